This design comes from an exercise in tuning for small area, a short achievable clock period and few clock cycles per item on the open sky130 flow, not from production work. Where RTL was checked, it was by simulation tests only, not by an equivalence proof against the original. Order is by start time. A run may have started before the one above it ended, and the first run may already hold edits. Not every run is shown, and edits may drop behaviour that the tests do not exercise. No functional check of the RTL was part of runs 2 to 13, 15, 17, 19 and 24. Power and IR drop assume default switching activity.

`design/flow/design.v`:
```
package mbsd_pkg;
    localparam int COUNT_W  = 16;
    localparam int MINUTE_W = 11;
    localparam int BASE_W   = 19;
    localparam int TOTAL_W  = 11;
    localparam int CFG_W    = 16;
    localparam logic [TOTAL_W-1:0] TOTAL_MAX = {TOTAL_W{1'b1}};
    localparam int CFG_IDX_W = 2;
    localparam logic [CFG_IDX_W-1:0] CFG_MIN_THRESHOLD = 2'd0;
    localparam logic [CFG_IDX_W-1:0] CFG_SPIKE_MULT    = 2'd1;
    localparam logic [CFG_W-1:0] MIN_THRESHOLD_RST = 16'd5;
    localparam logic [CFG_W-1:0] SPIKE_MULT_RST    = 16'd768;
    typedef struct packed {
        logic [CFG_W-1:0] min_threshold;
        logic [CFG_W-1:0] spike_multiplier;
    } t_cfg;
endpackage
module mbsd_decide #(
    parameter int WINDOW = 8,
    parameter int SUM_W  = 19
) (
    input  logic [mbsd_pkg::COUNT_W-1:0] i_count,
    input  logic [SUM_W-1:0]             i_sum,
    input  mbsd_pkg::t_cfg               i_cfg,
    input  logic                         i_in_window,
    output logic                         o_flag
);
    localparam int PROD_W = SUM_W + mbsd_pkg::CFG_W;
    logic [PROD_W-1:0] w_lhs;
    logic [PROD_W-1:0] w_rhs;
    logic              w_above_min;
    assign w_lhs = (PROD_W'(i_count) * PROD_W'(WINDOW)) << 8;
    assign w_rhs = PROD_W'(i_sum) * PROD_W'(i_cfg.spike_multiplier);
    assign w_above_min = i_count >= i_cfg.min_threshold;
    assign o_flag = i_in_window && w_above_min && ((i_sum == '0) || (w_lhs > w_rhs));
endmodule
module moving_baseline_spike_detector #(
    parameter int WINDOW     = 8,
    parameter int DAY_LENGTH = 1440
) (
    input  logic                             i_clk,
    input  logic                             i_rst_n,
    input  logic                             i_valid,
    output logic                             o_ready,
    input  logic [mbsd_pkg::COUNT_W-1:0]     i_error_count,
    input  logic                             i_start_of_day,
    output logic                             o_valid,
    input  logic                             i_ready,
    output logic                             o_decision_valid,
    output logic                             o_anomaly,
    output logic [mbsd_pkg::MINUTE_W-1:0]    o_minute_index,
    output logic [mbsd_pkg::BASE_W-1:0]      o_baseline_sum,
    output logic [mbsd_pkg::TOTAL_W-1:0]     o_anomaly_total,
    input  logic                             i_cfg_valid,
    output logic                             o_cfg_ready,
    input  logic [mbsd_pkg::CFG_IDX_W-1:0]   i_cfg_index,
    input  logic [mbsd_pkg::CFG_W-1:0]       i_cfg_data
);
    localparam int COUNT_W = mbsd_pkg::COUNT_W;
    localparam int TOTAL_W = mbsd_pkg::TOTAL_W;
    localparam int SUM_W   = $clog2(WINDOW * 65535 + 1);
    localparam int MC_LIM  = (DAY_LENGTH > WINDOW) ? DAY_LENGTH : WINDOW;
    localparam int MC_W    = $clog2(MC_LIM + 1);
    mbsd_pkg::t_cfg r_cfg;
    logic               r_in_valid;
    logic [COUNT_W-1:0] r_in_count;
    logic               r_in_sod;
    logic [COUNT_W-1:0] r_hist [WINDOW];
    logic [COUNT_W-1:0] n_hist [WINDOW];
    logic [SUM_W-1:0]   r_sum;
    logic [SUM_W-1:0]   n_sum;
    logic [MC_W-1:0]    r_minute;
    logic [MC_W-1:0]    n_minute;
    logic [TOTAL_W-1:0] r_total;
    logic [TOTAL_W-1:0] n_total;
    logic                           r_out_valid;
    logic                           r_out_dvalid;
    logic                           r_out_anomaly;
    logic [mbsd_pkg::MINUTE_W-1:0]  r_out_minute;
    logic [mbsd_pkg::BASE_W-1:0]    r_out_base;
    logic [TOTAL_W-1:0]             r_out_total;
    logic               w_advance;
    logic               w_accept;
    logic [SUM_W-1:0]   w_sum;
    logic [MC_W-1:0]    w_minute;
    logic [TOTAL_W-1:0] w_total;
    logic [COUNT_W-1:0] w_oldest;
    logic               w_in_day;
    logic               w_in_window;
    logic               w_flag;
    assign w_advance = r_in_valid && (!r_out_valid || i_ready);
    assign o_ready   = !r_in_valid || w_advance;
    assign w_accept  = i_valid && o_ready;
    assign o_cfg_ready = 1'b1;
    always_ff @(posedge i_clk) begin
        if (!i_rst_n) begin
            r_cfg.min_threshold    <= mbsd_pkg::MIN_THRESHOLD_RST;
            r_cfg.spike_multiplier <= mbsd_pkg::SPIKE_MULT_RST;
        end else if (i_cfg_valid) begin
            case (i_cfg_index)
                mbsd_pkg::CFG_MIN_THRESHOLD: r_cfg.min_threshold    <= i_cfg_data;
                mbsd_pkg::CFG_SPIKE_MULT:    r_cfg.spike_multiplier <= i_cfg_data;
                default: ;
            endcase
        end
    end
    always_ff @(posedge i_clk) begin
        if (!i_rst_n) begin
            r_in_valid <= 1'b0;
        end else if (w_accept) begin
            r_in_valid <= 1'b1;
        end else if (w_advance) begin
            r_in_valid <= 1'b0;
        end
    end
    always_ff @(posedge i_clk) begin
        if (w_accept) begin
            r_in_count <= i_error_count;
            r_in_sod   <= i_start_of_day;
        end
    end
    assign w_sum    = r_in_sod ? '0 : r_sum;
    assign w_minute = r_in_sod ? '0 : r_minute;
    assign w_total  = r_in_sod ? '0 : r_total;
    assign w_oldest = r_in_sod ? '0 : r_hist[WINDOW-1];
    assign w_in_day    = w_minute < MC_W'(DAY_LENGTH);
    assign w_in_window = w_in_day && (w_minute >= MC_W'(WINDOW));
    mbsd_decide #(
        .WINDOW (WINDOW),
        .SUM_W  (SUM_W)
    ) u_decide (
        .i_count     (r_in_count),
        .i_sum       (w_sum),
        .i_cfg       (r_cfg),
        .i_in_window (w_in_window),
        .o_flag      (w_flag)
    );
    always_comb begin
        n_total = w_total;
        if (w_flag && (w_total != mbsd_pkg::TOTAL_MAX)) begin
            n_total = w_total + TOTAL_W'(1);
        end
        n_sum    = w_sum;
        n_minute = w_minute;
        for (int i = 0; i < WINDOW; i++) begin
            n_hist[i] = r_in_sod ? '0 : r_hist[i];
        end
        if (w_in_day) begin
            n_sum    = w_sum - SUM_W'(w_oldest) + SUM_W'(r_in_count);
            n_minute = w_minute + MC_W'(1);
            n_hist[0] = r_in_count;
            for (int i = 1; i < WINDOW; i++) begin
                n_hist[i] = r_in_sod ? '0 : r_hist[i-1];
            end
        end
    end
    always_ff @(posedge i_clk) begin
        if (!i_rst_n) begin
            for (int i = 0; i < WINDOW; i++) begin
                r_hist[i] <= '0;
            end
            r_sum    <= '0;
            r_minute <= '0;
            r_total  <= '0;
        end else if (w_advance) begin
            for (int i = 0; i < WINDOW; i++) begin
                r_hist[i] <= n_hist[i];
            end
            r_sum    <= n_sum;
            r_minute <= n_minute;
            r_total  <= n_total;
        end
    end
    always_ff @(posedge i_clk) begin
        if (!i_rst_n) begin
            r_out_valid <= 1'b0;
        end else if (w_advance) begin
            r_out_valid <= 1'b1;
        end else if (i_ready) begin
            r_out_valid <= 1'b0;
        end
    end
    always_ff @(posedge i_clk) begin
        if (w_advance) begin
            r_out_dvalid  <= w_in_window;
            r_out_anomaly <= w_flag;
            r_out_minute  <= mbsd_pkg::MINUTE_W'(w_minute);
            r_out_base    <= mbsd_pkg::BASE_W'(w_sum);
            r_out_total   <= n_total;
        end
    end
    assign o_valid          = r_out_valid;
    assign o_decision_valid = r_out_dvalid;
    assign o_anomaly        = r_out_anomaly;
    assign o_minute_index   = r_out_minute;
    assign o_baseline_sum   = r_out_base;
    assign o_anomaly_total  = r_out_total;
endmodule
```
`design/flow/run.sh`:
```
#!/bin/bash
# synth_recipe.tcl (not shown) runs the flow's synth.tcl, then flattens the netlist and writes it again
# the make line also repeats each setting of config.mk as NAME=value (left out here)
make -C /OpenROAD-flow-scripts/flow DESIGN_CONFIG=/design/flow/config.mk WORK_HOME=/design/flow/orfs CLKGATE_MAP_FILE= SYNTH_SCRIPT=/design/flow/synth_recipe.tcl finish
```
`design/flow/config.mk`:
```
export PLATFORM = sky130hd
export DESIGN_NAME = moving_baseline_spike_detector
export DESIGN_NICKNAME = moving_baseline_spike_detector
export VERILOG_FILES = /design/flow/design.v
export SDC_FILE = /design/flow/constraint.sdc
export NUM_CORES = 4
export LEC_CHECK = 0
export CAP_MARGIN = 20
export CORE_MARGIN = 2
export CORE_UTILIZATION = 40
export SLEW_MARGIN = 20
```
`design/flow/constraint.sdc`:
```
create_clock -name core_clock -period 10.0 [get_ports {i_clk}]
set_input_delay 2.0000 -clock core_clock [delete_from_list [all_inputs] [get_ports {i_clk}]]
set_output_delay 2.0000 -clock core_clock [all_outputs]
set_load 0.01 [all_outputs]
```
==> results of run 1 <==
-- final cells by class --
cell class | count | area share [%]
clock inverters | 14 | 0.4394
flip-flops and latches | 263 | 23.68
inverters | 328 | 4.990
multi-input cells | 1798 | 59.04
repair buffers | 125 | 4.637
well taps | 748 | 3.778
clock buffers | 43 | 3.435
-- power groups by stage --
stage	logic [uW]	registers, uW	clock network [uW]
finish	494	1160	1080
global route	550	1160	1150
CTS	494	1160	1110
detailed placement	489	1180	0
global placement	481	1180	0
floorplan	334	1160	0
-- stage by stage --
stage / power, uW / cells
2_1_floorplan: 1490 / 2550
3_3_place_gp: 1659 / 3262
3_5_place_dp: 1668 / 3262
4_1_cts: 2762 / 3319
5_1_grt: 2862 / 3319
6_report: 2732 / 3319
-- path summary, 6_finish.rpt --
path              slack (ns)              to  startpoint  cells past startpoint
hold / removal          0.45       r_sum[13]   r_sum[13]                      2
hold reg to reg         0.45       r_sum[13]   r_sum[13]                      2
setup reg to reg        0.65  r_out_total[8]    r_in_sod                     35
setup / recovery        0.65  r_out_total[8]    r_in_sod                     35
-- cell families after synthesis --
logic type / share of synthesized area [%]
other: 0.01678
xor gates and xnor gates: 1.999
AOI/OAI and AO/OA: 9.733
muxes: 0.2688
and+or+nand+nor: 21.72
adders and majority gates: 31.65
DFF: 26.25
buffers and inverters: 8.355
-- critical path: cells and delay by family (launching register included) --
family / cells / cell delay [ns]
flip-flops: 1 / 0.53
AO/OA/AOI/OAI: 7 / 1.59
buffers and inverters: 8 / 1.13
AND/OR/NAND/NOR: 11 / 1.78
adder cells (fa/ha/maj): 8 / 3.89
XOR/XNOR: 1 / 0.15
-- routing by layer --
metal / global-route usage (%) / wire length [um] / up-vias
met5: 0 / 13 / -
met4: 6.079 / 1752 / 2
met3: 3.444 / 3531 / 106
met2: 36.19 / 28840 / 432
met1: 29.30 / 26990 / 8698
li1: - / - / 8170
-- state kept, by name (all words and copies together) (netlist names) --
name / count
r_out_anomaly: 1
r_in_count: 16
r_out_minute: 11
r_out_base: 19
r_hist: 128
r_minute: 11
r_sum: 19
r_total: 11
r_in_valid: 1
r_in_sod: 1
r_out_total: 11
r_out_valid: 1
r_out_dvalid: 1
r_cfg: 32
-- cell usage after synthesis, drive strengths merged (17+ instances only) --
library cell,number,area (um^2)
xnor2,32,280.3
ha,162,2027
nand4,17,106.4
nand3,34,170.2
fa,252,5045
nor2,66,250.2
nor3,17,90.09
edfxtp,60,1802
clkbuf,152,570.6
xor2,19,166.4
dfxtp,203,4064
nand2b,27,168.9
inv,327,1227
nand2,461,1730
a21oi,222,1126
nand3b,117,878.3
nor2b,36,225.2
o21ai,36,183.9
a21o,30,225.2
and2,139,869.6
==> impl_metrics.py, run 1 <==
metrics = {
    "status": {
        "status": "finished clean",
    },
    "global_routing": {
        "grt_max_degree": 112,
        "antenna_found_initial": 1,
        "track_usage_pct": 21.75,
        "grt-ovfl-total": 0,
        "grt_pass1_vias": 17630,
        "grt_pass1_wl_mm": 98.09,
    },
    "layout": {
        "n_antenna_cell": 0,
        "seqCellArea_um2": 5866,
        "syn_to_final_growth_pct": 10.87,
        "mostFrequentLayoutCells": "460 x nand2_1, 325 x inv_1, 252 x fa_1",
        "drive_gt1_share_pct": 4.317,
        "final_area_um2": 24770,
        "multi_input_area_um2": 14630,
        "num-fill-cells": 5378,
        "layout_commonest_cell": "nand2_1",
        "finalNetCount": 3001,
        "final_core_util_pct": 44.88,
    },
    "yosys": {
        "syn-num-nets": 3004,
        "synth_cell_types": 76,
        "ys_ff_latch": 263,
        "synth_warnings": 3,
        "postSynthCellCount": 2550,
        "synth_edf_count": 60,
        "synth_flop_cell": "dfxtp_1",
        "ys_seq_area_share_pct": 26.25,
        "syn_area_um2": 22340,
        "syn_area_per_cell_um2": 8.762,
        "async_reset_ff_share_pct": 0,
    },
    "detailed_routing": {
        "via_count": 17410,
        "ant_nets": 0,
        "wl_per_cell_um": 18.42,
        "viasPerCell": 5.245,
        "first_iter_violations": 1160,
        "route.detailed.drc": 0,
        "routed_wl_mm": 61.12,
        "drtPass1Iterations": 5,
    },
    "cts": {
        "path_clk_slew_ns": 0.06,
        "clk-insertion-delay-late_ns": 0.61,
        "cts_num_sinks": 263,
        "cts_setup_buffers": 0,
        "numCtsBuffers": 31,
        "cts_resized": 0,
        "htree_num_levels": 1,
        "root_buffer": "clkbuf_16",
        "clockBufferDepth": 3,
        "ctsHoldBuffers": 0,
        "cts_tree": "done",
    },
    "die": {
        "dieArea_um2": 57760,
        "die_w_um": 240.3,
        "placementRows": 86,
        "die_h_um": 240.3,
        "ios": 86,
        "initial_core_util_pct": 40.48,
        "coreArea_um2": 55200,
    },
    "sta": {
        "worst_pin_slew_ns": 1.090,
        "fin_worst_skew_ns": 0.02604,
        "fin_crit_sh_pct": 93.50,
        "rsz0062_at_grt": "false",
        "period_minus_slack_ns": 9.350,
        "setup_slack_ns": 0.6498,
        "setup_viol": 0,
        "setup_tns_ns": 0,
        "hold_viol_final": 0,
        "slew_viol_final": 0,
        "max_freq_ghz": 0.1069,
        "slew_headroom_pct": 27.22,
        "worst_hold_slack_ns": 0.4496,
    },
    "critical_path": {
        "endpoint_kind": "register",
        "required_ns": 10.35,
        "cpMaxStageDelayCell": "fa_1",
        "crit_type": "register to register",
        "crit_arrival_ns": 9.70,
        "critPathLaunchType": "register",
        "critical_path.most_common_cell": "fa_1",
        "critPathMaxStageDelay_ns": 0.57,
        "path_max_fanout": 28,
    },
    "pwr": {
        "switching_share_pct": 30.14,
        "p_leak_uw": 0.01027,
        "pwr-share-clk_pct": 39.6,
        "power_frac_seq_pct": 42.3,
        "peakVddDrop_mv": 0.1211,
        "cellInternalPower_uw": 1909,
        "power.switching_uw": 823.7,
        "pwr-share-comb_pct": 18.1,
        "pwr_density_cell_nw_per_um2": 110.3,
    },
    "flow_run": {
        "max-cap-violations": 0,
    },
    "placement": {
        "place_ws_ns": 0.7812,
        "placed_area_um2": 23810,
        "dp.final_hpwl_mm": 43.59,
        "portBuffers": 84,
        "routabilityCongestion": 0.8940,
    },
    "worst_hold_path": {
        "hp-class": "register to register",
    },
}
Testbench counts, summed over its fixed seeds: cycles 23,056, items 23,040.
==> run 2, diff against run 1 <==
==> design/flow/design.v (replaced) <==
package mbsd_pkg;
    localparam int COUNT_W  = 16;
    localparam int MINUTE_W = 11;
    localparam int BASE_W   = 19;
    localparam int TOTAL_W  = 11;
    localparam int CFG_W    = 16;
    localparam logic [TOTAL_W-1:0] TOTAL_MAX = {TOTAL_W{1'b1}};
    localparam int CFG_IDX_W = 2;
    localparam logic [CFG_IDX_W-1:0] CFG_MIN_THRESHOLD = 2'd0;
    localparam logic [CFG_IDX_W-1:0] CFG_SPIKE_MULT    = 2'd1;
    localparam logic [CFG_W-1:0] MIN_THRESHOLD_RST = 16'd5;
    localparam logic [CFG_W-1:0] SPIKE_MULT_RST    = 16'd768;
    typedef struct packed {
        logic [CFG_W-1:0] min_threshold;
        logic [CFG_W-1:0] spike_multiplier;
    } t_cfg;
endpackage
module mbsd_decide (
    input  logic [18:0] s,
    input  logic [15:0] m,
    input  logic [15:0] c,
    output logic [35:0] x,
    output logic [35:0] y
);
    logic one0, two0, neg0;
    logic [19:0] pp0;
    logic one1, two1, neg1;
    logic [19:0] pp1;
    logic one2, two2, neg2;
    logic [19:0] pp2;
    logic one3, two3, neg3;
    logic [19:0] pp3;
    logic one4, two4, neg4;
    logic [19:0] pp4;
    logic one5, two5, neg5;
    logic [19:0] pp5;
    logic one6, two6, neg6;
    logic [19:0] pp6;
    logic one7, two7, neg7;
    logic [19:0] pp7;
    logic t1;
    logic t2;
    logic t3;
    logic t4;
    logic t5;
    logic t6;
    logic t7;
    logic t8;
    logic t9;
    logic t10;
    logic t11;
    logic t12;
    logic t13;
    logic t14;
    logic t15;
    logic t16;
    logic t17;
    logic t18;
    logic t19;
    logic t20;
    logic t21;
    logic t22;
    logic t23;
    logic t24;
    logic t25;
    logic t26;
    logic t27;
    logic t28;
    logic t29;
    logic t30;
    logic t31;
    logic t32;
    logic t33;
    logic t34;
    logic t35;
    logic t36;
    logic t37;
    logic t38;
    logic t39;
    logic t40;
    logic t41;
    logic t42;
    logic t43;
    logic t44;
    logic t45;
    logic t46;
    logic t47;
    logic t48;
    logic t49;
    logic t50;
    logic t51;
    logic t52;
    logic t53;
    logic t54;
    logic t55;
    logic t56;
    logic t57;
    logic t58;
    logic t59;
    logic t60;
    logic t61;
    logic t62;
    logic t63;
    logic t64;
    logic t65;
    logic t66;
    logic t67;
    logic t68;
    logic t69;
    logic t70;
    logic t71;
    logic t72;
    logic t73;
    logic t74;
    logic t75;
    logic t76;
    logic t77;
    logic t78;
    logic t79;
    logic t80;
    logic t81;
    logic t82;
    logic t83;
    logic t84;
    logic t85;
    logic t86;
    logic t87;
    logic t88;
    logic t89;
    logic t90;
    logic t91;
    logic t92;
    logic t93;
    logic t94;
    logic t95;
    logic t96;
    logic t97;
    logic t98;
    logic t99;
    logic t100;
    logic t101;
    logic t102;
    logic t103;
    logic t104;
    logic t105;
    logic t106;
    logic t107;
    logic t108;
    logic t109;
    logic t110;
    logic t111;
    logic t112;
    logic t113;
    logic t114;
    logic t115;
    logic t116;
    logic t117;
    logic t118;
    logic t119;
    logic t120;
    logic t121;
    logic t122;
    logic t123;
    logic t124;
    logic t125;
    logic t126;
    logic t127;
    logic t128;
    logic t129;
    logic t130;
    logic t131;
    logic t132;
    logic t133;
    logic t134;
    logic t135;
    logic t136;
    logic t137;
    logic t138;
    logic t139;
    logic t140;
    logic t141;
    logic t142;
    logic t143;
    logic t144;
    logic t145;
    logic t146;
    logic t147;
    logic t148;
    logic t149;
    logic t150;
    logic t151;
    logic t152;
    logic t153;
    logic t154;
    logic t155;
    logic t156;
    logic t157;
    logic t158;
    logic t159;
    logic t160;
    logic t161;
    logic t162;
    logic t163;
    logic t164;
    logic t165;
    logic t166;
    logic t167;
    logic t168;
    logic t169;
    logic t170;
    logic t171;
    logic t172;
    logic t173;
    logic t174;
    logic t175;
    logic t176;
    logic t177;
    logic t178;
    logic t179;
    logic t180;
    logic t181;
    logic t182;
    logic t183;
    logic t184;
    logic t185;
    logic t186;
    logic t187;
    logic t188;
    logic t189;
    logic t190;
    logic t191;
    logic t192;
    logic t193;
    logic t194;
    logic t195;
    logic t196;
    logic t197;
    logic t198;
    logic t199;
    logic t200;
    logic t201;
    logic t202;
    logic t203;
    logic t204;
    logic t205;
    logic t206;
    logic t207;
    logic t208;
    logic t209;
    logic t210;
    logic t211;
    logic t212;
    logic t213;
    logic t214;
    logic t215;
    logic t216;
    logic t217;
    logic t218;
    logic t219;
    logic t220;
    logic t221;
    logic t222;
    logic t223;
    logic t224;
    logic t225;
    logic t226;
    logic t227;
    logic t228;
    logic t229;
    logic t230;
    logic t231;
    logic t232;
    logic t233;
    logic t234;
    logic t235;
    logic t236;
    logic t237;
    logic t238;
    logic t239;
    logic t240;
    logic t241;
    logic t242;
    logic t243;
    logic t244;
    logic t245;
    logic t246;
    logic t247;
    logic t248;
    logic t249;
    logic t250;
    logic t251;
    logic t252;
    logic t253;
    logic t254;
    logic t255;
    logic t256;
    logic t257;
    logic t258;
    logic t259;
    logic t260;
    logic t261;
    logic t262;
    logic t263;
    logic t264;
    logic t265;
    logic t266;
    logic t267;
    logic t268;
    logic t269;
    logic t270;
    logic t271;
    logic t272;
    logic t273;
    logic t274;
    logic t275;
    logic t276;
    logic t277;
    logic t278;
    logic t279;
    logic t280;
    logic t281;
    logic t282;
    logic t283;
    logic t284;
    logic t285;
    logic t286;
    logic t287;
    logic t288;
    logic t289;
    logic t290;
    logic t291;
    logic t292;
    logic t293;
    logic t294;
    logic t295;
    logic t296;
    logic t297;
    logic t298;
    logic t299;
    logic t300;
    logic t301;
    logic t302;
    logic t303;
    logic t304;
    logic t305;
    logic t306;
    logic t307;
    logic t308;
    logic t309;
    logic t310;
    logic t311;
    logic t312;
    logic t313;
    logic t314;
    logic t315;
    logic t316;
    logic t317;
    logic t318;
    logic t319;
    logic t320;
    logic t321;
    logic t322;
    logic t323;
    logic t324;
    logic t325;
    logic t326;
    logic t327;
    logic t328;
    logic t329;
    logic t330;
    logic t331;
    logic t332;
    logic t333;
    logic t334;
    logic t335;
    logic t336;
    logic t337;
    logic t338;
    logic t339;
    logic t340;
    logic t341;
    logic t342;
    assign one0 = m[0] ^ 1'b0;
    assign two0 = (m[1] & ~m[0] & ~1'b0) | (~m[1] & m[0] & 1'b0);
    assign neg0 = m[1];
    assign pp0[0] = ((one0 & s[0]) | (two0 & 1'b0)) ^ neg0;
    assign pp0[1] = ((one0 & s[1]) | (two0 & s[0])) ^ neg0;
    assign pp0[2] = ((one0 & s[2]) | (two0 & s[1])) ^ neg0;
    assign pp0[3] = ((one0 & s[3]) | (two0 & s[2])) ^ neg0;
    assign pp0[4] = ((one0 & s[4]) | (two0 & s[3])) ^ neg0;
    assign pp0[5] = ((one0 & s[5]) | (two0 & s[4])) ^ neg0;
    assign pp0[6] = ((one0 & s[6]) | (two0 & s[5])) ^ neg0;
    assign pp0[7] = ((one0 & s[7]) | (two0 & s[6])) ^ neg0;
    assign pp0[8] = ((one0 & s[8]) | (two0 & s[7])) ^ neg0;
    assign pp0[9] = ((one0 & s[9]) | (two0 & s[8])) ^ neg0;
    assign pp0[10] = ((one0 & s[10]) | (two0 & s[9])) ^ neg0;
    assign pp0[11] = ((one0 & s[11]) | (two0 & s[10])) ^ neg0;
    assign pp0[12] = ((one0 & s[12]) | (two0 & s[11])) ^ neg0;
    assign pp0[13] = ((one0 & s[13]) | (two0 & s[12])) ^ neg0;
    assign pp0[14] = ((one0 & s[14]) | (two0 & s[13])) ^ neg0;
    assign pp0[15] = ((one0 & s[15]) | (two0 & s[14])) ^ neg0;
    assign pp0[16] = ((one0 & s[16]) | (two0 & s[15])) ^ neg0;
    assign pp0[17] = ((one0 & s[17]) | (two0 & s[16])) ^ neg0;
    assign pp0[18] = ((one0 & s[18]) | (two0 & s[17])) ^ neg0;
    assign pp0[19] = ((one0 & 1'b0) | (two0 & s[18])) ^ neg0;
    assign one1 = m[2] ^ m[1];
    assign two1 = (m[3] & ~m[2] & ~m[1]) | (~m[3] & m[2] & m[1]);
    assign neg1 = m[3];
    assign pp1[0] = ((one1 & s[0]) | (two1 & 1'b0)) ^ neg1;
    assign pp1[1] = ((one1 & s[1]) | (two1 & s[0])) ^ neg1;
    assign pp1[2] = ((one1 & s[2]) | (two1 & s[1])) ^ neg1;
    assign pp1[3] = ((one1 & s[3]) | (two1 & s[2])) ^ neg1;
    assign pp1[4] = ((one1 & s[4]) | (two1 & s[3])) ^ neg1;
    assign pp1[5] = ((one1 & s[5]) | (two1 & s[4])) ^ neg1;
    assign pp1[6] = ((one1 & s[6]) | (two1 & s[5])) ^ neg1;
    assign pp1[7] = ((one1 & s[7]) | (two1 & s[6])) ^ neg1;
    assign pp1[8] = ((one1 & s[8]) | (two1 & s[7])) ^ neg1;
    assign pp1[9] = ((one1 & s[9]) | (two1 & s[8])) ^ neg1;
    assign pp1[10] = ((one1 & s[10]) | (two1 & s[9])) ^ neg1;
    assign pp1[11] = ((one1 & s[11]) | (two1 & s[10])) ^ neg1;
    assign pp1[12] = ((one1 & s[12]) | (two1 & s[11])) ^ neg1;
    assign pp1[13] = ((one1 & s[13]) | (two1 & s[12])) ^ neg1;
    assign pp1[14] = ((one1 & s[14]) | (two1 & s[13])) ^ neg1;
    assign pp1[15] = ((one1 & s[15]) | (two1 & s[14])) ^ neg1;
    assign pp1[16] = ((one1 & s[16]) | (two1 & s[15])) ^ neg1;
    assign pp1[17] = ((one1 & s[17]) | (two1 & s[16])) ^ neg1;
    assign pp1[18] = ((one1 & s[18]) | (two1 & s[17])) ^ neg1;
    assign pp1[19] = ((one1 & 1'b0) | (two1 & s[18])) ^ neg1;
    assign one2 = m[4] ^ m[3];
    assign two2 = (m[5] & ~m[4] & ~m[3]) | (~m[5] & m[4] & m[3]);
    assign neg2 = m[5];
    assign pp2[0] = ((one2 & s[0]) | (two2 & 1'b0)) ^ neg2;
    assign pp2[1] = ((one2 & s[1]) | (two2 & s[0])) ^ neg2;
    assign pp2[2] = ((one2 & s[2]) | (two2 & s[1])) ^ neg2;
    assign pp2[3] = ((one2 & s[3]) | (two2 & s[2])) ^ neg2;
    assign pp2[4] = ((one2 & s[4]) | (two2 & s[3])) ^ neg2;
    assign pp2[5] = ((one2 & s[5]) | (two2 & s[4])) ^ neg2;
    assign pp2[6] = ((one2 & s[6]) | (two2 & s[5])) ^ neg2;
    assign pp2[7] = ((one2 & s[7]) | (two2 & s[6])) ^ neg2;
    assign pp2[8] = ((one2 & s[8]) | (two2 & s[7])) ^ neg2;
    assign pp2[9] = ((one2 & s[9]) | (two2 & s[8])) ^ neg2;
    assign pp2[10] = ((one2 & s[10]) | (two2 & s[9])) ^ neg2;
    assign pp2[11] = ((one2 & s[11]) | (two2 & s[10])) ^ neg2;
    assign pp2[12] = ((one2 & s[12]) | (two2 & s[11])) ^ neg2;
    assign pp2[13] = ((one2 & s[13]) | (two2 & s[12])) ^ neg2;
    assign pp2[14] = ((one2 & s[14]) | (two2 & s[13])) ^ neg2;
    assign pp2[15] = ((one2 & s[15]) | (two2 & s[14])) ^ neg2;
    assign pp2[16] = ((one2 & s[16]) | (two2 & s[15])) ^ neg2;
    assign pp2[17] = ((one2 & s[17]) | (two2 & s[16])) ^ neg2;
    assign pp2[18] = ((one2 & s[18]) | (two2 & s[17])) ^ neg2;
    assign pp2[19] = ((one2 & 1'b0) | (two2 & s[18])) ^ neg2;
    assign one3 = m[6] ^ m[5];
    assign two3 = (m[7] & ~m[6] & ~m[5]) | (~m[7] & m[6] & m[5]);
    assign neg3 = m[7];
    assign pp3[0] = ((one3 & s[0]) | (two3 & 1'b0)) ^ neg3;
    assign pp3[1] = ((one3 & s[1]) | (two3 & s[0])) ^ neg3;
    assign pp3[2] = ((one3 & s[2]) | (two3 & s[1])) ^ neg3;
    assign pp3[3] = ((one3 & s[3]) | (two3 & s[2])) ^ neg3;
    assign pp3[4] = ((one3 & s[4]) | (two3 & s[3])) ^ neg3;
    assign pp3[5] = ((one3 & s[5]) | (two3 & s[4])) ^ neg3;
    assign pp3[6] = ((one3 & s[6]) | (two3 & s[5])) ^ neg3;
    assign pp3[7] = ((one3 & s[7]) | (two3 & s[6])) ^ neg3;
    assign pp3[8] = ((one3 & s[8]) | (two3 & s[7])) ^ neg3;
    assign pp3[9] = ((one3 & s[9]) | (two3 & s[8])) ^ neg3;
    assign pp3[10] = ((one3 & s[10]) | (two3 & s[9])) ^ neg3;
    assign pp3[11] = ((one3 & s[11]) | (two3 & s[10])) ^ neg3;
    assign pp3[12] = ((one3 & s[12]) | (two3 & s[11])) ^ neg3;
    assign pp3[13] = ((one3 & s[13]) | (two3 & s[12])) ^ neg3;
    assign pp3[14] = ((one3 & s[14]) | (two3 & s[13])) ^ neg3;
    assign pp3[15] = ((one3 & s[15]) | (two3 & s[14])) ^ neg3;
    assign pp3[16] = ((one3 & s[16]) | (two3 & s[15])) ^ neg3;
    assign pp3[17] = ((one3 & s[17]) | (two3 & s[16])) ^ neg3;
    assign pp3[18] = ((one3 & s[18]) | (two3 & s[17])) ^ neg3;
    assign pp3[19] = ((one3 & 1'b0) | (two3 & s[18])) ^ neg3;
    assign one4 = m[8] ^ m[7];
    assign two4 = (m[9] & ~m[8] & ~m[7]) | (~m[9] & m[8] & m[7]);
    assign neg4 = m[9];
    assign pp4[0] = ((one4 & s[0]) | (two4 & 1'b0)) ^ neg4;
    assign pp4[1] = ((one4 & s[1]) | (two4 & s[0])) ^ neg4;
    assign pp4[2] = ((one4 & s[2]) | (two4 & s[1])) ^ neg4;
    assign pp4[3] = ((one4 & s[3]) | (two4 & s[2])) ^ neg4;
    assign pp4[4] = ((one4 & s[4]) | (two4 & s[3])) ^ neg4;
    assign pp4[5] = ((one4 & s[5]) | (two4 & s[4])) ^ neg4;
    assign pp4[6] = ((one4 & s[6]) | (two4 & s[5])) ^ neg4;
    assign pp4[7] = ((one4 & s[7]) | (two4 & s[6])) ^ neg4;
    assign pp4[8] = ((one4 & s[8]) | (two4 & s[7])) ^ neg4;
    assign pp4[9] = ((one4 & s[9]) | (two4 & s[8])) ^ neg4;
    assign pp4[10] = ((one4 & s[10]) | (two4 & s[9])) ^ neg4;
    assign pp4[11] = ((one4 & s[11]) | (two4 & s[10])) ^ neg4;
    assign pp4[12] = ((one4 & s[12]) | (two4 & s[11])) ^ neg4;
    assign pp4[13] = ((one4 & s[13]) | (two4 & s[12])) ^ neg4;
    assign pp4[14] = ((one4 & s[14]) | (two4 & s[13])) ^ neg4;
    assign pp4[15] = ((one4 & s[15]) | (two4 & s[14])) ^ neg4;
    assign pp4[16] = ((one4 & s[16]) | (two4 & s[15])) ^ neg4;
    assign pp4[17] = ((one4 & s[17]) | (two4 & s[16])) ^ neg4;
    assign pp4[18] = ((one4 & s[18]) | (two4 & s[17])) ^ neg4;
    assign pp4[19] = ((one4 & 1'b0) | (two4 & s[18])) ^ neg4;
    assign one5 = m[10] ^ m[9];
    assign two5 = (m[11] & ~m[10] & ~m[9]) | (~m[11] & m[10] & m[9]);
    assign neg5 = m[11];
    assign pp5[0] = ((one5 & s[0]) | (two5 & 1'b0)) ^ neg5;
    assign pp5[1] = ((one5 & s[1]) | (two5 & s[0])) ^ neg5;
    assign pp5[2] = ((one5 & s[2]) | (two5 & s[1])) ^ neg5;
    assign pp5[3] = ((one5 & s[3]) | (two5 & s[2])) ^ neg5;
    assign pp5[4] = ((one5 & s[4]) | (two5 & s[3])) ^ neg5;
    assign pp5[5] = ((one5 & s[5]) | (two5 & s[4])) ^ neg5;
    assign pp5[6] = ((one5 & s[6]) | (two5 & s[5])) ^ neg5;
    assign pp5[7] = ((one5 & s[7]) | (two5 & s[6])) ^ neg5;
    assign pp5[8] = ((one5 & s[8]) | (two5 & s[7])) ^ neg5;
    assign pp5[9] = ((one5 & s[9]) | (two5 & s[8])) ^ neg5;
    assign pp5[10] = ((one5 & s[10]) | (two5 & s[9])) ^ neg5;
    assign pp5[11] = ((one5 & s[11]) | (two5 & s[10])) ^ neg5;
    assign pp5[12] = ((one5 & s[12]) | (two5 & s[11])) ^ neg5;
    assign pp5[13] = ((one5 & s[13]) | (two5 & s[12])) ^ neg5;
    assign pp5[14] = ((one5 & s[14]) | (two5 & s[13])) ^ neg5;
    assign pp5[15] = ((one5 & s[15]) | (two5 & s[14])) ^ neg5;
    assign pp5[16] = ((one5 & s[16]) | (two5 & s[15])) ^ neg5;
    assign pp5[17] = ((one5 & s[17]) | (two5 & s[16])) ^ neg5;
    assign pp5[18] = ((one5 & s[18]) | (two5 & s[17])) ^ neg5;
    assign pp5[19] = ((one5 & 1'b0) | (two5 & s[18])) ^ neg5;
    assign one6 = m[12] ^ m[11];
    assign two6 = (m[13] & ~m[12] & ~m[11]) | (~m[13] & m[12] & m[11]);
    assign neg6 = m[13];
    assign pp6[0] = ((one6 & s[0]) | (two6 & 1'b0)) ^ neg6;
    assign pp6[1] = ((one6 & s[1]) | (two6 & s[0])) ^ neg6;
    assign pp6[2] = ((one6 & s[2]) | (two6 & s[1])) ^ neg6;
    assign pp6[3] = ((one6 & s[3]) | (two6 & s[2])) ^ neg6;
    assign pp6[4] = ((one6 & s[4]) | (two6 & s[3])) ^ neg6;
    assign pp6[5] = ((one6 & s[5]) | (two6 & s[4])) ^ neg6;
    assign pp6[6] = ((one6 & s[6]) | (two6 & s[5])) ^ neg6;
    assign pp6[7] = ((one6 & s[7]) | (two6 & s[6])) ^ neg6;
    assign pp6[8] = ((one6 & s[8]) | (two6 & s[7])) ^ neg6;
    assign pp6[9] = ((one6 & s[9]) | (two6 & s[8])) ^ neg6;
    assign pp6[10] = ((one6 & s[10]) | (two6 & s[9])) ^ neg6;
    assign pp6[11] = ((one6 & s[11]) | (two6 & s[10])) ^ neg6;
    assign pp6[12] = ((one6 & s[12]) | (two6 & s[11])) ^ neg6;
    assign pp6[13] = ((one6 & s[13]) | (two6 & s[12])) ^ neg6;
    assign pp6[14] = ((one6 & s[14]) | (two6 & s[13])) ^ neg6;
    assign pp6[15] = ((one6 & s[15]) | (two6 & s[14])) ^ neg6;
    assign pp6[16] = ((one6 & s[16]) | (two6 & s[15])) ^ neg6;
    assign pp6[17] = ((one6 & s[17]) | (two6 & s[16])) ^ neg6;
    assign pp6[18] = ((one6 & s[18]) | (two6 & s[17])) ^ neg6;
    assign pp6[19] = ((one6 & 1'b0) | (two6 & s[18])) ^ neg6;
    assign one7 = m[14] ^ m[13];
    assign two7 = (m[15] & ~m[14] & ~m[13]) | (~m[15] & m[14] & m[13]);
    assign neg7 = m[15];
    assign pp7[0] = ((one7 & s[0]) | (two7 & 1'b0)) ^ neg7;
    assign pp7[1] = ((one7 & s[1]) | (two7 & s[0])) ^ neg7;
    assign pp7[2] = ((one7 & s[2]) | (two7 & s[1])) ^ neg7;
    assign pp7[3] = ((one7 & s[3]) | (two7 & s[2])) ^ neg7;
    assign pp7[4] = ((one7 & s[4]) | (two7 & s[3])) ^ neg7;
    assign pp7[5] = ((one7 & s[5]) | (two7 & s[4])) ^ neg7;
    assign pp7[6] = ((one7 & s[6]) | (two7 & s[5])) ^ neg7;
    assign pp7[7] = ((one7 & s[7]) | (two7 & s[6])) ^ neg7;
    assign pp7[8] = ((one7 & s[8]) | (two7 & s[7])) ^ neg7;
    assign pp7[9] = ((one7 & s[9]) | (two7 & s[8])) ^ neg7;
    assign pp7[10] = ((one7 & s[10]) | (two7 & s[9])) ^ neg7;
    assign pp7[11] = ((one7 & s[11]) | (two7 & s[10])) ^ neg7;
    assign pp7[12] = ((one7 & s[12]) | (two7 & s[11])) ^ neg7;
    assign pp7[13] = ((one7 & s[13]) | (two7 & s[12])) ^ neg7;
    assign pp7[14] = ((one7 & s[14]) | (two7 & s[13])) ^ neg7;
    assign pp7[15] = ((one7 & s[15]) | (two7 & s[14])) ^ neg7;
    assign pp7[16] = ((one7 & s[16]) | (two7 & s[15])) ^ neg7;
    assign pp7[17] = ((one7 & s[17]) | (two7 & s[16])) ^ neg7;
    assign pp7[18] = ((one7 & s[18]) | (two7 & s[17])) ^ neg7;
    assign pp7[19] = ((one7 & 1'b0) | (two7 & s[18])) ^ neg7;
    assign t1 = pp0[14] ^ pp1[12];
    assign t2 = pp0[14] & pp1[12];
    assign t3 = pp0[15] ^ pp1[13];
    assign t4 = pp0[15] & pp1[13];
    assign t5 = pp0[16] ^ pp1[14] ^ pp2[12];
    assign t6 = (pp0[16] & pp1[14]) | (pp0[16] & pp2[12]) | (pp1[14] & pp2[12]);
    assign t7 = pp0[17] ^ pp1[15] ^ pp2[13];
    assign t8 = (pp0[17] & pp1[15]) | (pp0[17] & pp2[13]) | (pp1[15] & pp2[13]);
    assign t9 = pp0[18] ^ pp1[16] ^ pp2[14];
    assign t10 = (pp0[18] & pp1[16]) | (pp0[18] & pp2[14]) | (pp1[16] & pp2[14]);
    assign t11 = pp0[19] ^ pp1[17] ^ pp2[15];
    assign t12 = (pp0[19] & pp1[17]) | (pp0[19] & pp2[15]) | (pp1[17] & pp2[15]);
    assign t13 = ~neg0 ^ pp1[18] ^ pp2[16];
    assign t14 = (~neg0 & pp1[18]) | (~neg0 & pp2[16]) | (pp1[18] & pp2[16]);
    assign t15 = pp3[14] ^ pp4[12];
    assign t16 = pp3[14] & pp4[12];
    assign t17 = pp1[19] ^ pp2[17] ^ pp3[15];
    assign t18 = (pp1[19] & pp2[17]) | (pp1[19] & pp3[15]) | (pp2[17] & pp3[15]);
    assign t19 = pp4[13] ^ pp5[11];
    assign t20 = pp4[13] & pp5[11];
    assign t21 = ~neg1 ^ pp2[18] ^ pp3[16];
    assign t22 = (~neg1 & pp2[18]) | (~neg1 & pp3[16]) | (pp2[18] & pp3[16]);
    assign t23 = pp2[19] ^ pp3[17];
    assign t24 = pp2[19] & pp3[17];
    assign t25 = pp0[10] ^ pp1[8];
    assign t26 = pp0[10] & pp1[8];
    assign t27 = pp0[11] ^ pp1[9] ^ pp2[7];
    assign t28 = (pp0[11] & pp1[9]) | (pp0[11] & pp2[7]) | (pp1[9] & pp2[7]);
    assign t29 = pp3[5] ^ pp4[3];
    assign t30 = pp3[5] & pp4[3];
    assign t31 = pp0[12] ^ pp1[10] ^ pp2[8];
    assign t32 = (pp0[12] & pp1[10]) | (pp0[12] & pp2[8]) | (pp1[10] & pp2[8]);
    assign t33 = pp3[6] ^ pp4[4] ^ pp5[2];
    assign t34 = (pp3[6] & pp4[4]) | (pp3[6] & pp5[2]) | (pp4[4] & pp5[2]);
    assign t35 = pp6[0] ^ neg6;
    assign t36 = pp6[0] & neg6;
    assign t37 = pp0[13] ^ pp1[11] ^ pp2[9];
    assign t38 = (pp0[13] & pp1[11]) | (pp0[13] & pp2[9]) | (pp1[11] & pp2[9]);
    assign t39 = pp3[7] ^ pp4[5] ^ pp5[3];
    assign t40 = (pp3[7] & pp4[5]) | (pp3[7] & pp5[3]) | (pp4[5] & pp5[3]);
    assign t41 = pp6[1] ^ ~c[2];
    assign t42 = pp6[1] & ~c[2];
    assign t43 = t1 ^ pp2[10] ^ pp3[8];
    assign t44 = (t1 & pp2[10]) | (t1 & pp3[8]) | (pp2[10] & pp3[8]);
    assign t45 = pp4[6] ^ pp5[4] ^ pp6[2];
    assign t46 = (pp4[6] & pp5[4]) | (pp4[6] & pp6[2]) | (pp5[4] & pp6[2]);
    assign t47 = pp7[0] ^ neg7 ^ ~c[3];
    assign t48 = (pp7[0] & neg7) | (pp7[0] & ~c[3]) | (neg7 & ~c[3]);
    assign t49 = t2 ^ t3 ^ pp2[11];
    assign t50 = (t2 & t3) | (t2 & pp2[11]) | (t3 & pp2[11]);
    assign t51 = pp3[9] ^ pp4[7] ^ pp5[5];
    assign t52 = (pp3[9] & pp4[7]) | (pp3[9] & pp5[5]) | (pp4[7] & pp5[5]);
    assign t53 = pp6[3] ^ pp7[1] ^ ~c[4];
    assign t54 = (pp6[3] & pp7[1]) | (pp6[3] & ~c[4]) | (pp7[1] & ~c[4]);
    assign t55 = t4 ^ t5 ^ pp3[10];
    assign t56 = (t4 & t5) | (t4 & pp3[10]) | (t5 & pp3[10]);
    assign t57 = pp4[8] ^ pp5[6] ^ pp6[4];
    assign t58 = (pp4[8] & pp5[6]) | (pp4[8] & pp6[4]) | (pp5[6] & pp6[4]);
    assign t59 = pp7[2] ^ (m[15] & s[0]) ^ ~c[5];
    assign t60 = (pp7[2] & (m[15] & s[0])) | (pp7[2] & ~c[5]) | ((m[15] & s[0]) & ~c[5]);
    assign t61 = t6 ^ t7 ^ pp3[11];
    assign t62 = (t6 & t7) | (t6 & pp3[11]) | (t7 & pp3[11]);
    assign t63 = pp4[9] ^ pp5[7] ^ pp6[5];
    assign t64 = (pp4[9] & pp5[7]) | (pp4[9] & pp6[5]) | (pp5[7] & pp6[5]);
    assign t65 = pp7[3] ^ (m[15] & s[1]) ^ ~c[6];
    assign t66 = (pp7[3] & (m[15] & s[1])) | (pp7[3] & ~c[6]) | ((m[15] & s[1]) & ~c[6]);
    assign t67 = t8 ^ t9 ^ pp3[12];
    assign t68 = (t8 & t9) | (t8 & pp3[12]) | (t9 & pp3[12]);
    assign t69 = pp4[10] ^ pp5[8] ^ pp6[6];
    assign t70 = (pp4[10] & pp5[8]) | (pp4[10] & pp6[6]) | (pp5[8] & pp6[6]);
    assign t71 = pp7[4] ^ (m[15] & s[2]) ^ ~c[7];
    assign t72 = (pp7[4] & (m[15] & s[2])) | (pp7[4] & ~c[7]) | ((m[15] & s[2]) & ~c[7]);
    assign t73 = t10 ^ t11 ^ pp3[13];
    assign t74 = (t10 & t11) | (t10 & pp3[13]) | (t11 & pp3[13]);
    assign t75 = pp4[11] ^ pp5[9] ^ pp6[7];
    assign t76 = (pp4[11] & pp5[9]) | (pp4[11] & pp6[7]) | (pp5[9] & pp6[7]);
    assign t77 = pp7[5] ^ (m[15] & s[3]) ^ ~c[8];
    assign t78 = (pp7[5] & (m[15] & s[3])) | (pp7[5] & ~c[8]) | ((m[15] & s[3]) & ~c[8]);
    assign t79 = t12 ^ t13 ^ t15;
    assign t80 = (t12 & t13) | (t12 & t15) | (t13 & t15);
    assign t81 = pp5[10] ^ pp6[8] ^ pp7[6];
    assign t82 = (pp5[10] & pp6[8]) | (pp5[10] & pp7[6]) | (pp6[8] & pp7[6]);
    assign t83 = (m[15] & s[4]) ^ ~c[9] ^ 1'b1;
    assign t84 = ((m[15] & s[4]) & ~c[9]) | ((m[15] & s[4]) & 1'b1) | (~c[9] & 1'b1);
    assign t85 = t14 ^ t16 ^ t17;
    assign t86 = (t14 & t16) | (t14 & t17) | (t16 & t17);
    assign t87 = t19 ^ pp6[9] ^ pp7[7];
    assign t88 = (t19 & pp6[9]) | (t19 & pp7[7]) | (pp6[9] & pp7[7]);
    assign t89 = (m[15] & s[5]) ^ ~c[10] ^ 1'b1;
    assign t90 = ((m[15] & s[5]) & ~c[10]) | ((m[15] & s[5]) & 1'b1) | (~c[10] & 1'b1);
    assign t91 = t18 ^ t20 ^ t21;
    assign t92 = (t18 & t20) | (t18 & t21) | (t20 & t21);
    assign t93 = pp4[14] ^ pp5[12] ^ pp6[10];
    assign t94 = (pp4[14] & pp5[12]) | (pp4[14] & pp6[10]) | (pp5[12] & pp6[10]);
    assign t95 = pp7[8] ^ (m[15] & s[6]) ^ ~c[11];
    assign t96 = (pp7[8] & (m[15] & s[6])) | (pp7[8] & ~c[11]) | ((m[15] & s[6]) & ~c[11]);
    assign t97 = t22 ^ t23 ^ pp4[15];
    assign t98 = (t22 & t23) | (t22 & pp4[15]) | (t23 & pp4[15]);
    assign t99 = pp5[13] ^ pp6[11] ^ pp7[9];
    assign t100 = (pp5[13] & pp6[11]) | (pp5[13] & pp7[9]) | (pp6[11] & pp7[9]);
    assign t101 = (m[15] & s[7]) ^ ~c[12] ^ 1'b1;
    assign t102 = ((m[15] & s[7]) & ~c[12]) | ((m[15] & s[7]) & 1'b1) | (~c[12] & 1'b1);
    assign t103 = t24 ^ ~neg2 ^ pp3[18];
    assign t104 = (t24 & ~neg2) | (t24 & pp3[18]) | (~neg2 & pp3[18]);
    assign t105 = pp4[16] ^ pp5[14] ^ pp6[12];
    assign t106 = (pp4[16] & pp5[14]) | (pp4[16] & pp6[12]) | (pp5[14] & pp6[12]);
    assign t107 = pp7[10] ^ (m[15] & s[8]) ^ ~c[13];
    assign t108 = (pp7[10] & (m[15] & s[8])) | (pp7[10] & ~c[13]) | ((m[15] & s[8]) & ~c[13]);
    assign t109 = pp3[19] ^ pp4[17] ^ pp5[15];
    assign t110 = (pp3[19] & pp4[17]) | (pp3[19] & pp5[15]) | (pp4[17] & pp5[15]);
    assign t111 = pp6[13] ^ pp7[11] ^ (m[15] & s[9]);
    assign t112 = (pp6[13] & pp7[11]) | (pp6[13] & (m[15] & s[9])) | (pp7[11] & (m[15] & s[9]));
    assign t113 = ~c[14] ^ 1'b1;
    assign t114 = ~c[14] & 1'b1;
    assign t115 = ~neg3 ^ pp4[18] ^ pp5[16];
    assign t116 = (~neg3 & pp4[18]) | (~neg3 & pp5[16]) | (pp4[18] & pp5[16]);
    assign t117 = pp6[14] ^ pp7[12] ^ (m[15] & s[10]);
    assign t118 = (pp6[14] & pp7[12]) | (pp6[14] & (m[15] & s[10])) | (pp7[12] & (m[15] & s[10]));
    assign t119 = pp4[19] ^ pp5[17];
    assign t120 = pp4[19] & pp5[17];
    assign t121 = pp0[6] ^ pp1[4];
    assign t122 = pp0[6] & pp1[4];
    assign t123 = pp0[7] ^ pp1[5];
    assign t124 = pp0[7] & pp1[5];
    assign t125 = pp0[8] ^ pp1[6] ^ pp2[4];
    assign t126 = (pp0[8] & pp1[6]) | (pp0[8] & pp2[4]) | (pp1[6] & pp2[4]);
    assign t127 = pp3[2] ^ pp4[0];
    assign t128 = pp3[2] & pp4[0];
    assign t129 = pp0[9] ^ pp1[7] ^ pp2[5];
    assign t130 = (pp0[9] & pp1[7]) | (pp0[9] & pp2[5]) | (pp1[7] & pp2[5]);
    assign t131 = pp3[3] ^ pp4[1];
    assign t132 = pp3[3] & pp4[1];
    assign t133 = t25 ^ pp2[6] ^ pp3[4];
    assign t134 = (t25 & pp2[6]) | (t25 & pp3[4]) | (pp2[6] & pp3[4]);
    assign t135 = pp4[2] ^ pp5[0] ^ neg5;
    assign t136 = (pp4[2] & pp5[0]) | (pp4[2] & neg5) | (pp5[0] & neg5);
    assign t137 = t26 ^ t27 ^ t29;
    assign t138 = (t26 & t27) | (t26 & t29) | (t27 & t29);
    assign t139 = pp5[1] ^ ~c[0] ^ 1'b1;
    assign t140 = (pp5[1] & ~c[0]) | (pp5[1] & 1'b1) | (~c[0] & 1'b1);
    assign t141 = t28 ^ t30 ^ t31;
    assign t142 = (t28 & t30) | (t28 & t31) | (t30 & t31);
    assign t143 = t33 ^ t35 ^ ~c[1];
    assign t144 = (t33 & t35) | (t33 & ~c[1]) | (t35 & ~c[1]);
    assign t145 = t32 ^ t34 ^ t36;
    assign t146 = (t32 & t34) | (t32 & t36) | (t34 & t36);
    assign t147 = t37 ^ t39 ^ t41;
    assign t148 = (t37 & t39) | (t37 & t41) | (t39 & t41);
    assign t149 = t38 ^ t40 ^ t42;
    assign t150 = (t38 & t40) | (t38 & t42) | (t40 & t42);
    assign t151 = t43 ^ t45 ^ t47;
    assign t152 = (t43 & t45) | (t43 & t47) | (t45 & t47);
    assign t153 = t44 ^ t46 ^ t48;
    assign t154 = (t44 & t46) | (t44 & t48) | (t46 & t48);
    assign t155 = t49 ^ t51 ^ t53;
    assign t156 = (t49 & t51) | (t49 & t53) | (t51 & t53);
    assign t157 = t50 ^ t52 ^ t54;
    assign t158 = (t50 & t52) | (t50 & t54) | (t52 & t54);
    assign t159 = t55 ^ t57 ^ t59;
    assign t160 = (t55 & t57) | (t55 & t59) | (t57 & t59);
    assign t161 = t56 ^ t58 ^ t60;
    assign t162 = (t56 & t58) | (t56 & t60) | (t58 & t60);
    assign t163 = t61 ^ t63 ^ t65;
    assign t164 = (t61 & t63) | (t61 & t65) | (t63 & t65);
    assign t165 = t62 ^ t64 ^ t66;
    assign t166 = (t62 & t64) | (t62 & t66) | (t64 & t66);
    assign t167 = t67 ^ t69 ^ t71;
    assign t168 = (t67 & t69) | (t67 & t71) | (t69 & t71);
    assign t169 = t68 ^ t70 ^ t72;
    assign t170 = (t68 & t70) | (t68 & t72) | (t70 & t72);
    assign t171 = t73 ^ t75 ^ t77;
    assign t172 = (t73 & t75) | (t73 & t77) | (t75 & t77);
    assign t173 = t74 ^ t76 ^ t78;
    assign t174 = (t74 & t76) | (t74 & t78) | (t76 & t78);
    assign t175 = t79 ^ t81 ^ t83;
    assign t176 = (t79 & t81) | (t79 & t83) | (t81 & t83);
    assign t177 = t80 ^ t82 ^ t84;
    assign t178 = (t80 & t82) | (t80 & t84) | (t82 & t84);
    assign t179 = t85 ^ t87 ^ t89;
    assign t180 = (t85 & t87) | (t85 & t89) | (t87 & t89);
    assign t181 = t86 ^ t88 ^ t90;
    assign t182 = (t86 & t88) | (t86 & t90) | (t88 & t90);
    assign t183 = t91 ^ t93 ^ t95;
    assign t184 = (t91 & t93) | (t91 & t95) | (t93 & t95);
    assign t185 = t92 ^ t94 ^ t96;
    assign t186 = (t92 & t94) | (t92 & t96) | (t94 & t96);
    assign t187 = t97 ^ t99 ^ t101;
    assign t188 = (t97 & t99) | (t97 & t101) | (t99 & t101);
    assign t189 = t98 ^ t100 ^ t102;
    assign t190 = (t98 & t100) | (t98 & t102) | (t100 & t102);
    assign t191 = t103 ^ t105 ^ t107;
    assign t192 = (t103 & t105) | (t103 & t107) | (t105 & t107);
    assign t193 = t104 ^ t106 ^ t108;
    assign t194 = (t104 & t106) | (t104 & t108) | (t106 & t108);
    assign t195 = t109 ^ t111 ^ t113;
    assign t196 = (t109 & t111) | (t109 & t113) | (t111 & t113);
    assign t197 = t110 ^ t112 ^ t114;
    assign t198 = (t110 & t112) | (t110 & t114) | (t112 & t114);
    assign t199 = t115 ^ t117 ^ ~c[15];
    assign t200 = (t115 & t117) | (t115 & ~c[15]) | (t117 & ~c[15]);
    assign t201 = t116 ^ t118 ^ t119;
    assign t202 = (t116 & t118) | (t116 & t119) | (t118 & t119);
    assign t203 = pp6[15] ^ pp7[13] ^ (m[15] & s[11]);
    assign t204 = (pp6[15] & pp7[13]) | (pp6[15] & (m[15] & s[11])) | (pp7[13] & (m[15] & s[11]));
    assign t205 = t120 ^ ~neg4 ^ pp5[18];
    assign t206 = (t120 & ~neg4) | (t120 & pp5[18]) | (~neg4 & pp5[18]);
    assign t207 = pp6[16] ^ pp7[14] ^ (m[15] & s[12]);
    assign t208 = (pp6[16] & pp7[14]) | (pp6[16] & (m[15] & s[12])) | (pp7[14] & (m[15] & s[12]));
    assign t209 = pp5[19] ^ pp6[17] ^ pp7[15];
    assign t210 = (pp5[19] & pp6[17]) | (pp5[19] & pp7[15]) | (pp6[17] & pp7[15]);
    assign t211 = (m[15] & s[13]) ^ 1'b1;
    assign t212 = (m[15] & s[13]) & 1'b1;
    assign t213 = ~neg5 ^ pp6[18] ^ pp7[16];
    assign t214 = (~neg5 & pp6[18]) | (~neg5 & pp7[16]) | (pp6[18] & pp7[16]);
    assign t215 = pp6[19] ^ pp7[17];
    assign t216 = pp6[19] & pp7[17];
    assign t217 = pp0[4] ^ pp1[2];
    assign t218 = pp0[4] & pp1[2];
    assign t219 = pp0[5] ^ pp1[3];
    assign t220 = pp0[5] & pp1[3];
    assign t221 = t121 ^ pp2[2] ^ pp3[0];
    assign t222 = (t121 & pp2[2]) | (t121 & pp3[0]) | (pp2[2] & pp3[0]);
    assign t223 = t122 ^ t123 ^ pp2[3];
    assign t224 = (t122 & t123) | (t122 & pp2[3]) | (t123 & pp2[3]);
    assign t225 = t124 ^ t125 ^ t127;
    assign t226 = (t124 & t125) | (t124 & t127) | (t125 & t127);
    assign t227 = t126 ^ t128 ^ t129;
    assign t228 = (t126 & t128) | (t126 & t129) | (t128 & t129);
    assign t229 = t130 ^ t132 ^ t133;
    assign t230 = (t130 & t132) | (t130 & t133) | (t132 & t133);
    assign t231 = t134 ^ t136 ^ t137;
    assign t232 = (t134 & t136) | (t134 & t137) | (t136 & t137);
    assign t233 = t138 ^ t140 ^ t141;
    assign t234 = (t138 & t140) | (t138 & t141) | (t140 & t141);
    assign t235 = t142 ^ t144 ^ t145;
    assign t236 = (t142 & t144) | (t142 & t145) | (t144 & t145);
    assign t237 = t146 ^ t148 ^ t149;
    assign t238 = (t146 & t148) | (t146 & t149) | (t148 & t149);
    assign t239 = t150 ^ t152 ^ t153;
    assign t240 = (t150 & t152) | (t150 & t153) | (t152 & t153);
    assign t241 = t154 ^ t156 ^ t157;
    assign t242 = (t154 & t156) | (t154 & t157) | (t156 & t157);
    assign t243 = t158 ^ t160 ^ t161;
    assign t244 = (t158 & t160) | (t158 & t161) | (t160 & t161);
    assign t245 = t162 ^ t164 ^ t165;
    assign t246 = (t162 & t164) | (t162 & t165) | (t164 & t165);
    assign t247 = t166 ^ t168 ^ t169;
    assign t248 = (t166 & t168) | (t166 & t169) | (t168 & t169);
    assign t249 = t170 ^ t172 ^ t173;
    assign t250 = (t170 & t172) | (t170 & t173) | (t172 & t173);
    assign t251 = t174 ^ t176 ^ t177;
    assign t252 = (t174 & t176) | (t174 & t177) | (t176 & t177);
    assign t253 = t178 ^ t180 ^ t181;
    assign t254 = (t178 & t180) | (t178 & t181) | (t180 & t181);
    assign t255 = t182 ^ t184 ^ t185;
    assign t256 = (t182 & t184) | (t182 & t185) | (t184 & t185);
    assign t257 = t186 ^ t188 ^ t189;
    assign t258 = (t186 & t188) | (t186 & t189) | (t188 & t189);
    assign t259 = t190 ^ t192 ^ t193;
    assign t260 = (t190 & t192) | (t190 & t193) | (t192 & t193);
    assign t261 = t194 ^ t196 ^ t197;
    assign t262 = (t194 & t196) | (t194 & t197) | (t196 & t197);
    assign t263 = t198 ^ t200 ^ t201;
    assign t264 = (t198 & t200) | (t198 & t201) | (t200 & t201);
    assign t265 = t202 ^ t204 ^ t205;
    assign t266 = (t202 & t204) | (t202 & t205) | (t204 & t205);
    assign t267 = t206 ^ t208 ^ t209;
    assign t268 = (t206 & t208) | (t206 & t209) | (t208 & t209);
    assign t269 = t210 ^ t212 ^ t213;
    assign t270 = (t210 & t212) | (t210 & t213) | (t212 & t213);
    assign t271 = t214 ^ t215 ^ (m[15] & s[15]);
    assign t272 = (t214 & t215) | (t214 & (m[15] & s[15])) | (t215 & (m[15] & s[15]));
    assign t273 = t216 ^ ~neg6 ^ pp7[18];
    assign t274 = (t216 & ~neg6) | (t216 & pp7[18]) | (~neg6 & pp7[18]);
    assign t275 = pp7[19] ^ (m[15] & s[17]);
    assign t276 = pp7[19] & (m[15] & s[17]);
    assign t277 = pp0[2] ^ pp1[0];
    assign t278 = pp0[2] & pp1[0];
    assign t279 = pp0[3] ^ pp1[1];
    assign t280 = pp0[3] & pp1[1];
    assign t281 = t217 ^ pp2[0] ^ neg2;
    assign t282 = (t217 & pp2[0]) | (t217 & neg2) | (pp2[0] & neg2);
    assign t283 = t218 ^ t219 ^ pp2[1];
    assign t284 = (t218 & t219) | (t218 & pp2[1]) | (t219 & pp2[1]);
    assign t285 = t220 ^ t221 ^ neg3;
    assign t286 = (t220 & t221) | (t220 & neg3) | (t221 & neg3);
    assign t287 = t222 ^ t223 ^ pp3[1];
    assign t288 = (t222 & t223) | (t222 & pp3[1]) | (t223 & pp3[1]);
    assign t289 = t224 ^ t225 ^ neg4;
    assign t290 = (t224 & t225) | (t224 & neg4) | (t225 & neg4);
    assign t291 = t226 ^ t227 ^ t131;
    assign t292 = (t226 & t227) | (t226 & t131) | (t227 & t131);
    assign t293 = t228 ^ t229 ^ t135;
    assign t294 = (t228 & t229) | (t228 & t135) | (t229 & t135);
    assign t295 = t230 ^ t231 ^ t139;
    assign t296 = (t230 & t231) | (t230 & t139) | (t231 & t139);
    assign t297 = t232 ^ t233 ^ t143;
    assign t298 = (t232 & t233) | (t232 & t143) | (t233 & t143);
    assign t299 = t234 ^ t235 ^ t147;
    assign t300 = (t234 & t235) | (t234 & t147) | (t235 & t147);
    assign t301 = t236 ^ t237 ^ t151;
    assign t302 = (t236 & t237) | (t236 & t151) | (t237 & t151);
    assign t303 = t238 ^ t239 ^ t155;
    assign t304 = (t238 & t239) | (t238 & t155) | (t239 & t155);
    assign t305 = t240 ^ t241 ^ t159;
    assign t306 = (t240 & t241) | (t240 & t159) | (t241 & t159);
    assign t307 = t242 ^ t243 ^ t163;
    assign t308 = (t242 & t243) | (t242 & t163) | (t243 & t163);
    assign t309 = t244 ^ t245 ^ t167;
    assign t310 = (t244 & t245) | (t244 & t167) | (t245 & t167);
    assign t311 = t246 ^ t247 ^ t171;
    assign t312 = (t246 & t247) | (t246 & t171) | (t247 & t171);
    assign t313 = t248 ^ t249 ^ t175;
    assign t314 = (t248 & t249) | (t248 & t175) | (t249 & t175);
    assign t315 = t250 ^ t251 ^ t179;
    assign t316 = (t250 & t251) | (t250 & t179) | (t251 & t179);
    assign t317 = t252 ^ t253 ^ t183;
    assign t318 = (t252 & t253) | (t252 & t183) | (t253 & t183);
    assign t319 = t254 ^ t255 ^ t187;
    assign t320 = (t254 & t255) | (t254 & t187) | (t255 & t187);
    assign t321 = t256 ^ t257 ^ t191;
    assign t322 = (t256 & t257) | (t256 & t191) | (t257 & t191);
    assign t323 = t258 ^ t259 ^ t195;
    assign t324 = (t258 & t259) | (t258 & t195) | (t259 & t195);
    assign t325 = t260 ^ t261 ^ t199;
    assign t326 = (t260 & t261) | (t260 & t199) | (t261 & t199);
    assign t327 = t262 ^ t263 ^ t203;
    assign t328 = (t262 & t263) | (t262 & t203) | (t263 & t203);
    assign t329 = t264 ^ t265 ^ t207;
    assign t330 = (t264 & t265) | (t264 & t207) | (t265 & t207);
    assign t331 = t266 ^ t267 ^ t211;
    assign t332 = (t266 & t267) | (t266 & t211) | (t267 & t211);
    assign t333 = t268 ^ t269 ^ (m[15] & s[14]);
    assign t334 = (t268 & t269) | (t268 & (m[15] & s[14])) | (t269 & (m[15] & s[14]));
    assign t335 = t270 ^ t271 ^ 1'b1;
    assign t336 = (t270 & t271) | (t270 & 1'b1) | (t271 & 1'b1);
    assign t337 = t272 ^ t273 ^ (m[15] & s[16]);
    assign t338 = (t272 & t273) | (t272 & (m[15] & s[16])) | (t273 & (m[15] & s[16]));
    assign t339 = t274 ^ t275 ^ 1'b1;
    assign t340 = (t274 & t275) | (t274 & 1'b1) | (t275 & 1'b1);
    assign t341 = t276 ^ ~neg7 ^ (m[15] & s[18]);
    assign t342 = (t276 & ~neg7) | (t276 & (m[15] & s[18])) | (~neg7 & (m[15] & s[18]));
    assign x[0] = pp0[0];
    assign y[0] = neg0;
    assign x[1] = pp0[1];
    assign y[1] = 1'b0;
    assign x[2] = t277;
    assign y[2] = neg1;
    assign x[3] = t278;
    assign y[3] = t279;
    assign x[4] = t280;
    assign y[4] = t281;
    assign x[5] = t282;
    assign y[5] = t283;
    assign x[6] = t284;
    assign y[6] = t285;
    assign x[7] = t286;
    assign y[7] = t287;
    assign x[8] = t288;
    assign y[8] = t289;
    assign x[9] = t290;
    assign y[9] = t291;
    assign x[10] = t292;
    assign y[10] = t293;
    assign x[11] = t294;
    assign y[11] = t295;
    assign x[12] = t296;
    assign y[12] = t297;
    assign x[13] = t298;
    assign y[13] = t299;
    assign x[14] = t300;
    assign y[14] = t301;
    assign x[15] = t302;
    assign y[15] = t303;
    assign x[16] = t304;
    assign y[16] = t305;
    assign x[17] = t306;
    assign y[17] = t307;
    assign x[18] = t308;
    assign y[18] = t309;
    assign x[19] = t310;
    assign y[19] = t311;
    assign x[20] = t312;
    assign y[20] = t313;
    assign x[21] = t314;
    assign y[21] = t315;
    assign x[22] = t316;
    assign y[22] = t317;
    assign x[23] = t318;
    assign y[23] = t319;
    assign x[24] = t320;
    assign y[24] = t321;
    assign x[25] = t322;
    assign y[25] = t323;
    assign x[26] = t324;
    assign y[26] = t325;
    assign x[27] = t326;
    assign y[27] = t327;
    assign x[28] = t328;
    assign y[28] = t329;
    assign x[29] = t330;
    assign y[29] = t331;
    assign x[30] = t332;
    assign y[30] = t333;
    assign x[31] = t334;
    assign y[31] = t335;
    assign x[32] = t336;
    assign y[32] = t337;
    assign x[33] = t338;
    assign y[33] = t339;
    assign x[34] = t340;
    assign y[34] = t341;
    assign x[35] = t342;
    assign y[35] = 1'b1;
endmodule
module moving_baseline_spike_detector #(
    parameter int WINDOW     = 8,
    parameter int DAY_LENGTH = 1440
) (
    input  logic                             i_clk,
    input  logic                             i_rst_n,
    input  logic                             i_valid,
    output logic                             o_ready,
    input  logic [mbsd_pkg::COUNT_W-1:0]     i_error_count,
    input  logic                             i_start_of_day,
    output logic                             o_valid,
    input  logic                             i_ready,
    output logic                             o_decision_valid,
    output logic                             o_anomaly,
    output logic [mbsd_pkg::MINUTE_W-1:0]    o_minute_index,
    output logic [mbsd_pkg::BASE_W-1:0]      o_baseline_sum,
    output logic [mbsd_pkg::TOTAL_W-1:0]     o_anomaly_total,
    input  logic                             i_cfg_valid,
    output logic                             o_cfg_ready,
    input  logic [mbsd_pkg::CFG_IDX_W-1:0]   i_cfg_index,
    input  logic [mbsd_pkg::CFG_W-1:0]       i_cfg_data
);
    localparam int COUNT_W = mbsd_pkg::COUNT_W;
    localparam int TOTAL_W = mbsd_pkg::TOTAL_W;
    localparam int SUM_W   = 19;
    localparam int MC_W    = 11;
    logic [15:0] r_thr;
    logic [15:0] r_mult;
    logic               r_sk_valid;
    logic [COUNT_W-1:0] r_sk_count;
    logic               r_sk_sod;
    logic               r_in_valid;
    logic [COUNT_W-1:0] r_in_count;
    logic               r_in_sod;
    logic [COUNT_W-1:0] r_hist [WINDOW];
    logic [SUM_W-1:0]   r_sum;
    logic [MC_W-1:0]    r_minute;
    logic               r_dc_valid;
    logic               r_dc_sod;
    logic               r_dc_above;
    logic [35:0]        r_dc_x;
    logic [35:0]        r_dc_y;
    logic [SUM_W-1:0]   r_dc_sum;
    logic [MC_W-1:0]    r_dc_minute;
    logic               r_out_valid;
    logic               r_out_dvalid;
    logic               r_out_anomaly;
    logic [MC_W-1:0]    r_out_minute;
    logic [SUM_W-1:0]   r_out_base;
    logic [TOTAL_W-1:0] r_out_total;
    logic               w_adv;
    logic               w_accept;
    logic               w_step;
    logic               w_first;
    logic               w_in_day;
    logic               w_full;
    logic [SUM_W-1:0]   w_sum;
    logic [MC_W-1:0]    w_minute;
    logic [COUNT_W-1:0] w_oldest;
    logic [35:0]        w_x;
    logic [35:0]        w_y;
    logic [35:0]        w_z;
    logic               w_dvalid;
    logic               w_flag;
    logic [TOTAL_W-1:0] w_tprev;
    logic [TOTAL_W-1:0] w_total;
    assign w_adv       = !r_out_valid || i_ready;
    assign o_ready     = !r_sk_valid;
    assign w_accept    = i_valid && !r_sk_valid;
    assign o_cfg_ready = 1'b1;
    always_ff @(posedge i_clk) begin
        if (!i_rst_n) begin
            r_thr  <= mbsd_pkg::MIN_THRESHOLD_RST;
            r_mult <= mbsd_pkg::SPIKE_MULT_RST;
        end else if (i_cfg_valid) begin
            if (i_cfg_index == mbsd_pkg::CFG_MIN_THRESHOLD) r_thr  <= i_cfg_data;
            if (i_cfg_index == mbsd_pkg::CFG_SPIKE_MULT)    r_mult <= i_cfg_data;
        end
    end
    always_ff @(posedge i_clk) begin
        if (!i_rst_n) begin
            r_sk_valid <= 1'b0;
        end else if (w_adv) begin
            r_sk_valid <= 1'b0;
        end else if (w_accept && r_in_valid) begin
            r_sk_valid <= 1'b1;
        end
    end
    always_ff @(posedge i_clk) begin
        if (w_accept) begin
            r_sk_count <= i_error_count;
            r_sk_sod   <= i_start_of_day;
        end
    end
    always_ff @(posedge i_clk) begin
        if (!i_rst_n) begin
            r_in_valid <= 1'b0;
        end else if (w_adv || !r_in_valid) begin
            r_in_valid <= r_sk_valid || w_accept;
        end
    end
    always_ff @(posedge i_clk) begin
        if (w_adv || !r_in_valid) begin
            if (r_sk_valid) begin
                r_in_count <= r_sk_count;
                r_in_sod   <= r_sk_sod;
            end else begin
                r_in_count <= i_error_count;
                r_in_sod   <= i_start_of_day;
            end
        end
    end
    assign w_sum    = r_in_sod ? '0 : r_sum;
    assign w_minute = r_in_sod ? '0 : r_minute;
    assign w_in_day = r_in_sod || (r_minute != MC_W'(DAY_LENGTH));
    assign w_full   = !r_in_sod && (r_minute >= MC_W'(WINDOW));
    assign w_oldest = w_full ? r_hist[WINDOW-1] : '0;
    assign w_step   = w_adv && r_in_valid;
    mbsd_decide u_decide (
        .s (w_sum),
        .m (r_mult),
        .c (r_in_count),
        .x (w_x),
        .y (w_y)
    );
    always_ff @(posedge i_clk) begin
        if (!i_rst_n) begin
            r_sum    <= '0;
            r_minute <= '0;
        end else if (w_step && w_in_day) begin
            r_sum    <= w_sum - SUM_W'(w_oldest) + SUM_W'(r_in_count);
            r_minute <= w_minute + MC_W'(1);
        end
    end
    always_ff @(posedge i_clk) begin
        if (w_step && w_in_day) begin
            r_hist[0] <= r_in_count;
            for (int i = 1; i < WINDOW; i++) begin
                r_hist[i] <= r_hist[i-1];
            end
        end
    end
    always_ff @(posedge i_clk) begin
        if (!i_rst_n) begin
            r_dc_valid <= 1'b0;
        end else if (w_adv) begin
            r_dc_valid <= r_in_valid;
        end
    end
    always_ff @(posedge i_clk) begin
        if (w_adv) begin
            r_dc_sod    <= r_in_sod;
            r_dc_above  <= r_in_count >= r_thr;
            r_dc_x      <= w_x;
            r_dc_y      <= w_y;
            r_dc_sum    <= w_sum;
            r_dc_minute <= w_minute;
        end
    end
    assign w_z      = r_dc_x + r_dc_y;
    assign w_dvalid = (r_dc_minute >= MC_W'(WINDOW)) && (r_dc_minute < MC_W'(DAY_LENGTH));
    assign w_flag   = w_dvalid && r_dc_above && ((r_dc_sum == '0) || w_z[35]);
    assign w_tprev  = r_dc_sod ? '0 : r_out_total;
    assign w_total  = (w_flag && (w_tprev != mbsd_pkg::TOTAL_MAX)) ? w_tprev + TOTAL_W'(1) : w_tprev;
    always_ff @(posedge i_clk) begin
        if (!i_rst_n) begin
            r_out_valid <= 1'b0;
            r_out_total <= '0;
        end else if (w_adv) begin
            r_out_valid <= r_dc_valid;
            if (r_dc_valid) begin
                r_out_total <= w_total;
            end
        end
    end
    always_ff @(posedge i_clk) begin
        if (w_adv) begin
            r_out_dvalid  <= w_dvalid;
            r_out_anomaly <= w_flag;
            r_out_minute  <= r_dc_minute;
            r_out_base    <= r_dc_sum;
        end
    end
    assign o_valid          = r_out_valid;
    assign o_decision_valid = r_out_dvalid;
    assign o_anomaly        = r_out_anomaly;
    assign o_minute_index   = r_out_minute;
    assign o_baseline_sum   = r_out_base;
    assign o_anomaly_total  = r_out_total;
endmodule
--- a/design/flow/config.mk
+++ b/design/flow/config.mk
@@ -5,7 +5,9 @@
 export SDC_FILE = /design/flow/constraint.sdc
 export NUM_CORES = 4
 export LEC_CHECK = 0
+export ABC_CLOCK_PERIOD_IN_PS = 3000
 export CAP_MARGIN = 20
 export CORE_MARGIN = 2
 export CORE_UTILIZATION = 40
+export SETUP_SLACK_MARGIN = 5
 export SLEW_MARGIN = 20
==> run 2 against run 1 <==
Net effect:
- core utilization up 0.22 points
- cell count increased by 7.7%
- clock power rose by 45%
- final area increased by 17%
- die area increased by 16%
- area after synthesis rose by 16%
- global-route usage down 1.3 points
- still clean
- register-to-register slack gained 4.5 ns
- worst hold slack worse by 0.039 ns
- flip-flop and latch count up 110
- non-clock buffer count grew 25
==> impl_metrics.py, run 2 <==
metrics = {
    "status": {
        "status": "finished clean",
    },
    "yosys": {
        "postSynthCellCount": 2746,
        "synth_top_area_share_pct": 34.26,
        "synth_cell_types": 71,
        "synth_edf_count": 296,
        "netlist_top_cells_area": "edfxtp_1 34%, fa_1 12%, dfxtp_1 5.9%, nand2_1 5.2%, ha_1 4.6%",
        "syn-num-nets": 3034,
        "ys_ff_latch": 373,
        "synthMostInstantiatedCell": "nand2_1",
        "syn_area_um2": 25950,
        "ys_seq_area_share_pct": 40.20,
        "yosys.area.top_type": "edfxtp_1",
        "synth_warnings": 2,
        "synth_common_cells": "362 x nand2_1, 296 x edfxtp_1, 228 x a21oi_1, 224 x clkbuf_1, 217 x inv_1",
        "async_reset_ff_share_pct": 0,
        "synth_flop_cell": "edfxtp_1",
        "syn_area_per_cell_um2": 9.449,
    },
    "critical_path": {
        "crit_start": "r_in_sod",
        "path_max_fanout": 43,
        "critPathMaxStageDelay_ns": 0.59,
        "reg2reg_from": "r_in_sod",
        "cpMaxStageDelayCell": "fa_1",
        "reg2reg_slack_ns": 5.18,
        "crit_type": "register to register",
        "endpoint_kind": "register",
        "critPathLaunchType": "register",
        "rr_worst_depth": 13,
        "crit_chain": "buf_6 -> nand2b_4 -> clkinvlp_4 -> maj3_1 -> o22ai_1 -> a31oi_1 -> fa_1 -> inv_1 -> fa_1 -> fa_1 -> fa_1 -> inv_1 -> fa_1",
        "cp-endpoint": "r_dc_y[18]",
        "r2r-end": "r_dc_y[18]",
        "critical_path.most_common_cell": "fa_1",
        "required_ns": 10.32,
        "crit_arrival_ns": 5.15,
    },
    "global_routing": {
        "grt_max_degree": 127,
        "grt_pass1_wl_mm": 107.8,
        "grt-ovfl-total": 0,
        "grt_pass1_vias": 19060,
        "track_usage_pct": 20.42,
        "antenna_found_initial": 0,
    },
    "cts": {
        "cts_num_sinks": 373,
        "root_buffer": "clkbuf_16",
        "numCtsBuffers": 42,
        "clk-insertion-delay-late_ns": 0.60,
        "cts_tree": "done",
        "path_clk_slew_ns": 0.07,
        "clockBufferDepth": 3,
        "htree_num_levels": 2,
    },
    "sta": {
        "setup_slack_ns": 5.178,
        "fin_crit_sh_pct": 48.22,
        "slew_headroom_pct": 25.30,
        "worst_hold_slack_ns": 0.4106,
        "fin_worst_skew_ns": 0.03370,
        "period_minus_slack_ns": 4.822,
        "setup_tns_ns": 0,
        "worst_pin_slew_ns": 1.120,
        "setup_viol": 0,
        "hold_viol_final": 0,
        "slew_viol_final": 0,
        "max_freq_ghz": 0.2074,
        "rsz0062_at_grt": "true",
    },
    "layout": {
        "n_antenna_cell": 0,
        "num-fill-cells": 5988,
        "drive_gt1_share_pct": 8.389,
        "instances_no_fill": 3573,
        "finalNetCount": 2974,
        "syn_to_final_growth_pct": 11.84,
        "top_regs": "r_hist (128), r_dc_x (36), r_dc_y (34)",
        "layout_commonest_cell": "nand2_1",
        "largest_reg_flops": 128,
        "multi_input_area_um2": 13800,
        "top_register": "r_hist",
        "seqCellArea_um2": 10460,
        "mostFrequentLayoutCells": "360 x nand2_1, 296 x edfxtp_1, 227 x a21oi_1",
    },
    "detailed_routing": {
        "via_count": 20140,
        "first_iter_violations": 1673,
        "wl_per_cell_um": 19.44,
        "viasPerCell": 5.636,
        "route.detailed.drc": 0,
        "routed_wl_mm": 69.46,
        "ant_nets": 0,
        "drtPass1Iterations": 6,
    },
    "placement": {
        "dp.final_hpwl_mm": 47.19,
        "place_ws_ns": 4.454,
        "dp.cells": 3477,
        "portBuffers": 84,
        "routabilityCongestion": 0.8856,
    },
    "flow_run": {
        "max-cap-violations": 0,
    },
    "pwr": {
        "pwr_density_cell_nw_per_um2": 157.6,
        "peakVddDrop_mv": 0.1269,
        "p_leak_uw": 0.01081,
    },
    "die": {
        "coreArea_um2": 64350,
        "ios": 86,
        "die_w_um": 258.7,
        "initial_core_util_pct": 40.32,
        "placementRows": 93,
        "die_h_um": 258.7,
        "dieArea_um2": 66920,
    },
    "worst_hold_path": {
        "hp-class": "register to register",
        "min-delay-start": "r_hist[6][14]",
    },
}
-- run 2: repair_timing --
| action | 4_1_cts | 5_1_grt |
|---|---|---|
| pin swaps | 0 | 0 |
| endpoints found under the setup margin | 25 | 101 |
| hold buffers | 0 | 0 |
| gates cloned | 5 | 0 |
| setup buffers | 3 | 12 |
| gates resized for setup | 23 | 6 |
-- run 2: layer usage --
layer  GRT usage, %  wire length [um]
met4          7.258              2162
met2          33.38             32730
met3          3.453              4567
met1          27.38             30000
met5              0                 0
-- run 2: final cells by class --
class / instances / area share [%]
repair buffers: 150 / 4.700
multi-input cells: 1889 / 47.57
clock buffers: 50 / 3.725
repair inverters: 5 / 0.08623
flip-flops and latches: 373 / 36.05
inverters: 225 / 3.053
clock inverters: 26 / 1.134
well taps: 855 / 3.686
-- run 2: cell families after synthesis --
| kind of cell | count (synthesis) | synth area share [%] |
|---|---|---|
| simple gates | 722 | 12.33 |
| compound gates | 715 | 16.36 |
| buf+inv | 484 | 7.035 |
| flops | 373 | 40.20 |
| fa+ha+maj | 359 | 20.64 |
| xor+xnor | 57 | 1.924 |
| mux | 35 | 1.505 |
| other cells | 1 | 0.01445 |
-- run 2: through the flow --
step	utilization (%)	cell area [um^2]	power [uW]
global placement	42.53	27370	2980
finish	45.10	29020	4574
floorplan	-	26080	2687
CTS	44.90	28890	4614
detailed placement	42.53	27370	3024
global route	45.10	29020	4847
-- run 2: report_power, final --
group	total, uW	internal [uW]	switching [uW]
logic	1050	420	628
registers	1960	1880	76.4
clock network	1570	914	657
-- run 2: worst min-delay path by stage --
stage / cells after the start / end / slack (ns)
floorplan: 0 / r_hist[1][0] / 0.40
global placement: 0 / r_hist[3][4] / 0.40
detailed placement: 0 / r_hist[1][4] / 0.40
CTS: 0 / r_hist[7][14] / 0.41
global route: 0 / r_hist[7][14] / 0.41
finish: 0 / r_hist[7][14] / 0.41
-- run 2: worst max-delay path, delay by kind of cell, from the launching register on --
| family | cells | cell delay [ns] |
|---|---|---|
| adder cells (fa/ha/maj) | 6 | 2.91 |
| AO/OA/AOI/OAI | 2 | 0.27 |
| flip-flops | 1 | 0.34 |
| AND/OR/NAND/NOR | 1 | 0.32 |
| buffers and inverters | 4 | 0.70 |
==> run 3, diff against run 2 <==
--- a/design/flow/config.mk
+++ b/design/flow/config.mk
@@ -5,9 +5,7 @@
 export SDC_FILE = /design/flow/constraint.sdc
 export NUM_CORES = 4
 export LEC_CHECK = 0
-export ABC_CLOCK_PERIOD_IN_PS = 3000
 export CAP_MARGIN = 20
 export CORE_MARGIN = 2
 export CORE_UTILIZATION = 40
-export SETUP_SLACK_MARGIN = 5
 export SLEW_MARGIN = 20
==> run 3 against run 2 <==
Net effect:
- sequential share of layout area up 0.33 points
- largest cell class unchanged
- area after synthesis unchanged
- sequential power barely moved
- core utilization decreased by 0.42 points
- still clean on timing, DRC and antenna
- critical path type unchanged
- synthesized cell count did not move
==> impl_metrics.py, run 3 <==
metrics = {
    "status": {
        "status": "finished clean",
    },
    "yosys": {
        "ys_seq_area_share_pct": 40.20,
        "async_reset_ff_share_pct": 0,
        "ys_ff_latch": 373,
        "yosys.area.top_type": "edfxtp_1",
        "synth_common_cells": "362 x nand2_1, 296 x edfxtp_1, 228 x a21oi_1, 224 x clkbuf_1, 217 x inv_1",
        "postSynthCellCount": 2746,
        "synth_cell_types": 71,
        "syn_area_um2": 25950,
        "netlist_top_cells_area": "edfxtp_1 34%, fa_1 12%, dfxtp_1 5.9%, nand2_1 5.2%, ha_1 4.6%",
        "synth_flop_cell": "edfxtp_1",
        "syn_area_per_cell_um2": 9.449,
        "synthMostInstantiatedCell": "nand2_1",
        "synth_top_area_share_pct": 34.26,
        "synth_edf_count": 296,
        "synth_warnings": 2,
        "syn-num-nets": 3034,
    },
    "critical_path": {
        "critPathLaunchType": "register",
        "endpoint_kind": "register",
        "r2r-end": "r_dc_y[16]",
        "rr_worst_depth": 13,
        "path_max_fanout": 43,
        "crit_start": "r_in_sod",
        "required_ns": 10.29,
        "crit_type": "register to register",
        "crit_arrival_ns": 5.86,
        "reg2reg_slack_ns": 4.43,
        "reg2reg_from": "r_in_sod",
    },
    "layout": {
        "mostFrequentLayoutCells": "362 x nand2_1, 296 x edfxtp_1, 228 x a21oi_1",
        "top_register": "r_hist",
        "finalNetCount": 2956,
        "seqCellArea_um2": 10460,
        "largest_reg_flops": 128,
        "drive_gt1_share_pct": 6.590,
        "num-fill-cells": 6020,
        "syn_to_final_growth_pct": 10.80,
        "multi_input_area_um2": 13700,
        "top_regs": "r_hist (128), r_dc_x (36), r_dc_y (34)",
        "layout_commonest_cell": "nand2_1",
        "n_antenna_cell": 0,
    },
    "sta": {
        "slew_viol_final": 0,
        "period_minus_slack_ns": 5.571,
        "fin_crit_sh_pct": 55.71,
        "rsz0062_at_grt": "false",
        "slew_headroom_pct": 24.74,
        "setup_tns_ns": 0,
        "setup_viol": 0,
        "fin_worst_skew_ns": 0.06259,
        "max_freq_ghz": 0.1795,
        "hold_viol_final": 0,
        "worst_pin_slew_ns": 1.129,
    },
    "placement": {
        "portBuffers": 84,
        "dp.final_hpwl_mm": 47.79,
        "routabilityCongestion": 0.8853,
    },
    "cts": {
        "clockBufferDepth": 3,
        "root_buffer": "clkbuf_16",
        "numCtsBuffers": 44,
        "htree_num_levels": 2,
        "path_clk_slew_ns": 0.06,
        "ctsHoldBuffers": 0,
        "cts_tree": "done",
        "cts_setup_buffers": 0,
        "clk-insertion-delay-late_ns": 0.61,
        "cts_num_sinks": 373,
        "cts_resized": 0,
    },
    "flow_run": {
        "max-cap-violations": 0,
    },
    "pwr": {
        "switching_share_pct": 30.13,
        "pwr-share-comb_pct": 22.8,
        "power_frac_seq_pct": 42.3,
        "pwr_density_cell_nw_per_um2": 160.9,
        "pwr-share-clk_pct": 34.9,
        "peakVddDrop_mv": 0.1688,
        "p_leak_uw": 0.01073,
        "cellInternalPower_uw": 3231,
        "power.switching_uw": 1393,
        "total_power_uw": 4624,
    },
    "die": {
        "ios": 86,
        "placementRows": 93,
        "die_w_um": 258.7,
        "die_h_um": 258.7,
        "initial_core_util_pct": 40.32,
        "coreArea_um2": 64350,
        "dieArea_um2": 66920,
    },
    "detailed_routing": {
        "via_count": 20150,
        "route.detailed.drc": 0,
        "wl_per_cell_um": 19.69,
        "viasPerCell": 5.666,
        "ant_nets": 0,
        "drtPass1Iterations": 5,
        "routed_wl_mm": 70.01,
        "first_iter_violations": 1935,
    },
    "worst_hold_path": {
        "hp-class": "register to register",
        "min_path_cells": 0,
        "hold_end": "r_hist[7][0]",
        "min-delay-start": "r_hist[6][0]",
    },
    "global_routing": {
        "antenna_found_initial": 0,
        "grt_pass1_vias": 19270,
        "track_usage_pct": 20.85,
        "grt_max_degree": 112,
        "grt_pass1_wl_mm": 110.3,
        "grt-ovfl-total": 0,
    },
}
## run 3: cell counts after synthesis
No cell type changed its count.
## run 3: area by class of cell
cell class                      count  share of cell area, %
Multi-Input combinational cell   1889                  47.64
Tap cell                          855                  3.721
Clock buffer                       56                  4.021
Inverter                          225                  2.973
Clock inverter                     23                  1.005
Timing Repair Buffer              135                  4.256
Sequential cell                   373                  36.38
## run 3: through the flow
step	instance area [um^2]	hold slack [ns]	cells	worst slack, ns	util, %
finish	28750	0.3757	3556	4.429	44.68
global route	28750	0.3708	3556	4.170	44.68
global placement	27300	0.4005	3477	4.715	42.43
detailed placement	27300	0.4045	3477	4.580	42.43
CTS	28750	0.3751	3556	4.494	44.68
floorplan	25950	0.4003	2746	0.4697	-
## run 3: kinds of logic after synthesis
family / count (synthesis) / share of synthesized area, %
other: 1 / 0.01445
buffers and inverters: 484 / 7.035
AND/OR/NAND/NOR: 722 / 12.33
XOR/XNOR: 57 / 1.924
multiplexers: 35 / 1.505
flip-flops: 373 / 40.20
AO/OA/AOI/OAI: 715 / 16.36
adder cells (fa/ha/maj): 359 / 20.64
## run 3: how the worst max path moves through the flow
stage                         endpoint  slack, ns
after floorplan           r_hist[0][0]       0.47
after detailed placement    r_dc_y[16]       4.58
final                       r_dc_y[16]       4.43
after global routing        r_dc_y[15]       4.17
after CTS                   r_dc_y[16]       4.49
after global placement      r_dc_y[18]       4.72
## run 3: routing by layer
layer  track usage [%]  share of wire, %
met1             28.93                44
met2             33.47                46
met3             3.013               6.6
met4             7.081               3.0
met5                 0                 0
## run 3: worst max-delay path, cell delays in order (launching register included)
cell      delay (ns)
edfxtp_1        0.32
buf_4           0.40
nand2b_1        0.49
clkinv_1        0.77
maj3_1          0.63
o22ai_1         0.19
a31oi_1         0.08
ha_1            0.35
inv_1           0.05
fa_1            0.45
fa_1            0.48
fa_1            0.55
inv_1           0.05
fa_1            0.45
## run 3: power groups by stage
stage | Sequential, uW | Combinational, uW | Clock (uW)
final | 1960 | 1050 | 1610
after global routing | 1970 | 1200 | 1720
after CTS | 1960 | 1060 | 1660
after detailed placement | 1990 | 1050 | 0
after global placement | 1980 | 1010 | 0
after floorplan | 1960 | 727 | 0
==> run 4, diff against run 3 <==
--- a/design/flow/design.v
+++ b/design/flow/design.v
@@ -19,8 +19,8 @@
     input  logic [18:0] s,
     input  logic [15:0] m,
     input  logic [15:0] c,
-    output logic [35:0] x,
-    output logic [35:0] y
+    output logic [35:0] r0,
+    output logic [35:0] r1
 );
     logic one0, two0, neg0;
     logic [19:0] pp0;
@@ -906,78 +906,78 @@
     assign t340 = (t274 & t275) | (t274 & 1'b1) | (t275 & 1'b1);
     assign t341 = t276 ^ ~neg7 ^ (m[15] & s[18]);
     assign t342 = (t276 & ~neg7) | (t276 & (m[15] & s[18])) | (~neg7 & (m[15] & s[18]));
-    assign x[0] = pp0[0];
-    assign y[0] = neg0;
-    assign x[1] = pp0[1];
-    assign y[1] = 1'b0;
-    assign x[2] = t277;
-    assign y[2] = neg1;
-    assign x[3] = t278;
-    assign y[3] = t279;
-    assign x[4] = t280;
-    assign y[4] = t281;
-    assign x[5] = t282;
-    assign y[5] = t283;
-    assign x[6] = t284;
-    assign y[6] = t285;
-    assign x[7] = t286;
-    assign y[7] = t287;
-    assign x[8] = t288;
-    assign y[8] = t289;
-    assign x[9] = t290;
-    assign y[9] = t291;
-    assign x[10] = t292;
-    assign y[10] = t293;
-    assign x[11] = t294;
-    assign y[11] = t295;
-    assign x[12] = t296;
-    assign y[12] = t297;
-    assign x[13] = t298;
-    assign y[13] = t299;
-    assign x[14] = t300;
-    assign y[14] = t301;
-    assign x[15] = t302;
-    assign y[15] = t303;
-    assign x[16] = t304;
-    assign y[16] = t305;
-    assign x[17] = t306;
-    assign y[17] = t307;
-    assign x[18] = t308;
-    assign y[18] = t309;
-    assign x[19] = t310;
-    assign y[19] = t311;
-    assign x[20] = t312;
-    assign y[20] = t313;
-    assign x[21] = t314;
-    assign y[21] = t315;
-    assign x[22] = t316;
-    assign y[22] = t317;
-    assign x[23] = t318;
-    assign y[23] = t319;
-    assign x[24] = t320;
-    assign y[24] = t321;
-    assign x[25] = t322;
-    assign y[25] = t323;
-    assign x[26] = t324;
-    assign y[26] = t325;
-    assign x[27] = t326;
-    assign y[27] = t327;
-    assign x[28] = t328;
-    assign y[28] = t329;
-    assign x[29] = t330;
-    assign y[29] = t331;
-    assign x[30] = t332;
-    assign y[30] = t333;
-    assign x[31] = t334;
-    assign y[31] = t335;
-    assign x[32] = t336;
-    assign y[32] = t337;
-    assign x[33] = t338;
-    assign y[33] = t339;
-    assign x[34] = t340;
-    assign y[34] = t341;
-    assign x[35] = t342;
-    assign y[35] = 1'b1;
+    assign r0[0] = pp0[0];
+    assign r0[1] = pp0[1];
+    assign r0[2] = t277;
+    assign r0[3] = t278;
+    assign r0[4] = t280;
+    assign r0[5] = t282;
+    assign r0[6] = t284;
+    assign r0[7] = t286;
+    assign r0[8] = t288;
+    assign r0[9] = t290;
+    assign r0[10] = t292;
+    assign r0[11] = t294;
+    assign r0[12] = t296;
+    assign r0[13] = t298;
+    assign r0[14] = t300;
+    assign r0[15] = t302;
+    assign r0[16] = t304;
+    assign r0[17] = t306;
+    assign r0[18] = t308;
+    assign r0[19] = t310;
+    assign r0[20] = t312;
+    assign r0[21] = t314;
+    assign r0[22] = t316;
+    assign r0[23] = t318;
+    assign r0[24] = t320;
+    assign r0[25] = t322;
+    assign r0[26] = t324;
+    assign r0[27] = t326;
+    assign r0[28] = t328;
+    assign r0[29] = t330;
+    assign r0[30] = t332;
+    assign r0[31] = t334;
+    assign r0[32] = t336;
+    assign r0[33] = t338;
+    assign r0[34] = t340;
+    assign r0[35] = t342;
+    assign r1[0] = neg0;
+    assign r1[1] = 1'b0;
+    assign r1[2] = neg1;
+    assign r1[3] = t279;
+    assign r1[4] = t281;
+    assign r1[5] = t283;
+    assign r1[6] = t285;
+    assign r1[7] = t287;
+    assign r1[8] = t289;
+    assign r1[9] = t291;
+    assign r1[10] = t293;
+    assign r1[11] = t295;
+    assign r1[12] = t297;
+    assign r1[13] = t299;
+    assign r1[14] = t301;
+    assign r1[15] = t303;
+    assign r1[16] = t305;
+    assign r1[17] = t307;
+    assign r1[18] = t309;
+    assign r1[19] = t311;
+    assign r1[20] = t313;
+    assign r1[21] = t315;
+    assign r1[22] = t317;
+    assign r1[23] = t319;
+    assign r1[24] = t321;
+    assign r1[25] = t323;
+    assign r1[26] = t325;
+    assign r1[27] = t327;
+    assign r1[28] = t329;
+    assign r1[29] = t331;
+    assign r1[30] = t333;
+    assign r1[31] = t335;
+    assign r1[32] = t337;
+    assign r1[33] = t339;
+    assign r1[34] = t341;
+    assign r1[35] = 1'b1;
 endmodule
 module moving_baseline_spike_detector #(
     parameter int WINDOW     = 8,
@@ -1019,8 +1019,8 @@
     logic               r_dc_valid;
     logic               r_dc_sod;
     logic               r_dc_above;
-    logic [35:0]        r_dc_x;
-    logic [35:0]        r_dc_y;
+    logic [35:0]        r_dc_r0;
+    logic [35:0]        r_dc_r1;
     logic [SUM_W-1:0]   r_dc_sum;
     logic [MC_W-1:0]    r_dc_minute;
     logic               r_out_valid;
@@ -1031,15 +1031,16 @@
     logic [TOTAL_W-1:0] r_out_total;
     logic               w_adv;
     logic               w_accept;
+    logic               w_load;
+    logic               w_nx_valid;
+    logic [COUNT_W-1:0] w_nx_count;
+    logic               w_nx_sod;
+    logic               w_clear;
     logic               w_step;
-    logic               w_first;
     logic               w_in_day;
-    logic               w_full;
-    logic [SUM_W-1:0]   w_sum;
-    logic [MC_W-1:0]    w_minute;
     logic [COUNT_W-1:0] w_oldest;
-    logic [35:0]        w_x;
-    logic [35:0]        w_y;
+    logic [35:0]        w_r0;
+    logic [35:0]        w_r1;
     logic [35:0]        w_z;
     logic               w_dvalid;
     logic               w_flag;
@@ -1073,44 +1074,34 @@
             r_sk_sod   <= i_start_of_day;
         end
     end
+    assign w_load     = w_adv || !r_in_valid;
+    assign w_nx_valid = r_sk_valid || w_accept;
+    assign w_nx_count = r_sk_valid ? r_sk_count : i_error_count;
+    assign w_nx_sod   = r_sk_valid ? r_sk_sod : i_start_of_day;
     always_ff @(posedge i_clk) begin
         if (!i_rst_n) begin
             r_in_valid <= 1'b0;
-        end else if (w_adv || !r_in_valid) begin
-            r_in_valid <= r_sk_valid || w_accept;
+        end else if (w_load) begin
+            r_in_valid <= w_nx_valid;
         end
     end
     always_ff @(posedge i_clk) begin
-        if (w_adv || !r_in_valid) begin
-            if (r_sk_valid) begin
-                r_in_count <= r_sk_count;
-                r_in_sod   <= r_sk_sod;
-            end else begin
-                r_in_count <= i_error_count;
-                r_in_sod   <= i_start_of_day;
-            end
+        if (w_load) begin
+            r_in_count <= w_nx_count;
+            r_in_sod   <= w_nx_sod;
         end
     end
-    assign w_sum    = r_in_sod ? '0 : r_sum;
-    assign w_minute = r_in_sod ? '0 : r_minute;
-    assign w_in_day = r_in_sod || (r_minute != MC_W'(DAY_LENGTH));
-    assign w_full   = !r_in_sod && (r_minute >= MC_W'(WINDOW));
-    assign w_oldest = w_full ? r_hist[WINDOW-1] : '0;
+    assign w_clear  = w_load && w_nx_valid && w_nx_sod;
     assign w_step   = w_adv && r_in_valid;
-    mbsd_decide u_decide (
-        .s (w_sum),
-        .m (r_mult),
-        .c (r_in_count),
-        .x (w_x),
-        .y (w_y)
-    );
+    assign w_in_day = r_minute != MC_W'(DAY_LENGTH);
+    assign w_oldest = (r_minute >= MC_W'(WINDOW)) ? r_hist[WINDOW-1] : '0;
     always_ff @(posedge i_clk) begin
-        if (!i_rst_n) begin
+        if (!i_rst_n || w_clear) begin
             r_sum    <= '0;
             r_minute <= '0;
         end else if (w_step && w_in_day) begin
-            r_sum    <= w_sum - SUM_W'(w_oldest) + SUM_W'(r_in_count);
-            r_minute <= w_minute + MC_W'(1);
+            r_sum    <= r_sum - SUM_W'(w_oldest) + SUM_W'(r_in_count);
+            r_minute <= r_minute + MC_W'(1);
         end
     end
     always_ff @(posedge i_clk) begin
@@ -1121,6 +1112,13 @@
             end
         end
     end
+    mbsd_decide u_decide (
+        .s  (r_sum),
+        .m  (r_mult),
+        .c  (r_in_count),
+        .r0 (w_r0),
+        .r1 (w_r1)
+    );
     always_ff @(posedge i_clk) begin
         if (!i_rst_n) begin
             r_dc_valid <= 1'b0;
@@ -1132,14 +1130,14 @@
         if (w_adv) begin
             r_dc_sod    <= r_in_sod;
             r_dc_above  <= r_in_count >= r_thr;
-            r_dc_x      <= w_x;
-            r_dc_y      <= w_y;
-            r_dc_sum    <= w_sum;
-            r_dc_minute <= w_minute;
+            r_dc_r0     <= w_r0;
+            r_dc_r1     <= w_r1;
+            r_dc_sum    <= r_sum;
+            r_dc_minute <= r_minute;
         end
     end
-    assign w_z      = r_dc_x + r_dc_y;
-    assign w_dvalid = (r_dc_minute >= MC_W'(WINDOW)) && (r_dc_minute < MC_W'(DAY_LENGTH));
+    assign w_z      = r_dc_r0 + r_dc_r1;
+    assign w_dvalid = (r_dc_minute >= MC_W'(WINDOW)) && (r_dc_minute != MC_W'(DAY_LENGTH));
     assign w_flag   = w_dvalid && r_dc_above && ((r_dc_sum == '0) || w_z[35]);
     assign w_tprev  = r_dc_sod ? '0 : r_out_total;
     assign w_total  = (w_flag && (w_tprev != mbsd_pkg::TOTAL_MAX)) ? w_tprev + TOTAL_W'(1) : w_tprev;
--- a/design/flow/config.mk
+++ b/design/flow/config.mk
@@ -5,7 +5,9 @@
 export SDC_FILE = /design/flow/constraint.sdc
 export NUM_CORES = 4
 export LEC_CHECK = 0
+export ABC_CLOCK_PERIOD_IN_PS = 3000
 export CAP_MARGIN = 20
 export CORE_MARGIN = 2
 export CORE_UTILIZATION = 40
+export SETUP_SLACK_MARGIN = 5
 export SLEW_MARGIN = 20
==> run 4 against run 3 <==
Net effect:
- sequential share of layout area increased by 3.8 points
- sequential power about the same
- final area decreased by 9.6%
- flip-flop and latch count unchanged
- power increased by 0.10%
- die area decreased by 11%
- area after synthesis decreased by 12%
- critical endpoint is now r_dc_r1[22]
- largest cell class unchanged
- largest power group unchanged
==> impl_metrics.py, run 4 <==
metrics = {
    "yosys": {
        "yosys.area.top_type": "edfxtp_1",
        "async_reset_ff_share_pct": 0,
        "synth_edf_count": 296,
        "ys_ff_latch": 373,
        "synth_top_area_share_pct": 38.71,
        "synth_common_cells": "296 x edfxtp_1, 238 x nor2_1, 235 x inv_1, 162 x nand2_1, 154 x clkbuf_1",
        "syn-num-nets": 2471,
        "synth_flop_cell": "edfxtp_1",
        "synthMostInstantiatedCell": "edfxtp_1",
        "synth_cell_types": 62,
        "ys_seq_area_share_pct": 45.43,
        "postSynthCellCount": 2182,
        "synth_warnings": 2,
        "netlist_top_cells_area": "edfxtp_1 39%, fa_1 13%, dfxtp_1 6.7%, ha_1 5.3%, a221oi_1 4.1%",
        "syn_area_um2": 22960,
        "syn_area_per_cell_um2": 10.52,
    },
    "detailed_routing": {
        "via_count": 16860,
        "wl_per_cell_um": 21.82,
        "routed_wl_mm": 64.88,
        "drtPass1Iterations": 6,
        "first_iter_violations": 1570,
        "drt-met1-wl_mm": 26.71,
        "dr_wl_met2_mm": 29.06,
        "route.detailed.drc": 0,
        "ant_nets": 0,
        "met3WireLength_mm": 6.306,
        "viasPerCell": 5.670,
        "routed.top_layer": "met4",
    },
    "layout": {
        "finalNetCount": 2473,
        "top_register": "r_hist",
        "drive_gt1_share_pct": 7.033,
        "mostFrequentLayoutCells": "296 x edfxtp_1, 233 x inv_1, 232 x nor2_1",
        "top_regs": "r_hist (128), r_dc_r0 (36), r_dc_r1 (34)",
        "num-fill-cells": 5329,
        "syn_to_final_growth_pct": 13.13,
        "layout_commonest_cell": "edfxtp_1",
        "largest_reg_flops": 128,
        "n_antenna_cell": 0,
    },
    "sta": {
        "slew_headroom_pct": 28.75,
        "fin_worst_skew_ns": 0.03700,
        "period_minus_slack_ns": 4.744,
        "rsz0062_at_grt": "false",
        "hold_viol_final": 0,
        "slew_viol_final": 0,
        "fin_crit_sh_pct": 47.44,
        "max_freq_ghz": 0.2108,
        "setup_viol": 0,
        "worst_pin_slew_ns": 1.069,
        "worst_hold_slack_ns": 0.4171,
        "setup_tns_ns": 0,
    },
    "global_routing": {
        "grt-ovfl-total": 0,
        "grt_pass1_wl_mm": 100.1,
        "antenna_found_initial": 0,
        "track_usage_pct": 21.97,
        "grt_pass1_vias": 16840,
        "grt_max_degree": 87,
    },
    "die": {
        "initial_core_util_pct": 40.56,
        "ios": 86,
        "coreArea_um2": 56600,
        "die_h_um": 243.6,
        "placementRows": 87,
        "die_w_um": 243.6,
        "dieArea_um2": 59330,
    },
    "pwr": {
        "pwr-share-clk_pct": 34.7,
        "peakVddDrop_mv": 0.1355,
        "p_leak_uw": 0.01005,
        "pwr_density_cell_nw_per_um2": 178.2,
        "pwr-share-comb_pct": 23.2,
        "switching_share_pct": 30.11,
        "power.switching_uw": 1394,
        "cellInternalPower_uw": 3235,
        "power_frac_seq_pct": 42.1,
    },
    "critical_path": {
        "crit_chain": "buf_4 -> and2_1 -> nor3_2 -> buf_4 -> a221oi_1 -> ha_1 -> inv_1 -> fa_1 -> fa_1 -> fa_1 -> inv_1 -> fa_1",
        "critPathLaunchType": "register",
        "crit_arrival_ns": 5.05,
        "endpoint_kind": "register",
        "path_max_fanout": 33,
        "crit_type": "register to register",
        "required_ns": 10.31,
        "critical_path.most_common_cell": "fa_1",
        "cpMaxStageDelayCell": "and2_1",
        "critPathMaxStageDelay_ns": 0.84,
    },
    "cts": {
        "clockBufferDepth": 3,
        "cts_tree": "done",
        "ctsHoldBuffers": 0,
        "cts_resized": 0,
        "root_buffer": "clkbuf_16",
        "cts_num_sinks": 373,
        "htree_num_levels": 2,
        "numCtsBuffers": 42,
        "path_clk_slew_ns": 0.06,
        "cts_setup_buffers": 0,
        "clk-insertion-delay-late_ns": 0.59,
    },
    "flow_run": {
        "max-cap-violations": 0,
    },
    "placement": {
        "dp.final_hpwl_mm": 45.34,
        "routabilityCongestion": 0.9434,
        "portBuffers": 84,
    },
    "worst_hold_path": {
        "hp-class": "register to register",
    },
    "status": {
        "status": "finished clean",
    },
}
[run 4: cell types whose count changed in the layout (fill, tap and decap cells not counted), moves of 52 or more]
cell      before  now
nand2_1      362  161
a221oi_1       1  107
o22ai_1       71   19
o21ai_0      212   80
a211oi_1       2  113
nand3_1       96   21
nor2_1       127  232
o221ai_1      54    0
maj3_1       111    3
a21oi_1      228  107
[run 4: critical path: cells and delay by family, from the launching register on]
family	cells	cell delay [ns]
simple gates	2	0.90
compound gates	1	0.33
fa+ha+maj	5	2.13
buf+inv	4	0.75
flops	1	0.32
[run 4: logic make-up after synthesis]
| group | count (synthesis) | synth area share [%] |
|---|---|---|
| AOI/OAI and AO/OA | 514 | 15.38 |
| xor gates and xnor gates | 55 | 2.098 |
| adders and majority gates | 252 | 18.67 |
| buffers and inverters | 426 | 7.013 |
| DFF | 373 | 45.43 |
| muxes | 21 | 1.014 |
| other | 1 | 0.01633 |
| and+or+nand+nor | 540 | 10.38 |
[run 4: final cells by class]
class	count	area (um^2)	share of cell area (%)
Tap cell	756	945.9	3.642
Inverter	250	947.2	3.646
Timing Repair Buffer	134	1216	4.682
Sequential cell	373	10430	40.16
Clock inverter	25	319.1	1.228
Clock buffer	53	1144	4.403
Multi-Input combinational cell	1383	10970	42.24
[run 4: through the flow]
stage / setup slack, ns / util (%) / total power [uW] / cell area [um^2] / std cells
finish: 5.256 / 45.89 / 4629 / 25970 / 2974
global route: 5.077 / 45.89 / 4902 / 25970 / 2974
CTS: 5.227 / 45.89 / 4685 / 25970 / 2974
detailed placement: 5.194 / 43.30 / 3056 / 24510 / 2896
global placement: 5.284 / 43.28 / 3020 / 24500 / 2896
floorplan: 4.392 / - / 2662 / 23010 / 2182
[run 4: worst paths after layout]
| path | from | endpoint | slack [ns] | depth (start not counted) |
|---|---|---|---|---|
| hold / removal | r_hist[4][10] | r_hist[5][10] | 0.42 | 0 |
| setup / recovery | r_mult[9] | r_dc_r1[22] | 5.26 | 12 |
| hold reg to reg | r_hist[4][10] | r_hist[5][10] | 0.42 | 0 |
| setup reg to reg | r_mult[9] | r_dc_r1[22] | 5.26 | 12 |
[run 4: power groups by stage]
| stage | Clock (uW) | Combinational [uW] | Sequential, uW |
|---|---|---|---|
| after floorplan | 0 | 705 | 1960 |
| after global placement | 0 | 1040 | 1980 |
| after detailed placement | 0 | 1070 | 1980 |
| after CTS | 1650 | 1080 | 1950 |
| after global routing | 1710 | 1220 | 1970 |
| final | 1610 | 1070 | 1950 |
[run 4: per-layer routing]
metal	GRT usage, %	vias up
met1	29.19	8224
met2	33.68	798
met4	10.31	0
met5	0	-
met3	5.618	169
li1	-	7672
==> run 5, diff against run 4 <==
--- a/design/flow/design.v
+++ b/design/flow/design.v
@@ -20,7 +20,8 @@
     input  logic [15:0] m,
     input  logic [15:0] c,
     output logic [35:0] r0,
-    output logic [35:0] r1
+    output logic [35:0] r1,
+    output logic [35:0] r2
 );
     logic one0, two0, neg0;
     logic [19:0] pp0;
@@ -314,72 +315,6 @@
     logic t274;
     logic t275;
     logic t276;
-    logic t277;
-    logic t278;
-    logic t279;
-    logic t280;
-    logic t281;
-    logic t282;
-    logic t283;
-    logic t284;
-    logic t285;
-    logic t286;
-    logic t287;
-    logic t288;
-    logic t289;
-    logic t290;
-    logic t291;
-    logic t292;
-    logic t293;
-    logic t294;
-    logic t295;
-    logic t296;
-    logic t297;
-    logic t298;
-    logic t299;
-    logic t300;
-    logic t301;
-    logic t302;
-    logic t303;
-    logic t304;
-    logic t305;
-    logic t306;
-    logic t307;
-    logic t308;
-    logic t309;
-    logic t310;
-    logic t311;
-    logic t312;
-    logic t313;
-    logic t314;
-    logic t315;
-    logic t316;
-    logic t317;
-    logic t318;
-    logic t319;
-    logic t320;
-    logic t321;
-    logic t322;
-    logic t323;
-    logic t324;
-    logic t325;
-    logic t326;
-    logic t327;
-    logic t328;
-    logic t329;
-    logic t330;
-    logic t331;
-    logic t332;
-    logic t333;
-    logic t334;
-    logic t335;
-    logic t336;
-    logic t337;
-    logic t338;
-    logic t339;
-    logic t340;
-    logic t341;
-    logic t342;
     assign one0 = m[0] ^ 1'b0;
     assign two0 = (m[1] & ~m[0] & ~1'b0) | (~m[1] & m[0] & 1'b0);
     assign neg0 = m[1];
@@ -840,144 +775,114 @@
     assign t274 = (t216 & ~neg6) | (t216 & pp7[18]) | (~neg6 & pp7[18]);
     assign t275 = pp7[19] ^ (m[15] & s[17]);
     assign t276 = pp7[19] & (m[15] & s[17]);
-    assign t277 = pp0[2] ^ pp1[0];
-    assign t278 = pp0[2] & pp1[0];
-    assign t279 = pp0[3] ^ pp1[1];
-    assign t280 = pp0[3] & pp1[1];
-    assign t281 = t217 ^ pp2[0] ^ neg2;
-    assign t282 = (t217 & pp2[0]) | (t217 & neg2) | (pp2[0] & neg2);
-    assign t283 = t218 ^ t219 ^ pp2[1];
-    assign t284 = (t218 & t219) | (t218 & pp2[1]) | (t219 & pp2[1]);
-    assign t285 = t220 ^ t221 ^ neg3;
-    assign t286 = (t220 & t221) | (t220 & neg3) | (t221 & neg3);
-    assign t287 = t222 ^ t223 ^ pp3[1];
-    assign t288 = (t222 & t223) | (t222 & pp3[1]) | (t223 & pp3[1]);
-    assign t289 = t224 ^ t225 ^ neg4;
-    assign t290 = (t224 & t225) | (t224 & neg4) | (t225 & neg4);
-    assign t291 = t226 ^ t227 ^ t131;
-    assign t292 = (t226 & t227) | (t226 & t131) | (t227 & t131);
-    assign t293 = t228 ^ t229 ^ t135;
-    assign t294 = (t228 & t229) | (t228 & t135) | (t229 & t135);
-    assign t295 = t230 ^ t231 ^ t139;
-    assign t296 = (t230 & t231) | (t230 & t139) | (t231 & t139);
-    assign t297 = t232 ^ t233 ^ t143;
-    assign t298 = (t232 & t233) | (t232 & t143) | (t233 & t143);
-    assign t299 = t234 ^ t235 ^ t147;
-    assign t300 = (t234 & t235) | (t234 & t147) | (t235 & t147);
-    assign t301 = t236 ^ t237 ^ t151;
-    assign t302 = (t236 & t237) | (t236 & t151) | (t237 & t151);
-    assign t303 = t238 ^ t239 ^ t155;
-    assign t304 = (t238 & t239) | (t238 & t155) | (t239 & t155);
-    assign t305 = t240 ^ t241 ^ t159;
-    assign t306 = (t240 & t241) | (t240 & t159) | (t241 & t159);
-    assign t307 = t242 ^ t243 ^ t163;
-    assign t308 = (t242 & t243) | (t242 & t163) | (t243 & t163);
-    assign t309 = t244 ^ t245 ^ t167;
-    assign t310 = (t244 & t245) | (t244 & t167) | (t245 & t167);
-    assign t311 = t246 ^ t247 ^ t171;
-    assign t312 = (t246 & t247) | (t246 & t171) | (t247 & t171);
-    assign t313 = t248 ^ t249 ^ t175;
-    assign t314 = (t248 & t249) | (t248 & t175) | (t249 & t175);
-    assign t315 = t250 ^ t251 ^ t179;
-    assign t316 = (t250 & t251) | (t250 & t179) | (t251 & t179);
-    assign t317 = t252 ^ t253 ^ t183;
-    assign t318 = (t252 & t253) | (t252 & t183) | (t253 & t183);
-    assign t319 = t254 ^ t255 ^ t187;
-    assign t320 = (t254 & t255) | (t254 & t187) | (t255 & t187);
-    assign t321 = t256 ^ t257 ^ t191;
-    assign t322 = (t256 & t257) | (t256 & t191) | (t257 & t191);
-    assign t323 = t258 ^ t259 ^ t195;
-    assign t324 = (t258 & t259) | (t258 & t195) | (t259 & t195);
-    assign t325 = t260 ^ t261 ^ t199;
-    assign t326 = (t260 & t261) | (t260 & t199) | (t261 & t199);
-    assign t327 = t262 ^ t263 ^ t203;
-    assign t328 = (t262 & t263) | (t262 & t203) | (t263 & t203);
-    assign t329 = t264 ^ t265 ^ t207;
-    assign t330 = (t264 & t265) | (t264 & t207) | (t265 & t207);
-    assign t331 = t266 ^ t267 ^ t211;
-    assign t332 = (t266 & t267) | (t266 & t211) | (t267 & t211);
-    assign t333 = t268 ^ t269 ^ (m[15] & s[14]);
-    assign t334 = (t268 & t269) | (t268 & (m[15] & s[14])) | (t269 & (m[15] & s[14]));
-    assign t335 = t270 ^ t271 ^ 1'b1;
-    assign t336 = (t270 & t271) | (t270 & 1'b1) | (t271 & 1'b1);
-    assign t337 = t272 ^ t273 ^ (m[15] & s[16]);
-    assign t338 = (t272 & t273) | (t272 & (m[15] & s[16])) | (t273 & (m[15] & s[16]));
-    assign t339 = t274 ^ t275 ^ 1'b1;
-    assign t340 = (t274 & t275) | (t274 & 1'b1) | (t275 & 1'b1);
-    assign t341 = t276 ^ ~neg7 ^ (m[15] & s[18]);
-    assign t342 = (t276 & ~neg7) | (t276 & (m[15] & s[18])) | (~neg7 & (m[15] & s[18]));
     assign r0[0] = pp0[0];
     assign r0[1] = pp0[1];
-    assign r0[2] = t277;
-    assign r0[3] = t278;
-    assign r0[4] = t280;
-    assign r0[5] = t282;
-    assign r0[6] = t284;
-    assign r0[7] = t286;
-    assign r0[8] = t288;
-    assign r0[9] = t290;
-    assign r0[10] = t292;
-    assign r0[11] = t294;
-    assign r0[12] = t296;
-    assign r0[13] = t298;
-    assign r0[14] = t300;
-    assign r0[15] = t302;
-    assign r0[16] = t304;
-    assign r0[17] = t306;
-    assign r0[18] = t308;
-    assign r0[19] = t310;
-    assign r0[20] = t312;
-    assign r0[21] = t314;
-    assign r0[22] = t316;
-    assign r0[23] = t318;
-    assign r0[24] = t320;
-    assign r0[25] = t322;
-    assign r0[26] = t324;
-    assign r0[27] = t326;
-    assign r0[28] = t328;
-    assign r0[29] = t330;
-    assign r0[30] = t332;
-    assign r0[31] = t334;
-    assign r0[32] = t336;
-    assign r0[33] = t338;
-    assign r0[34] = t340;
-    assign r0[35] = t342;
+    assign r0[2] = pp0[2];
+    assign r0[3] = pp0[3];
+    assign r0[4] = t217;
+    assign r0[5] = t218;
+    assign r0[6] = t220;
+    assign r0[7] = t222;
+    assign r0[8] = t224;
+    assign r0[9] = t226;
+    assign r0[10] = t228;
+    assign r0[11] = t230;
+    assign r0[12] = t232;
+    assign r0[13] = t234;
+    assign r0[14] = t236;
+    assign r0[15] = t238;
+    assign r0[16] = t240;
+    assign r0[17] = t242;
+    assign r0[18] = t244;
+    assign r0[19] = t246;
+    assign r0[20] = t248;
+    assign r0[21] = t250;
+    assign r0[22] = t252;
+    assign r0[23] = t254;
+    assign r0[24] = t256;
+    assign r0[25] = t258;
+    assign r0[26] = t260;
+    assign r0[27] = t262;
+    assign r0[28] = t264;
+    assign r0[29] = t266;
+    assign r0[30] = t268;
+    assign r0[31] = t270;
+    assign r0[32] = t272;
+    assign r0[33] = t274;
+    assign r0[34] = t276;
+    assign r0[35] = 1'b1;
     assign r1[0] = neg0;
     assign r1[1] = 1'b0;
-    assign r1[2] = neg1;
-    assign r1[3] = t279;
-    assign r1[4] = t281;
-    assign r1[5] = t283;
-    assign r1[6] = t285;
-    assign r1[7] = t287;
-    assign r1[8] = t289;
-    assign r1[9] = t291;
-    assign r1[10] = t293;
-    assign r1[11] = t295;
-    assign r1[12] = t297;
-    assign r1[13] = t299;
-    assign r1[14] = t301;
-    assign r1[15] = t303;
-    assign r1[16] = t305;
-    assign r1[17] = t307;
-    assign r1[18] = t309;
-    assign r1[19] = t311;
-    assign r1[20] = t313;
-    assign r1[21] = t315;
-    assign r1[22] = t317;
-    assign r1[23] = t319;
-    assign r1[24] = t321;
-    assign r1[25] = t323;
-    assign r1[26] = t325;
-    assign r1[27] = t327;
-    assign r1[28] = t329;
-    assign r1[29] = t331;
-    assign r1[30] = t333;
-    assign r1[31] = t335;
-    assign r1[32] = t337;
-    assign r1[33] = t339;
-    assign r1[34] = t341;
-    assign r1[35] = 1'b1;
+    assign r1[2] = pp1[0];
+    assign r1[3] = pp1[1];
+    assign r1[4] = pp2[0];
+    assign r1[5] = t219;
+    assign r1[6] = t221;
+    assign r1[7] = t223;
+    assign r1[8] = t225;
+    assign r1[9] = t227;
+    assign r1[10] = t229;
+    assign r1[11] = t231;
+    assign r1[12] = t233;
+    assign r1[13] = t235;
+    assign r1[14] = t237;
+    assign r1[15] = t239;
+    assign r1[16] = t241;
+    assign r1[17] = t243;
+    assign r1[18] = t245;
+    assign r1[19] = t247;
+    assign r1[20] = t249;
+    assign r1[21] = t251;
+    assign r1[22] = t253;
+    assign r1[23] = t255;
+    assign r1[24] = t257;
+    assign r1[25] = t259;
+    assign r1[26] = t261;
+    assign r1[27] = t263;
+    assign r1[28] = t265;
+    assign r1[29] = t267;
+    assign r1[30] = t269;
+    assign r1[31] = t271;
+    assign r1[32] = t273;
+    assign r1[33] = t275;
+    assign r1[34] = ~neg7;
+    assign r1[35] = 1'b0;
+    assign r2[0] = 1'b0;
+    assign r2[1] = 1'b0;
+    assign r2[2] = neg1;
+    assign r2[3] = 1'b0;
+    assign r2[4] = neg2;
+    assign r2[5] = pp2[1];
+    assign r2[6] = neg3;
+    assign r2[7] = pp3[1];
+    assign r2[8] = neg4;
+    assign r2[9] = t131;
+    assign r2[10] = t135;
+    assign r2[11] = t139;
+    assign r2[12] = t143;
+    assign r2[13] = t147;
+    assign r2[14] = t151;
+    assign r2[15] = t155;
+    assign r2[16] = t159;
+    assign r2[17] = t163;
+    assign r2[18] = t167;
+    assign r2[19] = t171;
+    assign r2[20] = t175;
+    assign r2[21] = t179;
+    assign r2[22] = t183;
+    assign r2[23] = t187;
+    assign r2[24] = t191;
+    assign r2[25] = t195;
+    assign r2[26] = t199;
+    assign r2[27] = t203;
+    assign r2[28] = t207;
+    assign r2[29] = t211;
+    assign r2[30] = (m[15] & s[14]);
+    assign r2[31] = 1'b1;
+    assign r2[32] = (m[15] & s[16]);
+    assign r2[33] = 1'b1;
+    assign r2[34] = (m[15] & s[18]);
+    assign r2[35] = 1'b0;
 endmodule
 module moving_baseline_spike_detector #(
     parameter int WINDOW     = 8,
@@ -1021,6 +926,7 @@
     logic               r_dc_above;
     logic [35:0]        r_dc_r0;
     logic [35:0]        r_dc_r1;
+    logic [35:0]        r_dc_r2;
     logic [SUM_W-1:0]   r_dc_sum;
     logic [MC_W-1:0]    r_dc_minute;
     logic               r_out_valid;
@@ -1041,6 +947,7 @@
     logic [COUNT_W-1:0] w_oldest;
     logic [35:0]        w_r0;
     logic [35:0]        w_r1;
+    logic [35:0]        w_r2;
     logic [35:0]        w_z;
     logic               w_dvalid;
     logic               w_flag;
@@ -1117,7 +1024,8 @@
         .m  (r_mult),
         .c  (r_in_count),
         .r0 (w_r0),
-        .r1 (w_r1)
+        .r1 (w_r1),
+        .r2 (w_r2)
     );
     always_ff @(posedge i_clk) begin
         if (!i_rst_n) begin
@@ -1132,11 +1040,12 @@
             r_dc_above  <= r_in_count >= r_thr;
             r_dc_r0     <= w_r0;
             r_dc_r1     <= w_r1;
+            r_dc_r2     <= w_r2;
             r_dc_sum    <= r_sum;
             r_dc_minute <= r_minute;
         end
     end
-    assign w_z      = r_dc_r0 + r_dc_r1;
+    assign w_z      = r_dc_r0 + r_dc_r1 + r_dc_r2;
     assign w_dvalid = (r_dc_minute >= MC_W'(WINDOW)) && (r_dc_minute != MC_W'(DAY_LENGTH));
     assign w_flag   = w_dvalid && r_dc_above && ((r_dc_sum == '0) || w_z[35]);
     assign w_tprev  = r_dc_sod ? '0 : r_out_total;
==> run 5 against run 4 <==
Net effect:
- sequential power increased by 9%
- final area rose by 14%
- die area up 16%
- flip-flop and latch count rose by 29
- cell count increased by 23%
- sequential share of layout area fell by 1.9 points
- critical path type is now input pin to register
- highest routed layer unchanged
==> impl_metrics.py, run 5 <==
metrics = {
    "global_routing": {
        "grt_pass1_vias": 19790,
        "antenna_found_initial": 0,
        "grt_pass1_wl_mm": 114.3,
        "grt_max_degree": 96,
        "track_usage_pct": 21.55,
        "grt-ovfl-total": 0,
    },
    "layout": {
        "syn_to_final_growth_pct": 10.97,
        "mostFrequentLayoutCells": "348 x nand2_1, 325 x edfxtp_1, 296 x a21oi_1",
        "largest_reg_flops": 128,
        "num-fill-cells": 6214,
        "finalNetCount": 3052,
        "instances_no_fill": 3660,
        "top_register": "r_hist",
        "layout_commonest_cell": "nand2_1",
        "drive_gt1_share_pct": 6.366,
        "final_core_util_pct": 44.92,
        "top_regs": "r_hist (128), r_dc_r0 (35), r_dc_r1 (34)",
        "final_area_um2": 29580,
        "n_antenna_cell": 0,
    },
    "worst_hold_path": {
        "min-delay-start": "r_hist[0][1]",
        "hp-class": "register to register",
    },
    "cts": {
        "htree_num_levels": 2,
        "cts_num_sinks": 402,
        "path_clk_slew_ns": 0.07,
        "clk-insertion-delay-late_ns": 0.59,
        "root_buffer": "clkbuf_16",
        "numCtsBuffers": 44,
        "clockBufferDepth": 3,
        "cts_tree": "done",
    },
    "sta": {
        "hold_viol_final": 0,
        "worst_pin_slew_ns": 1.119,
        "slew_viol_final": 0,
        "fin_crit_sh_pct": 46.91,
        "max_freq_ghz": 0.2132,
        "rsz0062_at_grt": "false",
        "setup_tns_ns": 0,
        "setup_viol": 0,
        "period_minus_slack_ns": 4.691,
        "fin_worst_skew_ns": 0.02743,
        "slew_headroom_pct": 24.81,
    },
    "placement": {
        "placed_area_um2": 28070,
        "routabilityCongestion": 0.8612,
        "portBuffers": 84,
        "dp.final_hpwl_mm": 49.31,
        "dp.cells": 3579,
    },
    "yosys": {
        "synthSimpleGateAreaFrac_pct": 12.22,
        "synth_cell_types": 68,
        "synth_comb_area_leader": "adder cells",
        "async_reset_ff_share_pct": 0,
        "ys_seq_area_share_pct": 42.39,
        "ys_ff_latch": 402,
        "synth_common_cells": "354 x nand2_1, 325 x edfxtp_1, 296 x a21oi_1, 274 x o21ai_0, 224 x inv_1",
        "synth_warnings": 2,
        "yosys.area.top_type": "edfxtp_1",
        "synth_xor_area_share_pct": 1.774,
        "synth_fa_ha_area_share_pct": 19.21,
        "netlist_top_cells_area": "edfxtp_1 37%, fa_1 12%, dfxtp_1 5.8%, a21oi_1 5.6%, o21ai_0 5.1%",
        "synth_flop_cell": "edfxtp_1",
        "synthMostInstantiatedCell": "nand2_1",
        "postSynthCellCount": 2835,
        "syn_area_um2": 26660,
        "synth_mux_area_share_pct": 0.9387,
        "synth_compound_area_share_pct": 16.48,
        "syn-num-nets": 3125,
        "synth_top_area_share_pct": 36.61,
        "syn_area_per_cell_um2": 9.404,
        "synth_edf_count": 325,
    },
    "die": {
        "dieArea_um2": 68730,
        "ios": 86,
        "coreArea_um2": 65860,
        "initial_core_util_pct": 40.48,
        "placementRows": 94,
        "die_h_um": 262.2,
        "die_w_um": 262.2,
    },
    "critical_path": {
        "crit_type": "input pin to register",
        "path_buf_inv": 5,
        "required_ns": 10.50,
        "critPathMaxStageDelay_ns": 0.51,
        "reg2reg_from": "r_minute[3]",
        "cpMaxStageDelayCell": "or3_1",
        "critPathLaunchType": "input pin",
        "crit_arrival_ns": 5.20,
        "endpoint_kind": "register",
        "path_max_fanout": 87,
        "crit_start": "i_ready",
        "critical_path.most_common_cell": "buf_4",
        "cpLargestDelayFamily": "buffers and inverters",
        "crit_chain": "clkdlybuf4s50_1 -> nor2b_4 -> clkinvlp_4 -> nand3_1 -> buf_4 -> inv_6 -> buf_4 -> or3_1 -> o31ai_1",
    },
    "detailed_routing": {
        "viasPerCell": 5.694,
        "first_iter_violations": 1941,
        "ant_nets": 0,
        "wl_per_cell_um": 20.26,
        "routed_wl_mm": 74.14,
        "via_count": 20840,
        "route.detailed.drc": 0,
        "drtPass1Iterations": 6,
    },
    "pwr": {
        "total_power_uw": 5061,
        "pwr_density_cell_nw_per_um2": 171.1,
        "pwr-share-comb_pct": 25.1,
        "power.switching_uw": 1586,
        "switching_share_pct": 31.34,
        "pwr-share-clk_pct": 33.0,
        "peakVddDrop_mv": 0.1105,
        "cellInternalPower_uw": 3474,
        "p_leak_uw": 0.01091,
        "power_frac_seq_pct": 41.9,
    },
    "status": {
        "status": "finished clean",
    },
    "flow_run": {
        "max-cap-violations": 0,
    },
}
run 5: cell types whose count changed after synthesis, sizes merged, moves of 39 or more:
cell    before  now
a221oi     108    0
o21ai       81  276
nor2       238  172
o22ai       19   70
clkbuf     154  193
a211oi     115    6
a21oi      108  296
maj3         3   83
nand2      162  354
nand3       21  121
o211ai       5   63
run 5: timing repair:
action / 4_1_cts / 5_1_grt
gates resized for setup: 0 / 1
hold buffers: 0 / 0
setup buffers: 0 / 0
endpoints found under the setup margin: 0 / 3
run 5: final cells by class:
cell class,count,area [um^2],area share [%]
Multi-Input combinational cell,1943,13580,45.90
Sequential cell,402,11320,38.28
Clock buffer,56,1206,4.077
Timing Repair Buffer,131,1197,4.048
Tap cell,864,1081,3.654
Inverter,239,905.9,3.062
Clock inverter,24,286.5,0.9685
Timing Repair inverter,1,5.005,0.01692
run 5: cell families (layout without fill, tap and decap cells):
logic type | Yosys count | in the layout
compound gates | 780 | 780
simple gates | 753 | 753
buf+inv | 490 | 451
fa+ha+maj | 333 | 333
mux | 22 | 22
xor+xnor | 54 | 54
flops | 402 | 402
other cells | 1 | 1
run 5: layer usage:
metal	part of all wire (%)	global-route usage, %
met1	42	28.87
met2	48	36.05
met3	6.3	2.238
met4	3.5	8.271
met5	0	0
run 5: final timing paths:
check                 endpoint  depth (start not counted)  slack [ns]
hold / removal    r_hist[1][1]                          0        0.40
setup reg to reg     r_sum[17]                         15        5.45
hold reg to reg   r_hist[1][1]                          0        0.40
setup / recovery     r_sum[12]                          9        5.31
run 5: power groups by stage:
stage	logic (uW)	registers [uW]	clock network, uW
5_1_grt	1440	2140	1770
2_1_floorplan	868	2110	0
3_3_place_gp	1230	2150	0
6_report	1270	2120	1670
4_1_cts	1280	2120	1710
3_5_place_dp	1270	2160	0
run 5: through the flow:
step / hold WS [ns] / worst slack, ns
2_1_floorplan: 0.4003 / 4.439
3_3_place_gp: 0.4005 / 4.776
3_5_place_dp: 0.4045 / 4.627
4_1_cts: 0.4027 / 5.257
5_1_grt: 0.4143 / 5.075
6_report: 0.4024 / 5.309
==> run 6, diff against run 5 <==
==> design/flow/design.v: back to that of run 4 <==
==> design/flow/flow/run.sh (new file) <==
#!/bin/bash
# Standard ORFS layout (standard.sh), with a larger setup-slack margin for
# timing repair so that repair keeps improving paths below the clock period.
set -euo pipefail
MARGIN=$(cat flow/margin.txt)
sed -e "s/SETUP_SLACK_MARGIN=[0-9.]*/SETUP_SLACK_MARGIN=${MARGIN}/" standard.sh > standard_margin.sh
grep -q "SETUP_SLACK_MARGIN=${MARGIN}" standard_margin.sh
bash standard_margin.sh > make_flow.log 2>&1
==> design/flow/flow/margin.txt (new file) <==
6.8
==> design/flow/standard.sh (new file) <==
#!/bin/bash
# synth_recipe.tcl (not shown) runs the flow's synth.tcl, then flattens the netlist and writes it again
# the make line also repeats each setting of config.mk as NAME=value (left out here)
make -C /OpenROAD-flow-scripts/flow DESIGN_CONFIG=/design/flow/config.mk WORK_HOME=/design/flow/orfs CLKGATE_MAP_FILE= SYNTH_SCRIPT=/design/flow/synth_recipe.tcl "${@:-finish}"
removed: design/flow/run.sh
==> run 6 against run 5 <==
Net effect:
- still clean on timing, DRC and antenna
- power down 5.1%
- worst hold slack better by 0.010 ns
- global-route usage up 2.5 points
- non-clock buffer count up 181
- critical path depth up 3
- fmax up 22%
- flip-flop and latch count down 29
- combinational power up 6%
- critical path type is now register to register
- largest power group unchanged
==> impl_metrics.py, run 6 <==
metrics = {
    "global_routing": {
        "antenna_found_initial": 4,
        "grt_pass1_vias": 17810,
        "grt_max_degree": 69,
        "grt-ovfl-total": 0,
        "track_usage_pct": 24.04,
        "grt_pass1_wl_mm": 109.0,
    },
    "sta": {
        "period_minus_slack_ns": 3.844,
        "hold_viol_final": 0,
        "fin_crit_sh_pct": 38.44,
        "worst_hold_slack_ns": 0.4124,
        "setup_tns_ns": 0,
        "slew_headroom_pct": 53.14,
        "setup_viol": 0,
        "setup_slack_ns": 6.156,
        "fin_worst_skew_ns": 0.02442,
        "worst_pin_slew_ns": 0.6956,
        "max_freq_ghz": 0.2601,
        "rsz0062_at_grt": "true",
        "slew_viol_final": 0,
    },
    "cts": {
        "clockBufferDepth": 3,
        "htree_num_levels": 2,
        "numCtsBuffers": 41,
        "cts_num_sinks": 373,
        "path_clk_slew_ns": 0.06,
        "cts_tree": "done",
        "root_buffer": "clkbuf_16",
        "clk-insertion-delay-late_ns": 0.58,
        "ctsHoldBuffers": 0,
    },
    "layout": {
        "drive_gt1_share_pct": 29.71,
        "num-fill-cells": 4922,
        "layout_commonest_cell": "edfxtp_1",
        "largest_reg_flops": 128,
        "finalNetCount": 2664,
        "mostFrequentLayoutCells": "296 x edfxtp_1, 223 x nor2_1, 184 x inv_1",
        "instances_no_fill": 3166,
        "top_register": "r_hist",
        "top_regs": "r_hist (128), r_dc_r0 (36), r_dc_r1 (34)",
        "syn_to_final_growth_pct": 29.83,
    },
    "pwr": {
        "pwr-share-clk_pct": 31.1,
        "total_power_uw": 4804,
        "peakVddDrop_mv": 0.1060,
        "pwr_density_cell_nw_per_um2": 161.2,
        "power_frac_seq_pct": 40.7,
        "pwr-share-comb_pct": 28.2,
        "switching_share_pct": 31.52,
        "p_leak_uw": 0.01165,
        "cellInternalPower_uw": 3290,
        "power.switching_uw": 1515,
    },
    "yosys": {
        "async_reset_ff_share_pct": 0,
        "synth_fa_ha_area_share_pct": 18.67,
        "synth_compound_area_share_pct": 15.38,
        "synth_common_cells": "296 x edfxtp_1, 238 x nor2_1, 235 x inv_1, 162 x nand2_1, 154 x clkbuf_1",
        "synth_mux_area_share_pct": 1.014,
        "synth_warnings": 2,
        "ys_ff_latch": 373,
        "synth_flop_cell": "edfxtp_1",
        "syn_area_per_cell_um2": 10.52,
        "synth_xor_area_share_pct": 2.098,
        "syn-num-nets": 2471,
        "synthSimpleGateAreaFrac_pct": 10.38,
        "ys_seq_area_share_pct": 45.43,
        "synth_top_area_share_pct": 38.71,
        "synth_cell_types": 62,
        "synth_edf_count": 296,
        "netlist_top_cells_area": "edfxtp_1 39%, fa_1 13%, dfxtp_1 6.7%, ha_1 5.3%, a221oi_1 4.1%",
        "yosys.area.top_type": "edfxtp_1",
        "postSynthCellCount": 2182,
        "synthMostInstantiatedCell": "edfxtp_1",
        "syn_area_um2": 22960,
        "synth_comb_area_leader": "adder cells",
    },
    "detailed_routing": {
        "ant_nets": 0,
        "route.detailed.drc": 0,
        "viasPerCell": 5.798,
        "via_count": 18360,
        "first_iter_violations": 2408,
        "wl_per_cell_um": 23.27,
        "routed_wl_mm": 73.68,
        "drtPass1Iterations": 7,
    },
    "worst_hold_path": {
        "hold_end": "r_hist[1][4]",
        "hp-class": "register to register",
        "min-delay-start": "r_hist[0][4]",
        "min_path_cells": 0,
    },
    "flow_run": {
        "max-cap-violations": 0,
    },
    "critical_path": {
        "cpMaxStageDelayCell": "fa_2",
        "critPathLaunchType": "register",
        "rr_worst_depth": 12,
        "reg2reg_slack_ns": 6.16,
        "required_ns": 10.29,
        "crit_arrival_ns": 4.13,
        "path_max_fanout": 7,
        "critical_path.most_common_cell": "fa_2",
        "endpoint_kind": "register",
        "r2r-end": "r_dc_r1[15]",
        "critPathMaxStageDelay_ns": 0.55,
        "crit_type": "register to register",
        "crit_chain": "xor2_2 -> and2_4 -> buf_12 -> buf_12 -> a221oi_4 -> ha_1 -> fa_2 -> inv_2 -> fa_2 -> fa_2 -> inv_2 -> fa_2",
        "reg2reg_from": "r_mult[2]",
    },
    "placement": {
        "portBuffers": 84,
        "dp.cells": 2890,
        "routabilityCongestion": 0.8982,
        "place_ws_ns": 5.144,
        "dp.final_hpwl_mm": 44.53,
    },
    "die": {
        "die_w_um": 243.6,
        "die_h_um": 243.6,
        "coreArea_um2": 56600,
        "ios": 86,
        "placementRows": 87,
        "dieArea_um2": 59330,
        "initial_core_util_pct": 40.56,
    },
    "status": {
        "status": "finished clean",
    },
}
run 6: changes by cell type after synthesis, sizes merged, moves of 36 or more:
cell,change
clkbuf,-39
o21ai,-195
maj3,-80
o211ai,-58
a211oi,+109
o22ai,-51
a221oi,+108
buf,-36
nand3,-100
nor2,+66
a21oi,-188
nand2,-192
run 6: worst max path at each step:
stage / slack, ns / endpoint / start / depth (start not counted)
floorplan: 4.39 / r_minute[1] / i_ready / 8
global placement: 5.18 / r_sum[11] / i_ready / 9
detailed placement: 5.14 / r_sum[11] / i_ready / 9
CTS: 6.14 / r_sum[18] / r_minute[9] / 14
global route: 6.06 / r_sum[18] / r_minute[4] / 14
finish: 6.16 / r_dc_r1[15] / r_mult[2] / 12
run 6: layout make-up:
cell class | instances | area [um^2] | share of cell area [%]
Sequential cell | 373 | 10530 | 35.33
Timing Repair inverter | 3 | 22.52 | 0.07555
Antenna cell | 3 | 7.507 | 0.02518
Timing Repair Buffer | 312 | 3338 | 11.20
Inverter | 250 | 1030 | 3.454
Clock inverter | 25 | 234.0 | 0.7849
Multi-Input combinational cell | 1394 | 12590 | 42.22
Clock buffer | 50 | 1112 | 3.731
Tap cell | 756 | 945.9 | 3.173
run 6: cell families after synthesis:
logic type	Yosys count
AND/OR/NAND/NOR	540
AO/OA/AOI/OAI	514
buffers and inverters	426
flip-flops	373
adder cells (fa/ha/maj)	252
XOR/XNOR	55
multiplexers	21
other	1
run 6: repair_timing:
action,in CTS,in global routing
endpoints found under the setup margin,402,182
setup buffers,109,57
resized for setup,405,164
pin swaps,84,86
gates cloned,23,9
run 6: critical path: cells and delay by family (launching register included):
| family | cells | cell delay (ns) |
|---|---|---|
| adders and majority gates | 5 | 2.19 |
| DFF | 1 | 0.41 |
| buffers and inverters | 4 | 0.37 |
| AOI/OAI and AO/OA | 1 | 0.22 |
| xor gates and xnor gates | 1 | 0.20 |
| and+or+nand+nor | 1 | 0.17 |
run 6: per-layer routing:
layer  track usage [%]  part of all wire (%)  up-vias
met5                 0                     0        -
met4             10.76                   5.4        0
met3             5.629                    11      289
met2             37.56                    44     1059
met1             31.88                    40     8910
li1                  -                     -     8098
run 6: per-stage QoR:
step	utilization (%)	cell area (um^2)
global route	52.65	29800
finish	52.66	29810
global placement	44.14	24980
detailed placement	44.14	24980
floorplan	-	23960
CTS	50.60	28640
run 6: power groups by stage:
stage                     Sequential, uW  Combinational, uW  Clock (uW)
final                               1960               1350        1500
after floorplan                     1960                758           0
after CTS                           1960               1250        1530
after global routing                1970               1490        1600
after detailed placement            1990               1120           0
after global placement              1980               1090           0
==> run 7, diff against run 6 <==
==> design/flow/design.v (replaced) <==
package mbsd_pkg;
    localparam int COUNT_W  = 16;
    localparam int MINUTE_W = 11;
    localparam int BASE_W   = 19;
    localparam int TOTAL_W  = 11;
    localparam int CFG_W    = 16;
    localparam logic [TOTAL_W-1:0] TOTAL_MAX = {TOTAL_W{1'b1}};
    localparam int CFG_IDX_W = 2;
    localparam logic [CFG_IDX_W-1:0] CFG_MIN_THRESHOLD = 2'd0;
    localparam logic [CFG_IDX_W-1:0] CFG_SPIKE_MULT    = 2'd1;
    localparam logic [CFG_W-1:0] MIN_THRESHOLD_RST = 16'd5;
    localparam logic [CFG_W-1:0] SPIKE_MULT_RST    = 16'd768;
    typedef struct packed {
        logic [CFG_W-1:0] min_threshold;
        logic [CFG_W-1:0] spike_multiplier;
    } t_cfg;
endpackage
module mbsd_decide (
    input  logic [18:0] s,
    input  logic [15:0] m,
    input  logic [15:0] c,
    output logic [35:0] r0,
    output logic [35:0] r1
);
    logic one0, two0, neg0;
    logic [19:0] pp0;
    logic one1, two1, neg1;
    logic [19:0] pp1;
    logic one2, two2, neg2;
    logic [19:0] pp2;
    logic one3, two3, neg3;
    logic [19:0] pp3;
    logic one4, two4, neg4;
    logic [19:0] pp4;
    logic one5, two5, neg5;
    logic [19:0] pp5;
    logic one6, two6, neg6;
    logic [19:0] pp6;
    logic one7, two7, neg7;
    logic [19:0] pp7;
    logic t1;
    logic t2;
    logic t3;
    logic t4;
    logic t5;
    logic t6;
    logic t7;
    logic t8;
    logic t9;
    logic t10;
    logic t11;
    logic t12;
    logic t13;
    logic t14;
    logic t15;
    logic t16;
    logic t17;
    logic t18;
    logic t19;
    logic t20;
    logic t21;
    logic t22;
    logic t23;
    logic t24;
    logic t25;
    logic t26;
    logic t27;
    logic t28;
    logic t29;
    logic t30;
    logic t31;
    logic t32;
    logic t33;
    logic t34;
    logic t35;
    logic t36;
    logic t37;
    logic t38;
    logic t39;
    logic t40;
    logic t41;
    logic t42;
    logic t43;
    logic t44;
    logic t45;
    logic t46;
    logic t47;
    logic t48;
    logic t49;
    logic t50;
    logic t51;
    logic t52;
    logic t53;
    logic t54;
    logic t55;
    logic t56;
    logic t57;
    logic t58;
    logic t59;
    logic t60;
    logic t61;
    logic t62;
    logic t63;
    logic t64;
    logic t65;
    logic t66;
    logic t67;
    logic t68;
    logic t69;
    logic t70;
    logic t71;
    logic t72;
    logic t73;
    logic t74;
    logic t75;
    logic t76;
    logic t77;
    logic t78;
    logic t79;
    logic t80;
    logic t81;
    logic t82;
    logic t83;
    logic t84;
    logic t85;
    logic t86;
    logic t87;
    logic t88;
    logic t89;
    logic t90;
    logic t91;
    logic t92;
    logic t93;
    logic t94;
    logic t95;
    logic t96;
    logic t97;
    logic t98;
    logic t99;
    logic t100;
    logic t101;
    logic t102;
    logic t103;
    logic t104;
    logic t105;
    logic t106;
    logic t107;
    logic t108;
    logic t109;
    logic t110;
    logic t111;
    logic t112;
    logic t113;
    logic t114;
    logic t115;
    logic t116;
    logic t117;
    logic t118;
    logic t119;
    logic t120;
    logic t121;
    logic t122;
    logic t123;
    logic t124;
    logic t125;
    logic t126;
    logic t127;
    logic t128;
    logic t129;
    logic t130;
    logic t131;
    logic t132;
    logic t133;
    logic t134;
    logic t135;
    logic t136;
    logic t137;
    logic t138;
    logic t139;
    logic t140;
    logic t141;
    logic t142;
    logic t143;
    logic t144;
    logic t145;
    logic t146;
    logic t147;
    logic t148;
    logic t149;
    logic t150;
    logic t151;
    logic t152;
    logic t153;
    logic t154;
    logic t155;
    logic t156;
    logic t157;
    logic t158;
    logic t159;
    logic t160;
    logic t161;
    logic t162;
    logic t163;
    logic t164;
    logic t165;
    logic t166;
    logic t167;
    logic t168;
    logic t169;
    logic t170;
    logic t171;
    logic t172;
    logic t173;
    logic t174;
    logic t175;
    logic t176;
    logic t177;
    logic t178;
    logic t179;
    logic t180;
    logic t181;
    logic t182;
    logic t183;
    logic t184;
    logic t185;
    logic t186;
    logic t187;
    logic t188;
    logic t189;
    logic t190;
    logic t191;
    logic t192;
    logic t193;
    logic t194;
    logic t195;
    logic t196;
    logic t197;
    logic t198;
    logic t199;
    logic t200;
    logic t201;
    logic t202;
    logic t203;
    logic t204;
    logic t205;
    logic t206;
    logic t207;
    logic t208;
    logic t209;
    logic t210;
    logic t211;
    logic t212;
    logic t213;
    logic t214;
    logic t215;
    logic t216;
    logic t217;
    logic t218;
    logic t219;
    logic t220;
    logic t221;
    logic t222;
    logic t223;
    logic t224;
    logic t225;
    logic t226;
    logic t227;
    logic t228;
    logic t229;
    logic t230;
    logic t231;
    logic t232;
    logic t233;
    logic t234;
    logic t235;
    logic t236;
    logic t237;
    logic t238;
    logic t239;
    logic t240;
    logic t241;
    logic t242;
    logic t243;
    logic t244;
    logic t245;
    logic t246;
    logic t247;
    logic t248;
    logic t249;
    logic t250;
    logic t251;
    logic t252;
    logic t253;
    logic t254;
    logic t255;
    logic t256;
    logic t257;
    logic t258;
    logic t259;
    logic t260;
    logic t261;
    logic t262;
    logic t263;
    logic t264;
    logic t265;
    logic t266;
    logic t267;
    logic t268;
    logic t269;
    logic t270;
    logic t271;
    logic t272;
    logic t273;
    logic t274;
    logic t275;
    logic t276;
    logic t277;
    logic t278;
    logic t279;
    logic t280;
    logic t281;
    logic t282;
    logic t283;
    logic t284;
    logic t285;
    logic t286;
    logic t287;
    logic t288;
    logic t289;
    logic t290;
    logic t291;
    logic t292;
    logic t293;
    logic t294;
    logic t295;
    logic t296;
    assign one0 = m[0] ^ 1'b0;
    assign two0 = (m[1] & ~m[0] & ~1'b0) | (~m[1] & m[0] & 1'b0);
    assign neg0 = m[1];
    assign pp0[0] = ((one0 & s[0]) | (two0 & 1'b0)) ^ neg0;
    assign pp0[1] = ((one0 & s[1]) | (two0 & s[0])) ^ neg0;
    assign pp0[2] = ((one0 & s[2]) | (two0 & s[1])) ^ neg0;
    assign pp0[3] = ((one0 & s[3]) | (two0 & s[2])) ^ neg0;
    assign pp0[4] = ((one0 & s[4]) | (two0 & s[3])) ^ neg0;
    assign pp0[5] = ((one0 & s[5]) | (two0 & s[4])) ^ neg0;
    assign pp0[6] = ((one0 & s[6]) | (two0 & s[5])) ^ neg0;
    assign pp0[7] = ((one0 & s[7]) | (two0 & s[6])) ^ neg0;
    assign pp0[8] = ((one0 & s[8]) | (two0 & s[7])) ^ neg0;
    assign pp0[9] = ((one0 & s[9]) | (two0 & s[8])) ^ neg0;
    assign pp0[10] = ((one0 & s[10]) | (two0 & s[9])) ^ neg0;
    assign pp0[11] = ((one0 & s[11]) | (two0 & s[10])) ^ neg0;
    assign pp0[12] = ((one0 & s[12]) | (two0 & s[11])) ^ neg0;
    assign pp0[13] = ((one0 & s[13]) | (two0 & s[12])) ^ neg0;
    assign pp0[14] = ((one0 & s[14]) | (two0 & s[13])) ^ neg0;
    assign pp0[15] = ((one0 & s[15]) | (two0 & s[14])) ^ neg0;
    assign pp0[16] = ((one0 & s[16]) | (two0 & s[15])) ^ neg0;
    assign pp0[17] = ((one0 & s[17]) | (two0 & s[16])) ^ neg0;
    assign pp0[18] = ((one0 & s[18]) | (two0 & s[17])) ^ neg0;
    assign pp0[19] = ((one0 & 1'b0) | (two0 & s[18])) ^ neg0;
    assign one1 = m[2] ^ m[1];
    assign two1 = (m[3] & ~m[2] & ~m[1]) | (~m[3] & m[2] & m[1]);
    assign neg1 = m[3];
    assign pp1[0] = ((one1 & s[0]) | (two1 & 1'b0)) ^ neg1;
    assign pp1[1] = ((one1 & s[1]) | (two1 & s[0])) ^ neg1;
    assign pp1[2] = ((one1 & s[2]) | (two1 & s[1])) ^ neg1;
    assign pp1[3] = ((one1 & s[3]) | (two1 & s[2])) ^ neg1;
    assign pp1[4] = ((one1 & s[4]) | (two1 & s[3])) ^ neg1;
    assign pp1[5] = ((one1 & s[5]) | (two1 & s[4])) ^ neg1;
    assign pp1[6] = ((one1 & s[6]) | (two1 & s[5])) ^ neg1;
    assign pp1[7] = ((one1 & s[7]) | (two1 & s[6])) ^ neg1;
    assign pp1[8] = ((one1 & s[8]) | (two1 & s[7])) ^ neg1;
    assign pp1[9] = ((one1 & s[9]) | (two1 & s[8])) ^ neg1;
    assign pp1[10] = ((one1 & s[10]) | (two1 & s[9])) ^ neg1;
    assign pp1[11] = ((one1 & s[11]) | (two1 & s[10])) ^ neg1;
    assign pp1[12] = ((one1 & s[12]) | (two1 & s[11])) ^ neg1;
    assign pp1[13] = ((one1 & s[13]) | (two1 & s[12])) ^ neg1;
    assign pp1[14] = ((one1 & s[14]) | (two1 & s[13])) ^ neg1;
    assign pp1[15] = ((one1 & s[15]) | (two1 & s[14])) ^ neg1;
    assign pp1[16] = ((one1 & s[16]) | (two1 & s[15])) ^ neg1;
    assign pp1[17] = ((one1 & s[17]) | (two1 & s[16])) ^ neg1;
    assign pp1[18] = ((one1 & s[18]) | (two1 & s[17])) ^ neg1;
    assign pp1[19] = ((one1 & 1'b0) | (two1 & s[18])) ^ neg1;
    assign one2 = m[4] ^ m[3];
    assign two2 = (m[5] & ~m[4] & ~m[3]) | (~m[5] & m[4] & m[3]);
    assign neg2 = m[5];
    assign pp2[0] = ((one2 & s[0]) | (two2 & 1'b0)) ^ neg2;
    assign pp2[1] = ((one2 & s[1]) | (two2 & s[0])) ^ neg2;
    assign pp2[2] = ((one2 & s[2]) | (two2 & s[1])) ^ neg2;
    assign pp2[3] = ((one2 & s[3]) | (two2 & s[2])) ^ neg2;
    assign pp2[4] = ((one2 & s[4]) | (two2 & s[3])) ^ neg2;
    assign pp2[5] = ((one2 & s[5]) | (two2 & s[4])) ^ neg2;
    assign pp2[6] = ((one2 & s[6]) | (two2 & s[5])) ^ neg2;
    assign pp2[7] = ((one2 & s[7]) | (two2 & s[6])) ^ neg2;
    assign pp2[8] = ((one2 & s[8]) | (two2 & s[7])) ^ neg2;
    assign pp2[9] = ((one2 & s[9]) | (two2 & s[8])) ^ neg2;
    assign pp2[10] = ((one2 & s[10]) | (two2 & s[9])) ^ neg2;
    assign pp2[11] = ((one2 & s[11]) | (two2 & s[10])) ^ neg2;
    assign pp2[12] = ((one2 & s[12]) | (two2 & s[11])) ^ neg2;
    assign pp2[13] = ((one2 & s[13]) | (two2 & s[12])) ^ neg2;
    assign pp2[14] = ((one2 & s[14]) | (two2 & s[13])) ^ neg2;
    assign pp2[15] = ((one2 & s[15]) | (two2 & s[14])) ^ neg2;
    assign pp2[16] = ((one2 & s[16]) | (two2 & s[15])) ^ neg2;
    assign pp2[17] = ((one2 & s[17]) | (two2 & s[16])) ^ neg2;
    assign pp2[18] = ((one2 & s[18]) | (two2 & s[17])) ^ neg2;
    assign pp2[19] = ((one2 & 1'b0) | (two2 & s[18])) ^ neg2;
    assign one3 = m[6] ^ m[5];
    assign two3 = (m[7] & ~m[6] & ~m[5]) | (~m[7] & m[6] & m[5]);
    assign neg3 = m[7];
    assign pp3[0] = ((one3 & s[0]) | (two3 & 1'b0)) ^ neg3;
    assign pp3[1] = ((one3 & s[1]) | (two3 & s[0])) ^ neg3;
    assign pp3[2] = ((one3 & s[2]) | (two3 & s[1])) ^ neg3;
    assign pp3[3] = ((one3 & s[3]) | (two3 & s[2])) ^ neg3;
    assign pp3[4] = ((one3 & s[4]) | (two3 & s[3])) ^ neg3;
    assign pp3[5] = ((one3 & s[5]) | (two3 & s[4])) ^ neg3;
    assign pp3[6] = ((one3 & s[6]) | (two3 & s[5])) ^ neg3;
    assign pp3[7] = ((one3 & s[7]) | (two3 & s[6])) ^ neg3;
    assign pp3[8] = ((one3 & s[8]) | (two3 & s[7])) ^ neg3;
    assign pp3[9] = ((one3 & s[9]) | (two3 & s[8])) ^ neg3;
    assign pp3[10] = ((one3 & s[10]) | (two3 & s[9])) ^ neg3;
    assign pp3[11] = ((one3 & s[11]) | (two3 & s[10])) ^ neg3;
    assign pp3[12] = ((one3 & s[12]) | (two3 & s[11])) ^ neg3;
    assign pp3[13] = ((one3 & s[13]) | (two3 & s[12])) ^ neg3;
    assign pp3[14] = ((one3 & s[14]) | (two3 & s[13])) ^ neg3;
    assign pp3[15] = ((one3 & s[15]) | (two3 & s[14])) ^ neg3;
    assign pp3[16] = ((one3 & s[16]) | (two3 & s[15])) ^ neg3;
    assign pp3[17] = ((one3 & s[17]) | (two3 & s[16])) ^ neg3;
    assign pp3[18] = ((one3 & s[18]) | (two3 & s[17])) ^ neg3;
    assign pp3[19] = ((one3 & 1'b0) | (two3 & s[18])) ^ neg3;
    assign one4 = m[8] ^ m[7];
    assign two4 = (m[9] & ~m[8] & ~m[7]) | (~m[9] & m[8] & m[7]);
    assign neg4 = m[9];
    assign pp4[0] = ((one4 & s[0]) | (two4 & 1'b0)) ^ neg4;
    assign pp4[1] = ((one4 & s[1]) | (two4 & s[0])) ^ neg4;
    assign pp4[2] = ((one4 & s[2]) | (two4 & s[1])) ^ neg4;
    assign pp4[3] = ((one4 & s[3]) | (two4 & s[2])) ^ neg4;
    assign pp4[4] = ((one4 & s[4]) | (two4 & s[3])) ^ neg4;
    assign pp4[5] = ((one4 & s[5]) | (two4 & s[4])) ^ neg4;
    assign pp4[6] = ((one4 & s[6]) | (two4 & s[5])) ^ neg4;
    assign pp4[7] = ((one4 & s[7]) | (two4 & s[6])) ^ neg4;
    assign pp4[8] = ((one4 & s[8]) | (two4 & s[7])) ^ neg4;
    assign pp4[9] = ((one4 & s[9]) | (two4 & s[8])) ^ neg4;
    assign pp4[10] = ((one4 & s[10]) | (two4 & s[9])) ^ neg4;
    assign pp4[11] = ((one4 & s[11]) | (two4 & s[10])) ^ neg4;
    assign pp4[12] = ((one4 & s[12]) | (two4 & s[11])) ^ neg4;
    assign pp4[13] = ((one4 & s[13]) | (two4 & s[12])) ^ neg4;
    assign pp4[14] = ((one4 & s[14]) | (two4 & s[13])) ^ neg4;
    assign pp4[15] = ((one4 & s[15]) | (two4 & s[14])) ^ neg4;
    assign pp4[16] = ((one4 & s[16]) | (two4 & s[15])) ^ neg4;
    assign pp4[17] = ((one4 & s[17]) | (two4 & s[16])) ^ neg4;
    assign pp4[18] = ((one4 & s[18]) | (two4 & s[17])) ^ neg4;
    assign pp4[19] = ((one4 & 1'b0) | (two4 & s[18])) ^ neg4;
    assign one5 = m[10] ^ m[9];
    assign two5 = (m[11] & ~m[10] & ~m[9]) | (~m[11] & m[10] & m[9]);
    assign neg5 = m[11];
    assign pp5[0] = ((one5 & s[0]) | (two5 & 1'b0)) ^ neg5;
    assign pp5[1] = ((one5 & s[1]) | (two5 & s[0])) ^ neg5;
    assign pp5[2] = ((one5 & s[2]) | (two5 & s[1])) ^ neg5;
    assign pp5[3] = ((one5 & s[3]) | (two5 & s[2])) ^ neg5;
    assign pp5[4] = ((one5 & s[4]) | (two5 & s[3])) ^ neg5;
    assign pp5[5] = ((one5 & s[5]) | (two5 & s[4])) ^ neg5;
    assign pp5[6] = ((one5 & s[6]) | (two5 & s[5])) ^ neg5;
    assign pp5[7] = ((one5 & s[7]) | (two5 & s[6])) ^ neg5;
    assign pp5[8] = ((one5 & s[8]) | (two5 & s[7])) ^ neg5;
    assign pp5[9] = ((one5 & s[9]) | (two5 & s[8])) ^ neg5;
    assign pp5[10] = ((one5 & s[10]) | (two5 & s[9])) ^ neg5;
    assign pp5[11] = ((one5 & s[11]) | (two5 & s[10])) ^ neg5;
    assign pp5[12] = ((one5 & s[12]) | (two5 & s[11])) ^ neg5;
    assign pp5[13] = ((one5 & s[13]) | (two5 & s[12])) ^ neg5;
    assign pp5[14] = ((one5 & s[14]) | (two5 & s[13])) ^ neg5;
    assign pp5[15] = ((one5 & s[15]) | (two5 & s[14])) ^ neg5;
    assign pp5[16] = ((one5 & s[16]) | (two5 & s[15])) ^ neg5;
    assign pp5[17] = ((one5 & s[17]) | (two5 & s[16])) ^ neg5;
    assign pp5[18] = ((one5 & s[18]) | (two5 & s[17])) ^ neg5;
    assign pp5[19] = ((one5 & 1'b0) | (two5 & s[18])) ^ neg5;
    assign one6 = m[12] ^ m[11];
    assign two6 = (m[13] & ~m[12] & ~m[11]) | (~m[13] & m[12] & m[11]);
    assign neg6 = m[13];
    assign pp6[0] = ((one6 & s[0]) | (two6 & 1'b0)) ^ neg6;
    assign pp6[1] = ((one6 & s[1]) | (two6 & s[0])) ^ neg6;
    assign pp6[2] = ((one6 & s[2]) | (two6 & s[1])) ^ neg6;
    assign pp6[3] = ((one6 & s[3]) | (two6 & s[2])) ^ neg6;
    assign pp6[4] = ((one6 & s[4]) | (two6 & s[3])) ^ neg6;
    assign pp6[5] = ((one6 & s[5]) | (two6 & s[4])) ^ neg6;
    assign pp6[6] = ((one6 & s[6]) | (two6 & s[5])) ^ neg6;
    assign pp6[7] = ((one6 & s[7]) | (two6 & s[6])) ^ neg6;
    assign pp6[8] = ((one6 & s[8]) | (two6 & s[7])) ^ neg6;
    assign pp6[9] = ((one6 & s[9]) | (two6 & s[8])) ^ neg6;
    assign pp6[10] = ((one6 & s[10]) | (two6 & s[9])) ^ neg6;
    assign pp6[11] = ((one6 & s[11]) | (two6 & s[10])) ^ neg6;
    assign pp6[12] = ((one6 & s[12]) | (two6 & s[11])) ^ neg6;
    assign pp6[13] = ((one6 & s[13]) | (two6 & s[12])) ^ neg6;
    assign pp6[14] = ((one6 & s[14]) | (two6 & s[13])) ^ neg6;
    assign pp6[15] = ((one6 & s[15]) | (two6 & s[14])) ^ neg6;
    assign pp6[16] = ((one6 & s[16]) | (two6 & s[15])) ^ neg6;
    assign pp6[17] = ((one6 & s[17]) | (two6 & s[16])) ^ neg6;
    assign pp6[18] = ((one6 & s[18]) | (two6 & s[17])) ^ neg6;
    assign pp6[19] = ((one6 & 1'b0) | (two6 & s[18])) ^ neg6;
    assign one7 = m[14] ^ m[13];
    assign two7 = (m[15] & ~m[14] & ~m[13]) | (~m[15] & m[14] & m[13]);
    assign neg7 = m[15];
    assign pp7[0] = ((one7 & s[0]) | (two7 & 1'b0)) ^ neg7;
    assign pp7[1] = ((one7 & s[1]) | (two7 & s[0])) ^ neg7;
    assign pp7[2] = ((one7 & s[2]) | (two7 & s[1])) ^ neg7;
    assign pp7[3] = ((one7 & s[3]) | (two7 & s[2])) ^ neg7;
    assign pp7[4] = ((one7 & s[4]) | (two7 & s[3])) ^ neg7;
    assign pp7[5] = ((one7 & s[5]) | (two7 & s[4])) ^ neg7;
    assign pp7[6] = ((one7 & s[6]) | (two7 & s[5])) ^ neg7;
    assign pp7[7] = ((one7 & s[7]) | (two7 & s[6])) ^ neg7;
    assign pp7[8] = ((one7 & s[8]) | (two7 & s[7])) ^ neg7;
    assign pp7[9] = ((one7 & s[9]) | (two7 & s[8])) ^ neg7;
    assign pp7[10] = ((one7 & s[10]) | (two7 & s[9])) ^ neg7;
    assign pp7[11] = ((one7 & s[11]) | (two7 & s[10])) ^ neg7;
    assign pp7[12] = ((one7 & s[12]) | (two7 & s[11])) ^ neg7;
    assign pp7[13] = ((one7 & s[13]) | (two7 & s[12])) ^ neg7;
    assign pp7[14] = ((one7 & s[14]) | (two7 & s[13])) ^ neg7;
    assign pp7[15] = ((one7 & s[15]) | (two7 & s[14])) ^ neg7;
    assign pp7[16] = ((one7 & s[16]) | (two7 & s[15])) ^ neg7;
    assign pp7[17] = ((one7 & s[17]) | (two7 & s[16])) ^ neg7;
    assign pp7[18] = ((one7 & s[18]) | (two7 & s[17])) ^ neg7;
    assign pp7[19] = ((one7 & 1'b0) | (two7 & s[18])) ^ neg7;
    assign t1 = pp0[10] ^ pp1[8];
    assign t2 = pp0[10] & pp1[8];
    assign t3 = pp0[11] ^ pp1[9] ^ pp2[7];
    assign t4 = (pp0[11] & pp1[9]) | (pp0[11] & pp2[7]) | (pp1[9] & pp2[7]);
    assign t5 = pp3[5] ^ pp4[3];
    assign t6 = pp3[5] & pp4[3];
    assign t7 = pp0[12] ^ pp1[10] ^ pp2[8];
    assign t8 = (pp0[12] & pp1[10]) | (pp0[12] & pp2[8]) | (pp1[10] & pp2[8]);
    assign t9 = pp3[6] ^ pp4[4] ^ pp5[2];
    assign t10 = (pp3[6] & pp4[4]) | (pp3[6] & pp5[2]) | (pp4[4] & pp5[2]);
    assign t11 = pp6[0] ^ neg6;
    assign t12 = pp6[0] & neg6;
    assign t13 = pp0[13] ^ pp1[11] ^ pp2[9];
    assign t14 = (pp0[13] & pp1[11]) | (pp0[13] & pp2[9]) | (pp1[11] & pp2[9]);
    assign t15 = pp3[7] ^ pp4[5] ^ pp5[3];
    assign t16 = (pp3[7] & pp4[5]) | (pp3[7] & pp5[3]) | (pp4[5] & pp5[3]);
    assign t17 = pp6[1] ^ ~c[2];
    assign t18 = pp6[1] & ~c[2];
    assign t19 = pp0[14] ^ pp1[12] ^ pp2[10];
    assign t20 = (pp0[14] & pp1[12]) | (pp0[14] & pp2[10]) | (pp1[12] & pp2[10]);
    assign t21 = pp3[8] ^ pp4[6] ^ pp5[4];
    assign t22 = (pp3[8] & pp4[6]) | (pp3[8] & pp5[4]) | (pp4[6] & pp5[4]);
    assign t23 = pp6[2] ^ pp7[0] ^ ~c[3];
    assign t24 = (pp6[2] & pp7[0]) | (pp6[2] & ~c[3]) | (pp7[0] & ~c[3]);
    assign t25 = pp0[15] ^ pp1[13] ^ pp2[11];
    assign t26 = (pp0[15] & pp1[13]) | (pp0[15] & pp2[11]) | (pp1[13] & pp2[11]);
    assign t27 = pp3[9] ^ pp4[7] ^ pp5[5];
    assign t28 = (pp3[9] & pp4[7]) | (pp3[9] & pp5[5]) | (pp4[7] & pp5[5]);
    assign t29 = pp6[3] ^ pp7[1] ^ ~c[4];
    assign t30 = (pp6[3] & pp7[1]) | (pp6[3] & ~c[4]) | (pp7[1] & ~c[4]);
    assign t31 = pp0[16] ^ pp1[14] ^ pp2[12];
    assign t32 = (pp0[16] & pp1[14]) | (pp0[16] & pp2[12]) | (pp1[14] & pp2[12]);
    assign t33 = pp3[10] ^ pp4[8] ^ pp5[6];
    assign t34 = (pp3[10] & pp4[8]) | (pp3[10] & pp5[6]) | (pp4[8] & pp5[6]);
    assign t35 = pp6[4] ^ pp7[2] ^ ~c[5];
    assign t36 = (pp6[4] & pp7[2]) | (pp6[4] & ~c[5]) | (pp7[2] & ~c[5]);
    assign t37 = pp0[17] ^ pp1[15] ^ pp2[13];
    assign t38 = (pp0[17] & pp1[15]) | (pp0[17] & pp2[13]) | (pp1[15] & pp2[13]);
    assign t39 = pp3[11] ^ pp4[9] ^ pp5[7];
    assign t40 = (pp3[11] & pp4[9]) | (pp3[11] & pp5[7]) | (pp4[9] & pp5[7]);
    assign t41 = pp6[5] ^ pp7[3] ^ ~c[6];
    assign t42 = (pp6[5] & pp7[3]) | (pp6[5] & ~c[6]) | (pp7[3] & ~c[6]);
    assign t43 = pp0[18] ^ pp1[16] ^ pp2[14];
    assign t44 = (pp0[18] & pp1[16]) | (pp0[18] & pp2[14]) | (pp1[16] & pp2[14]);
    assign t45 = pp3[12] ^ pp4[10] ^ pp5[8];
    assign t46 = (pp3[12] & pp4[10]) | (pp3[12] & pp5[8]) | (pp4[10] & pp5[8]);
    assign t47 = pp6[6] ^ pp7[4] ^ ~c[7];
    assign t48 = (pp6[6] & pp7[4]) | (pp6[6] & ~c[7]) | (pp7[4] & ~c[7]);
    assign t49 = pp0[19] ^ pp1[17] ^ pp2[15];
    assign t50 = (pp0[19] & pp1[17]) | (pp0[19] & pp2[15]) | (pp1[17] & pp2[15]);
    assign t51 = pp3[13] ^ pp4[11] ^ pp5[9];
    assign t52 = (pp3[13] & pp4[11]) | (pp3[13] & pp5[9]) | (pp4[11] & pp5[9]);
    assign t53 = pp6[7] ^ pp7[5] ^ ~c[8];
    assign t54 = (pp6[7] & pp7[5]) | (pp6[7] & ~c[8]) | (pp7[5] & ~c[8]);
    assign t55 = neg0 ^ pp1[18] ^ pp2[16];
    assign t56 = (neg0 & pp1[18]) | (neg0 & pp2[16]) | (pp1[18] & pp2[16]);
    assign t57 = pp3[14] ^ pp4[12] ^ pp5[10];
    assign t58 = (pp3[14] & pp4[12]) | (pp3[14] & pp5[10]) | (pp4[12] & pp5[10]);
    assign t59 = pp6[8] ^ pp7[6] ^ ~c[9];
    assign t60 = (pp6[8] & pp7[6]) | (pp6[8] & ~c[9]) | (pp7[6] & ~c[9]);
    assign t61 = neg0 ^ pp1[19] ^ pp2[17];
    assign t62 = (neg0 & pp1[19]) | (neg0 & pp2[17]) | (pp1[19] & pp2[17]);
    assign t63 = pp3[15] ^ pp4[13] ^ pp5[11];
    assign t64 = (pp3[15] & pp4[13]) | (pp3[15] & pp5[11]) | (pp4[13] & pp5[11]);
    assign t65 = pp6[9] ^ pp7[7] ^ ~c[10];
    assign t66 = (pp6[9] & pp7[7]) | (pp6[9] & ~c[10]) | (pp7[7] & ~c[10]);
    assign t67 = ~neg0 ^ ~neg1 ^ pp2[18];
    assign t68 = (~neg0 & ~neg1) | (~neg0 & pp2[18]) | (~neg1 & pp2[18]);
    assign t69 = pp3[16] ^ pp4[14] ^ pp5[12];
    assign t70 = (pp3[16] & pp4[14]) | (pp3[16] & pp5[12]) | (pp4[14] & pp5[12]);
    assign t71 = pp6[10] ^ pp7[8] ^ ~c[11];
    assign t72 = (pp6[10] & pp7[8]) | (pp6[10] & ~c[11]) | (pp7[8] & ~c[11]);
    assign t73 = pp2[19] ^ pp3[17] ^ pp4[15];
    assign t74 = (pp2[19] & pp3[17]) | (pp2[19] & pp4[15]) | (pp3[17] & pp4[15]);
    assign t75 = pp5[13] ^ pp6[11] ^ pp7[9];
    assign t76 = (pp5[13] & pp6[11]) | (pp5[13] & pp7[9]) | (pp6[11] & pp7[9]);
    assign t77 = ~c[12] ^ 1'b1;
    assign t78 = ~c[12] & 1'b1;
    assign t79 = ~neg2 ^ pp3[18] ^ pp4[16];
    assign t80 = (~neg2 & pp3[18]) | (~neg2 & pp4[16]) | (pp3[18] & pp4[16]);
    assign t81 = pp5[14] ^ pp6[12] ^ pp7[10];
    assign t82 = (pp5[14] & pp6[12]) | (pp5[14] & pp7[10]) | (pp6[12] & pp7[10]);
    assign t83 = pp3[19] ^ pp4[17] ^ pp5[15];
    assign t84 = (pp3[19] & pp4[17]) | (pp3[19] & pp5[15]) | (pp4[17] & pp5[15]);
    assign t85 = pp6[13] ^ pp7[11];
    assign t86 = pp6[13] & pp7[11];
    assign t87 = ~neg3 ^ pp4[18] ^ pp5[16];
    assign t88 = (~neg3 & pp4[18]) | (~neg3 & pp5[16]) | (pp4[18] & pp5[16]);
    assign t89 = pp0[6] ^ pp1[4];
    assign t90 = pp0[6] & pp1[4];
    assign t91 = pp0[7] ^ pp1[5];
    assign t92 = pp0[7] & pp1[5];
    assign t93 = pp0[8] ^ pp1[6] ^ pp2[4];
    assign t94 = (pp0[8] & pp1[6]) | (pp0[8] & pp2[4]) | (pp1[6] & pp2[4]);
    assign t95 = pp3[2] ^ pp4[0];
    assign t96 = pp3[2] & pp4[0];
    assign t97 = pp0[9] ^ pp1[7] ^ pp2[5];
    assign t98 = (pp0[9] & pp1[7]) | (pp0[9] & pp2[5]) | (pp1[7] & pp2[5]);
    assign t99 = pp3[3] ^ pp4[1];
    assign t100 = pp3[3] & pp4[1];
    assign t101 = t1 ^ pp2[6] ^ pp3[4];
    assign t102 = (t1 & pp2[6]) | (t1 & pp3[4]) | (pp2[6] & pp3[4]);
    assign t103 = pp4[2] ^ pp5[0] ^ neg5;
    assign t104 = (pp4[2] & pp5[0]) | (pp4[2] & neg5) | (pp5[0] & neg5);
    assign t105 = t2 ^ t3 ^ t5;
    assign t106 = (t2 & t3) | (t2 & t5) | (t3 & t5);
    assign t107 = pp5[1] ^ ~c[0] ^ 1'b1;
    assign t108 = (pp5[1] & ~c[0]) | (pp5[1] & 1'b1) | (~c[0] & 1'b1);
    assign t109 = t4 ^ t6 ^ t7;
    assign t110 = (t4 & t6) | (t4 & t7) | (t6 & t7);
    assign t111 = t9 ^ t11 ^ ~c[1];
    assign t112 = (t9 & t11) | (t9 & ~c[1]) | (t11 & ~c[1]);
    assign t113 = t8 ^ t10 ^ t12;
    assign t114 = (t8 & t10) | (t8 & t12) | (t10 & t12);
    assign t115 = t13 ^ t15 ^ t17;
    assign t116 = (t13 & t15) | (t13 & t17) | (t15 & t17);
    assign t117 = t14 ^ t16 ^ t18;
    assign t118 = (t14 & t16) | (t14 & t18) | (t16 & t18);
    assign t119 = t19 ^ t21 ^ t23;
    assign t120 = (t19 & t21) | (t19 & t23) | (t21 & t23);
    assign t121 = t20 ^ t22 ^ t24;
    assign t122 = (t20 & t22) | (t20 & t24) | (t22 & t24);
    assign t123 = t25 ^ t27 ^ t29;
    assign t124 = (t25 & t27) | (t25 & t29) | (t27 & t29);
    assign t125 = t26 ^ t28 ^ t30;
    assign t126 = (t26 & t28) | (t26 & t30) | (t28 & t30);
    assign t127 = t31 ^ t33 ^ t35;
    assign t128 = (t31 & t33) | (t31 & t35) | (t33 & t35);
    assign t129 = t32 ^ t34 ^ t36;
    assign t130 = (t32 & t34) | (t32 & t36) | (t34 & t36);
    assign t131 = t37 ^ t39 ^ t41;
    assign t132 = (t37 & t39) | (t37 & t41) | (t39 & t41);
    assign t133 = t38 ^ t40 ^ t42;
    assign t134 = (t38 & t40) | (t38 & t42) | (t40 & t42);
    assign t135 = t43 ^ t45 ^ t47;
    assign t136 = (t43 & t45) | (t43 & t47) | (t45 & t47);
    assign t137 = t44 ^ t46 ^ t48;
    assign t138 = (t44 & t46) | (t44 & t48) | (t46 & t48);
    assign t139 = t49 ^ t51 ^ t53;
    assign t140 = (t49 & t51) | (t49 & t53) | (t51 & t53);
    assign t141 = t50 ^ t52 ^ t54;
    assign t142 = (t50 & t52) | (t50 & t54) | (t52 & t54);
    assign t143 = t55 ^ t57 ^ t59;
    assign t144 = (t55 & t57) | (t55 & t59) | (t57 & t59);
    assign t145 = t56 ^ t58 ^ t60;
    assign t146 = (t56 & t58) | (t56 & t60) | (t58 & t60);
    assign t147 = t61 ^ t63 ^ t65;
    assign t148 = (t61 & t63) | (t61 & t65) | (t63 & t65);
    assign t149 = t62 ^ t64 ^ t66;
    assign t150 = (t62 & t64) | (t62 & t66) | (t64 & t66);
    assign t151 = t67 ^ t69 ^ t71;
    assign t152 = (t67 & t69) | (t67 & t71) | (t69 & t71);
    assign t153 = t68 ^ t70 ^ t72;
    assign t154 = (t68 & t70) | (t68 & t72) | (t70 & t72);
    assign t155 = t73 ^ t75 ^ t77;
    assign t156 = (t73 & t75) | (t73 & t77) | (t75 & t77);
    assign t157 = t74 ^ t76 ^ t78;
    assign t158 = (t74 & t76) | (t74 & t78) | (t76 & t78);
    assign t159 = t79 ^ t81 ^ ~c[13];
    assign t160 = (t79 & t81) | (t79 & ~c[13]) | (t81 & ~c[13]);
    assign t161 = t80 ^ t82 ^ t83;
    assign t162 = (t80 & t82) | (t80 & t83) | (t82 & t83);
    assign t163 = t85 ^ ~c[14] ^ 1'b1;
    assign t164 = (t85 & ~c[14]) | (t85 & 1'b1) | (~c[14] & 1'b1);
    assign t165 = t84 ^ t86 ^ t87;
    assign t166 = (t84 & t86) | (t84 & t87) | (t86 & t87);
    assign t167 = pp6[14] ^ pp7[12] ^ ~c[15];
    assign t168 = (pp6[14] & pp7[12]) | (pp6[14] & ~c[15]) | (pp7[12] & ~c[15]);
    assign t169 = t88 ^ pp4[19] ^ pp5[17];
    assign t170 = (t88 & pp4[19]) | (t88 & pp5[17]) | (pp4[19] & pp5[17]);
    assign t171 = pp6[15] ^ pp7[13];
    assign t172 = pp6[15] & pp7[13];
    assign t173 = ~neg4 ^ pp5[18] ^ pp6[16];
    assign t174 = (~neg4 & pp5[18]) | (~neg4 & pp6[16]) | (pp5[18] & pp6[16]);
    assign t175 = pp5[19] ^ pp6[17];
    assign t176 = pp5[19] & pp6[17];
    assign t177 = pp0[4] ^ pp1[2];
    assign t178 = pp0[4] & pp1[2];
    assign t179 = pp0[5] ^ pp1[3];
    assign t180 = pp0[5] & pp1[3];
    assign t181 = t89 ^ pp2[2] ^ pp3[0];
    assign t182 = (t89 & pp2[2]) | (t89 & pp3[0]) | (pp2[2] & pp3[0]);
    assign t183 = t90 ^ t91 ^ pp2[3];
    assign t184 = (t90 & t91) | (t90 & pp2[3]) | (t91 & pp2[3]);
    assign t185 = t92 ^ t93 ^ t95;
    assign t186 = (t92 & t93) | (t92 & t95) | (t93 & t95);
    assign t187 = t94 ^ t96 ^ t97;
    assign t188 = (t94 & t96) | (t94 & t97) | (t96 & t97);
    assign t189 = t98 ^ t100 ^ t101;
    assign t190 = (t98 & t100) | (t98 & t101) | (t100 & t101);
    assign t191 = t102 ^ t104 ^ t105;
    assign t192 = (t102 & t104) | (t102 & t105) | (t104 & t105);
    assign t193 = t106 ^ t108 ^ t109;
    assign t194 = (t106 & t108) | (t106 & t109) | (t108 & t109);
    assign t195 = t110 ^ t112 ^ t113;
    assign t196 = (t110 & t112) | (t110 & t113) | (t112 & t113);
    assign t197 = t114 ^ t116 ^ t117;
    assign t198 = (t114 & t116) | (t114 & t117) | (t116 & t117);
    assign t199 = t118 ^ t120 ^ t121;
    assign t200 = (t118 & t120) | (t118 & t121) | (t120 & t121);
    assign t201 = t122 ^ t124 ^ t125;
    assign t202 = (t122 & t124) | (t122 & t125) | (t124 & t125);
    assign t203 = t126 ^ t128 ^ t129;
    assign t204 = (t126 & t128) | (t126 & t129) | (t128 & t129);
    assign t205 = t130 ^ t132 ^ t133;
    assign t206 = (t130 & t132) | (t130 & t133) | (t132 & t133);
    assign t207 = t134 ^ t136 ^ t137;
    assign t208 = (t134 & t136) | (t134 & t137) | (t136 & t137);
    assign t209 = t138 ^ t140 ^ t141;
    assign t210 = (t138 & t140) | (t138 & t141) | (t140 & t141);
    assign t211 = t142 ^ t144 ^ t145;
    assign t212 = (t142 & t144) | (t142 & t145) | (t144 & t145);
    assign t213 = t146 ^ t148 ^ t149;
    assign t214 = (t146 & t148) | (t146 & t149) | (t148 & t149);
    assign t215 = t150 ^ t152 ^ t153;
    assign t216 = (t150 & t152) | (t150 & t153) | (t152 & t153);
    assign t217 = t154 ^ t156 ^ t157;
    assign t218 = (t154 & t156) | (t154 & t157) | (t156 & t157);
    assign t219 = t158 ^ t160 ^ t161;
    assign t220 = (t158 & t160) | (t158 & t161) | (t160 & t161);
    assign t221 = t162 ^ t164 ^ t165;
    assign t222 = (t162 & t164) | (t162 & t165) | (t164 & t165);
    assign t223 = t166 ^ t168 ^ t169;
    assign t224 = (t166 & t168) | (t166 & t169) | (t168 & t169);
    assign t225 = t170 ^ t172 ^ t173;
    assign t226 = (t170 & t172) | (t170 & t173) | (t172 & t173);
    assign t227 = t174 ^ t175 ^ pp7[15];
    assign t228 = (t174 & t175) | (t174 & pp7[15]) | (t175 & pp7[15]);
    assign t229 = t176 ^ ~neg5 ^ pp6[18];
    assign t230 = (t176 & ~neg5) | (t176 & pp6[18]) | (~neg5 & pp6[18]);
    assign t231 = pp6[19] ^ pp7[17];
    assign t232 = pp6[19] & pp7[17];
    assign t233 = pp0[2] ^ pp1[0];
    assign t234 = pp0[2] & pp1[0];
    assign t235 = pp0[3] ^ pp1[1];
    assign t236 = pp0[3] & pp1[1];
    assign t237 = t177 ^ pp2[0] ^ neg2;
    assign t238 = (t177 & pp2[0]) | (t177 & neg2) | (pp2[0] & neg2);
    assign t239 = t178 ^ t179 ^ pp2[1];
    assign t240 = (t178 & t179) | (t178 & pp2[1]) | (t179 & pp2[1]);
    assign t241 = t180 ^ t181 ^ neg3;
    assign t242 = (t180 & t181) | (t180 & neg3) | (t181 & neg3);
    assign t243 = t182 ^ t183 ^ pp3[1];
    assign t244 = (t182 & t183) | (t182 & pp3[1]) | (t183 & pp3[1]);
    assign t245 = t184 ^ t185 ^ neg4;
    assign t246 = (t184 & t185) | (t184 & neg4) | (t185 & neg4);
    assign t247 = t186 ^ t187 ^ t99;
    assign t248 = (t186 & t187) | (t186 & t99) | (t187 & t99);
    assign t249 = t188 ^ t189 ^ t103;
    assign t250 = (t188 & t189) | (t188 & t103) | (t189 & t103);
    assign t251 = t190 ^ t191 ^ t107;
    assign t252 = (t190 & t191) | (t190 & t107) | (t191 & t107);
    assign t253 = t192 ^ t193 ^ t111;
    assign t254 = (t192 & t193) | (t192 & t111) | (t193 & t111);
    assign t255 = t194 ^ t195 ^ t115;
    assign t256 = (t194 & t195) | (t194 & t115) | (t195 & t115);
    assign t257 = t196 ^ t197 ^ t119;
    assign t258 = (t196 & t197) | (t196 & t119) | (t197 & t119);
    assign t259 = t198 ^ t199 ^ t123;
    assign t260 = (t198 & t199) | (t198 & t123) | (t199 & t123);
    assign t261 = t200 ^ t201 ^ t127;
    assign t262 = (t200 & t201) | (t200 & t127) | (t201 & t127);
    assign t263 = t202 ^ t203 ^ t131;
    assign t264 = (t202 & t203) | (t202 & t131) | (t203 & t131);
    assign t265 = t204 ^ t205 ^ t135;
    assign t266 = (t204 & t205) | (t204 & t135) | (t205 & t135);
    assign t267 = t206 ^ t207 ^ t139;
    assign t268 = (t206 & t207) | (t206 & t139) | (t207 & t139);
    assign t269 = t208 ^ t209 ^ t143;
    assign t270 = (t208 & t209) | (t208 & t143) | (t209 & t143);
    assign t271 = t210 ^ t211 ^ t147;
    assign t272 = (t210 & t211) | (t210 & t147) | (t211 & t147);
    assign t273 = t212 ^ t213 ^ t151;
    assign t274 = (t212 & t213) | (t212 & t151) | (t213 & t151);
    assign t275 = t214 ^ t215 ^ t155;
    assign t276 = (t214 & t215) | (t214 & t155) | (t215 & t155);
    assign t277 = t216 ^ t217 ^ t159;
    assign t278 = (t216 & t217) | (t216 & t159) | (t217 & t159);
    assign t279 = t218 ^ t219 ^ t163;
    assign t280 = (t218 & t219) | (t218 & t163) | (t219 & t163);
    assign t281 = t220 ^ t221 ^ t167;
    assign t282 = (t220 & t221) | (t220 & t167) | (t221 & t167);
    assign t283 = t222 ^ t223 ^ t171;
    assign t284 = (t222 & t223) | (t222 & t171) | (t223 & t171);
    assign t285 = t224 ^ t225 ^ pp7[14];
    assign t286 = (t224 & t225) | (t224 & pp7[14]) | (t225 & pp7[14]);
    assign t287 = t226 ^ t227 ^ 1'b1;
    assign t288 = (t226 & t227) | (t226 & 1'b1) | (t227 & 1'b1);
    assign t289 = t228 ^ t229 ^ pp7[16];
    assign t290 = (t228 & t229) | (t228 & pp7[16]) | (t229 & pp7[16]);
    assign t291 = t230 ^ t231 ^ 1'b1;
    assign t292 = (t230 & t231) | (t230 & 1'b1) | (t231 & 1'b1);
    assign t293 = t232 ^ ~neg6 ^ pp7[18];
    assign t294 = (t232 & ~neg6) | (t232 & pp7[18]) | (~neg6 & pp7[18]);
    assign t295 = pp7[19] ^ 1'b1;
    assign t296 = pp7[19] & 1'b1;
    assign r0[0] = pp0[0];
    assign r0[1] = pp0[1];
    assign r0[2] = t233;
    assign r0[3] = t234;
    assign r0[4] = t236;
    assign r0[5] = t238;
    assign r0[6] = t240;
    assign r0[7] = t242;
    assign r0[8] = t244;
    assign r0[9] = t246;
    assign r0[10] = t248;
    assign r0[11] = t250;
    assign r0[12] = t252;
    assign r0[13] = t254;
    assign r0[14] = t256;
    assign r0[15] = t258;
    assign r0[16] = t260;
    assign r0[17] = t262;
    assign r0[18] = t264;
    assign r0[19] = t266;
    assign r0[20] = t268;
    assign r0[21] = t270;
    assign r0[22] = t272;
    assign r0[23] = t274;
    assign r0[24] = t276;
    assign r0[25] = t278;
    assign r0[26] = t280;
    assign r0[27] = t282;
    assign r0[28] = t284;
    assign r0[29] = t286;
    assign r0[30] = t288;
    assign r0[31] = t290;
    assign r0[32] = t292;
    assign r0[33] = t294;
    assign r0[34] = t296;
    assign r0[35] = 1'b1;
    assign r1[0] = neg0;
    assign r1[1] = 1'b0;
    assign r1[2] = neg1;
    assign r1[3] = t235;
    assign r1[4] = t237;
    assign r1[5] = t239;
    assign r1[6] = t241;
    assign r1[7] = t243;
    assign r1[8] = t245;
    assign r1[9] = t247;
    assign r1[10] = t249;
    assign r1[11] = t251;
    assign r1[12] = t253;
    assign r1[13] = t255;
    assign r1[14] = t257;
    assign r1[15] = t259;
    assign r1[16] = t261;
    assign r1[17] = t263;
    assign r1[18] = t265;
    assign r1[19] = t267;
    assign r1[20] = t269;
    assign r1[21] = t271;
    assign r1[22] = t273;
    assign r1[23] = t275;
    assign r1[24] = t277;
    assign r1[25] = t279;
    assign r1[26] = t281;
    assign r1[27] = t283;
    assign r1[28] = t285;
    assign r1[29] = t287;
    assign r1[30] = t289;
    assign r1[31] = t291;
    assign r1[32] = t293;
    assign r1[33] = t295;
    assign r1[34] = ~neg7;
    assign r1[35] = 1'b0;
endmodule
module moving_baseline_spike_detector #(
    parameter int WINDOW     = 8,
    parameter int DAY_LENGTH = 1440
) (
    input  logic                             i_clk,
    input  logic                             i_rst_n,
    input  logic                             i_valid,
    output logic                             o_ready,
    input  logic [mbsd_pkg::COUNT_W-1:0]     i_error_count,
    input  logic                             i_start_of_day,
    output logic                             o_valid,
    input  logic                             i_ready,
    output logic                             o_decision_valid,
    output logic                             o_anomaly,
    output logic [mbsd_pkg::MINUTE_W-1:0]    o_minute_index,
    output logic [mbsd_pkg::BASE_W-1:0]      o_baseline_sum,
    output logic [mbsd_pkg::TOTAL_W-1:0]     o_anomaly_total,
    input  logic                             i_cfg_valid,
    output logic                             o_cfg_ready,
    input  logic [mbsd_pkg::CFG_IDX_W-1:0]   i_cfg_index,
    input  logic [mbsd_pkg::CFG_W-1:0]       i_cfg_data
);
    localparam int COUNT_W = mbsd_pkg::COUNT_W;
    localparam int TOTAL_W = mbsd_pkg::TOTAL_W;
    localparam int SUM_W   = 19;
    localparam int MC_W    = 11;
    logic [15:0] r_thr;
    logic [15:0] r_mult;
    logic               r_sk_valid;
    logic [COUNT_W-1:0] r_sk_count;
    logic               r_sk_sod;
    logic               r_in_valid;
    logic [COUNT_W-1:0] r_in_count;
    logic               r_in_sod;
    logic [COUNT_W-1:0] r_hist [WINDOW];
    logic [SUM_W-1:0]   r_sum;
    logic [MC_W-1:0]    r_minute;
    logic               r_full;
    logic               r_in_day;
    logic               r_dc_valid;
    logic               r_dc_sod;
    logic               r_dc_above;
    logic               r_dc_dvalid;
    logic [35:0]        r_dc_r0;
    logic [35:0]        r_dc_r1;
    logic [SUM_W-1:0]   r_dc_sum;
    logic [MC_W-1:0]    r_dc_minute;
    logic               r_out_valid;
    logic               r_out_dvalid;
    logic               r_out_anomaly;
    logic [MC_W-1:0]    r_out_minute;
    logic [SUM_W-1:0]   r_out_base;
    logic [TOTAL_W-1:0] r_out_total;
    logic               w_adv;
    logic               w_accept;
    logic               w_load;
    logic               w_nx_valid;
    logic [COUNT_W-1:0] w_nx_count;
    logic               w_nx_sod;
    logic               w_clear;
    logic               w_step;
    logic [COUNT_W-1:0] w_oldest;
    logic [35:0]        w_r0;
    logic [35:0]        w_r1;
    logic [35:0]        w_q;
    logic [35:0]        w_cs_s;
    logic [35:0]        w_cs_c;
    logic [35:0]        w_cs_maj;
    logic [35:0]        w_z;
    logic [SUM_W-1:0]   w_sum_b;
    logic [SUM_W-1:0]   w_sum_c;
    logic [SUM_W-1:0]   w_sum_maj;
    logic [SUM_W-1:0]   w_sum_cs_s;
    logic [SUM_W-1:0]   w_sum_cs_c;
    logic [SUM_W-1:0]   w_sum_next;
    logic               w_dvalid;
    logic               w_flag;
    logic [TOTAL_W-1:0] w_tprev;
    logic [TOTAL_W-1:0] w_total;
    assign w_adv       = !r_out_valid || i_ready;
    assign o_ready     = !r_sk_valid;
    assign w_accept    = i_valid && !r_sk_valid;
    assign o_cfg_ready = 1'b1;
    always_ff @(posedge i_clk) begin
        if (!i_rst_n) begin
            r_thr  <= mbsd_pkg::MIN_THRESHOLD_RST;
            r_mult <= mbsd_pkg::SPIKE_MULT_RST;
        end else if (i_cfg_valid) begin
            if (i_cfg_index == mbsd_pkg::CFG_MIN_THRESHOLD) r_thr  <= i_cfg_data;
            if (i_cfg_index == mbsd_pkg::CFG_SPIKE_MULT)    r_mult <= i_cfg_data;
        end
    end
    always_ff @(posedge i_clk) begin
        if (!i_rst_n) begin
            r_sk_valid <= 1'b0;
        end else if (w_adv) begin
            r_sk_valid <= 1'b0;
        end else if (w_accept && r_in_valid) begin
            r_sk_valid <= 1'b1;
        end
    end
    always_ff @(posedge i_clk) begin
        if (w_accept) begin
            r_sk_count <= i_error_count;
            r_sk_sod   <= i_start_of_day;
        end
    end
    assign w_load     = w_adv || !r_in_valid;
    assign w_nx_valid = r_sk_valid || w_accept;
    assign w_nx_count = r_sk_valid ? r_sk_count : i_error_count;
    assign w_nx_sod   = r_sk_valid ? r_sk_sod : i_start_of_day;
    always_ff @(posedge i_clk) begin
        if (!i_rst_n) begin
            r_in_valid <= 1'b0;
        end else if (w_load) begin
            r_in_valid <= w_nx_valid;
        end
    end
    always_ff @(posedge i_clk) begin
        if (w_load) begin
            r_in_count <= w_nx_count;
            r_in_sod   <= w_nx_sod;
        end
    end
    assign w_clear  = w_load && w_nx_valid && w_nx_sod;
    assign w_step   = w_adv && r_in_valid;
    assign w_oldest = r_full ? r_hist[WINDOW-1] : '0;
    assign w_sum_b    = SUM_W'(r_in_count);
    assign w_sum_c    = ~(SUM_W'(w_oldest));
    assign w_sum_cs_s = r_sum ^ w_sum_b ^ w_sum_c;
    assign w_sum_maj  = (r_sum & w_sum_b) | (r_sum & w_sum_c) | (w_sum_b & w_sum_c);
    assign w_sum_cs_c = {w_sum_maj[SUM_W-2:0], 1'b0};
    mbsd_add #(.W(SUM_W)) u_sum_add (
        .a   (w_sum_cs_s),
        .b   (w_sum_cs_c),
        .cin (1'b1),
        .s   (w_sum_next)
    );
    always_ff @(posedge i_clk) begin
        if (!i_rst_n || w_clear) begin
            r_sum    <= '0;
            r_minute <= '0;
            r_full   <= 1'b0;
            r_in_day <= 1'b1;
        end else if (w_step && r_in_day) begin
            r_sum    <= w_sum_next;
            r_minute <= r_minute + MC_W'(1);
            r_full   <= r_full || (r_minute == MC_W'(WINDOW - 1));
            r_in_day <= r_minute != MC_W'(DAY_LENGTH - 1);
        end
    end
    always_ff @(posedge i_clk) begin
        if (w_step && r_in_day) begin
            r_hist[0] <= r_in_count;
            for (int i = 1; i < WINDOW; i++) begin
                r_hist[i] <= r_hist[i-1];
            end
        end
    end
    mbsd_decide u_decide (
        .s  (r_sum),
        .m  (r_mult),
        .c  (r_in_count),
        .r0 (w_r0),
        .r1 (w_r1)
    );
    always_ff @(posedge i_clk) begin
        if (!i_rst_n) begin
            r_dc_valid <= 1'b0;
        end else if (w_adv) begin
            r_dc_valid <= r_in_valid;
        end
    end
    always_ff @(posedge i_clk) begin
        if (w_adv) begin
            r_dc_sod    <= r_in_sod;
            r_dc_above  <= r_in_count >= r_thr;
            r_dc_dvalid <= r_full && r_in_day;
            r_dc_r0     <= w_r0;
            r_dc_r1     <= w_r1;
            r_dc_sum    <= r_sum;
            r_dc_minute <= r_minute;
        end
    end
    assign w_q    = r_mult[15] ? ((36'(r_dc_sum) << 16) | 36'(1 << 14)) : '0;
    assign w_cs_s = r_dc_r0 ^ r_dc_r1 ^ w_q;
    assign w_cs_maj = (r_dc_r0 & r_dc_r1) | (r_dc_r0 & w_q) | (r_dc_r1 & w_q);
    assign w_cs_c   = {w_cs_maj[34:0], 1'b0};
    mbsd_add #(.W(36)) u_cmp_add (
        .a   (w_cs_s),
        .b   (w_cs_c),
        .cin (1'b0),
        .s   (w_z)
    );
    assign w_dvalid = r_dc_dvalid;
    assign w_flag   = w_dvalid && r_dc_above && ((r_dc_sum == '0) || w_z[35]);
    assign w_tprev  = r_dc_sod ? '0 : r_out_total;
    assign w_total  = (w_flag && (w_tprev != mbsd_pkg::TOTAL_MAX)) ? w_tprev + TOTAL_W'(1) : w_tprev;
    always_ff @(posedge i_clk) begin
        if (!i_rst_n) begin
            r_out_valid <= 1'b0;
            r_out_total <= '0;
        end else if (w_adv) begin
            r_out_valid <= r_dc_valid;
            if (r_dc_valid) begin
                r_out_total <= w_total;
            end
        end
    end
    always_ff @(posedge i_clk) begin
        if (w_adv) begin
            r_out_dvalid  <= w_dvalid;
            r_out_anomaly <= w_flag;
            r_out_minute  <= r_dc_minute;
            r_out_base    <= r_dc_sum;
        end
    end
    assign o_valid          = r_out_valid;
    assign o_decision_valid = r_out_dvalid;
    assign o_anomaly        = r_out_anomaly;
    assign o_minute_index   = r_out_minute;
    assign o_baseline_sum   = r_out_base;
    assign o_anomaly_total  = r_out_total;
endmodule
module mbsd_add #(
    parameter int W = 19
) (
    input  logic [W-1:0] a,
    input  logic [W-1:0] b,
    input  logic         cin,
    output logic [W-1:0] s
);
    localparam int L = $clog2(W + 1);
    logic [W:0] g [L+1];
    logic [W:0] p [L+1];
    assign g[0][0] = cin;
    assign p[0][0] = 1'b0;
    assign g[0][W:1] = a & b;
    assign p[0][W:1] = a ^ b;
    for (genvar l = 0; l < L; l++) begin : g_level
        for (genvar i = 0; i <= W; i++) begin : g_bit
            if (((i >> l) & 1) == 1) begin : g_merge
                localparam int J = ((i >> l) << l) - 1;
                assign g[l+1][i] = g[l][i] | (p[l][i] & g[l][J]);
                assign p[l+1][i] = p[l][i] & p[l][J];
            end else begin : g_pass
                assign g[l+1][i] = g[l][i];
                assign p[l+1][i] = p[l][i];
            end
        end
    end
    assign s = p[0][W:1] ^ g[L][W-1:0];
endmodule
--- a/design/flow/config.mk
+++ b/design/flow/config.mk
@@ -5,7 +5,7 @@
 export SDC_FILE = /design/flow/constraint.sdc
 export NUM_CORES = 4
 export LEC_CHECK = 0
-export ABC_CLOCK_PERIOD_IN_PS = 3000
+export ABC_AREA = 1
 export CAP_MARGIN = 20
 export CORE_MARGIN = 2
 export CORE_UTILIZATION = 40
==> run 7 against run 6 <==
Net effect:
- area after synthesis shrank 4.3%
- critical endpoint unchanged
- fmax grew 9.3%
- register-to-register slack better by 0.33 ns
- global-route usage down 3.4 points
- critical path depth grew 2
- clock power increased by 7%
- synthesized cell count down 7.7%
- cell count shrank 6.2%
- final area shrank 6.4%
- flip-flop and latch count up 2
- power increased by 11%
- highest routed layer is now met5
==> impl_metrics.py, run 7 <==
metrics = {
    "status": {
        "status": "finished clean",
    },
    "layout": {
        "final_area_um2": 27910,
        "layout_commonest_cell": "inv_1",
        "top_regs": "r_hist (128), r_dc_r0 (35), r_dc_r1 (34)",
        "syn_to_final_growth_pct": 27.07,
        "num-fill-cells": 4652,
        "finalNetCount": 2542,
        "top_register": "r_hist",
        "seqCellArea_um2": 10540,
        "multi_input_area_um2": 11000,
        "final_core_util_pct": 51.66,
        "mostFrequentLayoutCells": "316 x inv_1, 296 x edfxtp_1, 233 x nand2_1",
        "largest_reg_flops": 128,
        "drive_gt1_share_pct": 27.38,
    },
    "sta": {
        "period_minus_slack_ns": 3.517,
        "setup_viol": 0,
        "hold_viol_final": 0,
        "fin_worst_skew_ns": 0.03144,
        "fin_crit_sh_pct": 35.17,
        "rsz0062_at_grt": "true",
        "slew_viol_final": 0,
        "setup_tns_ns": 0,
        "worst_pin_slew_ns": 0.7688,
        "max_freq_ghz": 0.2843,
        "slew_headroom_pct": 48.21,
    },
    "critical_path": {
        "path_max_fanout": 5,
        "critical_path.most_common_cell": "fa_2",
        "critPathLaunchType": "register",
        "crit_type": "register to register",
        "crit_arrival_ns": 3.82,
        "critPathMaxStageDelay_ns": 0.53,
        "required_ns": 10.30,
        "endpoint_kind": "register",
        "crit_chain": "buf_6 -> nor2_4 -> nand2_2 -> o21ai_4 -> buf_12 -> inv_12 -> o22ai_2 -> xor2_1 -> fa_2 -> inv_1 -> fa_2 -> fa_1 -> inv_1 -> fa_2",
        "cpMaxStageDelayCell": "fa_2",
    },
    "cts": {
        "htree_num_levels": 2,
        "numCtsBuffers": 42,
        "cts_num_sinks": 375,
        "clk-insertion-delay-late_ns": 0.59,
        "clockBufferDepth": 3,
        "cts_tree": "done",
        "ctsHoldBuffers": 0,
        "root_buffer": "clkbuf_16",
        "path_clk_slew_ns": 0.06,
    },
    "detailed_routing": {
        "route.detailed.drc": 0,
        "wl_per_cell_um": 19.76,
        "ant_nets": 0,
        "first_iter_violations": 1436,
        "routed_wl_mm": 58.66,
        "drtPass1Iterations": 6,
        "via_count": 15490,
        "viasPerCell": 5.218,
    },
    "pwr": {
        "switching_share_pct": 32.38,
        "pwr_density_cell_nw_per_um2": 190.7,
        "p_leak_uw": 0.01217,
        "pwr-share-comb_pct": 32.1,
        "peakVddDrop_mv": 0.1142,
        "power_frac_seq_pct": 37.8,
        "cellInternalPower_uw": 3598,
        "pwr-share-clk_pct": 30.0,
        "power.switching_uw": 1723,
    },
    "yosys": {
        "synth_common_cells": "345 x inv_1, 296 x edfxtp_1, 261 x nand2_1, 162 x fa_1, 161 x xor2_1",
        "yosys.area.top_type": "edfxtp_1",
        "netlist_top_cells_area": "edfxtp_1 40%, fa_1 15%, dfxtp_1 7.2%, xor2_1 6.4%, inv_1 5.9%",
        "async_reset_ff_share_pct": 0,
        "ys_seq_area_share_pct": 47.66,
        "synthMostInstantiatedCell": "inv_1",
        "ys_ff_latch": 375,
        "synth_edf_count": 296,
        "synth_flop_cell": "edfxtp_1",
        "syn_area_um2": 21970,
        "postSynthCellCount": 2015,
        "syn-num-nets": 2317,
        "syn_area_per_cell_um2": 10.90,
        "synth_cell_types": 55,
        "synth_top_area_share_pct": 40.46,
        "synth_warnings": 8,
    },
    "global_routing": {
        "grt_pass1_wl_mm": 89.23,
        "grt_pass1_vias": 15380,
        "antenna_found_initial": 2,
        "track_usage_pct": 20.62,
        "grt-ovfl-total": 0,
        "grt_max_degree": 80,
    },
    "placement": {
        "dp.final_hpwl_mm": 36.92,
        "portBuffers": 84,
        "routabilityCongestion": 0.8705,
        "placed_area_um2": 23870,
    },
    "die": {
        "coreArea_um2": 54030,
        "initial_core_util_pct": 40.66,
        "placementRows": 85,
        "die_w_um": 238.3,
        "dieArea_um2": 56810,
        "die_h_um": 238.3,
        "ios": 86,
    },
    "flow_run": {
        "max-cap-violations": 0,
    },
    "worst_hold_path": {
        "hp-class": "register to register",
    },
}
==> run 7: cell types whose count changed after synthesis, moves of 30 or more <==
cell      previous run  this run
a21oi_1            107        77
a211oi_1           114         3
xor2_1              17       161
o22ai_1             19       145
nand2_1            162       261
inv_1              235       345
nor2_1             238        73
and2_1              41         0
clkbuf_1           154        48
a221oi_1           107         1
==> run 7: routing by layer <==
layer	wire (um)	global-route usage (%)	vias to the layer above	part of all wire (%)
met5	11	0	-	0.019
met4	2593	9.053	2	4.4
met3	5162	5.472	190	8.8
met2	26530	31.88	680	45
met1	24360	27.35	7528	42
li1	-	-	7091	-
==> run 7: cell families after synthesis <==
logic type	count (synthesis)	synth area share (%)
and+or+nand+nor	424	8.453
xor gates and xnor gates	174	6.938
DFF	375	47.66
adders and majority gates	262	20.46
AOI/OAI and AO/OA	312	8.322
other	1	0.01707
buffers and inverters	467	8.145
==> run 7: metrics by stage <==
step / cells / setup slack [ns] / power, uW / hold slack [ns]
2_1_floorplan: 2015 / 5.395 / 3013 / 0.4003
4_1_cts: 2913 / 6.522 / 5180 / 0.4125
6_report: 2969 / 6.483 / 5322 / 0.4141
3_5_place_dp: 2726 / 5.028 / 3447 / 0.4045
5_1_grt: 2968 / 6.392 / 5676 / 0.4192
3_3_place_gp: 2726 / 5.066 / 3377 / 0.4012
==> run 7: timing repair <==
item,in CTS,in global routing
resized for setup,385,113
pin swaps,42,54
endpoints found under the setup margin,364,78
cloned,13,1
setup buffers,98,54
==> run 7: path summary, 6_finish.rpt <==
kind / from / slack (ns) / cells after the start / endpoint
max: r_mult[9] / 6.48 / 14 / r_dc_r1[15]
min: r_hist[5][12] / 0.41 / 0 / r_hist[6][12]
max reg2reg: r_mult[9] / 6.48 / 14 / r_dc_r1[15]
min reg2reg: r_hist[5][12] / 0.41 / 0 / r_hist[6][12]
==> run 7: area by class of cell <==
class                      count  share of cell area, %
clock buffer                  51                  3.958
sequential                   375                  37.77
timing repair buffer         249                  8.271
multi-input combinational   1174                  39.42
clock inverter                25                  1.210
antenna                        1               0.008965
tap                          696                  3.120
timing repair inverter        10                 0.2869
inverter                     388                  5.957
==> run 7: power by group through the flow <==
stage / clock network (uW) / logic, uW / registers, uW
6_report: 1600 / 1710 / 2010
5_1_grt: 1700 / 1940 / 2030
4_1_cts: 1640 / 1530 / 2010
3_5_place_dp: 0 / 1390 / 2050
3_3_place_gp: 0 / 1330 / 2050
2_1_floorplan: 0 / 998 / 2020
==> run 7: critical path, delay by kind of cell, from the launching register on <==
family | cells | cell delay [ns]
and+or+nand+nor | 2 | 0.23
AOI/OAI and AO/OA | 2 | 0.22
DFF | 1 | 0.34
adders and majority gates | 4 | 1.86
buffers and inverters | 5 | 0.50
xor gates and xnor gates | 1 | 0.11
==> run 8, diff against run 7 <==
--- a/design/flow/design.v
+++ b/design/flow/design.v
@@ -17,7 +17,9 @@
 endpackage
 module mbsd_decide (
     input  logic [18:0] s,
-    input  logic [15:0] m,
+    input  logic [7:0]  m_one,
+    input  logic [7:0]  m_two,
+    input  logic [7:0]  m_neg,
     input  logic [15:0] c,
     output logic [35:0] r0,
     output logic [35:0] r1
@@ -334,9 +336,9 @@
     logic t294;
     logic t295;
     logic t296;
-    assign one0 = m[0] ^ 1'b0;
-    assign two0 = (m[1] & ~m[0] & ~1'b0) | (~m[1] & m[0] & 1'b0);
-    assign neg0 = m[1];
+    assign one0 = m_one[0];
+    assign two0 = m_two[0];
+    assign neg0 = m_neg[0];
     assign pp0[0] = ((one0 & s[0]) | (two0 & 1'b0)) ^ neg0;
     assign pp0[1] = ((one0 & s[1]) | (two0 & s[0])) ^ neg0;
     assign pp0[2] = ((one0 & s[2]) | (two0 & s[1])) ^ neg0;
@@ -357,9 +359,9 @@
     assign pp0[17] = ((one0 & s[17]) | (two0 & s[16])) ^ neg0;
     assign pp0[18] = ((one0 & s[18]) | (two0 & s[17])) ^ neg0;
     assign pp0[19] = ((one0 & 1'b0) | (two0 & s[18])) ^ neg0;
-    assign one1 = m[2] ^ m[1];
-    assign two1 = (m[3] & ~m[2] & ~m[1]) | (~m[3] & m[2] & m[1]);
-    assign neg1 = m[3];
+    assign one1 = m_one[1];
+    assign two1 = m_two[1];
+    assign neg1 = m_neg[1];
     assign pp1[0] = ((one1 & s[0]) | (two1 & 1'b0)) ^ neg1;
     assign pp1[1] = ((one1 & s[1]) | (two1 & s[0])) ^ neg1;
     assign pp1[2] = ((one1 & s[2]) | (two1 & s[1])) ^ neg1;
@@ -380,9 +382,9 @@
     assign pp1[17] = ((one1 & s[17]) | (two1 & s[16])) ^ neg1;
     assign pp1[18] = ((one1 & s[18]) | (two1 & s[17])) ^ neg1;
     assign pp1[19] = ((one1 & 1'b0) | (two1 & s[18])) ^ neg1;
-    assign one2 = m[4] ^ m[3];
-    assign two2 = (m[5] & ~m[4] & ~m[3]) | (~m[5] & m[4] & m[3]);
-    assign neg2 = m[5];
+    assign one2 = m_one[2];
+    assign two2 = m_two[2];
+    assign neg2 = m_neg[2];
     assign pp2[0] = ((one2 & s[0]) | (two2 & 1'b0)) ^ neg2;
     assign pp2[1] = ((one2 & s[1]) | (two2 & s[0])) ^ neg2;
     assign pp2[2] = ((one2 & s[2]) | (two2 & s[1])) ^ neg2;
@@ -403,9 +405,9 @@
     assign pp2[17] = ((one2 & s[17]) | (two2 & s[16])) ^ neg2;
     assign pp2[18] = ((one2 & s[18]) | (two2 & s[17])) ^ neg2;
     assign pp2[19] = ((one2 & 1'b0) | (two2 & s[18])) ^ neg2;
-    assign one3 = m[6] ^ m[5];
-    assign two3 = (m[7] & ~m[6] & ~m[5]) | (~m[7] & m[6] & m[5]);
-    assign neg3 = m[7];
+    assign one3 = m_one[3];
+    assign two3 = m_two[3];
+    assign neg3 = m_neg[3];
     assign pp3[0] = ((one3 & s[0]) | (two3 & 1'b0)) ^ neg3;
     assign pp3[1] = ((one3 & s[1]) | (two3 & s[0])) ^ neg3;
     assign pp3[2] = ((one3 & s[2]) | (two3 & s[1])) ^ neg3;
@@ -426,9 +428,9 @@
     assign pp3[17] = ((one3 & s[17]) | (two3 & s[16])) ^ neg3;
     assign pp3[18] = ((one3 & s[18]) | (two3 & s[17])) ^ neg3;
     assign pp3[19] = ((one3 & 1'b0) | (two3 & s[18])) ^ neg3;
-    assign one4 = m[8] ^ m[7];
-    assign two4 = (m[9] & ~m[8] & ~m[7]) | (~m[9] & m[8] & m[7]);
-    assign neg4 = m[9];
+    assign one4 = m_one[4];
+    assign two4 = m_two[4];
+    assign neg4 = m_neg[4];
     assign pp4[0] = ((one4 & s[0]) | (two4 & 1'b0)) ^ neg4;
     assign pp4[1] = ((one4 & s[1]) | (two4 & s[0])) ^ neg4;
     assign pp4[2] = ((one4 & s[2]) | (two4 & s[1])) ^ neg4;
@@ -449,9 +451,9 @@
     assign pp4[17] = ((one4 & s[17]) | (two4 & s[16])) ^ neg4;
     assign pp4[18] = ((one4 & s[18]) | (two4 & s[17])) ^ neg4;
     assign pp4[19] = ((one4 & 1'b0) | (two4 & s[18])) ^ neg4;
-    assign one5 = m[10] ^ m[9];
-    assign two5 = (m[11] & ~m[10] & ~m[9]) | (~m[11] & m[10] & m[9]);
-    assign neg5 = m[11];
+    assign one5 = m_one[5];
+    assign two5 = m_two[5];
+    assign neg5 = m_neg[5];
     assign pp5[0] = ((one5 & s[0]) | (two5 & 1'b0)) ^ neg5;
     assign pp5[1] = ((one5 & s[1]) | (two5 & s[0])) ^ neg5;
     assign pp5[2] = ((one5 & s[2]) | (two5 & s[1])) ^ neg5;
@@ -472,9 +474,9 @@
     assign pp5[17] = ((one5 & s[17]) | (two5 & s[16])) ^ neg5;
     assign pp5[18] = ((one5 & s[18]) | (two5 & s[17])) ^ neg5;
     assign pp5[19] = ((one5 & 1'b0) | (two5 & s[18])) ^ neg5;
-    assign one6 = m[12] ^ m[11];
-    assign two6 = (m[13] & ~m[12] & ~m[11]) | (~m[13] & m[12] & m[11]);
-    assign neg6 = m[13];
+    assign one6 = m_one[6];
+    assign two6 = m_two[6];
+    assign neg6 = m_neg[6];
     assign pp6[0] = ((one6 & s[0]) | (two6 & 1'b0)) ^ neg6;
     assign pp6[1] = ((one6 & s[1]) | (two6 & s[0])) ^ neg6;
     assign pp6[2] = ((one6 & s[2]) | (two6 & s[1])) ^ neg6;
@@ -495,9 +497,9 @@
     assign pp6[17] = ((one6 & s[17]) | (two6 & s[16])) ^ neg6;
     assign pp6[18] = ((one6 & s[18]) | (two6 & s[17])) ^ neg6;
     assign pp6[19] = ((one6 & 1'b0) | (two6 & s[18])) ^ neg6;
-    assign one7 = m[14] ^ m[13];
-    assign two7 = (m[15] & ~m[14] & ~m[13]) | (~m[15] & m[14] & m[13]);
-    assign neg7 = m[15];
+    assign one7 = m_one[7];
+    assign two7 = m_two[7];
+    assign neg7 = m_neg[7];
     assign pp7[0] = ((one7 & s[0]) | (two7 & 1'b0)) ^ neg7;
     assign pp7[1] = ((one7 & s[1]) | (two7 & s[0])) ^ neg7;
     assign pp7[2] = ((one7 & s[2]) | (two7 & s[1])) ^ neg7;
@@ -914,7 +916,25 @@
     localparam int SUM_W   = 19;
     localparam int MC_W    = 11;
     logic [15:0] r_thr;
-    logic [15:0] r_mult;
+    logic [23:0] r_mult_digits;
+    logic [7:0]  r_mult_one;
+    logic [7:0]  r_mult_two;
+    logic [7:0]  r_mult_neg;
+    assign {r_mult_one, r_mult_two, r_mult_neg} = r_mult_digits;
+    function automatic logic [23:0] booth_digits(input logic [15:0] m);
+        logic [16:0] mx;
+        logic [7:0]  one;
+        logic [7:0]  two;
+        logic [7:0]  neg;
+        mx = {m, 1'b0};
+        for (int i = 0; i < 8; i++) begin
+            one[i] = mx[2*i+1] ^ mx[2*i];
+            two[i] = (mx[2*i+2] & ~mx[2*i+1] & ~mx[2*i]) | (~mx[2*i+2] & mx[2*i+1] & mx[2*i]);
+            neg[i] = mx[2*i+2];
+        end
+        booth_digits = {one, two, neg};
+    endfunction
+    localparam logic [23:0] MULT_RST_DIGITS = booth_digits(mbsd_pkg::SPIKE_MULT_RST);
     logic               r_sk_valid;
     logic [COUNT_W-1:0] r_sk_count;
     logic               r_sk_sod;
@@ -972,11 +992,13 @@
     assign o_cfg_ready = 1'b1;
     always_ff @(posedge i_clk) begin
         if (!i_rst_n) begin
-            r_thr  <= mbsd_pkg::MIN_THRESHOLD_RST;
-            r_mult <= mbsd_pkg::SPIKE_MULT_RST;
+            r_thr <= mbsd_pkg::MIN_THRESHOLD_RST;
+            r_mult_digits <= MULT_RST_DIGITS;
         end else if (i_cfg_valid) begin
-            if (i_cfg_index == mbsd_pkg::CFG_MIN_THRESHOLD) r_thr  <= i_cfg_data;
-            if (i_cfg_index == mbsd_pkg::CFG_SPIKE_MULT)    r_mult <= i_cfg_data;
+            if (i_cfg_index == mbsd_pkg::CFG_MIN_THRESHOLD) r_thr <= i_cfg_data;
+            if (i_cfg_index == mbsd_pkg::CFG_SPIKE_MULT) begin
+                r_mult_digits <= booth_digits(i_cfg_data);
+            end
         end
     end
     always_ff @(posedge i_clk) begin
@@ -1047,11 +1069,13 @@
         end
     end
     mbsd_decide u_decide (
-        .s  (r_sum),
-        .m  (r_mult),
-        .c  (r_in_count),
-        .r0 (w_r0),
-        .r1 (w_r1)
+        .s     (r_sum),
+        .m_one (r_mult_one),
+        .m_two (r_mult_two),
+        .m_neg (r_mult_neg),
+        .c     (r_in_count),
+        .r0    (w_r0),
+        .r1    (w_r1)
     );
     always_ff @(posedge i_clk) begin
         if (!i_rst_n) begin
@@ -1071,7 +1095,7 @@
             r_dc_minute <= r_minute;
         end
     end
-    assign w_q    = r_mult[15] ? ((36'(r_dc_sum) << 16) | 36'(1 << 14)) : '0;
+    assign w_q    = r_mult_neg[7] ? ((36'(r_dc_sum) << 16) | 36'(1 << 14)) : '0;
     assign w_cs_s = r_dc_r0 ^ r_dc_r1 ^ w_q;
     assign w_cs_maj = (r_dc_r0 & r_dc_r1) | (r_dc_r0 & w_q) | (r_dc_r1 & w_q);
     assign w_cs_c   = {w_cs_maj[34:0], 1'b0};
==> design/flow/flow/run.sh (replaced) <==
#!/bin/bash
# Standard ORFS layout (standard.sh) with two changes to how the layout
# is made:
#  - timing repair aims for a larger setup-slack margin (flow/margin.txt), so it
#    keeps improving paths below the clock period;
#  - the port buffers that global placement inserts are plain buffers
#    (flow/port_buffer.txt) instead of the delay cell ORFS picks by default.
# The whole make output goes to make_flow.log; ORFS's per-step logs stay in
# orfs/logs.
set -euo pipefail
MARGIN=$(cat flow/margin.txt)
PORTBUF=$(cat flow/port_buffer.txt)
sed -e "s/SETUP_SLACK_MARGIN=[0-9.]*/SETUP_SLACK_MARGIN=${MARGIN}/" standard.sh > standard_margin.sh
grep -q "SETUP_SLACK_MARGIN=${MARGIN}" standard_margin.sh
bash standard_margin.sh "BUFFER_PORTS_ARGS=-buffer_cell ${PORTBUF}" finish > make_flow.log 2>&1
==> design/flow/flow/margin.txt (replaced) <==
7.2
==> design/flow/flow/port_buffer.txt (new file) <==
sky130_fd_sc_hd__buf_2
==> run 8 against run 7 <==
Net effect:
- highest routed layer unchanged
- sequential share of layout area shrank 2.5 points
- worst hold slack lost 0.014 ns
- largest power group unchanged
- clock power shrank 4%
- synthesized cell count grew 0.65%
- critical path type unchanged
- combinational power grew 5%
- core utilization grew 4.1 points
==> impl_metrics.py, run 8 <==
metrics = {
    "yosys": {
        "synth_cell_types": 54,
        "synthMostInstantiatedCell": "inv_1",
        "postSynthCellCount": 2028,
        "syn_area_um2": 22130,
        "yosys.area.top_type": "edfxtp_1",
        "netlist_top_cells_area": "edfxtp_1 40%, fa_1 15%, dfxtp_1 7.9%, xor2_1 6.7%, inv_1 6.1%",
        "synth_warnings": 8,
        "synth_top_area_share_pct": 40.17,
        "async_reset_ff_share_pct": 0,
        "synth_common_cells": "357 x inv_1, 296 x edfxtp_1, 259 x nand2_1, 169 x xor2_1, 162 x fa_1",
        "synth_edf_count": 296,
        "syn_area_per_cell_um2": 10.91,
        "syn-num-nets": 2329,
        "ys_ff_latch": 383,
        "synth_flop_cell": "edfxtp_1",
        "ys_seq_area_share_pct": 48.04,
    },
    "pwr": {
        "pwr_density_cell_nw_per_um2": 175.9,
        "peakVddDrop_mv": 0.1365,
        "p_leak_uw": 0.01321,
    },
    "global_routing": {
        "grt_pass1_wl_mm": 99.31,
        "antenna_found_initial": 1,
        "grt_pass1_vias": 16420,
        "grt-ovfl-total": 0,
        "grt_max_degree": 54,
        "track_usage_pct": 23.22,
    },
    "critical_path": {
        "rr_worst_depth": 10,
        "path_max_fanout": 18,
        "crit_arrival_ns": 3.66,
        "reg2reg_from": "r_mult_digits[18]",
        "required_ns": 10.31,
        "reg2reg_slack_ns": 6.65,
        "critPathLaunchType": "register",
        "crit_start": "r_mult_digits[18]",
        "endpoint_kind": "register",
        "crit_type": "register to register",
        "r2r-end": "r_dc_r1[23]",
    },
    "placement": {
        "portBuffers": 84,
        "routabilityCongestion": 0.8607,
        "dp.final_hpwl_mm": 38.68,
    },
    "layout": {
        "finalNetCount": 2676,
        "largest_reg_flops": 128,
        "n_antenna_cell": 0,
        "top_regs": "r_hist (128), r_dc_r0 (35), r_dc_r1 (34)",
        "layout_commonest_cell": "edfxtp_1",
        "top_register": "r_hist",
        "syn_to_final_growth_pct": 38.20,
        "drive_gt1_share_pct": 40.15,
        "mostFrequentLayoutCells": "296 x edfxtp_1, 283 x inv_1, 223 x nand2_1",
    },
    "sta": {
        "slew_headroom_pct": 40.31,
        "rsz0062_at_grt": "true",
        "max_freq_ghz": 0.2987,
        "period_minus_slack_ns": 3.348,
        "worst_hold_slack_ns": 0.4006,
        "fin_worst_skew_ns": 0.02701,
        "slew_viol_final": 0,
        "hold_viol_final": 0,
        "worst_pin_slew_ns": 0.8905,
        "fin_crit_sh_pct": 33.48,
        "setup_tns_ns": 0,
        "setup_viol": 0,
    },
    "detailed_routing": {
        "viasPerCell": 5.352,
        "route.detailed.drc": 0,
        "via_count": 16640,
        "drtPass1Iterations": 6,
        "first_iter_violations": 1683,
        "ant_nets": 0,
        "routed_wl_mm": 68.71,
        "wl_per_cell_um": 22.09,
    },
    "cts": {
        "cts_tree": "done",
        "path_clk_slew_ns": 0.06,
        "htree_num_levels": 2,
        "clockBufferDepth": 3,
        "clk-insertion-delay-late_ns": 0.58,
        "cts_num_sinks": 383,
        "ctsHoldBuffers": 0,
        "root_buffer": "clkbuf_16",
        "numCtsBuffers": 43,
    },
    "worst_hold_path": {
        "min_path_cells": 0,
        "hp-class": "register to register",
        "hold_end": "r_out_minute[9]",
        "min-delay-start": "r_dc_minute[9]",
    },
    "flow_run": {
        "max-cap-violations": 0,
    },
    "die": {
        "dieArea_um2": 57220,
        "coreArea_um2": 54880,
        "placementRows": 86,
        "die_w_um": 239.2,
        "initial_core_util_pct": 40.32,
        "die_h_um": 239.2,
        "ios": 86,
    },
    "status": {
        "status": "finished clean",
    },
}
-- run 8: cell types whose count changed after synthesis, sizes merged, moves of 4 or more --
| cell | previous run | this run |
|---|---|---|
| buf | 30 | 34 |
| nand3 | 26 | 22 |
| o21ai | 64 | 55 |
| nor2 | 87 | 79 |
| clkinv | 20 | 42 |
| clkbuf | 49 | 42 |
| nand2 | 268 | 264 |
| o211ai | 3 | 7 |
| xor2 | 161 | 169 |
| a211oi | 4 | 8 |
| dfxtp | 79 | 87 |
| a21oi | 83 | 79 |
-- run 8: where the power goes --
group	total, uW	leakage [uW]	switching (uW)	internal, uW
logic	1800	0.00873	1020	771
registers	2040	0.00382	99.9	1940
clock network	1540	0.000667	652	889
-- run 8: worst max path at each step --
stage	cells after the start	end	slack (ns)
after floorplan	2	r_dc_above	5.49
after global placement	6	r_hist[0][0]	4.82
after detailed placement	6	r_hist[0][3]	4.72
after CTS	1	o_anomaly	6.76
after global routing	10	r_dc_r1[23]	6.54
final	10	r_dc_r1[23]	6.65
-- run 8: per-layer routing --
metal	part of all wire, %	vias up	global-route usage, %	wire length (um)
li1	-	7358	-	-
met1	39	8158	31.11	26950
met2	46	904	37.08	31640
met3	9.7	222	5.071	6694
met4	5.0	2	8.636	3412
met5	0.012	-	0	8
-- run 8: metrics by stage --
step,setup slack (ns),total power [uW],cells,utilization [%],instance area [um^2]
finish,6.652,5378,3110,55.73,30580
global route,6.539,5687,3110,55.73,30580
CTS,6.759,5220,3056,53.28,29240
detailed placement,4.719,3348,2748,43.85,24060
global placement,4.815,3302,2748,43.85,24060
floorplan,5.487,2947,2028,-,23530
-- run 8: area by class of cell --
type / instances / area, um^2
repair inverters: 17 / 198.9
inverters: 409 / 2051
repair buffers: 358 / 3455
fillers: 4307 / 24300
multi-input cells: 1163 / 11840
clock inverters: 22 / 219.0
flip-flops and latches: 383 / 10800
well taps: 704 / 880.8
clock buffers: 54 / 1137
-- run 8: worst max-delay path, cell delays in order, from the launching register on --
cell and delay (ns):
dfxtp_4 0.41, clkinv_8 0.15, o22ai_1 0.24, xor2_1 0.22, fa_1 0.36, inv_1 0.10, fa_1 0.54, inv_1 0.05
fa_1 0.49, inv_1 0.05, fa_2 0.44
-- run 8: what timing repair did --
action                                 in CTS  in global routing
setup buffers                             214                 45
setup endpoints to repair                 364                282
gates resized for setup                   387                194
endpoints found under the hold margin       0                  0
pin swaps                                 148                109
cloned                                     18                  9
-- run 8: cell families (layout without fill, tap and decap cells) --
logic type | Yosys count | in the layout | synth area share [%]
simple gates | 406 | 409 | 7.893
buf+inv | 485 | 860 | 8.295
mux | 1 | 1 | 0.05088
compound gates | 309 | 309 | 8.238
fa+ha+maj | 263 | 263 | 20.34
flops | 383 | 383 | 48.04
other cells | 1 | 1 | 0.01695
xor+xnor | 180 | 180 | 7.124
==> run 9, diff against run 8 <==
==> design/flow/flow/margin.txt (replaced) <==
6.8
==> run 9 against run 8 <==
Net effect:
- synthesized cell count stayed put
- global-route usage down 1.5 points
- area after synthesis unchanged
- clock-buffer cell count stayed put
- fmax fell by 0.27%
- highest routed layer is now met4
- still clean on timing, DRC and antenna
- clock power down 3%
- worst hold slack gained 0.0029 ns
- wire length decreased by 7.5%
- first-iteration DRC count shrank 10%
- core utilization shrank 5.8 points
- sequential share of layout area grew 4.0 points
- sequential power about the same
- largest power group unchanged
==> impl_metrics.py, run 9 <==
metrics = {
    "status": {
        "status": "finished clean",
    },
    "critical_path": {
        "crit_chain": "clkinvlp_4 -> buf_6 -> o22ai_4 -> xor2_2 -> fa_1 -> fa_2 -> fa_1 -> inv_2 -> fa_2",
        "endpoint_kind": "register",
        "cp-endpoint": "r_dc_r1[19]",
        "worst-path-stages": 9,
        "path_buf_inv": 3,
        "critPathLaunchType": "register",
        "reg2reg_from": "r_sum[18]",
        "crit_arrival_ns": 3.67,
        "reg2reg_slack_ns": 6.64,
        "critPathMaxStageDelay_ns": 0.53,
        "cpMaxStageDelayCell": "fa_1",
        "required_ns": 10.31,
        "rr_worst_depth": 9,
        "r2r-end": "r_dc_r1[19]",
        "crit_start": "r_sum[18]",
        "crit_type": "register to register",
        "path_max_fanout": 5,
        "cpLargestDelayFamily": "adder cells",
    },
    "layout": {
        "mostFrequentLayoutCells": "335 x inv_1, 296 x edfxtp_1, 244 x nand2_1",
        "syn_to_final_growth_pct": 23.87,
        "multi_input_area_um2": 10560,
        "drive_gt1_share_pct": 26.13,
        "num-fill-cells": 4726,
        "finalNetCount": 2542,
        "top_register": "r_hist",
        "seqCellArea_um2": 10780,
        "top_regs": "r_hist (128), r_dc_r0 (35), r_dc_r1 (34)",
        "layout_commonest_cell": "inv_1",
        "largest_reg_flops": 128,
    },
    "yosys": {
        "synthSimpleGateAreaFrac_pct": 7.893,
        "synth_common_cells": "357 x inv_1, 296 x edfxtp_1, 259 x nand2_1, 169 x xor2_1, 162 x fa_1",
        "synth_mux_area_share_pct": 0.05089,
        "ys_ff_latch": 383,
        "ys_seq_area_share_pct": 48.04,
        "synth_comb_area_leader": "adder cells",
        "synth_warnings": 8,
        "netlist_top_cells_area": "edfxtp_1 40%, fa_1 15%, dfxtp_1 7.9%, xor2_1 6.7%, inv_1 6.1%",
        "synth_compound_area_share_pct": 8.238,
        "syn_area_per_cell_um2": 10.91,
        "async_reset_ff_share_pct": 0,
        "synth_flop_cell": "edfxtp_1",
        "synth_xor_area_share_pct": 7.124,
        "yosys.area.top_type": "edfxtp_1",
        "syn-num-nets": 2329,
        "synth_edf_count": 296,
        "synth_cell_types": 54,
        "syn_area_um2": 22130,
        "synthMostInstantiatedCell": "inv_1",
        "synth_top_area_share_pct": 40.17,
        "postSynthCellCount": 2028,
        "synth_fa_ha_area_share_pct": 20.34,
    },
    "placement": {
        "place_ws_ns": 5.263,
        "dp.final_hpwl_mm": 38.20,
        "portBuffers": 84,
        "routabilityCongestion": 0.8600,
    },
    "die": {
        "ios": 86,
        "placementRows": 86,
        "initial_core_util_pct": 40.32,
        "dieArea_um2": 57220,
        "coreArea_um2": 54880,
        "die_w_um": 239.2,
        "die_h_um": 239.2,
    },
    "detailed_routing": {
        "ant_nets": 0,
        "viasPerCell": 5.315,
        "first_iter_violations": 1507,
        "wl_per_cell_um": 21.34,
        "route.detailed.drc": 0,
        "routed_wl_mm": 63.56,
        "drtPass1Iterations": 6,
        "via_count": 15830,
    },
    "cts": {
        "ctsHoldBuffers": 0,
        "clockBufferDepth": 3,
        "root_buffer": "clkbuf_16",
        "path_clk_slew_ns": 0.06,
        "numCtsBuffers": 41,
        "clk-insertion-delay-late_ns": 0.57,
        "cts_num_sinks": 383,
        "htree_num_levels": 2,
        "cts_tree": "done",
    },
    "pwr": {
        "pwr_density_cell_nw_per_um2": 181.3,
        "peakVddDrop_mv": 0.1094,
        "p_leak_uw": 0.01209,
    },
    "global_routing": {
        "antenna_found_initial": 0,
        "track_usage_pct": 21.68,
        "grt_max_degree": 86,
        "grt-ovfl-total": 0,
        "grt_pass1_wl_mm": 92.83,
        "grt_pass1_vias": 15720,
    },
    "sta": {
        "hold_viol_final": 0,
        "rsz0062_at_grt": "true",
        "setup_tns_ns": 0,
        "slew_headroom_pct": 49.13,
        "slew_viol_final": 0,
        "fin_crit_sh_pct": 33.57,
        "setup_slack_ns": 6.643,
        "fin_worst_skew_ns": 0.01702,
        "period_minus_slack_ns": 3.357,
        "max_freq_ghz": 0.2979,
        "setup_viol": 0,
        "worst_pin_slew_ns": 0.7631,
    },
    "worst_hold_path": {
        "min-delay-start": "r_hist[1][2]",
        "hp-class": "register to register",
    },
    "flow_run": {
        "max-cap-violations": 0,
    },
}
-- run 9: cell counts after synthesis --
Identical to the previous run, type by type.
-- run 9: power breakdown --
| group | switching [uW] | internal, uW | leakage (uW) |
|---|---|---|---|
| registers | 101 | 1940 | 0.00381 |
| clock network | 629 | 876 | 0.000662 |
| logic | 849 | 573 | 0.00761 |
-- run 9: area by class of cell --
| class | count | share of cell area (%) |
|---|---|---|
| antenna | 1 | 0.009130 |
| clock buffer | 54 | 4.108 |
| clock inverter | 21 | 0.7623 |
| inverter | 409 | 6.861 |
| multi-input combinational | 1161 | 38.54 |
| sequential | 383 | 39.34 |
| tap | 704 | 3.214 |
| timing repair buffer | 222 | 6.482 |
| timing repair inverter | 23 | 0.6893 |
-- run 9: kinds of logic after synthesis --
family / Yosys count
AND/OR/NAND/NOR: 406
AO/OA/AOI/OAI: 309
flip-flops: 383
XOR/XNOR: 180
other: 1
multiplexers: 1
adder cells (fa/ha/maj): 263
buffers and inverters: 485
-- run 9: how the worst min path moves through the flow --
stage | to | cells after the start | slack, ns
after CTS | r_hist[2][2] | 0 | 0.41
after global placement | r_hist[4][7] | 0 | 0.40
after detailed placement | r_hist[1][6] | 0 | 0.40
after global routing | r_hist[2][11] | 0 | 0.42
after floorplan | r_dc_sod | 0 | 0.40
final | r_hist[2][2] | 0 | 0.40
-- run 9: routing by layer --
metal / wire (um) / share of wire, % / vias to the layer above / track usage, %
li1: - / - / 7097 / -
met1: 25480 / 40 / 7655 / 28.11
met2: 28300 / 45 / 813 / 33.51
met3: 5811 / 9.1 / 263 / 4.967
met4: 3970 / 6.2 / 0 / 12.35
met5: 0 / 0 / - / 0
-- run 9: timing repair --
item	4_1_cts	5_1_grt
setup buffers	80	44
endpoints found under the setup margin	247	66
resized for setup	222	197
gates cloned	23	5
pin swaps	37	95
-- run 9: through the flow --
| step | std cells | util [%] | instance area (um^2) | total power (uW) | hold WS, ns |
|---|---|---|---|---|---|
| after floorplan | 2028 | - | 22240 | 2876 | 0.4003 |
| after global placement | 2750 | 42.36 | 23240 | 3200 | 0.4003 |
| after detailed placement | 2750 | 42.36 | 23240 | 3250 | 0.4045 |
| after CTS | 2928 | 47.60 | 26120 | 4883 | 0.4079 |
| after global routing | 2977 | 49.94 | 27410 | 5273 | 0.4199 |
| final | 2978 | 49.95 | 27410 | 4969 | 0.4035 |
==> run 10, diff against run 9 <==
--- a/design/flow/design.v
+++ b/design/flow/design.v
@@ -935,6 +935,7 @@
         booth_digits = {one, two, neg};
     endfunction
     localparam logic [23:0] MULT_RST_DIGITS = booth_digits(mbsd_pkg::SPIKE_MULT_RST);
+    logic               r_fresh;
     logic               r_sk_valid;
     logic [COUNT_W-1:0] r_sk_count;
     logic               r_sk_sod;
@@ -966,23 +967,27 @@
     logic               w_nx_valid;
     logic [COUNT_W-1:0] w_nx_count;
     logic               w_nx_sod;
-    logic               w_clear;
     logic               w_step;
+    logic [SUM_W-1:0]   w_sum;
+    logic [MC_W-1:0]    w_minute;
+    logic               w_full;
+    logic               w_in_day;
+    logic [7:0]         w_one;
+    logic [7:0]         w_two;
     logic [COUNT_W-1:0] w_oldest;
-    logic [35:0]        w_r0;
-    logic [35:0]        w_r1;
-    logic [35:0]        w_q;
-    logic [35:0]        w_cs_s;
-    logic [35:0]        w_cs_c;
-    logic [35:0]        w_cs_maj;
-    logic [35:0]        w_z;
     logic [SUM_W-1:0]   w_sum_b;
     logic [SUM_W-1:0]   w_sum_c;
     logic [SUM_W-1:0]   w_sum_maj;
     logic [SUM_W-1:0]   w_sum_cs_s;
     logic [SUM_W-1:0]   w_sum_cs_c;
     logic [SUM_W-1:0]   w_sum_next;
-    logic               w_dvalid;
+    logic [35:0]        w_r0;
+    logic [35:0]        w_r1;
+    logic [35:0]        w_q;
+    logic [35:0]        w_cs_s;
+    logic [35:0]        w_cs_maj;
+    logic [35:0]        w_cs_c;
+    logic [35:0]        w_z;
     logic               w_flag;
     logic [TOTAL_W-1:0] w_tprev;
     logic [TOTAL_W-1:0] w_total;
@@ -992,7 +997,7 @@
     assign o_cfg_ready = 1'b1;
     always_ff @(posedge i_clk) begin
         if (!i_rst_n) begin
-            r_thr <= mbsd_pkg::MIN_THRESHOLD_RST;
+            r_thr         <= mbsd_pkg::MIN_THRESHOLD_RST;
             r_mult_digits <= MULT_RST_DIGITS;
         end else if (i_cfg_valid) begin
             if (i_cfg_index == mbsd_pkg::CFG_MIN_THRESHOLD) r_thr <= i_cfg_data;
@@ -1030,16 +1035,26 @@
     always_ff @(posedge i_clk) begin
         if (w_load) begin
             r_in_count <= w_nx_count;
-            r_in_sod   <= w_nx_sod;
+            r_in_sod   <= w_nx_sod || r_fresh;
+        end
+    end
+    always_ff @(posedge i_clk) begin
+        if (!i_rst_n) begin
+            r_fresh <= 1'b1;
+        end else if (w_load && w_nx_valid) begin
+            r_fresh <= 1'b0;
         end
     end
-    assign w_clear  = w_load && w_nx_valid && w_nx_sod;
+    assign w_sum    = r_in_sod ? '0 : r_sum;
+    assign w_minute = r_in_sod ? '0 : r_minute;
+    assign w_full   = !r_in_sod && r_full;
+    assign w_in_day = r_in_sod || r_in_day;
+    assign w_oldest = w_full ? r_hist[WINDOW-1] : '0;
     assign w_step   = w_adv && r_in_valid;
-    assign w_oldest = r_full ? r_hist[WINDOW-1] : '0;
     assign w_sum_b    = SUM_W'(r_in_count);
     assign w_sum_c    = ~(SUM_W'(w_oldest));
-    assign w_sum_cs_s = r_sum ^ w_sum_b ^ w_sum_c;
-    assign w_sum_maj  = (r_sum & w_sum_b) | (r_sum & w_sum_c) | (w_sum_b & w_sum_c);
+    assign w_sum_cs_s = w_sum ^ w_sum_b ^ w_sum_c;
+    assign w_sum_maj  = (w_sum & w_sum_b) | (w_sum & w_sum_c) | (w_sum_b & w_sum_c);
     assign w_sum_cs_c = {w_sum_maj[SUM_W-2:0], 1'b0};
     mbsd_add #(.W(SUM_W)) u_sum_add (
         .a   (w_sum_cs_s),
@@ -1048,30 +1063,23 @@
         .s   (w_sum_next)
     );
     always_ff @(posedge i_clk) begin
-        if (!i_rst_n || w_clear) begin
-            r_sum    <= '0;
-            r_minute <= '0;
-            r_full   <= 1'b0;
-            r_in_day <= 1'b1;
-        end else if (w_step && r_in_day) begin
-            r_sum    <= w_sum_next;
-            r_minute <= r_minute + MC_W'(1);
-            r_full   <= r_full || (r_minute == MC_W'(WINDOW - 1));
-            r_in_day <= r_minute != MC_W'(DAY_LENGTH - 1);
-        end
-    end
-    always_ff @(posedge i_clk) begin
-        if (w_step && r_in_day) begin
+        if (w_step && w_in_day) begin
+            r_sum     <= w_sum_next;
+            r_minute  <= w_minute + MC_W'(1);
+            r_full    <= w_full || (w_minute == MC_W'(WINDOW - 1));
+            r_in_day  <= w_minute != MC_W'(DAY_LENGTH - 1);
             r_hist[0] <= r_in_count;
             for (int i = 1; i < WINDOW; i++) begin
                 r_hist[i] <= r_hist[i-1];
             end
         end
     end
+    assign w_one = r_in_sod ? '0 : r_mult_one;
+    assign w_two = r_in_sod ? '0 : r_mult_two;
     mbsd_decide u_decide (
         .s     (r_sum),
-        .m_one (r_mult_one),
-        .m_two (r_mult_two),
+        .m_one (w_one),
+        .m_two (w_two),
         .m_neg (r_mult_neg),
         .c     (r_in_count),
         .r0    (w_r0),
@@ -1088,15 +1096,15 @@
         if (w_adv) begin
             r_dc_sod    <= r_in_sod;
             r_dc_above  <= r_in_count >= r_thr;
-            r_dc_dvalid <= r_full && r_in_day;
+            r_dc_dvalid <= w_full && w_in_day;
             r_dc_r0     <= w_r0;
             r_dc_r1     <= w_r1;
-            r_dc_sum    <= r_sum;
-            r_dc_minute <= r_minute;
+            r_dc_sum    <= w_sum;
+            r_dc_minute <= w_minute;
         end
     end
-    assign w_q    = r_mult_neg[7] ? ((36'(r_dc_sum) << 16) | 36'(1 << 14)) : '0;
-    assign w_cs_s = r_dc_r0 ^ r_dc_r1 ^ w_q;
+    assign w_q      = r_mult_neg[7] ? ((36'(r_dc_sum) << 16) | 36'(1 << 14)) : '0;
+    assign w_cs_s   = r_dc_r0 ^ r_dc_r1 ^ w_q;
     assign w_cs_maj = (r_dc_r0 & r_dc_r1) | (r_dc_r0 & w_q) | (r_dc_r1 & w_q);
     assign w_cs_c   = {w_cs_maj[34:0], 1'b0};
     mbsd_add #(.W(36)) u_cmp_add (
@@ -1105,24 +1113,24 @@
         .cin (1'b0),
         .s   (w_z)
     );
-    assign w_dvalid = r_dc_dvalid;
-    assign w_flag   = w_dvalid && r_dc_above && ((r_dc_sum == '0) || w_z[35]);
-    assign w_tprev  = r_dc_sod ? '0 : r_out_total;
-    assign w_total  = (w_flag && (w_tprev != mbsd_pkg::TOTAL_MAX)) ? w_tprev + TOTAL_W'(1) : w_tprev;
+    assign w_flag  = r_dc_dvalid && r_dc_above && ((r_dc_sum == '0) || w_z[35]);
+    assign w_tprev = r_dc_sod ? '0 : r_out_total;
+    assign w_total = (w_flag && (w_tprev != mbsd_pkg::TOTAL_MAX)) ? w_tprev + TOTAL_W'(1) : w_tprev;
     always_ff @(posedge i_clk) begin
         if (!i_rst_n) begin
             r_out_valid <= 1'b0;
-            r_out_total <= '0;
         end else if (w_adv) begin
             r_out_valid <= r_dc_valid;
-            if (r_dc_valid) begin
-                r_out_total <= w_total;
-            end
+        end
+    end
+    always_ff @(posedge i_clk) begin
+        if (w_adv && r_dc_valid) begin
+            r_out_total <= w_total;
         end
     end
     always_ff @(posedge i_clk) begin
         if (w_adv) begin
-            r_out_dvalid  <= w_dvalid;
+            r_out_dvalid  <= r_dc_dvalid;
             r_out_anomaly <= w_flag;
             r_out_minute  <= r_dc_minute;
             r_out_base    <= r_dc_sum;
==> run 10 against run 9 <==
Net effect:
- first-iteration DRC count down 11%
- power grew 1.5%
- die area up 1.5%
- worst hold slack better by 0.010 ns
- largest power group unchanged
- highest routed layer is now met5
- critical endpoint is now r_dc_r1[12]
- combinational power about the same
- global-route usage shrank 2.9 points
- clock power is essentially flat
- wire length shrank 12%
- clock skew down 0.0039 ns
- critical path depth rose by 3
- non-clock buffer count decreased by 12
- setup slack worse by 0.22 ns
==> impl_metrics.py, run 10 <==
metrics = {
    "global_routing": {
        "track_usage_pct": 18.81,
        "antenna_found_initial": 3,
        "grt_pass1_wl_mm": 84.03,
        "grt-ovfl-total": 0,
        "grt_max_degree": 78,
        "grt_pass1_vias": 14980,
    },
    "critical_path": {
        "critPathLaunchType": "register",
        "required_ns": 10.30,
        "crit_arrival_ns": 3.88,
        "path_max_fanout": 11,
        "reg2reg_slack_ns": 6.42,
        "reg2reg_from": "r_in_sod",
        "endpoint_kind": "register",
        "cp-endpoint": "r_dc_r1[12]",
        "crit_start": "r_in_sod",
        "rr_worst_depth": 12,
        "crit_type": "register to register",
        "r2r-end": "r_dc_r1[12]",
    },
    "layout": {
        "n_antenna_cell": 0,
        "final_core_util_pct": 50.12,
        "top_register": "r_hist",
        "finalNetCount": 2485,
        "mostFrequentLayoutCells": "339 x inv_1, 339 x edfxtp_1, 207 x nand2_1",
        "syn_to_final_growth_pct": 23.43,
        "final_area_um2": 27720,
        "top_regs": "r_hist (128), r_dc_r0 (35), r_dc_r1 (34)",
        "largest_reg_flops": 128,
        "drive_gt1_share_pct": 24.66,
    },
    "detailed_routing": {
        "first_iter_violations": 1346,
        "routed_wl_mm": 55.62,
        "ant_nets": 0,
        "drtPass1Iterations": 5,
        "wl_per_cell_um": 18.78,
        "via_count": 15280,
        "route.detailed.drc": 0,
        "viasPerCell": 5.159,
    },
    "sta": {
        "fin_crit_sh_pct": 35.82,
        "worst_pin_slew_ns": 0.9075,
        "setup_slack_ns": 6.418,
        "slew_viol_final": 0,
        "setup_viol": 0,
        "hold_viol_final": 0,
        "rsz0062_at_grt": "true",
        "setup_tns_ns": 0,
        "slew_headroom_pct": 39.35,
        "fin_worst_skew_ns": 0.01308,
        "period_minus_slack_ns": 3.582,
        "max_freq_ghz": 0.2792,
    },
    "pwr": {
        "p_leak_uw": 0.01209,
        "pwr_density_cell_nw_per_um2": 182.0,
        "peakVddDrop_mv": 0.1176,
        "total_power_uw": 5045,
    },
    "yosys": {
        "synth_warnings": 8,
        "syn_area_um2": 22460,
        "syn-num-nets": 2293,
        "synth_edf_count": 339,
        "synth_flop_cell": "edfxtp_1",
        "syn_area_per_cell_um2": 11.28,
        "synth_common_cells": "362 x inv_1, 339 x edfxtp_1, 239 x nand2_1, 171 x xor2_1, 162 x fa_1",
        "synth_top_area_share_pct": 45.33,
        "synthMostInstantiatedCell": "inv_1",
        "synth_cell_types": 48,
        "async_reset_ff_share_pct": 0,
        "yosys.area.top_type": "edfxtp_1",
        "netlist_top_cells_area": "edfxtp_1 45%, fa_1 14%, xor2_1 6.7%, inv_1 6.1%, ha_1 5.6%",
        "ys_ff_latch": 384,
        "postSynthCellCount": 1991,
        "ys_seq_area_share_pct": 49.34,
    },
    "die": {
        "placementRows": 86,
        "ios": 86,
        "dieArea_um2": 58060,
        "die_h_um": 241.0,
        "die_w_um": 241.0,
        "initial_core_util_pct": 40.60,
        "coreArea_um2": 55310,
    },
    "placement": {
        "routabilityCongestion": 0.8943,
        "dp.final_hpwl_mm": 36.15,
        "place_ws_ns": 4.988,
        "portBuffers": 84,
        "placed_area_um2": 23620,
    },
    "cts": {
        "cts_tree": "done",
        "cts_num_sinks": 384,
        "htree_num_levels": 2,
        "ctsHoldBuffers": 0,
        "numCtsBuffers": 42,
        "clk-insertion-delay-late_ns": 0.56,
        "path_clk_slew_ns": 0.06,
        "root_buffer": "clkbuf_16",
        "clockBufferDepth": 3,
    },
    "status": {
        "status": "finished clean",
    },
    "worst_hold_path": {
        "hp-class": "register to register",
    },
    "flow_run": {
        "max-cap-violations": 0,
    },
}
==> run 10: cell count changes in the layout (fill, tap and decap cells not counted), sizes merged, moves of 4 or more <==
cell	delta
clkbuf	-5
nand2	-4
nand3	+7
edfxtp	+43
a21oi	-19
clkinvlp	+4
dfxtp	-42
o21ai	-14
nor2	+25
clkinv	-20
buf	-12
inv	-21
==> run 10: logic make-up after synthesis <==
family,count (synthesis),synth area share [%]
buf+inv,465,8.028
simple gates,422,8.106
other cells,1,0.01670
xor+xnor,183,7.137
compound gates,274,7.360
flops,384,49.34
fa+ha+maj,262,20.01
==> run 10: stage by stage <==
stage	std cells	hold WS, ns
finish	2962	0.4139
global route	2962	0.4180
CTS	2923	0.4089
detailed placement	2761	0.4045
global placement	2761	0.4008
floorplan	1991	0.4003
==> run 10: timing repair <==
action	4_1_cts	5_1_grt
pin swaps	47	73
setup buffers	76	29
cloned	11	10
resized for setup	209	146
endpoints found under the setup margin	322	189
==> run 10: area by class of cell <==
cell class                      count  area [um^2]
Timing Repair Buffer              210         1713
Multi-Input combinational cell   1152        11010
Fill cell                        4812        27590
Timing Repair inverter              4        72.57
Sequential cell                   384        11100
Tap cell                          748        935.9
Inverter                          389         1548
Clock inverter                     24        231.5
Clock buffer                       51         1115
==> run 10: critical path: stages, from the launching register on <==
cell and delay, ns:
edfxtp_1 0.44, buf_12 0.21, inv_8 0.15, nand2_8 0.11, o22ai_2 0.19, xor2_1 0.13, fa_1 0.54, inv_1 0.05
fa_1 0.47, inv_1 0.05, fa_1 0.48, inv_1 0.05, fa_1 0.44
==> run 10: layer usage <==
| layer | part of all wire [%] | vias to the layer above | track usage (%) |
|---|---|---|---|
| met1 | 42 | 7498 | 25.63 |
| met5 | 0.054 | - | 0 |
| met2 | 46 | 639 | 30.40 |
| met3 | 8.5 | 158 | 3.843 |
| met4 | 3.4 | 4 | 5.630 |
| li1 | - | 6982 | - |
==> run 10: how the worst min path moves through the flow <==
| stage | from | endpoint | slack [ns] | depth (start not counted) |
|---|---|---|---|---|
| finish | r_hist[2][11] | r_hist[3][11] | 0.41 | 0 |
| global route | r_hist[3][7] | r_hist[4][7] | 0.42 | 0 |
| CTS | r_hist[3][7] | r_hist[4][7] | 0.41 | 0 |
| detailed placement | r_hist[1][4] | r_hist[2][4] | 0.40 | 0 |
| global placement | r_hist[5][13] | r_hist[6][13] | 0.40 | 0 |
| floorplan | r_hist[0][0] | r_hist[1][0] | 0.40 | 0 |
==> run 10: report_power, final <==
group          total [uW]  leakage, uW  switching, uW  internal, uW
sequential           2070      0.00384           84.7          1990
clock                1530     0.000660            633           896
combinational        1440      0.00758            852           593
total                5050       0.0121           1570          3480
==> run 11, diff against run 10 <==
--- a/design/flow/config.mk
+++ b/design/flow/config.mk
@@ -9,5 +9,7 @@
 export CAP_MARGIN = 20
 export CORE_MARGIN = 2
 export CORE_UTILIZATION = 40
+export CTS_BUF_LIST = sky130_fd_sc_hd__clkbuf_8
+export CTS_CLUSTER_SIZE = 30
 export SETUP_SLACK_MARGIN = 5
 export SLEW_MARGIN = 20
==> run 11 against run 10 <==
Net effect:
- flip-flop and latch count stayed put
- fmax is 1.4% lower
- via count is 1.5% higher
- clock-buffer cell count is 18 higher
- synthesized cell count stayed put
- sequential power hardly changed
- setup slack worse by 0.049 ns
- non-clock buffer count is 11 higher
- sequential share of layout area is 0.26 points lower
- critical path depth is 1 higher
==> impl_metrics.py, run 11 <==
metrics = {
    "status": {
        "status": "finished clean",
    },
    "worst_hold_path": {
        "hp-class": "register to register",
    },
    "global_routing": {
        "grt_pass1_vias": 15250,
        "antenna_found_initial": 3,
        "grt_max_degree": 78,
        "grt_pass1_wl_mm": 84.00,
        "track_usage_pct": 18.88,
        "grt-ovfl-total": 0,
    },
    "critical_path": {
        "critical_path.most_common_cell": "fa_2",
        "crit_type": "register to register",
        "critPathMaxStageDelay_ns": 0.56,
        "crit_chain": "buf_12 -> clkinv_16 -> buf_12 -> nand2_8 -> buf_8 -> o22ai_4 -> xor2_2 -> fa_2 -> inv_2 -> fa_2 -> fa_1 -> inv_2 -> fa_2",
        "required_ns": 10.40,
        "cpMaxStageDelayCell": "fa_2",
        "critPathLaunchType": "register",
        "endpoint_kind": "register",
        "crit_arrival_ns": 4.03,
        "path_max_fanout": 8,
    },
    "yosys": {
        "syn-num-nets": 2293,
        "synth_edf_count": 339,
        "ys_ff_latch": 384,
        "syn_area_um2": 22460,
        "synthMostInstantiatedCell": "inv_1",
        "synth_cell_types": 48,
        "synth_flop_cell": "edfxtp_1",
        "synth_warnings": 8,
        "ys_seq_area_share_pct": 49.34,
        "async_reset_ff_share_pct": 0,
        "synth_top_area_share_pct": 45.33,
        "yosys.area.top_type": "edfxtp_1",
        "postSynthCellCount": 1991,
        "syn_area_per_cell_um2": 11.28,
        "synth_common_cells": "362 x inv_1, 339 x edfxtp_1, 239 x nand2_1, 171 x xor2_1, 162 x fa_1",
        "netlist_top_cells_area": "edfxtp_1 45%, fa_1 14%, xor2_1 6.7%, inv_1 6.1%, ha_1 5.6%",
    },
    "cts": {
        "path_clk_slew_ns": 0.06,
        "cts_tree": "done",
        "clk-insertion-delay-late_ns": 0.65,
        "numCtsBuffers": 68,
        "cts_num_sinks": 384,
        "clockBufferDepth": 3,
        "root_buffer": "clkbuf_8",
        "htree_num_levels": 3,
    },
    "layout": {
        "top_register": "r_hist",
        "multi_input_area_um2": 11040,
        "drive_gt1_share_pct": 26.34,
        "layout_commonest_cell": "inv_1",
        "instances_no_fill": 3019,
        "largest_reg_flops": 128,
        "mostFrequentLayoutCells": "354 x inv_1, 339 x edfxtp_1, 205 x nand2_1",
        "final_core_util_pct": 50.43,
        "syn_to_final_growth_pct": 24.19,
        "num-fill-cells": 4791,
        "seqCellArea_um2": 11090,
        "top_regs": "r_hist (128), r_dc_r0 (35), r_dc_r1 (34)",
        "finalNetCount": 2520,
    },
    "placement": {
        "dp.final_hpwl_mm": 36.15,
        "portBuffers": 84,
        "routabilityCongestion": 0.8943,
        "dp.cells": 2761,
    },
    "flow_run": {
        "max-cap-violations": 0,
    },
    "die": {
        "die_h_um": 241.0,
        "coreArea_um2": 55310,
        "dieArea_um2": 58060,
        "die_w_um": 241.0,
        "initial_core_util_pct": 40.60,
        "placementRows": 86,
        "ios": 86,
    },
    "detailed_routing": {
        "first_iter_violations": 1385,
        "route.detailed.drc": 0,
        "via_count": 15510,
        "ant_nets": 0,
        "viasPerCell": 5.138,
        "drtPass1Iterations": 5,
        "routed_wl_mm": 56.05,
        "wl_per_cell_um": 18.56,
    },
    "sta": {
        "worst_pin_slew_ns": 0.9250,
        "setup_viol": 0,
        "fin_worst_skew_ns": 0.03367,
        "hold_viol_final": 0,
        "slew_viol_final": 0,
        "period_minus_slack_ns": 3.631,
        "fin_crit_sh_pct": 36.31,
        "slew_headroom_pct": 38.18,
        "worst_hold_slack_ns": 0.3996,
        "rsz0062_at_grt": "true",
        "setup_tns_ns": 0,
        "max_freq_ghz": 0.2754,
    },
    "pwr": {
        "pwr_density_cell_nw_per_um2": 176.7,
        "p_leak_uw": 0.01220,
        "peakVddDrop_mv": 0.1205,
    },
}
## run 11: changes by cell type in the layout (fill, tap and decap cells not counted), sizes merged, moves of 4 or more
cell | before | now
clkinv | 40 | 50
buf | 206 | 214
inv | 366 | 381
clkinvlp | 7 | 11
clkbuf | 51 | 71
## run 11: repair_timing
action                                  4_1_cts  5_1_grt
gates resized for setup                     165      191
gates cloned                                 10       10
setup buffers                                55       60
hold buffers                                  0        0
hold endpoints to repair                      0        0
pin swaps                                    20      103
endpoints found under the setup margin      355      159
## run 11: worst paths after layout
path,from,to,slack (ns),depth (start not counted)
setup reg to reg,r_in_sod,r_dc_r1[20],6.37,13
hold reg to reg,r_hist[5][4],r_hist[6][4],0.40,0
setup / recovery,r_in_sod,r_dc_r1[20],6.37,13
hold / removal,r_hist[5][4],r_hist[6][4],0.40,0
## run 11: area by class of cell
type | count | area share [%]
clock inverters | 53 | 1.220
clock buffers | 69 | 3.405
repair inverters | 3 | 0.2512
diodes | 1 | 0.008972
multi-input cells | 1151 | 39.58
inverters | 389 | 5.630
well taps | 748 | 3.356
flip-flops and latches | 384 | 39.76
repair buffers | 221 | 6.788
## run 11: logic make-up after synthesis
family                   count (synthesis)  synth area share, %
adder cells (fa/ha/maj)                262                20.01
flip-flops                             384                49.34
buffers and inverters                  465                8.028
AND/OR/NAND/NOR                        422                8.106
AO/OA/AOI/OAI                          274                7.360
other                                    1              0.01670
XOR/XNOR                               183                7.137
## run 11: where the power goes
| group | switching, uW | leakage (uW) | internal (uW) |
|---|---|---|---|
| registers | 85.1 | 0.00384 | 1990 |
| clock network | 672 | 0.000704 | 730 |
| logic | 853 | 0.00766 | 599 |
| total | 1610 | 0.0122 | 3320 |
## run 11: routing by layer
layer	global-route usage (%)	share of wire, %	vias up
li1	-	-	7073
met1	25.56	42	7559
met2	29.95	47	716
met3	3.614	8.3	162
met4	7.651	3.6	2
met5	0	0.023	-
## run 11: stage by stage
| step | worst slack, ns | cell area (um^2) | power, uW |
|---|---|---|---|
| after floorplan | 3.195 | 22500 | 2912 |
| after global placement | 5.090 | 23620 | 3189 |
| after detailed placement | 4.988 | 23620 | 3243 |
| after CTS | 6.397 | 26260 | 4769 |
| after global routing | 6.275 | 27890 | 5265 |
| final | 6.369 | 27890 | 4927 |
## run 11: worst max-delay path: cells and delay by family (launching register included)
kind	cells	cell delay [ns]
flip-flops	1	0.40
adder cells (fa/ha/maj)	4	1.81
AO/OA/AOI/OAI	1	0.08
AND/OR/NAND/NOR	1	0.11
buffers and inverters	6	0.75
XOR/XNOR	1	0.21
==> run 12, diff against run 11 <==
--- a/design/flow/design.v
+++ b/design/flow/design.v
@@ -954,7 +954,6 @@
     logic [35:0]        r_dc_r0;
     logic [35:0]        r_dc_r1;
     logic [SUM_W-1:0]   r_dc_sum;
-    logic [MC_W-1:0]    r_dc_minute;
     logic               r_out_valid;
     logic               r_out_dvalid;
     logic               r_out_anomaly;
@@ -972,8 +971,6 @@
     logic [MC_W-1:0]    w_minute;
     logic               w_full;
     logic               w_in_day;
-    logic [7:0]         w_one;
-    logic [7:0]         w_two;
     logic [COUNT_W-1:0] w_oldest;
     logic [SUM_W-1:0]   w_sum_b;
     logic [SUM_W-1:0]   w_sum_c;
@@ -991,6 +988,7 @@
     logic               w_flag;
     logic [TOTAL_W-1:0] w_tprev;
     logic [TOTAL_W-1:0] w_total;
+    logic [MC_W-1:0]    w_out_minute;
     assign w_adv       = !r_out_valid || i_ready;
     assign o_ready     = !r_sk_valid;
     assign w_accept    = i_valid && !r_sk_valid;
@@ -1064,22 +1062,24 @@
     );
     always_ff @(posedge i_clk) begin
         if (w_step && w_in_day) begin
-            r_sum     <= w_sum_next;
-            r_minute  <= w_minute + MC_W'(1);
-            r_full    <= w_full || (w_minute == MC_W'(WINDOW - 1));
-            r_in_day  <= w_minute != MC_W'(DAY_LENGTH - 1);
+            r_sum    <= w_sum_next;
+            r_minute <= w_minute + MC_W'(1);
+            r_full   <= w_full || (w_minute == MC_W'(WINDOW - 1));
+            r_in_day <= w_minute != MC_W'(DAY_LENGTH - 1);
+        end
+    end
+    always_ff @(posedge i_clk) begin
+        if (w_step) begin
             r_hist[0] <= r_in_count;
             for (int i = 1; i < WINDOW; i++) begin
                 r_hist[i] <= r_hist[i-1];
             end
         end
     end
-    assign w_one = r_in_sod ? '0 : r_mult_one;
-    assign w_two = r_in_sod ? '0 : r_mult_two;
     mbsd_decide u_decide (
         .s     (r_sum),
-        .m_one (w_one),
-        .m_two (w_two),
+        .m_one (r_mult_one),
+        .m_two (r_mult_two),
         .m_neg (r_mult_neg),
         .c     (r_in_count),
         .r0    (w_r0),
@@ -1100,7 +1100,6 @@
             r_dc_r0     <= w_r0;
             r_dc_r1     <= w_r1;
             r_dc_sum    <= w_sum;
-            r_dc_minute <= w_minute;
         end
     end
     assign w_q      = r_mult_neg[7] ? ((36'(r_dc_sum) << 16) | 36'(1 << 14)) : '0;
@@ -1116,6 +1115,8 @@
     assign w_flag  = r_dc_dvalid && r_dc_above && ((r_dc_sum == '0) || w_z[35]);
     assign w_tprev = r_dc_sod ? '0 : r_out_total;
     assign w_total = (w_flag && (w_tprev != mbsd_pkg::TOTAL_MAX)) ? w_tprev + TOTAL_W'(1) : w_tprev;
+    assign w_out_minute = r_dc_sod ? '0 :
+                          (r_out_minute == MC_W'(DAY_LENGTH)) ? r_out_minute : r_out_minute + MC_W'(1);
     always_ff @(posedge i_clk) begin
         if (!i_rst_n) begin
             r_out_valid <= 1'b0;
@@ -1125,14 +1126,14 @@
     end
     always_ff @(posedge i_clk) begin
         if (w_adv && r_dc_valid) begin
-            r_out_total <= w_total;
+            r_out_total  <= w_total;
+            r_out_minute <= w_out_minute;
         end
     end
     always_ff @(posedge i_clk) begin
         if (w_adv) begin
             r_out_dvalid  <= r_dc_dvalid;
             r_out_anomaly <= w_flag;
-            r_out_minute  <= r_dc_minute;
             r_out_base    <= r_dc_sum;
         end
     end
==> design/flow/flow/margin.txt (replaced) <==
6.6
--- a/design/flow/config.mk
+++ b/design/flow/config.mk
@@ -9,7 +9,5 @@
 export CAP_MARGIN = 20
 export CORE_MARGIN = 2
 export CORE_UTILIZATION = 40
-export CTS_BUF_LIST = sky130_fd_sc_hd__clkbuf_8
-export CTS_CLUSTER_SIZE = 30
 export SETUP_SLACK_MARGIN = 5
 export SLEW_MARGIN = 20
==> run 12 against run 11 <==
Net effect:
- core utilization fell by 2.6 points
- wire length rose by 3.1%
- global-route usage rose by 0.92 points
- flip-flop and latch count fell by 11
- power rose by 7.0%
- via count fell by 0.97%
- non-clock buffer count fell by 47
- combinational power rose by 19%
- first-iteration DRC count rose by 22%
- die area fell by 0.32%
- largest cell class unchanged
- sequential share of layout area rose by 1.2 points
==> impl_metrics.py, run 12 <==
metrics = {
    "pwr": {
        "power_frac_seq_pct": 39.5,
        "pwr-share-clk_pct": 27.7,
        "power.switching_uw": 1782,
        "switching_share_pct": 33.81,
        "cellInternalPower_uw": 3489,
        "pwr_density_cell_nw_per_um2": 199.9,
        "pwr-share-comb_pct": 32.8,
        "p_leak_uw": 0.01171,
        "peakVddDrop_mv": 0.1333,
    },
    "cts": {
        "path_clk_slew_ns": 0.06,
        "numCtsBuffers": 42,
        "cts_tree": "done",
        "clk-insertion-delay-late_ns": 0.60,
        "clockBufferDepth": 3,
        "htree_num_levels": 2,
        "cts_num_sinks": 373,
        "root_buffer": "clkbuf_16",
        "ctsHoldBuffers": 0,
    },
    "sta": {
        "setup_slack_ns": 6.613,
        "setup_viol": 0,
        "worst_pin_slew_ns": 0.8680,
        "period_minus_slack_ns": 3.387,
        "fin_crit_sh_pct": 33.87,
        "rsz0062_at_grt": "true",
        "fin_worst_skew_ns": 0.05277,
        "slew_headroom_pct": 42.00,
        "setup_tns_ns": 0,
        "slew_viol_final": 0,
        "hold_viol_final": 0,
        "max_freq_ghz": 0.2952,
    },
    "global_routing": {
        "grt_pass1_wl_mm": 87.51,
        "track_usage_pct": 19.79,
        "use_met3_pct": 3.946,
        "antenna_found_initial": 8,
        "grtUsageMet1_pct": 27.09,
        "grt_pass1_vias": 15380,
        "grt_max_degree": 90,
        "grt-ovfl-total": 0,
        "use_met2_pct": 31.07,
        "grt.busiest_layer": "met2",
    },
    "worst_hold_path": {
        "hp-class": "register to register",
    },
    "die": {
        "coreArea_um2": 55200,
        "placementRows": 86,
        "dieArea_um2": 57870,
        "die_h_um": 240.6,
        "ios": 86,
        "die_w_um": 240.6,
        "initial_core_util_pct": 40.55,
    },
    "detailed_routing": {
        "wl_per_cell_um": 19.43,
        "via_count": 15360,
        "viasPerCell": 5.165,
        "first_iter_violations": 1691,
        "drtPass1Iterations": 5,
        "route.detailed.drc": 0,
        "ant_nets": 0,
        "routed_wl_mm": 57.79,
    },
    "yosys": {
        "async_reset_ff_share_pct": 0,
        "synth_common_cells": "374 x inv_1, 328 x edfxtp_1, 249 x nand2_1, 173 x xor2_1, 162 x fa_1",
        "synth_top_area_share_pct": 44.00,
        "synth_edf_count": 328,
        "postSynthCellCount": 2038,
        "syn_area_um2": 22390,
        "syn-num-nets": 2341,
        "synth_flop_cell": "edfxtp_1",
        "netlist_top_cells_area": "edfxtp_1 44%, fa_1 14%, xor2_1 6.8%, inv_1 6.3%, ha_1 5.6%",
        "syn_area_per_cell_um2": 10.98,
        "ys_ff_latch": 373,
        "synthMostInstantiatedCell": "inv_1",
        "ys_seq_area_share_pct": 48.02,
        "yosys.area.top_type": "edfxtp_1",
        "synth_warnings": 8,
        "synth_cell_types": 51,
    },
    "critical_path": {
        "cpMaxStageDelayCell": "fa_1",
        "required_ns": 10.32,
        "crit_chain": "buf_6 -> buf_4 -> bufbuf_16 -> nor2_2 -> inv_1 -> fa_1 -> inv_1 -> ha_1 -> inv_1 -> nor2_1 -> a211oi_2 -> nand2_2 -> fa_2 -> xor2_1",
        "endpoint_kind": "register",
        "crit_type": "register to register",
        "crit_arrival_ns": 3.71,
        "critical_path.most_common_cell": "inv_1",
        "critPathLaunchType": "register",
        "reg2reg_slack_ns": 6.61,
        "critPathMaxStageDelay_ns": 0.49,
        "path_max_fanout": 13,
    },
    "layout": {
        "seqCellArea_um2": 10790,
        "mostFrequentLayoutCells": "368 x inv_1, 328 x edfxtp_1, 240 x nand2_1",
        "top_regs": "r_hist (128), r_dc_r0 (35), r_dc_r1 (34)",
        "layout_commonest_cell": "inv_1",
        "num-fill-cells": 4979,
        "drive_gt1_share_pct": 18.17,
        "multi_input_area_um2": 10110,
        "finalNetCount": 2497,
        "largest_reg_flops": 128,
        "top_register": "r_hist",
        "syn_to_final_growth_pct": 17.83,
    },
    "placement": {
        "place_ws_ns": 4.842,
        "portBuffers": 84,
        "routabilityCongestion": 0.8668,
        "dp.final_hpwl_mm": 38.07,
    },
    "status": {
        "status": "finished clean",
    },
    "flow_run": {
        "max-cap-violations": 0,
    },
}
## run 12: power by group through the flow
stage,Sequential [uW],Clock (uW),Combinational [uW]
floorplan,2080,0,1130
global placement,2100,0,1540
detailed placement,2110,0,1600
CTS,2080,1500,1680
global route,2100,1550,1990
finish,2080,1460,1730
## run 12: area by class of cell
cell class,instances,area share (%)
timing repair inverter,11,0.2229
tap,748,3.548
clock inverter,17,0.7258
antenna,2,0.01897
inverter,426,6.859
multi-input combinational,1166,38.32
clock buffer,57,4.198
timing repair buffer,174,5.185
sequential,373,40.92
## run 12: repair_timing
item	4_1_cts	5_1_grt
gates resized for setup	135	75
endpoints found under the setup margin	274	157
gates cloned	11	10
setup buffers	23	51
pin swaps	13	22
## run 12: logic make-up (layout without fill, tap and decap cells)
family / after synthesis / after routing / share of synthesized area, %
AOI/OAI and AO/OA: 281 / 282 / 7.562
muxes: 2 / 2 / 0.09502
DFF: 373 / 373 / 48.02
other: 1 / 3 / 0.01675
adders and majority gates: 265 / 265 / 20.22
xor gates and xnor gates: 183 / 183 / 7.160
and+or+nand+nor: 430 / 433 / 8.295
buffers and inverters: 503 / 685 / 8.624
## run 12: metrics by stage
stage	std cells	hold WS (ns)	cell area, um^2	util, %	total power (uW)
after global placement	2803	0.4003	23530	42.63	3642
after floorplan	2038	0.4003	22450	-	3203
after global routing	2973	0.4215	26370	47.78	5646
after CTS	2911	0.4174	25680	46.52	5253
final	2974	0.4051	26380	47.78	5271
after detailed placement	2803	0.4045	23530	42.63	3710
## run 12: worst paths after layout
path | from | to | depth (start not counted)
worst min register to register | r_hist[6][1] | r_hist[7][1] | 0
worst max-delay path | r_in_sod | r_sum[16] | 14
worst min-delay path | r_hist[6][1] | r_hist[7][1] | 0
worst max register to register | r_in_sod | r_sum[16] | 14
## run 12: worst max-delay path: cells and delay by family, from the launching register on
family | cells | cell delay, ns
AO/OA/AOI/OAI | 1 | 0.20
buffers and inverters | 6 | 0.83
flip-flops | 1 | 0.44
AND/OR/NAND/NOR | 3 | 0.36
XOR/XNOR | 1 | 0.14
adder cells (fa/ha/maj) | 3 | 1.14
## run 12: layer usage
layer | up-vias | part of all wire [%]
met5 | - | 0.059
met4 | 6 | 3.8
met3 | 145 | 8.8
met2 | 668 | 45
met1 | 7519 | 43
li1 | 7024 | -
==> run 13, diff against run 12 <==
--- a/design/flow/design.v
+++ b/design/flow/design.v
@@ -22,7 +22,8 @@
     input  logic [7:0]  m_neg,
     input  logic [15:0] c,
     output logic [35:0] r0,
-    output logic [35:0] r1
+    output logic [35:0] r1,
+    output logic [35:0] r2
 );
     logic one0, two0, neg0;
     logic [19:0] pp0;
@@ -272,70 +273,6 @@
     logic t230;
     logic t231;
     logic t232;
-    logic t233;
-    logic t234;
-    logic t235;
-    logic t236;
-    logic t237;
-    logic t238;
-    logic t239;
-    logic t240;
-    logic t241;
-    logic t242;
-    logic t243;
-    logic t244;
-    logic t245;
-    logic t246;
-    logic t247;
-    logic t248;
-    logic t249;
-    logic t250;
-    logic t251;
-    logic t252;
-    logic t253;
-    logic t254;
-    logic t255;
-    logic t256;
-    logic t257;
-    logic t258;
-    logic t259;
-    logic t260;
-    logic t261;
-    logic t262;
-    logic t263;
-    logic t264;
-    logic t265;
-    logic t266;
-    logic t267;
-    logic t268;
-    logic t269;
-    logic t270;
-    logic t271;
-    logic t272;
-    logic t273;
-    logic t274;
-    logic t275;
-    logic t276;
-    logic t277;
-    logic t278;
-    logic t279;
-    logic t280;
-    logic t281;
-    logic t282;
-    logic t283;
-    logic t284;
-    logic t285;
-    logic t286;
-    logic t287;
-    logic t288;
-    logic t289;
-    logic t290;
-    logic t291;
-    logic t292;
-    logic t293;
-    logic t294;
-    logic t295;
-    logic t296;
     assign one0 = m_one[0];
     assign two0 = m_two[0];
     assign neg0 = m_neg[0];
@@ -752,142 +689,114 @@
     assign t230 = (t176 & ~neg5) | (t176 & pp6[18]) | (~neg5 & pp6[18]);
     assign t231 = pp6[19] ^ pp7[17];
     assign t232 = pp6[19] & pp7[17];
-    assign t233 = pp0[2] ^ pp1[0];
-    assign t234 = pp0[2] & pp1[0];
-    assign t235 = pp0[3] ^ pp1[1];
-    assign t236 = pp0[3] & pp1[1];
-    assign t237 = t177 ^ pp2[0] ^ neg2;
-    assign t238 = (t177 & pp2[0]) | (t177 & neg2) | (pp2[0] & neg2);
-    assign t239 = t178 ^ t179 ^ pp2[1];
-    assign t240 = (t178 & t179) | (t178 & pp2[1]) | (t179 & pp2[1]);
-    assign t241 = t180 ^ t181 ^ neg3;
-    assign t242 = (t180 & t181) | (t180 & neg3) | (t181 & neg3);
-    assign t243 = t182 ^ t183 ^ pp3[1];
-    assign t244 = (t182 & t183) | (t182 & pp3[1]) | (t183 & pp3[1]);
-    assign t245 = t184 ^ t185 ^ neg4;
-    assign t246 = (t184 & t185) | (t184 & neg4) | (t185 & neg4);
-    assign t247 = t186 ^ t187 ^ t99;
-    assign t248 = (t186 & t187) | (t186 & t99) | (t187 & t99);
-    assign t249 = t188 ^ t189 ^ t103;
-    assign t250 = (t188 & t189) | (t188 & t103) | (t189 & t103);
-    assign t251 = t190 ^ t191 ^ t107;
-    assign t252 = (t190 & t191) | (t190 & t107) | (t191 & t107);
-    assign t253 = t192 ^ t193 ^ t111;
-    assign t254 = (t192 & t193) | (t192 & t111) | (t193 & t111);
-    assign t255 = t194 ^ t195 ^ t115;
-    assign t256 = (t194 & t195) | (t194 & t115) | (t195 & t115);
-    assign t257 = t196 ^ t197 ^ t119;
-    assign t258 = (t196 & t197) | (t196 & t119) | (t197 & t119);
-    assign t259 = t198 ^ t199 ^ t123;
-    assign t260 = (t198 & t199) | (t198 & t123) | (t199 & t123);
-    assign t261 = t200 ^ t201 ^ t127;
-    assign t262 = (t200 & t201) | (t200 & t127) | (t201 & t127);
-    assign t263 = t202 ^ t203 ^ t131;
-    assign t264 = (t202 & t203) | (t202 & t131) | (t203 & t131);
-    assign t265 = t204 ^ t205 ^ t135;
-    assign t266 = (t204 & t205) | (t204 & t135) | (t205 & t135);
-    assign t267 = t206 ^ t207 ^ t139;
-    assign t268 = (t206 & t207) | (t206 & t139) | (t207 & t139);
-    assign t269 = t208 ^ t209 ^ t143;
-    assign t270 = (t208 & t209) | (t208 & t143) | (t209 & t143);
-    assign t271 = t210 ^ t211 ^ t147;
-    assign t272 = (t210 & t211) | (t210 & t147) | (t211 & t147);
-    assign t273 = t212 ^ t213 ^ t151;
-    assign t274 = (t212 & t213) | (t212 & t151) | (t213 & t151);
-    assign t275 = t214 ^ t215 ^ t155;
-    assign t276 = (t214 & t215) | (t214 & t155) | (t215 & t155);
-    assign t277 = t216 ^ t217 ^ t159;
-    assign t278 = (t216 & t217) | (t216 & t159) | (t217 & t159);
-    assign t279 = t218 ^ t219 ^ t163;
-    assign t280 = (t218 & t219) | (t218 & t163) | (t219 & t163);
-    assign t281 = t220 ^ t221 ^ t167;
-    assign t282 = (t220 & t221) | (t220 & t167) | (t221 & t167);
-    assign t283 = t222 ^ t223 ^ t171;
-    assign t284 = (t222 & t223) | (t222 & t171) | (t223 & t171);
-    assign t285 = t224 ^ t225 ^ pp7[14];
-    assign t286 = (t224 & t225) | (t224 & pp7[14]) | (t225 & pp7[14]);
-    assign t287 = t226 ^ t227 ^ 1'b1;
-    assign t288 = (t226 & t227) | (t226 & 1'b1) | (t227 & 1'b1);
-    assign t289 = t228 ^ t229 ^ pp7[16];
-    assign t290 = (t228 & t229) | (t228 & pp7[16]) | (t229 & pp7[16]);
-    assign t291 = t230 ^ t231 ^ 1'b1;
-    assign t292 = (t230 & t231) | (t230 & 1'b1) | (t231 & 1'b1);
-    assign t293 = t232 ^ ~neg6 ^ pp7[18];
-    assign t294 = (t232 & ~neg6) | (t232 & pp7[18]) | (~neg6 & pp7[18]);
-    assign t295 = pp7[19] ^ 1'b1;
-    assign t296 = pp7[19] & 1'b1;
     assign r0[0] = pp0[0];
     assign r0[1] = pp0[1];
-    assign r0[2] = t233;
-    assign r0[3] = t234;
-    assign r0[4] = t236;
-    assign r0[5] = t238;
-    assign r0[6] = t240;
-    assign r0[7] = t242;
-    assign r0[8] = t244;
-    assign r0[9] = t246;
-    assign r0[10] = t248;
-    assign r0[11] = t250;
-    assign r0[12] = t252;
-    assign r0[13] = t254;
-    assign r0[14] = t256;
-    assign r0[15] = t258;
-    assign r0[16] = t260;
-    assign r0[17] = t262;
-    assign r0[18] = t264;
-    assign r0[19] = t266;
-    assign r0[20] = t268;
-    assign r0[21] = t270;
-    assign r0[22] = t272;
-    assign r0[23] = t274;
-    assign r0[24] = t276;
-    assign r0[25] = t278;
-    assign r0[26] = t280;
-    assign r0[27] = t282;
-    assign r0[28] = t284;
-    assign r0[29] = t286;
-    assign r0[30] = t288;
-    assign r0[31] = t290;
-    assign r0[32] = t292;
-    assign r0[33] = t294;
-    assign r0[34] = t296;
+    assign r0[2] = pp0[2];
+    assign r0[3] = pp0[3];
+    assign r0[4] = t177;
+    assign r0[5] = t178;
+    assign r0[6] = t180;
+    assign r0[7] = t182;
+    assign r0[8] = t184;
+    assign r0[9] = t186;
+    assign r0[10] = t188;
+    assign r0[11] = t190;
+    assign r0[12] = t192;
+    assign r0[13] = t194;
+    assign r0[14] = t196;
+    assign r0[15] = t198;
+    assign r0[16] = t200;
+    assign r0[17] = t202;
+    assign r0[18] = t204;
+    assign r0[19] = t206;
+    assign r0[20] = t208;
+    assign r0[21] = t210;
+    assign r0[22] = t212;
+    assign r0[23] = t214;
+    assign r0[24] = t216;
+    assign r0[25] = t218;
+    assign r0[26] = t220;
+    assign r0[27] = t222;
+    assign r0[28] = t224;
+    assign r0[29] = t226;
+    assign r0[30] = t228;
+    assign r0[31] = t230;
+    assign r0[32] = t232;
+    assign r0[33] = pp7[19];
+    assign r0[34] = ~neg7;
     assign r0[35] = 1'b1;
     assign r1[0] = neg0;
     assign r1[1] = 1'b0;
-    assign r1[2] = neg1;
-    assign r1[3] = t235;
-    assign r1[4] = t237;
-    assign r1[5] = t239;
-    assign r1[6] = t241;
-    assign r1[7] = t243;
-    assign r1[8] = t245;
-    assign r1[9] = t247;
-    assign r1[10] = t249;
-    assign r1[11] = t251;
-    assign r1[12] = t253;
-    assign r1[13] = t255;
-    assign r1[14] = t257;
-    assign r1[15] = t259;
-    assign r1[16] = t261;
-    assign r1[17] = t263;
-    assign r1[18] = t265;
-    assign r1[19] = t267;
-    assign r1[20] = t269;
-    assign r1[21] = t271;
-    assign r1[22] = t273;
-    assign r1[23] = t275;
-    assign r1[24] = t277;
-    assign r1[25] = t279;
-    assign r1[26] = t281;
-    assign r1[27] = t283;
-    assign r1[28] = t285;
-    assign r1[29] = t287;
-    assign r1[30] = t289;
-    assign r1[31] = t291;
-    assign r1[32] = t293;
-    assign r1[33] = t295;
-    assign r1[34] = ~neg7;
+    assign r1[2] = pp1[0];
+    assign r1[3] = pp1[1];
+    assign r1[4] = pp2[0];
+    assign r1[5] = t179;
+    assign r1[6] = t181;
+    assign r1[7] = t183;
+    assign r1[8] = t185;
+    assign r1[9] = t187;
+    assign r1[10] = t189;
+    assign r1[11] = t191;
+    assign r1[12] = t193;
+    assign r1[13] = t195;
+    assign r1[14] = t197;
+    assign r1[15] = t199;
+    assign r1[16] = t201;
+    assign r1[17] = t203;
+    assign r1[18] = t205;
+    assign r1[19] = t207;
+    assign r1[20] = t209;
+    assign r1[21] = t211;
+    assign r1[22] = t213;
+    assign r1[23] = t215;
+    assign r1[24] = t217;
+    assign r1[25] = t219;
+    assign r1[26] = t221;
+    assign r1[27] = t223;
+    assign r1[28] = t225;
+    assign r1[29] = t227;
+    assign r1[30] = t229;
+    assign r1[31] = t231;
+    assign r1[32] = ~neg6;
+    assign r1[33] = 1'b1;
+    assign r1[34] = 1'b0;
     assign r1[35] = 1'b0;
+    assign r2[0] = 1'b0;
+    assign r2[1] = 1'b0;
+    assign r2[2] = neg1;
+    assign r2[3] = 1'b0;
+    assign r2[4] = neg2;
+    assign r2[5] = pp2[1];
+    assign r2[6] = neg3;
+    assign r2[7] = pp3[1];
+    assign r2[8] = neg4;
+    assign r2[9] = t99;
+    assign r2[10] = t103;
+    assign r2[11] = t107;
+    assign r2[12] = t111;
+    assign r2[13] = t115;
+    assign r2[14] = t119;
+    assign r2[15] = t123;
+    assign r2[16] = t127;
+    assign r2[17] = t131;
+    assign r2[18] = t135;
+    assign r2[19] = t139;
+    assign r2[20] = t143;
+    assign r2[21] = t147;
+    assign r2[22] = t151;
+    assign r2[23] = t155;
+    assign r2[24] = t159;
+    assign r2[25] = t163;
+    assign r2[26] = t167;
+    assign r2[27] = t171;
+    assign r2[28] = pp7[14];
+    assign r2[29] = 1'b1;
+    assign r2[30] = pp7[16];
+    assign r2[31] = 1'b1;
+    assign r2[32] = pp7[18];
+    assign r2[33] = 1'b0;
+    assign r2[34] = 1'b0;
+    assign r2[35] = 1'b0;
 endmodule
 module moving_baseline_spike_detector #(
     parameter int WINDOW     = 8,
@@ -953,6 +862,7 @@
     logic               r_dc_dvalid;
     logic [35:0]        r_dc_r0;
     logic [35:0]        r_dc_r1;
+    logic [35:0]        r_dc_r2;
     logic [SUM_W-1:0]   r_dc_sum;
     logic               r_out_valid;
     logic               r_out_dvalid;
@@ -977,9 +887,14 @@
     logic [SUM_W-1:0]   w_sum_maj;
     logic [SUM_W-1:0]   w_sum_cs_s;
     logic [SUM_W-1:0]   w_sum_cs_c;
+    logic [SUM_W-1:0]   w_sum_add;
     logic [SUM_W-1:0]   w_sum_next;
     logic [35:0]        w_r0;
     logic [35:0]        w_r1;
+    logic [35:0]        w_r2;
+    logic [35:0]        w_t_s;
+    logic [35:0]        w_t_maj;
+    logic [35:0]        w_t_c;
     logic [35:0]        w_q;
     logic [35:0]        w_cs_s;
     logic [35:0]        w_cs_maj;
@@ -1047,19 +962,20 @@
     assign w_minute = r_in_sod ? '0 : r_minute;
     assign w_full   = !r_in_sod && r_full;
     assign w_in_day = r_in_sod || r_in_day;
-    assign w_oldest = w_full ? r_hist[WINDOW-1] : '0;
+    assign w_oldest = r_full ? r_hist[WINDOW-1] : '0;
     assign w_step   = w_adv && r_in_valid;
     assign w_sum_b    = SUM_W'(r_in_count);
     assign w_sum_c    = ~(SUM_W'(w_oldest));
-    assign w_sum_cs_s = w_sum ^ w_sum_b ^ w_sum_c;
-    assign w_sum_maj  = (w_sum & w_sum_b) | (w_sum & w_sum_c) | (w_sum_b & w_sum_c);
+    assign w_sum_cs_s = r_sum ^ w_sum_b ^ w_sum_c;
+    assign w_sum_maj  = (r_sum & w_sum_b) | (r_sum & w_sum_c) | (w_sum_b & w_sum_c);
     assign w_sum_cs_c = {w_sum_maj[SUM_W-2:0], 1'b0};
     mbsd_add #(.W(SUM_W)) u_sum_add (
         .a   (w_sum_cs_s),
         .b   (w_sum_cs_c),
         .cin (1'b1),
-        .s   (w_sum_next)
+        .s   (w_sum_add)
     );
+    assign w_sum_next = r_in_sod ? w_sum_b : w_sum_add;
     always_ff @(posedge i_clk) begin
         if (w_step && w_in_day) begin
             r_sum    <= w_sum_next;
@@ -1083,7 +999,8 @@
         .m_neg (r_mult_neg),
         .c     (r_in_count),
         .r0    (w_r0),
-        .r1    (w_r1)
+        .r1    (w_r1),
+        .r2    (w_r2)
     );
     always_ff @(posedge i_clk) begin
         if (!i_rst_n) begin
@@ -1099,12 +1016,16 @@
             r_dc_dvalid <= w_full && w_in_day;
             r_dc_r0     <= w_r0;
             r_dc_r1     <= w_r1;
+            r_dc_r2     <= w_r2;
             r_dc_sum    <= w_sum;
         end
     end
     assign w_q      = r_mult_neg[7] ? ((36'(r_dc_sum) << 16) | 36'(1 << 14)) : '0;
-    assign w_cs_s   = r_dc_r0 ^ r_dc_r1 ^ w_q;
-    assign w_cs_maj = (r_dc_r0 & r_dc_r1) | (r_dc_r0 & w_q) | (r_dc_r1 & w_q);
+    assign w_t_s    = r_dc_r0 ^ r_dc_r1 ^ r_dc_r2;
+    assign w_t_maj  = (r_dc_r0 & r_dc_r1) | (r_dc_r0 & r_dc_r2) | (r_dc_r1 & r_dc_r2);
+    assign w_t_c    = {w_t_maj[34:0], 1'b0};
+    assign w_cs_s   = w_t_s ^ w_t_c ^ w_q;
+    assign w_cs_maj = (w_t_s & w_t_c) | (w_t_s & w_q) | (w_t_c & w_q);
     assign w_cs_c   = {w_cs_maj[34:0], 1'b0};
     mbsd_add #(.W(36)) u_cmp_add (
         .a   (w_cs_s),
==> design/flow/flow/margin.txt (replaced) <==
6.8
==> run 13 against run 12 <==
Net effect:
- still clean
- final area rose by 1.8%
- non-clock buffer count fell by 11
- sequential share of layout area rose by 2.1 points
- area after synthesis rose by 2.6%
- fmax fell by 1.0%
- sequential power rose by 5%
- wire length rose by 1.3%
- register-to-register slack got worse by 0.03 ns
==> impl_metrics.py, run 13 <==
metrics = {
    "layout": {
        "largest_reg_flops": 128,
        "seqCellArea_um2": 11540,
        "num-fill-cells": 5121,
        "top_regs": "r_hist (128), r_dc_r0 (35), r_dc_r1 (32)",
        "top_register": "r_hist",
        "mostFrequentLayoutCells": "354 x edfxtp_1, 282 x inv_1, 241 x nand2_1",
        "drive_gt1_share_pct": 18.50,
        "layout_commonest_cell": "edfxtp_1",
        "finalNetCount": 2462,
        "syn_to_final_growth_pct": 16.97,
        "multi_input_area_um2": 10300,
        "instances_no_fill": 2952,
    },
    "sta": {
        "max_freq_ghz": 0.2923,
        "setup_tns_ns": 0,
        "setup_slack_ns": 6.578,
        "slew_headroom_pct": 35.50,
        "setup_viol": 0,
        "hold_viol_final": 0,
        "fin_crit_sh_pct": 34.22,
        "slew_viol_final": 0,
        "period_minus_slack_ns": 3.422,
        "fin_worst_skew_ns": 0.02043,
        "rsz0062_at_grt": "true",
        "worst_pin_slew_ns": 0.9651,
    },
    "die": {
        "coreArea_um2": 56600,
        "ios": 86,
        "die_h_um": 243.6,
        "placementRows": 87,
        "die_w_um": 243.6,
        "initial_core_util_pct": 40.56,
        "dieArea_um2": 59330,
    },
    "critical_path": {
        "crit_arrival_ns": 3.77,
        "reg2reg_slack_ns": 6.58,
        "path_max_fanout": 8,
        "critPathMaxStageDelay_ns": 0.58,
        "critical_path.most_common_cell": "nand2_4",
        "required_ns": 10.35,
        "crit_start": "r_dc_r1[26]",
        "rr_worst_depth": 20,
        "critPathLaunchType": "register",
        "endpoint_kind": "register",
        "cpMaxStageDelayCell": "fa_1",
        "crit_type": "register to register",
        "reg2reg_from": "r_dc_r1[26]",
        "crit_chain": "fa_1 -> inv_2 -> fa_1 -> inv_2 -> ha_4 -> nand2_4 -> nor2_4 -> nand2_4 -> nor2_1 -> nand2_1 -> nand2_1 -> nor2_2 -> nand2_2 -> nand2_4 -> nand2_4 -> nand2_4 -> nand3_4 -> nand3_4 -> nand2_2 -> nand2_2",
    },
    "yosys": {
        "synth_edf_count": 354,
        "synth_cell_types": 45,
        "async_reset_ff_share_pct": 0,
        "synthMostInstantiatedCell": "edfxtp_1",
        "syn_area_um2": 22960,
        "yosys.area.top_type": "edfxtp_1",
        "postSynthCellCount": 2027,
        "synth_top_area_share_pct": 46.30,
        "netlist_top_cells_area": "edfxtp_1 46%, fa_1 14%, xor2_1 6.4%, ha_1 5.3%, inv_1 5.0%",
        "ys_seq_area_share_pct": 50.22,
        "syn_area_per_cell_um2": 11.33,
        "synth_flop_cell": "edfxtp_1",
        "synth_common_cells": "354 x edfxtp_1, 306 x inv_1, 270 x nand2_1, 167 x xor2_1, 165 x fa_1",
        "syn-num-nets": 2330,
        "ys_ff_latch": 399,
        "synth_warnings": 8,
    },
    "placement": {
        "place_ws_ns": 4.843,
        "dp.final_hpwl_mm": 39.07,
        "portBuffers": 84,
        "routabilityCongestion": 0.8172,
        "dp.cells": 2795,
    },
    "detailed_routing": {
        "via_count": 15330,
        "first_iter_violations": 1183,
        "wl_per_cell_um": 19.83,
        "drtPass1Iterations": 5,
        "viasPerCell": 5.192,
        "route.detailed.drc": 0,
        "routed_wl_mm": 58.55,
        "ant_nets": 0,
    },
    "cts": {
        "htree_num_levels": 2,
        "cts_tree": "done",
        "root_buffer": "clkbuf_16",
        "clk-insertion-delay-late_ns": 0.59,
        "ctsHoldBuffers": 0,
        "cts_num_sinks": 399,
        "clockBufferDepth": 3,
        "path_clk_slew_ns": 0.06,
        "numCtsBuffers": 44,
    },
    "worst_hold_path": {
        "min-delay-start": "r_hist[6][13]",
        "min_path_cells": 0,
        "hp-class": "register to register",
    },
    "pwr": {
        "pwr_density_cell_nw_per_um2": 219.2,
        "p_leak_uw": 0.01178,
        "total_power_uw": 5887,
        "peakVddDrop_mv": 0.1581,
    },
    "global_routing": {
        "grt_pass1_vias": 15320,
        "grt_max_degree": 83,
        "grt_pass1_wl_mm": 89.03,
        "antenna_found_initial": 0,
        "track_usage_pct": 19.56,
        "grt-ovfl-total": 0,
    },
    "status": {
        "status": "finished clean",
    },
    "flow_run": {
        "max-cap-violations": 0,
    },
}
==> run 13: critical path, delay by kind of cell, from the launching register on <==
kind / cells / cell delay (ns)
simple gates: 15 / 1.35
fa+ha+maj: 3 / 1.33
flops: 1 / 0.39
buf+inv: 2 / 0.10
==> run 13: kinds of logic after synthesis <==
group	after synthesis	share of synthesized area, %
fa+ha+maj	263	19.73
xor+xnor	179	6.828
buf+inv	435	7.242
other cells	1	0.01633
flops	399	50.22
simple gates	454	8.370
compound gates	296	7.596
==> run 13: final cells by class <==
type / instances / area share (%)
clock buffers: 54 / 4.356
diodes: 1 / 0.009317
flip-flops and latches: 399 / 42.98
well taps: 756 / 3.522
repair inverters: 1 / 0.02795
inverters: 354 / 5.418
multi-input cells: 1196 / 38.34
repair buffers: 163 / 4.179
clock inverters: 28 / 1.165
==> run 13: metrics by stage <==
step,hold slack [ns],util [%],cell area (um^2)
after floorplan,0.4003,-,22970
after global placement,0.4010,42.56,24090
after detailed placement,0.4045,42.56,24090
after CTS,0.3997,46.67,26420
after global routing,0.4116,47.44,26850
final,0.4087,47.45,26860
==> run 13: what timing repair did <==
action,CTS,global route
pin swaps,49,58
gates cloned,6,0
endpoints found under the setup margin,331,111
resized for setup,128,67
setup buffers,44,24
==> run 13: where the power goes <==
part	leakage [uW]	internal (uW)	switching (uW)
sequential	0.00398	2070	118
combinational	0.00706	863	1170
clock	0.000730	975	697
==> run 13: worst paths after layout <==
kind | end
max | r_out_total[3]
min | r_hist[7][13]
max reg2reg | r_out_total[3]
min reg2reg | r_hist[7][13]
==> run 13: per-layer routing <==
layer | part of all wire (%) | GRT usage [%] | up-vias
met1 | 42 | 26.60 | 7576
li1 | - | - | 7042
met4 | 3.7 | 7.066 | 0
met3 | 7.4 | 3.723 | 122
met5 | 0 | 0 | -
met2 | 46 | 31.32 | 588
==> run 14, diff against run 13 <==
--- a/design/flow/design.v
+++ b/design/flow/design.v
@@ -22,8 +22,7 @@
     input  logic [7:0]  m_neg,
     input  logic [15:0] c,
     output logic [35:0] r0,
-    output logic [35:0] r1,
-    output logic [35:0] r2
+    output logic [35:0] r1
 );
     logic one0, two0, neg0;
     logic [19:0] pp0;
@@ -273,6 +272,70 @@
     logic t230;
     logic t231;
     logic t232;
+    logic t233;
+    logic t234;
+    logic t235;
+    logic t236;
+    logic t237;
+    logic t238;
+    logic t239;
+    logic t240;
+    logic t241;
+    logic t242;
+    logic t243;
+    logic t244;
+    logic t245;
+    logic t246;
+    logic t247;
+    logic t248;
+    logic t249;
+    logic t250;
+    logic t251;
+    logic t252;
+    logic t253;
+    logic t254;
+    logic t255;
+    logic t256;
+    logic t257;
+    logic t258;
+    logic t259;
+    logic t260;
+    logic t261;
+    logic t262;
+    logic t263;
+    logic t264;
+    logic t265;
+    logic t266;
+    logic t267;
+    logic t268;
+    logic t269;
+    logic t270;
+    logic t271;
+    logic t272;
+    logic t273;
+    logic t274;
+    logic t275;
+    logic t276;
+    logic t277;
+    logic t278;
+    logic t279;
+    logic t280;
+    logic t281;
+    logic t282;
+    logic t283;
+    logic t284;
+    logic t285;
+    logic t286;
+    logic t287;
+    logic t288;
+    logic t289;
+    logic t290;
+    logic t291;
+    logic t292;
+    logic t293;
+    logic t294;
+    logic t295;
+    logic t296;
     assign one0 = m_one[0];
     assign two0 = m_two[0];
     assign neg0 = m_neg[0];
@@ -689,114 +752,142 @@
     assign t230 = (t176 & ~neg5) | (t176 & pp6[18]) | (~neg5 & pp6[18]);
     assign t231 = pp6[19] ^ pp7[17];
     assign t232 = pp6[19] & pp7[17];
+    assign t233 = pp0[2] ^ pp1[0];
+    assign t234 = pp0[2] & pp1[0];
+    assign t235 = pp0[3] ^ pp1[1];
+    assign t236 = pp0[3] & pp1[1];
+    assign t237 = t177 ^ pp2[0] ^ neg2;
+    assign t238 = (t177 & pp2[0]) | (t177 & neg2) | (pp2[0] & neg2);
+    assign t239 = t178 ^ t179 ^ pp2[1];
+    assign t240 = (t178 & t179) | (t178 & pp2[1]) | (t179 & pp2[1]);
+    assign t241 = t180 ^ t181 ^ neg3;
+    assign t242 = (t180 & t181) | (t180 & neg3) | (t181 & neg3);
+    assign t243 = t182 ^ t183 ^ pp3[1];
+    assign t244 = (t182 & t183) | (t182 & pp3[1]) | (t183 & pp3[1]);
+    assign t245 = t184 ^ t185 ^ neg4;
+    assign t246 = (t184 & t185) | (t184 & neg4) | (t185 & neg4);
+    assign t247 = t186 ^ t187 ^ t99;
+    assign t248 = (t186 & t187) | (t186 & t99) | (t187 & t99);
+    assign t249 = t188 ^ t189 ^ t103;
+    assign t250 = (t188 & t189) | (t188 & t103) | (t189 & t103);
+    assign t251 = t190 ^ t191 ^ t107;
+    assign t252 = (t190 & t191) | (t190 & t107) | (t191 & t107);
+    assign t253 = t192 ^ t193 ^ t111;
+    assign t254 = (t192 & t193) | (t192 & t111) | (t193 & t111);
+    assign t255 = t194 ^ t195 ^ t115;
+    assign t256 = (t194 & t195) | (t194 & t115) | (t195 & t115);
+    assign t257 = t196 ^ t197 ^ t119;
+    assign t258 = (t196 & t197) | (t196 & t119) | (t197 & t119);
+    assign t259 = t198 ^ t199 ^ t123;
+    assign t260 = (t198 & t199) | (t198 & t123) | (t199 & t123);
+    assign t261 = t200 ^ t201 ^ t127;
+    assign t262 = (t200 & t201) | (t200 & t127) | (t201 & t127);
+    assign t263 = t202 ^ t203 ^ t131;
+    assign t264 = (t202 & t203) | (t202 & t131) | (t203 & t131);
+    assign t265 = t204 ^ t205 ^ t135;
+    assign t266 = (t204 & t205) | (t204 & t135) | (t205 & t135);
+    assign t267 = t206 ^ t207 ^ t139;
+    assign t268 = (t206 & t207) | (t206 & t139) | (t207 & t139);
+    assign t269 = t208 ^ t209 ^ t143;
+    assign t270 = (t208 & t209) | (t208 & t143) | (t209 & t143);
+    assign t271 = t210 ^ t211 ^ t147;
+    assign t272 = (t210 & t211) | (t210 & t147) | (t211 & t147);
+    assign t273 = t212 ^ t213 ^ t151;
+    assign t274 = (t212 & t213) | (t212 & t151) | (t213 & t151);
+    assign t275 = t214 ^ t215 ^ t155;
+    assign t276 = (t214 & t215) | (t214 & t155) | (t215 & t155);
+    assign t277 = t216 ^ t217 ^ t159;
+    assign t278 = (t216 & t217) | (t216 & t159) | (t217 & t159);
+    assign t279 = t218 ^ t219 ^ t163;
+    assign t280 = (t218 & t219) | (t218 & t163) | (t219 & t163);
+    assign t281 = t220 ^ t221 ^ t167;
+    assign t282 = (t220 & t221) | (t220 & t167) | (t221 & t167);
+    assign t283 = t222 ^ t223 ^ t171;
+    assign t284 = (t222 & t223) | (t222 & t171) | (t223 & t171);
+    assign t285 = t224 ^ t225 ^ pp7[14];
+    assign t286 = (t224 & t225) | (t224 & pp7[14]) | (t225 & pp7[14]);
+    assign t287 = t226 ^ t227 ^ 1'b1;
+    assign t288 = (t226 & t227) | (t226 & 1'b1) | (t227 & 1'b1);
+    assign t289 = t228 ^ t229 ^ pp7[16];
+    assign t290 = (t228 & t229) | (t228 & pp7[16]) | (t229 & pp7[16]);
+    assign t291 = t230 ^ t231 ^ 1'b1;
+    assign t292 = (t230 & t231) | (t230 & 1'b1) | (t231 & 1'b1);
+    assign t293 = t232 ^ ~neg6 ^ pp7[18];
+    assign t294 = (t232 & ~neg6) | (t232 & pp7[18]) | (~neg6 & pp7[18]);
+    assign t295 = pp7[19] ^ 1'b1;
+    assign t296 = pp7[19] & 1'b1;
     assign r0[0] = pp0[0];
     assign r0[1] = pp0[1];
-    assign r0[2] = pp0[2];
-    assign r0[3] = pp0[3];
-    assign r0[4] = t177;
-    assign r0[5] = t178;
-    assign r0[6] = t180;
-    assign r0[7] = t182;
-    assign r0[8] = t184;
-    assign r0[9] = t186;
-    assign r0[10] = t188;
-    assign r0[11] = t190;
-    assign r0[12] = t192;
-    assign r0[13] = t194;
-    assign r0[14] = t196;
-    assign r0[15] = t198;
-    assign r0[16] = t200;
-    assign r0[17] = t202;
-    assign r0[18] = t204;
-    assign r0[19] = t206;
-    assign r0[20] = t208;
-    assign r0[21] = t210;
-    assign r0[22] = t212;
-    assign r0[23] = t214;
-    assign r0[24] = t216;
-    assign r0[25] = t218;
-    assign r0[26] = t220;
-    assign r0[27] = t222;
-    assign r0[28] = t224;
-    assign r0[29] = t226;
-    assign r0[30] = t228;
-    assign r0[31] = t230;
-    assign r0[32] = t232;
-    assign r0[33] = pp7[19];
-    assign r0[34] = ~neg7;
+    assign r0[2] = t233;
+    assign r0[3] = t234;
+    assign r0[4] = t236;
+    assign r0[5] = t238;
+    assign r0[6] = t240;
+    assign r0[7] = t242;
+    assign r0[8] = t244;
+    assign r0[9] = t246;
+    assign r0[10] = t248;
+    assign r0[11] = t250;
+    assign r0[12] = t252;
+    assign r0[13] = t254;
+    assign r0[14] = t256;
+    assign r0[15] = t258;
+    assign r0[16] = t260;
+    assign r0[17] = t262;
+    assign r0[18] = t264;
+    assign r0[19] = t266;
+    assign r0[20] = t268;
+    assign r0[21] = t270;
+    assign r0[22] = t272;
+    assign r0[23] = t274;
+    assign r0[24] = t276;
+    assign r0[25] = t278;
+    assign r0[26] = t280;
+    assign r0[27] = t282;
+    assign r0[28] = t284;
+    assign r0[29] = t286;
+    assign r0[30] = t288;
+    assign r0[31] = t290;
+    assign r0[32] = t292;
+    assign r0[33] = t294;
+    assign r0[34] = t296;
     assign r0[35] = 1'b1;
     assign r1[0] = neg0;
     assign r1[1] = 1'b0;
-    assign r1[2] = pp1[0];
-    assign r1[3] = pp1[1];
-    assign r1[4] = pp2[0];
-    assign r1[5] = t179;
-    assign r1[6] = t181;
-    assign r1[7] = t183;
-    assign r1[8] = t185;
-    assign r1[9] = t187;
-    assign r1[10] = t189;
-    assign r1[11] = t191;
-    assign r1[12] = t193;
-    assign r1[13] = t195;
-    assign r1[14] = t197;
-    assign r1[15] = t199;
-    assign r1[16] = t201;
-    assign r1[17] = t203;
-    assign r1[18] = t205;
-    assign r1[19] = t207;
-    assign r1[20] = t209;
-    assign r1[21] = t211;
-    assign r1[22] = t213;
-    assign r1[23] = t215;
-    assign r1[24] = t217;
-    assign r1[25] = t219;
-    assign r1[26] = t221;
-    assign r1[27] = t223;
-    assign r1[28] = t225;
-    assign r1[29] = t227;
-    assign r1[30] = t229;
-    assign r1[31] = t231;
-    assign r1[32] = ~neg6;
-    assign r1[33] = 1'b1;
-    assign r1[34] = 1'b0;
+    assign r1[2] = neg1;
+    assign r1[3] = t235;
+    assign r1[4] = t237;
+    assign r1[5] = t239;
+    assign r1[6] = t241;
+    assign r1[7] = t243;
+    assign r1[8] = t245;
+    assign r1[9] = t247;
+    assign r1[10] = t249;
+    assign r1[11] = t251;
+    assign r1[12] = t253;
+    assign r1[13] = t255;
+    assign r1[14] = t257;
+    assign r1[15] = t259;
+    assign r1[16] = t261;
+    assign r1[17] = t263;
+    assign r1[18] = t265;
+    assign r1[19] = t267;
+    assign r1[20] = t269;
+    assign r1[21] = t271;
+    assign r1[22] = t273;
+    assign r1[23] = t275;
+    assign r1[24] = t277;
+    assign r1[25] = t279;
+    assign r1[26] = t281;
+    assign r1[27] = t283;
+    assign r1[28] = t285;
+    assign r1[29] = t287;
+    assign r1[30] = t289;
+    assign r1[31] = t291;
+    assign r1[32] = t293;
+    assign r1[33] = t295;
+    assign r1[34] = ~neg7;
     assign r1[35] = 1'b0;
-    assign r2[0] = 1'b0;
-    assign r2[1] = 1'b0;
-    assign r2[2] = neg1;
-    assign r2[3] = 1'b0;
-    assign r2[4] = neg2;
-    assign r2[5] = pp2[1];
-    assign r2[6] = neg3;
-    assign r2[7] = pp3[1];
-    assign r2[8] = neg4;
-    assign r2[9] = t99;
-    assign r2[10] = t103;
-    assign r2[11] = t107;
-    assign r2[12] = t111;
-    assign r2[13] = t115;
-    assign r2[14] = t119;
-    assign r2[15] = t123;
-    assign r2[16] = t127;
-    assign r2[17] = t131;
-    assign r2[18] = t135;
-    assign r2[19] = t139;
-    assign r2[20] = t143;
-    assign r2[21] = t147;
-    assign r2[22] = t151;
-    assign r2[23] = t155;
-    assign r2[24] = t159;
-    assign r2[25] = t163;
-    assign r2[26] = t167;
-    assign r2[27] = t171;
-    assign r2[28] = pp7[14];
-    assign r2[29] = 1'b1;
-    assign r2[30] = pp7[16];
-    assign r2[31] = 1'b1;
-    assign r2[32] = pp7[18];
-    assign r2[33] = 1'b0;
-    assign r2[34] = 1'b0;
-    assign r2[35] = 1'b0;
 endmodule
 module moving_baseline_spike_detector #(
     parameter int WINDOW     = 8,
@@ -862,7 +953,6 @@
     logic               r_dc_dvalid;
     logic [35:0]        r_dc_r0;
     logic [35:0]        r_dc_r1;
-    logic [35:0]        r_dc_r2;
     logic [SUM_W-1:0]   r_dc_sum;
     logic               r_out_valid;
     logic               r_out_dvalid;
@@ -891,10 +981,6 @@
     logic [SUM_W-1:0]   w_sum_next;
     logic [35:0]        w_r0;
     logic [35:0]        w_r1;
-    logic [35:0]        w_r2;
-    logic [35:0]        w_t_s;
-    logic [35:0]        w_t_maj;
-    logic [35:0]        w_t_c;
     logic [35:0]        w_q;
     logic [35:0]        w_cs_s;
     logic [35:0]        w_cs_maj;
@@ -999,8 +1085,7 @@
         .m_neg (r_mult_neg),
         .c     (r_in_count),
         .r0    (w_r0),
-        .r1    (w_r1),
-        .r2    (w_r2)
+        .r1    (w_r1)
     );
     always_ff @(posedge i_clk) begin
         if (!i_rst_n) begin
@@ -1016,16 +1101,12 @@
             r_dc_dvalid <= w_full && w_in_day;
             r_dc_r0     <= w_r0;
             r_dc_r1     <= w_r1;
-            r_dc_r2     <= w_r2;
             r_dc_sum    <= w_sum;
         end
     end
     assign w_q      = r_mult_neg[7] ? ((36'(r_dc_sum) << 16) | 36'(1 << 14)) : '0;
-    assign w_t_s    = r_dc_r0 ^ r_dc_r1 ^ r_dc_r2;
-    assign w_t_maj  = (r_dc_r0 & r_dc_r1) | (r_dc_r0 & r_dc_r2) | (r_dc_r1 & r_dc_r2);
-    assign w_t_c    = {w_t_maj[34:0], 1'b0};
-    assign w_cs_s   = w_t_s ^ w_t_c ^ w_q;
-    assign w_cs_maj = (w_t_s & w_t_c) | (w_t_s & w_q) | (w_t_c & w_q);
+    assign w_cs_s   = r_dc_r0 ^ r_dc_r1 ^ w_q;
+    assign w_cs_maj = (r_dc_r0 & r_dc_r1) | (r_dc_r0 & w_q) | (r_dc_r1 & w_q);
     assign w_cs_c   = {w_cs_maj[34:0], 1'b0};
     mbsd_add #(.W(36)) u_cmp_add (
         .a   (w_cs_s),
==> design/flow/flow/margin.txt (replaced) <==
6.6
==> run 14 against run 13 <==
Net effect:
- register-to-register slack better by 0.05 ns
- die area down 2.6%
- sequential share of layout area down 1.6 points
- flip-flop and latch count down 26
- combinational power down 28%
- cell count up 0.64%
- clock-buffer cell count down 4
- non-clock buffer count up 13
- fmax up 1.6%
- critical path type unchanged
- sequential power down 7%
- global-route usage down 0.29 points
- power down 14%
- still clean
==> impl_metrics.py, run 14 <==
metrics = {
    "critical_path": {
        "required_ns": 10.31,
        "crit_arrival_ns": 3.68,
        "path_max_fanout": 6,
        "crit_start": "r_sum[9]",
        "rr_worst_depth": 9,
        "reg2reg_slack_ns": 6.63,
        "endpoint_kind": "register",
        "reg2reg_from": "r_sum[9]",
        "crit_type": "register to register",
        "r2r-end": "r_dc_r1[21]",
        "critPathLaunchType": "register",
    },
    "worst_hold_path": {
        "hp-class": "register to register",
        "hold_end": "r_hist[7][6]",
        "min-delay-start": "r_hist[6][6]",
        "min_path_cells": 0,
    },
    "cts": {
        "clockBufferDepth": 3,
        "cts_num_sinks": 373,
        "path_clk_slew_ns": 0.06,
        "numCtsBuffers": 43,
        "cts_tree": "done",
        "ctsHoldBuffers": 0,
        "htree_num_levels": 2,
        "clk-insertion-delay-late_ns": 0.59,
        "root_buffer": "clkbuf_16",
    },
    "layout": {
        "n_antenna_cell": 0,
        "layout_commonest_cell": "inv_1",
        "finalNetCount": 2493,
        "drive_gt1_share_pct": 16.60,
        "largest_reg_flops": 128,
        "top_regs": "r_hist (128), r_dc_r0 (35), r_dc_r1 (34)",
        "mostFrequentLayoutCells": "352 x inv_1, 328 x edfxtp_1, 245 x nand2_1",
        "syn_to_final_growth_pct": 16.64,
        "final_area_um2": 26070,
        "top_register": "r_hist",
    },
    "die": {
        "placementRows": 86,
        "dieArea_um2": 57780,
        "die_w_um": 240.4,
        "die_h_um": 240.4,
        "coreArea_um2": 55200,
        "initial_core_util_pct": 40.49,
        "ios": 86,
    },
    "sta": {
        "period_minus_slack_ns": 3.369,
        "setup_tns_ns": 0,
        "fin_crit_sh_pct": 33.69,
        "max_freq_ghz": 0.2969,
        "fin_worst_skew_ns": 0.01371,
        "hold_viol_final": 0,
        "setup_slack_ns": 6.631,
        "setup_viol": 0,
        "slew_headroom_pct": 42.13,
        "rsz0062_at_grt": "true",
        "slew_viol_final": 0,
        "worst_pin_slew_ns": 0.8660,
    },
    "global_routing": {
        "grtUsageMet1_pct": 26.23,
        "grt-ovfl-total": 0,
        "track_usage_pct": 19.27,
        "grt_pass1_vias": 15170,
        "grt_max_degree": 82,
        "antenna_found_initial": 2,
        "grt.busiest_layer": "met2",
        "use_met2_pct": 31.19,
        "grt_pass1_wl_mm": 85.29,
        "use_met3_pct": 3.456,
    },
    "placement": {
        "place_ws_ns": 4.749,
        "dp.final_hpwl_mm": 37.00,
        "routabilityCongestion": 0.8473,
        "placed_area_um2": 23480,
        "portBuffers": 84,
    },
    "yosys": {
        "netlist_top_cells_area": "edfxtp_1 44%, fa_1 15%, xor2_1 6.6%, inv_1 5.9%, ha_1 5.7%",
        "ys_seq_area_share_pct": 48.10,
        "syn_area_per_cell_um2": 10.97,
        "synth_edf_count": 328,
        "async_reset_ff_share_pct": 0,
        "synthMostInstantiatedCell": "inv_1",
        "syn_area_um2": 22350,
        "postSynthCellCount": 2038,
        "yosys.area.top_type": "edfxtp_1",
        "synth_top_area_share_pct": 44.07,
        "synth_common_cells": "354 x inv_1, 328 x edfxtp_1, 253 x nand2_1, 169 x xor2_1, 162 x fa_1",
        "synth_cell_types": 50,
        "ys_ff_latch": 373,
        "synth_flop_cell": "edfxtp_1",
        "syn-num-nets": 2341,
        "synth_warnings": 8,
    },
    "detailed_routing": {
        "ant_nets": 0,
        "route.detailed.drc": 0,
        "drtPass1Iterations": 6,
        "routed_wl_mm": 56.59,
        "viasPerCell": 5.150,
        "wl_per_cell_um": 19.05,
        "first_iter_violations": 1772,
        "via_count": 15300,
    },
    "flow_run": {
        "max-cap-violations": 0,
    },
    "pwr": {
        "peakVddDrop_mv": 0.1377,
        "p_leak_uw": 0.01172,
        "pwr_density_cell_nw_per_um2": 195.2,
    },
    "status": {
        "status": "finished clean",
    },
}
-- run 14: stage by stage --
step	total power (uW)	utilization [%]	cells	hold WS, ns
after floorplan	3039	-	2038	0.4003
after global placement	3414	42.53	2801	0.4005
after detailed placement	3468	42.53	2801	0.4045
after CTS	5078	45.82	2895	0.4080
after global routing	5457	47.23	2971	0.4196
final	5090	47.23	2971	0.4046
-- run 14: power by group --
part | internal, uW | leakage [uW] | switching, uW | total [uW]
sequential | 1950 | 0.00369 | 89.8 | 2040
combinational | 588 | 0.00735 | 883 | 1470
clock | 912 | 0.000685 | 664 | 1580
-- run 14: timing repair --
action                                  CTS  global route
setup buffers                            11            68
pin swaps                                 0            14
resized for setup                        89            67
gates cloned                              5             8
endpoints found under the setup margin  220           190
-- run 14: kinds of logic after synthesis --
logic type,Yosys count,share of synthesized area [%]
buffers and inverters,483,8.274
muxes,1,0.05038
DFF,373,48.10
xor gates and xnor gates,179,7.014
adders and majority gates,265,20.25
and+or+nand+nor,431,8.262
AOI/OAI and AO/OA,305,8.033
other,1,0.01678
-- run 14: how the worst max path moves through the flow --
stage / endpoint / slack [ns]
after floorplan: r_hist[0][0] / 3.55
after global placement: r_hist[7][5] / 4.84
after detailed placement: r_hist[7][2] / 4.75
after CTS: r_hist[2][13] / 6.41
after global routing: r_dc_r1[21] / 6.54
final: r_dc_r1[21] / 6.63
-- run 14: layout make-up --
class	count	area [um^2]
clock buffers	50	1112
clock inverters	28	300.3
fillers	5006	29130
inverters	404	1710
multi-input cells	1184	9916
flip-flops and latches	373	10790
well taps	748	935.9
repair buffers	176	1251
repair inverters	8	52.55
-- run 14: worst max-delay path, cell delays in order (launching register included) --
cell and delay, ns:
edfxtp_1 0.41, clkinv_4 0.13, clkbuf_4 0.21, o22ai_1 0.20, xor2_1 0.21, fa_1 0.46
fa_1 0.43, fa_1 0.51, inv_1 0.05, fa_1 0.47
-- run 14: routing by layer --
| layer | part of all wire, % | vias up |
|---|---|---|
| li1 | - | 7055 |
| met1 | 43 | 7481 |
| met2 | 46 | 635 |
| met3 | 7.8 | 128 |
| met4 | 2.9 | 2 |
| met5 | 0.019 | - |
Testbench counts for the RTL of run 14, summed over its fixed seeds: cycles 23,064, items 23,040.
==> run 15, diff against run 14 <==
--- a/design/flow/design.v
+++ b/design/flow/design.v
@@ -936,6 +936,7 @@
     endfunction
     localparam logic [23:0] MULT_RST_DIGITS = booth_digits(mbsd_pkg::SPIKE_MULT_RST);
     logic               r_fresh;
+    logic               r_sk_ready;
     logic               r_sk_valid;
     logic [COUNT_W-1:0] r_sk_count;
     logic               r_sk_sod;
@@ -991,8 +992,9 @@
     logic [TOTAL_W-1:0] w_total;
     logic [MC_W-1:0]    w_out_minute;
     assign w_adv       = !r_out_valid || i_ready;
-    assign o_ready     = !r_sk_valid;
-    assign w_accept    = i_valid && !r_sk_valid;
+    assign r_sk_valid  = !r_sk_ready;
+    assign o_ready     = r_sk_ready;
+    assign w_accept    = i_valid && r_sk_ready;
     assign o_cfg_ready = 1'b1;
     always_ff @(posedge i_clk) begin
         if (!i_rst_n) begin
@@ -1007,11 +1009,11 @@
     end
     always_ff @(posedge i_clk) begin
         if (!i_rst_n) begin
-            r_sk_valid <= 1'b0;
+            r_sk_ready <= 1'b1;
         end else if (w_adv) begin
-            r_sk_valid <= 1'b0;
+            r_sk_ready <= 1'b1;
         end else if (w_accept && r_in_valid) begin
-            r_sk_valid <= 1'b1;
+            r_sk_ready <= 1'b0;
         end
     end
     always_ff @(posedge i_clk) begin
--- a/design/flow/config.mk
+++ b/design/flow/config.mk
@@ -8,6 +8,6 @@
 export ABC_AREA = 1
 export CAP_MARGIN = 20
 export CORE_MARGIN = 2
-export CORE_UTILIZATION = 40
+export CORE_UTILIZATION = 55
 export SETUP_SLACK_MARGIN = 5
 export SLEW_MARGIN = 20
==> run 15 against run 14 <==
Net effect:
- critical path depth rose by 1
- power fell by 1.2%
- first-iteration DRC count fell by 17%
- largest power group unchanged
==> impl_metrics.py, run 15 <==
metrics = {
    "cts": {
        "root_buffer": "clkbuf_16",
        "cts_num_sinks": 373,
        "path_clk_slew_ns": 0.06,
        "ctsHoldBuffers": 0,
        "numCtsBuffers": 41,
        "clockBufferDepth": 3,
        "clk-insertion-delay-late_ns": 0.59,
        "htree_num_levels": 2,
        "cts_tree": "done",
    },
    "critical_path": {
        "cpMaxStageDelayCell": "edfxtp_1",
        "crit_chain": "buf_4 -> nand2_1 -> xor2_1 -> inv_1 -> fa_1 -> inv_1 -> fa_1 -> fa_1 -> inv_1 -> fa_1",
        "crit_arrival_ns": 3.71,
        "critical_path.most_common_cell": "fa_1",
        "rr_worst_depth": 10,
        "path_max_fanout": 4,
        "reg2reg_slack_ns": 6.62,
        "endpoint_kind": "register",
        "critPathMaxStageDelay_ns": 0.52,
        "required_ns": 10.33,
        "reg2reg_from": "r_sum[18]",
        "r2r-end": "r_dc_r1[22]",
        "crit_type": "register to register",
        "critPathLaunchType": "register",
    },
    "placement": {
        "routabilityCongestion": 0.8504,
        "portBuffers": 84,
        "dp.cells": 2580,
        "dp.final_hpwl_mm": 38.10,
    },
    "pwr": {
        "peakVddDrop_mv": 0.1384,
        "switching_share_pct": 32.53,
        "power.switching_uw": 1637,
        "cellInternalPower_uw": 3394,
        "pwr-share-comb_pct": 29.9,
        "pwr_density_cell_nw_per_um2": 197.1,
        "pwr-share-clk_pct": 29.5,
        "p_leak_uw": 0.01154,
        "power_frac_seq_pct": 40.6,
    },
    "global_routing": {
        "track_usage_pct": 27.12,
        "grt-ovfl-total": 0,
        "grt_max_degree": 76,
        "grt_pass1_wl_mm": 84.55,
        "grt_pass1_vias": 14760,
        "antenna_found_initial": 0,
    },
    "layout": {
        "drive_gt1_share_pct": 14.66,
        "instances_no_fill": 2715,
        "largest_reg_flops": 128,
        "layout_commonest_cell": "inv_1",
        "top_regs": "r_hist (128), r_dc_r0 (35), r_dc_r1 (34)",
        "n_antenna_cell": 0,
        "syn_to_final_growth_pct": 14.09,
        "finalNetCount": 2462,
        "mostFrequentLayoutCells": "355 x inv_1, 328 x edfxtp_1, 248 x nand2_1",
        "top_register": "r_hist",
    },
    "die": {
        "die_w_um": 205.7,
        "die_h_um": 205.7,
        "placementRows": 73,
        "coreArea_um2": 39910,
        "ios": 86,
        "dieArea_um2": 42300,
        "initial_core_util_pct": 56.04,
    },
    "yosys": {
        "ys_seq_area_share_pct": 48.06,
        "synth_edf_count": 328,
        "async_reset_ff_share_pct": 0,
        "syn_area_per_cell_um2": 10.96,
        "yosys.area.top_type": "edfxtp_1",
        "ys_ff_latch": 373,
        "synth_warnings": 8,
        "netlist_top_cells_area": "edfxtp_1 44%, fa_1 14%, xor2_1 6.6%, inv_1 6.0%, ha_1 5.7%",
        "synth_flop_cell": "edfxtp_1",
        "postSynthCellCount": 2041,
        "synth_top_area_share_pct": 44.04,
        "syn-num-nets": 2344,
        "synth_common_cells": "357 x inv_1, 328 x edfxtp_1, 255 x nand2_1, 169 x xor2_1, 162 x fa_1",
        "synthMostInstantiatedCell": "inv_1",
        "syn_area_um2": 22370,
        "synth_cell_types": 49,
    },
    "status": {
        "status": "finished clean",
    },
    "sta": {
        "worst_hold_slack_ns": 0.4075,
        "rsz0062_at_grt": "true",
        "worst_pin_slew_ns": 0.8969,
        "hold_viol_final": 0,
        "slew_headroom_pct": 40.06,
        "setup_viol": 0,
        "max_freq_ghz": 0.2962,
        "period_minus_slack_ns": 3.376,
        "setup_tns_ns": 0,
        "fin_crit_sh_pct": 33.76,
        "fin_worst_skew_ns": 0.02205,
        "slew_viol_final": 0,
    },
    "worst_hold_path": {
        "min-delay-start": "r_hist[1][13]",
        "hp-class": "register to register",
        "hold_end": "r_hist[2][13]",
        "min_path_cells": 0,
    },
    "flow_run": {
        "max-cap-violations": 0,
    },
    "detailed_routing": {
        "viasPerCell": 5.562,
        "via_count": 15100,
        "ant_nets": 0,
        "routed_wl_mm": 56.54,
        "wl_per_cell_um": 20.82,
        "first_iter_violations": 1475,
        "route.detailed.drc": 0,
        "drtPass1Iterations": 5,
    },
}
[run 15: cell types whose count changed in the layout (fill, tap and decap cells not counted), moves of 5 or more]
cell,before,now
buf_4,79,50
inv_6,5,0
clkinv_2,12,6
clkinv_1,9,15
o21ai_1,9,1
o21ai_0,50,58
[run 15: cell type report]
class,count,area (um^2)
clock buffers,50,1144
clock inverters,24,190.2
fillers,3220,14400
inverters,405,1700
multi-input cells,1186,9948
flip-flops and latches,373,10790
well taps,525,656.9
repair buffers,148,1062
repair inverters,4,25.02
[run 15: kinds of logic after synthesis]
logic type / after synthesis / synth area share [%]
AO/OA/AOI/OAI: 305 / 8.022
XOR/XNOR: 180 / 7.049
adder cells (fa/ha/maj): 265 / 20.24
buffers and inverters: 485 / 8.324
flip-flops: 373 / 48.06
multiplexers: 1 / 0.05034
other: 1 / 0.01677
AND/OR/NAND/NOR: 431 / 8.235
[run 15: worst max path at each step]
stage,endpoint,slack (ns),cells past startpoint,startpoint
2_1_floorplan,r_full,4.67,4,i_ready
3_3_place_gp,r_sum[13],5.52,6,i_ready
3_5_place_dp,r_sum[7],5.42,6,i_ready
4_1_cts,r_dc_r1[19],6.58,7,r_mult_digits[1]
5_1_grt,r_dc_r1[22],6.52,10,r_sum[18]
6_report,r_dc_r1[22],6.62,10,r_sum[18]
[run 15: stage by stage]
stage	power (uW)	utilization (%)	setup slack, ns	cell area, um^2
finish	5030	63.93	6.624	25520
global route	5367	63.93	6.516	25520
CTS	4994	62.47	6.581	24930
detailed placement	3467	58.14	5.423	23210
global placement	3411	58.14	5.524	23210
floorplan	3045	-	4.673	22390
[run 15: layer usage]
metal / track usage, % / up-vias / share of wire (%)
met1: 37.66 / 7388 / 43
met4: 10.61 / 0 / 3.9
met5: 0 / - / 0
li1: - / 6994 / -
met3: 5.353 / 118 / 7.8
met2: 42.28 / 600 / 45
[run 15: what timing repair did]
action,4_1_cts,5_1_grt
endpoints found under the setup margin,141,89
setup buffers,11,40
gates cloned,3,7
gates resized for setup,91,58
pin swaps,1,10
[run 15: power by group through the flow]
stage                     combinational (uW)  sequential [uW]  clock, uW
after floorplan                         1010             2040          0
after global placement                  1340             2070          0
after detailed placement                1390             2070          0
after CTS                               1440             2040       1520
after global routing                    1730             2060       1580
final                                   1500             2040       1480
[run 15: worst max-delay path, delay by kind of cell (launching register included)]
family	cells	cell delay, ns
fa+ha+maj	4	1.93
flops	1	0.52
buf+inv	4	0.43
xor+xnor	1	0.16
simple gates	1	0.07
==> run 16, diff against run 15 <==
--- a/design/flow/design.v
+++ b/design/flow/design.v
@@ -956,6 +956,7 @@
     logic [35:0]        r_dc_r1;
     logic [SUM_W-1:0]   r_dc_sum;
     logic               r_out_valid;
+    logic               r_out_empty;
     logic               r_out_dvalid;
     logic               r_out_anomaly;
     logic [MC_W-1:0]    r_out_minute;
@@ -991,10 +992,9 @@
     logic [TOTAL_W-1:0] w_tprev;
     logic [TOTAL_W-1:0] w_total;
     logic [MC_W-1:0]    w_out_minute;
-    assign w_adv       = !r_out_valid || i_ready;
-    assign r_sk_valid  = !r_sk_ready;
+    assign w_adv       = r_out_empty || i_ready;
     assign o_ready     = r_sk_ready;
-    assign w_accept    = i_valid && r_sk_ready;
+    assign w_accept    = i_valid && !r_sk_valid;
     assign o_cfg_ready = 1'b1;
     always_ff @(posedge i_clk) begin
         if (!i_rst_n) begin
@@ -1009,10 +1009,13 @@
     end
     always_ff @(posedge i_clk) begin
         if (!i_rst_n) begin
+            r_sk_valid <= 1'b0;
             r_sk_ready <= 1'b1;
         end else if (w_adv) begin
+            r_sk_valid <= 1'b0;
             r_sk_ready <= 1'b1;
         end else if (w_accept && r_in_valid) begin
+            r_sk_valid <= 1'b1;
             r_sk_ready <= 1'b0;
         end
     end
@@ -1124,8 +1127,10 @@
     always_ff @(posedge i_clk) begin
         if (!i_rst_n) begin
             r_out_valid <= 1'b0;
+            r_out_empty <= 1'b1;
         end else if (w_adv) begin
             r_out_valid <= r_dc_valid;
+            r_out_empty <= !r_dc_valid;
         end
     end
     always_ff @(posedge i_clk) begin
==> run 16 against run 15 <==
Net effect:
- still clean on timing, DRC and antenna
- power down 0.38%
- core utilization up 0.74 points
- non-clock buffer count up 22
- synthesized cell count up 0.59%
- clock power about the same
- register-to-register slack worse by 0.04 ns
- final area up 1.4%
- critical path type unchanged
- critical endpoint is now r_dc_r1[18]
- largest power group unchanged
==> impl_metrics.py, run 16 <==
metrics = {
    "status": {
        "status": "finished clean",
    },
    "cts": {
        "cts_tree": "done",
        "htree_num_levels": 2,
        "clk-insertion-delay-late_ns": 0.59,
        "clockBufferDepth": 3,
        "path_clk_slew_ns": 0.06,
        "ctsHoldBuffers": 0,
        "numCtsBuffers": 42,
        "root_buffer": "clkbuf_16",
        "cts_num_sinks": 375,
    },
    "die": {
        "die_h_um": 205.8,
        "ios": 86,
        "dieArea_um2": 42360,
        "initial_core_util_pct": 56.00,
        "placementRows": 73,
        "coreArea_um2": 40010,
        "die_w_um": 205.8,
    },
    "layout": {
        "syn_to_final_growth_pct": 15.48,
        "top_regs": "r_hist (128), r_dc_r0 (35), r_dc_r1 (34)",
        "num-fill-cells": 3177,
        "n_antenna_cell": 0,
        "largest_reg_flops": 128,
        "top_register": "r_hist",
        "layout_commonest_cell": "inv_1",
        "drive_gt1_share_pct": 15.89,
        "mostFrequentLayoutCells": "362 x inv_1, 328 x edfxtp_1, 251 x nand2_1",
        "finalNetCount": 2500,
    },
    "pwr": {
        "power.switching_uw": 1624,
        "pwr-share-comb_pct": 29.4,
        "pwr-share-clk_pct": 29.9,
        "p_leak_uw": 0.01173,
        "peakVddDrop_mv": 0.1316,
        "power_frac_seq_pct": 40.8,
        "pwr_density_cell_nw_per_um2": 193.7,
        "cellInternalPower_uw": 3387,
        "switching_share_pct": 32.41,
    },
    "yosys": {
        "async_reset_ff_share_pct": 0,
        "synth_fa_ha_area_share_pct": 20.21,
        "synth_flop_cell": "edfxtp_1",
        "ys_ff_latch": 375,
        "synthSimpleGateAreaFrac_pct": 8.193,
        "synth_comb_area_leader": "adder cells",
        "postSynthCellCount": 2053,
        "yosys.area.top_type": "edfxtp_1",
        "synth_compound_area_share_pct": 7.953,
        "synthMostInstantiatedCell": "inv_1",
        "synth_cell_types": 48,
        "synth_xor_area_share_pct": 6.998,
        "syn_area_um2": 22400,
        "synth_common_cells": "364 x inv_1, 328 x edfxtp_1, 261 x nand2_1, 168 x xor2_1, 162 x fa_1",
        "syn_area_per_cell_um2": 10.91,
        "syn-num-nets": 2356,
        "netlist_top_cells_area": "edfxtp_1 44%, fa_1 14%, xor2_1 6.6%, inv_1 6.1%, ha_1 5.6%",
        "synth_edf_count": 328,
        "ys_seq_area_share_pct": 48.16,
        "synth_mux_area_share_pct": 0.1396,
        "synth_top_area_share_pct": 43.96,
        "synth_warnings": 8,
    },
    "global_routing": {
        "use_met3_pct": 4.862,
        "grt_max_degree": 99,
        "track_usage_pct": 26.85,
        "use_met2_pct": 41.49,
        "grt_pass1_wl_mm": 84.86,
        "grtUsageMet1_pct": 39.16,
        "antenna_found_initial": 0,
        "grt-ovfl-total": 0,
        "grt_pass1_vias": 14800,
        "grt.busiest_layer": "met2",
    },
    "sta": {
        "slew_viol_final": 0,
        "fin_crit_sh_pct": 34.19,
        "setup_viol": 0,
        "period_minus_slack_ns": 3.419,
        "hold_viol_final": 0,
        "fin_worst_skew_ns": 0.03361,
        "setup_tns_ns": 0,
        "max_freq_ghz": 0.2925,
        "worst_pin_slew_ns": 1.060,
        "slew_headroom_pct": 28.89,
        "rsz0062_at_grt": "true",
        "setup_slack_ns": 6.581,
    },
    "critical_path": {
        "rr_worst_depth": 8,
        "critPathLaunchType": "register",
        "required_ns": 10.30,
        "crit_type": "register to register",
        "path_max_fanout": 7,
        "crit_arrival_ns": 3.72,
        "endpoint_kind": "register",
    },
    "placement": {
        "dp.final_hpwl_mm": 37.97,
        "routabilityCongestion": 0.8737,
        "portBuffers": 84,
        "place_ws_ns": 5.683,
    },
    "detailed_routing": {
        "via_count": 15360,
        "drtPass1Iterations": 5,
        "route.detailed.drc": 0,
        "ant_nets": 0,
        "wl_per_cell_um": 21.04,
        "first_iter_violations": 1503,
        "viasPerCell": 5.580,
        "routed_wl_mm": 57.91,
    },
    "flow_run": {
        "max-cap-violations": 0,
    },
    "worst_hold_path": {
        "hp-class": "register to register",
        "min_path_cells": 0,
    },
}
==> run 16: cell types whose count changed in the layout (fill, tap and decap cells not counted), sizes merged, moves of 2 or more <==
cell	delta
o221ai	-2
clkbuf	+7
mux2i	+2
nand3	-3
dfxtp	+2
nand2	+3
nor2	+5
a211oi	-2
nand4	+3
and3	-2
o21ai	-2
buf	+22
a2111oi	+2
inv	+3
==> run 16: routing by layer <==
layer,vias up,part of all wire (%)
met5,-,0
met4,0,3.0
met3,121,8.3
met2,649,45
met1,7523,44
li1,7068,-
==> run 16: layout make-up <==
cell class | count | area (um^2) | area share (%)
multi-input cells | 1190 | 10040 | 38.82
flip-flops and latches | 375 | 10820 | 41.84
repair buffers | 170 | 1251 | 4.836
repair inverters | 8 | 43.79 | 0.1693
inverters | 410 | 1723 | 6.659
clock inverters | 19 | 205.2 | 0.7931
well taps | 525 | 656.9 | 2.539
clock buffers | 56 | 1124 | 4.343
==> run 16: cells by family after synthesis <==
family / Yosys count
adders and majority gates: 265
muxes: 3
AOI/OAI and AO/OA: 303
DFF: 375
buffers and inverters: 490
other: 1
and+or+nand+nor: 437
xor gates and xnor gates: 179
==> run 16: metrics by stage <==
step / hold slack, ns / util, % / cell area, um^2 / instances / total power (uW)
global placement: 0.4003 / 58.15 / 23260 / 2593 / 3342
finish: 0.4091 / 64.67 / 25870 / 2753 / 5011
floorplan: 0.4003 / - / 22420 / 2053 / 2994
CTS: 0.4116 / 62.47 / 24990 / 2684 / 4949
detailed placement: 0.4045 / 58.15 / 23260 / 2593 / 3398
global route: 0.4175 / 64.67 / 25870 / 2753 / 5341
==> run 16: timing repair <==
item	CTS	global route
resized for setup	93	78
setup buffers	12	59
cloned	4	10
pin swaps	3	18
setup endpoints to repair	262	161
==> run 16: power groups by stage <==
stage / logic (uW) / clock network [uW] / registers [uW]
global route: 1690 / 1590 / 2060
CTS: 1380 / 1530 / 2040
floorplan: 953 / 0 / 2040
finish: 1470 / 1500 / 2040
global placement: 1280 / 0 / 2070
detailed placement: 1320 / 0 / 2070
==> run 16: path summary, 6_finish.rpt <==
kind                                    from           end  slack, ns
worst max register to register     r_sum[17]   r_dc_r1[18]       6.58
worst min register to register  r_hist[3][9]  r_hist[4][9]       0.41
worst max-delay path               r_sum[17]   r_dc_r1[18]       6.58
worst min-delay path            r_hist[3][9]  r_hist[4][9]       0.41
==> run 16: worst max-delay path: stages (launching register included) <==
cell	delay, ns
edfxtp_1	0.50
clkinv_2	0.26
o22ai_1	0.20
xor2_1	0.23
fa_1	0.45
fa_1	0.45
fa_1	0.52
inv_1	0.06
fa_1	0.45
Testbench counts for the RTL of run 16, summed over its fixed seeds: cycles 23,064, items 23,040.
==> run 17, diff against run 16 <==
--- a/design/flow/design.v
+++ b/design/flow/design.v
@@ -956,7 +956,6 @@
     logic [35:0]        r_dc_r1;
     logic [SUM_W-1:0]   r_dc_sum;
     logic               r_out_valid;
-    logic               r_out_empty;
     logic               r_out_dvalid;
     logic               r_out_anomaly;
     logic [MC_W-1:0]    r_out_minute;
@@ -992,9 +991,10 @@
     logic [TOTAL_W-1:0] w_tprev;
     logic [TOTAL_W-1:0] w_total;
     logic [MC_W-1:0]    w_out_minute;
-    assign w_adv       = r_out_empty || i_ready;
+    assign w_adv       = !r_out_valid || i_ready;
+    assign r_sk_valid  = !r_sk_ready;
     assign o_ready     = r_sk_ready;
-    assign w_accept    = i_valid && !r_sk_valid;
+    assign w_accept    = i_valid && r_sk_ready;
     assign o_cfg_ready = 1'b1;
     always_ff @(posedge i_clk) begin
         if (!i_rst_n) begin
@@ -1009,13 +1009,10 @@
     end
     always_ff @(posedge i_clk) begin
         if (!i_rst_n) begin
-            r_sk_valid <= 1'b0;
             r_sk_ready <= 1'b1;
         end else if (w_adv) begin
-            r_sk_valid <= 1'b0;
             r_sk_ready <= 1'b1;
         end else if (w_accept && r_in_valid) begin
-            r_sk_valid <= 1'b1;
             r_sk_ready <= 1'b0;
         end
     end
@@ -1127,10 +1124,8 @@
     always_ff @(posedge i_clk) begin
         if (!i_rst_n) begin
             r_out_valid <= 1'b0;
-            r_out_empty <= 1'b1;
         end else if (w_adv) begin
             r_out_valid <= r_dc_valid;
-            r_out_empty <= !r_dc_valid;
         end
     end
     always_ff @(posedge i_clk) begin
--- a/design/flow/config.mk
+++ b/design/flow/config.mk
@@ -10,4 +10,4 @@
 export CORE_MARGIN = 2
 export CORE_UTILIZATION = 55
 export SETUP_SLACK_MARGIN = 5
-export SLEW_MARGIN = 20
+export SLEW_MARGIN = 60
==> run 17 against run 16 <==
Net effect:
- clock skew increased by 0.015 ns
- non-clock buffer count is 14 higher
- first-iteration DRC count down 7.3%
- power grew 2.3%
- fmax is 1.7% higher
- wire length up 0.27%
- global-route usage increased by 0.51 points
- area after synthesis is 0.17% lower
- cell count hardly changed
- register-to-register slack better by 0.06 ns
==> impl_metrics.py, run 17 <==
metrics = {
    "yosys": {
        "synth_top_area_share_pct": 44.04,
        "synthMostInstantiatedCell": "inv_1",
        "synth_cell_types": 49,
        "synth_common_cells": "357 x inv_1, 328 x edfxtp_1, 255 x nand2_1, 169 x xor2_1, 162 x fa_1",
        "syn-num-nets": 2344,
        "ys_seq_area_share_pct": 48.06,
        "async_reset_ff_share_pct": 0,
        "synth_flop_cell": "edfxtp_1",
        "synth_warnings": 8,
        "syn_area_um2": 22370,
        "synth_edf_count": 328,
        "netlist_top_cells_area": "edfxtp_1 44%, fa_1 14%, xor2_1 6.6%, inv_1 6.0%, ha_1 5.7%",
        "postSynthCellCount": 2041,
        "ys_ff_latch": 373,
        "yosys.area.top_type": "edfxtp_1",
        "syn_area_per_cell_um2": 10.96,
    },
    "pwr": {
        "pwr_density_cell_nw_per_um2": 197.6,
        "peakVddDrop_mv": 0.1498,
        "p_leak_uw": 0.01178,
    },
    "detailed_routing": {
        "ant_nets": 0,
        "route.detailed.drc": 0,
        "wl_per_cell_um": 21.09,
        "viasPerCell": 5.572,
        "routed_wl_mm": 58.07,
        "via_count": 15350,
        "first_iter_violations": 1393,
        "drtPass1Iterations": 5,
    },
    "sta": {
        "setup_tns_ns": 0,
        "slew_viol_final": 0,
        "hold_viol_final": 0,
        "slew_headroom_pct": 57.57,
        "worst_pin_slew_ns": 0.6346,
        "max_freq_ghz": 0.2975,
        "period_minus_slack_ns": 3.362,
        "fin_worst_skew_ns": 0.04892,
        "setup_slack_ns": 6.638,
        "setup_viol": 0,
        "fin_crit_sh_pct": 33.62,
        "rsz0062_at_grt": "true",
    },
    "cts": {
        "numCtsBuffers": 41,
        "path_clk_slew_ns": 0.06,
        "htree_num_levels": 2,
        "clockBufferDepth": 3,
        "root_buffer": "clkbuf_16",
        "cts_num_sinks": 373,
        "clk-insertion-delay-late_ns": 0.59,
        "cts_tree": "done",
    },
    "critical_path": {
        "crit_arrival_ns": 3.65,
        "rr_worst_depth": 10,
        "endpoint_kind": "register",
        "crit_chain": "buf_12 -> bufbuf_16 -> xor2_1 -> inv_1 -> fa_1 -> fa_1 -> inv_1 -> fa_1 -> inv_1 -> fa_1",
        "path_max_fanout": 18,
        "cpLargestDelayFamily": "adder cells",
        "crit_type": "register to register",
        "critical_path.most_common_cell": "fa_1",
        "required_ns": 10.29,
        "path_buf_inv": 5,
        "critPathLaunchType": "register",
        "worst-path-stages": 10,
        "critPathMaxStageDelay_ns": 0.50,
        "cpMaxStageDelayCell": "fa_1",
        "reg2reg_slack_ns": 6.64,
    },
    "layout": {
        "top_register": "r_hist",
        "final_area_um2": 25940,
        "top_regs": "r_hist (128), r_dc_r0 (35), r_dc_r1 (34)",
        "syn_to_final_growth_pct": 15.97,
        "drive_gt1_share_pct": 17.23,
        "layout_commonest_cell": "inv_1",
        "mostFrequentLayoutCells": "351 x inv_1, 328 x edfxtp_1, 244 x nand2_1",
        "finalNetCount": 2501,
        "n_antenna_cell": 0,
        "largest_reg_flops": 128,
    },
    "global_routing": {
        "grt_pass1_vias": 14810,
        "grt-ovfl-total": 0,
        "antenna_found_initial": 0,
        "grt_max_degree": 76,
        "grt_pass1_wl_mm": 85.79,
        "track_usage_pct": 27.36,
    },
    "placement": {
        "routabilityCongestion": 0.8504,
        "portBuffers": 84,
        "placed_area_um2": 23310,
        "place_ws_ns": 5.897,
        "dp.final_hpwl_mm": 38.31,
    },
    "worst_hold_path": {
        "min_path_cells": 0,
        "hp-class": "register to register",
    },
    "die": {
        "die_h_um": 205.7,
        "coreArea_um2": 39910,
        "dieArea_um2": 42300,
        "die_w_um": 205.7,
        "ios": 86,
        "initial_core_util_pct": 56.04,
        "placementRows": 73,
    },
    "flow_run": {
        "max-cap-violations": 0,
    },
    "status": {
        "status": "finished clean",
    },
}
-- run 17: changes by cell type in the layout (fill, tap and decap cells not counted), sizes merged, moves of 4 or more --
cell,before,now
inv,385,381
clkinvlp,5,0
clkbuf,59,52
buf,167,179
clkinv,45,53
nor2,100,95
-- run 17: worst paths after layout --
path | startpoint | end
worst max-delay path | r_mult_digits[7] | r_dc_r1[15]
worst min-delay path | r_hist[5][7] | r_hist[6][7]
worst max register to register | r_mult_digits[7] | r_dc_r1[15]
worst min register to register | r_hist[5][7] | r_hist[6][7]
-- run 17: final cells by class --
type	instances	area, um^2
Multi-Input combinational cell	1185	10030
Clock buffer	48	1052
Clock inverter	26	291.5
Sequential cell	373	10800
Tap cell	525	656.9
Fill cell	3157	13980
Timing Repair Buffer	184	1350
Inverter	405	1717
Timing Repair inverter	8	41.29
-- run 17: stage by stage --
step,hold slack [ns],total power (uW),std cells,util (%)
after floorplan,0.4003,3045,2041,-
after CTS,0.4125,5044,2674,62.60
after global placement,0.4007,3411,2580,58.14
after detailed placement,0.4045,3468,2585,58.40
final,0.4028,5125,2754,64.99
after global routing,0.4206,5461,2754,64.99
-- run 17: worst register-to-register path, stage by stage, from the launching register on --
cell       delay, ns
dfxtp_4         0.42
buf_12          0.13
bufbuf_16       0.33
xor2_1          0.16
inv_1           0.07
fa_1            0.44
fa_1            0.50
inv_1           0.05
fa_1            0.47
inv_1           0.05
fa_1            0.44
-- run 17: what timing repair did --
action,4_1_cts,5_1_grt
endpoints found under the setup margin,59,62
hold buffers,0,0
pin swaps,2,26
cloned,3,11
setup buffers,12,68
resized for setup,61,78
-- run 17: where the power goes --
part           internal, uW  switching, uW  total, uW  leakage (uW)
Clock                   887            636       1520      0.000652
Combinational           630            926       1560       0.00743
Sequential             1950           93.1       2050       0.00369
Total                  3470           1660       5130        0.0118
-- run 17: cells by family (layout without fill, tap and decap cells) --
family / count (synthesis) / count (layout) / share of synthesized area (%)
xor gates and xnor gates: 180 / 180 / 7.049
and+or+nand+nor: 431 / 433 / 8.235
other: 1 / 1 / 0.01677
AOI/OAI and AO/OA: 305 / 305 / 8.022
muxes: 1 / 1 / 0.05034
buffers and inverters: 485 / 671 / 8.324
DFF: 373 / 373 / 48.06
adders and majority gates: 265 / 265 / 20.24
-- run 17: per-layer routing --
metal  part of all wire (%)  track usage [%]
met1                     42            37.94
met2                     45            42.70
met3                    9.2            5.670
met4                    4.1            10.28
met5                      0                0
==> run 18, diff against run 17 <==
--- a/design/flow/design.v
+++ b/design/flow/design.v
@@ -956,6 +956,7 @@
     logic [35:0]        r_dc_r1;
     logic [SUM_W-1:0]   r_dc_sum;
     logic               r_out_valid;
+    logic               r_out_empty;
     logic               r_out_dvalid;
     logic               r_out_anomaly;
     logic [MC_W-1:0]    r_out_minute;
@@ -991,10 +992,9 @@
     logic [TOTAL_W-1:0] w_tprev;
     logic [TOTAL_W-1:0] w_total;
     logic [MC_W-1:0]    w_out_minute;
-    assign w_adv       = !r_out_valid || i_ready;
-    assign r_sk_valid  = !r_sk_ready;
+    assign w_adv       = r_out_empty || i_ready;
     assign o_ready     = r_sk_ready;
-    assign w_accept    = i_valid && r_sk_ready;
+    assign w_accept    = i_valid && !r_sk_valid;
     assign o_cfg_ready = 1'b1;
     always_ff @(posedge i_clk) begin
         if (!i_rst_n) begin
@@ -1009,10 +1009,13 @@
     end
     always_ff @(posedge i_clk) begin
         if (!i_rst_n) begin
+            r_sk_valid <= 1'b0;
             r_sk_ready <= 1'b1;
         end else if (w_adv) begin
+            r_sk_valid <= 1'b0;
             r_sk_ready <= 1'b1;
         end else if (w_accept && r_in_valid) begin
+            r_sk_valid <= 1'b1;
             r_sk_ready <= 1'b0;
         end
     end
@@ -1124,8 +1127,10 @@
     always_ff @(posedge i_clk) begin
         if (!i_rst_n) begin
             r_out_valid <= 1'b0;
+            r_out_empty <= 1'b1;
         end else if (w_adv) begin
             r_out_valid <= r_dc_valid;
+            r_out_empty <= !r_dc_valid;
         end
     end
     always_ff @(posedge i_clk) begin
--- a/design/flow/config.mk
+++ b/design/flow/config.mk
@@ -9,5 +9,7 @@
 export CAP_MARGIN = 20
 export CORE_MARGIN = 2
 export CORE_UTILIZATION = 55
+export CTS_CLUSTER_DIAMETER = 80
+export CTS_CLUSTER_SIZE = 24
 export SETUP_SLACK_MARGIN = 5
-export SLEW_MARGIN = 60
+export SLEW_MARGIN = 20
==> run 18 against run 17 <==
Net effect:
- still clean
- power decreased by 10%
- area after synthesis rose by 0.17%
- register-to-register slack improved by 0.02 ns
- die area increased by 0.16%
- combinational power shrank 6%
- cell count fell by 1.4%
- clock-buffer cell count decreased by 20
- critical path type unchanged
- critical endpoint unchanged
- largest cell class unchanged
==> impl_metrics.py, run 18 <==
metrics = {
    "status": {
        "status": "finished clean",
    },
    "die": {
        "placementRows": 73,
        "die_w_um": 205.8,
        "coreArea_um2": 40010,
        "die_h_um": 205.8,
        "ios": 86,
        "initial_core_util_pct": 56.00,
        "dieArea_um2": 42360,
    },
    "sta": {
        "hold_viol_final": 0,
        "worst_pin_slew_ns": 0.9607,
        "rsz0062_at_grt": "true",
        "slew_headroom_pct": 35.80,
        "fin_worst_skew_ns": 0.03456,
        "max_freq_ghz": 0.2995,
        "setup_viol": 0,
        "setup_tns_ns": 0,
        "period_minus_slack_ns": 3.339,
        "slew_viol_final": 0,
        "fin_crit_sh_pct": 33.39,
    },
    "detailed_routing": {
        "routed_wl_mm": 56.52,
        "ant_nets": 0,
        "drtPass1Iterations": 5,
        "route.detailed.drc": 0,
        "wl_per_cell_um": 20.81,
        "viasPerCell": 5.590,
        "first_iter_violations": 1295,
        "via_count": 15180,
    },
    "yosys": {
        "syn-num-nets": 2356,
        "synth_cell_types": 48,
        "ys_seq_area_share_pct": 48.16,
        "synth_warnings": 8,
        "syn_area_per_cell_um2": 10.91,
        "async_reset_ff_share_pct": 0,
        "synth_top_area_share_pct": 43.96,
        "postSynthCellCount": 2053,
        "synth_common_cells": "364 x inv_1, 328 x edfxtp_1, 261 x nand2_1, 168 x xor2_1, 162 x fa_1",
        "synth_flop_cell": "edfxtp_1",
        "netlist_top_cells_area": "edfxtp_1 44%, fa_1 14%, xor2_1 6.6%, inv_1 6.1%, ha_1 5.6%",
        "ys_ff_latch": 375,
        "synthMostInstantiatedCell": "inv_1",
        "syn_area_um2": 22400,
        "synth_edf_count": 328,
        "yosys.area.top_type": "edfxtp_1",
    },
    "critical_path": {
        "crit_start": "r_mult_digits[1]",
        "required_ns": 10.33,
        "reg2reg_from": "r_mult_digits[1]",
        "rr_worst_depth": 8,
        "endpoint_kind": "register",
        "crit_type": "register to register",
        "reg2reg_slack_ns": 6.66,
        "path_max_fanout": 18,
        "critPathLaunchType": "register",
        "r2r-end": "r_dc_r1[15]",
        "crit_arrival_ns": 3.67,
    },
    "cts": {
        "path_clk_slew_ns": 0.10,
        "clk-insertion-delay-late_ns": 0.60,
        "htree_num_levels": 1,
        "cts_num_sinks": 375,
        "root_buffer": "clkbuf_16",
        "ctsHoldBuffers": 0,
        "clockBufferDepth": 3,
        "numCtsBuffers": 25,
        "cts_tree": "done",
    },
    "flow_run": {
        "max-cap-violations": 0,
    },
    "global_routing": {
        "antenna_found_initial": 0,
        "grt.busiest_layer": "met2",
        "grt-ovfl-total": 0,
        "grt_pass1_wl_mm": 84.01,
        "grtUsageMet1_pct": 39.08,
        "grt_pass1_vias": 14530,
        "use_met3_pct": 3.579,
        "use_met2_pct": 41.13,
        "grt_max_degree": 99,
        "track_usage_pct": 26.45,
    },
    "layout": {
        "top_register": "r_hist",
        "n_antenna_cell": 0,
        "drive_gt1_share_pct": 14.88,
        "instances_no_fill": 2716,
        "layout_commonest_cell": "inv_1",
        "syn_to_final_growth_pct": 12.78,
        "largest_reg_flops": 128,
        "top_regs": "r_hist (128), r_dc_r0 (35), r_dc_r1 (34)",
        "mostFrequentLayoutCells": "361 x inv_1, 328 x edfxtp_1, 246 x nand2_1",
        "finalNetCount": 2475,
    },
    "pwr": {
        "power.switching_uw": 1578,
        "power_frac_seq_pct": 44.2,
        "p_leak_uw": 0.01146,
        "cellInternalPower_uw": 3028,
        "peakVddDrop_mv": 0.1497,
        "pwr_density_cell_nw_per_um2": 182.3,
        "pwr-share-comb_pct": 31.6,
        "pwr-share-clk_pct": 24.1,
        "switching_share_pct": 34.26,
    },
    "placement": {
        "portBuffers": 84,
        "routabilityCongestion": 0.8737,
        "dp.final_hpwl_mm": 37.97,
        "dp.cells": 2593,
    },
    "worst_hold_path": {
        "hold_end": "r_hist[4][13]",
        "min-delay-start": "r_hist[3][13]",
        "hp-class": "register to register",
        "min_path_cells": 0,
    },
}
run 18: metal layers:
metal / up-vias / part of all wire (%) / routed length [um]
met5: - / 0 / 0
met4: 0 / 2.8 / 1557
met3: 87 / 7.9 / 4456
met2: 601 / 45 / 25400
met1: 7482 / 44 / 25110
li1: 7012 / - / -
run 18: area by class of cell:
class	instances	area (um^2)
Sequential cell	375	10820
Tap cell	525	656.9
Timing Repair inverter	3	16.27
Multi-Input combinational cell	1190	9983
Timing Repair Buffer	167	1230
Fill cell	3239	14740
Clock inverter	18	206.4
Inverter	410	1715
Clock buffer	28	636.9
run 18: worst max-delay path, stage by stage, from the launching register on:
cell,delay (ns)
dfxtp_1,0.35
buf_8,0.23
clkinv_2,0.22
xor2_1,0.22
fa_1,0.52
fa_1,0.47
fa_1,0.53
inv_1,0.06
fa_1,0.45
run 18: through the flow:
stage / utilization, % / cell area (um^2) / power [uW] / hold slack [ns] / setup WS [ns]
after floorplan: - / 22420 / 2994 / 0.4003 / 3.537
final: 63.16 / 25270 / 4605 / 0.4150 / 6.661
after detailed placement: 58.15 / 23260 / 3398 / 0.4045 / 5.683
after global routing: 63.16 / 25270 / 4922 / 0.4257 / 6.568
after global placement: 58.15 / 23260 / 3342 / 0.4003 / 5.708
after CTS: 61.23 / 24500 / 4552 / 0.4205 / 6.563
run 18: worst max-delay path by stage:
stage | to | cells after the start
6_report | r_dc_r1[15] | 8
3_5_place_dp | r_hist[0][13] | 6
4_1_cts | r_hist[1][14] | 6
5_1_grt | r_dc_r1[26] | 9
2_1_floorplan | r_hist[0][0] | 4
3_3_place_gp | r_hist[0][13] | 6
run 18: repair_timing:
item	4_1_cts	5_1_grt
setup buffers	12	56
resized for setup	89	78
cloned	4	4
pin swaps	3	14
endpoints found under the setup margin	201	145
run 18: power by group through the flow:
stage	combinational [uW]	sequential [uW]	clock, uW
5_1_grt	1680	2050	1190
6_report	1460	2040	1110
3_5_place_dp	1320	2070	0
2_1_floorplan	953	2040	0
3_3_place_gp	1280	2070	0
4_1_cts	1370	2040	1140
run 18: logic make-up (layout without fill, tap and decap cells):
group	count (synthesis)	count (layout)	synth area share [%]
mux	3	3	0.1396
xor+xnor	179	179	6.998
other cells	1	1	0.01674
simple gates	437	438	8.193
flops	375	375	48.16
compound gates	303	304	7.953
buf+inv	490	626	8.332
fa+ha+maj	265	265	20.21
Testbench counts for the RTL of run 18, summed over its fixed seeds: cycles 23,064, items 23,040.
==> run 19, diff against run 18 <==
--- a/design/flow/design.v
+++ b/design/flow/design.v
@@ -22,7 +22,8 @@
     input  logic [7:0]  m_neg,
     input  logic [15:0] c,
     output logic [35:0] r0,
-    output logic [35:0] r1
+    output logic [35:0] r1,
+    output logic        co
 );
     logic one0, two0, neg0;
     logic [19:0] pp0;
@@ -336,6 +337,16 @@
     logic t294;
     logic t295;
     logic t296;
+    logic t297;
+    logic t298;
+    logic t299;
+    logic t300;
+    logic t301;
+    logic t302;
+    logic t303;
+    logic t304;
+    logic t305;
+    logic t306;
     assign one0 = m_one[0];
     assign two0 = m_two[0];
     assign neg0 = m_neg[0];
@@ -520,308 +531,318 @@
     assign pp7[17] = ((one7 & s[17]) | (two7 & s[16])) ^ neg7;
     assign pp7[18] = ((one7 & s[18]) | (two7 & s[17])) ^ neg7;
     assign pp7[19] = ((one7 & 1'b0) | (two7 & s[18])) ^ neg7;
-    assign t1 = pp0[10] ^ pp1[8];
-    assign t2 = pp0[10] & pp1[8];
-    assign t3 = pp0[11] ^ pp1[9] ^ pp2[7];
-    assign t4 = (pp0[11] & pp1[9]) | (pp0[11] & pp2[7]) | (pp1[9] & pp2[7]);
-    assign t5 = pp3[5] ^ pp4[3];
-    assign t6 = pp3[5] & pp4[3];
-    assign t7 = pp0[12] ^ pp1[10] ^ pp2[8];
-    assign t8 = (pp0[12] & pp1[10]) | (pp0[12] & pp2[8]) | (pp1[10] & pp2[8]);
-    assign t9 = pp3[6] ^ pp4[4] ^ pp5[2];
-    assign t10 = (pp3[6] & pp4[4]) | (pp3[6] & pp5[2]) | (pp4[4] & pp5[2]);
-    assign t11 = pp6[0] ^ neg6;
-    assign t12 = pp6[0] & neg6;
-    assign t13 = pp0[13] ^ pp1[11] ^ pp2[9];
-    assign t14 = (pp0[13] & pp1[11]) | (pp0[13] & pp2[9]) | (pp1[11] & pp2[9]);
-    assign t15 = pp3[7] ^ pp4[5] ^ pp5[3];
-    assign t16 = (pp3[7] & pp4[5]) | (pp3[7] & pp5[3]) | (pp4[5] & pp5[3]);
-    assign t17 = pp6[1] ^ ~c[2];
-    assign t18 = pp6[1] & ~c[2];
-    assign t19 = pp0[14] ^ pp1[12] ^ pp2[10];
-    assign t20 = (pp0[14] & pp1[12]) | (pp0[14] & pp2[10]) | (pp1[12] & pp2[10]);
-    assign t21 = pp3[8] ^ pp4[6] ^ pp5[4];
-    assign t22 = (pp3[8] & pp4[6]) | (pp3[8] & pp5[4]) | (pp4[6] & pp5[4]);
-    assign t23 = pp6[2] ^ pp7[0] ^ ~c[3];
-    assign t24 = (pp6[2] & pp7[0]) | (pp6[2] & ~c[3]) | (pp7[0] & ~c[3]);
-    assign t25 = pp0[15] ^ pp1[13] ^ pp2[11];
-    assign t26 = (pp0[15] & pp1[13]) | (pp0[15] & pp2[11]) | (pp1[13] & pp2[11]);
-    assign t27 = pp3[9] ^ pp4[7] ^ pp5[5];
-    assign t28 = (pp3[9] & pp4[7]) | (pp3[9] & pp5[5]) | (pp4[7] & pp5[5]);
-    assign t29 = pp6[3] ^ pp7[1] ^ ~c[4];
-    assign t30 = (pp6[3] & pp7[1]) | (pp6[3] & ~c[4]) | (pp7[1] & ~c[4]);
-    assign t31 = pp0[16] ^ pp1[14] ^ pp2[12];
-    assign t32 = (pp0[16] & pp1[14]) | (pp0[16] & pp2[12]) | (pp1[14] & pp2[12]);
-    assign t33 = pp3[10] ^ pp4[8] ^ pp5[6];
-    assign t34 = (pp3[10] & pp4[8]) | (pp3[10] & pp5[6]) | (pp4[8] & pp5[6]);
-    assign t35 = pp6[4] ^ pp7[2] ^ ~c[5];
-    assign t36 = (pp6[4] & pp7[2]) | (pp6[4] & ~c[5]) | (pp7[2] & ~c[5]);
-    assign t37 = pp0[17] ^ pp1[15] ^ pp2[13];
-    assign t38 = (pp0[17] & pp1[15]) | (pp0[17] & pp2[13]) | (pp1[15] & pp2[13]);
-    assign t39 = pp3[11] ^ pp4[9] ^ pp5[7];
-    assign t40 = (pp3[11] & pp4[9]) | (pp3[11] & pp5[7]) | (pp4[9] & pp5[7]);
-    assign t41 = pp6[5] ^ pp7[3] ^ ~c[6];
-    assign t42 = (pp6[5] & pp7[3]) | (pp6[5] & ~c[6]) | (pp7[3] & ~c[6]);
-    assign t43 = pp0[18] ^ pp1[16] ^ pp2[14];
-    assign t44 = (pp0[18] & pp1[16]) | (pp0[18] & pp2[14]) | (pp1[16] & pp2[14]);
-    assign t45 = pp3[12] ^ pp4[10] ^ pp5[8];
-    assign t46 = (pp3[12] & pp4[10]) | (pp3[12] & pp5[8]) | (pp4[10] & pp5[8]);
-    assign t47 = pp6[6] ^ pp7[4] ^ ~c[7];
-    assign t48 = (pp6[6] & pp7[4]) | (pp6[6] & ~c[7]) | (pp7[4] & ~c[7]);
-    assign t49 = pp0[19] ^ pp1[17] ^ pp2[15];
-    assign t50 = (pp0[19] & pp1[17]) | (pp0[19] & pp2[15]) | (pp1[17] & pp2[15]);
-    assign t51 = pp3[13] ^ pp4[11] ^ pp5[9];
-    assign t52 = (pp3[13] & pp4[11]) | (pp3[13] & pp5[9]) | (pp4[11] & pp5[9]);
-    assign t53 = pp6[7] ^ pp7[5] ^ ~c[8];
-    assign t54 = (pp6[7] & pp7[5]) | (pp6[7] & ~c[8]) | (pp7[5] & ~c[8]);
-    assign t55 = neg0 ^ pp1[18] ^ pp2[16];
-    assign t56 = (neg0 & pp1[18]) | (neg0 & pp2[16]) | (pp1[18] & pp2[16]);
-    assign t57 = pp3[14] ^ pp4[12] ^ pp5[10];
-    assign t58 = (pp3[14] & pp4[12]) | (pp3[14] & pp5[10]) | (pp4[12] & pp5[10]);
-    assign t59 = pp6[8] ^ pp7[6] ^ ~c[9];
-    assign t60 = (pp6[8] & pp7[6]) | (pp6[8] & ~c[9]) | (pp7[6] & ~c[9]);
-    assign t61 = neg0 ^ pp1[19] ^ pp2[17];
-    assign t62 = (neg0 & pp1[19]) | (neg0 & pp2[17]) | (pp1[19] & pp2[17]);
-    assign t63 = pp3[15] ^ pp4[13] ^ pp5[11];
-    assign t64 = (pp3[15] & pp4[13]) | (pp3[15] & pp5[11]) | (pp4[13] & pp5[11]);
-    assign t65 = pp6[9] ^ pp7[7] ^ ~c[10];
-    assign t66 = (pp6[9] & pp7[7]) | (pp6[9] & ~c[10]) | (pp7[7] & ~c[10]);
-    assign t67 = ~neg0 ^ ~neg1 ^ pp2[18];
-    assign t68 = (~neg0 & ~neg1) | (~neg0 & pp2[18]) | (~neg1 & pp2[18]);
-    assign t69 = pp3[16] ^ pp4[14] ^ pp5[12];
-    assign t70 = (pp3[16] & pp4[14]) | (pp3[16] & pp5[12]) | (pp4[14] & pp5[12]);
-    assign t71 = pp6[10] ^ pp7[8] ^ ~c[11];
-    assign t72 = (pp6[10] & pp7[8]) | (pp6[10] & ~c[11]) | (pp7[8] & ~c[11]);
-    assign t73 = pp2[19] ^ pp3[17] ^ pp4[15];
-    assign t74 = (pp2[19] & pp3[17]) | (pp2[19] & pp4[15]) | (pp3[17] & pp4[15]);
-    assign t75 = pp5[13] ^ pp6[11] ^ pp7[9];
-    assign t76 = (pp5[13] & pp6[11]) | (pp5[13] & pp7[9]) | (pp6[11] & pp7[9]);
-    assign t77 = ~c[12] ^ 1'b1;
-    assign t78 = ~c[12] & 1'b1;
-    assign t79 = ~neg2 ^ pp3[18] ^ pp4[16];
-    assign t80 = (~neg2 & pp3[18]) | (~neg2 & pp4[16]) | (pp3[18] & pp4[16]);
-    assign t81 = pp5[14] ^ pp6[12] ^ pp7[10];
-    assign t82 = (pp5[14] & pp6[12]) | (pp5[14] & pp7[10]) | (pp6[12] & pp7[10]);
-    assign t83 = pp3[19] ^ pp4[17] ^ pp5[15];
-    assign t84 = (pp3[19] & pp4[17]) | (pp3[19] & pp5[15]) | (pp4[17] & pp5[15]);
-    assign t85 = pp6[13] ^ pp7[11];
-    assign t86 = pp6[13] & pp7[11];
-    assign t87 = ~neg3 ^ pp4[18] ^ pp5[16];
-    assign t88 = (~neg3 & pp4[18]) | (~neg3 & pp5[16]) | (pp4[18] & pp5[16]);
-    assign t89 = pp0[6] ^ pp1[4];
-    assign t90 = pp0[6] & pp1[4];
-    assign t91 = pp0[7] ^ pp1[5];
-    assign t92 = pp0[7] & pp1[5];
-    assign t93 = pp0[8] ^ pp1[6] ^ pp2[4];
-    assign t94 = (pp0[8] & pp1[6]) | (pp0[8] & pp2[4]) | (pp1[6] & pp2[4]);
-    assign t95 = pp3[2] ^ pp4[0];
-    assign t96 = pp3[2] & pp4[0];
-    assign t97 = pp0[9] ^ pp1[7] ^ pp2[5];
-    assign t98 = (pp0[9] & pp1[7]) | (pp0[9] & pp2[5]) | (pp1[7] & pp2[5]);
-    assign t99 = pp3[3] ^ pp4[1];
-    assign t100 = pp3[3] & pp4[1];
-    assign t101 = t1 ^ pp2[6] ^ pp3[4];
-    assign t102 = (t1 & pp2[6]) | (t1 & pp3[4]) | (pp2[6] & pp3[4]);
-    assign t103 = pp4[2] ^ pp5[0] ^ neg5;
-    assign t104 = (pp4[2] & pp5[0]) | (pp4[2] & neg5) | (pp5[0] & neg5);
-    assign t105 = t2 ^ t3 ^ t5;
-    assign t106 = (t2 & t3) | (t2 & t5) | (t3 & t5);
-    assign t107 = pp5[1] ^ ~c[0] ^ 1'b1;
-    assign t108 = (pp5[1] & ~c[0]) | (pp5[1] & 1'b1) | (~c[0] & 1'b1);
-    assign t109 = t4 ^ t6 ^ t7;
-    assign t110 = (t4 & t6) | (t4 & t7) | (t6 & t7);
-    assign t111 = t9 ^ t11 ^ ~c[1];
-    assign t112 = (t9 & t11) | (t9 & ~c[1]) | (t11 & ~c[1]);
-    assign t113 = t8 ^ t10 ^ t12;
-    assign t114 = (t8 & t10) | (t8 & t12) | (t10 & t12);
-    assign t115 = t13 ^ t15 ^ t17;
-    assign t116 = (t13 & t15) | (t13 & t17) | (t15 & t17);
-    assign t117 = t14 ^ t16 ^ t18;
-    assign t118 = (t14 & t16) | (t14 & t18) | (t16 & t18);
-    assign t119 = t19 ^ t21 ^ t23;
-    assign t120 = (t19 & t21) | (t19 & t23) | (t21 & t23);
-    assign t121 = t20 ^ t22 ^ t24;
-    assign t122 = (t20 & t22) | (t20 & t24) | (t22 & t24);
-    assign t123 = t25 ^ t27 ^ t29;
-    assign t124 = (t25 & t27) | (t25 & t29) | (t27 & t29);
-    assign t125 = t26 ^ t28 ^ t30;
-    assign t126 = (t26 & t28) | (t26 & t30) | (t28 & t30);
-    assign t127 = t31 ^ t33 ^ t35;
-    assign t128 = (t31 & t33) | (t31 & t35) | (t33 & t35);
-    assign t129 = t32 ^ t34 ^ t36;
-    assign t130 = (t32 & t34) | (t32 & t36) | (t34 & t36);
-    assign t131 = t37 ^ t39 ^ t41;
-    assign t132 = (t37 & t39) | (t37 & t41) | (t39 & t41);
-    assign t133 = t38 ^ t40 ^ t42;
-    assign t134 = (t38 & t40) | (t38 & t42) | (t40 & t42);
-    assign t135 = t43 ^ t45 ^ t47;
-    assign t136 = (t43 & t45) | (t43 & t47) | (t45 & t47);
-    assign t137 = t44 ^ t46 ^ t48;
-    assign t138 = (t44 & t46) | (t44 & t48) | (t46 & t48);
-    assign t139 = t49 ^ t51 ^ t53;
-    assign t140 = (t49 & t51) | (t49 & t53) | (t51 & t53);
-    assign t141 = t50 ^ t52 ^ t54;
-    assign t142 = (t50 & t52) | (t50 & t54) | (t52 & t54);
-    assign t143 = t55 ^ t57 ^ t59;
-    assign t144 = (t55 & t57) | (t55 & t59) | (t57 & t59);
-    assign t145 = t56 ^ t58 ^ t60;
-    assign t146 = (t56 & t58) | (t56 & t60) | (t58 & t60);
-    assign t147 = t61 ^ t63 ^ t65;
-    assign t148 = (t61 & t63) | (t61 & t65) | (t63 & t65);
-    assign t149 = t62 ^ t64 ^ t66;
-    assign t150 = (t62 & t64) | (t62 & t66) | (t64 & t66);
-    assign t151 = t67 ^ t69 ^ t71;
-    assign t152 = (t67 & t69) | (t67 & t71) | (t69 & t71);
-    assign t153 = t68 ^ t70 ^ t72;
-    assign t154 = (t68 & t70) | (t68 & t72) | (t70 & t72);
-    assign t155 = t73 ^ t75 ^ t77;
-    assign t156 = (t73 & t75) | (t73 & t77) | (t75 & t77);
-    assign t157 = t74 ^ t76 ^ t78;
-    assign t158 = (t74 & t76) | (t74 & t78) | (t76 & t78);
-    assign t159 = t79 ^ t81 ^ ~c[13];
-    assign t160 = (t79 & t81) | (t79 & ~c[13]) | (t81 & ~c[13]);
-    assign t161 = t80 ^ t82 ^ t83;
-    assign t162 = (t80 & t82) | (t80 & t83) | (t82 & t83);
-    assign t163 = t85 ^ ~c[14] ^ 1'b1;
-    assign t164 = (t85 & ~c[14]) | (t85 & 1'b1) | (~c[14] & 1'b1);
-    assign t165 = t84 ^ t86 ^ t87;
-    assign t166 = (t84 & t86) | (t84 & t87) | (t86 & t87);
-    assign t167 = pp6[14] ^ pp7[12] ^ ~c[15];
-    assign t168 = (pp6[14] & pp7[12]) | (pp6[14] & ~c[15]) | (pp7[12] & ~c[15]);
-    assign t169 = t88 ^ pp4[19] ^ pp5[17];
-    assign t170 = (t88 & pp4[19]) | (t88 & pp5[17]) | (pp4[19] & pp5[17]);
-    assign t171 = pp6[15] ^ pp7[13];
-    assign t172 = pp6[15] & pp7[13];
-    assign t173 = ~neg4 ^ pp5[18] ^ pp6[16];
-    assign t174 = (~neg4 & pp5[18]) | (~neg4 & pp6[16]) | (pp5[18] & pp6[16]);
-    assign t175 = pp5[19] ^ pp6[17];
-    assign t176 = pp5[19] & pp6[17];
-    assign t177 = pp0[4] ^ pp1[2];
-    assign t178 = pp0[4] & pp1[2];
-    assign t179 = pp0[5] ^ pp1[3];
-    assign t180 = pp0[5] & pp1[3];
-    assign t181 = t89 ^ pp2[2] ^ pp3[0];
-    assign t182 = (t89 & pp2[2]) | (t89 & pp3[0]) | (pp2[2] & pp3[0]);
-    assign t183 = t90 ^ t91 ^ pp2[3];
-    assign t184 = (t90 & t91) | (t90 & pp2[3]) | (t91 & pp2[3]);
-    assign t185 = t92 ^ t93 ^ t95;
-    assign t186 = (t92 & t93) | (t92 & t95) | (t93 & t95);
-    assign t187 = t94 ^ t96 ^ t97;
-    assign t188 = (t94 & t96) | (t94 & t97) | (t96 & t97);
-    assign t189 = t98 ^ t100 ^ t101;
-    assign t190 = (t98 & t100) | (t98 & t101) | (t100 & t101);
-    assign t191 = t102 ^ t104 ^ t105;
-    assign t192 = (t102 & t104) | (t102 & t105) | (t104 & t105);
-    assign t193 = t106 ^ t108 ^ t109;
-    assign t194 = (t106 & t108) | (t106 & t109) | (t108 & t109);
-    assign t195 = t110 ^ t112 ^ t113;
-    assign t196 = (t110 & t112) | (t110 & t113) | (t112 & t113);
-    assign t197 = t114 ^ t116 ^ t117;
-    assign t198 = (t114 & t116) | (t114 & t117) | (t116 & t117);
-    assign t199 = t118 ^ t120 ^ t121;
-    assign t200 = (t118 & t120) | (t118 & t121) | (t120 & t121);
-    assign t201 = t122 ^ t124 ^ t125;
-    assign t202 = (t122 & t124) | (t122 & t125) | (t124 & t125);
-    assign t203 = t126 ^ t128 ^ t129;
-    assign t204 = (t126 & t128) | (t126 & t129) | (t128 & t129);
-    assign t205 = t130 ^ t132 ^ t133;
-    assign t206 = (t130 & t132) | (t130 & t133) | (t132 & t133);
-    assign t207 = t134 ^ t136 ^ t137;
-    assign t208 = (t134 & t136) | (t134 & t137) | (t136 & t137);
-    assign t209 = t138 ^ t140 ^ t141;
-    assign t210 = (t138 & t140) | (t138 & t141) | (t140 & t141);
-    assign t211 = t142 ^ t144 ^ t145;
-    assign t212 = (t142 & t144) | (t142 & t145) | (t144 & t145);
-    assign t213 = t146 ^ t148 ^ t149;
-    assign t214 = (t146 & t148) | (t146 & t149) | (t148 & t149);
-    assign t215 = t150 ^ t152 ^ t153;
-    assign t216 = (t150 & t152) | (t150 & t153) | (t152 & t153);
-    assign t217 = t154 ^ t156 ^ t157;
-    assign t218 = (t154 & t156) | (t154 & t157) | (t156 & t157);
-    assign t219 = t158 ^ t160 ^ t161;
-    assign t220 = (t158 & t160) | (t158 & t161) | (t160 & t161);
-    assign t221 = t162 ^ t164 ^ t165;
-    assign t222 = (t162 & t164) | (t162 & t165) | (t164 & t165);
-    assign t223 = t166 ^ t168 ^ t169;
-    assign t224 = (t166 & t168) | (t166 & t169) | (t168 & t169);
-    assign t225 = t170 ^ t172 ^ t173;
-    assign t226 = (t170 & t172) | (t170 & t173) | (t172 & t173);
-    assign t227 = t174 ^ t175 ^ pp7[15];
-    assign t228 = (t174 & t175) | (t174 & pp7[15]) | (t175 & pp7[15]);
-    assign t229 = t176 ^ ~neg5 ^ pp6[18];
-    assign t230 = (t176 & ~neg5) | (t176 & pp6[18]) | (~neg5 & pp6[18]);
-    assign t231 = pp6[19] ^ pp7[17];
-    assign t232 = pp6[19] & pp7[17];
-    assign t233 = pp0[2] ^ pp1[0];
-    assign t234 = pp0[2] & pp1[0];
-    assign t235 = pp0[3] ^ pp1[1];
-    assign t236 = pp0[3] & pp1[1];
-    assign t237 = t177 ^ pp2[0] ^ neg2;
-    assign t238 = (t177 & pp2[0]) | (t177 & neg2) | (pp2[0] & neg2);
-    assign t239 = t178 ^ t179 ^ pp2[1];
-    assign t240 = (t178 & t179) | (t178 & pp2[1]) | (t179 & pp2[1]);
-    assign t241 = t180 ^ t181 ^ neg3;
-    assign t242 = (t180 & t181) | (t180 & neg3) | (t181 & neg3);
-    assign t243 = t182 ^ t183 ^ pp3[1];
-    assign t244 = (t182 & t183) | (t182 & pp3[1]) | (t183 & pp3[1]);
-    assign t245 = t184 ^ t185 ^ neg4;
-    assign t246 = (t184 & t185) | (t184 & neg4) | (t185 & neg4);
-    assign t247 = t186 ^ t187 ^ t99;
-    assign t248 = (t186 & t187) | (t186 & t99) | (t187 & t99);
-    assign t249 = t188 ^ t189 ^ t103;
-    assign t250 = (t188 & t189) | (t188 & t103) | (t189 & t103);
-    assign t251 = t190 ^ t191 ^ t107;
-    assign t252 = (t190 & t191) | (t190 & t107) | (t191 & t107);
-    assign t253 = t192 ^ t193 ^ t111;
-    assign t254 = (t192 & t193) | (t192 & t111) | (t193 & t111);
-    assign t255 = t194 ^ t195 ^ t115;
-    assign t256 = (t194 & t195) | (t194 & t115) | (t195 & t115);
-    assign t257 = t196 ^ t197 ^ t119;
-    assign t258 = (t196 & t197) | (t196 & t119) | (t197 & t119);
-    assign t259 = t198 ^ t199 ^ t123;
-    assign t260 = (t198 & t199) | (t198 & t123) | (t199 & t123);
-    assign t261 = t200 ^ t201 ^ t127;
-    assign t262 = (t200 & t201) | (t200 & t127) | (t201 & t127);
-    assign t263 = t202 ^ t203 ^ t131;
-    assign t264 = (t202 & t203) | (t202 & t131) | (t203 & t131);
-    assign t265 = t204 ^ t205 ^ t135;
-    assign t266 = (t204 & t205) | (t204 & t135) | (t205 & t135);
-    assign t267 = t206 ^ t207 ^ t139;
-    assign t268 = (t206 & t207) | (t206 & t139) | (t207 & t139);
-    assign t269 = t208 ^ t209 ^ t143;
-    assign t270 = (t208 & t209) | (t208 & t143) | (t209 & t143);
-    assign t271 = t210 ^ t211 ^ t147;
-    assign t272 = (t210 & t211) | (t210 & t147) | (t211 & t147);
-    assign t273 = t212 ^ t213 ^ t151;
-    assign t274 = (t212 & t213) | (t212 & t151) | (t213 & t151);
-    assign t275 = t214 ^ t215 ^ t155;
-    assign t276 = (t214 & t215) | (t214 & t155) | (t215 & t155);
-    assign t277 = t216 ^ t217 ^ t159;
-    assign t278 = (t216 & t217) | (t216 & t159) | (t217 & t159);
-    assign t279 = t218 ^ t219 ^ t163;
-    assign t280 = (t218 & t219) | (t218 & t163) | (t219 & t163);
-    assign t281 = t220 ^ t221 ^ t167;
-    assign t282 = (t220 & t221) | (t220 & t167) | (t221 & t167);
-    assign t283 = t222 ^ t223 ^ t171;
-    assign t284 = (t222 & t223) | (t222 & t171) | (t223 & t171);
-    assign t285 = t224 ^ t225 ^ pp7[14];
-    assign t286 = (t224 & t225) | (t224 & pp7[14]) | (t225 & pp7[14]);
-    assign t287 = t226 ^ t227 ^ 1'b1;
-    assign t288 = (t226 & t227) | (t226 & 1'b1) | (t227 & 1'b1);
-    assign t289 = t228 ^ t229 ^ pp7[16];
-    assign t290 = (t228 & t229) | (t228 & pp7[16]) | (t229 & pp7[16]);
-    assign t291 = t230 ^ t231 ^ 1'b1;
-    assign t292 = (t230 & t231) | (t230 & 1'b1) | (t231 & 1'b1);
-    assign t293 = t232 ^ ~neg6 ^ pp7[18];
-    assign t294 = (t232 & ~neg6) | (t232 & pp7[18]) | (~neg6 & pp7[18]);
+    assign t1 = pp0[2] ^ pp1[0] ^ neg1;
+    assign t2 = (pp0[2] & pp1[0]) | (pp0[2] & neg1) | (pp1[0] & neg1);
+    assign t3 = pp0[4] ^ pp1[2] ^ pp2[0];
+    assign t4 = (pp0[4] & pp1[2]) | (pp0[4] & pp2[0]) | (pp1[2] & pp2[0]);
+    assign t5 = pp0[10] ^ pp1[8];
+    assign t6 = pp0[10] & pp1[8];
+    assign t7 = pp0[11] ^ pp1[9] ^ pp2[7];
+    assign t8 = (pp0[11] & pp1[9]) | (pp0[11] & pp2[7]) | (pp1[9] & pp2[7]);
+    assign t9 = pp3[5] ^ pp4[3];
+    assign t10 = pp3[5] & pp4[3];
+    assign t11 = pp0[12] ^ pp1[10] ^ pp2[8];
+    assign t12 = (pp0[12] & pp1[10]) | (pp0[12] & pp2[8]) | (pp1[10] & pp2[8]);
+    assign t13 = pp3[6] ^ pp4[4] ^ pp5[2];
+    assign t14 = (pp3[6] & pp4[4]) | (pp3[6] & pp5[2]) | (pp4[4] & pp5[2]);
+    assign t15 = pp6[0] ^ neg6;
+    assign t16 = pp6[0] & neg6;
+    assign t17 = pp0[13] ^ pp1[11] ^ pp2[9];
+    assign t18 = (pp0[13] & pp1[11]) | (pp0[13] & pp2[9]) | (pp1[11] & pp2[9]);
+    assign t19 = pp3[7] ^ pp4[5] ^ pp5[3];
+    assign t20 = (pp3[7] & pp4[5]) | (pp3[7] & pp5[3]) | (pp4[5] & pp5[3]);
+    assign t21 = pp6[1] ^ ~c[2];
+    assign t22 = pp6[1] & ~c[2];
+    assign t23 = pp0[14] ^ pp1[12] ^ pp2[10];
+    assign t24 = (pp0[14] & pp1[12]) | (pp0[14] & pp2[10]) | (pp1[12] & pp2[10]);
+    assign t25 = pp3[8] ^ pp4[6] ^ pp5[4];
+    assign t26 = (pp3[8] & pp4[6]) | (pp3[8] & pp5[4]) | (pp4[6] & pp5[4]);
+    assign t27 = pp6[2] ^ pp7[0] ^ ~c[3];
+    assign t28 = (pp6[2] & pp7[0]) | (pp6[2] & ~c[3]) | (pp7[0] & ~c[3]);
+    assign t29 = pp0[15] ^ pp1[13] ^ pp2[11];
+    assign t30 = (pp0[15] & pp1[13]) | (pp0[15] & pp2[11]) | (pp1[13] & pp2[11]);
+    assign t31 = pp3[9] ^ pp4[7] ^ pp5[5];
+    assign t32 = (pp3[9] & pp4[7]) | (pp3[9] & pp5[5]) | (pp4[7] & pp5[5]);
+    assign t33 = pp6[3] ^ pp7[1] ^ ~c[4];
+    assign t34 = (pp6[3] & pp7[1]) | (pp6[3] & ~c[4]) | (pp7[1] & ~c[4]);
+    assign t35 = pp0[16] ^ pp1[14] ^ pp2[12];
+    assign t36 = (pp0[16] & pp1[14]) | (pp0[16] & pp2[12]) | (pp1[14] & pp2[12]);
+    assign t37 = pp3[10] ^ pp4[8] ^ pp5[6];
+    assign t38 = (pp3[10] & pp4[8]) | (pp3[10] & pp5[6]) | (pp4[8] & pp5[6]);
+    assign t39 = pp6[4] ^ pp7[2] ^ ~c[5];
+    assign t40 = (pp6[4] & pp7[2]) | (pp6[4] & ~c[5]) | (pp7[2] & ~c[5]);
+    assign t41 = pp0[17] ^ pp1[15] ^ pp2[13];
+    assign t42 = (pp0[17] & pp1[15]) | (pp0[17] & pp2[13]) | (pp1[15] & pp2[13]);
+    assign t43 = pp3[11] ^ pp4[9] ^ pp5[7];
+    assign t44 = (pp3[11] & pp4[9]) | (pp3[11] & pp5[7]) | (pp4[9] & pp5[7]);
+    assign t45 = pp6[5] ^ pp7[3] ^ ~c[6];
+    assign t46 = (pp6[5] & pp7[3]) | (pp6[5] & ~c[6]) | (pp7[3] & ~c[6]);
+    assign t47 = pp0[18] ^ pp1[16] ^ pp2[14];
+    assign t48 = (pp0[18] & pp1[16]) | (pp0[18] & pp2[14]) | (pp1[16] & pp2[14]);
+    assign t49 = pp3[12] ^ pp4[10] ^ pp5[8];
+    assign t50 = (pp3[12] & pp4[10]) | (pp3[12] & pp5[8]) | (pp4[10] & pp5[8]);
+    assign t51 = pp6[6] ^ pp7[4] ^ ~c[7];
+    assign t52 = (pp6[6] & pp7[4]) | (pp6[6] & ~c[7]) | (pp7[4] & ~c[7]);
+    assign t53 = pp0[19] ^ pp1[17] ^ pp2[15];
+    assign t54 = (pp0[19] & pp1[17]) | (pp0[19] & pp2[15]) | (pp1[17] & pp2[15]);
+    assign t55 = pp3[13] ^ pp4[11] ^ pp5[9];
+    assign t56 = (pp3[13] & pp4[11]) | (pp3[13] & pp5[9]) | (pp4[11] & pp5[9]);
+    assign t57 = pp6[7] ^ pp7[5] ^ ~c[8];
+    assign t58 = (pp6[7] & pp7[5]) | (pp6[7] & ~c[8]) | (pp7[5] & ~c[8]);
+    assign t59 = neg0 ^ pp1[18] ^ pp2[16];
+    assign t60 = (neg0 & pp1[18]) | (neg0 & pp2[16]) | (pp1[18] & pp2[16]);
+    assign t61 = pp3[14] ^ pp4[12] ^ pp5[10];
+    assign t62 = (pp3[14] & pp4[12]) | (pp3[14] & pp5[10]) | (pp4[12] & pp5[10]);
+    assign t63 = pp6[8] ^ pp7[6] ^ ~c[9];
+    assign t64 = (pp6[8] & pp7[6]) | (pp6[8] & ~c[9]) | (pp7[6] & ~c[9]);
+    assign t65 = neg0 ^ pp1[19] ^ pp2[17];
+    assign t66 = (neg0 & pp1[19]) | (neg0 & pp2[17]) | (pp1[19] & pp2[17]);
+    assign t67 = pp3[15] ^ pp4[13] ^ pp5[11];
+    assign t68 = (pp3[15] & pp4[13]) | (pp3[15] & pp5[11]) | (pp4[13] & pp5[11]);
+    assign t69 = pp6[9] ^ pp7[7] ^ ~c[10];
+    assign t70 = (pp6[9] & pp7[7]) | (pp6[9] & ~c[10]) | (pp7[7] & ~c[10]);
+    assign t71 = ~neg0 ^ ~neg1 ^ pp2[18];
+    assign t72 = (~neg0 & ~neg1) | (~neg0 & pp2[18]) | (~neg1 & pp2[18]);
+    assign t73 = pp3[16] ^ pp4[14] ^ pp5[12];
+    assign t74 = (pp3[16] & pp4[14]) | (pp3[16] & pp5[12]) | (pp4[14] & pp5[12]);
+    assign t75 = pp6[10] ^ pp7[8] ^ ~c[11];
+    assign t76 = (pp6[10] & pp7[8]) | (pp6[10] & ~c[11]) | (pp7[8] & ~c[11]);
+    assign t77 = pp2[19] ^ pp3[17] ^ pp4[15];
+    assign t78 = (pp2[19] & pp3[17]) | (pp2[19] & pp4[15]) | (pp3[17] & pp4[15]);
+    assign t79 = pp5[13] ^ pp6[11] ^ pp7[9];
+    assign t80 = (pp5[13] & pp6[11]) | (pp5[13] & pp7[9]) | (pp6[11] & pp7[9]);
+    assign t81 = ~c[12] ^ 1'b1;
+    assign t82 = ~c[12] & 1'b1;
+    assign t83 = ~neg2 ^ pp3[18] ^ pp4[16];
+    assign t84 = (~neg2 & pp3[18]) | (~neg2 & pp4[16]) | (pp3[18] & pp4[16]);
+    assign t85 = pp5[14] ^ pp6[12] ^ pp7[10];
+    assign t86 = (pp5[14] & pp6[12]) | (pp5[14] & pp7[10]) | (pp6[12] & pp7[10]);
+    assign t87 = pp3[19] ^ pp4[17] ^ pp5[15];
+    assign t88 = (pp3[19] & pp4[17]) | (pp3[19] & pp5[15]) | (pp4[17] & pp5[15]);
+    assign t89 = pp6[13] ^ pp7[11];
+    assign t90 = pp6[13] & pp7[11];
+    assign t91 = ~neg3 ^ pp4[18] ^ pp5[16];
+    assign t92 = (~neg3 & pp4[18]) | (~neg3 & pp5[16]) | (pp4[18] & pp5[16]);
+    assign t93 = t2 ^ pp0[3] ^ pp1[1];
+    assign t94 = (t2 & pp0[3]) | (t2 & pp1[1]) | (pp0[3] & pp1[1]);
+    assign t95 = pp0[6] ^ pp1[4];
+    assign t96 = pp0[6] & pp1[4];
+    assign t97 = pp0[7] ^ pp1[5];
+    assign t98 = pp0[7] & pp1[5];
+    assign t99 = pp0[8] ^ pp1[6] ^ pp2[4];
+    assign t100 = (pp0[8] & pp1[6]) | (pp0[8] & pp2[4]) | (pp1[6] & pp2[4]);
+    assign t101 = pp3[2] ^ pp4[0];
+    assign t102 = pp3[2] & pp4[0];
+    assign t103 = pp0[9] ^ pp1[7] ^ pp2[5];
+    assign t104 = (pp0[9] & pp1[7]) | (pp0[9] & pp2[5]) | (pp1[7] & pp2[5]);
+    assign t105 = pp3[3] ^ pp4[1];
+    assign t106 = pp3[3] & pp4[1];
+    assign t107 = t5 ^ pp2[6] ^ pp3[4];
+    assign t108 = (t5 & pp2[6]) | (t5 & pp3[4]) | (pp2[6] & pp3[4]);
+    assign t109 = pp4[2] ^ pp5[0] ^ neg5;
+    assign t110 = (pp4[2] & pp5[0]) | (pp4[2] & neg5) | (pp5[0] & neg5);
+    assign t111 = t6 ^ t7 ^ t9;
+    assign t112 = (t6 & t7) | (t6 & t9) | (t7 & t9);
+    assign t113 = pp5[1] ^ ~c[0] ^ 1'b1;
+    assign t114 = (pp5[1] & ~c[0]) | (pp5[1] & 1'b1) | (~c[0] & 1'b1);
+    assign t115 = t8 ^ t10 ^ t11;
+    assign t116 = (t8 & t10) | (t8 & t11) | (t10 & t11);
+    assign t117 = t13 ^ t15 ^ ~c[1];
+    assign t118 = (t13 & t15) | (t13 & ~c[1]) | (t15 & ~c[1]);
+    assign t119 = t12 ^ t14 ^ t16;
+    assign t120 = (t12 & t14) | (t12 & t16) | (t14 & t16);
+    assign t121 = t17 ^ t19 ^ t21;
+    assign t122 = (t17 & t19) | (t17 & t21) | (t19 & t21);
+    assign t123 = t18 ^ t20 ^ t22;
+    assign t124 = (t18 & t20) | (t18 & t22) | (t20 & t22);
+    assign t125 = t23 ^ t25 ^ t27;
+    assign t126 = (t23 & t25) | (t23 & t27) | (t25 & t27);
+    assign t127 = t24 ^ t26 ^ t28;
+    assign t128 = (t24 & t26) | (t24 & t28) | (t26 & t28);
+    assign t129 = t29 ^ t31 ^ t33;
+    assign t130 = (t29 & t31) | (t29 & t33) | (t31 & t33);
+    assign t131 = t30 ^ t32 ^ t34;
+    assign t132 = (t30 & t32) | (t30 & t34) | (t32 & t34);
+    assign t133 = t35 ^ t37 ^ t39;
+    assign t134 = (t35 & t37) | (t35 & t39) | (t37 & t39);
+    assign t135 = t36 ^ t38 ^ t40;
+    assign t136 = (t36 & t38) | (t36 & t40) | (t38 & t40);
+    assign t137 = t41 ^ t43 ^ t45;
+    assign t138 = (t41 & t43) | (t41 & t45) | (t43 & t45);
+    assign t139 = t42 ^ t44 ^ t46;
+    assign t140 = (t42 & t44) | (t42 & t46) | (t44 & t46);
+    assign t141 = t47 ^ t49 ^ t51;
+    assign t142 = (t47 & t49) | (t47 & t51) | (t49 & t51);
+    assign t143 = t48 ^ t50 ^ t52;
+    assign t144 = (t48 & t50) | (t48 & t52) | (t50 & t52);
+    assign t145 = t53 ^ t55 ^ t57;
+    assign t146 = (t53 & t55) | (t53 & t57) | (t55 & t57);
+    assign t147 = t54 ^ t56 ^ t58;
+    assign t148 = (t54 & t56) | (t54 & t58) | (t56 & t58);
+    assign t149 = t59 ^ t61 ^ t63;
+    assign t150 = (t59 & t61) | (t59 & t63) | (t61 & t63);
+    assign t151 = t60 ^ t62 ^ t64;
+    assign t152 = (t60 & t62) | (t60 & t64) | (t62 & t64);
+    assign t153 = t65 ^ t67 ^ t69;
+    assign t154 = (t65 & t67) | (t65 & t69) | (t67 & t69);
+    assign t155 = t66 ^ t68 ^ t70;
+    assign t156 = (t66 & t68) | (t66 & t70) | (t68 & t70);
+    assign t157 = t71 ^ t73 ^ t75;
+    assign t158 = (t71 & t73) | (t71 & t75) | (t73 & t75);
+    assign t159 = t72 ^ t74 ^ t76;
+    assign t160 = (t72 & t74) | (t72 & t76) | (t74 & t76);
+    assign t161 = t77 ^ t79 ^ t81;
+    assign t162 = (t77 & t79) | (t77 & t81) | (t79 & t81);
+    assign t163 = t78 ^ t80 ^ t82;
+    assign t164 = (t78 & t80) | (t78 & t82) | (t80 & t82);
+    assign t165 = t83 ^ t85 ^ ~c[13];
+    assign t166 = (t83 & t85) | (t83 & ~c[13]) | (t85 & ~c[13]);
+    assign t167 = t84 ^ t86 ^ t87;
+    assign t168 = (t84 & t86) | (t84 & t87) | (t86 & t87);
+    assign t169 = t89 ^ ~c[14] ^ 1'b1;
+    assign t170 = (t89 & ~c[14]) | (t89 & 1'b1) | (~c[14] & 1'b1);
+    assign t171 = t88 ^ t90 ^ t91;
+    assign t172 = (t88 & t90) | (t88 & t91) | (t90 & t91);
+    assign t173 = pp6[14] ^ pp7[12] ^ ~c[15];
+    assign t174 = (pp6[14] & pp7[12]) | (pp6[14] & ~c[15]) | (pp7[12] & ~c[15]);
+    assign t175 = t92 ^ pp4[19] ^ pp5[17];
+    assign t176 = (t92 & pp4[19]) | (t92 & pp5[17]) | (pp4[19] & pp5[17]);
+    assign t177 = pp6[15] ^ pp7[13];
+    assign t178 = pp6[15] & pp7[13];
+    assign t179 = ~neg4 ^ pp5[18] ^ pp6[16];
+    assign t180 = (~neg4 & pp5[18]) | (~neg4 & pp6[16]) | (pp5[18] & pp6[16]);
+    assign t181 = pp5[19] ^ pp6[17];
+    assign t182 = pp5[19] & pp6[17];
+    assign t183 = t94 ^ t3 ^ neg2;
+    assign t184 = (t94 & t3) | (t94 & neg2) | (t3 & neg2);
+    assign t185 = t4 ^ pp0[5] ^ pp1[3];
+    assign t186 = (t4 & pp0[5]) | (t4 & pp1[3]) | (pp0[5] & pp1[3]);
+    assign t187 = t95 ^ pp2[2] ^ pp3[0];
+    assign t188 = (t95 & pp2[2]) | (t95 & pp3[0]) | (pp2[2] & pp3[0]);
+    assign t189 = t96 ^ t97 ^ pp2[3];
+    assign t190 = (t96 & t97) | (t96 & pp2[3]) | (t97 & pp2[3]);
+    assign t191 = t98 ^ t99 ^ t101;
+    assign t192 = (t98 & t99) | (t98 & t101) | (t99 & t101);
+    assign t193 = t100 ^ t102 ^ t103;
+    assign t194 = (t100 & t102) | (t100 & t103) | (t102 & t103);
+    assign t195 = t104 ^ t106 ^ t107;
+    assign t196 = (t104 & t106) | (t104 & t107) | (t106 & t107);
+    assign t197 = t108 ^ t110 ^ t111;
+    assign t198 = (t108 & t110) | (t108 & t111) | (t110 & t111);
+    assign t199 = t112 ^ t114 ^ t115;
+    assign t200 = (t112 & t114) | (t112 & t115) | (t114 & t115);
+    assign t201 = t116 ^ t118 ^ t119;
+    assign t202 = (t116 & t118) | (t116 & t119) | (t118 & t119);
+    assign t203 = t120 ^ t122 ^ t123;
+    assign t204 = (t120 & t122) | (t120 & t123) | (t122 & t123);
+    assign t205 = t124 ^ t126 ^ t127;
+    assign t206 = (t124 & t126) | (t124 & t127) | (t126 & t127);
+    assign t207 = t128 ^ t130 ^ t131;
+    assign t208 = (t128 & t130) | (t128 & t131) | (t130 & t131);
+    assign t209 = t132 ^ t134 ^ t135;
+    assign t210 = (t132 & t134) | (t132 & t135) | (t134 & t135);
+    assign t211 = t136 ^ t138 ^ t139;
+    assign t212 = (t136 & t138) | (t136 & t139) | (t138 & t139);
+    assign t213 = t140 ^ t142 ^ t143;
+    assign t214 = (t140 & t142) | (t140 & t143) | (t142 & t143);
+    assign t215 = t144 ^ t146 ^ t147;
+    assign t216 = (t144 & t146) | (t144 & t147) | (t146 & t147);
+    assign t217 = t148 ^ t150 ^ t151;
+    assign t218 = (t148 & t150) | (t148 & t151) | (t150 & t151);
+    assign t219 = t152 ^ t154 ^ t155;
+    assign t220 = (t152 & t154) | (t152 & t155) | (t154 & t155);
+    assign t221 = t156 ^ t158 ^ t159;
+    assign t222 = (t156 & t158) | (t156 & t159) | (t158 & t159);
+    assign t223 = t160 ^ t162 ^ t163;
+    assign t224 = (t160 & t162) | (t160 & t163) | (t162 & t163);
+    assign t225 = t164 ^ t166 ^ t167;
+    assign t226 = (t164 & t166) | (t164 & t167) | (t166 & t167);
+    assign t227 = t168 ^ t170 ^ t171;
+    assign t228 = (t168 & t170) | (t168 & t171) | (t170 & t171);
+    assign t229 = t172 ^ t174 ^ t175;
+    assign t230 = (t172 & t174) | (t172 & t175) | (t174 & t175);
+    assign t231 = t176 ^ t178 ^ t179;
+    assign t232 = (t176 & t178) | (t176 & t179) | (t178 & t179);
+    assign t233 = t180 ^ t181 ^ pp7[15];
+    assign t234 = (t180 & t181) | (t180 & pp7[15]) | (t181 & pp7[15]);
+    assign t235 = t182 ^ ~neg5 ^ pp6[18];
+    assign t236 = (t182 & ~neg5) | (t182 & pp6[18]) | (~neg5 & pp6[18]);
+    assign t237 = pp6[19] ^ pp7[17];
+    assign t238 = pp6[19] & pp7[17];
+    assign t239 = t184 ^ t185;
+    assign t240 = t184 & t185;
+    assign t241 = t186 ^ t187 ^ neg3;
+    assign t242 = (t186 & t187) | (t186 & neg3) | (t187 & neg3);
+    assign t243 = t188 ^ t189 ^ pp3[1];
+    assign t244 = (t188 & t189) | (t188 & pp3[1]) | (t189 & pp3[1]);
+    assign t245 = t190 ^ t191 ^ neg4;
+    assign t246 = (t190 & t191) | (t190 & neg4) | (t191 & neg4);
+    assign t247 = t192 ^ t193 ^ t105;
+    assign t248 = (t192 & t193) | (t192 & t105) | (t193 & t105);
+    assign t249 = t194 ^ t195 ^ t109;
+    assign t250 = (t194 & t195) | (t194 & t109) | (t195 & t109);
+    assign t251 = t196 ^ t197 ^ t113;
+    assign t252 = (t196 & t197) | (t196 & t113) | (t197 & t113);
+    assign t253 = t198 ^ t199 ^ t117;
+    assign t254 = (t198 & t199) | (t198 & t117) | (t199 & t117);
+    assign t255 = t200 ^ t201 ^ t121;
+    assign t256 = (t200 & t201) | (t200 & t121) | (t201 & t121);
+    assign t257 = t202 ^ t203 ^ t125;
+    assign t258 = (t202 & t203) | (t202 & t125) | (t203 & t125);
+    assign t259 = t204 ^ t205 ^ t129;
+    assign t260 = (t204 & t205) | (t204 & t129) | (t205 & t129);
+    assign t261 = t206 ^ t207 ^ t133;
+    assign t262 = (t206 & t207) | (t206 & t133) | (t207 & t133);
+    assign t263 = t208 ^ t209 ^ t137;
+    assign t264 = (t208 & t209) | (t208 & t137) | (t209 & t137);
+    assign t265 = t210 ^ t211 ^ t141;
+    assign t266 = (t210 & t211) | (t210 & t141) | (t211 & t141);
+    assign t267 = t212 ^ t213 ^ t145;
+    assign t268 = (t212 & t213) | (t212 & t145) | (t213 & t145);
+    assign t269 = t214 ^ t215 ^ t149;
+    assign t270 = (t214 & t215) | (t214 & t149) | (t215 & t149);
+    assign t271 = t216 ^ t217 ^ t153;
+    assign t272 = (t216 & t217) | (t216 & t153) | (t217 & t153);
+    assign t273 = t218 ^ t219 ^ t157;
+    assign t274 = (t218 & t219) | (t218 & t157) | (t219 & t157);
+    assign t275 = t220 ^ t221 ^ t161;
+    assign t276 = (t220 & t221) | (t220 & t161) | (t221 & t161);
+    assign t277 = t222 ^ t223 ^ t165;
+    assign t278 = (t222 & t223) | (t222 & t165) | (t223 & t165);
+    assign t279 = t224 ^ t225 ^ t169;
+    assign t280 = (t224 & t225) | (t224 & t169) | (t225 & t169);
+    assign t281 = t226 ^ t227 ^ t173;
+    assign t282 = (t226 & t227) | (t226 & t173) | (t227 & t173);
+    assign t283 = t228 ^ t229 ^ t177;
+    assign t284 = (t228 & t229) | (t228 & t177) | (t229 & t177);
+    assign t285 = t230 ^ t231 ^ pp7[14];
+    assign t286 = (t230 & t231) | (t230 & pp7[14]) | (t231 & pp7[14]);
+    assign t287 = t232 ^ t233 ^ 1'b1;
+    assign t288 = (t232 & t233) | (t232 & 1'b1) | (t233 & 1'b1);
+    assign t289 = t234 ^ t235 ^ pp7[16];
+    assign t290 = (t234 & t235) | (t234 & pp7[16]) | (t235 & pp7[16]);
+    assign t291 = t236 ^ t237 ^ 1'b1;
+    assign t292 = (t236 & t237) | (t236 & 1'b1) | (t237 & 1'b1);
+    assign t293 = t238 ^ ~neg6 ^ pp7[18];
+    assign t294 = (t238 & ~neg6) | (t238 & pp7[18]) | (~neg6 & pp7[18]);
     assign t295 = pp7[19] ^ 1'b1;
     assign t296 = pp7[19] & 1'b1;
-    assign r0[0] = pp0[0];
-    assign r0[1] = pp0[1];
-    assign r0[2] = t233;
-    assign r0[3] = t234;
-    assign r0[4] = t236;
-    assign r0[5] = t238;
+    assign t297 = pp0[0] & neg0;
+    assign t298 = pp0[0] ^ neg0;
+    assign t299 = 1'b0 | (pp0[1] & t297);
+    assign t300 = pp0[1] & t298;
+    assign t301 = 1'b0 | (t183 & 1'b0);
+    assign t302 = t183 & t93;
+    assign t303 = t301 | (t302 & 1'b0);
+    assign t304 = t302 & t1;
+    assign t305 = t303 | (t304 & t299);
+    assign t306 = t304 & t300;
+    assign r0[0] = 1'b0;
+    assign r0[1] = 1'b0;
+    assign r0[2] = 1'b0;
+    assign r0[3] = 1'b0;
+    assign r0[4] = 1'b0;
+    assign r0[5] = t239;
     assign r0[6] = t240;
     assign r0[7] = t242;
     assign r0[8] = t244;
@@ -852,12 +873,12 @@
     assign r0[33] = t294;
     assign r0[34] = t296;
     assign r0[35] = 1'b1;
-    assign r1[0] = neg0;
+    assign r1[0] = 1'b0;
     assign r1[1] = 1'b0;
-    assign r1[2] = neg1;
-    assign r1[3] = t235;
-    assign r1[4] = t237;
-    assign r1[5] = t239;
+    assign r1[2] = 1'b0;
+    assign r1[3] = 1'b0;
+    assign r1[4] = 1'b0;
+    assign r1[5] = pp2[1];
     assign r1[6] = t241;
     assign r1[7] = t243;
     assign r1[8] = t245;
@@ -888,6 +909,7 @@
     assign r1[33] = t295;
     assign r1[34] = ~neg7;
     assign r1[35] = 1'b0;
+    assign co = t305;
 endmodule
 module moving_baseline_spike_detector #(
     parameter int WINDOW     = 8,
@@ -915,6 +937,8 @@
     localparam int TOTAL_W = mbsd_pkg::TOTAL_W;
     localparam int SUM_W   = 19;
     localparam int MC_W    = 11;
+    localparam int FOLD    = 5;
+    localparam int ZW      = 36 - FOLD;
     logic [15:0] r_thr;
     logic [23:0] r_mult_digits;
     logic [7:0]  r_mult_one;
@@ -952,8 +976,9 @@
     logic               r_dc_sod;
     logic               r_dc_above;
     logic               r_dc_dvalid;
-    logic [35:0]        r_dc_r0;
-    logic [35:0]        r_dc_r1;
+    logic [35:FOLD]     r_dc_r0;
+    logic [35:FOLD]     r_dc_r1;
+    logic               r_dc_co;
     logic [SUM_W-1:0]   r_dc_sum;
     logic               r_out_valid;
     logic               r_out_empty;
@@ -983,11 +1008,13 @@
     logic [SUM_W-1:0]   w_sum_next;
     logic [35:0]        w_r0;
     logic [35:0]        w_r1;
+    logic               w_co;
     logic [35:0]        w_q;
-    logic [35:0]        w_cs_s;
-    logic [35:0]        w_cs_maj;
-    logic [35:0]        w_cs_c;
-    logic [35:0]        w_z;
+    logic [ZW-1:0]      w_qh;
+    logic [ZW-1:0]      w_cs_s;
+    logic [ZW-1:0]      w_cs_maj;
+    logic [ZW-1:0]      w_cs_c;
+    logic [ZW-1:0]      w_z;
     logic               w_flag;
     logic [TOTAL_W-1:0] w_tprev;
     logic [TOTAL_W-1:0] w_total;
@@ -1090,7 +1117,8 @@
         .m_neg (r_mult_neg),
         .c     (r_in_count),
         .r0    (w_r0),
-        .r1    (w_r1)
+        .r1    (w_r1),
+        .co    (w_co)
     );
     always_ff @(posedge i_clk) begin
         if (!i_rst_n) begin
@@ -1104,22 +1132,24 @@
             r_dc_sod    <= r_in_sod;
             r_dc_above  <= r_in_count >= r_thr;
             r_dc_dvalid <= w_full && w_in_day;
-            r_dc_r0     <= w_r0;
-            r_dc_r1     <= w_r1;
+            r_dc_r0     <= w_r0[35:FOLD];
+            r_dc_r1     <= w_r1[35:FOLD];
+            r_dc_co     <= w_co;
             r_dc_sum    <= w_sum;
         end
     end
     assign w_q      = r_mult_neg[7] ? ((36'(r_dc_sum) << 16) | 36'(1 << 14)) : '0;
-    assign w_cs_s   = r_dc_r0 ^ r_dc_r1 ^ w_q;
-    assign w_cs_maj = (r_dc_r0 & r_dc_r1) | (r_dc_r0 & w_q) | (r_dc_r1 & w_q);
-    assign w_cs_c   = {w_cs_maj[34:0], 1'b0};
-    mbsd_add #(.W(36)) u_cmp_add (
+    assign w_qh     = w_q[35:FOLD];
+    assign w_cs_s   = r_dc_r0 ^ r_dc_r1 ^ w_qh;
+    assign w_cs_maj = (r_dc_r0 & r_dc_r1) | (r_dc_r0 & w_qh) | (r_dc_r1 & w_qh);
+    assign w_cs_c   = {w_cs_maj[ZW-2:0], 1'b0};
+    mbsd_add #(.W(ZW)) u_cmp_add (
         .a   (w_cs_s),
         .b   (w_cs_c),
-        .cin (1'b0),
+        .cin (r_dc_co),
         .s   (w_z)
     );
-    assign w_flag  = r_dc_dvalid && r_dc_above && ((r_dc_sum == '0) || w_z[35]);
+    assign w_flag  = r_dc_dvalid && r_dc_above && ((r_dc_sum == '0) || w_z[ZW-1]);
     assign w_tprev = r_dc_sod ? '0 : r_out_total;
     assign w_total = (w_flag && (w_tprev != mbsd_pkg::TOTAL_MAX)) ? w_tprev + TOTAL_W'(1) : w_tprev;
     assign w_out_minute = r_dc_sod ? '0 :
==> run 19 against run 18 <==
Net effect:
- fmax decreased by 3.3%
- non-clock buffer count unchanged
- critical path depth is 2 lower
- setup slack got worse by 0.11 ns
- sequential power decreased by 2%
- core utilization decreased by 0.64 points
- power shrank 3.2%
- global-route usage is 1.6 points lower
- cell count is 0.33% lower
- highest routed layer is now met5
- final area shrank 1.7%
- first-iteration DRC count is 0.54% lower
- synthesized cell count stayed put
==> impl_metrics.py, run 19 <==
metrics = {
    "status": {
        "status": "finished clean",
    },
    "detailed_routing": {
        "drt-met1-wl_mm": 23.17,
        "met3WireLength_mm": 3.757,
        "wl_per_cell_um": 19.32,
        "ant_nets": 0,
        "drtPass1Iterations": 8,
        "dr_wl_met2_mm": 23.50,
        "route.detailed.drc": 0,
        "routed_wl_mm": 52.29,
        "via_count": 14820,
        "routed.top_layer": "met5",
        "first_iter_violations": 1288,
        "viasPerCell": 5.476,
    },
    "sta": {
        "slew_viol_final": 0,
        "period_minus_slack_ns": 3.453,
        "slew_headroom_pct": 36.89,
        "setup_slack_ns": 6.547,
        "worst_pin_slew_ns": 0.9415,
        "worst_hold_slack_ns": 0.4181,
        "max_freq_ghz": 0.2896,
        "rsz0062_at_grt": "true",
        "setup_viol": 0,
        "hold_viol_final": 0,
        "fin_worst_skew_ns": 0.03147,
        "setup_tns_ns": 0,
        "fin_crit_sh_pct": 34.53,
    },
    "pwr": {
        "peakVddDrop_mv": 0.1201,
        "p_leak_uw": 0.01116,
        "pwr-share-clk_pct": 22.3,
        "cellInternalPower_uw": 2956,
        "power.switching_uw": 1501,
        "pwr-share-comb_pct": 32.8,
        "pwr_density_cell_nw_per_um2": 179.4,
        "switching_share_pct": 33.68,
        "power_frac_seq_pct": 44.9,
    },
    "critical_path": {
        "cpMaxStageDelayCell": "clkinvlp_4",
        "crit_start": "i_ready",
        "critPathLaunchType": "input pin",
        "cp-endpoint": "r_hist[6][12]",
        "critPathMaxStageDelay_ns": 0.52,
        "reg2reg_slack_ns": 6.62,
        "cpLargestDelayFamily": "buffers and inverters",
        "crit_chain": "buf_2 -> nor2_4 -> clkinvlp_4 -> nand2_1 -> clkinvlp_4 -> buf_6",
        "endpoint_kind": "register",
        "crit_arrival_ns": 3.69,
        "worst-path-stages": 6,
        "critical_path.most_common_cell": "clkinvlp_4",
        "path_buf_inv": 4,
        "required_ns": 10.24,
        "r2r-end": "r_dc_r1[7]",
        "rr_worst_depth": 11,
        "path_max_fanout": 83,
        "crit_type": "input pin to register",
        "reg2reg_from": "r_sum[12]",
    },
    "yosys": {
        "synth_warnings": 8,
        "synth_top_area_share_pct": 43.33,
        "synth_flop_cell": "edfxtp_1",
        "synthMostInstantiatedCell": "inv_1",
        "async_reset_ff_share_pct": 0,
        "netlist_top_cells_area": "edfxtp_1 43%, fa_1 15%, xor2_1 6.9%, inv_1 6.4%, ha_1 5.2%",
        "synth_common_cells": "379 x inv_1, 320 x edfxtp_1, 258 x nand2_1, 175 x xor2_1, 165 x fa_1",
        "syn-num-nets": 2350,
        "ys_ff_latch": 367,
        "synth_cell_types": 48,
        "postSynthCellCount": 2053,
        "syn_area_per_cell_um2": 10.80,
        "synth_edf_count": 320,
        "syn_area_um2": 22180,
        "yosys.area.top_type": "edfxtp_1",
        "ys_seq_area_share_pct": 47.58,
    },
    "layout": {
        "top_regs": "r_hist (128), r_dc_r0 (30), r_dc_r1 (30)",
        "instances_no_fill": 2707,
        "n_antenna_cell": 0,
        "mostFrequentLayoutCells": "372 x inv_1, 320 x edfxtp_1, 254 x nand2_1",
        "finalNetCount": 2468,
        "layout_commonest_cell": "inv_1",
        "largest_reg_flops": 128,
        "final_area_um2": 24840,
        "syn_to_final_growth_pct": 12.03,
        "top_register": "r_hist",
        "drive_gt1_share_pct": 14.71,
    },
    "die": {
        "die_w_um": 204.8,
        "placementRows": 73,
        "die_h_um": 204.8,
        "initial_core_util_pct": 55.81,
        "ios": 86,
        "dieArea_um2": 41940,
        "coreArea_um2": 39730,
    },
    "placement": {
        "place_ws_ns": 5.464,
        "dp.final_hpwl_mm": 35.29,
        "dp.cells": 2592,
        "routabilityCongestion": 0.8422,
        "portBuffers": 84,
        "placed_area_um2": 23040,
    },
    "global_routing": {
        "track_usage_pct": 24.89,
        "grt-ovfl-total": 0,
        "grt_pass1_wl_mm": 80.07,
        "grt_max_degree": 84,
        "grt_pass1_vias": 14470,
        "antenna_found_initial": 2,
    },
    "cts": {
        "numCtsBuffers": 22,
        "htree_num_levels": 1,
        "root_buffer": "clkbuf_16",
        "path_clk_slew_ns": 0.09,
        "clk-insertion-delay-late_ns": 0.59,
        "cts_num_sinks": 367,
        "clockBufferDepth": 3,
        "cts_tree": "done",
        "ctsHoldBuffers": 0,
    },
    "worst_hold_path": {
        "hp-class": "register to register",
        "min_path_cells": 0,
    },
    "flow_run": {
        "max-cap-violations": 0,
    },
}
-- run 19: final cells by class --
cell class / instances / area, um^2
Multi-Input combinational cell: 1184 / 9942
Tap cell: 525 / 656.9
Timing Repair Buffer: 167 / 1150
Clock inverter: 11 / 160.2
Sequential cell: 367 / 10580
Fill cell: 3268 / 14890
Clock buffer: 24 / 558.0
Timing Repair inverter: 6 / 32.53
Inverter: 423 / 1764
-- run 19: worst min path at each step --
stage	start	slack [ns]	endpoint
3_3_place_gp	r_hist[5][14]	0.40	r_hist[6][14]
2_1_floorplan	r_hist[0][0]	0.40	r_hist[1][0]
4_1_cts	r_hist[0][6]	0.42	r_hist[1][6]
5_1_grt	r_hist[3][8]	0.43	r_hist[4][8]
3_5_place_dp	r_hist[0][13]	0.40	r_hist[1][13]
6_report	r_hist[3][8]	0.42	r_hist[4][8]
-- run 19: kinds of logic after synthesis --
logic type               after synthesis  synth area share, %
adder cells (fa/ha/maj)              259                20.18
AO/OA/AOI/OAI                        307                8.159
AND/OR/NAND/NOR                      435                8.232
buffers and inverters                504                8.717
flip-flops                           367                47.58
XOR/XNOR                             179                7.070
multiplexers                           1              0.05078
other                                  1              0.01691
-- run 19: power groups by stage --
stage          sequential (uW)  clock, uW  combinational, uW
4_1_cts                   2000       1020               1400
2_1_floorplan             2000          0               1000
5_1_grt                   2020       1070               1710
6_report                  2000        992               1460
3_3_place_gp              2030          0               1320
3_5_place_dp              2030          0               1370
-- run 19: stage by stage --
step / total power [uW] / util [%]
floorplan: 3004 / -
global placement: 3349 / 57.93
detailed placement: 3408 / 58.00
CTS: 4423 / 60.64
global route: 4804 / 62.53
finish: 4457 / 62.53
-- run 19: routing by layer --
metal  vias up  track usage [%]
li1       6979                -
met1      7195            35.74
met2       539            38.94
met3       108            4.057
met4         2            8.049
met5         -                0
-- run 19: what timing repair did --
action	4_1_cts	5_1_grt
pin swaps	1	23
endpoints found under the setup margin	159	221
gates cloned	1	8
setup buffers	13	58
resized for setup	87	64
==> run 20, diff against run 19 <==
==> design/flow/design.v: back to that of run 16 <==
==> design/flow/flow/margin.txt (replaced) <==
6.7
==> run 20 against run 19 <==
Net effect:
- worst hold slack improved by 0.0031 ns
- power rose by 4.8%
- sequential share of layout area fell by 0.80 points
- global-route usage rose by 1.9 points
- core utilization rose by 2.3 points
- clock-buffer cell count rose by 7
- still clean
- flip-flop and latch count rose by 8
- fmax rose by 3.9%
- largest power group unchanged
- sequential power rose by 2%
- synthesized cell count did not move
- final area rose by 4.4%
==> impl_metrics.py, run 20 <==
metrics = {
    "status": {
        "status": "finished clean",
    },
    "detailed_routing": {
        "route.detailed.drc": 0,
        "first_iter_violations": 1344,
        "routed_wl_mm": 56.69,
        "dr_wl_met2_mm": 25.30,
        "routed.top_layer": "met5",
        "drt-met1-wl_mm": 24.35,
        "wl_per_cell_um": 20.57,
        "viasPerCell": 5.582,
        "via_count": 15380,
        "drtPass1Iterations": 8,
        "met3WireLength_mm": 5.088,
        "ant_nets": 0,
    },
    "pwr": {
        "power.switching_uw": 1599,
        "pwr-share-comb_pct": 33.4,
        "switching_share_pct": 34.24,
        "cellInternalPower_uw": 3071,
        "peakVddDrop_mv": 0.1348,
        "p_leak_uw": 0.01170,
        "power_frac_seq_pct": 43.6,
        "pwr-share-clk_pct": 23.0,
        "pwr_density_cell_nw_per_um2": 180.1,
    },
    "yosys": {
        "netlist_top_cells_area": "edfxtp_1 44%, fa_1 14%, xor2_1 6.6%, inv_1 6.1%, ha_1 5.6%",
        "yosys.area.top_type": "edfxtp_1",
        "syn_area_um2": 22400,
        "synth_warnings": 8,
        "syn_area_per_cell_um2": 10.91,
        "async_reset_ff_share_pct": 0,
        "synth_cell_types": 48,
        "synth_edf_count": 328,
        "postSynthCellCount": 2053,
        "ys_seq_area_share_pct": 48.16,
        "synth_flop_cell": "edfxtp_1",
        "synthMostInstantiatedCell": "inv_1",
        "syn-num-nets": 2356,
        "synth_common_cells": "364 x inv_1, 328 x edfxtp_1, 261 x nand2_1, 168 x xor2_1, 162 x fa_1",
        "synth_top_area_share_pct": 43.96,
        "ys_ff_latch": 375,
    },
    "cts": {
        "cts_tree": "done",
        "htree_num_levels": 1,
        "path_clk_slew_ns": 0.09,
        "root_buffer": "clkbuf_16",
        "numCtsBuffers": 24,
        "clockBufferDepth": 3,
        "clk-insertion-delay-late_ns": 0.59,
        "ctsHoldBuffers": 0,
        "cts_num_sinks": 375,
    },
    "sta": {
        "rsz0062_at_grt": "true",
        "setup_tns_ns": 0,
        "worst_pin_slew_ns": 0.9231,
        "slew_viol_final": 0,
        "hold_viol_final": 0,
        "period_minus_slack_ns": 3.324,
        "worst_hold_slack_ns": 0.4212,
        "fin_worst_skew_ns": 0.02415,
        "max_freq_ghz": 0.3008,
        "fin_crit_sh_pct": 33.24,
        "setup_viol": 0,
        "slew_headroom_pct": 38.31,
    },
    "placement": {
        "portBuffers": 84,
        "routabilityCongestion": 0.8695,
        "dp.final_hpwl_mm": 37.54,
        "placed_area_um2": 23290,
    },
    "layout": {
        "mostFrequentLayoutCells": "350 x inv_1, 328 x edfxtp_1, 241 x nand2_1",
        "final_area_um2": 25940,
        "largest_reg_flops": 128,
        "top_register": "r_hist",
        "finalNetCount": 2515,
        "top_regs": "r_hist (128), r_dc_r0 (35), r_dc_r1 (34)",
        "syn_to_final_growth_pct": 15.78,
        "layout_commonest_cell": "inv_1",
        "num-fill-cells": 3190,
        "drive_gt1_share_pct": 18.88,
    },
    "critical_path": {
        "required_ns": 10.32,
        "crit_chain": "clkinv_4 -> o22ai_2 -> xor2_1 -> fa_1 -> fa_1 -> fa_1 -> inv_1 -> fa_1",
        "r2r-end": "r_dc_r1[20]",
        "path_buf_inv": 2,
        "endpoint_kind": "register",
        "crit_arrival_ns": 3.65,
        "cpLargestDelayFamily": "adder cells",
        "crit_type": "register to register",
        "critical_path.most_common_cell": "fa_1",
        "reg2reg_from": "r_sum[16]",
        "reg2reg_slack_ns": 6.68,
        "crit_start": "r_sum[16]",
        "path_max_fanout": 7,
        "critPathMaxStageDelay_ns": 0.53,
        "rr_worst_depth": 8,
        "critPathLaunchType": "register",
        "cpMaxStageDelayCell": "fa_1",
        "worst-path-stages": 8,
    },
    "die": {
        "dieArea_um2": 42360,
        "initial_core_util_pct": 56.00,
        "die_w_um": 205.8,
        "placementRows": 73,
        "ios": 86,
        "die_h_um": 205.8,
        "coreArea_um2": 40010,
    },
    "global_routing": {
        "grt-ovfl-total": 0,
        "track_usage_pct": 26.82,
        "grt_pass1_vias": 14980,
        "grt_max_degree": 81,
        "grt_pass1_wl_mm": 84.94,
        "antenna_found_initial": 1,
    },
    "worst_hold_path": {
        "hold_end": "r_hist[6][1]",
        "min-delay-start": "r_hist[5][1]",
        "hp-class": "register to register",
        "min_path_cells": 0,
    },
    "flow_run": {
        "max-cap-violations": 0,
    },
}
==> run 20: cell types whose count changed after synthesis, moves of 4 or more <==
cell,before,now
inv_1,379,364
ha_1,92,101
nor2_1,88,97
edfxtp_1,320,328
xnor2_1,4,11
xor2_1,175,168
inv_2,0,6
clkbuf_1,42,47
nand3_1,32,28
nor3_1,15,11
==> run 20: worst max path at each step <==
| stage | end | slack, ns |
|---|---|---|
| 2_1_floorplan | r_hist[0][0] | 3.54 |
| 3_3_place_gp | r_hist[7][7] | 5.12 |
| 3_5_place_dp | r_hist[6][7] | 5.01 |
| 4_1_cts | r_out_total[3] | 6.65 |
| 5_1_grt | r_dc_r1[20] | 6.58 |
| 6_report | r_dc_r1[20] | 6.68 |
==> run 20: cell type report <==
cell class	instances	area [um^2]	share of cell area [%]
multi-input cells	1189	10290	39.68
clock buffers	31	648.1	2.499
well taps	525	656.9	2.532
inverters	410	1775	6.844
clock inverters	13	157.7	0.6078
repair buffers	203	1508	5.812
diodes	1	2.502	0.009647
flip-flops and latches	375	10840	41.79
repair inverters	9	60.06	0.2315
==> run 20: what timing repair did <==
item | in CTS | in global routing
setup endpoints to repair | 237 | 118
resized for setup | 133 | 124
cloned | 6 | 6
setup buffers | 38 | 67
pin swaps | 8 | 41
==> run 20: cells by family (layout without fill, tap and decap cells) <==
logic type	count (synthesis)	count (layout)	share of synthesized area, %
AO/OA/AOI/OAI	303	303	7.953
XOR/XNOR	179	179	6.998
adder cells (fa/ha/maj)	265	265	20.21
buffers and inverters	490	666	8.332
flip-flops	375	375	48.16
multiplexers	3	3	0.1396
other	1	2	0.01674
AND/OR/NAND/NOR	437	438	8.193
==> run 20: power groups by stage <==
stage	combinational [uW]	clock, uW	sequential [uW]
after CTS	1390	1100	2040
after global routing	1790	1150	2060
after global placement	1260	0	2070
after floorplan	954	0	2040
after detailed placement	1320	0	2070
final	1560	1070	2040
==> run 20: layer usage <==
metal,vias to the layer above,track usage [%]
li1,7089,-
met1,7566,38.00
met2,597,41.13
met3,130,6.177
met4,2,8.750
met5,-,0
==> run 20: per-stage QoR <==
step                      instances  setup WS [ns]  total power [uW]  utilization [%]
after CTS                      2682          6.646              4532            62.13
after floorplan                2053          3.537              2995                -
after global routing           2755          6.584              4996            64.83
after global placement         2593          5.124              3327            58.15
after detailed placement       2594          5.011              3388            58.22
final                          2756          6.676              4671            64.84
Testbench counts for the RTL of run 20, summed over its fixed seeds: cycles 23,064, items 23,040.
==> run 21, diff against run 20 <==
==> design/flow/flow/margin.txt (replaced) <==
6.6
--- a/design/flow/config.mk
+++ b/design/flow/config.mk
@@ -9,7 +9,7 @@
 export CAP_MARGIN = 20
 export CORE_MARGIN = 2
 export CORE_UTILIZATION = 55
-export CTS_CLUSTER_DIAMETER = 80
-export CTS_CLUSTER_SIZE = 24
+export CTS_CLUSTER_DIAMETER = 90
+export CTS_CLUSTER_SIZE = 30
 export SETUP_SLACK_MARGIN = 5
 export SLEW_MARGIN = 20
==> run 21 against run 20 <==
Net effect:
- clock power shrank 7%
- cell count shrank 1.9%
- highest routed layer is now met4
- wire length decreased by 1.2%
- still clean
- first-iteration DRC count grew 7.1%
- final area shrank 3.0%
- non-clock buffer count shrank 38
- worst hold slack gained 0.0041 ns
- critical endpoint is now r_dc_r1[18]
- largest cell class unchanged
- area after synthesis is the same
==> impl_metrics.py, run 21 <==
metrics = {
    "critical_path": {
        "crit_type": "register to register",
        "endpoint_kind": "register",
        "crit_start": "r_sum[17]",
        "reg2reg_from": "r_sum[17]",
        "critPathLaunchType": "register",
        "path_max_fanout": 7,
        "reg2reg_slack_ns": 6.61,
        "critPathMaxStageDelay_ns": 0.52,
        "critical_path.most_common_cell": "fa_1",
        "crit_arrival_ns": 3.70,
        "crit_chain": "clkinv_2 -> o22ai_1 -> xor2_1 -> fa_1 -> fa_1 -> fa_1 -> inv_1 -> fa_1",
        "required_ns": 10.31,
        "path_buf_inv": 2,
        "cpMaxStageDelayCell": "edfxtp_1",
        "cpLargestDelayFamily": "adder cells",
    },
    "cts": {
        "path_clk_slew_ns": 0.11,
        "ctsHoldBuffers": 0,
        "htree_num_levels": 1,
        "clockBufferDepth": 3,
        "cts_tree": "done",
        "clk-insertion-delay-late_ns": 0.57,
        "numCtsBuffers": 20,
        "cts_num_sinks": 375,
        "root_buffer": "clkbuf_16",
    },
    "detailed_routing": {
        "via_count": 15100,
        "first_iter_violations": 1439,
        "wl_per_cell_um": 20.72,
        "routed_wl_mm": 56.03,
        "route.detailed.drc": 0,
        "drtPass1Iterations": 6,
        "ant_nets": 0,
        "viasPerCell": 5.586,
    },
    "global_routing": {
        "grt-ovfl-total": 0,
        "antenna_found_initial": 0,
        "track_usage_pct": 26.38,
        "grt_pass1_wl_mm": 83.95,
        "grtUsageMet1_pct": 38.32,
        "grt.busiest_layer": "met2",
        "grt_max_degree": 99,
        "use_met2_pct": 41.34,
        "grt_pass1_vias": 14580,
        "use_met3_pct": 4.466,
    },
    "yosys": {
        "netlist_top_cells_area": "edfxtp_1 44%, fa_1 14%, xor2_1 6.6%, inv_1 6.1%, ha_1 5.6%",
        "async_reset_ff_share_pct": 0,
        "synth_xor_area_share_pct": 6.998,
        "synth_fa_ha_area_share_pct": 20.21,
        "synth_common_cells": "364 x inv_1, 328 x edfxtp_1, 261 x nand2_1, 168 x xor2_1, 162 x fa_1",
        "synth_top_area_share_pct": 43.96,
        "synth_flop_cell": "edfxtp_1",
        "synthMostInstantiatedCell": "inv_1",
        "synth_cell_types": 48,
        "yosys.area.top_type": "edfxtp_1",
        "synth_compound_area_share_pct": 7.953,
        "synth_comb_area_leader": "adder cells",
        "syn_area_um2": 22400,
        "syn_area_per_cell_um2": 10.91,
        "synth_warnings": 8,
        "syn-num-nets": 2356,
        "ys_seq_area_share_pct": 48.16,
        "synth_edf_count": 328,
        "ys_ff_latch": 375,
        "synthSimpleGateAreaFrac_pct": 8.193,
        "postSynthCellCount": 2053,
        "synth_mux_area_share_pct": 0.1396,
    },
    "layout": {
        "num-fill-cells": 3220,
        "n_antenna_cell": 0,
        "finalNetCount": 2468,
        "mostFrequentLayoutCells": "362 x inv_1, 328 x edfxtp_1, 253 x nand2_1",
        "multi_input_area_um2": 9997,
        "largest_reg_flops": 128,
        "layout_commonest_cell": "inv_1",
        "syn_to_final_growth_pct": 12.26,
        "top_register": "r_hist",
        "drive_gt1_share_pct": 14.36,
        "top_regs": "r_hist (128), r_dc_r0 (35), r_dc_r1 (34)",
        "seqCellArea_um2": 10820,
    },
    "pwr": {
        "pwr_density_cell_nw_per_um2": 177.9,
        "total_power_uw": 4474,
        "p_leak_uw": 0.01140,
        "peakVddDrop_mv": 0.1616,
    },
    "sta": {
        "worst_pin_slew_ns": 0.9773,
        "max_freq_ghz": 0.2946,
        "slew_headroom_pct": 34.69,
        "fin_worst_skew_ns": 0.04106,
        "fin_crit_sh_pct": 33.94,
        "period_minus_slack_ns": 3.394,
        "worst_hold_slack_ns": 0.4253,
        "slew_viol_final": 0,
        "setup_tns_ns": 0,
        "hold_viol_final": 0,
        "rsz0062_at_grt": "true",
        "setup_viol": 0,
    },
    "worst_hold_path": {
        "min-delay-start": "r_hist[3][9]",
        "hp-class": "register to register",
    },
    "die": {
        "die_h_um": 205.8,
        "coreArea_um2": 40010,
        "die_w_um": 205.8,
        "ios": 86,
        "dieArea_um2": 42360,
        "initial_core_util_pct": 56.00,
        "placementRows": 73,
    },
    "status": {
        "status": "finished clean",
    },
    "flow_run": {
        "max-cap-violations": 0,
    },
    "placement": {
        "dp.final_hpwl_mm": 37.97,
        "portBuffers": 84,
        "routabilityCongestion": 0.8737,
    },
}
[run 21: path summary, 6_finish.rpt]
| path | cells after the start | end |
|---|---|---|
| hold reg to reg | 0 | r_hist[4][9] |
| setup reg to reg | 8 | r_dc_r1[18] |
| setup / recovery | 8 | r_dc_r1[18] |
| hold / removal | 0 | r_hist[4][9] |
[run 21: layout make-up]
cell class / instances / share of cell area [%]
clock buffers: 25 / 2.104
clock inverters: 11 / 0.7413
inverters: 410 / 6.831
multi-input cells: 1190 / 39.75
flip-flops and latches: 375 / 43.02
well taps: 525 / 2.612
repair buffers: 165 / 4.865
repair inverters: 3 / 0.07462
[run 21: power breakdown]
group          leakage (uW)  switching, uW  internal [uW]
logic               0.00736            875            571
clock network      0.000338            577            416
registers           0.00371           85.0           1950
total                0.0114           1540           2940
[run 21: logic make-up (layout without fill, tap and decap cells)]
| logic type | after synthesis | in the layout |
|---|---|---|
| xor+xnor | 179 | 179 |
| compound gates | 303 | 304 |
| mux | 3 | 3 |
| other cells | 1 | 1 |
| simple gates | 437 | 438 |
| buf+inv | 490 | 614 |
| fa+ha+maj | 265 | 265 |
| flops | 375 | 375 |
[run 21: stage by stage]
stage / cells / utilization, % / setup slack, ns / cell area (um^2)
2_1_floorplan: 2053 / - / 3.537 / 22420
3_5_place_dp: 2593 / 58.15 / 5.683 / 23260
5_1_grt: 2704 / 62.87 / 6.519 / 25150
3_3_place_gp: 2593 / 58.15 / 5.708 / 23260
6_report: 2704 / 62.87 / 6.606 / 25150
4_1_cts: 2644 / 60.92 / 6.564 / 24370
[run 21: layer usage]
layer | vias to the layer above | wire, um
li1 | 6991 | -
met1 | 7437 | 25190
met2 | 602 | 25280
met3 | 74 | 4309
met4 | 0 | 1251
met5 | - | 0
[run 21: timing repair]
item | 4_1_cts | 5_1_grt
resized for setup | 93 | 64
setup buffers | 11 | 55
gates cloned | 4 | 4
pin swaps | 3 | 15
setup endpoints to repair | 262 | 160
==> run 22, diff against run 21 <==
==> design/flow/flow/margin.txt (replaced) <==
6.5
--- a/design/flow/config.mk
+++ b/design/flow/config.mk
@@ -9,7 +9,7 @@
 export CAP_MARGIN = 20
 export CORE_MARGIN = 2
 export CORE_UTILIZATION = 55
-export CTS_CLUSTER_DIAMETER = 90
-export CTS_CLUSTER_SIZE = 30
+export CTS_CLUSTER_DIAMETER = 80
+export CTS_CLUSTER_SIZE = 24
 export SETUP_SLACK_MARGIN = 5
 export SLEW_MARGIN = 20
==> run 22 against run 21 <==
Net effect:
- still clean
- sequential share of layout area grew 0.74 points
- final area is 1.8% lower
- register-to-register slack lost 0.06 ns
- fmax shrank 1.7%
- area after synthesis is the same
- critical path depth increased by 1
- largest power group unchanged
==> impl_metrics.py, run 22 <==
metrics = {
    "flow_run": {
        "max-cap-violations": 0,
    },
    "critical_path": {
        "required_ns": 10.33,
        "r2r-end": "r_dc_r1[17]",
        "crit_type": "register to register",
        "rr_worst_depth": 9,
        "critPathLaunchType": "register",
        "path_max_fanout": 18,
        "crit_chain": "clkinv_2 -> o22ai_1 -> xor2_1 -> fa_1 -> inv_1 -> fa_1 -> fa_1 -> inv_1 -> fa_1",
        "critPathMaxStageDelay_ns": 0.55,
        "path_buf_inv": 3,
        "crit_start": "r_mult_digits[22]",
        "endpoint_kind": "register",
        "crit_arrival_ns": 3.79,
        "reg2reg_slack_ns": 6.55,
        "critical_path.most_common_cell": "fa_1",
        "cpLargestDelayFamily": "adder cells",
        "cpMaxStageDelayCell": "fa_1",
        "reg2reg_from": "r_mult_digits[22]",
    },
    "placement": {
        "routabilityCongestion": 0.8936,
        "dp.final_hpwl_mm": 37.76,
        "portBuffers": 84,
        "dp.cells": 2594,
    },
    "layout": {
        "instances_no_fill": 2669,
        "layout_commonest_cell": "inv_1",
        "largest_reg_flops": 128,
        "top_regs": "r_hist (128), r_dc_r0 (35), r_dc_r1 (34)",
        "top_register": "r_hist",
        "syn_to_final_growth_pct": 10.23,
        "finalNetCount": 2428,
        "drive_gt1_share_pct": 11.66,
        "final_core_util_pct": 61.73,
        "n_antenna_cell": 0,
        "num-fill-cells": 3322,
        "mostFrequentLayoutCells": "362 x inv_1, 328 x edfxtp_1, 257 x nand2_1",
    },
    "worst_hold_path": {
        "hold_end": "r_hist[2][12]",
        "min-delay-start": "r_hist[1][12]",
        "min_path_cells": 0,
        "hp-class": "register to register",
    },
    "detailed_routing": {
        "routed_wl_mm": 54.42,
        "via_count": 14820,
        "drtPass1Iterations": 6,
        "route.detailed.drc": 0,
        "viasPerCell": 5.554,
        "ant_nets": 0,
        "wl_per_cell_um": 20.39,
        "first_iter_violations": 1415,
    },
    "global_routing": {
        "grt_pass1_vias": 14530,
        "grt-ovfl-total": 0,
        "grt_max_degree": 93,
        "track_usage_pct": 25.99,
        "grt_pass1_wl_mm": 82.93,
        "antenna_found_initial": 0,
    },
    "pwr": {
        "power.switching_uw": 1539,
        "cellInternalPower_uw": 3032,
        "peakVddDrop_mv": 0.1408,
        "pwr_density_cell_nw_per_um2": 185.1,
        "total_power_uw": 4570,
        "pwr-share-comb_pct": 30.4,
        "switching_share_pct": 33.67,
        "pwr-share-clk_pct": 25.1,
        "p_leak_uw": 0.01122,
        "power_frac_seq_pct": 44.5,
    },
    "die": {
        "initial_core_util_pct": 56.00,
        "die_w_um": 205.8,
        "ios": 86,
        "placementRows": 73,
        "die_h_um": 205.8,
        "dieArea_um2": 42360,
        "coreArea_um2": 40010,
    },
    "yosys": {
        "postSynthCellCount": 2053,
        "synthMostInstantiatedCell": "inv_1",
        "syn_area_per_cell_um2": 10.91,
        "synth_flop_cell": "edfxtp_1",
        "netlist_top_cells_area": "edfxtp_1 44%, fa_1 14%, xor2_1 6.6%, inv_1 6.1%, ha_1 5.6%",
        "syn-num-nets": 2356,
        "synth_common_cells": "364 x inv_1, 328 x edfxtp_1, 261 x nand2_1, 168 x xor2_1, 162 x fa_1",
        "synth_warnings": 8,
        "yosys.area.top_type": "edfxtp_1",
        "synth_cell_types": 48,
        "ys_seq_area_share_pct": 48.16,
        "ys_ff_latch": 375,
        "synth_edf_count": 328,
        "synth_top_area_share_pct": 43.96,
        "syn_area_um2": 22400,
        "async_reset_ff_share_pct": 0,
    },
    "cts": {
        "ctsHoldBuffers": 0,
        "htree_num_levels": 1,
        "clockBufferDepth": 3,
        "clk-insertion-delay-late_ns": 0.59,
        "cts_tree": "done",
        "numCtsBuffers": 25,
        "path_clk_slew_ns": 0.10,
        "cts_num_sinks": 375,
        "root_buffer": "clkbuf_16",
    },
    "sta": {
        "fin_worst_skew_ns": 0.02576,
        "slew_headroom_pct": 32.51,
        "max_freq_ghz": 0.2896,
        "setup_viol": 0,
        "period_minus_slack_ns": 3.453,
        "fin_crit_sh_pct": 34.53,
        "slew_viol_final": 0,
        "setup_tns_ns": 0,
        "worst_pin_slew_ns": 1.006,
        "rsz0062_at_grt": "true",
        "hold_viol_final": 0,
    },
    "status": {
        "status": "finished clean",
    },
}
[run 22: cell counts after synthesis]
Identical to the previous run, type by type.
[run 22: area by class of cell]
type / count / area [um^2] / share of cell area, %
clock buffers: 31 / 658.1 / 2.665
flip-flops and latches: 375 / 10810 / 43.76
repair inverters: 1 / 7.507 / 0.03040
multi-input cells: 1189 / 9846 / 39.87
repair buffers: 123 / 843.3 / 3.415
well taps: 525 / 656.9 / 2.660
inverters: 410 / 1655 / 6.703
clock inverters: 15 / 221.5 / 0.8968
[run 22: cell families after synthesis]
group | Yosys count | synth area share [%]
muxes | 3 | 0.1396
adders and majority gates | 265 | 20.21
AOI/OAI and AO/OA | 303 | 7.953
other | 1 | 0.01674
xor gates and xnor gates | 179 | 6.998
DFF | 375 | 48.16
and+or+nand+nor | 437 | 8.193
buffers and inverters | 490 | 8.332
[run 22: per-layer routing]
layer / part of all wire, % / vias up / routed length, um / track usage [%]
met1: 45 / 7252 / 24280 / 38.74
met2: 45 / 552 / 24480 / 39.68
met5: 0 / - / 0 / 0
met3: 8.1 / 98 / 4424 / 4.355
met4: 2.3 / 0 / 1241 / 7.015
li1: - / 6922 / - / -
[run 22: power by group through the flow]
stage | clock, uW | combinational, uW | sequential, uW
3_3_place_gp | 0 | 1270 | 2070
3_5_place_dp | 0 | 1320 | 2070
4_1_cts | 1170 | 1340 | 2040
5_1_grt | 1240 | 1610 | 2050
2_1_floorplan | 0 | 953 | 2040
6_report | 1150 | 1390 | 2040
[run 22: stage by stage]
step	hold WS (ns)	setup slack, ns	instance area, um^2
2_1_floorplan	0.4003	3.537	22420
3_3_place_gp	0.4002	5.397	23260
3_5_place_dp	0.4045	5.277	23290
4_1_cts	0.4211	6.474	24350
5_1_grt	0.4295	6.493	24690
6_report	0.4186	6.547	24690
[run 22: worst max-delay path by stage]
stage | depth (start not counted) | end | slack (ns)
2_1_floorplan | 4 | r_hist[0][0] | 3.54
3_3_place_gp | 6 | r_hist[7][5] | 5.40
3_5_place_dp | 6 | r_hist[3][13] | 5.28
4_1_cts | 9 | r_dc_r1[24] | 6.47
5_1_grt | 18 | r_out_total[1] | 6.49
6_report | 9 | r_dc_r1[17] | 6.55
[run 22: worst reg2reg max path: cells and delay by family, from the launching register on]
kind	cells	cell delay (ns)
flip-flops	1	0.44
buffers and inverters	3	0.44
XOR/XNOR	1	0.12
AO/OA/AOI/OAI	1	0.26
adder cells (fa/ha/maj)	4	1.94
[run 22: repair_timing]
action,in CTS,in global routing
pin swaps,2,5
cloned,1,2
setup endpoints to repair,198,65
setup buffers,9,17
resized for setup,55,57
==> run 23, diff against run 22 <==
==> design/flow/flow/margin.txt (replaced) <==
6.6
--- a/design/flow/config.mk
+++ b/design/flow/config.mk
@@ -8,7 +8,7 @@
 export ABC_AREA = 1
 export CAP_MARGIN = 20
 export CORE_MARGIN = 2
-export CORE_UTILIZATION = 55
+export CORE_UTILIZATION = 65
 export CTS_CLUSTER_DIAMETER = 80
 export CTS_CLUSTER_SIZE = 24
 export SETUP_SLACK_MARGIN = 5
==> run 23 against run 22 <==
Net effect:
- still clean
- combinational power increased by 8%
- flip-flop and latch count unchanged
- clock skew decreased by 0.0020 ns
- register-to-register slack improved by 0.11 ns
- core utilization increased by 13 points
- area after synthesis unchanged
- clock power decreased by 15%
- sequential power about the same
- synthesized cell count unchanged
- non-clock buffer count increased by 45
- clock-buffer cell count increased by 2
- critical endpoint is now r_dc_r1[16]
==> impl_metrics.py, run 23 <==
metrics = {
    "status": {
        "status": "finished clean",
    },
    "placement": {
        "routabilityCongestion": 0.8643,
        "dp.final_hpwl_mm": 36.02,
        "portBuffers": 84,
        "dp.cells": 2515,
        "placed_area_um2": 23160,
    },
    "critical_path": {
        "crit_start": "r_mult_digits[10]",
        "critPathLaunchType": "register",
        "crit_arrival_ns": 3.64,
        "crit_type": "register to register",
        "reg2reg_from": "r_mult_digits[10]",
        "path_max_fanout": 13,
        "reg2reg_slack_ns": 6.66,
        "endpoint_kind": "register",
        "rr_worst_depth": 9,
        "r2r-end": "r_dc_r1[16]",
        "required_ns": 10.30,
    },
    "layout": {
        "mostFrequentLayoutCells": "360 x inv_1, 328 x edfxtp_1, 244 x nand2_1",
        "syn_to_final_growth_pct": 12.12,
        "instances_no_fill": 2637,
        "largest_reg_flops": 128,
        "num-fill-cells": 2365,
        "n_antenna_cell": 0,
        "drive_gt1_share_pct": 15.08,
        "finalNetCount": 2476,
        "layout_commonest_cell": "inv_1",
        "final_area_um2": 25120,
        "top_register": "r_hist",
        "top_regs": "r_hist (128), r_dc_r0 (35), r_dc_r1 (34)",
    },
    "sta": {
        "fin_crit_sh_pct": 33.39,
        "slew_viol_final": 0,
        "period_minus_slack_ns": 3.339,
        "slew_headroom_pct": 27.14,
        "rsz0062_at_grt": "true",
        "fin_worst_skew_ns": 0.02372,
        "max_freq_ghz": 0.2995,
        "setup_viol": 0,
        "worst_pin_slew_ns": 1.090,
        "worst_hold_slack_ns": 0.4176,
        "hold_viol_final": 0,
        "setup_tns_ns": 0,
    },
    "global_routing": {
        "grt_max_degree": 83,
        "antenna_found_initial": 0,
        "grtUsageMet1_pct": 42.72,
        "grt_pass1_wl_mm": 80.65,
        "track_usage_pct": 29.42,
        "grt_pass1_vias": 14610,
        "grt.busiest_layer": "met2",
        "grt-ovfl-total": 0,
        "use_met3_pct": 4.778,
        "use_met2_pct": 46.52,
    },
    "detailed_routing": {
        "wl_per_cell_um": 20.44,
        "via_count": 15260,
        "routed_wl_mm": 53.91,
        "first_iter_violations": 1314,
        "viasPerCell": 5.786,
        "drtPass1Iterations": 7,
        "route.detailed.drc": 0,
        "ant_nets": 0,
    },
    "worst_hold_path": {
        "hold_end": "r_hist[5][7]",
        "min-delay-start": "r_hist[4][7]",
        "min_path_cells": 0,
        "hp-class": "register to register",
    },
    "pwr": {
        "pwr_density_cell_nw_per_um2": 179.7,
        "p_leak_uw": 0.01141,
        "peakVddDrop_mv": 0.1602,
    },
    "yosys": {
        "synth_flop_cell": "edfxtp_1",
        "async_reset_ff_share_pct": 0,
        "synth_edf_count": 328,
        "syn_area_per_cell_um2": 10.91,
        "syn_area_um2": 22400,
        "ys_seq_area_share_pct": 48.16,
        "syn-num-nets": 2356,
        "ys_ff_latch": 375,
        "synth_warnings": 8,
        "synthMostInstantiatedCell": "inv_1",
        "yosys.area.top_type": "edfxtp_1",
        "synth_common_cells": "364 x inv_1, 328 x edfxtp_1, 261 x nand2_1, 168 x xor2_1, 162 x fa_1",
        "postSynthCellCount": 2053,
        "synth_cell_types": 48,
        "netlist_top_cells_area": "edfxtp_1 44%, fa_1 14%, xor2_1 6.6%, inv_1 6.1%, ha_1 5.6%",
        "synth_top_area_share_pct": 43.96,
    },
    "cts": {
        "ctsHoldBuffers": 0,
        "clk-insertion-delay-late_ns": 0.56,
        "numCtsBuffers": 22,
        "cts_tree": "done",
        "path_clk_slew_ns": 0.10,
        "cts_num_sinks": 375,
        "root_buffer": "clkbuf_16",
        "clockBufferDepth": 3,
        "htree_num_levels": 1,
    },
    "die": {
        "placementRows": 67,
        "ios": 86,
        "initial_core_util_pct": 66.48,
        "coreArea_um2": 33700,
        "die_w_um": 189.7,
        "die_h_um": 189.7,
        "dieArea_um2": 35970,
    },
    "flow_run": {
        "max-cap-violations": 0,
    },
}
[run 23: cell counts after synthesis]
No cell type changed its count.
[run 23: per-layer routing]
metal / up-vias / share of wire (%) / wire [um]
li1: 7009 / - / -
met1: 7427 / 42 / 22510
met2: 694 / 45 / 24490
met3: 129 / 9.6 / 5180
met4: 0 / 3.2 / 1733
met5: - / 0 / 0
[run 23: layout make-up]
class                      instances  area (um^2)  share of cell area, %
inverter                         410         1735                  6.909
clock buffer                      33        591.8                  2.356
timing repair buffer             168         1225                  4.876
multi-input combinational       1189        10020                  39.89
tap                              448        560.5                  2.232
clock inverter                     7        116.4                 0.4632
timing repair inverter             7        40.04                 0.1594
sequential                       375        10830                  43.11
[run 23: worst max-delay path, cell delays in order (launching register included)]
cell and delay (ns):
dfxtp_2 0.39, clkinv_4 0.14, buf_4 0.16, o22ai_1 0.21, xor2_1 0.23, fa_1 0.50
fa_1 0.46, fa_1 0.51, inv_1 0.05, fa_1 0.43
[run 23: cells by family after synthesis]
| group | synth area share (%) |
|---|---|
| other | 0.01674 |
| adders and majority gates | 20.21 |
| DFF | 48.16 |
| AOI/OAI and AO/OA | 7.953 |
| buffers and inverters | 8.332 |
| xor gates and xnor gates | 6.998 |
| muxes | 0.1396 |
| and+or+nand+nor | 8.193 |
[run 23: power breakdown]
part / switching [uW] / internal (uW)
sequential: 88.1 / 1950
clock: 541 / 437
combinational: 893 / 603
[run 23: metrics by stage]
step           util, %  power [uW]  setup WS, ns
2_1_floorplan        -        2994         3.537
3_3_place_gp     68.72        3302         4.742
3_5_place_dp     68.72        3380         4.607
4_1_cts          72.04        4402         6.607
5_1_grt          74.54        4823         6.515
6_report         74.54        4513         6.661
[run 23: repair_timing]
action	in CTS	in global routing
setup buffers	15	56
gates cloned	5	6
gates resized for setup	92	89
setup endpoints to repair	303	80
pin swaps	4	23
[run 23: how the worst max path moves through the flow]
stage                           endpoint  slack (ns)
after floorplan             r_hist[0][0]        3.54
after global placement     r_hist[0][12]        4.74
after detailed placement   r_hist[0][12]        4.61
after CTS                 r_out_total[5]        6.61
after global routing           r_sum[15]        6.51
final                        r_dc_r1[16]        6.66
==> run 24, diff against run 23 <==
==> design/flow/design.v: back to that of run 19 <==
==> run 24 against run 23 <==
Net effect:
- fmax is 1.5% lower
- area after synthesis is 1.0% lower
- global-route usage shrank 0.51 points
- via count down 0.41%
- flip-flop and latch count fell by 8
- final area is 1.1% lower
- highest routed layer unchanged
==> impl_metrics.py, run 24 <==
metrics = {
    "yosys": {
        "synth_fa_ha_area_share_pct": 20.18,
        "postSynthCellCount": 2053,
        "yosys.area.top_type": "edfxtp_1",
        "syn_area_per_cell_um2": 10.80,
        "ys_seq_area_share_pct": 47.58,
        "netlist_top_cells_area": "edfxtp_1 43%, fa_1 15%, xor2_1 6.9%, inv_1 6.4%, ha_1 5.2%",
        "syn-num-nets": 2350,
        "synth_warnings": 8,
        "synth_comb_area_leader": "adder cells",
        "synth_edf_count": 320,
        "async_reset_ff_share_pct": 0,
        "synth_flop_cell": "edfxtp_1",
        "synthMostInstantiatedCell": "inv_1",
        "ys_ff_latch": 367,
        "synth_xor_area_share_pct": 7.070,
        "synth_compound_area_share_pct": 8.159,
        "synth_common_cells": "379 x inv_1, 320 x edfxtp_1, 258 x nand2_1, 175 x xor2_1, 165 x fa_1",
        "synth_top_area_share_pct": 43.33,
        "synth_mux_area_share_pct": 0.05078,
        "synth_cell_types": 48,
        "syn_area_um2": 22180,
        "synthSimpleGateAreaFrac_pct": 8.232,
    },
    "placement": {
        "dp.cells": 2514,
        "dp.final_hpwl_mm": 34.76,
        "routabilityCongestion": 0.8758,
        "portBuffers": 84,
        "placed_area_um2": 22920,
    },
    "pwr": {
        "peakVddDrop_mv": 0.1506,
        "p_leak_uw": 0.01122,
        "pwr_density_cell_nw_per_um2": 177.1,
    },
    "sta": {
        "fin_worst_skew_ns": 0.03020,
        "max_freq_ghz": 0.2950,
        "slew_headroom_pct": 39.72,
        "hold_viol_final": 0,
        "slew_viol_final": 0,
        "setup_tns_ns": 0,
        "fin_crit_sh_pct": 33.90,
        "setup_viol": 0,
        "rsz0062_at_grt": "true",
        "worst_hold_slack_ns": 0.4139,
        "period_minus_slack_ns": 3.390,
        "worst_pin_slew_ns": 0.9021,
    },
    "layout": {
        "final_area_um2": 24840,
        "seqCellArea_um2": 10590,
        "multi_input_area_um2": 9899,
        "instances_no_fill": 2645,
        "drive_gt1_share_pct": 14.75,
        "layout_commonest_cell": "inv_1",
        "finalNetCount": 2480,
        "syn_to_final_growth_pct": 12.02,
        "num-fill-cells": 2425,
        "top_regs": "r_hist (128), r_dc_r0 (30), r_dc_r1 (30)",
        "final_core_util_pct": 74.08,
        "n_antenna_cell": 0,
        "largest_reg_flops": 128,
        "mostFrequentLayoutCells": "373 x inv_1, 320 x edfxtp_1, 254 x nand2_1",
        "top_register": "r_hist",
    },
    "critical_path": {
        "endpoint_kind": "register",
        "required_ns": 10.31,
        "critPathLaunchType": "register",
        "path_max_fanout": 10,
        "crit_arrival_ns": 3.70,
        "crit_type": "register to register",
    },
    "die": {
        "dieArea_um2": 35610,
        "initial_core_util_pct": 66.13,
        "placementRows": 67,
        "coreArea_um2": 33530,
        "die_h_um": 188.7,
        "die_w_um": 188.7,
        "ios": 86,
    },
    "cts": {
        "root_buffer": "clkbuf_16",
        "numCtsBuffers": 20,
        "ctsHoldBuffers": 0,
        "clockBufferDepth": 3,
        "clk-insertion-delay-late_ns": 0.56,
        "htree_num_levels": 1,
        "cts_tree": "done",
        "path_clk_slew_ns": 0.10,
        "cts_num_sinks": 367,
    },
    "worst_hold_path": {
        "hp-class": "register to register",
    },
    "status": {
        "status": "finished clean",
    },
    "detailed_routing": {
        "wl_per_cell_um": 19.82,
        "route.detailed.drc": 0,
        "drtPass1Iterations": 6,
        "routed_wl_mm": 52.42,
        "first_iter_violations": 1505,
        "via_count": 15200,
        "viasPerCell": 5.745,
        "ant_nets": 0,
    },
    "global_routing": {
        "grt_pass1_wl_mm": 79.86,
        "antenna_found_initial": 0,
        "grt_pass1_vias": 14890,
        "grt_max_degree": 67,
        "grt-ovfl-total": 0,
        "track_usage_pct": 28.91,
    },
    "flow_run": {
        "max-cap-violations": 0,
    },
}
run 24: final cells by class:
class | count | area share, %
clock buffers | 30 | 2.252
inverters | 423 | 7.148
multi-input cells | 1184 | 39.85
repair inverters | 5 | 0.1108
repair buffers | 182 | 5.470
well taps | 448 | 2.257
flip-flops and latches | 367 | 42.61
clock inverters | 6 | 0.2972
run 24: worst paths after layout:
kind / from / endpoint / depth (start not counted) / slack [ns]
setup / recovery: r_sum[8] / r_sum[16] / 14 / 6.61
hold / removal: r_hist[6][4] / r_hist[7][4] / 0 / 0.41
setup reg to reg: r_sum[8] / r_sum[16] / 14 / 6.61
hold reg to reg: r_hist[6][4] / r_hist[7][4] / 0 / 0.41
run 24: power breakdown:
group | total (uW) | internal, uW | switching, uW
Combinational | 1500 | 599 | 903
Sequential | 2000 | 1920 | 83.3
Clock | 898 | 405 | 493
Total | 4400 | 2920 | 1480
run 24: kinds of logic (layout without fill, tap and decap cells):
| family | count (synthesis) | in the layout |
|---|---|---|
| AND/OR/NAND/NOR | 435 | 437 |
| adder cells (fa/ha/maj) | 259 | 259 |
| AO/OA/AOI/OAI | 307 | 307 |
| other | 1 | 1 |
| XOR/XNOR | 179 | 179 |
| buffers and inverters | 504 | 646 |
| flip-flops | 367 | 367 |
| multiplexers | 1 | 1 |
run 24: through the flow:
stage	total power (uW)	worst slack [ns]
after floorplan	3004	3.660
after global placement	3342	4.984
after detailed placement	3415	4.887
after CTS	4334	6.605
after global routing	4730	6.526
final	4399	6.610
run 24: critical path, stage by stage, from the launching register on:
cell and delay (ns):
edfxtp_1 0.40, clkinv_4 0.16, clkbuf_8 0.23, buf_4 0.15, fa_1 0.49, inv_1 0.08
ha_4 0.26, a21o_1 0.18, a21oi_2 0.23, o21bai_4 0.11, nand2_1 0.08, nand3_2 0.11
fa_1 0.40, xnor2_1 0.19, nor2_1 0.07
run 24: per-layer routing:
layer | vias to the layer above | share of wire [%] | track usage (%)
li1 | 6997 | - | -
met1 | 7394 | 42 | 41.90
met2 | 669 | 46 | 45.15
met3 | 136 | 8.6 | 4.284
met4 | 0 | 3.6 | 10.28
met5 | - | 0 | 0
run 24: repair_timing:
item,in CTS,in global routing
pin swaps,0,18
setup buffers,11,73
cloned,2,7
endpoints found under the setup margin,303,110
gates resized for setup,90,67
==> run 25, diff against run 24 <==
==> design/flow/design.v: back to that of run 16 <==
--- a/design/flow/config.mk
+++ b/design/flow/config.mk
@@ -8,7 +8,8 @@
 export ABC_AREA = 1
 export CAP_MARGIN = 20
 export CORE_MARGIN = 2
-export CORE_UTILIZATION = 65
+export CORE_UTILIZATION = 55
+export CTS_BUF_LIST = sky130_fd_sc_hd__clkbuf_16 sky130_fd_sc_hd__clkbuf_8 sky130_fd_sc_hd__clkbuf_4
 export CTS_CLUSTER_DIAMETER = 80
 export CTS_CLUSTER_SIZE = 24
 export SETUP_SLACK_MARGIN = 5
==> run 25 against run 24 <==
Net effect:
- still clean
- via count decreased by 0.11%
- synthesized cell count stayed put
- combinational power decreased by 3%
- flip-flop and latch count up 8
- worst hold slack improved by 0.0033 ns
- sequential power rose by 2%
- largest power group unchanged
- highest routed layer unchanged
==> impl_metrics.py, run 25 <==
metrics = {
    "status": {
        "status": "finished clean",
    },
    "yosys": {
        "ys_seq_area_share_pct": 48.16,
        "synth_flop_cell": "edfxtp_1",
        "syn_area_um2": 22400,
        "syn_area_per_cell_um2": 10.91,
        "synth_xor_area_share_pct": 6.998,
        "yosys.area.top_type": "edfxtp_1",
        "synth_common_cells": "364 x inv_1, 328 x edfxtp_1, 261 x nand2_1, 168 x xor2_1, 162 x fa_1",
        "synth_fa_ha_area_share_pct": 20.21,
        "synth_top_area_share_pct": 43.96,
        "syn-num-nets": 2356,
        "synth_mux_area_share_pct": 0.1396,
        "synthSimpleGateAreaFrac_pct": 8.193,
        "postSynthCellCount": 2053,
        "synth_compound_area_share_pct": 7.953,
        "synth_comb_area_leader": "adder cells",
        "synthMostInstantiatedCell": "inv_1",
        "synth_cell_types": 48,
        "synth_edf_count": 328,
        "synth_warnings": 8,
        "netlist_top_cells_area": "edfxtp_1 44%, fa_1 14%, xor2_1 6.6%, inv_1 6.1%, ha_1 5.6%",
        "async_reset_ff_share_pct": 0,
        "ys_ff_latch": 375,
    },
    "critical_path": {
        "endpoint_kind": "register",
        "crit_arrival_ns": 3.67,
        "crit_chain": "buf_8 -> clkinv_2 -> xor2_1 -> fa_1 -> fa_1 -> fa_1 -> inv_1 -> fa_1",
        "required_ns": 10.33,
        "path_max_fanout": 18,
        "critical_path.most_common_cell": "fa_1",
        "crit_type": "register to register",
        "cpMaxStageDelayCell": "fa_1",
        "critPathMaxStageDelay_ns": 0.53,
        "critPathLaunchType": "register",
    },
    "pwr": {
        "p_leak_uw": 0.01147,
        "cellInternalPower_uw": 3035,
        "power.switching_uw": 1576,
        "power_frac_seq_pct": 44.2,
        "pwr-share-clk_pct": 24.3,
        "peakVddDrop_mv": 0.1496,
        "pwr-share-comb_pct": 31.6,
        "pwr_density_cell_nw_per_um2": 182.4,
        "switching_share_pct": 34.18,
    },
    "layout": {
        "finalNetCount": 2475,
        "syn_to_final_growth_pct": 12.83,
        "num-fill-cells": 3237,
        "instances_no_fill": 2716,
        "layout_commonest_cell": "inv_1",
        "mostFrequentLayoutCells": "361 x inv_1, 328 x edfxtp_1, 246 x nand2_1",
        "drive_gt1_share_pct": 15.02,
        "n_antenna_cell": 0,
        "top_regs": "r_hist (128), r_dc_r0 (35), r_dc_r1 (34)",
        "top_register": "r_hist",
        "largest_reg_flops": 128,
    },
    "sta": {
        "fin_crit_sh_pct": 33.41,
        "period_minus_slack_ns": 3.341,
        "slew_viol_final": 0,
        "setup_tns_ns": 0,
        "max_freq_ghz": 0.2993,
        "hold_viol_final": 0,
        "rsz0062_at_grt": "true",
        "worst_pin_slew_ns": 0.9648,
        "fin_worst_skew_ns": 0.03301,
        "setup_viol": 0,
        "slew_headroom_pct": 35.52,
    },
    "detailed_routing": {
        "first_iter_violations": 1352,
        "ant_nets": 0,
        "routed_wl_mm": 56.54,
        "route.detailed.drc": 0,
        "via_count": 15180,
        "wl_per_cell_um": 20.82,
        "viasPerCell": 5.589,
        "drtPass1Iterations": 5,
    },
    "cts": {
        "cts_num_sinks": 375,
        "clk-insertion-delay-late_ns": 0.60,
        "clockBufferDepth": 3,
        "root_buffer": "clkbuf_16",
        "htree_num_levels": 1,
        "ctsHoldBuffers": 0,
        "numCtsBuffers": 25,
        "path_clk_slew_ns": 0.10,
        "cts_tree": "done",
    },
    "placement": {
        "dp.cells": 2593,
        "portBuffers": 84,
        "routabilityCongestion": 0.8737,
        "dp.final_hpwl_mm": 37.97,
    },
    "die": {
        "dieArea_um2": 42360,
        "coreArea_um2": 40010,
        "die_w_um": 205.8,
        "placementRows": 73,
        "die_h_um": 205.8,
        "initial_core_util_pct": 56.00,
        "ios": 86,
    },
    "global_routing": {
        "antenna_found_initial": 0,
        "grt_pass1_wl_mm": 84.02,
        "grt-ovfl-total": 0,
        "grt_max_degree": 99,
        "track_usage_pct": 26.46,
        "grt_pass1_vias": 14540,
    },
    "worst_hold_path": {
        "hp-class": "register to register",
    },
    "flow_run": {
        "max-cap-violations": 0,
    },
}
## run 25: critical path, delay by kind of cell (launching register included)
| kind | cells | cell delay, ns |
|---|---|---|
| xor gates and xnor gates | 1 | 0.22 |
| adders and majority gates | 4 | 1.97 |
| buffers and inverters | 3 | 0.51 |
| DFF | 1 | 0.35 |
## run 25: path summary, 6_finish.rpt
path                          from             to  slack (ns)  cells past startpoint
hold reg to reg      r_hist[3][13]  r_hist[4][13]        0.42                      0
setup / recovery  r_mult_digits[1]    r_dc_r1[15]        6.66                      8
setup reg to reg  r_mult_digits[1]    r_dc_r1[15]        6.66                      8
hold / removal       r_hist[3][13]  r_hist[4][13]        0.42                      0
## run 25: kinds of logic (layout without fill, tap and decap cells)
family	count (synthesis)	count (layout)
buf+inv	490	626
simple gates	437	438
flops	375	375
compound gates	303	304
fa+ha+maj	265	265
xor+xnor	179	179
mux	3	3
other cells	1	1
## run 25: layout make-up
type | instances | area (um^2) | share of cell area [%]
Multi-Input combinational cell | 1190 | 9983 | 39.49
Inverter | 410 | 1715 | 6.786
Sequential cell | 375 | 10820 | 42.81
Tap cell | 525 | 656.9 | 2.598
Clock buffer | 28 | 648.1 | 2.564
Timing Repair inverter | 3 | 16.27 | 0.06434
Clock inverter | 18 | 206.4 | 0.8167
Timing Repair Buffer | 167 | 1230 | 4.865
## run 25: layer usage
metal,vias up,track usage [%],wire length [um]
li1,7014,-,-
met2,615,41.11,25340
met4,0,7.704,1714
met3,99,3.579,4460
met1,7452,39.11,25030
met5,-,0,0
## run 25: stage by stage
| stage | hold slack (ns) | instance area (um^2) | setup slack [ns] | utilization [%] | total power, uW |
|---|---|---|---|---|---|
| 5_1_grt | 0.4242 | 25280 | 6.568 | 63.19 | 4931 |
| 4_1_cts | 0.4203 | 24510 | 6.563 | 61.26 | 4560 |
| 6_report | 0.4172 | 25280 | 6.659 | 63.19 | 4611 |
| 2_1_floorplan | 0.4003 | 22420 | 3.537 | - | 2994 |
| 3_3_place_gp | 0.4003 | 23260 | 5.708 | 58.15 | 3342 |
| 3_5_place_dp | 0.4045 | 23260 | 5.683 | 58.15 | 3398 |
## run 25: power by group through the flow
stage / sequential, uW / clock, uW / combinational (uW)
finish: 2040 / 1120 / 1460
global route: 2050 / 1200 / 1680
global placement: 2070 / 0 / 1280
detailed placement: 2070 / 0 / 1320
CTS: 2040 / 1150 / 1370
floorplan: 2040 / 0 / 953
## run 25: repair_timing
action	CTS	global route
setup buffers	12	56
pin swaps	3	14
setup endpoints to repair	201	145
resized for setup	89	78
gates cloned	4	4
Testbench counts for the RTL of run 25, summed over its fixed seeds: cycles 23,064, items 23,040.
==> run 26, diff against run 25 <==
--- a/design/flow/config.mk
+++ b/design/flow/config.mk
@@ -9,8 +9,8 @@
 export CAP_MARGIN = 20
 export CORE_MARGIN = 2
 export CORE_UTILIZATION = 55
-export CTS_BUF_LIST = sky130_fd_sc_hd__clkbuf_16 sky130_fd_sc_hd__clkbuf_8 sky130_fd_sc_hd__clkbuf_4
 export CTS_CLUSTER_DIAMETER = 80
 export CTS_CLUSTER_SIZE = 24
+export PLACE_DENSITY = 0.75
 export SETUP_SLACK_MARGIN = 5
 export SLEW_MARGIN = 20
==> run 26 against run 25 <==
Net effect:
- still clean
- final area shrank 2.0%
- fmax grew 0.17%
- register-to-register slack is essentially flat
- worst hold slack is essentially flat
- power shrank 3.9%
- clock-buffer cell count grew 3
- flip-flop and latch count is the same
- clock skew shrank 0.012 ns
- sequential share of layout area grew 0.89 points
- clock power shrank 12%
- critical endpoint is now r_dc_r1[20]
==> impl_metrics.py, run 26 <==
metrics = {
    "cts": {
        "clockBufferDepth": 3,
        "clk-insertion-delay-late_ns": 0.56,
        "cts_tree": "done",
        "cts_num_sinks": 375,
        "path_clk_slew_ns": 0.09,
        "root_buffer": "clkbuf_16",
        "numCtsBuffers": 22,
        "htree_num_levels": 1,
    },
    "pwr": {
        "pwr-share-clk_pct": 22.4,
        "p_leak_uw": 0.01124,
        "peakVddDrop_mv": 0.1388,
        "pwr_density_cell_nw_per_um2": 178.9,
        "cellInternalPower_uw": 2958,
        "pwr-share-comb_pct": 31.6,
        "power.switching_uw": 1473,
        "switching_share_pct": 33.25,
        "power_frac_seq_pct": 46.0,
    },
    "yosys": {
        "ys_ff_latch": 375,
        "synth_warnings": 8,
        "yosys.area.top_type": "edfxtp_1",
        "syn_area_um2": 22400,
        "syn-num-nets": 2356,
        "postSynthCellCount": 2053,
        "netlist_top_cells_area": "edfxtp_1 44%, fa_1 14%, xor2_1 6.6%, inv_1 6.1%, ha_1 5.6%",
        "synth_flop_cell": "edfxtp_1",
        "ys_seq_area_share_pct": 48.16,
        "synth_common_cells": "364 x inv_1, 328 x edfxtp_1, 261 x nand2_1, 168 x xor2_1, 162 x fa_1",
        "syn_area_per_cell_um2": 10.91,
        "synth_top_area_share_pct": 43.96,
        "synth_edf_count": 328,
        "async_reset_ff_share_pct": 0,
        "synth_cell_types": 48,
        "synthMostInstantiatedCell": "inv_1",
    },
    "sta": {
        "period_minus_slack_ns": 3.335,
        "rsz0062_at_grt": "false",
        "setup_tns_ns": 0,
        "fin_worst_skew_ns": 0.02093,
        "slew_viol_final": 0,
        "slew_headroom_pct": 32.36,
        "fin_crit_sh_pct": 33.35,
        "worst_pin_slew_ns": 1.015,
        "setup_slack_ns": 6.665,
        "max_freq_ghz": 0.2998,
        "hold_viol_final": 0,
        "setup_viol": 0,
    },
    "placement": {
        "place_ws_ns": 4.699,
        "portBuffers": 84,
        "placed_area_um2": 23250,
        "routabilityCongestion": 0.8736,
        "dp.final_hpwl_mm": 36.64,
    },
    "flow_run": {
        "max-cap-violations": 0,
    },
    "detailed_routing": {
        "routed_wl_mm": 53.20,
        "viasPerCell": 5.709,
        "via_count": 15350,
        "route.detailed.drc": 0,
        "ant_nets": 0,
        "drtPass1Iterations": 6,
        "first_iter_violations": 1471,
        "wl_per_cell_um": 19.78,
    },
    "critical_path": {
        "crit_start": "r_sum[17]",
        "required_ns": 10.31,
        "reg2reg_from": "r_sum[17]",
        "crit_type": "register to register",
        "endpoint_kind": "register",
        "rr_worst_depth": 9,
        "critPathLaunchType": "register",
        "reg2reg_slack_ns": 6.66,
        "path_max_fanout": 9,
        "crit_arrival_ns": 3.65,
    },
    "global_routing": {
        "grt_pass1_vias": 15250,
        "antenna_found_initial": 0,
        "track_usage_pct": 24.65,
        "grt-ovfl-total": 0,
        "grt_max_degree": 89,
        "grt_pass1_wl_mm": 80.52,
    },
    "worst_hold_path": {
        "hp-class": "register to register",
        "min_path_cells": 0,
        "min-delay-start": "r_hist[4][7]",
    },
    "layout": {
        "largest_reg_flops": 128,
        "seqCellArea_um2": 10820,
        "mostFrequentLayoutCells": "362 x inv_1, 328 x edfxtp_1, 257 x nand2_1",
        "multi_input_area_um2": 9898,
        "n_antenna_cell": 0,
        "top_regs": "r_hist (128), r_dc_r0 (35), r_dc_r1 (34)",
        "syn_to_final_growth_pct": 10.54,
        "final_area_um2": 24770,
        "num-fill-cells": 3091,
        "finalNetCount": 2451,
        "drive_gt1_share_pct": 12.94,
        "top_register": "r_hist",
        "layout_commonest_cell": "inv_1",
    },
    "die": {
        "dieArea_um2": 42360,
        "ios": 86,
        "placementRows": 73,
        "die_h_um": 205.8,
        "coreArea_um2": 40010,
        "initial_core_util_pct": 56.00,
        "die_w_um": 205.8,
    },
    "status": {
        "status": "finished clean",
    },
}
## run 26: cell counts after synthesis
No cell type changed its count.
## run 26: what timing repair did
item | in CTS | in global routing
resized for setup | 70 | 62
setup buffers | 6 | 41
gates cloned | 3 | 6
pin swaps | 0 | 6
endpoints found under the setup margin | 303 | 48
hold buffers | 0 | 0
## run 26: cell type report
class / instances / share of cell area, %
Timing Repair Buffer: 143 / 3.784
Multi-Input combinational cell: 1189 / 39.97
Clock buffer: 31 / 2.486
Clock inverter: 9 / 0.4446
Sequential cell: 375 / 43.70
Timing Repair inverter: 7 / 0.1516
Tap cell: 525 / 2.652
Inverter: 410 / 6.810
## run 26: routing by layer
layer	wire, um	global-route usage (%)	up-vias
li1	-	-	6975
met1	21110	33.02	7493
met2	25390	41.44	748
met5	0	0	-
met4	1732	8.138	0
met3	4960	3.706	136
## run 26: worst paths after layout
check	endpoint
worst min-delay path	r_hist[5][7]
worst min register to register	r_hist[5][7]
worst max register to register	r_dc_r1[20]
worst max-delay path	r_dc_r1[20]
## run 26: cells by family after synthesis
group | synth area share, %
multiplexers | 0.1396
adder cells (fa/ha/maj) | 20.21
flip-flops | 48.16
AND/OR/NAND/NOR | 8.193
buffers and inverters | 8.332
XOR/XNOR | 6.998
other | 0.01674
AO/OA/AOI/OAI | 7.953
## run 26: per-stage QoR
step	util [%]	instances	total power, uW	hold WS, ns
2_1_floorplan	-	2053	2994	0.4003
3_3_place_gp	58.13	2592	3304	0.4003
3_5_place_dp	58.13	2592	3383	0.4045
4_1_cts	60.49	2641	4381	0.4133
5_1_grt	61.90	2689	4733	0.4230
6_report	61.90	2689	4431	0.4170
## run 26: critical path, cell delays in order (launching register included)
cell and delay [ns]:
edfxtp_1 0.43, clkinv_4 0.14, buf_4 0.16, o22ai_1 0.16
xor2_1 0.21, fa_1 0.50, fa_1 0.46, fa_1 0.52
inv_1 0.06, fa_1 0.45
## run 26: power groups by stage
stage	Combinational, uW	Clock, uW	Sequential (uW)
floorplan	953	0	2040
detailed placement	1310	0	2070
finish	1400	991	2040
global placement	1240	0	2070
global route	1620	1060	2050
CTS	1330	1010	2040
==> run 27, diff against run 26 <==
--- a/design/flow/config.mk
+++ b/design/flow/config.mk
@@ -11,6 +11,6 @@
 export CORE_UTILIZATION = 55
 export CTS_CLUSTER_DIAMETER = 80
 export CTS_CLUSTER_SIZE = 24
-export PLACE_DENSITY = 0.75
+export PLACE_DENSITY = 0.88
 export SETUP_SLACK_MARGIN = 5
 export SLEW_MARGIN = 20
==> run 27 against run 26 <==
Net effect:
- register-to-register slack got worse by 0.27 ns
- highest routed layer is now met5
- power rose by 5.5%
- non-clock buffer count rose by 44
- sequential power barely moved
- final area rose by 2.4%
- synthesized cell count did not move
==> impl_metrics.py, run 27 <==
metrics = {
    "flow_run": {
        "max-cap-violations": 0,
    },
    "cts": {
        "htree_num_levels": 1,
        "numCtsBuffers": 22,
        "root_buffer": "clkbuf_16",
        "cts_tree": "done",
        "cts_num_sinks": 375,
        "path_clk_slew_ns": 0.11,
        "clockBufferDepth": 3,
        "ctsHoldBuffers": 0,
        "clk-insertion-delay-late_ns": 0.60,
    },
    "critical_path": {
        "crit_chain": "clkinv_4 -> buf_4 -> o22ai_1 -> xor2_1 -> fa_1 -> inv_1 -> fa_1 -> inv_1 -> fa_1 -> inv_1 -> fa_1",
        "path_buf_inv": 5,
        "cpLargestDelayFamily": "adder cells",
        "crit_type": "register to register",
        "cpMaxStageDelayCell": "fa_1",
        "required_ns": 10.32,
        "endpoint_kind": "register",
        "path_max_fanout": 11,
        "critPathLaunchType": "register",
        "critical_path.most_common_cell": "fa_1",
        "crit_arrival_ns": 3.93,
        "critPathMaxStageDelay_ns": 0.59,
    },
    "yosys": {
        "synth_warnings": 8,
        "postSynthCellCount": 2053,
        "syn-num-nets": 2356,
        "synth_flop_cell": "edfxtp_1",
        "syn_area_um2": 22400,
        "synth_top_area_share_pct": 43.96,
        "yosys.area.top_type": "edfxtp_1",
        "ys_seq_area_share_pct": 48.16,
        "synth_edf_count": 328,
        "syn_area_per_cell_um2": 10.91,
        "async_reset_ff_share_pct": 0,
        "synthMostInstantiatedCell": "inv_1",
        "ys_ff_latch": 375,
        "netlist_top_cells_area": "edfxtp_1 44%, fa_1 14%, xor2_1 6.6%, inv_1 6.1%, ha_1 5.6%",
        "synth_cell_types": 48,
        "synth_common_cells": "364 x inv_1, 328 x edfxtp_1, 261 x nand2_1, 168 x xor2_1, 162 x fa_1",
    },
    "pwr": {
        "switching_share_pct": 35.19,
        "pwr_density_cell_nw_per_um2": 184.4,
        "cellInternalPower_uw": 3030,
        "pwr-share-clk_pct": 21.8,
        "power.switching_uw": 1645,
        "total_power_uw": 4675,
        "pwr-share-comb_pct": 34.3,
        "peakVddDrop_mv": 0.1602,
        "power_frac_seq_pct": 43.9,
        "p_leak_uw": 0.01150,
    },
    "layout": {
        "mostFrequentLayoutCells": "357 x inv_1, 328 x edfxtp_1, 252 x nand2_1",
        "top_register": "r_hist",
        "drive_gt1_share_pct": 15.90,
        "layout_commonest_cell": "inv_1",
        "syn_to_final_growth_pct": 13.15,
        "num-fill-cells": 2640,
        "finalNetCount": 2494,
        "top_regs": "r_hist (128), r_dc_r0 (35), r_dc_r1 (34)",
        "largest_reg_flops": 128,
    },
    "sta": {
        "slew_viol_final": 0,
        "slew_headroom_pct": 32.09,
        "worst_pin_slew_ns": 1.012,
        "setup_tns_ns": 0,
        "setup_viol": 0,
        "fin_crit_sh_pct": 36.10,
        "max_freq_ghz": 0.2770,
        "fin_worst_skew_ns": 0.03879,
        "period_minus_slack_ns": 3.610,
        "hold_viol_final": 0,
        "rsz0062_at_grt": "true",
    },
    "placement": {
        "portBuffers": 84,
        "dp.final_hpwl_mm": 36.45,
        "routabilityCongestion": 0.9142,
    },
    "die": {
        "placementRows": 73,
        "die_h_um": 205.8,
        "die_w_um": 205.8,
        "ios": 86,
        "dieArea_um2": 42360,
        "coreArea_um2": 40010,
        "initial_core_util_pct": 56.00,
    },
    "status": {
        "status": "finished clean",
    },
    "global_routing": {
        "grt_pass1_wl_mm": 84.73,
        "track_usage_pct": 26.04,
        "grt-ovfl-total": 0,
        "grt_max_degree": 61,
        "grt_pass1_vias": 16000,
        "antenna_found_initial": 0,
    },
    "detailed_routing": {
        "routed_wl_mm": 63.50,
        "first_iter_violations": 2827,
        "drtPass1Iterations": 11,
        "viasPerCell": 6.265,
        "ant_nets": 0,
        "wl_per_cell_um": 23.22,
        "route.detailed.drc": 0,
        "via_count": 17130,
    },
    "worst_hold_path": {
        "hp-class": "register to register",
    },
}
run 27: cells by family (layout without fill, tap and decap cells):
family                     Yosys count  after routing  share of synthesized area (%)
DFF                                375            375                          48.16
buffers and inverters              490            643                          8.332
muxes                                3              3                         0.1396
and+or+nand+nor                    437            438                          8.193
adders and majority gates          265            265                          20.21
xor gates and xnor gates           179            179                          6.998
other                                1              3                        0.01674
AOI/OAI and AO/OA                  303            303                          7.953
run 27: per-layer routing:
metal | track usage, % | wire, um | up-vias
met5 | 0 | 33 | -
met3 | 6.256 | 9073 | 507
met2 | 42.65 | 28320 | 1541
met1 | 32.89 | 21150 | 8041
li1 | - | - | 7038
met4 | 11.94 | 4923 | 2
run 27: path summary, 6_finish.rpt:
path,start,to,slack [ns],cells after the start
worst min register to register,r_hist[3][12],r_hist[4][12],0.41,0
worst max-delay path,r_mult_digits[11],r_dc_r1[13],6.39,11
worst min-delay path,r_hist[3][12],r_hist[4][12],0.41,0
worst max register to register,r_mult_digits[11],r_dc_r1[13],6.39,11
run 27: power groups by stage:
| stage | Combinational (uW) | Clock, uW | Sequential, uW |
|---|---|---|---|
| 5_1_grt | 1760 | 1080 | 2060 |
| 4_1_cts | 1370 | 1010 | 2040 |
| 3_5_place_dp | 1330 | 0 | 2070 |
| 3_3_place_gp | 1220 | 0 | 2060 |
| 6_report | 1600 | 1020 | 2050 |
| 2_1_floorplan | 953 | 0 | 2040 |
run 27: area by class of cell:
cell class / count / area [um^2] / area share [%]
Tap cell: 525 / 656.9 / 2.591
Sequential cell: 375 / 10830 / 42.72
Multi-Input combinational cell: 1189 / 10000 / 39.45
Clock inverter: 9 / 121.4 / 0.4788
Timing Repair inverter: 6 / 35.03 / 0.1382
Clock buffer: 31 / 615.6 / 2.428
Inverter: 410 / 1728 / 6.816
Timing Repair Buffer: 187 / 1359 / 5.360
Antenna cell: 2 / 5.005 / 0.01974
run 27: repair_timing:
action	4_1_cts	5_1_grt
setup buffers	8	80
pin swaps	0	20
gates cloned	3	7
resized for setup	86	88
setup endpoints to repair	222	63
run 27: stage by stage:
stage | instances | setup slack [ns] | hold WS [ns] | area (um^2) | util, %
floorplan | 2053 | 3.537 | 0.4003 | 22420 | -
global placement | 2594 | 5.084 | 0.4003 | 23260 | 58.15
detailed placement | 2594 | 4.928 | 0.4045 | 23260 | 58.15
CTS | 2645 | 6.607 | 0.4208 | 24350 | 60.86
global route | 2732 | 6.342 | 0.4252 | 25340 | 63.35
finish | 2734 | 6.390 | 0.4112 | 25350 | 63.36
==> run 28, diff against run 27 <==
--- a/design/flow/config.mk
+++ b/design/flow/config.mk
@@ -8,9 +8,9 @@
 export ABC_AREA = 1
 export CAP_MARGIN = 20
 export CORE_MARGIN = 2
-export CORE_UTILIZATION = 55
+export CORE_UTILIZATION = 65
 export CTS_CLUSTER_DIAMETER = 80
 export CTS_CLUSTER_SIZE = 24
-export PLACE_DENSITY = 0.88
+export PLACE_DENSITY = 0.8
 export SETUP_SLACK_MARGIN = 5
 export SLEW_MARGIN = 20
==> run 28 against run 27 <==
Net effect:
- clock power fell by 5%
- final area is 1.9% lower
- critical endpoint is now r_dc_r1[22]
- critical path type unchanged
- still clean
- core utilization increased by 10 points
==> impl_metrics.py, run 28 <==
metrics = {
    "critical_path": {
        "rr_worst_depth": 8,
        "path_max_fanout": 7,
        "critPathLaunchType": "register",
        "r2r-end": "r_dc_r1[22]",
        "required_ns": 10.30,
        "crit_arrival_ns": 3.69,
        "endpoint_kind": "register",
        "crit_type": "register to register",
        "reg2reg_from": "r_mult_digits[11]",
        "reg2reg_slack_ns": 6.61,
    },
    "worst_hold_path": {
        "min-delay-start": "r_hist[5][8]",
        "hold_end": "r_hist[6][8]",
        "hp-class": "register to register",
        "min_path_cells": 0,
    },
    "layout": {
        "mostFrequentLayoutCells": "361 x inv_1, 328 x edfxtp_1, 249 x nand2_1",
        "seqCellArea_um2": 10820,
        "drive_gt1_share_pct": 13.61,
        "n_antenna_cell": 0,
        "finalNetCount": 2455,
        "layout_commonest_cell": "inv_1",
        "final_area_um2": 24860,
        "multi_input_area_um2": 9953,
        "top_regs": "r_hist (128), r_dc_r0 (35), r_dc_r1 (34)",
        "instances_no_fill": 2615,
        "top_register": "r_hist",
        "final_core_util_pct": 73.76,
        "largest_reg_flops": 128,
        "syn_to_final_growth_pct": 10.95,
        "num-fill-cells": 2251,
    },
    "global_routing": {
        "grt_pass1_wl_mm": 81.68,
        "grt_max_degree": 84,
        "antenna_found_initial": 0,
        "track_usage_pct": 29.44,
        "grt-ovfl-total": 0,
        "grt_pass1_vias": 15370,
    },
    "cts": {
        "cts_num_sinks": 375,
        "cts_tree": "done",
        "numCtsBuffers": 22,
        "clockBufferDepth": 3,
        "path_clk_slew_ns": 0.09,
        "root_buffer": "clkbuf_16",
        "htree_num_levels": 1,
        "clk-insertion-delay-late_ns": 0.56,
    },
    "yosys": {
        "netlist_top_cells_area": "edfxtp_1 44%, fa_1 14%, xor2_1 6.6%, inv_1 6.1%, ha_1 5.6%",
        "ys_ff_latch": 375,
        "postSynthCellCount": 2053,
        "async_reset_ff_share_pct": 0,
        "synth_cell_types": 48,
        "synth_top_area_share_pct": 43.96,
        "synth_warnings": 8,
        "syn_area_um2": 22400,
        "syn-num-nets": 2356,
        "synth_flop_cell": "edfxtp_1",
        "syn_area_per_cell_um2": 10.91,
        "synth_edf_count": 328,
        "yosys.area.top_type": "edfxtp_1",
        "synthMostInstantiatedCell": "inv_1",
        "ys_seq_area_share_pct": 48.16,
        "synth_common_cells": "364 x inv_1, 328 x edfxtp_1, 261 x nand2_1, 168 x xor2_1, 162 x fa_1",
    },
    "sta": {
        "setup_viol": 0,
        "worst_pin_slew_ns": 1.054,
        "hold_viol_final": 0,
        "setup_tns_ns": 0,
        "fin_crit_sh_pct": 33.93,
        "setup_slack_ns": 6.607,
        "fin_worst_skew_ns": 0.01516,
        "max_freq_ghz": 0.2947,
        "slew_viol_final": 0,
        "slew_headroom_pct": 29.70,
        "period_minus_slack_ns": 3.393,
        "rsz0062_at_grt": "true",
    },
    "detailed_routing": {
        "viasPerCell": 6.015,
        "wl_per_cell_um": 20.81,
        "routed_wl_mm": 54.43,
        "ant_nets": 0,
        "first_iter_violations": 1867,
        "route.detailed.drc": 0,
        "via_count": 15730,
        "drtPass1Iterations": 10,
    },
    "pwr": {
        "p_leak_uw": 0.01130,
        "peakVddDrop_mv": 0.1405,
        "pwr_density_cell_nw_per_um2": 179.6,
    },
    "placement": {
        "portBuffers": 84,
        "routabilityCongestion": 0.9325,
        "placed_area_um2": 23170,
        "dp.final_hpwl_mm": 35.92,
        "dp.cells": 2516,
        "place_ws_ns": 4.920,
    },
    "die": {
        "die_w_um": 189.7,
        "die_h_um": 189.7,
        "dieArea_um2": 35970,
        "coreArea_um2": 33700,
        "placementRows": 67,
        "ios": 86,
        "initial_core_util_pct": 66.48,
    },
    "flow_run": {
        "max-cap-violations": 0,
    },
    "status": {
        "status": "finished clean",
    },
}
-- run 28: worst max path at each step --
| stage | start | endpoint | cells past startpoint |
|---|---|---|---|
| after floorplan | i_ready | r_hist[0][0] | 4 |
| after global placement | i_ready | r_hist[0][13] | 7 |
| after detailed placement | i_ready | r_hist[1][3] | 7 |
| after CTS | r_sum[8] | r_dc_r1[12] | 9 |
| after global routing | r_mult_digits[11] | r_dc_r1[22] | 8 |
| final | r_mult_digits[11] | r_dc_r1[22] | 8 |
-- run 28: routing by layer --
metal | vias up | global-route usage (%) | wire [um]
met5 | - | 0 | 0
met4 | 0 | 11.24 | 2533
met3 | 228 | 5.054 | 6384
met2 | 981 | 46.70 | 24840
met1 | 7556 | 41.26 | 20670
li1 | 6963 | - | -
-- run 28: per-stage QoR --
step                      hold WS, ns  total power, uW
after floorplan                0.4003             2994
final                          0.4225             4465
after global placement         0.4001             3281
after CTS                      0.4238             4355
after global routing           0.4309             4748
after detailed placement       0.4045             3383
-- run 28: report_power, final --
| group | internal (uW) | switching [uW] |
|---|---|---|
| clock | 432 | 542 |
| combinational | 568 | 879 |
| sequential | 1950 | 92.6 |
-- run 28: cell type report --
type	count	share of cell area, %
Inverter	410	6.901
Timing Repair Buffer	150	4.379
Timing Repair inverter	4	0.08557
Sequential cell	375	43.52
Tap cell	448	2.255
Clock inverter	9	0.4782
Clock buffer	30	2.336
Multi-Input combinational cell	1189	40.04
-- run 28: kinds of logic after synthesis --
kind of cell             share of synthesized area [%]
buffers and inverters                            8.332
flip-flops                                       48.16
AND/OR/NAND/NOR                                  8.193
AO/OA/AOI/OAI                                    7.953
XOR/XNOR                                         6.998
other                                          0.01674
multiplexers                                    0.1396
adder cells (fa/ha/maj)                          20.21
-- run 28: critical path, cell delays in order, from the launching register on --
cell	delay, ns
dfxtp_2	0.45
clkinv_2	0.24
o22ai_1	0.25
xor2_1	0.23
fa_1	0.45
fa_1	0.43
fa_1	0.55
inv_1	0.06
fa_1	0.46
-- run 28: repair_timing --
item,in CTS,in global routing
resized for setup,76,78
setup endpoints to repair,266,49
setup buffers,8,44
pin swaps,0,15
hold buffers,0,0
cloned,2,5

afterwards: timing with drivers on the ports:
Ports are ideal in the flow. The routed layouts listed here were re-timed in OpenROAD.
Step 1 (the two cells are an assumption about what drives the block):
set clk [get_ports {i_clk}]
set_driving_cell -lib_cell sky130_fd_sc_hd__clkbuf_16 $clk
set_driving_cell -lib_cell sky130_fd_sc_hd__buf_2 [delete_from_list [all_inputs] $clk]
Step 2 also shifts input and output timing later by t, the mid clock arrival at the registers, as if the neighbouring blocks saw the same clock.
Three values: no drivers, after step 1, after step 2; two values: the first two.
run	shift t [ns]	slack for setup (ns)	hold WS [ns]	worst register clock-pin slew, ns
run 1	0.661	0.650 / 0.650 / 0.650	0.450 / 0.450 / 0.450	0.07 / 0.07
run 2	0.644	5.178 / 5.178 / 4.718	0.411 / 0.411 / 0.411	0.07 / 0.07
run 3	0.634	4.429 / 4.429 / 4.429	0.376 / 0.376 / 0.376	0.06 / 0.06
run 4	0.627	5.256 / 5.256 / 5.254	0.417 / 0.417 / 0.417	0.07 / 0.07
run 5	0.641	5.309 / 5.344 / 4.703	0.402 / 0.402 / 0.402	0.07 / 0.07
run 6	0.628	6.156 / 6.156 / 6.156	0.412 / 0.412 / 0.412	0.06 / 0.06
run 7	0.634	6.483 / 6.483 / 6.275	0.414 / 0.414 / 0.414	0.07 / 0.07
run 8	0.629	6.652 / 6.652 / 6.408	0.401 / 0.401 / 0.401	0.07 / 0.07
run 9	0.621	6.643 / 6.643 / 6.218	0.403 / 0.403 / 0.403	0.06 / 0.06
run 10	0.612	6.418 / 6.418 / 6.316	0.414 / 0.414 / 0.414	0.06 / 0.06
run 11	0.692	6.369 / 6.369 / 6.272	0.400 / 0.400 / 0.400	0.07 / 0.07
run 12	0.637	6.613 / 6.611 / 6.216	0.405 / 0.405 / 0.405	0.06 / 0.06
run 13	0.641	6.578 / 6.578 / 6.270	0.409 / 0.409 / 0.409	0.07 / 0.07
run 14	0.641	6.631 / 6.617 / 6.228	0.405 / 0.405 / 0.405	0.06 / 0.06
run 15	0.635	6.624 / 6.624 / 6.194	0.407 / 0.407 / 0.407	0.07 / 0.07
run 16	0.633	6.581 / 6.581 / 6.072	0.409 / 0.409 / 0.409	0.06 / 0.06
run 17	0.627	6.638 / 6.638 / 6.101	0.403 / 0.403 / 0.403	0.07 / 0.07
run 18	0.643	6.661 / 6.661 / 6.072	0.415 / 0.415 / 0.415	0.10 / 0.10
run 19	0.625	6.547 / 6.580 / 5.955	0.418 / 0.418 / 0.418	0.10 / 0.10
run 20	0.629	6.676 / 6.676 / 6.282	0.421 / 0.421 / 0.421	0.10 / 0.10
run 21	0.607	6.606 / 6.606 / 6.147	0.425 / 0.425 / 0.425	0.11 / 0.11
run 22	0.637	6.547 / 6.547 / 6.039	0.419 / 0.419 / 0.419	0.10 / 0.10
run 23	0.600	6.661 / 6.661 / 6.130	0.418 / 0.418 / 0.418	0.10 / 0.10
run 24	0.605	6.610 / 6.610 / 6.142	0.414 / 0.414 / 0.414	0.10 / 0.10
run 25	0.641	6.659 / 6.659 / 6.079	0.417 / 0.417 / 0.417	0.10 / 0.10
run 26	0.609	6.665 / 6.665 / 6.188	0.417 / 0.417 / 0.417	0.10 / 0.10
run 27	0.635	6.390 / 6.390 / 6.065	0.411 / 0.411 / 0.411	0.11 / 0.11
run 28	0.615	6.607 / 6.607 / 6.123	0.422 / 0.422 / 0.422	0.10 / 0.10
After both steps every run listed still meets setup and hold. The setup slack of run 5, which loses most, moves by +0.035 ns with the drivers and by -0.606 ns with both steps.
